This design comes from an exercise in tuning for small area, a short achievable clock period and few clock cycles on the open sky130 flow, not from production work. RTL that was checked went through simulation tests only; none was proved equivalent to the original. The runs stand in the order in which they began. Some may have run side by side, so a run need not build on the results above it, and the first need not be the original design. Some runs may be left out. An edit can pass the tests and still lose a function that they never use. Only the layout flow was run in runs 2, 5 to 9, 11 to 13, 17 to 27 and 29 to 32; the RTL was not checked for function there.

$ cat flow/run.sh
#!/bin/bash
# synth_recipe.tcl (not shown) runs the flow's synth.tcl, then flattens the netlist and writes it again
# the make line also repeats each setting of config.mk as NAME=value (left out here)
make -C /OpenROAD-flow-scripts/flow DESIGN_CONFIG=/design/flow/config.mk WORK_HOME=/design/flow/orfs CLKGATE_MAP_FILE= SYNTH_SCRIPT=/design/flow/synth_recipe.tcl finish
$ cat flow/config.mk
export PLATFORM = sky130hd
export DESIGN_NAME = multiplicacao_matrizes_seq
export DESIGN_NICKNAME = multiplicacao_matrizes_seq
export VERILOG_FILES = /design/flow/design.v
export SDC_FILE = /design/flow/constraint.sdc
export NUM_CORES = 4
export LEC_CHECK = 0
export CAP_MARGIN = 20
export CORE_MARGIN = 2
export CORE_UTILIZATION = 40
export SLEW_MARGIN = 20
$ cat flow/constraint.sdc
create_clock -name core_clock -period 11.0 [get_ports {clk}]
set_input_delay 2.2000 -clock core_clock [delete_from_list [all_inputs] [get_ports {clk}]]
set_output_delay 2.2000 -clock core_clock [all_outputs]
set_load 0.01 [all_outputs]
$ cat flow/design.v
package multiplicacao_pkg;
  localparam int DATA_W_DEF = 8;
  localparam int MAX_N_DEF  = 5;
  typedef enum logic [1:0] {
    IDLE    = 2'd0,
    COMPUTE = 2'd1,
    DONE    = 2'd2
  } state_t;
  function automatic int data_max(input int w);
    data_max = (1 << (w - 1)) - 1;
  endfunction
  function automatic int data_min(input int w);
    data_min = -(1 << (w - 1));
  endfunction
  localparam int DATA_MAX = data_max(DATA_W_DEF);
  localparam int DATA_MIN = data_min(DATA_W_DEF);
  function automatic int idx(input int i, input int j, input int max_n,
                             input int data_w);
    idx = (i * max_n + j) * data_w;
  endfunction
  function automatic int decode_n(input int size, input int max_n);
    decode_n = (size + 2 > max_n) ? max_n : size + 2;
  endfunction
endpackage
module saturador #(
  parameter int ACC_W  = 19,
  parameter int DATA_W = 8
) (
  input  logic signed [ACC_W-1:0]  acc,
  input  logic                     sat_en,
  output logic        [DATA_W-1:0] y,
  output logic                     ovf
);
  localparam logic signed [ACC_W-1:0] HI = ACC_W'(multiplicacao_pkg::data_max(DATA_W));
  localparam logic signed [ACC_W-1:0] LO = ACC_W'(multiplicacao_pkg::data_min(DATA_W));
  logic above;
  logic below;
  always_comb begin
    above = (acc > HI);
    below = (acc < LO);
    ovf   = above | below;
    y     = acc[DATA_W-1:0];
    if (sat_en && above) begin
      y = HI[DATA_W-1:0];
    end else if (sat_en && below) begin
      y = LO[DATA_W-1:0];
    end
  end
endmodule
module multiplicacao_matrizes_seq #(
  parameter int DATA_W = multiplicacao_pkg::DATA_W_DEF,
  parameter int MAX_N  = multiplicacao_pkg::MAX_N_DEF,
  parameter int SIZE_W = $clog2(MAX_N - 1),
  parameter int ACC_W  = 2 * DATA_W + $clog2(MAX_N)
) (
  input  logic                            clk,
  input  logic                            rst_n,
  input  logic                            start,
  input  logic                            sat_en,
  input  logic [SIZE_W-1:0]               matrix_size,
  input  logic [MAX_N*MAX_N*DATA_W-1:0]   A,
  input  logic [MAX_N*MAX_N*DATA_W-1:0]   B,
  output logic                            busy,
  output logic                            done,
  output logic [MAX_N*MAX_N*DATA_W-1:0]   C,
  output logic                            overflow_flag
);
  localparam int IDX_W = (MAX_N > 2) ? $clog2(MAX_N) : 1;
  localparam int VEC_W = MAX_N * MAX_N * DATA_W;
  localparam int OFF_W = $clog2(VEC_W);
  multiplicacao_pkg::state_t state_q;
  multiplicacao_pkg::state_t state_d;
  logic [VEC_W-1:0]        a_q;
  logic [VEC_W-1:0]        b_q;
  logic [VEC_W-1:0]        c_q;
  logic                    ovf_q;
  logic                    sat_q;
  logic [IDX_W-1:0]        last_q;
  logic [IDX_W-1:0]        i_q;
  logic [IDX_W-1:0]        j_q;
  logic [IDX_W-1:0]        k_q;
  logic signed [ACC_W-1:0] acc_q;
  logic [OFF_W-1:0]         a_off;
  logic [OFF_W-1:0]         b_off;
  logic [OFF_W-1:0]         c_off;
  logic signed [DATA_W-1:0] a_el;
  logic signed [DATA_W-1:0] b_el;
  logic signed [2*DATA_W-1:0] prod;
  logic signed [ACC_W-1:0]  prod_ext;
  logic signed [ACC_W-1:0]  acc_next;
  logic [DATA_W-1:0]        elem;
  logic                     elem_ovf;
  logic                     k_last;
  logic                     j_last;
  logic                     i_last;
  logic                     final_mac;
  always_comb begin
    a_off    = OFF_W'(multiplicacao_pkg::idx(int'(i_q), int'(k_q), MAX_N, DATA_W));
    b_off    = OFF_W'(multiplicacao_pkg::idx(int'(k_q), int'(j_q), MAX_N, DATA_W));
    c_off    = OFF_W'(multiplicacao_pkg::idx(int'(i_q), int'(j_q), MAX_N, DATA_W));
    a_el     = a_q[a_off +: DATA_W];
    b_el     = b_q[b_off +: DATA_W];
    prod     = a_el * b_el;
    prod_ext = ACC_W'(prod);
    acc_next = acc_q + prod_ext;
    k_last   = (k_q == last_q);
    j_last   = (j_q == last_q);
    i_last   = (i_q == last_q);
    final_mac = k_last && j_last && i_last;
  end
  saturador #(
    .ACC_W  (ACC_W),
    .DATA_W (DATA_W)
  ) u_saturador (
    .acc    (acc_next),
    .sat_en (sat_q),
    .y      (elem),
    .ovf    (elem_ovf)
  );
  always_ff @(posedge clk or negedge rst_n) begin
    if (!rst_n) begin
      state_q <= multiplicacao_pkg::IDLE;
    end else begin
      state_q <= state_d;
    end
  end
  always_comb begin
    state_d = state_q;
    busy    = 1'b0;
    done    = 1'b0;
    case (state_q)
      multiplicacao_pkg::IDLE: begin
        if (start) state_d = multiplicacao_pkg::COMPUTE;
      end
      multiplicacao_pkg::COMPUTE: begin
        busy = 1'b1;
        if (final_mac) state_d = multiplicacao_pkg::DONE;
      end
      multiplicacao_pkg::DONE: begin
        done    = 1'b1;
        state_d = multiplicacao_pkg::IDLE;
      end
      default: state_d = multiplicacao_pkg::IDLE;
    endcase
  end
  always_ff @(posedge clk or negedge rst_n) begin
    if (!rst_n) begin
      a_q    <= '0;
      b_q    <= '0;
      c_q    <= '0;
      ovf_q  <= 1'b0;
      sat_q  <= 1'b0;
      last_q <= '0;
      i_q    <= '0;
      j_q    <= '0;
      k_q    <= '0;
      acc_q  <= '0;
    end else begin
      case (state_q)
        multiplicacao_pkg::IDLE: begin
          if (start) begin
            a_q    <= A;
            b_q    <= B;
            sat_q  <= sat_en;
            last_q <= IDX_W'(multiplicacao_pkg::decode_n(int'(matrix_size), MAX_N) - 1);
            c_q    <= '0;
            ovf_q  <= 1'b0;
            i_q    <= '0;
            j_q    <= '0;
            k_q    <= '0;
            acc_q  <= '0;
          end
        end
        multiplicacao_pkg::COMPUTE: begin
          if (k_last) begin
            c_q[c_off +: DATA_W] <= elem;
            if (elem_ovf) ovf_q <= 1'b1;
            acc_q <= '0;
            k_q   <= '0;
            if (j_last) begin
              j_q <= '0;
              i_q <= i_last ? '0 : i_q + 1'b1;
            end else begin
              j_q <= j_q + 1'b1;
            end
          end else begin
            acc_q <= acc_next;
            k_q   <= k_q + 1'b1;
          end
        end
        default: ;
      endcase
    end
  end
  assign C             = c_q;
  assign overflow_flag = ovf_q;
endmodule
==> flow_metrics.env, run 1 <==
export IMPL_synth_top_area_share_pct=50.2
export IMPL_cts_hold_buf=0
export IMPL_wire_per_inst_um=20.2
export IMPL_drc=0
export IMPL_ys_ff_latch=635
export IMPL_cp_start_kind="flip-flop"
export IMPL_clkSinkCount=635
export IMPL_rows=103
export IMPL_netlist_area_um2=31700
export IMPL_synth_area_top_cells="dfrtp_1 (50%), nand2_1 (16%), mux4_2 (7.9%)"
export IMPL_fillers=7222
export IMPL_routed_wl_um=99400
export IMPL_grt_pass1_vias=25100
export IMPL_hold_path_class="flip-flop to flip-flop"
export IMPL_clk_path_buf_depth=3
export IMPL_setup_viol=0
export IMPL_dp_hpwl_um=71600
export IMPL_globalplace_congestion=0.847
export IMPL_overflow=0
export IMPL_ant_nets=0
export IMPL_rsz0062_at_grt="no"
export IMPL_cts_root_buf="clkbuf_16"
export IMPL_syn2layout_area_growth_pct=30.5
export IMPL_cp_end_kind="flip-flop"
export IMPL_path_max_fanout=25
export IMPL_start_util_pct=40.3
export IMPL_period_needed_ps=9830
export IMPL_drtIter0Drc=1950
export IMPL_drive_gt1_share_pct=8.58
export IMPL_post_cts_buffers=0
export IMPL_pin_count=609
export IMPL_reg2reg_slack_ps=1170
export IMPL_status="finished clean"
export IMPL_cts_clk_slew_worst_paths_ps=60
export IMPL_cts_resized_gates=0
export IMPL_post_route_period_util_pct=89.4
export IMPL_cp_data_required_time_ps=11530
export IMPL_tightest_slew_ps=1220
export IMPL_cts_inserted_buffers=72
export IMPL_synthFlopType="dfrtp_1"
export IMPL_slowest_stage="fa_2"
export IMPL_slowest_delay_ps=1030
export IMPL_htree_num_levels=3
export IMPL_netlist_instances=3250
export IMPL_ys_warn_count=2
export IMPL_crit_family="adder cells"
export IMPL_ys_top_cells_by_count="nand2_1 (1319), dfrtp_1 (635), nand3_1 (172)"
export IMPL_multiInputGateArea_um2=14600
export IMPL_fmax_mhz=102
export IMPL_async_reset_ff_share_pct=100
export IMPL_core_um2=78600
export IMPL_arrival_ps=10370
export IMPL_synth_distinct_cells=68
export IMPL_path_buf_inv=5
export IMPL_yosysMostFrequentCell="nand2_1"
export IMPL_synth_area_per_cell_um2=9.74
export IMPL_skew_ps=43.7
export IMPL_antenna_found_initial=21
export IMPL_viasPerCell=5.02
export IMPL_grt_first_pass_wirelength_um=153000
export IMPL_vias=24700
export IMPL_grt_max_degree=221
export IMPL_tritoncts="built"
export IMPL_nets=4351
export IMPL_clk_latency_ps=630
export IMPL_portBuffers=608
export IMPL_seqCellArea_um2=15900
export IMPL_tns_ps=0
export IMPL_grtUsageTotal_pct=24.5
export IMPL_cpMostUsedCell="inv_1"
export IMPL_slew_headroom_pct=18.4
export IMPL_yosysTopAreaCell="dfrtp_1"
export IMPL_die_height_um=285
export IMPL_crit_type="flip-flop to flip-flop"
export IMPL_cap_violations=0
export IMPL_yosysSeqAreaShare_pct=50.2
export IMPL_first_pass_iters=5
export IMPL_synth_edf_count=0
export IMPL_drv_slew=0
export IMPL_die_area_um2=81400
export IMPL_die_w_um=285
export IMPL_hold_viol=0
## cells by family (layout without fill, tap and decap cells)
| logic type | Yosys count | in the layout | share of synthesized area (%) |
|---|---|---|---|
| AOI/OAI and AO/OA | 300 | 300 | 5.88 |
| muxes | 178 | 178 | 10.0 |
| buffers and inverters | 314 | 908 | 3.92 |
| DFF | 635 | 635 | 50.2 |
| xor gates and xnor gates | 39 | 39 | 1.08 |
| and+or+nand+nor | 1630 | 1630 | 20.7 |
| other | 0 | 18 | 0 |
| adders and majority gates | 154 | 154 | 8.17 |
## cells in the final DEF, fill, tap and decap left out, types with 4 or more instances in the layout
master              n
nand2_1          1318
dfrtp_1           635
clkdlybuf4s50_1   607
nand3_1           172
o21ai_0           159
inv_1             124
mux4_2            111
fa_1               87
clkbuf_16          72
mux2i_1            67
ha_1               63
nor2_1             59
buf_4              40
a21oi_1            36
xnor2_1            29
or2_2              24
clkbuf_1           22
diode_2            18
a22o_1             16
clkbuf_8           16
a31oi_1            13
o21ai_1            12
nor3_1             11
o21ai_2            10
a21o_1              9
nor2b_1             9
a21boi_0            8
xor2_1              7
nand2b_1            7
buf_12              7
a211oi_1            6
a211oi_4            6
clkinv_2            6
and3_1              4
clkinv_16           4
## tightest hold or removal path: stages, from the launching register on
cell	delay (ps)
dfrtp_1	330
nand2_1	50
nand2_1	50
## final cells by class
cell class / instances / share of cell area, %
Clock buffer: 110 / 5.09
Tap cell: 1050 / 3.18
Inverter: 124 / 1.13
Antenna cell: 18 / 0.109
Clock inverter: 17 / 0.730
Sequential cell: 635 / 38.5
Timing Repair Buffer: 657 / 15.9
Multi-Input combinational cell: 2301 / 35.4
## routing by layer
metal / track usage, % / up-vias / wire, um
met5: 0 / - / 33
met4: 11.4 / 6 / 4310
met3: 4.18 / 186 / 4540
met2: 40.2 / 591 / 48500
met1: 31.8 / 12100 / 42000
li1: - / 11700 / -
## stage by stage
stage,cells,cell area [um^2],hold slack [ps],setup slack [ps],utilization (%)
floorplan,3250,31700,438,2130,-
global placement,4766,38800,453,832,49.4
detailed placement,4766,38800,456,631,49.4
CTS,4893,41200,470,609,52.4
global route,4912,41300,486,477,52.5
finish,4912,41300,466,1170,52.5
## state kept, by name (all words and copies together) (netlist names)
register / flops
a_q: 200
k_q: 3
sat_q: 1
acc_q: 19
c_q: 200
state_q: 2
j_q: 3
i_q: 3
b_q: 200
ovf_q: 1
last_q: 3
## worst paths after layout
| kind | startpoint | end | depth (start not counted) |
|---|---|---|---|
| worst max-delay path | k_q[0] | c_q[69] | 26 |
| worst min register to register | b_q[133] | b_q[133] | 2 |
| worst max register to register | k_q[0] | c_q[69] | 26 |
| max in group asynchronous | rst_n | c_q[176] | 3 |
| min in group asynchronous | rst_n | a_q[14] | 1 |
| worst min-delay path | b_q[133] | b_q[133] | 2 |
Testbench counts, summed over its fixed seeds: cycles 17,742.
Power of run 1 is not shown: default switching activity piles up to over one toggle a cycle in this logic, so the estimate is an artifact.
==> run 2: changes to the inputs <==
==> flow/design.v (replaced) <==
package multiplicacao_pkg;
  localparam int DATA_W_DEF = 8;
  localparam int MAX_N_DEF  = 5;
  typedef enum logic [1:0] {
    IDLE    = 2'd0,
    COMPUTE = 2'd1,
    DONE    = 2'd2
  } state_t;
  function automatic int data_max(input int w);
    data_max = (1 << (w - 1)) - 1;
  endfunction
  function automatic int data_min(input int w);
    data_min = -(1 << (w - 1));
  endfunction
  localparam int DATA_MAX = data_max(DATA_W_DEF);
  localparam int DATA_MIN = data_min(DATA_W_DEF);
  function automatic int idx(input int i, input int j, input int max_n,
                             input int data_w);
    idx = (i * max_n + j) * data_w;
  endfunction
  function automatic int decode_n(input int size, input int max_n);
    decode_n = (size + 2 > max_n) ? max_n : size + 2;
  endfunction
endpackage
module saturador #(
  parameter int ACC_W  = 19,
  parameter int DATA_W = 8
) (
  input  logic signed [ACC_W-1:0]  acc,
  input  logic                     sat_en,
  output logic        [DATA_W-1:0] y,
  output logic                     ovf
);
  logic above;
  logic below;
  always_comb begin
    above = !acc[ACC_W-1] && (acc[ACC_W-2:DATA_W-1] != '0);
    below =  acc[ACC_W-1] && (acc[ACC_W-2:DATA_W-1] != '1);
    ovf   = above | below;
    y     = acc[DATA_W-1:0];
    if (sat_en && above) begin
      y = {1'b0, {(DATA_W-1){1'b1}}};
    end else if (sat_en && below) begin
      y = {1'b1, {(DATA_W-1){1'b0}}};
    end
  end
endmodule
module multiplicacao_matrizes_seq #(
  parameter int DATA_W = multiplicacao_pkg::DATA_W_DEF,
  parameter int MAX_N  = multiplicacao_pkg::MAX_N_DEF,
  parameter int SIZE_W = $clog2(MAX_N - 1),
  parameter int ACC_W  = 18
) (
  input  logic                            clk,
  input  logic                            rst_n,
  input  logic                            start,
  input  logic                            sat_en,
  input  logic [SIZE_W-1:0]               matrix_size,
  input  logic [MAX_N*MAX_N*DATA_W-1:0]   A,
  input  logic [MAX_N*MAX_N*DATA_W-1:0]   B,
  output logic                            busy,
  output logic                            done,
  output logic [MAX_N*MAX_N*DATA_W-1:0]   C,
  output logic                            overflow_flag
);
  localparam int CNT_W = 3;
  logic             run_q;      
  logic             done_q;     
  logic             first_q;    
  logic [CNT_W-1:0] cnt_q;
  logic             sat_q;
  logic [SIZE_W-1:0] size_q;
  logic [MAX_N-1:0] vld_q;      
  logic [DATA_W-1:0] a_q [MAX_N][MAX_N];
  logic [DATA_W-1:0] b_q [MAX_N][MAX_N];
  logic [ACC_W-1:0]  acc_q [MAX_N][MAX_N];
  logic [ACC_W-1:0]  acc_d [MAX_N][MAX_N];
  logic [ACC_W-1:0]  acc_init;
  logic idle;
  logic [CNT_W-1:0] n_m1;
  assign idle = !run_q && !done_q;
  assign busy = run_q;
  assign done = done_q;
  assign n_m1 = CNT_W'(multiplicacao_pkg::decode_n(int'(matrix_size), MAX_N) - 1);
  always_ff @(posedge clk or negedge rst_n) begin
    if (!rst_n) begin
      run_q   <= 1'b0;
      done_q  <= 1'b0;
      first_q <= 1'b0;
      cnt_q   <= '0;
      sat_q   <= 1'b0;
      size_q  <= '0;
      vld_q   <= '0;
    end else begin
      done_q  <= 1'b0;
      first_q <= 1'b0;
      if (idle) begin
        if (start) begin
          run_q   <= 1'b1;
          first_q <= 1'b1;
          cnt_q   <= n_m1;
          sat_q   <= sat_en;
          size_q  <= matrix_size;
          for (int i = 0; i < MAX_N; i++) vld_q[i] <= (i <= int'(n_m1));
        end
      end else if (run_q) begin
        cnt_q <= cnt_q - 1'b1;
        if (cnt_q == '0) begin
          run_q  <= 1'b0;
          done_q <= 1'b1;
        end
      end
    end
  end
  always_ff @(posedge clk) begin
    for (int i = 0; i < MAX_N; i++) begin
      for (int k = 0; k < MAX_N; k++) begin
        if (!run_q) begin
          a_q[i][k] <= A[(i*MAX_N + k)*DATA_W +: DATA_W];
          b_q[k][i] <= B[(k*MAX_N + i)*DATA_W +: DATA_W];
        end else begin
          a_q[i][k] <= (k < MAX_N-1) ? a_q[i][(k+1) % MAX_N] : '0;
          b_q[k][i] <= (k < MAX_N-1) ? b_q[(k+1) % MAX_N][i] : '0;
        end
      end
    end
  end
  always_comb begin
    case (size_q)
      2'd0:    acc_init = ACC_W'(197120);
      2'd1:    acc_init = ACC_W'(164608);
      2'd2:    acc_init = ACC_W'(132096);
      default: acc_init = ACC_W'(99584);
    endcase
  end
  for (genvar gi = 0; gi < MAX_N; gi++) begin : g_mr
    for (genvar gj = 0; gj < MAX_N; gj++) begin : g_mc
      mac_unit u_mac (
        .a      (a_q[gi][0]),
        .b      (b_q[0][gj]),
        .run    (run_q),
        .acc_in (first_q ? acc_init : acc_q[gi][gj]),
        .sum    (acc_d[gi][gj])
      );
      always_ff @(posedge clk) acc_q[gi][gj] <= acc_d[gi][gj];
    end
  end
  logic [MAX_N*MAX_N-1:0] ovf_e;
  for (genvar gi = 0; gi < MAX_N; gi++) begin : g_row
    for (genvar gj = 0; gj < MAX_N; gj++) begin : g_col
      logic [DATA_W-1:0] y;
      logic              o;
      saturador #(
        .ACC_W  (ACC_W),
        .DATA_W (DATA_W)
      ) u_sat (
        .acc    (acc_q[gi][gj]),
        .sat_en (sat_q),
        .y      (y),
        .ovf    (o)
      );
      assign C[(gi*MAX_N + gj)*DATA_W +: DATA_W] = (vld_q[gi] && vld_q[gj]) ? y : '0;
      assign ovf_e[gi*MAX_N + gj] = vld_q[gi] && vld_q[gj] && o;
    end
  end
  assign overflow_flag = |ovf_e;
endmodule
module mac_unit (
  input  logic [7:0]  a,
  input  logic [7:0]  b,
  input  logic        run,
  input  logic [17:0] acc_in,
  output logic [17:0] sum
);
  logic pp_0_0;
  logic pp_0_1;
  logic pp_0_2;
  logic pp_0_3;
  logic pp_0_4;
  logic pp_0_5;
  logic pp_0_6;
  logic pp_0_7;
  logic pp_1_0;
  logic pp_1_1;
  logic pp_1_2;
  logic pp_1_3;
  logic pp_1_4;
  logic pp_1_5;
  logic pp_1_6;
  logic pp_1_7;
  logic pp_2_0;
  logic pp_2_1;
  logic pp_2_2;
  logic pp_2_3;
  logic pp_2_4;
  logic pp_2_5;
  logic pp_2_6;
  logic pp_2_7;
  logic pp_3_0;
  logic pp_3_1;
  logic pp_3_2;
  logic pp_3_3;
  logic pp_3_4;
  logic pp_3_5;
  logic pp_3_6;
  logic pp_3_7;
  logic pp_4_0;
  logic pp_4_1;
  logic pp_4_2;
  logic pp_4_3;
  logic pp_4_4;
  logic pp_4_5;
  logic pp_4_6;
  logic pp_4_7;
  logic pp_5_0;
  logic pp_5_1;
  logic pp_5_2;
  logic pp_5_3;
  logic pp_5_4;
  logic pp_5_5;
  logic pp_5_6;
  logic pp_5_7;
  logic pp_6_0;
  logic pp_6_1;
  logic pp_6_2;
  logic pp_6_3;
  logic pp_6_4;
  logic pp_6_5;
  logic pp_6_6;
  logic pp_6_7;
  logic pp_7_0;
  logic pp_7_1;
  logic pp_7_2;
  logic pp_7_3;
  logic pp_7_4;
  logic pp_7_5;
  logic pp_7_6;
  logic pp_7_7;
  logic s0, c0;
  logic s1, c1;
  logic s2, c2;
  logic s3, c3;
  logic s4, c4;
  logic s5, c5;
  logic s6, c6;
  logic s7, c7;
  logic s8, c8;
  logic s9, c9;
  logic s10, c10;
  logic s11, c11;
  logic s12, c12;
  logic s13, c13;
  logic s14, c14;
  logic s15, c15;
  logic s16, c16;
  logic s17, c17;
  logic s18, c18;
  logic s19, c19;
  logic s20, c20;
  logic s21, c21;
  logic s22, c22;
  logic s23, c23;
  logic s24, c24;
  logic s25, c25;
  logic s26, c26;
  logic s27, c27;
  logic s28, c28;
  logic s29, c29;
  logic s30, c30;
  logic s31, c31;
  logic s32, c32;
  logic s33, c33;
  logic s34, c34;
  logic s35, c35;
  logic s36, c36;
  logic s37, c37;
  logic s38, c38;
  logic s39, c39;
  logic s40, c40;
  logic s41, c41;
  logic s42, c42;
  logic s43, c43;
  logic s44, c44;
  logic s45, c45;
  logic s46, c46;
  logic s47, c47;
  logic s48, c48;
  logic s49, c49;
  logic s50, c50;
  logic s51, c51;
  logic s52, c52;
  logic s53, c53;
  logic s54, c54;
  logic s55, c55;
  logic [17:0] r0, r1;
  assign pp_0_0 = run & a[0] & b[0];
  assign pp_0_1 = run & a[0] & b[1];
  assign pp_0_2 = run & a[0] & b[2];
  assign pp_0_3 = run & a[0] & b[3];
  assign pp_0_4 = run & a[0] & b[4];
  assign pp_0_5 = run & a[0] & b[5];
  assign pp_0_6 = run & a[0] & b[6];
  assign pp_0_7 = run & ~(a[0] & b[7]);
  assign pp_1_0 = run & a[1] & b[0];
  assign pp_1_1 = run & a[1] & b[1];
  assign pp_1_2 = run & a[1] & b[2];
  assign pp_1_3 = run & a[1] & b[3];
  assign pp_1_4 = run & a[1] & b[4];
  assign pp_1_5 = run & a[1] & b[5];
  assign pp_1_6 = run & a[1] & b[6];
  assign pp_1_7 = run & ~(a[1] & b[7]);
  assign pp_2_0 = run & a[2] & b[0];
  assign pp_2_1 = run & a[2] & b[1];
  assign pp_2_2 = run & a[2] & b[2];
  assign pp_2_3 = run & a[2] & b[3];
  assign pp_2_4 = run & a[2] & b[4];
  assign pp_2_5 = run & a[2] & b[5];
  assign pp_2_6 = run & a[2] & b[6];
  assign pp_2_7 = run & ~(a[2] & b[7]);
  assign pp_3_0 = run & a[3] & b[0];
  assign pp_3_1 = run & a[3] & b[1];
  assign pp_3_2 = run & a[3] & b[2];
  assign pp_3_3 = run & a[3] & b[3];
  assign pp_3_4 = run & a[3] & b[4];
  assign pp_3_5 = run & a[3] & b[5];
  assign pp_3_6 = run & a[3] & b[6];
  assign pp_3_7 = run & ~(a[3] & b[7]);
  assign pp_4_0 = run & a[4] & b[0];
  assign pp_4_1 = run & a[4] & b[1];
  assign pp_4_2 = run & a[4] & b[2];
  assign pp_4_3 = run & a[4] & b[3];
  assign pp_4_4 = run & a[4] & b[4];
  assign pp_4_5 = run & a[4] & b[5];
  assign pp_4_6 = run & a[4] & b[6];
  assign pp_4_7 = run & ~(a[4] & b[7]);
  assign pp_5_0 = run & a[5] & b[0];
  assign pp_5_1 = run & a[5] & b[1];
  assign pp_5_2 = run & a[5] & b[2];
  assign pp_5_3 = run & a[5] & b[3];
  assign pp_5_4 = run & a[5] & b[4];
  assign pp_5_5 = run & a[5] & b[5];
  assign pp_5_6 = run & a[5] & b[6];
  assign pp_5_7 = run & ~(a[5] & b[7]);
  assign pp_6_0 = run & a[6] & b[0];
  assign pp_6_1 = run & a[6] & b[1];
  assign pp_6_2 = run & a[6] & b[2];
  assign pp_6_3 = run & a[6] & b[3];
  assign pp_6_4 = run & a[6] & b[4];
  assign pp_6_5 = run & a[6] & b[5];
  assign pp_6_6 = run & a[6] & b[6];
  assign pp_6_7 = run & ~(a[6] & b[7]);
  assign pp_7_0 = run & ~(a[7] & b[0]);
  assign pp_7_1 = run & ~(a[7] & b[1]);
  assign pp_7_2 = run & ~(a[7] & b[2]);
  assign pp_7_3 = run & ~(a[7] & b[3]);
  assign pp_7_4 = run & ~(a[7] & b[4]);
  assign pp_7_5 = run & ~(a[7] & b[5]);
  assign pp_7_6 = run & ~(a[7] & b[6]);
  assign pp_7_7 = run & a[7] & b[7];
  assign s0 = pp_0_5 ^ pp_1_4;
  assign c0 = pp_0_5 & pp_1_4;
  assign s1 = pp_0_6 ^ pp_1_5 ^ pp_2_4;
  assign c1 = (pp_0_6 & pp_1_5) | (pp_0_6 & pp_2_4) | (pp_1_5 & pp_2_4);
  assign s2 = pp_3_3 ^ pp_4_2;
  assign c2 = pp_3_3 & pp_4_2;
  assign s3 = pp_0_7 ^ pp_1_6 ^ pp_2_5;
  assign c3 = (pp_0_7 & pp_1_6) | (pp_0_7 & pp_2_5) | (pp_1_6 & pp_2_5);
  assign s4 = pp_3_4 ^ pp_4_3 ^ pp_5_2;
  assign c4 = (pp_3_4 & pp_4_3) | (pp_3_4 & pp_5_2) | (pp_4_3 & pp_5_2);
  assign s5 = pp_6_1 ^ pp_7_0;
  assign c5 = pp_6_1 & pp_7_0;
  assign s6 = pp_1_7 ^ pp_2_6 ^ pp_3_5;
  assign c6 = (pp_1_7 & pp_2_6) | (pp_1_7 & pp_3_5) | (pp_2_6 & pp_3_5);
  assign s7 = pp_4_4 ^ pp_5_3 ^ pp_6_2;
  assign c7 = (pp_4_4 & pp_5_3) | (pp_4_4 & pp_6_2) | (pp_5_3 & pp_6_2);
  assign s8 = pp_7_1 ^ acc_in[8];
  assign c8 = pp_7_1 & acc_in[8];
  assign s9 = pp_2_7 ^ pp_3_6 ^ pp_4_5;
  assign c9 = (pp_2_7 & pp_3_6) | (pp_2_7 & pp_4_5) | (pp_3_6 & pp_4_5);
  assign s10 = pp_5_4 ^ pp_6_3 ^ pp_7_2;
  assign c10 = (pp_5_4 & pp_6_3) | (pp_5_4 & pp_7_2) | (pp_6_3 & pp_7_2);
  assign s11 = pp_3_7 ^ pp_4_6 ^ pp_5_5;
  assign c11 = (pp_3_7 & pp_4_6) | (pp_3_7 & pp_5_5) | (pp_4_6 & pp_5_5);
  assign s12 = pp_0_3 ^ pp_1_2;
  assign c12 = pp_0_3 & pp_1_2;
  assign s13 = pp_0_4 ^ pp_1_3 ^ pp_2_2;
  assign c13 = (pp_0_4 & pp_1_3) | (pp_0_4 & pp_2_2) | (pp_1_3 & pp_2_2);
  assign s14 = pp_3_1 ^ pp_4_0;
  assign c14 = pp_3_1 & pp_4_0;
  assign s15 = s0 ^ pp_2_3 ^ pp_3_2;
  assign c15 = (s0 & pp_2_3) | (s0 & pp_3_2) | (pp_2_3 & pp_3_2);
  assign s16 = pp_4_1 ^ pp_5_0 ^ acc_in[5];
  assign c16 = (pp_4_1 & pp_5_0) | (pp_4_1 & acc_in[5]) | (pp_5_0 & acc_in[5]);
  assign s17 = c0 ^ s1 ^ s2;
  assign c17 = (c0 & s1) | (c0 & s2) | (s1 & s2);
  assign s18 = pp_5_1 ^ pp_6_0 ^ acc_in[6];
  assign c18 = (pp_5_1 & pp_6_0) | (pp_5_1 & acc_in[6]) | (pp_6_0 & acc_in[6]);
  assign s19 = c1 ^ c2 ^ s3;
  assign c19 = (c1 & c2) | (c1 & s3) | (c2 & s3);
  assign s20 = s4 ^ s5 ^ acc_in[7];
  assign c20 = (s4 & s5) | (s4 & acc_in[7]) | (s5 & acc_in[7]);
  assign s21 = c3 ^ c4 ^ c5;
  assign c21 = (c3 & c4) | (c3 & c5) | (c4 & c5);
  assign s22 = s6 ^ s7 ^ s8;
  assign c22 = (s6 & s7) | (s6 & s8) | (s7 & s8);
  assign s23 = c6 ^ c7 ^ c8;
  assign c23 = (c6 & c7) | (c6 & c8) | (c7 & c8);
  assign s24 = s9 ^ s10 ^ acc_in[9];
  assign c24 = (s9 & s10) | (s9 & acc_in[9]) | (s10 & acc_in[9]);
  assign s25 = c9 ^ c10 ^ s11;
  assign c25 = (c9 & c10) | (c9 & s11) | (c10 & s11);
  assign s26 = pp_6_4 ^ pp_7_3 ^ acc_in[10];
  assign c26 = (pp_6_4 & pp_7_3) | (pp_6_4 & acc_in[10]) | (pp_7_3 & acc_in[10]);
  assign s27 = c11 ^ pp_4_7 ^ pp_5_6;
  assign c27 = (c11 & pp_4_7) | (c11 & pp_5_6) | (pp_4_7 & pp_5_6);
  assign s28 = pp_6_5 ^ pp_7_4 ^ acc_in[11];
  assign c28 = (pp_6_5 & pp_7_4) | (pp_6_5 & acc_in[11]) | (pp_7_4 & acc_in[11]);
  assign s29 = pp_5_7 ^ pp_6_6 ^ pp_7_5;
  assign c29 = (pp_5_7 & pp_6_6) | (pp_5_7 & pp_7_5) | (pp_6_6 & pp_7_5);
  assign s30 = pp_0_2 ^ pp_1_1;
  assign c30 = pp_0_2 & pp_1_1;
  assign s31 = s12 ^ pp_2_1 ^ pp_3_0;
  assign c31 = (s12 & pp_2_1) | (s12 & pp_3_0) | (pp_2_1 & pp_3_0);
  assign s32 = c12 ^ s13 ^ s14;
  assign c32 = (c12 & s13) | (c12 & s14) | (s13 & s14);
  assign s33 = c13 ^ c14 ^ s15;
  assign c33 = (c13 & c14) | (c13 & s15) | (c14 & s15);
  assign s34 = c15 ^ c16 ^ s17;
  assign c34 = (c15 & c16) | (c15 & s17) | (c16 & s17);
  assign s35 = c17 ^ c18 ^ s19;
  assign c35 = (c17 & c18) | (c17 & s19) | (c18 & s19);
  assign s36 = c19 ^ c20 ^ s21;
  assign c36 = (c19 & c20) | (c19 & s21) | (c20 & s21);
  assign s37 = c21 ^ c22 ^ s23;
  assign c37 = (c21 & c22) | (c21 & s23) | (c22 & s23);
  assign s38 = c23 ^ c24 ^ s25;
  assign c38 = (c23 & c24) | (c23 & s25) | (c24 & s25);
  assign s39 = c25 ^ c26 ^ s27;
  assign c39 = (c25 & c26) | (c25 & s27) | (c26 & s27);
  assign s40 = c27 ^ c28 ^ s29;
  assign c40 = (c27 & c28) | (c27 & s29) | (c28 & s29);
  assign s41 = c29 ^ pp_6_7 ^ pp_7_6;
  assign c41 = (c29 & pp_6_7) | (c29 & pp_7_6) | (pp_6_7 & pp_7_6);
  assign s42 = pp_0_1 ^ pp_1_0;
  assign c42 = pp_0_1 & pp_1_0;
  assign s43 = s30 ^ pp_2_0 ^ acc_in[2];
  assign c43 = (s30 & pp_2_0) | (s30 & acc_in[2]) | (pp_2_0 & acc_in[2]);
  assign s44 = c30 ^ s31 ^ acc_in[3];
  assign c44 = (c30 & s31) | (c30 & acc_in[3]) | (s31 & acc_in[3]);
  assign s45 = c31 ^ s32 ^ acc_in[4];
  assign c45 = (c31 & s32) | (c31 & acc_in[4]) | (s32 & acc_in[4]);
  assign s46 = c32 ^ s33 ^ s16;
  assign c46 = (c32 & s33) | (c32 & s16) | (s33 & s16);
  assign s47 = c33 ^ s34 ^ s18;
  assign c47 = (c33 & s34) | (c33 & s18) | (s34 & s18);
  assign s48 = c34 ^ s35 ^ s20;
  assign c48 = (c34 & s35) | (c34 & s20) | (s35 & s20);
  assign s49 = c35 ^ s36 ^ s22;
  assign c49 = (c35 & s36) | (c35 & s22) | (s36 & s22);
  assign s50 = c36 ^ s37 ^ s24;
  assign c50 = (c36 & s37) | (c36 & s24) | (s37 & s24);
  assign s51 = c37 ^ s38 ^ s26;
  assign c51 = (c37 & s38) | (c37 & s26) | (s38 & s26);
  assign s52 = c38 ^ s39 ^ s28;
  assign c52 = (c38 & s39) | (c38 & s28) | (s39 & s28);
  assign s53 = c39 ^ s40 ^ acc_in[12];
  assign c53 = (c39 & s40) | (c39 & acc_in[12]) | (s40 & acc_in[12]);
  assign s54 = c40 ^ s41 ^ acc_in[13];
  assign c54 = (c40 & s41) | (c40 & acc_in[13]) | (s41 & acc_in[13]);
  assign s55 = c41 ^ pp_7_7 ^ acc_in[14];
  assign c55 = (c41 & pp_7_7) | (c41 & acc_in[14]) | (pp_7_7 & acc_in[14]);
  assign r0 = {acc_in[17], acc_in[16], c55, c54, c53, c52, c51, c50, c49, c48, c47, c46, c45, c44, c43, c42, s42, pp_0_0};
  assign r1 = {1'b0, 1'b0, acc_in[15], s55, s54, s53, s52, s51, s50, s49, s48, s47, s46, s45, s44, s43, acc_in[1], acc_in[0]};
  assign sum = r0 + r1;
endmodule
==> flow_metrics.env, run 2 <==
export IMPL_dp_hpwl_um=232000
export IMPL_synth_area_top_cells="fa_1 (27%), dfxtp_1 (19%), ha_1 (8.3%)"
export IMPL_die_height_um=481
export IMPL_synthFlopType="dfxtp_1"
export IMPL_htree_num_levels=3
export IMPL_cts_inserted_buffers=108
export IMPL_crit_type="flip-flop to primary output"
export IMPL_yosysSeqAreaShare_pct=19.1
export IMPL_yosys_area_share_xor_xnor_pct=3.29
export IMPL_drc=0
export IMPL_hold_viol=0
export IMPL_clk_path_buf_depth=3
export IMPL_nets=13100
export IMPL_tightest_slew_ps=1250
export IMPL_globalplace_congestion=0.920
export IMPL_netlist_area_um2=91100
export IMPL_vias=76000
export IMPL_cp_endpoint="overflow_flag"
export IMPL_overflow=0
export IMPL_final_cell_mix="inv_1 (1805), fa_1 (1225), nand2_1 (1123)"
export IMPL_routed_wl_um=324000
export IMPL_netlist_instances=10600
export IMPL_die_area_um2=232000
export IMPL_skew_ps=94.6
export IMPL_ys_ff_latch=864
export IMPL_arrival_ps=4910
export IMPL_start_util_pct=40.1
export IMPL_post_cts_buffers=0
export IMPL_reg_top3="acc_q: 450 flops, a_q: 200 flops, b_q: 200 flops"
export IMPL_die_w_um=481
export IMPL_tritoncts="built"
export IMPL_rsz0062_at_grt="no"
export IMPL_ys_warn_count=9
export IMPL_rows=175
export IMPL_core_um2=227000
export IMPL_cts_root_buf="clkbuf_16"
export IMPL_cts_hold_buf=0
export IMPL_synth_distinct_cells=87
export IMPL_viasPerCell=5.44
export IMPL_first_pass_iters=8
export IMPL_cts_resized_gates=0
export IMPL_top_register="acc_q"
export IMPL_synth_area_mux_share_pct=4.07
export IMPL_pin_count=609
export IMPL_synth_compound_area_share_pct=9.64
export IMPL_ant_nets=0
export IMPL_cts_clk_slew_worst_paths_ps=60
export IMPL_clk_latency_ps=810
export IMPL_period_needed_ps=7110
export IMPL_clkSinkCount=864
export IMPL_fmax_mhz=141
export IMPL_async_reset_ff_share_pct=1.62
export IMPL_wire_per_inst_um=23.2
export IMPL_synth_comb_area_leader="adder cells"
export IMPL_crit_path_start="vld_q[3]"
export IMPL_grt_pass1_vias=79100
export IMPL_synthAdderAreaFrac_pct=35.3
export IMPL_r2r_end="acc_q[13][17]"
export IMPL_path_max_fanout=17
export IMPL_layout_commonest_cell="inv_1"
export IMPL_grtUsageTotal_pct=27.8
export IMPL_yosysMostFrequentCell="inv_1"
export IMPL_status="finished clean"
export IMPL_cp_end_kind="primary output"
export IMPL_drv_slew=0
export IMPL_antenna_found_initial=36
export IMPL_portBuffers=608
export IMPL_slew_headroom_pct=16.8
export IMPL_rr_worst_depth=19
export IMPL_drive_gt1_share_pct=7.20
export IMPL_grt_max_degree=187
export IMPL_synth_area_per_cell_um2=8.59
export IMPL_tns_ps=0
export IMPL_syn2layout_area_growth_pct=13.9
export IMPL_cap_violations=0
export IMPL_timing_rr_start="run_q"
export IMPL_yosysTopAreaCell="fa_1"
export IMPL_ys_top_cells_by_count="inv_1 (1806), fa_1 (1225), nand2_1 (1123)"
export IMPL_setup_viol=0
export IMPL_drtIter0Drc=6095
export IMPL_hold_path_class="flip-flop to flip-flop"
export IMPL_grt_first_pass_wirelength_um=487000
export IMPL_reg2reg_slack_ps=3990
export IMPL_yosys_area_share_simple_pct=18.7
export IMPL_cp_data_required_time_ps=8800
export IMPL_largest_reg_flops=450
export IMPL_synth_top_area_share_pct=26.9
export IMPL_post_route_period_util_pct=64.6
export IMPL_synth_edf_count=0
export IMPL_cp_start_kind="flip-flop"
[run 2: cell count changes in the layout (fill, tap and decap cells not counted), moves of 195 or more]
| cell | change |
|---|---|
| a21oi_1 | +609 |
| nor2b_1 | +287 |
| fa_1 | +1138 |
| dfxtp_1 | +814 |
| inv_1 | +1681 |
| mux2_2 | +322 |
| dfrtp_1 | -624 |
| xnor2_1 | +228 |
| nor2_1 | +458 |
| nand2_1 | -195 |
| and3_1 | +799 |
| ha_1 | +545 |
[run 2: final cells by class]
type,instances,area (um^2)
diodes,12,30.0
clock buffers,147,3040
clock inverters,54,826
flip-flops and latches,864,17400
fillers,22000,123000
well taps,3009,3760
multi-input cells,7326,64700
inverters,1808,6800
repair buffers,746,7220
[run 2: stage by stage]
| step | instance area (um^2) | cells | hold slack [ps] | util, % | setup WS (ps) |
|---|---|---|---|---|---|
| detailed placement | 99900 | 13800 | 438 | 44.0 | 4030 |
| global placement | 99900 | 13800 | 436 | 44.0 | 4120 |
| CTS | 104000 | 14000 | 440 | 45.7 | 4030 |
| finish | 104000 | 14000 | 441 | 45.7 | 3890 |
| floorplan | 91100 | 10600 | 433 | - | 5640 |
| global route | 104000 | 14000 | 460 | 45.7 | 3550 |
[run 2: how the worst min path moves through the flow]
stage	from	to	slack, ps	depth (start not counted)
floorplan	a_q[1][7]	a_q[0][7]	430	1
global placement	b_q[18][4]	b_q[13][4]	440	1
detailed placement	b_q[9][4]	b_q[4][4]	440	1
CTS	a_q[12][3]	a_q[11][3]	440	1
global route	b_q[10][3]	b_q[5][3]	460	1
finish	a_q[12][3]	a_q[11][3]	440	1
[run 2: metal layers]
layer  routed length [um]  track usage (%)  share of wire, %  up-vias
met5                   84                0             0.026        -
met3                30600             6.62               9.5      643
li1                     -                -                 -    34400
met1               125000             34.0                39    37700
met2               148000             45.1                46     3219
met4                19800             15.4               6.1       14
[run 2: kinds of logic (layout without fill, tap and decap cells)]
logic type                 after synthesis  count (layout)
buffers and inverters                 2415            2755
and+or+nand+nor                       3409            3409
adders and majority gates             1833            1833
xor gates and xnor gates               342             342
DFF                                    864             864
muxes                                  330             330
AOI/OAI and AO/OA                     1412            1412
other                                    0              12
[run 2: critical path: stages (launching register included)]
cell,delay (ps)
dfrtp_1,1160
nand2_1,930
a21oi_1,840
nor4_1,180
nand4_1,390
clkdlybuf4s50_1,620
Power of run 2 is left out for the same reason.
==> run 3: changes to the inputs <==
--- a/flow/design.v
+++ b/flow/design.v
@@ -71,3 +71,2 @@
   logic             sat_q;
-  logic [SIZE_W-1:0] size_q;
   logic [MAX_N-1:0] vld_q;      
@@ -77,3 +76,2 @@
   logic [ACC_W-1:0]  acc_d [MAX_N][MAX_N];
-  logic [ACC_W-1:0]  acc_init;
   logic idle;
@@ -91,3 +89,2 @@
       sat_q   <= 1'b0;
-      size_q  <= '0;
       vld_q   <= '0;
@@ -102,3 +99,2 @@
           sat_q   <= sat_en;
-          size_q  <= matrix_size;
           for (int i = 0; i < MAX_N; i++) vld_q[i] <= (i <= int'(n_m1));
@@ -114,2 +110,6 @@
   end
+  logic accept;
+  logic more;
+  assign accept = idle && start;
+  assign more   = run_q && (cnt_q != '0);
   always_ff @(posedge clk) begin
@@ -118,6 +118,4 @@
         if (!run_q) begin
-          a_q[i][k] <= A[(i*MAX_N + k)*DATA_W +: DATA_W];
           b_q[k][i] <= B[(k*MAX_N + i)*DATA_W +: DATA_W];
         end else begin
-          a_q[i][k] <= (k < MAX_N-1) ? a_q[i][(k+1) % MAX_N] : '0;
           b_q[k][i] <= (k < MAX_N-1) ? b_q[(k+1) % MAX_N][i] : '0;
@@ -125,11 +123,20 @@
       end
+      for (int k = 1; k < MAX_N; k++) begin
+        if (!run_q) begin
+          a_q[i][k] <= A[(i*MAX_N + k)*DATA_W +: DATA_W];
+        end else begin
+          a_q[i][k] <= (k < MAX_N-1) ? a_q[i][(k+1) % MAX_N] : '0;
+        end
+      end
     end
   end
-  always_comb begin
-    case (size_q)
-      2'd0:    acc_init = ACC_W'(197120);
-      2'd1:    acc_init = ACC_W'(164608);
-      2'd2:    acc_init = ACC_W'(132096);
-      default: acc_init = ACC_W'(99584);
-    endcase
+  always_ff @(posedge clk or negedge rst_n) begin
+    if (!rst_n) begin
+      for (int i = 0; i < MAX_N; i++) a_q[i][0] <= '0;
+    end else begin
+      for (int i = 0; i < MAX_N; i++) begin
+        a_q[i][0] <= ({DATA_W{accept}} & A[(i*MAX_N)*DATA_W +: DATA_W]) |
+                     ({DATA_W{more}} & a_q[i][1]);
+      end
+    end
   end
@@ -140,4 +147,3 @@
         .b      (b_q[0][gj]),
-        .run    (run_q),
-        .acc_in (first_q ? acc_init : acc_q[gi][gj]),
+        .acc_in (first_q ? '0 : acc_q[gi][gj]),
         .sum    (acc_d[gi][gj])
@@ -170,3 +176,2 @@
   input  logic [7:0]  b,
-  input  logic        run,
   input  logic [17:0] acc_in,
@@ -294,67 +299,70 @@
   logic s55, c55;
+  logic s56, c56;
+  logic s57, c57;
+  logic s58, c58;
   logic [17:0] r0, r1;
-  assign pp_0_0 = run & a[0] & b[0];
-  assign pp_0_1 = run & a[0] & b[1];
-  assign pp_0_2 = run & a[0] & b[2];
-  assign pp_0_3 = run & a[0] & b[3];
-  assign pp_0_4 = run & a[0] & b[4];
-  assign pp_0_5 = run & a[0] & b[5];
-  assign pp_0_6 = run & a[0] & b[6];
-  assign pp_0_7 = run & ~(a[0] & b[7]);
-  assign pp_1_0 = run & a[1] & b[0];
-  assign pp_1_1 = run & a[1] & b[1];
-  assign pp_1_2 = run & a[1] & b[2];
-  assign pp_1_3 = run & a[1] & b[3];
-  assign pp_1_4 = run & a[1] & b[4];
-  assign pp_1_5 = run & a[1] & b[5];
-  assign pp_1_6 = run & a[1] & b[6];
-  assign pp_1_7 = run & ~(a[1] & b[7]);
-  assign pp_2_0 = run & a[2] & b[0];
-  assign pp_2_1 = run & a[2] & b[1];
-  assign pp_2_2 = run & a[2] & b[2];
-  assign pp_2_3 = run & a[2] & b[3];
-  assign pp_2_4 = run & a[2] & b[4];
-  assign pp_2_5 = run & a[2] & b[5];
-  assign pp_2_6 = run & a[2] & b[6];
-  assign pp_2_7 = run & ~(a[2] & b[7]);
-  assign pp_3_0 = run & a[3] & b[0];
-  assign pp_3_1 = run & a[3] & b[1];
-  assign pp_3_2 = run & a[3] & b[2];
-  assign pp_3_3 = run & a[3] & b[3];
-  assign pp_3_4 = run & a[3] & b[4];
-  assign pp_3_5 = run & a[3] & b[5];
-  assign pp_3_6 = run & a[3] & b[6];
-  assign pp_3_7 = run & ~(a[3] & b[7]);
-  assign pp_4_0 = run & a[4] & b[0];
-  assign pp_4_1 = run & a[4] & b[1];
-  assign pp_4_2 = run & a[4] & b[2];
-  assign pp_4_3 = run & a[4] & b[3];
-  assign pp_4_4 = run & a[4] & b[4];
-  assign pp_4_5 = run & a[4] & b[5];
-  assign pp_4_6 = run & a[4] & b[6];
-  assign pp_4_7 = run & ~(a[4] & b[7]);
-  assign pp_5_0 = run & a[5] & b[0];
-  assign pp_5_1 = run & a[5] & b[1];
-  assign pp_5_2 = run & a[5] & b[2];
-  assign pp_5_3 = run & a[5] & b[3];
-  assign pp_5_4 = run & a[5] & b[4];
-  assign pp_5_5 = run & a[5] & b[5];
-  assign pp_5_6 = run & a[5] & b[6];
-  assign pp_5_7 = run & ~(a[5] & b[7]);
-  assign pp_6_0 = run & a[6] & b[0];
-  assign pp_6_1 = run & a[6] & b[1];
-  assign pp_6_2 = run & a[6] & b[2];
-  assign pp_6_3 = run & a[6] & b[3];
-  assign pp_6_4 = run & a[6] & b[4];
-  assign pp_6_5 = run & a[6] & b[5];
-  assign pp_6_6 = run & a[6] & b[6];
-  assign pp_6_7 = run & ~(a[6] & b[7]);
-  assign pp_7_0 = run & ~(a[7] & b[0]);
-  assign pp_7_1 = run & ~(a[7] & b[1]);
-  assign pp_7_2 = run & ~(a[7] & b[2]);
-  assign pp_7_3 = run & ~(a[7] & b[3]);
-  assign pp_7_4 = run & ~(a[7] & b[4]);
-  assign pp_7_5 = run & ~(a[7] & b[5]);
-  assign pp_7_6 = run & ~(a[7] & b[6]);
-  assign pp_7_7 = run & a[7] & b[7];
+  assign pp_0_0 = a[0] & b[0];
+  assign pp_0_1 = a[0] & b[1];
+  assign pp_0_2 = a[0] & b[2];
+  assign pp_0_3 = a[0] & b[3];
+  assign pp_0_4 = a[0] & b[4];
+  assign pp_0_5 = a[0] & b[5];
+  assign pp_0_6 = a[0] & b[6];
+  assign pp_0_7 = ~(a[0] & b[7]);
+  assign pp_1_0 = a[1] & b[0];
+  assign pp_1_1 = a[1] & b[1];
+  assign pp_1_2 = a[1] & b[2];
+  assign pp_1_3 = a[1] & b[3];
+  assign pp_1_4 = a[1] & b[4];
+  assign pp_1_5 = a[1] & b[5];
+  assign pp_1_6 = a[1] & b[6];
+  assign pp_1_7 = ~(a[1] & b[7]);
+  assign pp_2_0 = a[2] & b[0];
+  assign pp_2_1 = a[2] & b[1];
+  assign pp_2_2 = a[2] & b[2];
+  assign pp_2_3 = a[2] & b[3];
+  assign pp_2_4 = a[2] & b[4];
+  assign pp_2_5 = a[2] & b[5];
+  assign pp_2_6 = a[2] & b[6];
+  assign pp_2_7 = ~(a[2] & b[7]);
+  assign pp_3_0 = a[3] & b[0];
+  assign pp_3_1 = a[3] & b[1];
+  assign pp_3_2 = a[3] & b[2];
+  assign pp_3_3 = a[3] & b[3];
+  assign pp_3_4 = a[3] & b[4];
+  assign pp_3_5 = a[3] & b[5];
+  assign pp_3_6 = a[3] & b[6];
+  assign pp_3_7 = ~(a[3] & b[7]);
+  assign pp_4_0 = a[4] & b[0];
+  assign pp_4_1 = a[4] & b[1];
+  assign pp_4_2 = a[4] & b[2];
+  assign pp_4_3 = a[4] & b[3];
+  assign pp_4_4 = a[4] & b[4];
+  assign pp_4_5 = a[4] & b[5];
+  assign pp_4_6 = a[4] & b[6];
+  assign pp_4_7 = ~(a[4] & b[7]);
+  assign pp_5_0 = a[5] & b[0];
+  assign pp_5_1 = a[5] & b[1];
+  assign pp_5_2 = a[5] & b[2];
+  assign pp_5_3 = a[5] & b[3];
+  assign pp_5_4 = a[5] & b[4];
+  assign pp_5_5 = a[5] & b[5];
+  assign pp_5_6 = a[5] & b[6];
+  assign pp_5_7 = ~(a[5] & b[7]);
+  assign pp_6_0 = a[6] & b[0];
+  assign pp_6_1 = a[6] & b[1];
+  assign pp_6_2 = a[6] & b[2];
+  assign pp_6_3 = a[6] & b[3];
+  assign pp_6_4 = a[6] & b[4];
+  assign pp_6_5 = a[6] & b[5];
+  assign pp_6_6 = a[6] & b[6];
+  assign pp_6_7 = ~(a[6] & b[7]);
+  assign pp_7_0 = ~(a[7] & b[0]);
+  assign pp_7_1 = ~(a[7] & b[1]);
+  assign pp_7_2 = ~(a[7] & b[2]);
+  assign pp_7_3 = ~(a[7] & b[3]);
+  assign pp_7_4 = ~(a[7] & b[4]);
+  assign pp_7_5 = ~(a[7] & b[5]);
+  assign pp_7_6 = ~(a[7] & b[6]);
+  assign pp_7_7 = a[7] & b[7];
   assign s0 = pp_0_5 ^ pp_1_4;
@@ -375,4 +383,4 @@
   assign c7 = (pp_4_4 & pp_5_3) | (pp_4_4 & pp_6_2) | (pp_5_3 & pp_6_2);
-  assign s8 = pp_7_1 ^ acc_in[8];
-  assign c8 = pp_7_1 & acc_in[8];
+  assign s8 = pp_7_1 ^ acc_in[8] ^ 1'b1;
+  assign c8 = (pp_7_1 & acc_in[8]) | (pp_7_1 & 1'b1) | (acc_in[8] & 1'b1);
   assign s9 = pp_2_7 ^ pp_3_6 ^ pp_4_5;
@@ -471,4 +479,10 @@
   assign c55 = (c41 & pp_7_7) | (c41 & acc_in[14]) | (pp_7_7 & acc_in[14]);
-  assign r0 = {acc_in[17], acc_in[16], c55, c54, c53, c52, c51, c50, c49, c48, c47, c46, c45, c44, c43, c42, s42, pp_0_0};
-  assign r1 = {1'b0, 1'b0, acc_in[15], s55, s54, s53, s52, s51, s50, s49, s48, s47, s46, s45, s44, s43, acc_in[1], acc_in[0]};
+  assign s56 = acc_in[15] ^ 1'b1;
+  assign c56 = acc_in[15] & 1'b1;
+  assign s57 = acc_in[16] ^ 1'b1;
+  assign c57 = acc_in[16] & 1'b1;
+  assign s58 = acc_in[17] ^ 1'b1;
+  assign c58 = acc_in[17] & 1'b1;
+  assign r0 = {c57, c56, c55, c54, c53, c52, c51, c50, c49, c48, c47, c46, c45, c44, c43, c42, s42, pp_0_0};
+  assign r1 = {s58, s57, s56, s55, s54, s53, s52, s51, s50, s49, s48, s47, s46, s45, s44, s43, acc_in[1], acc_in[0]};
   assign sum = r0 + r1;
--- a/flow/config.mk
+++ b/flow/config.mk
@@ -10,2 +10,3 @@
 export CORE_UTILIZATION = 40
+export SETUP_SLACK_MARGIN = 5
 export SLEW_MARGIN = 20
==> flow_metrics.env, run 3 <==
export IMPL_wl_met2_um=128000
export IMPL_crit_path_start="acc_q[10][9]"
export IMPL_reg2reg_slack_ps=5460
export IMPL_rr_worst_depth=17
export IMPL_path_buf_inv=1
export IMPL_slew_headroom_pct=27.1
export IMPL_netlist_instances=9757
export IMPL_wire_per_inst_um=20.6
export IMPL_drive_gt1_share_pct=6.97
export IMPL_vias=67200
export IMPL_slowest_stage="o21ai_0"
export IMPL_path_max_fanout=3
export IMPL_setup_viol=0
export IMPL_overflow=0
export IMPL_yosysSeqAreaShare_pct=19.9
export IMPL_die_height_um=473
export IMPL_grt_max_degree=169
export IMPL_grtUsageTotal_pct=24.2
export IMPL_utilization_pct=46.1
export IMPL_ys_top_cells_by_count="inv_1 (1519), fa_1 (1225), nand2_1 (973)"
export IMPL_yosysMostFrequentCell="inv_1"
export IMPL_viasPerCell=5.13
export IMPL_hold_viol=0
export IMPL_die_area_um2=224000
export IMPL_drc=0
export IMPL_first_pass_iters=6
export IMPL_drv_slew=0
export IMPL_wl_met1_um=109000
export IMPL_portBuffers=608
export IMPL_largest_reg_flops=450
export IMPL_synth_edf_count=0
export IMPL_netlist_area_um2=88000
export IMPL_top_layer_used="met5"
export IMPL_rsz0062_at_grt="yes"
export IMPL_hold_path_class="flip-flop to flip-flop"
export IMPL_tritoncts="built"
export IMPL_ant_nets=0
export IMPL_syn2layout_area_growth_pct=14.7
export IMPL_worst_path_stages=7
export IMPL_synthFlopType="dfxtp_1"
export IMPL_crit_type="flip-flop to primary output"
export IMPL_core_um2=219000
export IMPL_skew_ps=70.9
export IMPL_clkSinkCount=862
export IMPL_cp_endpoint="overflow_flag"
export IMPL_layout_commonest_cell="inv_1"
export IMPL_yosysTopAreaCell="fa_1"
export IMPL_final_cell_mix="inv_1 (1518), fa_1 (1225), nand2_1 (968)"
export IMPL_route_met3_wl_um=18500
export IMPL_dp_hpwl_um=199000
export IMPL_cp_end_kind="primary output"
export IMPL_cts_root_buf="clkbuf_16"
export IMPL_routed_wl_um=269000
export IMPL_post_cts_buffers=0
export IMPL_async_reset_ff_share_pct=6.03
export IMPL_synth_distinct_cells=79
export IMPL_crit_chain="nor4_1 > nand3_1 > o21ai_0 > a31oi_1 > nor4_1 > nand4_1 > clkdlybuf4s50_1"
export IMPL_start_util_pct=40.2
export IMPL_ys_warn_count=9
export IMPL_cp_data_required_time_ps=8800
export IMPL_ys_ff_latch=862
export IMPL_drtIter0Drc=3596
export IMPL_arrival_ps=3850
export IMPL_reg_top3="acc_q: 450 flops, a_q: 200 flops, b_q: 200 flops"
export IMPL_synth_area_top_cells="fa_1 (28%), dfxtp_1 (18%), ha_1 (8.9%)"
export IMPL_fmax_mhz=165
export IMPL_post_route_period_util_pct=55.0
export IMPL_rows=172
export IMPL_grt_first_pass_wirelength_um=416000
export IMPL_pin_count=609
export IMPL_tns_ps=0
export IMPL_synth_area_per_cell_um2=9.02
export IMPL_crit_family="simple AND/OR/NAND/NOR gates"
export IMPL_htree_num_levels=3
export IMPL_cp_start_kind="flip-flop"
export IMPL_cpMostUsedCell="nor4_1"
export IMPL_tightest_slew_ps=1090
export IMPL_antenna_found_initial=27
export IMPL_cts_clk_slew_worst_paths_ps=60
export IMPL_nets=12400
export IMPL_r2r_end="acc_q[20][17]"
export IMPL_slowest_delay_ps=720
export IMPL_top_register="acc_q"
export IMPL_cts_inserted_buffers=108
export IMPL_status="finished clean"
export IMPL_die_w_um=473
export IMPL_grt_pass1_vias=71400
export IMPL_globalplace_congestion=0.897
export IMPL_clk_path_buf_depth=3
export IMPL_clk_latency_ps=790
export IMPL_cap_violations=0
export IMPL_synth_top_area_share_pct=27.9
export IMPL_timing_rr_start="b_q[0][4]"
export IMPL_period_needed_ps=6050
[run 3: worst register-to-register path: stages, from the launching register on]
cell and delay [ps]:
dfxtp_2 630, buf_4 490, and2_1 250, fa_1 410, inv_1 90, fa_1 460, fa_1 550, inv_1 60
fa_1 460, ha_1 300, nor4_1 290, o21ai_0 130, nor3b_1 200, o41ai_2 350, o2111ai_1 220, a31o_2 270
a21oi_1 190, xor2_1 150
[run 3: cell type report]
class                   instances  area (um^2)
clock inverters                60          816
well taps                    2871         3590
clock buffers                 143         3090
repair buffers                715         6940
diodes                          8         20.0
flip-flops and latches        862        17600
inverters                    1520         5710
multi-input cells            6917        63300
fillers                     20900       118000
[run 3: how the worst min path moves through the flow]
stage | from | end | slack [ps] | depth (start not counted)
4_1_cts | b_q[24][5] | b_q[19][5] | 440 | 1
2_1_floorplan | a_q[1][0] | a_q[0][0] | 430 | 1
5_1_grt | b_q[24][5] | b_q[19][5] | 460 | 1
3_3_place_gp | a_q[11][5] | a_q[10][5] | 430 | 1
6_report | b_q[24][5] | b_q[19][5] | 440 | 1
3_5_place_dp | a_q[16][5] | a_q[15][5] | 440 | 1
[run 3: stage by stage]
step                cells  cell area, um^2  hold WS (ps)  worst slack (ps)
finish              13100           101000           440              4950
global route        13100           101000           457              4860
CTS                 13100           101000           441              4720
detailed placement  12900            96900           436              5290
global placement    12900            96900           433              4090
floorplan            9757            88000           427              6260
[run 3: routing by layer]
layer,vias to the layer above,global-route usage [%]
met2,1813,41.1
met5,-,0
met4,12,11.2
met1,33700,29.5
met3,377,4.97
li1,31300,-
[run 3: timing repair]
item | 4_1_cts | 5_1_grt
hold buffers | 0 | 0
gates cloned | 0 | 0
gates resized for setup | 6 | 24
setup endpoints to repair | 131 | 80
[run 3: kinds of logic (layout without fill, tap and decap cells)]
| family | after synthesis | count (layout) | synth area share (%) |
|---|---|---|---|
| muxes | 289 | 289 | 3.69 |
| xor gates and xnor gates | 391 | 391 | 3.89 |
| and+or+nand+nor | 3316 | 3316 | 19.4 |
| AOI/OAI and AO/OA | 1067 | 1067 | 7.86 |
| other | 0 | 8 | 0 |
| adders and majority gates | 1854 | 1854 | 36.8 |
| DFF | 862 | 862 | 19.9 |
| buffers and inverters | 1978 | 2438 | 8.43 |
Testbench counts for the RTL of run 3, summed over its fixed seeds: cycles 1,734.
Power of run 3 is left out for the same reason.
==> run 4: changes to the inputs <==
==> flow/flow/run.sh (new file) <==
#!/bin/bash
set -euo pipefail
MARGIN=$(cat flow/margin.txt)
bash standard.sh SETUP_SLACK_MARGIN=$MARGIN finish > standard_flow.log 2>&1
==> flow/flow/margin.txt (new file) <==
7
==> flow/standard.sh (new file) <==
#!/bin/bash
# synth_recipe.tcl (not shown) runs the flow's synth.tcl, then flattens the netlist and writes it again
# the make line also repeats each setting of config.mk as NAME=value (left out here)
make -C /OpenROAD-flow-scripts/flow DESIGN_CONFIG=/design/flow/config.mk WORK_HOME=/design/flow/orfs CLKGATE_MAP_FILE= SYNTH_SCRIPT=/design/flow/synth_recipe.tcl "${@:-finish}"
--- a/flow/config.mk
+++ b/flow/config.mk
@@ -10,3 +10,2 @@
 export CORE_UTILIZATION = 40
-export SETUP_SLACK_MARGIN = 5
 export SLEW_MARGIN = 20
removed: flow/run.sh
==> flow_metrics.env, run 4 <==
export IMPL_status="finished clean"
export IMPL_routed_wl_um=359000
export IMPL_syn2layout_area_growth_pct=38.2
export IMPL_crit_type="flip-flop to primary output"
export IMPL_cts_root_buf="clkbuf_16"
export IMPL_min_from="b_q[9][0]"
export IMPL_slew_headroom_pct=32.0
export IMPL_drc=0
export IMPL_clk_path_buf_depth=3
export IMPL_netlist_area_um2=88000
export IMPL_timing_rr_start="a_q[5][2]"
export IMPL_hold_viol=0
export IMPL_fmax_mhz=187
export IMPL_wire_per_inst_um=25.4
export IMPL_path_max_fanout=3
export IMPL_reg_top3="acc_q: 450 flops, a_q: 200 flops, b_q: 200 flops"
export IMPL_crit_path_start="acc_q[18][12]"
export IMPL_synth_top_area_share_pct=27.9
export IMPL_portBuffers=608
export IMPL_dp_hpwl_um=201000
export IMPL_post_route_period_util_pct=48.7
export IMPL_yosysTopAreaCell="fa_1"
export IMPL_slowest_stage="nand3b_1"
export IMPL_arrival_ps=3160
export IMPL_synth_distinct_cells=79
export IMPL_rsz0062_at_grt="yes"
export IMPL_period_needed_ps=5360
export IMPL_ys_top_cells_by_count="inv_1 (1519), fa_1 (1225), nand2_1 (973)"
export IMPL_die_height_um=473
export IMPL_drtIter0Drc=5867
export IMPL_cts_inserted_buffers=108
export IMPL_drive_gt1_share_pct=29.0
export IMPL_cp_data_required_time_ps=8800
export IMPL_ys_ff_latch=862
export IMPL_viasPerCell=5.43
export IMPL_die_area_um2=224000
export IMPL_yosysMostFrequentCell="inv_1"
export IMPL_htree_num_levels=3
export IMPL_synth_area_top_cells="fa_1 (28%), dfxtp_1 (18%), ha_1 (8.9%)"
export IMPL_pin_count=609
export IMPL_fillers=18700
export IMPL_overflow=0
export IMPL_tns_ps=0
export IMPL_async_reset_ff_share_pct=6.03
export IMPL_die_w_um=473
export IMPL_first_pass_iters=8
export IMPL_tightest_slew_ps=1020
export IMPL_netlist_instances=9757
export IMPL_grt_first_pass_wirelength_um=507000
export IMPL_yosysSeqAreaShare_pct=19.9
export IMPL_globalplace_congestion=0.896
export IMPL_clk_latency_ps=800
export IMPL_hold_path_class="flip-flop to flip-flop"
export IMPL_largest_reg_flops=450
export IMPL_start_util_pct=40.2
export IMPL_antenna_found_initial=54
export IMPL_ant_nets=0
export IMPL_grt_max_degree=85
export IMPL_drv_slew=0
export IMPL_skew_ps=52.9
export IMPL_synthFlopType="dfxtp_1"
export IMPL_cp_end_kind="primary output"
export IMPL_cp_start_kind="flip-flop"
export IMPL_layout_commonest_cell="inv_1"
export IMPL_setup_viol=0
export IMPL_rows=172
export IMPL_path_buf_inv=1
export IMPL_tritoncts="built"
export IMPL_ys_warn_count=9
export IMPL_grt_pass1_vias=78700
export IMPL_cts_clk_slew_worst_paths_ps=60
export IMPL_synth_area_per_cell_um2=9.02
export IMPL_crit_family="simple AND/OR/NAND/NOR gates"
export IMPL_crit_chain="nor4_1 > a31oi_1 > nand3b_1 > a22oi_2 > nand4_1 > buf_2"
export IMPL_nets=13400
export IMPL_synth_edf_count=0
export IMPL_top_register="acc_q"
export IMPL_grtUsageTotal_pct=30.6
export IMPL_vias=76700
export IMPL_core_um2=219000
export IMPL_clkSinkCount=862
export IMPL_cap_violations=0
export IMPL_final_cell_mix="inv_1 (1437), fa_1 (1101), nand2_1 (909)"
export IMPL_slowest_delay_ps=420
[run 4: cell count changes in the layout (fill, tap and decap cells not counted), sizes merged]
cell and change:
dlymetal6s2s +1, clkinvlp -3, clkinv -1, clkbuf +10, clkdlybuf4s50 -201, buf +1156
bufinv +13, dlygate4sd2 +1, diode +19, bufbuf +36, inv -5
[run 4: final timing paths]
path / cells after the start / slack (ps) / end
worst max-delay path: 6 / 5640 / overflow_flag
worst min-delay path: 1 / 450 / b_q[4][0]
worst max register to register: 16 / 6050 / acc_q[9][17]
worst min register to register: 1 / 450 / b_q[4][0]
max in group asynchronous: 2 / 8550 / a_q[15][2]
min in group asynchronous: 1 / 1380 / done_q
[run 4: per-stage QoR]
stage               hold slack, ps  worst slack (ps)  std cells  util (%)  area (um^2)
finish                         449              5640      14100      55.5       122000
global route                   459              5690      14100      55.5       122000
global placement               437              4720      12900      44.9        98500
CTS                            449              5780      13800      53.0       116000
detailed placement             436              5260      12900      44.9        98500
floorplan                      427              6620       9757         -        90100
[run 4: layer usage]
layer	wire length, um	vias up	GRT usage [%]	share of wire [%]
li1	-	33400	-	-
met5	152	-	0	0.042
met4	28000	22	19.4	7.8
met3	39000	959	8.49	11
met1	131000	38500	36.6	36
met2	161000	3754	48.6	45
[run 4: repair_timing]
action                                  4_1_cts  5_1_grt
pin swaps                                   771      652
resized for setup                          2201      803
endpoints found under the setup margin      489      482
gates cloned                                 91       12
hold buffers                                  0        0
setup buffers                               617      287
[run 4: worst register-to-register path: stages (launching register included)]
cell,delay [ps]
dfrtp_4,560
buf_6,170
buf_12,130
and2_4,160
fa_2,540
inv_2,40
fa_2,520
fa_1,400
inv_1,70
fa_1,440
ha_4,210
a2111oi_4,450
o311ai_4,190
a2111oi_4,450
o31ai_2,130
a21oi_1,200
xor2_1,210
[run 4: area by class of cell]
type / count / area, um^2 / share of cell area [%]
antenna: 27 / 67.6 / 0.0555
clock buffer: 138 / 2980 / 2.45
clock inverter: 63 / 1100 / 0.907
inverter: 1520 / 5730 / 4.71
multi-input combinational: 6917 / 71100 / 58.4
sequential: 862 / 17800 / 14.6
tap: 2871 / 3590 / 2.95
timing repair buffer: 1723 / 19400 / 15.9
timing repair inverter: 1 / 16.3 / 0.0134
[run 4: kinds of logic after synthesis]
| family | count (synthesis) | synth area share [%] |
|---|---|---|
| flops | 862 | 19.9 |
| mux | 289 | 3.69 |
| xor+xnor | 391 | 3.89 |
| simple gates | 3316 | 19.4 |
| compound gates | 1067 | 7.86 |
| fa+ha+maj | 1854 | 36.8 |
| buf+inv | 1978 | 8.43 |
Power of run 4 is left out for the same reason.
==> run 5: changes to the inputs <==
==> flow/design.v (replaced) <==
package multiplicacao_pkg;
  localparam int DATA_W_DEF = 8;
  localparam int MAX_N_DEF  = 5;
  typedef enum logic [1:0] {
    IDLE    = 2'd0,
    COMPUTE = 2'd1,
    DONE    = 2'd2
  } state_t;
  function automatic int data_max(input int w);
    data_max = (1 << (w - 1)) - 1;
  endfunction
  function automatic int data_min(input int w);
    data_min = -(1 << (w - 1));
  endfunction
  localparam int DATA_MAX = data_max(DATA_W_DEF);
  localparam int DATA_MIN = data_min(DATA_W_DEF);
  function automatic int idx(input int i, input int j, input int max_n,
                             input int data_w);
    idx = (i * max_n + j) * data_w;
  endfunction
  function automatic int decode_n(input int size, input int max_n);
    decode_n = (size + 2 > max_n) ? max_n : size + 2;
  endfunction
endpackage
module saturador #(
  parameter int ACC_W  = 18,
  parameter int DATA_W = 8,
  parameter int SPLIT  = 9
) (
  input  logic [ACC_W-1:0]  acc,
  input  logic              cy,
  input  logic              sat_en,
  output logic [DATA_W-1:0] y,
  output logic              ovf
);
  localparam int HW = ACC_W - SPLIT;
  logic [HW-1:0] hi;
  logic          lo_zero;    
  logic          lo_ones;    
  logic          hi_zero;    
  logic          hi_ones;    
  logic          neg;        
  logic          above;
  logic          below;
  always_comb begin
    hi      = acc[ACC_W-1:SPLIT];
    lo_zero = (acc[SPLIT-1:DATA_W-1] == '0);
    lo_ones = (acc[SPLIT-1:DATA_W-1] == '1);
    hi_zero = cy ? (hi == '1) : (hi == '0);
    hi_ones = cy ? (hi == {{(HW-1){1'b1}}, 1'b0}) : (hi == '1);
    neg     = acc[ACC_W-1] ^ (cy && (acc[ACC_W-2:SPLIT] == '1));
    above   = !neg && !(hi_zero && lo_zero);
    below   =  neg && !(hi_ones && lo_ones);
    ovf     = above | below;
    y       = acc[DATA_W-1:0];
    if (sat_en && above) begin
      y = {1'b0, {(DATA_W-1){1'b1}}};
    end else if (sat_en && below) begin
      y = {1'b1, {(DATA_W-1){1'b0}}};
    end
  end
endmodule
module multiplicacao_matrizes_seq #(
  parameter int DATA_W = multiplicacao_pkg::DATA_W_DEF,
  parameter int MAX_N  = multiplicacao_pkg::MAX_N_DEF,
  parameter int SIZE_W = $clog2(MAX_N - 1),
  parameter int ACC_W  = 18
) (
  input  logic                            clk,
  input  logic                            rst_n,
  input  logic                            start,
  input  logic                            sat_en,
  input  logic [SIZE_W-1:0]               matrix_size,
  input  logic [MAX_N*MAX_N*DATA_W-1:0]   A,
  input  logic [MAX_N*MAX_N*DATA_W-1:0]   B,
  output logic                            busy,
  output logic                            done,
  output logic [MAX_N*MAX_N*DATA_W-1:0]   C,
  output logic                            overflow_flag
);
  localparam int CNT_W = 3;
  logic             run_q;      
  logic             done_q;     
  logic             first_q;    
  logic [CNT_W-1:0] cnt_q;
  logic [MAX_N-1:0] sat_q;      
  logic [DATA_W-1:0] a_q [MAX_N][MAX_N];
  logic [DATA_W-1:0] b_q [MAX_N][MAX_N];
  logic [ACC_W-1:0]  acc_q [MAX_N][MAX_N];
  logic              cy_q  [MAX_N][MAX_N];
  logic [ACC_W-1:0]  acc_d [MAX_N][MAX_N];
  logic              cy_d  [MAX_N][MAX_N];
  logic idle;
  logic accept;
  logic more;
  logic [CNT_W-1:0] n_m1;
  logic [MAX_N-1:0] in_n;       
  assign idle   = !run_q && !done_q;
  assign accept = idle && start;
  assign more   = run_q && (cnt_q != '0);
  assign busy   = run_q;
  assign done   = done_q;
  assign n_m1   = CNT_W'(multiplicacao_pkg::decode_n(int'(matrix_size), MAX_N) - 1);
  always_comb begin
    for (int i = 0; i < MAX_N; i++) in_n[i] = (i <= int'(n_m1));
  end
  always_ff @(posedge clk or negedge rst_n) begin
    if (!rst_n) begin
      run_q   <= 1'b0;
      done_q  <= 1'b0;
      first_q <= 1'b0;
      cnt_q   <= '0;
      sat_q   <= '0;
    end else begin
      done_q  <= 1'b0;
      first_q <= 1'b0;
      if (accept) begin
        run_q   <= 1'b1;
        first_q <= 1'b1;
        cnt_q   <= n_m1;
        sat_q   <= {MAX_N{sat_en}} & in_n;
      end else if (run_q) begin
        cnt_q <= cnt_q - 1'b1;
        if (cnt_q == '0) begin
          run_q  <= 1'b0;
          done_q <= 1'b1;
        end
      end
    end
  end
  always_ff @(posedge clk) begin
    for (int i = 0; i < MAX_N; i++) begin
      for (int k = 0; k < MAX_N; k++) begin
        if (!run_q) begin
          b_q[k][i] <= B[(k*MAX_N + i)*DATA_W +: DATA_W] & {DATA_W{in_n[i]}};
        end else begin
          b_q[k][i] <= (k < MAX_N-1) ? b_q[(k+1) % MAX_N][i] : '0;
        end
      end
      for (int k = 1; k < MAX_N; k++) begin
        if (!run_q) begin
          a_q[i][k] <= A[(i*MAX_N + k)*DATA_W +: DATA_W] & {DATA_W{in_n[i]}};
        end else begin
          a_q[i][k] <= (k < MAX_N-1) ? a_q[i][(k+1) % MAX_N] : '0;
        end
      end
      a_q[i][0] <= ({DATA_W{accept && in_n[i]}} & A[(i*MAX_N)*DATA_W +: DATA_W]) |
                   ({DATA_W{more}} & a_q[i][1]);
    end
  end
  for (genvar gi = 0; gi < MAX_N; gi++) begin : g_mr
    for (genvar gj = 0; gj < MAX_N; gj++) begin : g_mc
      mac_unit u_mac (
        .a      (a_q[gi][0]),
        .b      (b_q[0][gj]),
        .acc_in (first_q ? '0 : acc_q[gi][gj]),
        .cy_in  (!first_q && cy_q[gi][gj]),
        .sum    (acc_d[gi][gj]),
        .cy     (cy_d[gi][gj])
      );
      always_ff @(posedge clk or negedge rst_n) begin
        if (!rst_n) begin
          acc_q[gi][gj] <= '0;
          cy_q[gi][gj]  <= 1'b0;
        end else begin
          acc_q[gi][gj] <= acc_d[gi][gj];
          cy_q[gi][gj]  <= cy_d[gi][gj];
        end
      end
    end
  end
  logic [MAX_N*MAX_N-1:0] ovf_e;
  for (genvar gi = 0; gi < MAX_N; gi++) begin : g_row
    for (genvar gj = 0; gj < MAX_N; gj++) begin : g_col
      saturador #(
        .ACC_W  (ACC_W),
        .DATA_W (DATA_W),
        .SPLIT  (9)
      ) u_sat (
        .acc    (acc_q[gi][gj]),
        .cy     (cy_q[gi][gj]),
        .sat_en (sat_q[gi]),
        .y      (C[(gi*MAX_N + gj)*DATA_W +: DATA_W]),
        .ovf    (ovf_e[gi*MAX_N + gj])
      );
    end
  end
  assign overflow_flag = |ovf_e;
endmodule
module mac_unit (
  input  logic [7:0]  a,
  input  logic [7:0]  b,
  input  logic [17:0] acc_in,
  input  logic        cy_in,
  output logic [17:0] sum,
  output logic        cy
);
  logic pp_0_0;
  logic pp_0_1;
  logic pp_0_2;
  logic pp_0_3;
  logic pp_0_4;
  logic pp_0_5;
  logic pp_0_6;
  logic pp_0_7;
  logic pp_1_0;
  logic pp_1_1;
  logic pp_1_2;
  logic pp_1_3;
  logic pp_1_4;
  logic pp_1_5;
  logic pp_1_6;
  logic pp_1_7;
  logic pp_2_0;
  logic pp_2_1;
  logic pp_2_2;
  logic pp_2_3;
  logic pp_2_4;
  logic pp_2_5;
  logic pp_2_6;
  logic pp_2_7;
  logic pp_3_0;
  logic pp_3_1;
  logic pp_3_2;
  logic pp_3_3;
  logic pp_3_4;
  logic pp_3_5;
  logic pp_3_6;
  logic pp_3_7;
  logic pp_4_0;
  logic pp_4_1;
  logic pp_4_2;
  logic pp_4_3;
  logic pp_4_4;
  logic pp_4_5;
  logic pp_4_6;
  logic pp_4_7;
  logic pp_5_0;
  logic pp_5_1;
  logic pp_5_2;
  logic pp_5_3;
  logic pp_5_4;
  logic pp_5_5;
  logic pp_5_6;
  logic pp_5_7;
  logic pp_6_0;
  logic pp_6_1;
  logic pp_6_2;
  logic pp_6_3;
  logic pp_6_4;
  logic pp_6_5;
  logic pp_6_6;
  logic pp_6_7;
  logic pp_7_0;
  logic pp_7_1;
  logic pp_7_2;
  logic pp_7_3;
  logic pp_7_4;
  logic pp_7_5;
  logic pp_7_6;
  logic pp_7_7;
  logic s0, c0;
  logic s1, c1;
  logic s2, c2;
  logic s3, c3;
  logic s4, c4;
  logic s5, c5;
  logic s6, c6;
  logic s7, c7;
  logic s8, c8;
  logic s9, c9;
  logic s10, c10;
  logic s11, c11;
  logic s12, c12;
  logic s13, c13;
  logic s14, c14;
  logic s15, c15;
  logic s16, c16;
  logic s17, c17;
  logic s18, c18;
  logic s19, c19;
  logic s20, c20;
  logic s21, c21;
  logic s22, c22;
  logic s23, c23;
  logic s24, c24;
  logic s25, c25;
  logic s26, c26;
  logic s27, c27;
  logic s28, c28;
  logic s29, c29;
  logic s30, c30;
  logic s31, c31;
  logic s32, c32;
  logic s33, c33;
  logic s34, c34;
  logic s35, c35;
  logic s36, c36;
  logic s37, c37;
  logic s38, c38;
  logic s39, c39;
  logic s40, c40;
  logic s41, c41;
  logic s42, c42;
  logic s43, c43;
  logic s44, c44;
  logic s45, c45;
  logic s46, c46;
  logic s47, c47;
  logic s48, c48;
  logic s49, c49;
  logic s50, c50;
  logic s51, c51;
  logic s52, c52;
  logic s53, c53;
  logic s54, c54;
  logic s55, c55;
  logic s56, c56;
  logic s57, c57;
  logic s58, c58;
  logic s59, c59;
  logic s60, c60;
  logic s61, c61;
  logic s62, c62;
  logic s63, c63;
  logic s64, c64;
  logic [17:0] r0, r1;
  assign pp_0_0 = a[0] & b[0];
  assign pp_0_1 = a[0] & b[1];
  assign pp_0_2 = a[0] & b[2];
  assign pp_0_3 = a[0] & b[3];
  assign pp_0_4 = a[0] & b[4];
  assign pp_0_5 = a[0] & b[5];
  assign pp_0_6 = a[0] & b[6];
  assign pp_0_7 = ~(a[0] & b[7]);
  assign pp_1_0 = a[1] & b[0];
  assign pp_1_1 = a[1] & b[1];
  assign pp_1_2 = a[1] & b[2];
  assign pp_1_3 = a[1] & b[3];
  assign pp_1_4 = a[1] & b[4];
  assign pp_1_5 = a[1] & b[5];
  assign pp_1_6 = a[1] & b[6];
  assign pp_1_7 = ~(a[1] & b[7]);
  assign pp_2_0 = a[2] & b[0];
  assign pp_2_1 = a[2] & b[1];
  assign pp_2_2 = a[2] & b[2];
  assign pp_2_3 = a[2] & b[3];
  assign pp_2_4 = a[2] & b[4];
  assign pp_2_5 = a[2] & b[5];
  assign pp_2_6 = a[2] & b[6];
  assign pp_2_7 = ~(a[2] & b[7]);
  assign pp_3_0 = a[3] & b[0];
  assign pp_3_1 = a[3] & b[1];
  assign pp_3_2 = a[3] & b[2];
  assign pp_3_3 = a[3] & b[3];
  assign pp_3_4 = a[3] & b[4];
  assign pp_3_5 = a[3] & b[5];
  assign pp_3_6 = a[3] & b[6];
  assign pp_3_7 = ~(a[3] & b[7]);
  assign pp_4_0 = a[4] & b[0];
  assign pp_4_1 = a[4] & b[1];
  assign pp_4_2 = a[4] & b[2];
  assign pp_4_3 = a[4] & b[3];
  assign pp_4_4 = a[4] & b[4];
  assign pp_4_5 = a[4] & b[5];
  assign pp_4_6 = a[4] & b[6];
  assign pp_4_7 = ~(a[4] & b[7]);
  assign pp_5_0 = a[5] & b[0];
  assign pp_5_1 = a[5] & b[1];
  assign pp_5_2 = a[5] & b[2];
  assign pp_5_3 = a[5] & b[3];
  assign pp_5_4 = a[5] & b[4];
  assign pp_5_5 = a[5] & b[5];
  assign pp_5_6 = a[5] & b[6];
  assign pp_5_7 = ~(a[5] & b[7]);
  assign pp_6_0 = a[6] & b[0];
  assign pp_6_1 = a[6] & b[1];
  assign pp_6_2 = a[6] & b[2];
  assign pp_6_3 = a[6] & b[3];
  assign pp_6_4 = a[6] & b[4];
  assign pp_6_5 = a[6] & b[5];
  assign pp_6_6 = a[6] & b[6];
  assign pp_6_7 = ~(a[6] & b[7]);
  assign pp_7_0 = ~(a[7] & b[0]);
  assign pp_7_1 = ~(a[7] & b[1]);
  assign pp_7_2 = ~(a[7] & b[2]);
  assign pp_7_3 = ~(a[7] & b[3]);
  assign pp_7_4 = ~(a[7] & b[4]);
  assign pp_7_5 = ~(a[7] & b[5]);
  assign pp_7_6 = ~(a[7] & b[6]);
  assign pp_7_7 = a[7] & b[7];
  assign s0 = pp_0_1 ^ pp_1_0 ^ acc_in[1];
  assign c0 = (pp_0_1 & pp_1_0) | (pp_0_1 & acc_in[1]) | (pp_1_0 & acc_in[1]);
  assign s1 = pp_0_2 ^ pp_1_1 ^ pp_2_0;
  assign c1 = (pp_0_2 & pp_1_1) | (pp_0_2 & pp_2_0) | (pp_1_1 & pp_2_0);
  assign s2 = acc_in[2] ^ c0;
  assign c2 = acc_in[2] & c0;
  assign s3 = pp_0_3 ^ pp_1_2 ^ pp_2_1;
  assign c3 = (pp_0_3 & pp_1_2) | (pp_0_3 & pp_2_1) | (pp_1_2 & pp_2_1);
  assign s4 = pp_3_0 ^ acc_in[3] ^ c1;
  assign c4 = (pp_3_0 & acc_in[3]) | (pp_3_0 & c1) | (acc_in[3] & c1);
  assign s5 = s3 ^ c2;
  assign c5 = s3 & c2;
  assign s6 = pp_0_4 ^ pp_1_3 ^ pp_2_2;
  assign c6 = (pp_0_4 & pp_1_3) | (pp_0_4 & pp_2_2) | (pp_1_3 & pp_2_2);
  assign s7 = pp_3_1 ^ pp_4_0 ^ acc_in[4];
  assign c7 = (pp_3_1 & pp_4_0) | (pp_3_1 & acc_in[4]) | (pp_4_0 & acc_in[4]);
  assign s8 = c3 ^ s6 ^ s7;
  assign c8 = (c3 & s6) | (c3 & s7) | (s6 & s7);
  assign s9 = c4 ^ c5;
  assign c9 = c4 & c5;
  assign s10 = pp_0_5 ^ pp_1_4 ^ pp_2_3;
  assign c10 = (pp_0_5 & pp_1_4) | (pp_0_5 & pp_2_3) | (pp_1_4 & pp_2_3);
  assign s11 = pp_3_2 ^ pp_4_1 ^ pp_5_0;
  assign c11 = (pp_3_2 & pp_4_1) | (pp_3_2 & pp_5_0) | (pp_4_1 & pp_5_0);
  assign s12 = acc_in[5] ^ c6 ^ c7;
  assign c12 = (acc_in[5] & c6) | (acc_in[5] & c7) | (c6 & c7);
  assign s13 = s10 ^ s11 ^ c8;
  assign c13 = (s10 & s11) | (s10 & c8) | (s11 & c8);
  assign s14 = s12 ^ c9;
  assign c14 = s12 & c9;
  assign s15 = pp_0_6 ^ pp_1_5 ^ pp_2_4;
  assign c15 = (pp_0_6 & pp_1_5) | (pp_0_6 & pp_2_4) | (pp_1_5 & pp_2_4);
  assign s16 = pp_3_3 ^ pp_4_2 ^ pp_5_1;
  assign c16 = (pp_3_3 & pp_4_2) | (pp_3_3 & pp_5_1) | (pp_4_2 & pp_5_1);
  assign s17 = pp_6_0 ^ acc_in[6] ^ c10;
  assign c17 = (pp_6_0 & acc_in[6]) | (pp_6_0 & c10) | (acc_in[6] & c10);
  assign s18 = c11 ^ s15 ^ s16;
  assign c18 = (c11 & s15) | (c11 & s16) | (s15 & s16);
  assign s19 = c12 ^ s17 ^ s18;
  assign c19 = (c12 & s17) | (c12 & s18) | (s17 & s18);
  assign s20 = c14 ^ c13;
  assign c20 = c14 & c13;
  assign s21 = pp_0_7 ^ pp_1_6 ^ pp_2_5;
  assign c21 = (pp_0_7 & pp_1_6) | (pp_0_7 & pp_2_5) | (pp_1_6 & pp_2_5);
  assign s22 = pp_3_4 ^ pp_4_3 ^ pp_5_2;
  assign c22 = (pp_3_4 & pp_4_3) | (pp_3_4 & pp_5_2) | (pp_4_3 & pp_5_2);
  assign s23 = pp_6_1 ^ pp_7_0 ^ acc_in[7];
  assign c23 = (pp_6_1 & pp_7_0) | (pp_6_1 & acc_in[7]) | (pp_7_0 & acc_in[7]);
  assign s24 = c15 ^ c16 ^ s21;
  assign c24 = (c15 & c16) | (c15 & s21) | (c16 & s21);
  assign s25 = s22 ^ s23 ^ c17;
  assign c25 = (s22 & s23) | (s22 & c17) | (s23 & c17);
  assign s26 = c18 ^ s24 ^ s25;
  assign c26 = (c18 & s24) | (c18 & s25) | (s24 & s25);
  assign s27 = c19 ^ c20;
  assign c27 = c19 & c20;
  assign s28 = 1'b1 ^ pp_1_7 ^ pp_2_6;
  assign c28 = (1'b1 & pp_1_7) | (1'b1 & pp_2_6) | (pp_1_7 & pp_2_6);
  assign s29 = pp_3_5 ^ pp_4_4 ^ pp_5_3;
  assign c29 = (pp_3_5 & pp_4_4) | (pp_3_5 & pp_5_3) | (pp_4_4 & pp_5_3);
  assign s30 = pp_6_2 ^ pp_7_1 ^ acc_in[8];
  assign c30 = (pp_6_2 & pp_7_1) | (pp_6_2 & acc_in[8]) | (pp_7_1 & acc_in[8]);
  assign s31 = c21 ^ c22 ^ c23;
  assign c31 = (c21 & c22) | (c21 & c23) | (c22 & c23);
  assign s32 = s28 ^ s29 ^ s30;
  assign c32 = (s28 & s29) | (s28 & s30) | (s29 & s30);
  assign s33 = c24 ^ s31 ^ s32;
  assign c33 = (c24 & s31) | (c24 & s32) | (s31 & s32);
  assign s34 = c25 ^ s33 ^ c27;
  assign c34 = (c25 & s33) | (c25 & c27) | (s33 & c27);
  assign s35 = pp_2_7 ^ pp_3_6 ^ pp_4_5;
  assign c35 = (pp_2_7 & pp_3_6) | (pp_2_7 & pp_4_5) | (pp_3_6 & pp_4_5);
  assign s36 = pp_5_4 ^ pp_6_3 ^ pp_7_2;
  assign c36 = (pp_5_4 & pp_6_3) | (pp_5_4 & pp_7_2) | (pp_6_3 & pp_7_2);
  assign s37 = acc_in[9] ^ cy_in ^ c28;
  assign c37 = (acc_in[9] & cy_in) | (acc_in[9] & c28) | (cy_in & c28);
  assign s38 = c29 ^ c30 ^ s35;
  assign c38 = (c29 & c30) | (c29 & s35) | (c30 & s35);
  assign s39 = s36 ^ c31 ^ c32;
  assign c39 = (s36 & c31) | (s36 & c32) | (c31 & c32);
  assign s40 = s37 ^ s38 ^ c33;
  assign c40 = (s37 & s38) | (s37 & c33) | (s38 & c33);
  assign s41 = s39 ^ s40;
  assign c41 = s39 & s40;
  assign s42 = pp_3_7 ^ pp_4_6 ^ pp_5_5;
  assign c42 = (pp_3_7 & pp_4_6) | (pp_3_7 & pp_5_5) | (pp_4_6 & pp_5_5);
  assign s43 = pp_6_4 ^ pp_7_3 ^ acc_in[10];
  assign c43 = (pp_6_4 & pp_7_3) | (pp_6_4 & acc_in[10]) | (pp_7_3 & acc_in[10]);
  assign s44 = c35 ^ c36 ^ s42;
  assign c44 = (c35 & c36) | (c35 & s42) | (c36 & s42);
  assign s45 = s43 ^ c37 ^ c38;
  assign c45 = (s43 & c37) | (s43 & c38) | (c37 & c38);
  assign s46 = s44 ^ c39 ^ s45;
  assign c46 = (s44 & c39) | (s44 & s45) | (c39 & s45);
  assign s47 = c40 ^ s46;
  assign c47 = c40 & s46;
  assign s48 = pp_4_7 ^ pp_5_6 ^ pp_6_5;
  assign c48 = (pp_4_7 & pp_5_6) | (pp_4_7 & pp_6_5) | (pp_5_6 & pp_6_5);
  assign s49 = pp_7_4 ^ acc_in[11] ^ c42;
  assign c49 = (pp_7_4 & acc_in[11]) | (pp_7_4 & c42) | (acc_in[11] & c42);
  assign s50 = c43 ^ s48 ^ c44;
  assign c50 = (c43 & s48) | (c43 & c44) | (s48 & c44);
  assign s51 = s49 ^ c45 ^ s50;
  assign c51 = (s49 & c45) | (s49 & s50) | (c45 & s50);
  assign s52 = c46 ^ s51;
  assign c52 = c46 & s51;
  assign s53 = pp_5_7 ^ pp_6_6 ^ pp_7_5;
  assign c53 = (pp_5_7 & pp_6_6) | (pp_5_7 & pp_7_5) | (pp_6_6 & pp_7_5);
  assign s54 = acc_in[12] ^ c48 ^ s53;
  assign c54 = (acc_in[12] & c48) | (acc_in[12] & s53) | (c48 & s53);
  assign s55 = c49 ^ s54 ^ c50;
  assign c55 = (c49 & s54) | (c49 & c50) | (s54 & c50);
  assign s56 = c51 ^ s55;
  assign c56 = c51 & s55;
  assign s57 = pp_6_7 ^ pp_7_6 ^ acc_in[13];
  assign c57 = (pp_6_7 & pp_7_6) | (pp_6_7 & acc_in[13]) | (pp_7_6 & acc_in[13]);
  assign s58 = c53 ^ s57 ^ c54;
  assign c58 = (c53 & s57) | (c53 & c54) | (s57 & c54);
  assign s59 = s58 ^ c55;
  assign c59 = s58 & c55;
  assign s60 = pp_7_7 ^ acc_in[14] ^ c57;
  assign c60 = (pp_7_7 & acc_in[14]) | (pp_7_7 & c57) | (acc_in[14] & c57);
  assign s61 = s60 ^ c58;
  assign c61 = s60 & c58;
  assign s62 = 1'b1 ^ acc_in[15] ^ c60;
  assign c62 = (1'b1 & acc_in[15]) | (1'b1 & c60) | (acc_in[15] & c60);
  assign s63 = 1'b1 ^ acc_in[16];
  assign c63 = 1'b1 & acc_in[16];
  assign s64 = 1'b1 ^ acc_in[17];
  assign c64 = 1'b1 & acc_in[17];
  assign r0 = {c63, s63, s62, s61, s59, s56, c47, c41, c34, c26, s26, s19, s14, s8, s4, s1, s0, acc_in[0]};
  assign r1 = {s64, c62, c61, c59, c56, c52, s52, s47, s41, s34, s27, s20, s13, s9, s5, s2, 1'b0, pp_0_0};
  assign {cy, sum[8:0]} = r0[8:0] + r1[8:0];
  assign sum[17:9] = r0[17:9] + r1[17:9];
endmodule
==> flow/flow/run.sh (replaced) <==
#!/bin/bash
# The standard layout (standard.sh, unchanged synthesis), with extra
# ORFS settings from flow/knobs.txt (one VAR=value per line): a larger
# setup margin for timing repair and a plain buffer for the port buffers.
# The constraints, clock period and checks are unchanged.
set -euo pipefail
mapfile -t KNOBS < <(grep -v '^#' flow/knobs.txt | sed '/^$/d')
bash standard.sh "${KNOBS[@]}" finish > standard_flow.log 2>&1
==> flow/flow/knobs.txt (new file) <==
SETUP_SLACK_MARGIN=6.5
BUFFER_PORTS_ARGS=-buffer_cell sky130_fd_sc_hd__buf_2
removed: flow/flow/margin.txt
==> flow_metrics.env, run 5 <==
export IMPL_routed_wl_um=291000
export IMPL_clk_path_buf_depth=3
export IMPL_drive_gt1_share_pct=23.6
export IMPL_synth_distinct_cells=59
export IMPL_viasPerCell=5.20
export IMPL_synth_top_area_share_pct=28.3
export IMPL_arrival_ps=3820
export IMPL_tightest_slew_ps=982
export IMPL_dp_hpwl_um=193000
export IMPL_cp_data_required_time_ps=8800
export IMPL_synth_edf_count=0
export IMPL_crit_path_start="acc_q[21][10]"
export IMPL_rsz0062_at_grt="yes"
export IMPL_wire_per_inst_um=22.1
export IMPL_top_register="acc_q"
export IMPL_nets=12700
export IMPL_start_util_pct=40.2
export IMPL_antenna_found_initial=56
export IMPL_hold_viol=0
export IMPL_crit_type="flip-flop to primary output"
export IMPL_layout_commonest_cell="inv_1"
export IMPL_ys_warn_count=12
export IMPL_tns_ps=0
export IMPL_die_height_um=474
export IMPL_async_reset_ff_share_pct=54.9
export IMPL_min_from="b_q[6][6]"
export IMPL_globalplace_congestion=0.868
export IMPL_clk_latency_ps=800
export IMPL_drtIter0Drc=3997
export IMPL_synth_area_top_cells="fa_1 (28%), dfrtp_1 (14%), ha_1 (11%)"
export IMPL_grt_max_degree=141
export IMPL_yosysSeqAreaShare_pct=22.8
export IMPL_drv_slew=0
export IMPL_core_um2=220000
export IMPL_yosysMostFrequentCell="inv_1"
export IMPL_drc=0
export IMPL_vias=68700
export IMPL_overflow=0
export IMPL_ant_nets=0
export IMPL_hold_path_class="flip-flop to flip-flop"
export IMPL_portBuffers=608
export IMPL_post_route_period_util_pct=54.8
export IMPL_rows=172
export IMPL_grt_pass1_vias=74200
export IMPL_setup_slack_ps=4980
export IMPL_synthFlopType="dfrtp_1"
export IMPL_preCtsSetupSlack_ps=5100
export IMPL_grtUsageTotal_pct=25.8
export IMPL_path_max_fanout=3
export IMPL_utilization_pct=50.3
export IMPL_die_w_um=474
export IMPL_grt_first_pass_wirelength_um=440000
export IMPL_ys_ff_latch=886
export IMPL_cap_violations=0
export IMPL_timing_rr_start="first_q"
export IMPL_netlist_area_um2=88300
export IMPL_skew_ps=54.4
export IMPL_clkSinkCount=886
export IMPL_die_area_um2=225000
export IMPL_cts_inserted_buffers=111
export IMPL_slew_headroom_pct=34.6
export IMPL_final_cell_mix="inv_1 (1416), fa_1 (1102), nand2_1 (1077)"
export IMPL_tritoncts="built"
export IMPL_ys_top_cells_by_count="inv_1 (1487), nand2_1 (1254), fa_1 (1250)"
export IMPL_reg_top3="acc_q: 450 flops, a_q: 200 flops, b_q: 200 flops"
export IMPL_yosysTopAreaCell="fa_1"
export IMPL_htree_num_levels=3
export IMPL_period_needed_ps=6020
export IMPL_synth_area_per_cell_um2=9.43
export IMPL_cts_clk_slew_worst_paths_ps=60
export IMPL_setup_viol=0
export IMPL_fmax_mhz=166
export IMPL_status="finished clean"
export IMPL_cts_root_buf="clkbuf_16"
export IMPL_whs_ps=436
export IMPL_first_pass_iters=5
export IMPL_syn2layout_area_growth_pct=25.1
export IMPL_cp_start_kind="flip-flop"
export IMPL_largest_reg_flops=450
export IMPL_cp_end_kind="primary output"
export IMPL_pin_count=609
export IMPL_netlist_instances=9360
## run 5: cell types whose count changed in the layout (fill, tap and decap cells not counted), moves of 140 or more
cell / before / now
nand2_1: 909 / 1077
dfrtp_1: 22 / 462
dfxtp_1: 725 / 360
buf_2: 179 / 502
a22o_1: 40 / 325
nor2_1: 354 / 198
clkdlybuf4s50_1: 406 / 0
mux2_2: 282 / 0
ha_1: 462 / 658
buf_4: 485 / 345
## run 5: metrics by stage
step	cells	instance area, um^2
after floorplan	9360	89000
after global routing	13200	110000
after global placement	12500	94600
after CTS	13100	106000
after detailed placement	12500	94600
final	13200	110000
## run 5: worst paths after layout
check                                endpoint  slack [ps]  cells past startpoint
worst min register to register      b_q[1][6]         440                      1
worst min-delay path                b_q[1][6]         440                      1
min in group asynchronous         acc_q[6][3]        1310                      1
max in group asynchronous        acc_q[13][9]        7750                      3
worst max register to register  acc_q[17][17]        6070                     23
worst max-delay path            overflow_flag        4980                      8
## run 5: final cells by class
type | count | area, um^2
Fill cell | 19900 | 109000
Timing Repair Buffer | 1216 | 10400
Inverter | 1487 | 5580
Sequential cell | 886 | 20300
Clock buffer | 153 | 3220
Multi-Input combinational cell | 6521 | 66600
Clock inverter | 58 | 786
Antenna cell | 25 | 62.6
Tap cell | 2871 | 3590
## run 5: logic make-up (layout without fill, tap and decap cells)
| logic type | after synthesis | count (layout) | synth area share, % |
|---|---|---|---|
| AO/OA/AOI/OAI | 1113 | 1113 | 8.70 |
| XOR/XNOR | 351 | 351 | 3.48 |
| adder cells (fa/ha/maj) | 2030 | 2030 | 39.4 |
| buffers and inverters | 1953 | 2914 | 8.30 |
| flip-flops | 886 | 886 | 22.8 |
| multiplexers | 14 | 14 | 0.162 |
| other | 0 | 25 | 0 |
| AND/OR/NAND/NOR | 3013 | 3013 | 17.1 |
## run 5: routing by layer
layer  track usage [%]  wire [um]  vias up
li1                  -          -    30900
met3              4.63      20200      516
met4              10.3      12900       32
met5                 0        196        -
met1              32.5     117000    35100
met2              43.6     141000     2149
## run 5: repair_timing
| action | 4_1_cts | 5_1_grt |
|---|---|---|
| pin swaps | 507 | 464 |
| gates cloned | 23 | 2 |
| setup buffers | 344 | 137 |
| endpoints found under the setup margin | 464 | 331 |
| hold buffers | 0 | 0 |
| gates resized for setup | 1031 | 560 |
## run 5: worst max-delay path, cell delays in order, from the launching register on
cell and delay [ps]:
dfrtp_1 370, and4_1 180, nand4_1 140, or4_4 640, a22oi_2 440, and4_1 300
nand4_1 190, or4_4 640, buf_6 160
Power of run 5 is left out for the same reason.
==> run 6: changes to the inputs <==
==> flow/run.sh (new file) <==
#!/bin/bash
# synth_recipe.tcl (not shown) runs the flow's synth.tcl, then flattens the netlist and writes it again
# the make line also repeats each setting of config.mk as NAME=value (left out here)
make -C /OpenROAD-flow-scripts/flow DESIGN_CONFIG=/design/flow/config.mk WORK_HOME=/design/flow/orfs CLKGATE_MAP_FILE= SYNTH_SCRIPT=/design/flow/synth_recipe.tcl finish
--- a/flow/config.mk
+++ b/flow/config.mk
@@ -10,2 +10,3 @@
 export CORE_UTILIZATION = 40
+export SETUP_SLACK_MARGIN = 5
 export SLEW_MARGIN = 20
removed: flow/flow/run.sh
removed: flow/flow/knobs.txt
removed: flow/standard.sh
==> flow_metrics.env, run 6 <==
export IMPL_status="finished clean"
export IMPL_pin_count=609
export IMPL_rsz0062_at_grt="yes"
export IMPL_fmax_mhz=167
export IMPL_cts_hold_buf=0
export IMPL_portBuffers=608
export IMPL_die_height_um=474
export IMPL_crit_type="flip-flop to primary output"
export IMPL_drtIter0Drc=3345
export IMPL_post_route_period_util_pct=54.3
export IMPL_grt_max_degree=147
export IMPL_core_um2=220000
export IMPL_drv_slew=0
export IMPL_wire_per_inst_um=20.8
export IMPL_yosysSeqAreaShare_pct=22.8
export IMPL_largest_reg_flops=450
export IMPL_ys_warn_count=12
export IMPL_period_needed_ps=5980
export IMPL_cp_start_kind="flip-flop"
export IMPL_die_w_um=474
export IMPL_cp_data_required_time_ps=8800
export IMPL_nets=12200
export IMPL_cts_clk_slew_worst_paths_ps=60
export IMPL_skew_ps=78.6
export IMPL_seqCellArea_um2=20200
export IMPL_hold_viol=0
export IMPL_tightest_slew_ps=1020
export IMPL_synth_edf_count=0
export IMPL_cp_end_kind="primary output"
export IMPL_fillers=21000
export IMPL_htree_num_levels=3
export IMPL_start_util_pct=40.2
export IMPL_synth_distinct_cells=59
export IMPL_placed_area_um2=97200
export IMPL_final_cell_mix="inv_1 (1487), nand2_1 (1254), fa_1 (1250)"
export IMPL_synth_area_per_cell_um2=9.43
export IMPL_ys_top_cells_by_count="inv_1 (1487), nand2_1 (1254), fa_1 (1250)"
export IMPL_antenna_found_initial=21
export IMPL_utilization_pct=46.2
export IMPL_ys_ff_latch=886
export IMPL_drive_gt1_share_pct=3.89
export IMPL_ant_nets=0
export IMPL_async_reset_ff_share_pct=54.9
export IMPL_slew_headroom_pct=31.8
export IMPL_grt_first_pass_wirelength_um=413000
export IMPL_dp_hpwl_um=196000
export IMPL_first_pass_iters=6
export IMPL_viasPerCell=5.09
export IMPL_arrival_ps=3780
export IMPL_globalplace_congestion=0.876
export IMPL_drc=0
export IMPL_routed_wl_um=265000
export IMPL_path_max_fanout=3
export IMPL_die_area_um2=225000
export IMPL_overflow=0
export IMPL_clkSinkCount=886
export IMPL_layout_commonest_cell="inv_1"
export IMPL_reg_top3="acc_q: 450 flops, a_q: 200 flops, b_q: 200 flops"
export IMPL_cts_inserted_buffers=111
export IMPL_grtUsageTotal_pct=23.9
export IMPL_cap_violations=0
export IMPL_clk_path_buf_depth=3
export IMPL_yosysTopAreaCell="fa_1"
export IMPL_clk_latency_ps=790
export IMPL_fin_area_um2=101000
export IMPL_rows=172
export IMPL_netlist_area_um2=88300
export IMPL_hold_path_class="flip-flop to flip-flop"
export IMPL_synth_area_top_cells="fa_1 (28%), dfrtp_1 (14%), ha_1 (11%)"
export IMPL_syn2layout_area_growth_pct=14.8
export IMPL_netlist_instances=9360
export IMPL_top_register="acc_q"
export IMPL_setup_viol=0
export IMPL_synth_top_area_share_pct=28.3
export IMPL_cts_root_buf="clkbuf_16"
export IMPL_grt_pass1_vias=70200
export IMPL_multiInputGateArea_um2=60900
export IMPL_tritoncts="built"
export IMPL_whs_ps=424
export IMPL_vias=64800
export IMPL_tns_ps=0
export IMPL_synthFlopType="dfrtp_1"
export IMPL_yosysMostFrequentCell="inv_1"
==> run 6: path summary, 6_finish.rpt <==
path                            cells after the start       endpoint  slack, ps     startpoint
worst max-delay path                                8  overflow_flag       5020  acc_q[22][10]
worst min-delay path                                1     b_q[10][3]        420     b_q[15][3]
worst max register to register                     19   acc_q[4][17]       5470        first_q
worst min register to register                      1     b_q[10][3]        420     b_q[15][3]
max in group asynchronous                           3    acc_q[9][0]       7180          rst_n
min in group asynchronous                           1    acc_q[6][4]       1400          rst_n
==> run 6: layer usage <==
metal / vias up / GRT usage, % / wire (um)
li1: 29900 / - / -
met1: 33000 / 30.7 / 112000
met2: 1626 / 40.9 / 129000
met3: 300 / 3.90 / 15000
met4: 8 / 7.52 / 8680
met5: - / 0 / 57
==> run 6: kinds of logic (layout without fill, tap and decap cells) <==
| family | Yosys count | in the layout | synth area share [%] |
|---|---|---|---|
| and+or+nand+nor | 3013 | 3013 | 17.1 |
| adders and majority gates | 2030 | 2030 | 39.4 |
| buffers and inverters | 1953 | 2425 | 8.30 |
| AOI/OAI and AO/OA | 1113 | 1113 | 8.70 |
| DFF | 886 | 886 | 22.8 |
| xor gates and xnor gates | 351 | 351 | 3.48 |
| muxes | 14 | 14 | 0.162 |
| other | 0 | 9 | 0 |
==> run 6: layout make-up <==
| class | count | share of cell area, % |
|---|---|---|
| diodes | 9 | 0.0222 |
| clock buffers | 152 | 3.20 |
| flip-flops and latches | 886 | 19.9 |
| clock inverters | 57 | 0.695 |
| multi-input cells | 6521 | 60.1 |
| inverters | 1487 | 5.50 |
| repair buffers | 729 | 7.00 |
| well taps | 2871 | 3.54 |
==> run 6: what timing repair did <==
action,CTS,global route
setup buffers,2,7
resized for setup,18,6
hold endpoints to repair,0,0
endpoints found under the setup margin,7,24
pin swaps,5,3
gates cloned,0,1
==> run 6: metrics by stage <==
stage	worst slack (ps)	std cells
after CTS	4840	12700
final	5020	12700
after floorplan	5870	9360
after detailed placement	4870	12500
after global placement	4720	12500
after global routing	4910	12700
==> run 6: critical path, cell delays in order (launching register included) <==
cell and delay (ps):
dfrtp_1 380, and4_1 210, nand4_1 130, or4_4 570, a22oi_2 410, and4_4 320
nand4_1 160, or4_4 660, clkbuf_2 160
Power of run 6 is left out for the same reason.
==> run 7: changes to the inputs <==
--- a/flow/design.v
+++ b/flow/design.v
@@ -31,30 +31,16 @@
   input  logic              cy,
+  input  logic              oor,
   input  logic              sat_en,
-  output logic [DATA_W-1:0] y,
-  output logic              ovf
+  output logic [DATA_W-1:0] y
 );
-  localparam int HW = ACC_W - SPLIT;
-  logic [HW-1:0] hi;
-  logic          lo_zero;    
-  logic          lo_ones;    
-  logic          hi_zero;    
-  logic          hi_ones;    
-  logic          neg;        
-  logic          above;
-  logic          below;
+  logic neg;    
   always_comb begin
-    hi      = acc[ACC_W-1:SPLIT];
-    lo_zero = (acc[SPLIT-1:DATA_W-1] == '0);
-    lo_ones = (acc[SPLIT-1:DATA_W-1] == '1);
-    hi_zero = cy ? (hi == '1) : (hi == '0);
-    hi_ones = cy ? (hi == {{(HW-1){1'b1}}, 1'b0}) : (hi == '1);
-    neg     = acc[ACC_W-1] ^ (cy && (acc[ACC_W-2:SPLIT] == '1));
-    above   = !neg && !(hi_zero && lo_zero);
-    below   =  neg && !(hi_ones && lo_ones);
-    ovf     = above | below;
-    y       = acc[DATA_W-1:0];
-    if (sat_en && above) begin
-      y = {1'b0, {(DATA_W-1){1'b1}}};
-    end else if (sat_en && below) begin
-      y = {1'b1, {(DATA_W-1){1'b0}}};
+    if (SPLIT < ACC_W - 1) begin
+      neg = acc[ACC_W-1] ^ (cy && (acc[ACC_W-2:SPLIT] == '1));
+    end else begin
+      neg = acc[ACC_W-1] ^ cy;
+    end
+    y = acc[DATA_W-1:0];
+    if (sat_en && oor) begin
+      y = neg ? {1'b1, {(DATA_W-1){1'b0}}} : {1'b0, {(DATA_W-1){1'b1}}};
     end
@@ -83,3 +69,2 @@
   logic             done_q;     
-  logic             first_q;    
   logic [CNT_W-1:0] cnt_q;
@@ -92,2 +77,4 @@
   logic              cy_d  [MAX_N][MAX_N];
+  logic              oor_q [MAX_N][MAX_N];
+  logic              oor_d [MAX_N][MAX_N];
   logic idle;
@@ -110,3 +97,2 @@
       done_q  <= 1'b0;
-      first_q <= 1'b0;
       cnt_q   <= '0;
@@ -115,6 +101,4 @@
       done_q  <= 1'b0;
-      first_q <= 1'b0;
       if (accept) begin
         run_q   <= 1'b1;
-        first_q <= 1'b1;
         cnt_q   <= n_m1;
@@ -155,6 +139,7 @@
         .b      (b_q[0][gj]),
-        .acc_in (first_q ? '0 : acc_q[gi][gj]),
-        .cy_in  (!first_q && cy_q[gi][gj]),
+        .acc_in (acc_q[gi][gj]),
+        .cy_in  (cy_q[gi][gj]),
         .sum    (acc_d[gi][gj]),
-        .cy     (cy_d[gi][gj])
+        .cy     (cy_d[gi][gj]),
+        .oor    (oor_d[gi][gj])
       );
@@ -164,2 +149,7 @@
           cy_q[gi][gj]  <= 1'b0;
+          oor_q[gi][gj] <= 1'b0;
+        end else if (accept) begin
+          acc_q[gi][gj] <= '0;
+          cy_q[gi][gj]  <= 1'b0;
+          oor_q[gi][gj] <= 1'b0;
         end else begin
@@ -167,2 +157,3 @@
           cy_q[gi][gj]  <= cy_d[gi][gj];
+          oor_q[gi][gj] <= oor_d[gi][gj];
         end
@@ -181,6 +172,7 @@
         .cy     (cy_q[gi][gj]),
+        .oor    (oor_q[gi][gj]),
         .sat_en (sat_q[gi]),
-        .y      (C[(gi*MAX_N + gj)*DATA_W +: DATA_W]),
-        .ovf    (ovf_e[gi*MAX_N + gj])
+        .y      (C[(gi*MAX_N + gj)*DATA_W +: DATA_W])
       );
+      assign ovf_e[gi*MAX_N + gj] = oor_q[gi][gj];
     end
@@ -195,3 +187,4 @@
   output logic [17:0] sum,
-  output logic        cy
+  output logic        cy,
+  output logic        oor
 );
@@ -391,18 +384,18 @@
   assign pp_7_7 = a[7] & b[7];
-  assign s0 = pp_0_1 ^ pp_1_0 ^ acc_in[1];
-  assign c0 = (pp_0_1 & pp_1_0) | (pp_0_1 & acc_in[1]) | (pp_1_0 & acc_in[1]);
-  assign s1 = pp_0_2 ^ pp_1_1 ^ pp_2_0;
-  assign c1 = (pp_0_2 & pp_1_1) | (pp_0_2 & pp_2_0) | (pp_1_1 & pp_2_0);
-  assign s2 = acc_in[2] ^ c0;
-  assign c2 = acc_in[2] & c0;
-  assign s3 = pp_0_3 ^ pp_1_2 ^ pp_2_1;
-  assign c3 = (pp_0_3 & pp_1_2) | (pp_0_3 & pp_2_1) | (pp_1_2 & pp_2_1);
-  assign s4 = pp_3_0 ^ acc_in[3] ^ c1;
-  assign c4 = (pp_3_0 & acc_in[3]) | (pp_3_0 & c1) | (acc_in[3] & c1);
+  assign s0 = acc_in[1] ^ pp_0_1 ^ pp_1_0;
+  assign c0 = (acc_in[1] & pp_0_1) | (acc_in[1] & pp_1_0) | (pp_0_1 & pp_1_0);
+  assign s1 = acc_in[2] ^ pp_0_2 ^ pp_1_1;
+  assign c1 = (acc_in[2] & pp_0_2) | (acc_in[2] & pp_1_1) | (pp_0_2 & pp_1_1);
+  assign s2 = pp_2_0 ^ c0;
+  assign c2 = pp_2_0 & c0;
+  assign s3 = acc_in[3] ^ pp_0_3 ^ pp_1_2;
+  assign c3 = (acc_in[3] & pp_0_3) | (acc_in[3] & pp_1_2) | (pp_0_3 & pp_1_2);
+  assign s4 = pp_2_1 ^ pp_3_0 ^ c1;
+  assign c4 = (pp_2_1 & pp_3_0) | (pp_2_1 & c1) | (pp_3_0 & c1);
   assign s5 = s3 ^ c2;
   assign c5 = s3 & c2;
-  assign s6 = pp_0_4 ^ pp_1_3 ^ pp_2_2;
-  assign c6 = (pp_0_4 & pp_1_3) | (pp_0_4 & pp_2_2) | (pp_1_3 & pp_2_2);
-  assign s7 = pp_3_1 ^ pp_4_0 ^ acc_in[4];
-  assign c7 = (pp_3_1 & pp_4_0) | (pp_3_1 & acc_in[4]) | (pp_4_0 & acc_in[4]);
+  assign s6 = acc_in[4] ^ pp_0_4 ^ pp_1_3;
+  assign c6 = (acc_in[4] & pp_0_4) | (acc_in[4] & pp_1_3) | (pp_0_4 & pp_1_3);
+  assign s7 = pp_2_2 ^ pp_3_1 ^ pp_4_0;
+  assign c7 = (pp_2_2 & pp_3_1) | (pp_2_2 & pp_4_0) | (pp_3_1 & pp_4_0);
   assign s8 = c3 ^ s6 ^ s7;
@@ -411,8 +404,8 @@
   assign c9 = c4 & c5;
-  assign s10 = pp_0_5 ^ pp_1_4 ^ pp_2_3;
-  assign c10 = (pp_0_5 & pp_1_4) | (pp_0_5 & pp_2_3) | (pp_1_4 & pp_2_3);
-  assign s11 = pp_3_2 ^ pp_4_1 ^ pp_5_0;
-  assign c11 = (pp_3_2 & pp_4_1) | (pp_3_2 & pp_5_0) | (pp_4_1 & pp_5_0);
-  assign s12 = acc_in[5] ^ c6 ^ c7;
-  assign c12 = (acc_in[5] & c6) | (acc_in[5] & c7) | (c6 & c7);
+  assign s10 = acc_in[5] ^ pp_0_5 ^ pp_1_4;
+  assign c10 = (acc_in[5] & pp_0_5) | (acc_in[5] & pp_1_4) | (pp_0_5 & pp_1_4);
+  assign s11 = pp_2_3 ^ pp_3_2 ^ pp_4_1;
+  assign c11 = (pp_2_3 & pp_3_2) | (pp_2_3 & pp_4_1) | (pp_3_2 & pp_4_1);
+  assign s12 = pp_5_0 ^ c6 ^ c7;
+  assign c12 = (pp_5_0 & c6) | (pp_5_0 & c7) | (c6 & c7);
   assign s13 = s10 ^ s11 ^ c8;
@@ -421,8 +414,8 @@
   assign c14 = s12 & c9;
-  assign s15 = pp_0_6 ^ pp_1_5 ^ pp_2_4;
-  assign c15 = (pp_0_6 & pp_1_5) | (pp_0_6 & pp_2_4) | (pp_1_5 & pp_2_4);
-  assign s16 = pp_3_3 ^ pp_4_2 ^ pp_5_1;
-  assign c16 = (pp_3_3 & pp_4_2) | (pp_3_3 & pp_5_1) | (pp_4_2 & pp_5_1);
-  assign s17 = pp_6_0 ^ acc_in[6] ^ c10;
-  assign c17 = (pp_6_0 & acc_in[6]) | (pp_6_0 & c10) | (acc_in[6] & c10);
+  assign s15 = acc_in[6] ^ pp_0_6 ^ pp_1_5;
+  assign c15 = (acc_in[6] & pp_0_6) | (acc_in[6] & pp_1_5) | (pp_0_6 & pp_1_5);
+  assign s16 = pp_2_4 ^ pp_3_3 ^ pp_4_2;
+  assign c16 = (pp_2_4 & pp_3_3) | (pp_2_4 & pp_4_2) | (pp_3_3 & pp_4_2);
+  assign s17 = pp_5_1 ^ pp_6_0 ^ c10;
+  assign c17 = (pp_5_1 & pp_6_0) | (pp_5_1 & c10) | (pp_6_0 & c10);
   assign s18 = c11 ^ s15 ^ s16;
@@ -433,8 +426,8 @@
   assign c20 = c14 & c13;
-  assign s21 = pp_0_7 ^ pp_1_6 ^ pp_2_5;
-  assign c21 = (pp_0_7 & pp_1_6) | (pp_0_7 & pp_2_5) | (pp_1_6 & pp_2_5);
-  assign s22 = pp_3_4 ^ pp_4_3 ^ pp_5_2;
-  assign c22 = (pp_3_4 & pp_4_3) | (pp_3_4 & pp_5_2) | (pp_4_3 & pp_5_2);
-  assign s23 = pp_6_1 ^ pp_7_0 ^ acc_in[7];
-  assign c23 = (pp_6_1 & pp_7_0) | (pp_6_1 & acc_in[7]) | (pp_7_0 & acc_in[7]);
+  assign s21 = acc_in[7] ^ pp_0_7 ^ pp_1_6;
+  assign c21 = (acc_in[7] & pp_0_7) | (acc_in[7] & pp_1_6) | (pp_0_7 & pp_1_6);
+  assign s22 = pp_2_5 ^ pp_3_4 ^ pp_4_3;
+  assign c22 = (pp_2_5 & pp_3_4) | (pp_2_5 & pp_4_3) | (pp_3_4 & pp_4_3);
+  assign s23 = pp_5_2 ^ pp_6_1 ^ pp_7_0;
+  assign c23 = (pp_5_2 & pp_6_1) | (pp_5_2 & pp_7_0) | (pp_6_1 & pp_7_0);
   assign s24 = c15 ^ c16 ^ s21;
@@ -447,8 +440,8 @@
   assign c27 = c19 & c20;
-  assign s28 = 1'b1 ^ pp_1_7 ^ pp_2_6;
-  assign c28 = (1'b1 & pp_1_7) | (1'b1 & pp_2_6) | (pp_1_7 & pp_2_6);
-  assign s29 = pp_3_5 ^ pp_4_4 ^ pp_5_3;
-  assign c29 = (pp_3_5 & pp_4_4) | (pp_3_5 & pp_5_3) | (pp_4_4 & pp_5_3);
-  assign s30 = pp_6_2 ^ pp_7_1 ^ acc_in[8];
-  assign c30 = (pp_6_2 & pp_7_1) | (pp_6_2 & acc_in[8]) | (pp_7_1 & acc_in[8]);
+  assign s28 = 1'b1 ^ acc_in[8] ^ pp_1_7;
+  assign c28 = (1'b1 & acc_in[8]) | (1'b1 & pp_1_7) | (acc_in[8] & pp_1_7);
+  assign s29 = pp_2_6 ^ pp_3_5 ^ pp_4_4;
+  assign c29 = (pp_2_6 & pp_3_5) | (pp_2_6 & pp_4_4) | (pp_3_5 & pp_4_4);
+  assign s30 = pp_5_3 ^ pp_6_2 ^ pp_7_1;
+  assign c30 = (pp_5_3 & pp_6_2) | (pp_5_3 & pp_7_1) | (pp_6_2 & pp_7_1);
   assign s31 = c21 ^ c22 ^ c23;
@@ -461,8 +454,8 @@
   assign c34 = (c25 & s33) | (c25 & c27) | (s33 & c27);
-  assign s35 = pp_2_7 ^ pp_3_6 ^ pp_4_5;
-  assign c35 = (pp_2_7 & pp_3_6) | (pp_2_7 & pp_4_5) | (pp_3_6 & pp_4_5);
-  assign s36 = pp_5_4 ^ pp_6_3 ^ pp_7_2;
-  assign c36 = (pp_5_4 & pp_6_3) | (pp_5_4 & pp_7_2) | (pp_6_3 & pp_7_2);
-  assign s37 = acc_in[9] ^ cy_in ^ c28;
-  assign c37 = (acc_in[9] & cy_in) | (acc_in[9] & c28) | (cy_in & c28);
+  assign s35 = acc_in[9] ^ cy_in ^ pp_2_7;
+  assign c35 = (acc_in[9] & cy_in) | (acc_in[9] & pp_2_7) | (cy_in & pp_2_7);
+  assign s36 = pp_3_6 ^ pp_4_5 ^ pp_5_4;
+  assign c36 = (pp_3_6 & pp_4_5) | (pp_3_6 & pp_5_4) | (pp_4_5 & pp_5_4);
+  assign s37 = pp_6_3 ^ pp_7_2 ^ c28;
+  assign c37 = (pp_6_3 & pp_7_2) | (pp_6_3 & c28) | (pp_7_2 & c28);
   assign s38 = c29 ^ c30 ^ s35;
@@ -475,6 +468,6 @@
   assign c41 = s39 & s40;
-  assign s42 = pp_3_7 ^ pp_4_6 ^ pp_5_5;
-  assign c42 = (pp_3_7 & pp_4_6) | (pp_3_7 & pp_5_5) | (pp_4_6 & pp_5_5);
-  assign s43 = pp_6_4 ^ pp_7_3 ^ acc_in[10];
-  assign c43 = (pp_6_4 & pp_7_3) | (pp_6_4 & acc_in[10]) | (pp_7_3 & acc_in[10]);
+  assign s42 = acc_in[10] ^ pp_3_7 ^ pp_4_6;
+  assign c42 = (acc_in[10] & pp_3_7) | (acc_in[10] & pp_4_6) | (pp_3_7 & pp_4_6);
+  assign s43 = pp_5_5 ^ pp_6_4 ^ pp_7_3;
+  assign c43 = (pp_5_5 & pp_6_4) | (pp_5_5 & pp_7_3) | (pp_6_4 & pp_7_3);
   assign s44 = c35 ^ c36 ^ s42;
@@ -487,6 +480,6 @@
   assign c47 = c40 & s46;
-  assign s48 = pp_4_7 ^ pp_5_6 ^ pp_6_5;
-  assign c48 = (pp_4_7 & pp_5_6) | (pp_4_7 & pp_6_5) | (pp_5_6 & pp_6_5);
-  assign s49 = pp_7_4 ^ acc_in[11] ^ c42;
-  assign c49 = (pp_7_4 & acc_in[11]) | (pp_7_4 & c42) | (acc_in[11] & c42);
+  assign s48 = acc_in[11] ^ pp_4_7 ^ pp_5_6;
+  assign c48 = (acc_in[11] & pp_4_7) | (acc_in[11] & pp_5_6) | (pp_4_7 & pp_5_6);
+  assign s49 = pp_6_5 ^ pp_7_4 ^ c42;
+  assign c49 = (pp_6_5 & pp_7_4) | (pp_6_5 & c42) | (pp_7_4 & c42);
   assign s50 = c43 ^ s48 ^ c44;
@@ -497,6 +490,6 @@
   assign c52 = c46 & s51;
-  assign s53 = pp_5_7 ^ pp_6_6 ^ pp_7_5;
-  assign c53 = (pp_5_7 & pp_6_6) | (pp_5_7 & pp_7_5) | (pp_6_6 & pp_7_5);
-  assign s54 = acc_in[12] ^ c48 ^ s53;
-  assign c54 = (acc_in[12] & c48) | (acc_in[12] & s53) | (c48 & s53);
+  assign s53 = acc_in[12] ^ pp_5_7 ^ pp_6_6;
+  assign c53 = (acc_in[12] & pp_5_7) | (acc_in[12] & pp_6_6) | (pp_5_7 & pp_6_6);
+  assign s54 = pp_7_5 ^ c48 ^ s53;
+  assign c54 = (pp_7_5 & c48) | (pp_7_5 & s53) | (c48 & s53);
   assign s55 = c49 ^ s54 ^ c50;
@@ -505,4 +498,4 @@
   assign c56 = c51 & s55;
-  assign s57 = pp_6_7 ^ pp_7_6 ^ acc_in[13];
-  assign c57 = (pp_6_7 & pp_7_6) | (pp_6_7 & acc_in[13]) | (pp_7_6 & acc_in[13]);
+  assign s57 = acc_in[13] ^ pp_6_7 ^ pp_7_6;
+  assign c57 = (acc_in[13] & pp_6_7) | (acc_in[13] & pp_7_6) | (pp_6_7 & pp_7_6);
   assign s58 = c53 ^ s57 ^ c54;
@@ -511,4 +504,4 @@
   assign c59 = s58 & c55;
-  assign s60 = pp_7_7 ^ acc_in[14] ^ c57;
-  assign c60 = (pp_7_7 & acc_in[14]) | (pp_7_7 & c57) | (acc_in[14] & c57);
+  assign s60 = acc_in[14] ^ pp_7_7 ^ c57;
+  assign c60 = (acc_in[14] & pp_7_7) | (acc_in[14] & c57) | (pp_7_7 & c57);
   assign s61 = s60 ^ c58;
@@ -523,4 +516,11 @@
   assign r1 = {s64, c62, c61, c59, c56, c52, s52, s47, s41, s34, s27, s20, s13, s9, s5, s2, 1'b0, pp_0_0};
-  assign {cy, sum[8:0]} = r0[8:0] + r1[8:0];
+  logic c7q;
+  assign {c7q, sum[6:0]} = r0[6:0] + r1[6:0];
+  assign {cy, sum[8:7]} = r0[8:7] + r1[8:7] + c7q;
   assign sum[17:9] = r0[17:9] + r1[17:9];
+  logic [17:7] px, need0, need1;
+  assign px = r0[17:7] ^ r1[17:7];
+  assign need0 = {r0[16:7] | r1[16:7], c7q};
+  assign need1 = {r0[16:7] & r1[16:7], c7q};
+  assign oor = !((px == need0) || (~px == need1));
 endmodule
==> flow/flow/run.sh (new file) <==
#!/bin/bash
# The standard layout (standard.sh, unchanged synthesis), with extra
# ORFS settings from flow/knobs.txt (one VAR=value per line): a larger
# setup margin for timing repair and a plain buffer for the port buffers.
# The constraints, clock period and checks are unchanged.
set -euo pipefail
mapfile -t KNOBS < <(grep -v '^#' flow/knobs.txt | sed '/^$/d')
bash standard.sh "${KNOBS[@]}" finish > standard_flow.log 2>&1
==> flow/flow/knobs.txt (new file) <==
SETUP_SLACK_MARGIN=6.5
BUFFER_PORTS_ARGS=-buffer_cell sky130_fd_sc_hd__buf_2
==> flow/standard.sh (new file) <==
#!/bin/bash
# synth_recipe.tcl (not shown) runs the flow's synth.tcl, then flattens the netlist and writes it again
# the make line also repeats each setting of config.mk as NAME=value (left out here)
make -C /OpenROAD-flow-scripts/flow DESIGN_CONFIG=/design/flow/config.mk WORK_HOME=/design/flow/orfs CLKGATE_MAP_FILE= SYNTH_SCRIPT=/design/flow/synth_recipe.tcl "${@:-finish}"
--- a/flow/config.mk
+++ b/flow/config.mk
@@ -10,3 +10,2 @@
 export CORE_UTILIZATION = 40
-export SETUP_SLACK_MARGIN = 5
 export SLEW_MARGIN = 20
removed: flow/run.sh
==> flow_metrics.env, run 7 <==
export IMPL_synthFlopType="dfrtp_1"
export IMPL_drc=0
export IMPL_nets=15000
export IMPL_yosysSeqAreaShare_pct=20.4
export IMPL_clk_path_buf_depth=3
export IMPL_whs_path_depth=2
export IMPL_ys_warn_count=15
export IMPL_crit_type="flip-flop to primary output"
export IMPL_die_w_um=509
export IMPL_tightest_slew_ps=1030
export IMPL_tns_ps=0
export IMPL_layout_commonest_cell="inv_1"
export IMPL_period_needed_ps=5320
export IMPL_vias=84100
export IMPL_synth_edf_count=0
export IMPL_cts_inserted_buffers=121
export IMPL_yosysTopAreaCell="fa_1"
export IMPL_largest_reg_flops=450
export IMPL_cp_start_kind="flip-flop"
export IMPL_die_area_um2=259000
export IMPL_hold_path_class="flip-flop to flip-flop"
export IMPL_grtUsageTotal_pct=30.1
export IMPL_grt_pass1_vias=88000
export IMPL_core_um2=254000
export IMPL_netlist_area_um2=102000
export IMPL_drv_slew=0
export IMPL_drive_gt1_share_pct=25.3
export IMPL_routed_wl_um=411000
export IMPL_ys_ff_latch=910
export IMPL_cp_end_kind="primary output"
export IMPL_path_max_fanout=2
export IMPL_rr_worst_depth=18
export IMPL_r2r_end="oor_q[21]"
export IMPL_fillers=22400
export IMPL_skew_ps=76.3
export IMPL_yosysMostFrequentCell="inv_1"
export IMPL_dp_hpwl_um=235000
export IMPL_drtIter0Drc=7129
export IMPL_cts_root_buf="clkbuf_16"
export IMPL_slew_headroom_pct=31.3
export IMPL_top_register="acc_q"
export IMPL_rsz0062_at_grt="yes"
export IMPL_synth_top_area_share_pct=28.5
export IMPL_min_from="b_q[9][5]"
export IMPL_ys_top_cells_by_count="inv_1 (2265), fa_1 (1450), nand2_1 (1292)"
export IMPL_setup_viol=0
export IMPL_cp_data_required_time_ps=8800
export IMPL_clkSinkCount=910
export IMPL_rows=185
export IMPL_timing_rr_start="a_q[20][4]"
export IMPL_die_height_um=509
export IMPL_reg2reg_slack_ps=6180
export IMPL_wire_per_inst_um=26.2
export IMPL_cts_clk_slew_worst_paths_ps=70
export IMPL_htree_num_levels=3
export IMPL_netlist_instances=11000
export IMPL_post_route_period_util_pct=48.3
export IMPL_reg_top3="acc_q: 450 flops, a_q: 200 flops, b_q: 200 flops"
export IMPL_final_cell_mix="inv_1 (2118), nand2_1 (1209), fa_1 (1119)"
export IMPL_viasPerCell=5.37
export IMPL_syn2layout_area_growth_pct=29.2
export IMPL_violatedChecks="antenna rules"
export IMPL_cts_hold_buf=0
export IMPL_fmax_mhz=188
export IMPL_status="failed layout checks"
export IMPL_synth_distinct_cells=63
export IMPL_clk_latency_ps=850
export IMPL_arrival_ps=3120
export IMPL_async_reset_ff_share_pct=56.0
export IMPL_first_pass_iters=6
export IMPL_start_util_pct=40.2
export IMPL_overflow=0
export IMPL_ant_nets=1
export IMPL_synth_area_top_cells="fa_1 (28%), ha_1 (13%), dfrtp_1 (13%)"
export IMPL_portBuffers=608
export IMPL_cap_violations=0
export IMPL_grt_max_degree=207
export IMPL_grt_first_pass_wirelength_um=572000
export IMPL_globalplace_congestion=0.937
export IMPL_tritoncts="built"
export IMPL_hold_viol=0
export IMPL_hold_path_endpoint="b_q[4][5]"
export IMPL_antenna_found_initial=89
export IMPL_pin_count=609
export IMPL_synth_area_per_cell_um2=9.29
==> run 7: timing repair <==
item | CTS | global route
setup buffers | 470 | 234
resized for setup | 1417 | 733
setup endpoints to repair | 429 | 370
pin swaps | 516 | 498
gates cloned | 94 | 30
==> run 7: final cells by class <==
class,instances,area (um^2),area share (%)
clock inverter,63,694,0.528
clock buffer,164,3430,2.61
multi-input combinational,7304,76900,58.4
inverter,2265,8500,6.46
timing repair buffer,1547,16700,12.7
sequential,910,21000,16.0
antenna,56,140,0.106
tap,3366,4210,3.20
==> run 7: worst max-delay path: stages, from the launching register on <==
cell     delay, ps
dfrtp_2        510
nor4_4         450
nand2_2        180
nor4_4         430
nand4_1        420
buf_2          280
==> run 7: how the worst max path moves through the flow <==
stage / from / to / slack [ps]
finish: oor_q[17] / overflow_flag / 5680
global route: oor_q[17] / overflow_flag / 5610
CTS: oor_q[17] / overflow_flag / 5590
detailed placement: b_q[3][1] / oor_q[8] / 5580
global placement: oor_q[17] / overflow_flag / 5200
floorplan: a_q[20][4] / oor_q[21] / 6440
==> run 7: per-stage QoR <==
step                      setup slack [ps]  instance area, um^2  instances  util (%)  hold slack [ps]
after floorplan                       6440               102000      11000         -              401
final                                 5680               132000      15700      51.9              426
after detailed placement              5580               108000      14600      42.6              414
after CTS                             5590               126000      15400      49.5              427
after global placement                5200               108000      14600      42.6              408
after global routing                  5610               131000      15600      51.8              447
==> run 7: logic make-up after synthesis <==
family	after synthesis	synth area share (%)
flops	910	20.4
xor+xnor	542	4.66
simple gates	3214	15.9
buf+inv	2757	10.5
fa+ha+maj	2480	41.1
compound gates	1063	7.39
mux	5	0.0516
==> run 7: metal layers <==
layer / share of wire [%] / GRT usage (%)
met1: 36 / 36.2
met2: 44 / 47.5
met3: 11 / 8.46
met4: 8.6 / 19.2
met5: 0.14 / 0
Power of run 7 is left out for the same reason.
==> run 8: changes to the inputs <==
--- a/flow/design.v
+++ b/flow/design.v
@@ -31,16 +31,30 @@
   input  logic              cy,
-  input  logic              oor,
   input  logic              sat_en,
-  output logic [DATA_W-1:0] y
+  output logic [DATA_W-1:0] y,
+  output logic              ovf
 );
-  logic neg;    
+  localparam int HW = ACC_W - SPLIT;
+  logic [HW-1:0] hi;
+  logic          lo_zero;    
+  logic          lo_ones;    
+  logic          hi_zero;    
+  logic          hi_ones;    
+  logic          neg;        
+  logic          above;
+  logic          below;
   always_comb begin
-    if (SPLIT < ACC_W - 1) begin
-      neg = acc[ACC_W-1] ^ (cy && (acc[ACC_W-2:SPLIT] == '1));
-    end else begin
-      neg = acc[ACC_W-1] ^ cy;
-    end
-    y = acc[DATA_W-1:0];
-    if (sat_en && oor) begin
-      y = neg ? {1'b1, {(DATA_W-1){1'b0}}} : {1'b0, {(DATA_W-1){1'b1}}};
+    hi      = acc[ACC_W-1:SPLIT];
+    lo_zero = (acc[SPLIT-1:DATA_W-1] == '0);
+    lo_ones = (acc[SPLIT-1:DATA_W-1] == '1);
+    hi_zero = cy ? (hi == '1) : (hi == '0);
+    hi_ones = cy ? (hi == {{(HW-1){1'b1}}, 1'b0}) : (hi == '1);
+    neg     = acc[ACC_W-1] ^ (cy && (acc[ACC_W-2:SPLIT] == '1));
+    above   = !neg && !(hi_zero && lo_zero);
+    below   =  neg && !(hi_ones && lo_ones);
+    ovf     = above | below;
+    y       = acc[DATA_W-1:0];
+    if (sat_en && above) begin
+      y = {1'b0, {(DATA_W-1){1'b1}}};
+    end else if (sat_en && below) begin
+      y = {1'b1, {(DATA_W-1){1'b0}}};
     end
@@ -77,4 +91,2 @@
   logic              cy_d  [MAX_N][MAX_N];
-  logic              oor_q [MAX_N][MAX_N];
-  logic              oor_d [MAX_N][MAX_N];
   logic idle;
@@ -142,4 +154,3 @@
         .sum    (acc_d[gi][gj]),
-        .cy     (cy_d[gi][gj]),
-        .oor    (oor_d[gi][gj])
+        .cy     (cy_d[gi][gj])
       );
@@ -149,3 +160,2 @@
           cy_q[gi][gj]  <= 1'b0;
-          oor_q[gi][gj] <= 1'b0;
         end else if (accept) begin
@@ -153,3 +163,2 @@
           cy_q[gi][gj]  <= 1'b0;
-          oor_q[gi][gj] <= 1'b0;
         end else begin
@@ -157,3 +166,2 @@
           cy_q[gi][gj]  <= cy_d[gi][gj];
-          oor_q[gi][gj] <= oor_d[gi][gj];
         end
@@ -172,7 +180,6 @@
         .cy     (cy_q[gi][gj]),
-        .oor    (oor_q[gi][gj]),
         .sat_en (sat_q[gi]),
-        .y      (C[(gi*MAX_N + gj)*DATA_W +: DATA_W])
+        .y      (C[(gi*MAX_N + gj)*DATA_W +: DATA_W]),
+        .ovf    (ovf_e[gi*MAX_N + gj])
       );
-      assign ovf_e[gi*MAX_N + gj] = oor_q[gi][gj];
     end
@@ -187,4 +194,3 @@
   output logic [17:0] sum,
-  output logic        cy,
-  output logic        oor
+  output logic        cy
 );
@@ -516,11 +522,4 @@
   assign r1 = {s64, c62, c61, c59, c56, c52, s52, s47, s41, s34, s27, s20, s13, s9, s5, s2, 1'b0, pp_0_0};
-  logic c7q;
-  assign {c7q, sum[6:0]} = r0[6:0] + r1[6:0];
-  assign {cy, sum[8:7]} = r0[8:7] + r1[8:7] + c7q;
+  assign {cy, sum[8:0]} = r0[8:0] + r1[8:0];
   assign sum[17:9] = r0[17:9] + r1[17:9];
-  logic [17:7] px, need0, need1;
-  assign px = r0[17:7] ^ r1[17:7];
-  assign need0 = {r0[16:7] | r1[16:7], c7q};
-  assign need1 = {r0[16:7] & r1[16:7], c7q};
-  assign oor = !((px == need0) || (~px == need1));
 endmodule
==> flow_metrics.env, run 8 <==
export IMPL_status="finished clean"
export IMPL_reg_top3="acc_q: 450 flops, a_q: 200 flops, b_q: 200 flops"
export IMPL_cpMostUsedCell="or4_4"
export IMPL_crit_type="flip-flop to primary output"
export IMPL_htree_num_levels=3
export IMPL_syn2layout_area_growth_pct=33.5
export IMPL_cts_root_buf="clkbuf_16"
export IMPL_fillers=19200
export IMPL_final_cell_mix="inv_1 (1605), nand2_1 (1226), fa_1 (982)"
export IMPL_core_um2=222000
export IMPL_slowest_delay_ps=590
export IMPL_die_height_um=477
export IMPL_routed_wl_um=381000
export IMPL_slew_headroom_pct=26.6
export IMPL_drtIter0Drc=6579
export IMPL_cap_violations=0
export IMPL_clkSinkCount=885
export IMPL_overflow=0
export IMPL_cts_clk_slew_worst_paths_ps=60
export IMPL_fmax_mhz=164
export IMPL_period_needed_ps=6090
export IMPL_path_max_fanout=5
export IMPL_synth_edf_count=0
export IMPL_start_util_pct=40.2
export IMPL_crit_chain="a22oi_1 > o41ai_2 > o21ai_2 > or4_4 > nor4b_4 > nand4b_1 > or4_4 > buf_2"
export IMPL_synth_area_per_cell_um2=9.11
export IMPL_cp_end_kind="primary output"
export IMPL_yosysMostFrequentCell="inv_1"
export IMPL_hold_viol=0
export IMPL_dp_cells=13000
export IMPL_netlist_instances=9817
export IMPL_vias=77100
export IMPL_cts_inserted_buffers=114
export IMPL_drc=0
export IMPL_setup_viol=0
export IMPL_nets=13500
export IMPL_top_register="acc_q"
export IMPL_ys_warn_count=12
export IMPL_pin_count=609
export IMPL_drive_gt1_share_pct=27.8
export IMPL_async_reset_ff_share_pct=54.8
export IMPL_skew_ps=78.8
export IMPL_ant_nets=0
export IMPL_rows=173
export IMPL_tns_ps=0
export IMPL_tritoncts="built"
export IMPL_viasPerCell=5.44
export IMPL_globalplace_congestion=0.900
export IMPL_die_area_um2=227000
export IMPL_arrival_ps=3890
export IMPL_grtUsageTotal_pct=32.4
export IMPL_fin_cells=14200
export IMPL_hold_path_class="flip-flop to flip-flop"
export IMPL_post_route_period_util_pct=55.4
export IMPL_tightest_slew_ps=1100
export IMPL_first_pass_iters=5
export IMPL_seqCellArea_um2=20400
export IMPL_cp_start_kind="flip-flop"
export IMPL_slowest_stage="nor4b_4"
export IMPL_clk_path_buf_depth=3
export IMPL_grt_first_pass_wirelength_um=536000
export IMPL_clk_latency_ps=830
export IMPL_ys_ff_latch=885
export IMPL_netlist_area_um2=89400
export IMPL_yosysTopAreaCell="fa_1"
export IMPL_synthFlopType="dfrtp_1"
export IMPL_die_w_um=477
export IMPL_ys_top_cells_by_count="inv_1 (1721), nand2_1 (1447), fa_1 (1250)"
export IMPL_cp_data_required_time_ps=8800
export IMPL_synth_distinct_cells=69
export IMPL_synth_top_area_share_pct=28.0
export IMPL_grt_max_degree=146
export IMPL_whs_ps=396
export IMPL_drv_slew=0
export IMPL_grt_pass1_vias=80000
export IMPL_largest_reg_flops=450
export IMPL_wire_per_inst_um=26.9
export IMPL_layout_commonest_cell="inv_1"
export IMPL_portBuffers=608
export IMPL_dp_hpwl_um=200000
export IMPL_rsz0062_at_grt="yes"
export IMPL_synth_area_top_cells="fa_1 (28%), dfrtp_1 (14%), ha_1 (11%)"
export IMPL_multiInputGateArea_um2=67400
export IMPL_yosysSeqAreaShare_pct=22.5
export IMPL_antenna_found_initial=71
## run 8: cell types whose count changed after synthesis, sizes merged, moves of 54 or more
cell    delta
xor2      -54
o41ai     +61
nand2    +155
inv      -542
nor2     +171
clkbuf    +93
buf      -108
a211oi    -73
xnor2    -158
fa       -200
ha       -250
and2     +141
## run 8: layout make-up
class	instances	share of cell area, %
Inverter	1723	5.42
Clock buffer	160	2.77
Multi-Input combinational cell	6732	56.5
Timing Repair Buffer	1604	14.5
Antenna cell	54	0.113
Tap cell	2975	3.12
Sequential cell	885	17.1
Clock inverter	56	0.512
## run 8: final timing paths
check	to	start	slack, ps	depth (start not counted)
max	overflow_flag	acc_q[11][7]	4910	8
min	a_q[2][7]	a_q[3][7]	400	1
max reg2reg	acc_q[9][17]	b_q[4][1]	6000	20
min reg2reg	a_q[2][7]	a_q[3][7]	400	1
max in group asynchronous	run_q	rst_n	7340	3
min in group asynchronous	acc_q[0][4]	rst_n	1360	1
## run 8: metrics by stage
stage | setup slack [ps] | util, % | cell area, um^2
after CTS | 5000 | 51.6 | 115000
after global placement | 5060 | 43.1 | 95700
after global routing | 4910 | 53.7 | 119000
after detailed placement | 5450 | 43.1 | 95700
final | 4910 | 53.7 | 119000
after floorplan | 6400 | - | 90200
## run 8: per-layer routing
metal	vias to the layer above	global-route usage, %	share of wire [%]
li1	33000	-	-
met1	38600	39.2	36
met2	4318	49.0	43
met3	1220	10.9	13
met4	52	21.6	8.4
met5	-	0	0.089
## run 8: critical path: cells and delay by family, from the launching register on
| kind | cells | cell delay (ps) |
|---|---|---|
| and+or+nand+nor | 4 | 1840 |
| AOI/OAI and AO/OA | 3 | 670 |
| DFF | 1 | 430 |
| buffers and inverters | 1 | 170 |
## run 8: timing repair
item                                    in CTS  in global routing
setup buffers                              558                193
endpoints found under the hold margin        0                  0
resized for setup                         1596                580
gates cloned                               127                 11
hold buffers                                 0                  0
endpoints found under the setup margin     360                328
pin swaps                                  559                458
## run 8: cells by family after synthesis
| logic type | Yosys count | share of synthesized area, % |
|---|---|---|
| muxes | 23 | 0.264 |
| xor gates and xnor gates | 330 | 3.23 |
| and+or+nand+nor | 3356 | 17.6 |
| adders and majority gates | 2030 | 38.9 |
| DFF | 885 | 22.5 |
| AOI/OAI and AO/OA | 993 | 8.21 |
| buffers and inverters | 2200 | 9.24 |
Power of run 8 is left out for the same reason.
==> run 9: too many edits to list; what changed since run 8 <==
flow/design.v: 525 -> 549 lines; modules unchanged: 0
  saturador: edited, 38 -> 23 lines, not shown
  multiplicacao_matrizes_seq: edited, 126 -> 132 lines, not shown
  mac_unit: edited, 337 -> 370 lines, shown in part
==> module mac_unit, changes in run 9, first 30 of 291 lines <==
@@ -3,6 +3,6 @@
   input  logic [7:0]  b,
-  input  logic [17:0] acc_in,
-  input  logic        cy_in,
-  output logic [17:0] sum,
-  output logic        cy
+  input  logic [17:0] s_in,
+  input  logic [17:0] c_in,
+  output logic [17:0] s_out,
+  output logic [17:0] c_out
 );
@@ -137,3 +137,14 @@
   logic s64, c64;
-  logic [17:0] r0, r1;
+  logic s65, c65;
+  logic s66, c66;
+  logic s67, c67;
+  logic s68, c68;
+  logic s69, c69;
+  logic s70, c70;
+  logic s71, c71;
+  logic s72, c72;
+  logic s73, c73;
+  logic s74, c74;
+  logic s75, c75;
+  logic s76, c76;
   assign pp_0_0 = a[0] & b[0];
@@ -202,18 +213,18 @@
   assign pp_7_7 = a[7] & b[7];
-  assign s0 = acc_in[1] ^ pp_0_1 ^ pp_1_0;
==> flow/flow/knobs.txt (replaced) <==
SETUP_SLACK_MARGIN=7
BUFFER_PORTS_ARGS=-buffer_cell sky130_fd_sc_hd__buf_1
==> flow_metrics.env, run 9 <==
export IMPL_status="finished clean"
export IMPL_start_util_pct=40.2
export IMPL_post_route_period_util_pct=39.4
export IMPL_antenna_found_initial=35
export IMPL_cp_start_kind="flip-flop"
export IMPL_setup_viol=0
export IMPL_rows=198
export IMPL_synth_area_top_cells="fa_1 (27%), dfxtp_1 (19%), and2_1 (9.6%)"
export IMPL_r2r_end="ovf_q"
export IMPL_ys_warn_count=15
export IMPL_layout_commonest_cell="inv_1"
export IMPL_fmax_mhz=230
export IMPL_timing_rr_start="s_lo_q[15][2]"
export IMPL_globalplace_congestion=0.881
export IMPL_cts_root_buf="clkbuf_16"
export IMPL_min_from="a_q[24][0]"
export IMPL_die_height_um=545
export IMPL_clk_latency_ps=890
export IMPL_wire_per_inst_um=21.5
export IMPL_pin_count=609
export IMPL_ys_top_cells_by_count="inv_1 (2108), and2_1 (1797), fa_1 (1550)"
export IMPL_synth_top_area_share_pct=26.5
export IMPL_cts_inserted_buffers=173
export IMPL_first_pass_iters=7
export IMPL_cp_end_kind="flip-flop"
export IMPL_routed_wl_um=366000
export IMPL_skew_ps=124
export IMPL_grt_first_pass_wirelength_um=562000
export IMPL_tritoncts="built"
export IMPL_fillers=28500
export IMPL_rsz0062_at_grt="yes"
export IMPL_netlist_area_um2=117000
export IMPL_largest_reg_flops=450
export IMPL_async_reset_ff_share_pct=16.2
export IMPL_synthFlopType="dfxtp_1"
export IMPL_cts_clk_slew_worst_paths_ps=60
export IMPL_clkSinkCount=1312
export IMPL_ant_nets=0
export IMPL_clk_path_buf_depth=4
export IMPL_vias=87200
export IMPL_grt_pass1_vias=90900
export IMPL_die_area_um2=297000
export IMPL_drv_slew=0
export IMPL_yosysMostFrequentCell="inv_1"
export IMPL_top_register="c_q"
export IMPL_cp_data_required_time_ps=11700
export IMPL_slew_headroom_pct=18.4
export IMPL_ys_ff_latch=1312
export IMPL_die_w_um=545
export IMPL_arrival_ps=5040
export IMPL_portBuffers=608
export IMPL_fin_area_um2=129000
export IMPL_yosysSeqAreaShare_pct=23.3
export IMPL_grtUsageTotal_pct=24.9
export IMPL_netlist_instances=12900
export IMPL_period_needed_ps=4340
export IMPL_yosysTopAreaCell="fa_1"
export IMPL_dp_hpwl_um=262000
export IMPL_drive_gt1_share_pct=6.29
export IMPL_synth_distinct_cells=107
export IMPL_hold_viol=0
export IMPL_synth_edf_count=0
export IMPL_nets=15700
export IMPL_reg2reg_slack_ps=6660
export IMPL_hold_path_class="flip-flop to flip-flop"
export IMPL_drtIter0Drc=5597
export IMPL_fin_cells=17000
export IMPL_cap_violations=0
export IMPL_syn2layout_area_growth_pct=10.4
export IMPL_crit_type="flip-flop to flip-flop"
export IMPL_cts_hold_buf=0
export IMPL_whs_path_depth=2
export IMPL_dp_cells=16700
export IMPL_rr_worst_depth=13
export IMPL_hold_path_endpoint="a_q[23][0]"
export IMPL_synth_area_per_cell_um2=9.10
export IMPL_overflow=0
export IMPL_grt_max_degree=230
export IMPL_reg_top3="c_q: 450 flops, s_hi_q: 250 flops"
export IMPL_path_max_fanout=5
export IMPL_tns_ps=0
export IMPL_tightest_slew_ps=1210
export IMPL_htree_num_levels=4
export IMPL_drc=0
export IMPL_viasPerCell=5.12
export IMPL_core_um2=291000
export IMPL_final_cell_mix="inv_1 (2106), and2_1 (1791), fa_1 (1532)"
export IMPL_placed_area_um2=121000
[run 9: critical path, cell delays in order, from the launching register on]
cell	delay, ps
dfrtp_1	430
ha_1	380
o21ai_0	320
o21ai_0	220
a211oi_1	370
o21bai_1	190
o311a_1	320
o21ai_0	290
a21oi_1	140
a31oi_2	300
mux2i_4	410
nand4_1	350
nor4_4	360
a31oi_1	130
[run 9: worst max-delay path by stage]
stage	to	start	slack [ps]	depth (start not counted)
floorplan	ovf_q	s_lo_q[14][0]	7160	14
global placement	c_q[7][2]	start	5050	7
detailed placement	c_q[9][14]	start	5030	7
CTS	ovf_q	s_lo_q[23][0]	6720	14
global route	ovf_q	s_lo_q[14][0]	6530	14
finish	ovf_q	s_lo_q[15][2]	6660	13
[run 9: area by class of cell]
cell class | count | area, um^2 | share of cell area (%)
diodes | 15 | 37.5 | 0.0290
clock buffers | 239 | 4950 | 3.83
well taps | 3900 | 4880 | 3.78
repair buffers | 801 | 4140 | 3.21
multi-input cells | 8599 | 79200 | 61.3
clock inverters | 68 | 691 | 0.534
flip-flops and latches | 1312 | 27400 | 21.2
inverters | 2108 | 7920 | 6.13
[run 9: through the flow]
| stage | setup WS, ps | utilization [%] | hold WS (ps) |
|---|---|---|---|
| after floorplan | 7160 | - | 388 |
| after global placement | 5050 | 41.7 | 411 |
| after detailed placement | 5030 | 41.7 | 415 |
| after CTS | 6720 | 44.0 | 401 |
| after global routing | 6530 | 44.4 | 426 |
| final | 6660 | 44.4 | 417 |
[run 9: kinds of logic after synthesis]
group                      share of synthesized area (%)
adders and majority gates                           34.3
xor gates and xnor gates                            3.06
AOI/OAI and AO/OA                                   11.5
DFF                                                 23.3
muxes                                              0.160
and+or+nand+nor                                     17.4
buffers and inverters                               10.2
[run 9: what timing repair did]
action,CTS,global route
setup buffers,20,46
pin swaps,44,73
setup endpoints to repair,476,325
resized for setup,162,194
[run 9: routing by layer]
layer | part of all wire [%] | GRT usage, % | vias to the layer above
met4 | 3.9 | 8.63 | 8
met5 | 0.015 | 0 | -
met3 | 7.2 | 4.94 | 460
met2 | 46 | 40.7 | 2430
met1 | 43 | 32.8 | 43600
li1 | - | - | 40700
Power of run 9 is not shown: the default activity estimate is doubtful for this run.
==> run 10: changes to the inputs <==
==> flow/design.v: back to that of run 3 <==
==> flow/flow/knobs.txt (replaced) <==
SETUP_SLACK_MARGIN=5.5
BUFFER_PORTS_ARGS=-buffer_cell sky130_fd_sc_hd__buf_1
==> flow_metrics.env, run 10 <==
export IMPL_route_met3_wl_um=19000
export IMPL_syn2layout_area_growth_pct=10.8
export IMPL_yosysTopAreaCell="fa_1"
export IMPL_tritoncts="built"
export IMPL_synthFlopType="dfxtp_1"
export IMPL_period_needed_ps=5580
export IMPL_drc=0
export IMPL_yosysSeqAreaShare_pct=19.9
export IMPL_wl_met2_um=128000
export IMPL_drtIter0Drc=3527
export IMPL_ys_warn_count=9
export IMPL_vias=67600
export IMPL_cp_start_kind="flip-flop"
export IMPL_cp_data_required_time_ps=8800
export IMPL_wl_met1_um=109000
export IMPL_top_layer_used="met5"
export IMPL_dp_cells=12900
export IMPL_tightest_slew_ps=1060
export IMPL_synth_edf_count=0
export IMPL_largest_reg_flops=450
export IMPL_synth_top_area_share_pct=27.9
export IMPL_drv_slew=0
export IMPL_synth_area_top_cells="fa_1 (28%), dfxtp_1 (18%), ha_1 (8.9%)"
export IMPL_portBuffers=608
export IMPL_ys_top_cells_by_count="inv_1 (1519), fa_1 (1225), nand2_1 (973)"
export IMPL_skew_ps=40.9
export IMPL_grtUsageTotal_pct=24.3
export IMPL_cts_inserted_buffers=109
export IMPL_cts_root_buf="clkbuf_16"
export IMPL_rows=172
export IMPL_cap_violations=0
export IMPL_netlist_area_um2=88000
export IMPL_nets=12400
export IMPL_tns_ps=0
export IMPL_synth_area_per_cell_um2=9.02
export IMPL_antenna_found_initial=19
export IMPL_async_reset_ff_share_pct=6.03
export IMPL_crit_type="flip-flop to primary output"
export IMPL_die_height_um=473
export IMPL_cp_end_kind="primary output"
export IMPL_path_max_fanout=4
export IMPL_top_register="acc_q"
export IMPL_routed_wl_um=270000
export IMPL_post_route_period_util_pct=50.7
export IMPL_layout_commonest_cell="inv_1"
export IMPL_start_util_pct=40.2
export IMPL_first_pass_iters=6
export IMPL_whs_path_depth=1
export IMPL_drive_gt1_share_pct=7.04
export IMPL_setup_viol=0
export IMPL_clk_latency_ps=780
export IMPL_pin_count=609
export IMPL_core_um2=219000
export IMPL_globalplace_congestion=0.927
export IMPL_final_cell_mix="inv_1 (1518), fa_1 (1225), nand2_1 (966)"
export IMPL_slew_headroom_pct=29.6
export IMPL_viasPerCell=5.16
export IMPL_fin_cells=13100
export IMPL_overflow=0
export IMPL_ant_nets=0
export IMPL_die_w_um=473
export IMPL_fmax_mhz=179
export IMPL_die_area_um2=224000
export IMPL_grt_first_pass_wirelength_um=418000
export IMPL_hold_path_class="flip-flop to flip-flop"
export IMPL_clk_path_buf_depth=3
export IMPL_netlist_instances=9757
export IMPL_synth_distinct_cells=79
export IMPL_dp_hpwl_um=199000
export IMPL_htree_num_levels=3
export IMPL_rsz0062_at_grt="yes"
export IMPL_hold_viol=0
export IMPL_grt_pass1_vias=72300
export IMPL_cts_clk_slew_worst_paths_ps=60
export IMPL_reg_top3="acc_q: 450 flops, a_q: 200 flops, b_q: 200 flops"
export IMPL_cts_hold_buf=0
export IMPL_yosysMostFrequentCell="inv_1"
export IMPL_ys_ff_latch=862
export IMPL_clkSinkCount=862
export IMPL_grt_max_degree=138
export IMPL_wire_per_inst_um=20.6
export IMPL_arrival_ps=3380
export IMPL_rr_worst_depth=17
export IMPL_status="finished clean"
==> run 10: per-layer routing <==
layer / global-route usage [%] / vias up
met5: 0 / -
li1: - / 31300
met4: 10.9 / 4
met1: 29.8 / 33900
met3: 4.58 / 409
met2: 41.3 / 1952
==> run 10: cell type report <==
type                            count  area (um^2)
Clock inverter                     47          798
Sequential cell                   862        17600
Fill cell                       21200       122000
Clock buffer                      151         3150
Timing Repair Buffer              721         3320
Tap cell                         2871         3590
Inverter                         1520         5710
Antenna cell                        9         22.5
Multi-Input combinational cell   6917        63400
==> run 10: worst paths after layout <==
kind / startpoint / end / slack (ps)
max: acc_q[20][16] / overflow_flag / 5420
min reg2reg: b_q[24][5] / b_q[19][5] / 440
max in group asynchronous: rst_n / first_q / 8640
min: b_q[24][5] / b_q[19][5] / 440
min in group asynchronous: rst_n / done_q / 1610
max reg2reg: a_q[5][0] / acc_q[6][16] / 5740
==> run 10: metrics by stage <==
stage	area (um^2)	hold WS, ps	utilization, %	worst slack [ps]
floorplan	88000	427	-	6260
global placement	93100	436	42.4	4980
detailed placement	93100	434	42.5	5000
CTS	97300	441	44.4	5130
global route	97500	452	44.5	5400
finish	97500	442	44.5	5420
==> run 10: repair_timing <==
| action | in CTS | in global routing |
|---|---|---|
| gates cloned | 0 | 0 |
| gates resized for setup | 36 | 58 |
| endpoints found under the setup margin | 143 | 25 |
| setup buffers | 2 | 3 |
| pin swaps | 1 | 2 |
==> run 10: worst max-delay path, cell delays in order (launching register included) <==
cell and delay, ps:
dfxtp_1 350, nor4_1 350, nand3_1 190, o21ai_1 520, a21oi_1 280, nor4_1 230
nand4_1 420, buf_1 250
==> run 10: logic make-up (layout without fill, tap and decap cells) <==
kind of cell	count (synthesis)	in the layout	share of synthesized area, %
simple gates	3316	3316	19.4
buf+inv	1978	2439	8.43
fa+ha+maj	1854	1854	36.8
compound gates	1067	1067	7.86
flops	862	862	19.9
xor+xnor	391	391	3.89
mux	289	289	3.69
other cells	0	9	0
Testbench counts for the RTL of run 10, summed over its fixed seeds: cycles 1,734.
Power of run 10 is left out: the tool's default activity adds up to more than one toggle a clock period on the data nets, which glitch-free logic cannot reach.
==> run 11: changes to the inputs <==
==> flow/design.v (replaced) <==
package multiplicacao_pkg;
  localparam int DATA_W_DEF = 8;
  localparam int MAX_N_DEF  = 5;
  typedef enum logic [1:0] {
    IDLE    = 2'd0,
    COMPUTE = 2'd1,
    DONE    = 2'd2
  } state_t;
  function automatic int data_max(input int w);
    data_max = (1 << (w - 1)) - 1;
  endfunction
  function automatic int data_min(input int w);
    data_min = -(1 << (w - 1));
  endfunction
  localparam int DATA_MAX = data_max(DATA_W_DEF);
  localparam int DATA_MIN = data_min(DATA_W_DEF);
  function automatic int idx(input int i, input int j, input int max_n,
                             input int data_w);
    idx = (i * max_n + j) * data_w;
  endfunction
  function automatic int decode_n(input int size, input int max_n);
    decode_n = (size + 2 > max_n) ? max_n : size + 2;
  endfunction
endpackage
module range_check #(
  parameter int ACC_W  = 18,
  parameter int DATA_W = 8,
  parameter int SPLIT  = 9
) (
  input  logic [ACC_W-1:0] acc,
  input  logic             cy,
  output logic             oor,
  output logic             neg
);
  localparam int HW = ACC_W - SPLIT;
  logic [HW-1:0] hi;
  logic          lo_zero;    
  logic          lo_ones;    
  logic          hi_zero;    
  logic          hi_ones;    
  always_comb begin
    hi      = acc[ACC_W-1:SPLIT];
    lo_zero = (acc[SPLIT-1:DATA_W-1] == '0);
    lo_ones = (acc[SPLIT-1:DATA_W-1] == '1);
    hi_zero = cy ? (hi == '1) : (hi == '0);
    hi_ones = cy ? (hi == {{(HW-1){1'b1}}, 1'b0}) : (hi == '1);
    neg     = acc[ACC_W-1] ^ (cy && (acc[ACC_W-2:SPLIT] == '1));
    oor     = !((hi_zero && lo_zero) || (hi_ones && lo_ones));
  end
endmodule
module saturador #(
  parameter int DATA_W = 8
) (
  input  logic [DATA_W-1:0] lo,
  input  logic              oor,
  input  logic              neg,
  input  logic              sat_en,
  output logic [DATA_W-1:0] y
);
  always_comb begin
    y = lo;
    if (sat_en && oor) begin
      y = neg ? {1'b1, {(DATA_W-1){1'b0}}} : {1'b0, {(DATA_W-1){1'b1}}};
    end
  end
endmodule
module multiplicacao_matrizes_seq #(
  parameter int DATA_W = multiplicacao_pkg::DATA_W_DEF,
  parameter int MAX_N  = multiplicacao_pkg::MAX_N_DEF,
  parameter int SIZE_W = $clog2(MAX_N - 1),
  parameter int ACC_W  = 18
) (
  input  logic                            clk,
  input  logic                            rst_n,
  input  logic                            start,
  input  logic                            sat_en,
  input  logic [SIZE_W-1:0]               matrix_size,
  input  logic [MAX_N*MAX_N*DATA_W-1:0]   A,
  input  logic [MAX_N*MAX_N*DATA_W-1:0]   B,
  output logic                            busy,
  output logic                            done,
  output logic [MAX_N*MAX_N*DATA_W-1:0]   C,
  output logic                            overflow_flag
);
  localparam int CNT_W = 3;
  logic             run_q;      
  logic             done_q;     
  logic [CNT_W-1:0] cnt_q;
  logic [MAX_N-1:0] sat_q;      
  logic [DATA_W-1:0] a_q [MAX_N][MAX_N];
  logic [DATA_W-1:0] b_q [MAX_N][MAX_N];
  logic idle;
  logic accept;
  logic more;
  logic [CNT_W-1:0] n_m1;
  logic [MAX_N-1:0] in_n;       
  assign idle   = !run_q && !done_q;
  assign accept = idle && start;
  assign more   = run_q && (cnt_q != '0);
  assign busy   = run_q;
  assign done   = done_q;
  assign n_m1   = CNT_W'(multiplicacao_pkg::decode_n(int'(matrix_size), MAX_N) - 1);
  always_comb begin
    for (int i = 0; i < MAX_N; i++) in_n[i] = (i <= int'(n_m1));
  end
  always_ff @(posedge clk or negedge rst_n) begin
    if (!rst_n) begin
      run_q  <= 1'b0;
      done_q <= 1'b0;
      cnt_q  <= '0;
      sat_q  <= '0;
    end else begin
      done_q <= 1'b0;
      if (accept) begin
        run_q <= 1'b1;
        cnt_q <= n_m1;
        sat_q <= {MAX_N{sat_en}} & in_n;
      end else if (run_q) begin
        cnt_q <= cnt_q - 1'b1;
        if (cnt_q == '0) begin
          run_q  <= 1'b0;
          done_q <= 1'b1;
        end
      end
    end
  end
  always_ff @(posedge clk) begin
    for (int i = 0; i < MAX_N; i++) begin
      for (int k = 0; k < MAX_N; k++) begin
        if (!run_q) begin
          b_q[k][i] <= B[(k*MAX_N + i)*DATA_W +: DATA_W] & {DATA_W{in_n[i]}};
        end else begin
          b_q[k][i] <= (k < MAX_N-1) ? b_q[(k+1) % MAX_N][i] : '0;
        end
      end
      for (int k = 1; k < MAX_N; k++) begin
        if (!run_q) begin
          a_q[i][k] <= A[(i*MAX_N + k)*DATA_W +: DATA_W] & {DATA_W{in_n[i]}};
        end else begin
          a_q[i][k] <= (k < MAX_N-1) ? a_q[i][(k+1) % MAX_N] : '0;
        end
      end
      a_q[i][0] <= ({DATA_W{accept && in_n[i]}} & A[(i*MAX_N)*DATA_W +: DATA_W]) |
                   ({DATA_W{more}} & a_q[i][1]);
    end
  end
  logic [MAX_N*MAX_N-1:0] ovf_e;
  for (genvar gi = 0; gi < MAX_N; gi++) begin : g_mr
    for (genvar gj = 0; gj < MAX_N; gj++) begin : g_mc
      logic [ACC_W-1:0] acc_q;
      logic             cy_q;
      logic             oor_q;
      logic             neg_q;
      logic [ACC_W-1:0] acc_d;
      logic             cy_d;
      logic             oor_d;
      logic             neg_d;
      mac_unit u_mac (
        .a      (a_q[gi][0]),
        .b      (b_q[0][gj]),
        .acc_in (acc_q),
        .cy_in  (cy_q),
        .sum    (acc_d),
        .cy     (cy_d),
        .oor    (oor_d),
        .neg    (neg_d)
      );
      always_ff @(posedge clk or negedge rst_n) begin
        if (!rst_n) begin
          acc_q <= '0;
          cy_q  <= 1'b0;
          oor_q <= 1'b0;
          neg_q <= 1'b0;
        end else if (accept) begin
          acc_q <= '0;
          cy_q  <= 1'b0;
          oor_q <= 1'b0;
          neg_q <= 1'b0;
        end else begin
          acc_q <= acc_d;
          cy_q  <= cy_d;
          oor_q <= oor_d;
          neg_q <= neg_d;
        end
      end
      saturador #(
        .DATA_W (DATA_W)
      ) u_sat (
        .lo     (acc_q[DATA_W-1:0]),
        .oor    (oor_q),
        .neg    (neg_q),
        .sat_en (sat_q[gi]),
        .y      (C[(gi*MAX_N + gj)*DATA_W +: DATA_W])
      );
      assign ovf_e[gi*MAX_N + gj] = oor_q;
    end
  end
  assign overflow_flag = |ovf_e;
endmodule
module mac_unit (
  input  logic [7:0]  a,
  input  logic [7:0]  b,
  input  logic [17:0] acc_in,
  input  logic        cy_in,
  output logic [17:0] sum,
  output logic        cy,
  output logic        oor,
  output logic        neg
);
  logic pp_0_0;
  logic pp_0_1;
  logic pp_0_2;
  logic pp_0_3;
  logic pp_0_4;
  logic pp_0_5;
  logic pp_0_6;
  logic pp_0_7;
  logic pp_1_0;
  logic pp_1_1;
  logic pp_1_2;
  logic pp_1_3;
  logic pp_1_4;
  logic pp_1_5;
  logic pp_1_6;
  logic pp_1_7;
  logic pp_2_0;
  logic pp_2_1;
  logic pp_2_2;
  logic pp_2_3;
  logic pp_2_4;
  logic pp_2_5;
  logic pp_2_6;
  logic pp_2_7;
  logic pp_3_0;
  logic pp_3_1;
  logic pp_3_2;
  logic pp_3_3;
  logic pp_3_4;
  logic pp_3_5;
  logic pp_3_6;
  logic pp_3_7;
  logic pp_4_0;
  logic pp_4_1;
  logic pp_4_2;
  logic pp_4_3;
  logic pp_4_4;
  logic pp_4_5;
  logic pp_4_6;
  logic pp_4_7;
  logic pp_5_0;
  logic pp_5_1;
  logic pp_5_2;
  logic pp_5_3;
  logic pp_5_4;
  logic pp_5_5;
  logic pp_5_6;
  logic pp_5_7;
  logic pp_6_0;
  logic pp_6_1;
  logic pp_6_2;
  logic pp_6_3;
  logic pp_6_4;
  logic pp_6_5;
  logic pp_6_6;
  logic pp_6_7;
  logic pp_7_0;
  logic pp_7_1;
  logic pp_7_2;
  logic pp_7_3;
  logic pp_7_4;
  logic pp_7_5;
  logic pp_7_6;
  logic pp_7_7;
  logic s0, c0;
  logic s1, c1;
  logic s2, c2;
  logic s3, c3;
  logic s4, c4;
  logic s5, c5;
  logic s6, c6;
  logic s7, c7;
  logic s8, c8;
  logic s9, c9;
  logic s10, c10;
  logic s11, c11;
  logic s12, c12;
  logic s13, c13;
  logic s14, c14;
  logic s15, c15;
  logic s16, c16;
  logic s17, c17;
  logic s18, c18;
  logic s19, c19;
  logic s20, c20;
  logic s21, c21;
  logic s22, c22;
  logic s23, c23;
  logic s24, c24;
  logic s25, c25;
  logic s26, c26;
  logic s27, c27;
  logic s28, c28;
  logic s29, c29;
  logic s30, c30;
  logic s31, c31;
  logic s32, c32;
  logic s33, c33;
  logic s34, c34;
  logic s35, c35;
  logic s36, c36;
  logic s37, c37;
  logic s38, c38;
  logic s39, c39;
  logic s40, c40;
  logic s41, c41;
  logic s42, c42;
  logic s43, c43;
  logic s44, c44;
  logic s45, c45;
  logic s46, c46;
  logic s47, c47;
  logic s48, c48;
  logic s49, c49;
  logic s50, c50;
  logic s51, c51;
  logic s52, c52;
  logic s53, c53;
  logic s54, c54;
  logic s55, c55;
  logic s56, c56;
  logic s57, c57;
  logic s58, c58;
  logic s59, c59;
  logic s60, c60;
  logic s61, c61;
  logic s62, c62;
  logic s63, c63;
  logic s64, c64;
  logic [17:0] r0, r1;
  assign pp_0_0 = a[0] & b[0];
  assign pp_0_1 = a[0] & b[1];
  assign pp_0_2 = a[0] & b[2];
  assign pp_0_3 = a[0] & b[3];
  assign pp_0_4 = a[0] & b[4];
  assign pp_0_5 = a[0] & b[5];
  assign pp_0_6 = a[0] & b[6];
  assign pp_0_7 = ~(a[0] & b[7]);
  assign pp_1_0 = a[1] & b[0];
  assign pp_1_1 = a[1] & b[1];
  assign pp_1_2 = a[1] & b[2];
  assign pp_1_3 = a[1] & b[3];
  assign pp_1_4 = a[1] & b[4];
  assign pp_1_5 = a[1] & b[5];
  assign pp_1_6 = a[1] & b[6];
  assign pp_1_7 = ~(a[1] & b[7]);
  assign pp_2_0 = a[2] & b[0];
  assign pp_2_1 = a[2] & b[1];
  assign pp_2_2 = a[2] & b[2];
  assign pp_2_3 = a[2] & b[3];
  assign pp_2_4 = a[2] & b[4];
  assign pp_2_5 = a[2] & b[5];
  assign pp_2_6 = a[2] & b[6];
  assign pp_2_7 = ~(a[2] & b[7]);
  assign pp_3_0 = a[3] & b[0];
  assign pp_3_1 = a[3] & b[1];
  assign pp_3_2 = a[3] & b[2];
  assign pp_3_3 = a[3] & b[3];
  assign pp_3_4 = a[3] & b[4];
  assign pp_3_5 = a[3] & b[5];
  assign pp_3_6 = a[3] & b[6];
  assign pp_3_7 = ~(a[3] & b[7]);
  assign pp_4_0 = a[4] & b[0];
  assign pp_4_1 = a[4] & b[1];
  assign pp_4_2 = a[4] & b[2];
  assign pp_4_3 = a[4] & b[3];
  assign pp_4_4 = a[4] & b[4];
  assign pp_4_5 = a[4] & b[5];
  assign pp_4_6 = a[4] & b[6];
  assign pp_4_7 = ~(a[4] & b[7]);
  assign pp_5_0 = a[5] & b[0];
  assign pp_5_1 = a[5] & b[1];
  assign pp_5_2 = a[5] & b[2];
  assign pp_5_3 = a[5] & b[3];
  assign pp_5_4 = a[5] & b[4];
  assign pp_5_5 = a[5] & b[5];
  assign pp_5_6 = a[5] & b[6];
  assign pp_5_7 = ~(a[5] & b[7]);
  assign pp_6_0 = a[6] & b[0];
  assign pp_6_1 = a[6] & b[1];
  assign pp_6_2 = a[6] & b[2];
  assign pp_6_3 = a[6] & b[3];
  assign pp_6_4 = a[6] & b[4];
  assign pp_6_5 = a[6] & b[5];
  assign pp_6_6 = a[6] & b[6];
  assign pp_6_7 = ~(a[6] & b[7]);
  assign pp_7_0 = ~(a[7] & b[0]);
  assign pp_7_1 = ~(a[7] & b[1]);
  assign pp_7_2 = ~(a[7] & b[2]);
  assign pp_7_3 = ~(a[7] & b[3]);
  assign pp_7_4 = ~(a[7] & b[4]);
  assign pp_7_5 = ~(a[7] & b[5]);
  assign pp_7_6 = ~(a[7] & b[6]);
  assign pp_7_7 = a[7] & b[7];
  assign s0 = acc_in[1] ^ pp_0_1 ^ pp_1_0;
  assign c0 = (acc_in[1] & pp_0_1) | (acc_in[1] & pp_1_0) | (pp_0_1 & pp_1_0);
  assign s1 = acc_in[2] ^ pp_0_2 ^ pp_1_1;
  assign c1 = (acc_in[2] & pp_0_2) | (acc_in[2] & pp_1_1) | (pp_0_2 & pp_1_1);
  assign s2 = pp_2_0 ^ c0;
  assign c2 = pp_2_0 & c0;
  assign s3 = acc_in[3] ^ pp_0_3 ^ pp_1_2;
  assign c3 = (acc_in[3] & pp_0_3) | (acc_in[3] & pp_1_2) | (pp_0_3 & pp_1_2);
  assign s4 = pp_2_1 ^ pp_3_0 ^ c1;
  assign c4 = (pp_2_1 & pp_3_0) | (pp_2_1 & c1) | (pp_3_0 & c1);
  assign s5 = s3 ^ c2;
  assign c5 = s3 & c2;
  assign s6 = acc_in[4] ^ pp_0_4 ^ pp_1_3;
  assign c6 = (acc_in[4] & pp_0_4) | (acc_in[4] & pp_1_3) | (pp_0_4 & pp_1_3);
  assign s7 = pp_2_2 ^ pp_3_1 ^ pp_4_0;
  assign c7 = (pp_2_2 & pp_3_1) | (pp_2_2 & pp_4_0) | (pp_3_1 & pp_4_0);
  assign s8 = c3 ^ s6 ^ s7;
  assign c8 = (c3 & s6) | (c3 & s7) | (s6 & s7);
  assign s9 = c4 ^ c5;
  assign c9 = c4 & c5;
  assign s10 = acc_in[5] ^ pp_0_5 ^ pp_1_4;
  assign c10 = (acc_in[5] & pp_0_5) | (acc_in[5] & pp_1_4) | (pp_0_5 & pp_1_4);
  assign s11 = pp_2_3 ^ pp_3_2 ^ pp_4_1;
  assign c11 = (pp_2_3 & pp_3_2) | (pp_2_3 & pp_4_1) | (pp_3_2 & pp_4_1);
  assign s12 = pp_5_0 ^ c6 ^ c7;
  assign c12 = (pp_5_0 & c6) | (pp_5_0 & c7) | (c6 & c7);
  assign s13 = s10 ^ s11 ^ c8;
  assign c13 = (s10 & s11) | (s10 & c8) | (s11 & c8);
  assign s14 = s12 ^ c9;
  assign c14 = s12 & c9;
  assign s15 = acc_in[6] ^ pp_0_6 ^ pp_1_5;
  assign c15 = (acc_in[6] & pp_0_6) | (acc_in[6] & pp_1_5) | (pp_0_6 & pp_1_5);
  assign s16 = pp_2_4 ^ pp_3_3 ^ pp_4_2;
  assign c16 = (pp_2_4 & pp_3_3) | (pp_2_4 & pp_4_2) | (pp_3_3 & pp_4_2);
  assign s17 = pp_5_1 ^ pp_6_0 ^ c10;
  assign c17 = (pp_5_1 & pp_6_0) | (pp_5_1 & c10) | (pp_6_0 & c10);
  assign s18 = c11 ^ s15 ^ s16;
  assign c18 = (c11 & s15) | (c11 & s16) | (s15 & s16);
  assign s19 = c12 ^ s17 ^ s18;
  assign c19 = (c12 & s17) | (c12 & s18) | (s17 & s18);
  assign s20 = c14 ^ c13;
  assign c20 = c14 & c13;
  assign s21 = acc_in[7] ^ pp_0_7 ^ pp_1_6;
  assign c21 = (acc_in[7] & pp_0_7) | (acc_in[7] & pp_1_6) | (pp_0_7 & pp_1_6);
  assign s22 = pp_2_5 ^ pp_3_4 ^ pp_4_3;
  assign c22 = (pp_2_5 & pp_3_4) | (pp_2_5 & pp_4_3) | (pp_3_4 & pp_4_3);
  assign s23 = pp_5_2 ^ pp_6_1 ^ pp_7_0;
  assign c23 = (pp_5_2 & pp_6_1) | (pp_5_2 & pp_7_0) | (pp_6_1 & pp_7_0);
  assign s24 = c15 ^ c16 ^ s21;
  assign c24 = (c15 & c16) | (c15 & s21) | (c16 & s21);
  assign s25 = s22 ^ s23 ^ c17;
  assign c25 = (s22 & s23) | (s22 & c17) | (s23 & c17);
  assign s26 = c18 ^ s24 ^ s25;
  assign c26 = (c18 & s24) | (c18 & s25) | (s24 & s25);
  assign s27 = c19 ^ c20;
  assign c27 = c19 & c20;
  assign s28 = 1'b1 ^ acc_in[8] ^ pp_1_7;
  assign c28 = (1'b1 & acc_in[8]) | (1'b1 & pp_1_7) | (acc_in[8] & pp_1_7);
  assign s29 = pp_2_6 ^ pp_3_5 ^ pp_4_4;
  assign c29 = (pp_2_6 & pp_3_5) | (pp_2_6 & pp_4_4) | (pp_3_5 & pp_4_4);
  assign s30 = pp_5_3 ^ pp_6_2 ^ pp_7_1;
  assign c30 = (pp_5_3 & pp_6_2) | (pp_5_3 & pp_7_1) | (pp_6_2 & pp_7_1);
  assign s31 = c21 ^ c22 ^ c23;
  assign c31 = (c21 & c22) | (c21 & c23) | (c22 & c23);
  assign s32 = s28 ^ s29 ^ s30;
  assign c32 = (s28 & s29) | (s28 & s30) | (s29 & s30);
  assign s33 = c24 ^ s31 ^ s32;
  assign c33 = (c24 & s31) | (c24 & s32) | (s31 & s32);
  assign s34 = c25 ^ s33 ^ c27;
  assign c34 = (c25 & s33) | (c25 & c27) | (s33 & c27);
  assign s35 = acc_in[9] ^ cy_in ^ pp_2_7;
  assign c35 = (acc_in[9] & cy_in) | (acc_in[9] & pp_2_7) | (cy_in & pp_2_7);
  assign s36 = pp_3_6 ^ pp_4_5 ^ pp_5_4;
  assign c36 = (pp_3_6 & pp_4_5) | (pp_3_6 & pp_5_4) | (pp_4_5 & pp_5_4);
  assign s37 = pp_6_3 ^ pp_7_2 ^ c28;
  assign c37 = (pp_6_3 & pp_7_2) | (pp_6_3 & c28) | (pp_7_2 & c28);
  assign s38 = c29 ^ c30 ^ s35;
  assign c38 = (c29 & c30) | (c29 & s35) | (c30 & s35);
  assign s39 = s36 ^ c31 ^ c32;
  assign c39 = (s36 & c31) | (s36 & c32) | (c31 & c32);
  assign s40 = s37 ^ s38 ^ c33;
  assign c40 = (s37 & s38) | (s37 & c33) | (s38 & c33);
  assign s41 = s39 ^ s40;
  assign c41 = s39 & s40;
  assign s42 = acc_in[10] ^ pp_3_7 ^ pp_4_6;
  assign c42 = (acc_in[10] & pp_3_7) | (acc_in[10] & pp_4_6) | (pp_3_7 & pp_4_6);
  assign s43 = pp_5_5 ^ pp_6_4 ^ pp_7_3;
  assign c43 = (pp_5_5 & pp_6_4) | (pp_5_5 & pp_7_3) | (pp_6_4 & pp_7_3);
  assign s44 = c35 ^ c36 ^ s42;
  assign c44 = (c35 & c36) | (c35 & s42) | (c36 & s42);
  assign s45 = s43 ^ c37 ^ c38;
  assign c45 = (s43 & c37) | (s43 & c38) | (c37 & c38);
  assign s46 = s44 ^ c39 ^ s45;
  assign c46 = (s44 & c39) | (s44 & s45) | (c39 & s45);
  assign s47 = c40 ^ s46;
  assign c47 = c40 & s46;
  assign s48 = acc_in[11] ^ pp_4_7 ^ pp_5_6;
  assign c48 = (acc_in[11] & pp_4_7) | (acc_in[11] & pp_5_6) | (pp_4_7 & pp_5_6);
  assign s49 = pp_6_5 ^ pp_7_4 ^ c42;
  assign c49 = (pp_6_5 & pp_7_4) | (pp_6_5 & c42) | (pp_7_4 & c42);
  assign s50 = c43 ^ s48 ^ c44;
  assign c50 = (c43 & s48) | (c43 & c44) | (s48 & c44);
  assign s51 = s49 ^ c45 ^ s50;
  assign c51 = (s49 & c45) | (s49 & s50) | (c45 & s50);
  assign s52 = c46 ^ s51;
  assign c52 = c46 & s51;
  assign s53 = acc_in[12] ^ pp_5_7 ^ pp_6_6;
  assign c53 = (acc_in[12] & pp_5_7) | (acc_in[12] & pp_6_6) | (pp_5_7 & pp_6_6);
  assign s54 = pp_7_5 ^ c48 ^ s53;
  assign c54 = (pp_7_5 & c48) | (pp_7_5 & s53) | (c48 & s53);
  assign s55 = c49 ^ s54 ^ c50;
  assign c55 = (c49 & s54) | (c49 & c50) | (s54 & c50);
  assign s56 = c51 ^ s55;
  assign c56 = c51 & s55;
  assign s57 = acc_in[13] ^ pp_6_7 ^ pp_7_6;
  assign c57 = (acc_in[13] & pp_6_7) | (acc_in[13] & pp_7_6) | (pp_6_7 & pp_7_6);
  assign s58 = c53 ^ s57 ^ c54;
  assign c58 = (c53 & s57) | (c53 & c54) | (s57 & c54);
  assign s59 = s58 ^ c55;
  assign c59 = s58 & c55;
  assign s60 = acc_in[14] ^ pp_7_7 ^ c57;
  assign c60 = (acc_in[14] & pp_7_7) | (acc_in[14] & c57) | (pp_7_7 & c57);
  assign s61 = s60 ^ c58;
  assign c61 = s60 & c58;
  assign s62 = 1'b1 ^ acc_in[15] ^ c60;
  assign c62 = (1'b1 & acc_in[15]) | (1'b1 & c60) | (acc_in[15] & c60);
  assign s63 = 1'b1 ^ acc_in[16];
  assign c63 = 1'b1 & acc_in[16];
  assign s64 = 1'b1 ^ acc_in[17];
  assign c64 = 1'b1 & acc_in[17];
  assign r0 = {c63, s63, s62, s61, s59, s56, c47, c41, c34, c26, s26, s19, s14, s8, s4, s1, s0, acc_in[0]};
  assign r1 = {s64, c62, c61, c59, c56, c52, s52, s47, s41, s34, s27, s20, s13, s9, s5, s2, 1'b0, pp_0_0};
  assign {cy, sum[8:0]} = r0[8:0] + r1[8:0];
  assign sum[17:9] = r0[17:9] + r1[17:9];
  range_check #(.ACC_W(18), .DATA_W(8), .SPLIT(9)) u_rc (
    .acc (sum),
    .cy  (cy),
    .oor (oor),
    .neg (neg)
  );
endmodule
==> flow/flow/knobs.txt (replaced) <==
SETUP_SLACK_MARGIN=6
BUFFER_PORTS_ARGS=-buffer_cell sky130_fd_sc_hd__buf_1
==> flow_metrics.env, run 11 <==
export IMPL_cp_start_kind="flip-flop"
export IMPL_drtIter0Drc=5775
export IMPL_path_buf_inv=8
export IMPL_synth_edf_count=0
export IMPL_preCtsSetupSlack_ps=5080
export IMPL_ant_nets=0
export IMPL_synth_area_top_cells="fa_1 (26%), dfrtp_1 (14%), ha_1 (10%)"
export IMPL_hold_viol=0
export IMPL_core_um2=235000
export IMPL_synth_distinct_cells=86
export IMPL_hold_path_class="flip-flop to flip-flop"
export IMPL_arrival_ps=6070
export IMPL_post_route_period_util_pct=49.1
export IMPL_grt_pass1_vias=81100
export IMPL_grt_first_pass_wirelength_um=504000
export IMPL_fin_area_um2=116000
export IMPL_async_reset_ff_share_pct=57.2
export IMPL_netlist_area_um2=94500
export IMPL_fillers=21800
export IMPL_slew_headroom_pct=24.5
export IMPL_crit_type="flip-flop to flip-flop"
export IMPL_viasPerCell=5.41
export IMPL_die_area_um2=240000
export IMPL_vias=78300
export IMPL_nets=13600
export IMPL_htree_num_levels=3
export IMPL_dp_cells=13700
export IMPL_largest_reg_flops=450
export IMPL_dp_hpwl_um=208000
export IMPL_multiInputGateArea_um2=68300
export IMPL_pin_count=609
export IMPL_ys_warn_count=7
export IMPL_synth_top_area_share_pct=26.5
export IMPL_cp_data_required_time_ps=11670
export IMPL_die_w_um=490
export IMPL_drv_slew=0
export IMPL_drive_gt1_share_pct=14.7
export IMPL_cp_end_kind="flip-flop"
export IMPL_globalplace_congestion=0.939
export IMPL_cts_root_buf="clkbuf_16"
export IMPL_seqCellArea_um2=21600
export IMPL_reg_top3="g_mr.g_mc.acc_q: 450 flops, a_q: 200 flops, b_q: 200 flops"
export IMPL_clkSinkCount=935
export IMPL_tightest_slew_ps=1120
export IMPL_path_max_fanout=6
export IMPL_antenna_found_initial=40
export IMPL_overflow=0
export IMPL_slowest_stage="fa_1"
export IMPL_crit_chain="buf_12 > buf_12 > buf_8 > and2_4 > fa_1 > inv_1 > fa_1 > inv_2 > fa_2 > inv_2 > fa_1 > inv_2 > ha_4 > ha_4 > fa_2 > a211oi_4 > buf_6 > nor2_4 > xnor2_2 > nand3_1 > nor4_2 > nand4b_1 > and3_1"
export IMPL_portBuffers=608
export IMPL_syn2layout_area_growth_pct=22.4
export IMPL_ys_top_cells_by_count="inv_1 (1720), fa_1 (1250), nand2_1 (1121)"
export IMPL_yosysTopAreaCell="fa_1"
export IMPL_yosysSeqAreaShare_pct=22.7
export IMPL_fmax_mhz=185
export IMPL_synth_area_per_cell_um2=9.11
export IMPL_layout_commonest_cell="inv_1"
export IMPL_rows=178
export IMPL_first_pass_iters=6
export IMPL_drc=0
export IMPL_netlist_instances=10400
export IMPL_grt_max_degree=210
export IMPL_placed_area_um2=100000
export IMPL_grtUsageTotal_pct=27.7
export IMPL_ys_ff_latch=935
export IMPL_yosysMostFrequentCell="inv_1"
export IMPL_wire_per_inst_um=24.8
export IMPL_die_height_um=490
export IMPL_final_cell_mix="inv_1 (1608), fa_1 (1119), nand2_1 (1112)"
export IMPL_tritoncts="built"
export IMPL_top_register="g_mr.g_mc.acc_q"
export IMPL_cts_inserted_buffers=115
export IMPL_cts_clk_slew_worst_paths_ps=60
export IMPL_setup_slack_ps=5600
export IMPL_crit_family="adder cells"
export IMPL_clk_latency_ps=820
export IMPL_period_needed_ps=5400
export IMPL_fin_cells=14500
export IMPL_synthFlopType="dfrtp_1"
export IMPL_status="finished clean"
export IMPL_setup_viol=0
export IMPL_cap_violations=0
export IMPL_start_util_pct=40.2
export IMPL_routed_wl_um=358000
export IMPL_skew_ps=50.7
export IMPL_clk_path_buf_depth=3
export IMPL_rsz0062_at_grt="yes"
export IMPL_tns_ps=0
export IMPL_slowest_delay_ps=540
[run 11: cell count changes after synthesis, sizes merged, moves of 210 or more]
cell	delta
mux2	-280
nand2b	-331
dfrtp	+483
dfxtp	-410
nor2b	-210
and2	+244
[run 11: cells by family (layout without fill, tap and decap cells)]
kind of cell,after synthesis,in the layout,share of synthesized area (%)
compound gates,1312,1312,9.57
fa+ha+maj,2030,2030,36.8
xor+xnor,342,342,3.17
other cells,0,22,0
buf+inv,2223,3140,8.84
flops,935,935,22.7
simple gates,3522,3522,18.9
mux,8,8,0.0874
[run 11: worst paths after layout]
check,cells past startpoint,endpoint,startpoint,slack [ps]
setup / recovery,23,g_mr[3].g_mc[3].oor_q,b_q[3][4],5600
min in group asynchronous,1,done_q,rst_n,1440
hold reg to reg,2,b_q[9][0],b_q[14][0],420
setup reg to reg,23,g_mr[3].g_mc[3].oor_q,b_q[3][4],5600
hold / removal,2,b_q[9][0],b_q[14][0],420
max in group asynchronous,3,g_mr[1].g_mc[2].oor_q,rst_n,7150
[run 11: tightest hold or removal path: cells and delay by family (launching register included)]
kind            cells  cell delay (ps)
compound gates      1               50
flops               1              300
simple gates        1               40
[run 11: metal layers]
| metal | GRT usage (%) | share of wire [%] | vias to the layer above |
|---|---|---|---|
| li1 | - | - | 34600 |
| met1 | 34.3 | 38 | 39500 |
| met2 | 45.6 | 46 | 3353 |
| met3 | 5.49 | 9.0 | 882 |
| met4 | 14.5 | 7.2 | 34 |
| met5 | 0 | 0.13 | - |
[run 11: repair_timing]
| item | 4_1_cts | 5_1_grt |
|---|---|---|
| setup endpoints to repair | 139 | 76 |
| setup buffers | 237 | 129 |
| pin swaps | 291 | 302 |
| hold buffers | 0 | 0 |
| cloned | 86 | 34 |
| resized for setup | 746 | 410 |
[run 11: cell type report]
cell class | instances | share of cell area (%)
flip-flops and latches | 935 | 18.7
clock inverters | 54 | 0.518
multi-input cells | 7214 | 59.0
inverters | 1720 | 5.58
clock buffers | 163 | 2.97
well taps | 3150 | 3.41
repair buffers | 1203 | 9.72
diodes | 22 | 0.0476
[run 11: through the flow]
| stage | util (%) | hold slack [ps] |
|---|---|---|
| 3_5_place_dp | 42.6 | 414 |
| 4_1_cts | 47.6 | 425 |
| 2_1_floorplan | - | 401 |
| 5_1_grt | 49.2 | 445 |
| 6_report | 49.2 | 425 |
| 3_3_place_gp | 42.6 | 412 |
Power of run 11 is left out for the same reason.
==> run 12: changes to the inputs <==
--- a/flow/design.v
+++ b/flow/design.v
@@ -403,134 +403,134 @@
   assign pp_7_7 = a[7] & b[7];
-  assign s0 = acc_in[1] ^ pp_0_1 ^ pp_1_0;
-  assign c0 = (acc_in[1] & pp_0_1) | (acc_in[1] & pp_1_0) | (pp_0_1 & pp_1_0);
-  assign s1 = acc_in[2] ^ pp_0_2 ^ pp_1_1;
-  assign c1 = (acc_in[2] & pp_0_2) | (acc_in[2] & pp_1_1) | (pp_0_2 & pp_1_1);
-  assign s2 = pp_2_0 ^ c0;
-  assign c2 = pp_2_0 & c0;
-  assign s3 = acc_in[3] ^ pp_0_3 ^ pp_1_2;
-  assign c3 = (acc_in[3] & pp_0_3) | (acc_in[3] & pp_1_2) | (pp_0_3 & pp_1_2);
-  assign s4 = pp_2_1 ^ pp_3_0 ^ c1;
-  assign c4 = (pp_2_1 & pp_3_0) | (pp_2_1 & c1) | (pp_3_0 & c1);
-  assign s5 = s3 ^ c2;
-  assign c5 = s3 & c2;
-  assign s6 = acc_in[4] ^ pp_0_4 ^ pp_1_3;
-  assign c6 = (acc_in[4] & pp_0_4) | (acc_in[4] & pp_1_3) | (pp_0_4 & pp_1_3);
-  assign s7 = pp_2_2 ^ pp_3_1 ^ pp_4_0;
-  assign c7 = (pp_2_2 & pp_3_1) | (pp_2_2 & pp_4_0) | (pp_3_1 & pp_4_0);
-  assign s8 = c3 ^ s6 ^ s7;
-  assign c8 = (c3 & s6) | (c3 & s7) | (s6 & s7);
-  assign s9 = c4 ^ c5;
-  assign c9 = c4 & c5;
-  assign s10 = acc_in[5] ^ pp_0_5 ^ pp_1_4;
-  assign c10 = (acc_in[5] & pp_0_5) | (acc_in[5] & pp_1_4) | (pp_0_5 & pp_1_4);
-  assign s11 = pp_2_3 ^ pp_3_2 ^ pp_4_1;
-  assign c11 = (pp_2_3 & pp_3_2) | (pp_2_3 & pp_4_1) | (pp_3_2 & pp_4_1);
-  assign s12 = pp_5_0 ^ c6 ^ c7;
-  assign c12 = (pp_5_0 & c6) | (pp_5_0 & c7) | (c6 & c7);
-  assign s13 = s10 ^ s11 ^ c8;
-  assign c13 = (s10 & s11) | (s10 & c8) | (s11 & c8);
-  assign s14 = s12 ^ c9;
-  assign c14 = s12 & c9;
-  assign s15 = acc_in[6] ^ pp_0_6 ^ pp_1_5;
-  assign c15 = (acc_in[6] & pp_0_6) | (acc_in[6] & pp_1_5) | (pp_0_6 & pp_1_5);
-  assign s16 = pp_2_4 ^ pp_3_3 ^ pp_4_2;
-  assign c16 = (pp_2_4 & pp_3_3) | (pp_2_4 & pp_4_2) | (pp_3_3 & pp_4_2);
-  assign s17 = pp_5_1 ^ pp_6_0 ^ c10;
-  assign c17 = (pp_5_1 & pp_6_0) | (pp_5_1 & c10) | (pp_6_0 & c10);
-  assign s18 = c11 ^ s15 ^ s16;
-  assign c18 = (c11 & s15) | (c11 & s16) | (s15 & s16);
-  assign s19 = c12 ^ s17 ^ s18;
-  assign c19 = (c12 & s17) | (c12 & s18) | (s17 & s18);
-  assign s20 = c14 ^ c13;
-  assign c20 = c14 & c13;
-  assign s21 = acc_in[7] ^ pp_0_7 ^ pp_1_6;
-  assign c21 = (acc_in[7] & pp_0_7) | (acc_in[7] & pp_1_6) | (pp_0_7 & pp_1_6);
-  assign s22 = pp_2_5 ^ pp_3_4 ^ pp_4_3;
-  assign c22 = (pp_2_5 & pp_3_4) | (pp_2_5 & pp_4_3) | (pp_3_4 & pp_4_3);
-  assign s23 = pp_5_2 ^ pp_6_1 ^ pp_7_0;
-  assign c23 = (pp_5_2 & pp_6_1) | (pp_5_2 & pp_7_0) | (pp_6_1 & pp_7_0);
-  assign s24 = c15 ^ c16 ^ s21;
-  assign c24 = (c15 & c16) | (c15 & s21) | (c16 & s21);
-  assign s25 = s22 ^ s23 ^ c17;
-  assign c25 = (s22 & s23) | (s22 & c17) | (s23 & c17);
-  assign s26 = c18 ^ s24 ^ s25;
-  assign c26 = (c18 & s24) | (c18 & s25) | (s24 & s25);
-  assign s27 = c19 ^ c20;
-  assign c27 = c19 & c20;
-  assign s28 = 1'b1 ^ acc_in[8] ^ pp_1_7;
-  assign c28 = (1'b1 & acc_in[8]) | (1'b1 & pp_1_7) | (acc_in[8] & pp_1_7);
-  assign s29 = pp_2_6 ^ pp_3_5 ^ pp_4_4;
-  assign c29 = (pp_2_6 & pp_3_5) | (pp_2_6 & pp_4_4) | (pp_3_5 & pp_4_4);
-  assign s30 = pp_5_3 ^ pp_6_2 ^ pp_7_1;
-  assign c30 = (pp_5_3 & pp_6_2) | (pp_5_3 & pp_7_1) | (pp_6_2 & pp_7_1);
-  assign s31 = c21 ^ c22 ^ c23;
-  assign c31 = (c21 & c22) | (c21 & c23) | (c22 & c23);
-  assign s32 = s28 ^ s29 ^ s30;
-  assign c32 = (s28 & s29) | (s28 & s30) | (s29 & s30);
-  assign s33 = c24 ^ s31 ^ s32;
-  assign c33 = (c24 & s31) | (c24 & s32) | (s31 & s32);
-  assign s34 = c25 ^ s33 ^ c27;
-  assign c34 = (c25 & s33) | (c25 & c27) | (s33 & c27);
-  assign s35 = acc_in[9] ^ cy_in ^ pp_2_7;
-  assign c35 = (acc_in[9] & cy_in) | (acc_in[9] & pp_2_7) | (cy_in & pp_2_7);
-  assign s36 = pp_3_6 ^ pp_4_5 ^ pp_5_4;
-  assign c36 = (pp_3_6 & pp_4_5) | (pp_3_6 & pp_5_4) | (pp_4_5 & pp_5_4);
-  assign s37 = pp_6_3 ^ pp_7_2 ^ c28;
-  assign c37 = (pp_6_3 & pp_7_2) | (pp_6_3 & c28) | (pp_7_2 & c28);
-  assign s38 = c29 ^ c30 ^ s35;
-  assign c38 = (c29 & c30) | (c29 & s35) | (c30 & s35);
-  assign s39 = s36 ^ c31 ^ c32;
-  assign c39 = (s36 & c31) | (s36 & c32) | (c31 & c32);
-  assign s40 = s37 ^ s38 ^ c33;
-  assign c40 = (s37 & s38) | (s37 & c33) | (s38 & c33);
-  assign s41 = s39 ^ s40;
-  assign c41 = s39 & s40;
-  assign s42 = acc_in[10] ^ pp_3_7 ^ pp_4_6;
-  assign c42 = (acc_in[10] & pp_3_7) | (acc_in[10] & pp_4_6) | (pp_3_7 & pp_4_6);
-  assign s43 = pp_5_5 ^ pp_6_4 ^ pp_7_3;
-  assign c43 = (pp_5_5 & pp_6_4) | (pp_5_5 & pp_7_3) | (pp_6_4 & pp_7_3);
-  assign s44 = c35 ^ c36 ^ s42;
-  assign c44 = (c35 & c36) | (c35 & s42) | (c36 & s42);
-  assign s45 = s43 ^ c37 ^ c38;
-  assign c45 = (s43 & c37) | (s43 & c38) | (c37 & c38);
-  assign s46 = s44 ^ c39 ^ s45;
-  assign c46 = (s44 & c39) | (s44 & s45) | (c39 & s45);
-  assign s47 = c40 ^ s46;
-  assign c47 = c40 & s46;
-  assign s48 = acc_in[11] ^ pp_4_7 ^ pp_5_6;
-  assign c48 = (acc_in[11] & pp_4_7) | (acc_in[11] & pp_5_6) | (pp_4_7 & pp_5_6);
-  assign s49 = pp_6_5 ^ pp_7_4 ^ c42;
-  assign c49 = (pp_6_5 & pp_7_4) | (pp_6_5 & c42) | (pp_7_4 & c42);
-  assign s50 = c43 ^ s48 ^ c44;
-  assign c50 = (c43 & s48) | (c43 & c44) | (s48 & c44);
-  assign s51 = s49 ^ c45 ^ s50;
-  assign c51 = (s49 & c45) | (s49 & s50) | (c45 & s50);
-  assign s52 = c46 ^ s51;
-  assign c52 = c46 & s51;
-  assign s53 = acc_in[12] ^ pp_5_7 ^ pp_6_6;
-  assign c53 = (acc_in[12] & pp_5_7) | (acc_in[12] & pp_6_6) | (pp_5_7 & pp_6_6);
-  assign s54 = pp_7_5 ^ c48 ^ s53;
-  assign c54 = (pp_7_5 & c48) | (pp_7_5 & s53) | (c48 & s53);
-  assign s55 = c49 ^ s54 ^ c50;
-  assign c55 = (c49 & s54) | (c49 & c50) | (s54 & c50);
-  assign s56 = c51 ^ s55;
-  assign c56 = c51 & s55;
-  assign s57 = acc_in[13] ^ pp_6_7 ^ pp_7_6;
-  assign c57 = (acc_in[13] & pp_6_7) | (acc_in[13] & pp_7_6) | (pp_6_7 & pp_7_6);
-  assign s58 = c53 ^ s57 ^ c54;
-  assign c58 = (c53 & s57) | (c53 & c54) | (s57 & c54);
-  assign s59 = s58 ^ c55;
-  assign c59 = s58 & c55;
-  assign s60 = acc_in[14] ^ pp_7_7 ^ c57;
-  assign c60 = (acc_in[14] & pp_7_7) | (acc_in[14] & c57) | (pp_7_7 & c57);
-  assign s61 = s60 ^ c58;
-  assign c61 = s60 & c58;
-  assign s62 = 1'b1 ^ acc_in[15] ^ c60;
-  assign c62 = (1'b1 & acc_in[15]) | (1'b1 & c60) | (acc_in[15] & c60);
-  assign s63 = 1'b1 ^ acc_in[16];
-  assign c63 = 1'b1 & acc_in[16];
-  assign s64 = 1'b1 ^ acc_in[17];
-  assign c64 = 1'b1 & acc_in[17];
-  assign r0 = {c63, s63, s62, s61, s59, s56, c47, c41, c34, c26, s26, s19, s14, s8, s4, s1, s0, acc_in[0]};
-  assign r1 = {s64, c62, c61, c59, c56, c52, s52, s47, s41, s34, s27, s20, s13, s9, s5, s2, 1'b0, pp_0_0};
+  assign s0 = pp_0_5 ^ pp_1_4;
+  assign c0 = pp_0_5 & pp_1_4;
+  assign s1 = pp_0_6 ^ pp_1_5 ^ pp_2_4;
+  assign c1 = (pp_0_6 & pp_1_5) | (pp_0_6 & pp_2_4) | (pp_1_5 & pp_2_4);
+  assign s2 = pp_3_3 ^ pp_4_2;
+  assign c2 = pp_3_3 & pp_4_2;
+  assign s3 = pp_0_7 ^ pp_1_6 ^ pp_2_5;
+  assign c3 = (pp_0_7 & pp_1_6) | (pp_0_7 & pp_2_5) | (pp_1_6 & pp_2_5);
+  assign s4 = pp_3_4 ^ pp_4_3 ^ pp_5_2;
+  assign c4 = (pp_3_4 & pp_4_3) | (pp_3_4 & pp_5_2) | (pp_4_3 & pp_5_2);
+  assign s5 = pp_6_1 ^ pp_7_0;
+  assign c5 = pp_6_1 & pp_7_0;
+  assign s6 = pp_1_7 ^ pp_2_6 ^ pp_3_5;
+  assign c6 = (pp_1_7 & pp_2_6) | (pp_1_7 & pp_3_5) | (pp_2_6 & pp_3_5);
+  assign s7 = pp_4_4 ^ pp_5_3 ^ pp_6_2;
+  assign c7 = (pp_4_4 & pp_5_3) | (pp_4_4 & pp_6_2) | (pp_5_3 & pp_6_2);
+  assign s8 = pp_7_1 ^ acc_in[8] ^ 1'b1;
+  assign c8 = (pp_7_1 & acc_in[8]) | (pp_7_1 & 1'b1) | (acc_in[8] & 1'b1);
+  assign s9 = pp_2_7 ^ pp_3_6 ^ pp_4_5;
+  assign c9 = (pp_2_7 & pp_3_6) | (pp_2_7 & pp_4_5) | (pp_3_6 & pp_4_5);
+  assign s10 = pp_5_4 ^ pp_6_3 ^ pp_7_2;
+  assign c10 = (pp_5_4 & pp_6_3) | (pp_5_4 & pp_7_2) | (pp_6_3 & pp_7_2);
+  assign s11 = acc_in[9] ^ cy_in;
+  assign c11 = acc_in[9] & cy_in;
+  assign s12 = pp_3_7 ^ pp_4_6 ^ pp_5_5;
+  assign c12 = (pp_3_7 & pp_4_6) | (pp_3_7 & pp_5_5) | (pp_4_6 & pp_5_5);
+  assign s13 = pp_6_4 ^ pp_7_3;
+  assign c13 = pp_6_4 & pp_7_3;
+  assign s14 = pp_4_7 ^ pp_5_6;
+  assign c14 = pp_4_7 & pp_5_6;
+  assign s15 = pp_0_3 ^ pp_1_2;
+  assign c15 = pp_0_3 & pp_1_2;
+  assign s16 = pp_0_4 ^ pp_1_3 ^ pp_2_2;
+  assign c16 = (pp_0_4 & pp_1_3) | (pp_0_4 & pp_2_2) | (pp_1_3 & pp_2_2);
+  assign s17 = pp_3_1 ^ pp_4_0;
+  assign c17 = pp_3_1 & pp_4_0;
+  assign s18 = s0 ^ pp_2_3 ^ pp_3_2;
+  assign c18 = (s0 & pp_2_3) | (s0 & pp_3_2) | (pp_2_3 & pp_3_2);
+  assign s19 = pp_4_1 ^ pp_5_0 ^ acc_in[5];
+  assign c19 = (pp_4_1 & pp_5_0) | (pp_4_1 & acc_in[5]) | (pp_5_0 & acc_in[5]);
+  assign s20 = c0 ^ s1 ^ s2;
+  assign c20 = (c0 & s1) | (c0 & s2) | (s1 & s2);
+  assign s21 = pp_5_1 ^ pp_6_0 ^ acc_in[6];
+  assign c21 = (pp_5_1 & pp_6_0) | (pp_5_1 & acc_in[6]) | (pp_6_0 & acc_in[6]);
+  assign s22 = c1 ^ c2 ^ s3;
+  assign c22 = (c1 & c2) | (c1 & s3) | (c2 & s3);
+  assign s23 = s4 ^ s5 ^ acc_in[7];
+  assign c23 = (s4 & s5) | (s4 & acc_in[7]) | (s5 & acc_in[7]);
+  assign s24 = c3 ^ c4 ^ c5;
+  assign c24 = (c3 & c4) | (c3 & c5) | (c4 & c5);
+  assign s25 = s6 ^ s7 ^ s8;
+  assign c25 = (s6 & s7) | (s6 & s8) | (s7 & s8);
+  assign s26 = c6 ^ c7 ^ c8;
+  assign c26 = (c6 & c7) | (c6 & c8) | (c7 & c8);
+  assign s27 = s9 ^ s10 ^ s11;
+  assign c27 = (s9 & s10) | (s9 & s11) | (s10 & s11);
+  assign s28 = c9 ^ c10 ^ c11;
+  assign c28 = (c9 & c10) | (c9 & c11) | (c10 & c11);
+  assign s29 = s12 ^ s13 ^ acc_in[10];
+  assign c29 = (s12 & s13) | (s12 & acc_in[10]) | (s13 & acc_in[10]);
+  assign s30 = c12 ^ c13 ^ s14;
+  assign c30 = (c12 & c13) | (c12 & s14) | (c13 & s14);
+  assign s31 = pp_6_5 ^ pp_7_4 ^ acc_in[11];
+  assign c31 = (pp_6_5 & pp_7_4) | (pp_6_5 & acc_in[11]) | (pp_7_4 & acc_in[11]);
+  assign s32 = c14 ^ pp_5_7 ^ pp_6_6;
+  assign c32 = (c14 & pp_5_7) | (c14 & pp_6_6) | (pp_5_7 & pp_6_6);
+  assign s33 = pp_7_5 ^ acc_in[12];
+  assign c33 = pp_7_5 & acc_in[12];
+  assign s34 = pp_6_7 ^ pp_7_6;
+  assign c34 = pp_6_7 & pp_7_6;
+  assign s35 = pp_0_2 ^ pp_1_1;
+  assign c35 = pp_0_2 & pp_1_1;
+  assign s36 = s15 ^ pp_2_1 ^ pp_3_0;
+  assign c36 = (s15 & pp_2_1) | (s15 & pp_3_0) | (pp_2_1 & pp_3_0);
+  assign s37 = c15 ^ s16 ^ s17;
+  assign c37 = (c15 & s16) | (c15 & s17) | (s16 & s17);
+  assign s38 = c16 ^ c17 ^ s18;
+  assign c38 = (c16 & c17) | (c16 & s18) | (c17 & s18);
+  assign s39 = c18 ^ c19 ^ s20;
+  assign c39 = (c18 & c19) | (c18 & s20) | (c19 & s20);
+  assign s40 = c20 ^ c21 ^ s22;
+  assign c40 = (c20 & c21) | (c20 & s22) | (c21 & s22);
+  assign s41 = c22 ^ c23 ^ s24;
+  assign c41 = (c22 & c23) | (c22 & s24) | (c23 & s24);
+  assign s42 = c24 ^ c25 ^ s26;
+  assign c42 = (c24 & c25) | (c24 & s26) | (c25 & s26);
+  assign s43 = c26 ^ c27 ^ s28;
+  assign c43 = (c26 & c27) | (c26 & s28) | (c27 & s28);
+  assign s44 = c28 ^ c29 ^ s30;
+  assign c44 = (c28 & c29) | (c28 & s30) | (c29 & s30);
+  assign s45 = c30 ^ c31 ^ s32;
+  assign c45 = (c30 & c31) | (c30 & s32) | (c31 & s32);
+  assign s46 = c32 ^ c33 ^ s34;
+  assign c46 = (c32 & c33) | (c32 & s34) | (c33 & s34);
+  assign s47 = c34 ^ pp_7_7;
+  assign c47 = c34 & pp_7_7;
+  assign s48 = pp_0_1 ^ pp_1_0;
+  assign c48 = pp_0_1 & pp_1_0;
+  assign s49 = s35 ^ pp_2_0 ^ acc_in[2];
+  assign c49 = (s35 & pp_2_0) | (s35 & acc_in[2]) | (pp_2_0 & acc_in[2]);
+  assign s50 = c35 ^ s36 ^ acc_in[3];
+  assign c50 = (c35 & s36) | (c35 & acc_in[3]) | (s36 & acc_in[3]);
+  assign s51 = c36 ^ s37 ^ acc_in[4];
+  assign c51 = (c36 & s37) | (c36 & acc_in[4]) | (s37 & acc_in[4]);
+  assign s52 = c37 ^ s38 ^ s19;
+  assign c52 = (c37 & s38) | (c37 & s19) | (s38 & s19);
+  assign s53 = c38 ^ s39 ^ s21;
+  assign c53 = (c38 & s39) | (c38 & s21) | (s39 & s21);
+  assign s54 = c39 ^ s40 ^ s23;
+  assign c54 = (c39 & s40) | (c39 & s23) | (s40 & s23);
+  assign s55 = c40 ^ s41 ^ s25;
+  assign c55 = (c40 & s41) | (c40 & s25) | (s41 & s25);
+  assign s56 = c41 ^ s42 ^ s27;
+  assign c56 = (c41 & s42) | (c41 & s27) | (s42 & s27);
+  assign s57 = c42 ^ s43 ^ s29;
+  assign c57 = (c42 & s43) | (c42 & s29) | (s43 & s29);
+  assign s58 = c43 ^ s44 ^ s31;
+  assign c58 = (c43 & s44) | (c43 & s31) | (s44 & s31);
+  assign s59 = c44 ^ s45 ^ s33;
+  assign c59 = (c44 & s45) | (c44 & s33) | (s45 & s33);
+  assign s60 = c45 ^ s46 ^ acc_in[13];
+  assign c60 = (c45 & s46) | (c45 & acc_in[13]) | (s46 & acc_in[13]);
+  assign s61 = c46 ^ s47 ^ acc_in[14];
+  assign c61 = (c46 & s47) | (c46 & acc_in[14]) | (s47 & acc_in[14]);
+  assign s62 = c47 ^ acc_in[15] ^ 1'b1;
+  assign c62 = (c47 & acc_in[15]) | (c47 & 1'b1) | (acc_in[15] & 1'b1);
+  assign s63 = acc_in[16] ^ 1'b1;
+  assign c63 = acc_in[16] & 1'b1;
+  assign s64 = acc_in[17] ^ 1'b1;
+  assign c64 = acc_in[17] & 1'b1;
+  assign r0 = {c63, c62, c61, c60, c59, c58, c57, c56, c55, c54, c53, c52, c51, c50, c49, c48, s48, pp_0_0};
+  assign r1 = {s64, s63, s62, s61, s60, s59, s58, s57, s56, s55, s54, s53, s52, s51, s50, s49, acc_in[1], acc_in[0]};
   assign {cy, sum[8:0]} = r0[8:0] + r1[8:0];
==> flow_metrics.env, run 12 <==
export IMPL_hold_path_class="flip-flop to flip-flop"
export IMPL_path_max_fanout=3
export IMPL_globalplace_congestion=0.927
export IMPL_post_route_period_util_pct=48.6
export IMPL_overflow=0
export IMPL_routed_wl_um=365000
export IMPL_netlist_instances=10500
export IMPL_fillers=21600
export IMPL_syn2layout_area_growth_pct=23.7
export IMPL_viasPerCell=5.32
export IMPL_die_height_um=492
export IMPL_htree_num_levels=3
export IMPL_cts_root_buf="clkbuf_16"
export IMPL_tightest_slew_ps=1010
export IMPL_ant_nets=0
export IMPL_synth_distinct_cells=84
export IMPL_largest_reg_flops=450
export IMPL_cts_hold_buf=0
export IMPL_antenna_found_initial=60
export IMPL_period_needed_ps=5340
export IMPL_nets=13900
export IMPL_wire_per_inst_um=24.7
export IMPL_async_reset_ff_share_pct=57.2
export IMPL_ys_ff_latch=935
export IMPL_drtIter0Drc=6405
export IMPL_cap_violations=0
export IMPL_start_util_pct=40.1
export IMPL_setup_viol=0
export IMPL_tns_ps=0
export IMPL_reg_top3="g_mr.g_mc.acc_q: 450 flops, a_q: 200 flops, b_q: 200 flops"
export IMPL_cts_inserted_buffers=119
export IMPL_portBuffers=608
export IMPL_clkSinkCount=935
export IMPL_grtUsageTotal_pct=28.6
export IMPL_die_w_um=492
export IMPL_layout_commonest_cell="inv_1"
export IMPL_cp_data_required_time_ps=11650
export IMPL_tritoncts="built"
export IMPL_fin_cells=14800
export IMPL_grt_first_pass_wirelength_um=515000
export IMPL_whs_ps=416
export IMPL_hold_viol=0
export IMPL_skew_ps=95.1
export IMPL_synth_area_per_cell_um2=9.03
export IMPL_preCtsSetupSlack_ps=4980
export IMPL_cts_clk_slew_worst_paths_ps=60
export IMPL_core_um2=237000
export IMPL_pin_count=609
export IMPL_vias=78600
export IMPL_yosysMostFrequentCell="inv_1"
export IMPL_dp_hpwl_um=210000
export IMPL_final_cell_mix="inv_1 (1857), and2_1 (1227), fa_1 (1019)"
export IMPL_grt_max_degree=150
export IMPL_first_pass_iters=6
export IMPL_synth_top_area_share_pct=25.8
export IMPL_slew_headroom_pct=32.5
export IMPL_grt_pass1_vias=81400
export IMPL_crit_type="flip-flop to flip-flop"
export IMPL_cp_end_kind="flip-flop"
export IMPL_netlist_area_um2=95200
export IMPL_synth_edf_count=0
export IMPL_fmax_mhz=187
export IMPL_drive_gt1_share_pct=16.1
export IMPL_clk_path_buf_depth=3
export IMPL_drc=0
export IMPL_yosysTopAreaCell="fa_1"
export IMPL_ys_top_cells_by_count="inv_1 (1969), and2_1 (1299), fa_1 (1225)"
export IMPL_synth_area_top_cells="fa_1 (26%), dfrtp_1 (14%), ha_1 (11%)"
export IMPL_cp_start_kind="flip-flop"
export IMPL_top_register="g_mr.g_mc.acc_q"
export IMPL_drv_slew=0
export IMPL_yosysSeqAreaShare_pct=22.5
export IMPL_rsz0062_at_grt="yes"
export IMPL_dp_cells=13900
export IMPL_die_area_um2=242000
export IMPL_setup_slack_ps=5660
export IMPL_ys_warn_count=7
export IMPL_synthFlopType="dfrtp_1"
export IMPL_clk_latency_ps=870
export IMPL_rows=179
export IMPL_status="finished clean"
export IMPL_arrival_ps=6000
run 12: cell count changes after synthesis, moves of 32 or more:
cell	delta
nor2_1	+122
and2_1	+221
inv_1	+249
nand2_1	-259
nand4b_1	-32
ha_1	+50
nor3_1	-48
run 12: critical path, stage by stage, from the launching register on:
cell      delay (ps)
dfxtp_4          370
buf_12           110
buf_12           130
buf_6            110
nand2_4           50
fa_2             410
fa_1             540
inv_2             40
fa_1             550
fa_1             420
ha_2             210
fa_2             330
a21o_1           200
a2111o_1         480
xor2_2           210
nand3_1          110
nor4_2           160
or4b_4           490
xnor2_1          140
nor2_1            50
run 12: routing by layer:
metal / vias to the layer above / GRT usage (%) / part of all wire [%]
met1: 39400 / 34.9 / 37
met5: - / 0 / 0.039
li1: 34700 / - / -
met4: 22 / 15.5 / 6.9
met3: 900 / 7.78 / 11
met2: 3523 / 46.0 / 45
run 12: area by class of cell:
type | instances | area, um^2 | share of cell area (%)
Tap cell | 3167 | 3960 | 3.37
Clock inverter | 62 | 721 | 0.612
Sequential cell | 935 | 21700 | 18.4
Multi-Input combinational cell | 7137 | 68400 | 58.1
Timing Repair Buffer | 1293 | 12100 | 10.3
Clock buffer | 159 | 3330 | 2.83
Inverter | 1969 | 7390 | 6.28
Antenna cell | 44 | 110 | 0.0935
run 12: worst paths after layout:
| path | from | endpoint | slack [ps] | cells past startpoint |
|---|---|---|---|---|
| max | b_q[1][2] | g_mr[0].g_mc[1].neg_q | 5660 | 19 |
| min | b_q[19][2] | b_q[14][2] | 420 | 2 |
| max reg2reg | b_q[1][2] | g_mr[0].g_mc[1].neg_q | 5660 | 19 |
| min reg2reg | b_q[19][2] | b_q[14][2] | 420 | 2 |
| max in group asynchronous | rst_n | g_mr[0].g_mc[4].oor_q | 7210 | 3 |
| min in group asynchronous | rst_n | g_mr[2].g_mc[1].acc_q[14] | 1420 | 1 |
run 12: stage by stage:
step,area [um^2],util [%]
after global routing,118000,49.6
final,118000,49.6
after floorplan,95500,-
after global placement,101000,42.5
after CTS,113000,47.7
after detailed placement,101000,42.5
run 12: cells by family (layout without fill, tap and decap cells):
kind of cell    count (synthesis)  in the layout  synth area share, %
flops                         935            935                 22.5
mux                             7              7               0.0789
simple gates                 3408           3408                 18.3
buf+inv                      2466           3483                 9.73
fa+ha+maj                    2055           2055                 36.7
other cells                     0             44                    0
compound gates               1300           1300                 9.37
xor+xnor                      367            367                 3.41
run 12: timing repair:
action,CTS,global route
resized for setup,815,585
endpoints found under the setup margin,129,81
gates cloned,88,28
pin swaps,352,434
setup buffers,279,179
Power of run 12 is left out for the same reason.
==> run 13: changes to the inputs <==
--- a/flow/design.v
+++ b/flow/design.v
@@ -34,16 +34,21 @@
 );
-  localparam int HW = ACC_W - SPLIT;
-  logic [HW-1:0] hi;
-  logic          lo_zero;    
-  logic          lo_ones;    
-  logic          hi_zero;    
-  logic          hi_ones;    
-  always_comb begin
-    hi      = acc[ACC_W-1:SPLIT];
-    lo_zero = (acc[SPLIT-1:DATA_W-1] == '0);
-    lo_ones = (acc[SPLIT-1:DATA_W-1] == '1);
-    hi_zero = cy ? (hi == '1) : (hi == '0);
-    hi_ones = cy ? (hi == {{(HW-1){1'b1}}, 1'b0}) : (hi == '1);
-    neg     = acc[ACC_W-1] ^ (cy && (acc[ACC_W-2:SPLIT] == '1));
-    oor     = !((hi_zero && lo_zero) || (hi_ones && lo_ones));
+  if (SPLIT >= ACC_W) begin : g_plain
+    assign neg = acc[ACC_W-1];
+    assign oor = !((acc[ACC_W-1:DATA_W-1] == '0) || (acc[ACC_W-1:DATA_W-1] == '1));
+  end else begin : g_split
+    localparam int HW = ACC_W - SPLIT;
+    logic [HW-1:0] hi;
+    logic          lo_zero;    
+    logic          lo_ones;    
+    logic          hi_zero;    
+    logic          hi_ones;    
+    always_comb begin
+      hi      = acc[ACC_W-1:SPLIT];
+      lo_zero = (acc[SPLIT-1:DATA_W-1] == '0);
+      lo_ones = (acc[SPLIT-1:DATA_W-1] == '1);
+      hi_zero = cy ? (hi == '1) : (hi == '0);
+      hi_ones = cy ? (hi == {{(HW-1){1'b1}}, 1'b0}) : (hi == '1);
+      neg     = acc[ACC_W-1] ^ (cy && (acc[ACC_W-2:SPLIT] == '1));
+      oor     = !((hi_zero && lo_zero) || (hi_ones && lo_ones));
+    end
   end
@@ -151,8 +156,4 @@
       logic             cy_q;
-      logic             oor_q;
-      logic             neg_q;
       logic [ACC_W-1:0] acc_d;
       logic             cy_d;
-      logic             oor_d;
-      logic             neg_d;
       mac_unit u_mac (
@@ -163,5 +164,3 @@
         .sum    (acc_d),
-        .cy     (cy_d),
-        .oor    (oor_d),
-        .neg    (neg_d)
+        .cy     (cy_d)
       );
@@ -171,4 +170,2 @@
           cy_q  <= 1'b0;
-          oor_q <= 1'b0;
-          neg_q <= 1'b0;
         end else if (accept) begin
@@ -176,4 +173,2 @@
           cy_q  <= 1'b0;
-          oor_q <= 1'b0;
-          neg_q <= 1'b0;
         end else begin
@@ -181,6 +176,16 @@
           cy_q  <= cy_d;
-          oor_q <= oor_d;
-          neg_q <= neg_d;
         end
       end
+      logic oor;
+      logic neg;
+      range_check #(
+        .ACC_W  (ACC_W),
+        .DATA_W (DATA_W),
+        .SPLIT  (18)
+      ) u_rc (
+        .acc    (acc_q),
+        .cy     (cy_q),
+        .oor    (oor),
+        .neg    (neg)
+      );
       saturador #(
@@ -189,4 +194,4 @@
         .lo     (acc_q[DATA_W-1:0]),
-        .oor    (oor_q),
-        .neg    (neg_q),
+        .oor    (oor),
+        .neg    (neg),
         .sat_en (sat_q[gi]),
@@ -194,3 +199,3 @@
       );
-      assign ovf_e[gi*MAX_N + gj] = oor_q;
+      assign ovf_e[gi*MAX_N + gj] = oor;
     end
@@ -205,5 +210,3 @@
   output logic [17:0] sum,
-  output logic        cy,
-  output logic        oor,
-  output logic        neg
+  output logic        cy
 );
@@ -332,8 +335,2 @@
   logic s58, c58;
-  logic s59, c59;
-  logic s60, c60;
-  logic s61, c61;
-  logic s62, c62;
-  logic s63, c63;
-  logic s64, c64;
   logic [17:0] r0, r1;
@@ -425,120 +422,102 @@
   assign c10 = (pp_5_4 & pp_6_3) | (pp_5_4 & pp_7_2) | (pp_6_3 & pp_7_2);
-  assign s11 = acc_in[9] ^ cy_in;
-  assign c11 = acc_in[9] & cy_in;
-  assign s12 = pp_3_7 ^ pp_4_6 ^ pp_5_5;
-  assign c12 = (pp_3_7 & pp_4_6) | (pp_3_7 & pp_5_5) | (pp_4_6 & pp_5_5);
-  assign s13 = pp_6_4 ^ pp_7_3;
-  assign c13 = pp_6_4 & pp_7_3;
-  assign s14 = pp_4_7 ^ pp_5_6;
-  assign c14 = pp_4_7 & pp_5_6;
-  assign s15 = pp_0_3 ^ pp_1_2;
-  assign c15 = pp_0_3 & pp_1_2;
-  assign s16 = pp_0_4 ^ pp_1_3 ^ pp_2_2;
-  assign c16 = (pp_0_4 & pp_1_3) | (pp_0_4 & pp_2_2) | (pp_1_3 & pp_2_2);
-  assign s17 = pp_3_1 ^ pp_4_0;
-  assign c17 = pp_3_1 & pp_4_0;
-  assign s18 = s0 ^ pp_2_3 ^ pp_3_2;
-  assign c18 = (s0 & pp_2_3) | (s0 & pp_3_2) | (pp_2_3 & pp_3_2);
-  assign s19 = pp_4_1 ^ pp_5_0 ^ acc_in[5];
-  assign c19 = (pp_4_1 & pp_5_0) | (pp_4_1 & acc_in[5]) | (pp_5_0 & acc_in[5]);
-  assign s20 = c0 ^ s1 ^ s2;
-  assign c20 = (c0 & s1) | (c0 & s2) | (s1 & s2);
-  assign s21 = pp_5_1 ^ pp_6_0 ^ acc_in[6];
-  assign c21 = (pp_5_1 & pp_6_0) | (pp_5_1 & acc_in[6]) | (pp_6_0 & acc_in[6]);
-  assign s22 = c1 ^ c2 ^ s3;
-  assign c22 = (c1 & c2) | (c1 & s3) | (c2 & s3);
-  assign s23 = s4 ^ s5 ^ acc_in[7];
-  assign c23 = (s4 & s5) | (s4 & acc_in[7]) | (s5 & acc_in[7]);
-  assign s24 = c3 ^ c4 ^ c5;
-  assign c24 = (c3 & c4) | (c3 & c5) | (c4 & c5);
-  assign s25 = s6 ^ s7 ^ s8;
-  assign c25 = (s6 & s7) | (s6 & s8) | (s7 & s8);
-  assign s26 = c6 ^ c7 ^ c8;
-  assign c26 = (c6 & c7) | (c6 & c8) | (c7 & c8);
-  assign s27 = s9 ^ s10 ^ s11;
-  assign c27 = (s9 & s10) | (s9 & s11) | (s10 & s11);
-  assign s28 = c9 ^ c10 ^ c11;
-  assign c28 = (c9 & c10) | (c9 & c11) | (c10 & c11);
-  assign s29 = s12 ^ s13 ^ acc_in[10];
-  assign c29 = (s12 & s13) | (s12 & acc_in[10]) | (s13 & acc_in[10]);
-  assign s30 = c12 ^ c13 ^ s14;
-  assign c30 = (c12 & c13) | (c12 & s14) | (c13 & s14);
-  assign s31 = pp_6_5 ^ pp_7_4 ^ acc_in[11];
-  assign c31 = (pp_6_5 & pp_7_4) | (pp_6_5 & acc_in[11]) | (pp_7_4 & acc_in[11]);
-  assign s32 = c14 ^ pp_5_7 ^ pp_6_6;
-  assign c32 = (c14 & pp_5_7) | (c14 & pp_6_6) | (pp_5_7 & pp_6_6);
-  assign s33 = pp_7_5 ^ acc_in[12];
-  assign c33 = pp_7_5 & acc_in[12];
-  assign s34 = pp_6_7 ^ pp_7_6;
-  assign c34 = pp_6_7 & pp_7_6;
-  assign s35 = pp_0_2 ^ pp_1_1;
-  assign c35 = pp_0_2 & pp_1_1;
-  assign s36 = s15 ^ pp_2_1 ^ pp_3_0;
-  assign c36 = (s15 & pp_2_1) | (s15 & pp_3_0) | (pp_2_1 & pp_3_0);
-  assign s37 = c15 ^ s16 ^ s17;
-  assign c37 = (c15 & s16) | (c15 & s17) | (s16 & s17);
-  assign s38 = c16 ^ c17 ^ s18;
-  assign c38 = (c16 & c17) | (c16 & s18) | (c17 & s18);
-  assign s39 = c18 ^ c19 ^ s20;
-  assign c39 = (c18 & c19) | (c18 & s20) | (c19 & s20);
-  assign s40 = c20 ^ c21 ^ s22;
-  assign c40 = (c20 & c21) | (c20 & s22) | (c21 & s22);
-  assign s41 = c22 ^ c23 ^ s24;
-  assign c41 = (c22 & c23) | (c22 & s24) | (c23 & s24);
-  assign s42 = c24 ^ c25 ^ s26;
-  assign c42 = (c24 & c25) | (c24 & s26) | (c25 & s26);
-  assign s43 = c26 ^ c27 ^ s28;
-  assign c43 = (c26 & c27) | (c26 & s28) | (c27 & s28);
-  assign s44 = c28 ^ c29 ^ s30;
-  assign c44 = (c28 & c29) | (c28 & s30) | (c29 & s30);
-  assign s45 = c30 ^ c31 ^ s32;
-  assign c45 = (c30 & c31) | (c30 & s32) | (c31 & s32);
-  assign s46 = c32 ^ c33 ^ s34;
-  assign c46 = (c32 & c33) | (c32 & s34) | (c33 & s34);
-  assign s47 = c34 ^ pp_7_7;
-  assign c47 = c34 & pp_7_7;
-  assign s48 = pp_0_1 ^ pp_1_0;
-  assign c48 = pp_0_1 & pp_1_0;
-  assign s49 = s35 ^ pp_2_0 ^ acc_in[2];
-  assign c49 = (s35 & pp_2_0) | (s35 & acc_in[2]) | (pp_2_0 & acc_in[2]);
-  assign s50 = c35 ^ s36 ^ acc_in[3];
-  assign c50 = (c35 & s36) | (c35 & acc_in[3]) | (s36 & acc_in[3]);
-  assign s51 = c36 ^ s37 ^ acc_in[4];
-  assign c51 = (c36 & s37) | (c36 & acc_in[4]) | (s37 & acc_in[4]);
-  assign s52 = c37 ^ s38 ^ s19;
-  assign c52 = (c37 & s38) | (c37 & s19) | (s38 & s19);
-  assign s53 = c38 ^ s39 ^ s21;
-  assign c53 = (c38 & s39) | (c38 & s21) | (s39 & s21);
-  assign s54 = c39 ^ s40 ^ s23;
-  assign c54 = (c39 & s40) | (c39 & s23) | (s40 & s23);
-  assign s55 = c40 ^ s41 ^ s25;
-  assign c55 = (c40 & s41) | (c40 & s25) | (s41 & s25);
-  assign s56 = c41 ^ s42 ^ s27;
-  assign c56 = (c41 & s42) | (c41 & s27) | (s42 & s27);
-  assign s57 = c42 ^ s43 ^ s29;
-  assign c57 = (c42 & s43) | (c42 & s29) | (s43 & s29);
-  assign s58 = c43 ^ s44 ^ s31;
-  assign c58 = (c43 & s44) | (c43 & s31) | (s44 & s31);
-  assign s59 = c44 ^ s45 ^ s33;
-  assign c59 = (c44 & s45) | (c44 & s33) | (s45 & s33);
-  assign s60 = c45 ^ s46 ^ acc_in[13];
-  assign c60 = (c45 & s46) | (c45 & acc_in[13]) | (s46 & acc_in[13]);
-  assign s61 = c46 ^ s47 ^ acc_in[14];
-  assign c61 = (c46 & s47) | (c46 & acc_in[14]) | (s47 & acc_in[14]);
-  assign s62 = c47 ^ acc_in[15] ^ 1'b1;
-  assign c62 = (c47 & acc_in[15]) | (c47 & 1'b1) | (acc_in[15] & 1'b1);
-  assign s63 = acc_in[16] ^ 1'b1;
-  assign c63 = acc_in[16] & 1'b1;
-  assign s64 = acc_in[17] ^ 1'b1;
-  assign c64 = acc_in[17] & 1'b1;
-  assign r0 = {c63, c62, c61, c60, c59, c58, c57, c56, c55, c54, c53, c52, c51, c50, c49, c48, s48, pp_0_0};
-  assign r1 = {s64, s63, s62, s61, s60, s59, s58, s57, s56, s55, s54, s53, s52, s51, s50, s49, acc_in[1], acc_in[0]};
-  assign {cy, sum[8:0]} = r0[8:0] + r1[8:0];
-  assign sum[17:9] = r0[17:9] + r1[17:9];
-  range_check #(.ACC_W(18), .DATA_W(8), .SPLIT(9)) u_rc (
-    .acc (sum),
-    .cy  (cy),
-    .oor (oor),
-    .neg (neg)
-  );
+  assign s11 = pp_3_7 ^ pp_4_6 ^ pp_5_5;
+  assign c11 = (pp_3_7 & pp_4_6) | (pp_3_7 & pp_5_5) | (pp_4_6 & pp_5_5);
+  assign s12 = pp_0_3 ^ pp_1_2;
+  assign c12 = pp_0_3 & pp_1_2;
+  assign s13 = pp_0_4 ^ pp_1_3 ^ pp_2_2;
+  assign c13 = (pp_0_4 & pp_1_3) | (pp_0_4 & pp_2_2) | (pp_1_3 & pp_2_2);
+  assign s14 = pp_3_1 ^ pp_4_0;
+  assign c14 = pp_3_1 & pp_4_0;
+  assign s15 = s0 ^ pp_2_3 ^ pp_3_2;
+  assign c15 = (s0 & pp_2_3) | (s0 & pp_3_2) | (pp_2_3 & pp_3_2);
+  assign s16 = pp_4_1 ^ pp_5_0 ^ acc_in[5];
+  assign c16 = (pp_4_1 & pp_5_0) | (pp_4_1 & acc_in[5]) | (pp_5_0 & acc_in[5]);
+  assign s17 = c0 ^ s1 ^ s2;
+  assign c17 = (c0 & s1) | (c0 & s2) | (s1 & s2);
+  assign s18 = pp_5_1 ^ pp_6_0 ^ acc_in[6];
+  assign c18 = (pp_5_1 & pp_6_0) | (pp_5_1 & acc_in[6]) | (pp_6_0 & acc_in[6]);
+  assign s19 = c1 ^ c2 ^ s3;
+  assign c19 = (c1 & c2) | (c1 & s3) | (c2 & s3);
+  assign s20 = s4 ^ s5 ^ acc_in[7];
+  assign c20 = (s4 & s5) | (s4 & acc_in[7]) | (s5 & acc_in[7]);
+  assign s21 = c3 ^ c4 ^ c5;
+  assign c21 = (c3 & c4) | (c3 & c5) | (c4 & c5);
+  assign s22 = s6 ^ s7 ^ s8;
+  assign c22 = (s6 & s7) | (s6 & s8) | (s7 & s8);
+  assign s23 = c6 ^ c7 ^ c8;
+  assign c23 = (c6 & c7) | (c6 & c8) | (c7 & c8);
+  assign s24 = s9 ^ s10 ^ acc_in[9];
+  assign c24 = (s9 & s10) | (s9 & acc_in[9]) | (s10 & acc_in[9]);
+  assign s25 = c9 ^ c10 ^ s11;
+  assign c25 = (c9 & c10) | (c9 & s11) | (c10 & s11);
+  assign s26 = pp_6_4 ^ pp_7_3 ^ acc_in[10];
+  assign c26 = (pp_6_4 & pp_7_3) | (pp_6_4 & acc_in[10]) | (pp_7_3 & acc_in[10]);
+  assign s27 = c11 ^ pp_4_7 ^ pp_5_6;
+  assign c27 = (c11 & pp_4_7) | (c11 & pp_5_6) | (pp_4_7 & pp_5_6);
+  assign s28 = pp_6_5 ^ pp_7_4 ^ acc_in[11];
+  assign c28 = (pp_6_5 & pp_7_4) | (pp_6_5 & acc_in[11]) | (pp_7_4 & acc_in[11]);
+  assign s29 = pp_5_7 ^ pp_6_6 ^ pp_7_5;
+  assign c29 = (pp_5_7 & pp_6_6) | (pp_5_7 & pp_7_5) | (pp_6_6 & pp_7_5);
+  assign s30 = pp_0_2 ^ pp_1_1;
+  assign c30 = pp_0_2 & pp_1_1;
+  assign s31 = s12 ^ pp_2_1 ^ pp_3_0;
+  assign c31 = (s12 & pp_2_1) | (s12 & pp_3_0) | (pp_2_1 & pp_3_0);
+  assign s32 = c12 ^ s13 ^ s14;
+  assign c32 = (c12 & s13) | (c12 & s14) | (s13 & s14);
+  assign s33 = c13 ^ c14 ^ s15;
+  assign c33 = (c13 & c14) | (c13 & s15) | (c14 & s15);
+  assign s34 = c15 ^ c16 ^ s17;
+  assign c34 = (c15 & c16) | (c15 & s17) | (c16 & s17);
+  assign s35 = c17 ^ c18 ^ s19;
+  assign c35 = (c17 & c18) | (c17 & s19) | (c18 & s19);
+  assign s36 = c19 ^ c20 ^ s21;
+  assign c36 = (c19 & c20) | (c19 & s21) | (c20 & s21);
+  assign s37 = c21 ^ c22 ^ s23;
+  assign c37 = (c21 & c22) | (c21 & s23) | (c22 & s23);
+  assign s38 = c23 ^ c24 ^ s25;
+  assign c38 = (c23 & c24) | (c23 & s25) | (c24 & s25);
+  assign s39 = c25 ^ c26 ^ s27;
+  assign c39 = (c25 & c26) | (c25 & s27) | (c26 & s27);
+  assign s40 = c27 ^ c28 ^ s29;
+  assign c40 = (c27 & c28) | (c27 & s29) | (c28 & s29);
+  assign s41 = c29 ^ pp_6_7 ^ pp_7_6;
+  assign c41 = (c29 & pp_6_7) | (c29 & pp_7_6) | (pp_6_7 & pp_7_6);
+  assign s42 = pp_0_1 ^ pp_1_0;
+  assign c42 = pp_0_1 & pp_1_0;
+  assign s43 = s30 ^ pp_2_0 ^ acc_in[2];
+  assign c43 = (s30 & pp_2_0) | (s30 & acc_in[2]) | (pp_2_0 & acc_in[2]);
+  assign s44 = c30 ^ s31 ^ acc_in[3];
+  assign c44 = (c30 & s31) | (c30 & acc_in[3]) | (s31 & acc_in[3]);
+  assign s45 = c31 ^ s32 ^ acc_in[4];
+  assign c45 = (c31 & s32) | (c31 & acc_in[4]) | (s32 & acc_in[4]);
+  assign s46 = c32 ^ s33 ^ s16;
+  assign c46 = (c32 & s33) | (c32 & s16) | (s33 & s16);
+  assign s47 = c33 ^ s34 ^ s18;
+  assign c47 = (c33 & s34) | (c33 & s18) | (s34 & s18);
+  assign s48 = c34 ^ s35 ^ s20;
+  assign c48 = (c34 & s35) | (c34 & s20) | (s35 & s20);
+  assign s49 = c35 ^ s36 ^ s22;
+  assign c49 = (c35 & s36) | (c35 & s22) | (s36 & s22);
+  assign s50 = c36 ^ s37 ^ s24;
+  assign c50 = (c36 & s37) | (c36 & s24) | (s37 & s24);
+  assign s51 = c37 ^ s38 ^ s26;
+  assign c51 = (c37 & s38) | (c37 & s26) | (s38 & s26);
+  assign s52 = c38 ^ s39 ^ s28;
+  assign c52 = (c38 & s39) | (c38 & s28) | (s39 & s28);
+  assign s53 = c39 ^ s40 ^ acc_in[12];
+  assign c53 = (c39 & s40) | (c39 & acc_in[12]) | (s40 & acc_in[12]);
+  assign s54 = c40 ^ s41 ^ acc_in[13];
+  assign c54 = (c40 & s41) | (c40 & acc_in[13]) | (s41 & acc_in[13]);
+  assign s55 = c41 ^ pp_7_7 ^ acc_in[14];
+  assign c55 = (c41 & pp_7_7) | (c41 & acc_in[14]) | (pp_7_7 & acc_in[14]);
+  assign s56 = acc_in[15] ^ 1'b1;
+  assign c56 = acc_in[15] & 1'b1;
+  assign s57 = acc_in[16] ^ 1'b1;
+  assign c57 = acc_in[16] & 1'b1;
+  assign s58 = acc_in[17] ^ 1'b1;
+  assign c58 = acc_in[17] & 1'b1;
+  assign r0 = {c57, c56, c55, c54, c53, c52, c51, c50, c49, c48, c47, c46, c45, c44, c43, c42, s42, pp_0_0};
+  assign r1 = {s58, s57, s56, s55, s54, s53, s52, s51, s50, s49, s48, s47, s46, s45, s44, s43, acc_in[1], acc_in[0]};
+  assign sum = r0 + r1;
+  assign cy = 1'b0;
 endmodule
==> flow/flow/knobs.txt (replaced) <==
SETUP_SLACK_MARGIN=5.5
BUFFER_PORTS_ARGS=-buffer_cell sky130_fd_sc_hd__buf_1
==> flow_metrics.env, run 13 <==
export IMPL_netlist_area_um2=92400
export IMPL_globalplace_congestion=0.912
export IMPL_path_max_fanout=4
export IMPL_layout_commonest_cell="inv_1"
export IMPL_tritoncts="built"
export IMPL_slowest_delay_ps=550
export IMPL_cap_violations=0
export IMPL_ant_nets=0
export IMPL_clkSinkCount=860
export IMPL_seqCellArea_um2=19600
export IMPL_drtIter0Drc=4273
export IMPL_yosysMostFrequentCell="inv_1"
export IMPL_overflow=0
export IMPL_placed_area_um2=97400
export IMPL_netlist_instances=10500
export IMPL_crit_family="simple AND/OR/NAND/NOR gates"
export IMPL_fin_area_um2=102000
export IMPL_grtUsageTotal_pct=23.6
export IMPL_ys_warn_count=6
export IMPL_drv_slew=0
export IMPL_syn2layout_area_growth_pct=10.0
export IMPL_htree_num_levels=3
export IMPL_period_needed_ps=5570
export IMPL_reg2reg_slack_ps=5790
export IMPL_whs_ps=426
export IMPL_r2r_end="g_mr[3].g_mc[0].acc_q[14]"
export IMPL_clk_path_buf_depth=3
export IMPL_start_util_pct=40.2
export IMPL_vias=72200
export IMPL_cts_hold_buf=0
export IMPL_cp_start_kind="flip-flop"
export IMPL_setup_viol=0
export IMPL_hold_viol=0
export IMPL_dp_hpwl_um=203000
export IMPL_pin_count=609
export IMPL_hold_path_class="flip-flop to flip-flop"
export IMPL_core_um2=230000
export IMPL_wire_per_inst_um=19.9
export IMPL_grt_pass1_vias=76400
export IMPL_multiInputGateArea_um2=63900
export IMPL_tns_ps=0
export IMPL_antenna_found_initial=22
export IMPL_fmax_mhz=180
export IMPL_status="finished clean"
export IMPL_clk_latency_ps=770
export IMPL_slowest_stage="or4_4"
export IMPL_largest_reg_flops=450
export IMPL_grt_first_pass_wirelength_um=435000
export IMPL_final_cell_mix="inv_1 (1897), fa_1 (1225), and2_1 (1121)"
export IMPL_reg_top3="g_mr.g_mc.acc_q: 450 flops, a_q: 200 flops, b_q: 200 flops"
export IMPL_rr_worst_depth=16
export IMPL_post_route_period_util_pct=50.6
export IMPL_cts_clk_slew_worst_paths_ps=60
export IMPL_crit_path_start="g_mr[2].g_mc[0].acc_q[9]"
export IMPL_yosysSeqAreaShare_pct=21.1
export IMPL_ys_top_cells_by_count="inv_1 (1897), fa_1 (1225), and2_1 (1122)"
export IMPL_top_register="g_mr.g_mc.acc_q"
export IMPL_rsz0062_at_grt="yes"
export IMPL_hold_path_endpoint="a_q[23][2]"
export IMPL_cp_end_kind="primary output"
export IMPL_drc=0
export IMPL_yosysTopAreaCell="fa_1"
export IMPL_first_pass_iters=6
export IMPL_min_from="a_q[24][2]"
export IMPL_synth_area_per_cell_um2=8.82
export IMPL_cts_root_buf="clkbuf_16"
export IMPL_die_area_um2=235000
export IMPL_grt_max_degree=152
export IMPL_drive_gt1_share_pct=4.19
export IMPL_nets=13100
export IMPL_whs_path_depth=2
export IMPL_die_w_um=485
export IMPL_cts_inserted_buffers=111
export IMPL_portBuffers=608
export IMPL_die_height_um=485
export IMPL_synth_edf_count=0
export IMPL_rows=176
export IMPL_tightest_slew_ps=1040
export IMPL_ys_ff_latch=860
export IMPL_synthFlopType="dfrtp_1"
export IMPL_cp_data_required_time_ps=8800
export IMPL_fillers=22700
export IMPL_arrival_ps=3370
export IMPL_synth_area_top_cells="fa_1 (27%), dfrtp_1 (12%), ha_1 (9.2%)"
export IMPL_skew_ps=38.1
export IMPL_timing_rr_start="b_q[0][6]"
export IMPL_synth_top_area_share_pct=26.5
export IMPL_slew_headroom_pct=29.8
export IMPL_crit_chain="or4_4 > nor3_4 > a41oi_4 > or3_4 > nor4_4 > nand4_1 > buf_2"
export IMPL_synth_distinct_cells=94
export IMPL_async_reset_ff_share_pct=53.5
export IMPL_crit_type="flip-flop to primary output"
export IMPL_path_buf_inv=1
export IMPL_routed_wl_um=276000
export IMPL_viasPerCell=5.20
==> run 13: cell type report <==
class	count	area share [%]
antenna	7	0.0172
clock buffer	158	3.25
clock inverter	50	0.662
inverter	1897	7.00
multi-input combinational	7159	62.8
sequential	860	19.3
tap	3026	3.72
timing repair buffer	737	3.25
==> run 13: worst max-delay path by stage <==
stage | end | cells after the start
finish | overflow_flag | 7
global route | C[131] | 7
CTS | overflow_flag | 10
detailed placement | a_q[0][0] | 9
global placement | g_mr[0].g_mc[0].acc_q[11] | 8
floorplan | g_mr[3].g_mc[2].acc_q[14] | 17
==> run 13: what timing repair did <==
item,4_1_cts,5_1_grt
setup endpoints to repair,25,29
setup buffers,1,3
pin swaps,2,6
hold endpoints to repair,0,0
cloned,0,0
gates resized for setup,17,29
==> run 13: per-stage QoR <==
stage | cells | setup WS (ps) | util (%)
floorplan | 10500 | 6330 | -
global placement | 13700 | 5330 | 42.4
detailed placement | 13700 | 5240 | 42.4
CTS | 13900 | 5210 | 44.1
global route | 13900 | 5350 | 44.2
finish | 13900 | 5430 | 44.2
==> run 13: cell families (layout without fill, tap and decap cells) <==
| family | after synthesis | count (layout) | share of synthesized area [%] |
|---|---|---|---|
| AO/OA/AOI/OAI | 1592 | 1592 | 11.7 |
| adder cells (fa/ha/maj) | 1905 | 1905 | 35.8 |
| multiplexers | 16 | 16 | 0.180 |
| AND/OR/NAND/NOR | 3330 | 3330 | 18.2 |
| XOR/XNOR | 316 | 316 | 3.00 |
| buffers and inverters | 2454 | 2842 | 10.0 |
| flip-flops | 860 | 860 | 21.1 |
| other | 0 | 7 | 0 |
==> run 13: tightest hold or removal path, delay by kind of cell, from the launching register on <==
family	cells	cell delay, ps
flip-flops	1	300
AO/OA/AOI/OAI	1	50
AND/OR/NAND/NOR	1	40
==> run 13: per-layer routing <==
| metal | vias up | global-route usage, % | routed length, um |
|---|---|---|---|
| li1 | 33400 | - | - |
| met1 | 36300 | 29.8 | 114000 |
| met2 | 2040 | 40.3 | 133000 |
| met3 | 408 | 4.07 | 17600 |
| met4 | 6 | 9.12 | 11600 |
| met5 | - | 0 | 44 |
Power of run 13 is left out for the same reason.
==> run 14: changes to the inputs <==
==> flow/design.v: back to that of run 3 <==
--- a/flow/config.mk
+++ b/flow/config.mk
@@ -9,3 +9,3 @@
 export CORE_MARGIN = 2
-export CORE_UTILIZATION = 40
+export CORE_UTILIZATION = 60
 export SLEW_MARGIN = 20
==> flow_metrics.env, run 14 <==
export IMPL_netlist_instances=9757
export IMPL_yosysTopAreaCell="fa_1"
export IMPL_die_w_um=387
export IMPL_grt_first_pass_wirelength_um=389000
export IMPL_rsz0062_at_grt="yes"
export IMPL_die_area_um2=150000
export IMPL_dp_hpwl_um=177000
export IMPL_cp_end_kind="primary output"
export IMPL_preCtsSetupSlack_ps=5360
export IMPL_cts_inserted_buffers=102
export IMPL_cap_violations=0
export IMPL_start_util_pct=60.4
export IMPL_rr_worst_depth=16
export IMPL_netlist_area_um2=88000
export IMPL_antenna_found_initial=12
export IMPL_fmax_mhz=174
export IMPL_layout_commonest_cell="inv_1"
export IMPL_tns_ps=0
export IMPL_yosys_area_share_xor_xnor_pct=3.89
export IMPL_grt_pass1_vias=70200
export IMPL_reg_top3="acc_q: 450 flops, a_q: 200 flops, b_q: 200 flops"
export IMPL_setup_slack_ps=5260
export IMPL_die_height_um=387
export IMPL_top_register="acc_q"
export IMPL_drv_slew=0
export IMPL_nets=12400
export IMPL_ys_top_cells_by_count="inv_1 (1519), fa_1 (1225), nand2_1 (973)"
export IMPL_clk_latency_ps=760
export IMPL_grtUsageTotal_pct=33.2
export IMPL_period_needed_ps=5740
export IMPL_skew_ps=64.2
export IMPL_reg2reg_slack_ps=5690
export IMPL_synth_compound_area_share_pct=7.86
export IMPL_yosysSeqAreaShare_pct=19.9
export IMPL_drtIter0Drc=3759
export IMPL_synth_distinct_cells=79
export IMPL_yosysMostFrequentCell="inv_1"
export IMPL_whs_ps=426
export IMPL_cp_start_kind="flip-flop"
export IMPL_slew_headroom_pct=28.6
export IMPL_slowest_stage="nand4_1"
export IMPL_clkSinkCount=862
export IMPL_portBuffers=608
export IMPL_tightest_slew_ps=1070
export IMPL_routed_wl_um=247000
export IMPL_hold_path_class="flip-flop to flip-flop"
export IMPL_yosys_area_share_simple_pct=19.4
export IMPL_globalplace_congestion=0.929
export IMPL_ys_warn_count=9
export IMPL_hold_viol=0
export IMPL_cp_data_required_time_ps=8800
export IMPL_ant_nets=0
export IMPL_first_pass_iters=6
export IMPL_wire_per_inst_um=20.4
export IMPL_clk_path_buf_depth=3
export IMPL_grt_max_degree=163
export IMPL_drive_gt1_share_pct=6.81
export IMPL_largest_reg_flops=450
export IMPL_post_route_period_util_pct=52.2
export IMPL_async_reset_ff_share_pct=6.03
export IMPL_drc=0
export IMPL_synth_comb_area_leader="adder cells"
export IMPL_synth_area_top_cells="fa_1 (28%), dfxtp_1 (18%), ha_1 (8.9%)"
export IMPL_synth_edf_count=0
export IMPL_cts_root_buf="clkbuf_16"
export IMPL_synthAdderAreaFrac_pct=36.8
export IMPL_crit_chain="nor4_1 > a31oi_2 > o21ai_0 > nand3b_1 > a22oi_2 > nand4_1 > buf_2"
export IMPL_arrival_ps=3540
export IMPL_viasPerCell=5.56
export IMPL_whs_path_depth=1
export IMPL_syn2layout_area_growth_pct=8.67
export IMPL_synth_area_per_cell_um2=9.02
export IMPL_htree_num_levels=3
export IMPL_overflow=0
export IMPL_synth_top_area_share_pct=27.9
export IMPL_setup_viol=0
export IMPL_synth_area_mux_share_pct=3.69
export IMPL_tritoncts="built"
export IMPL_cts_clk_slew_worst_paths_ps=60
export IMPL_final_cell_mix="inv_1 (1518), fa_1 (1225), nand2_1 (968)"
export IMPL_pin_count=609
export IMPL_ys_ff_latch=862
export IMPL_vias=67300
export IMPL_slowest_delay_ps=520
export IMPL_crit_type="flip-flop to primary output"
export IMPL_path_max_fanout=3
export IMPL_core_um2=146000
export IMPL_status="finished clean"
export IMPL_rows=140
export IMPL_synthFlopType="dfxtp_1"
-- run 14: cell types whose count changed after synthesis, sizes merged, moves of 54 or more --
| cell | before | now |
|---|---|---|
| xnor2 | 155 | 279 |
| nor2 | 615 | 413 |
| nor2b | 78 | 250 |
| dfrtp | 460 | 52 |
| o21ai | 266 | 137 |
| a21o | 241 | 115 |
| buf | 59 | 5 |
| dfxtp | 400 | 810 |
| and2 | 1122 | 834 |
| a22o | 226 | 40 |
| nand2b | 61 | 362 |
| inv | 1897 | 1520 |
| mux2 | 5 | 282 |
-- run 14: what timing repair did --
action                                  in CTS  in global routing
resized for setup                           25                 48
hold buffers                                 0                  0
endpoints found under the setup margin     180                 74
pin swaps                                    1                  3
setup buffers                                0                  3
gates cloned                                 0                  1
-- run 14: path summary, 6_finish.rpt --
check	endpoint	from
setup / recovery	overflow_flag	acc_q[16][12]
setup reg to reg	acc_q[9][17]	b_q[4][2]
hold / removal	a_q[1][1]	a_q[2][1]
hold reg to reg	a_q[1][1]	a_q[2][1]
min in group asynchronous	a_q[20][0]	rst_n
max in group asynchronous	sat_q	rst_n
-- run 14: per-stage QoR --
stage          util [%]  cell area (um^2)  instances
6_report           65.7             95700      12100
5_1_grt            65.6             95700      12100
4_1_cts            65.5             95400      12100
3_5_place_dp       63.0             91800      11900
3_3_place_gp       63.0             91800      11900
2_1_floorplan         -             88000       9757
-- run 14: cell families (layout without fill, tap and decap cells) --
family                   Yosys count  count (layout)
other                              0               3
XOR/XNOR                         391             391
AND/OR/NAND/NOR                 3316            3316
flip-flops                       862             862
adder cells (fa/ha/maj)         1854            1854
multiplexers                     289             289
buffers and inverters           1978            2420
AO/OA/AOI/OAI                   1067            1067
-- run 14: routing by layer --
layer / vias to the layer above / GRT usage [%] / part of all wire (%)
met4: 4 / 12.8 / 4.1
li1: 31300 / - / -
met5: - / 0 / 0.011
met1: 33500 / 43.1 / 41
met3: 422 / 6.62 / 8.3
met2: 2180 / 54.7 / 47
-- run 14: cell type report --
class	count	area (um^2)
inverter	1520	5710
clock inverter	42	536
sequential	862	17600
fill	12300	50100
multi-input combinational	6917	63300
tap	1917	2400
timing repair buffer	712	3190
antenna	3	7.51
clock buffer	146	2960
-- run 14: worst max-delay path: cells and delay by family (launching register included) --
family | cells | cell delay, ps
AO/OA/AOI/OAI | 3 | 860
buffers and inverters | 1 | 330
flip-flops | 1 | 340
AND/OR/NAND/NOR | 3 | 1230
Testbench counts for the RTL of run 14, summed over its fixed seeds: cycles 1,734.
Power of run 14 is left out for the same reason.
==> run 15: changes to the inputs <==
==> flow/flow/knobs.txt (replaced) <==
SETUP_SLACK_MARGIN=6
BUFFER_PORTS_ARGS=-buffer_cell sky130_fd_sc_hd__buf_1
--- a/flow/config.mk
+++ b/flow/config.mk
@@ -9,3 +9,3 @@
 export CORE_MARGIN = 2
-export CORE_UTILIZATION = 60
+export CORE_UTILIZATION = 40
 export SLEW_MARGIN = 20
==> flow_metrics.env, run 15 <==
export IMPL_drc=0
export IMPL_die_area_um2=224000
export IMPL_top_register="acc_q"
export IMPL_ant_nets=0
export IMPL_layout_commonest_cell="inv_1"
export IMPL_tritoncts="built"
export IMPL_clk_latency_ps=810
export IMPL_netlist_instances=9757
export IMPL_portBuffers=608
export IMPL_ys_top_cells_by_count="inv_1 (1519), fa_1 (1225), nand2_1 (973)"
export IMPL_netlist_area_um2=88000
export IMPL_grt_max_degree=89
export IMPL_drv_slew=0
export IMPL_syn2layout_area_growth_pct=14.5
export IMPL_rows=172
export IMPL_period_needed_ps=5340
export IMPL_clk_path_buf_depth=3
export IMPL_setup_slack_ps=5660
export IMPL_path_buf_inv=1
export IMPL_crit_path_start="acc_q[5][13]"
export IMPL_routed_wl_um=291000
export IMPL_cts_inserted_buffers=109
export IMPL_htree_num_levels=3
export IMPL_overflow=0
export IMPL_rsz0062_at_grt="yes"
export IMPL_cts_root_buf="clkbuf_16"
export IMPL_hold_path_class="flip-flop to flip-flop"
export IMPL_slew_headroom_pct=28.3
export IMPL_cp_start_kind="flip-flop"
export IMPL_hold_viol=0
export IMPL_cts_hold_buf=0
export IMPL_cp_end_kind="primary output"
export IMPL_setup_viol=0
export IMPL_synthFlopType="dfxtp_1"
export IMPL_r2r_end="acc_q[21][16]"
export IMPL_drive_gt1_share_pct=9.85
export IMPL_drtIter0Drc=4456
export IMPL_preCtsSetupSlack_ps=5000
export IMPL_antenna_found_initial=29
export IMPL_reg_top3="acc_q: 450 flops, a_q: 200 flops, b_q: 200 flops"
export IMPL_tightest_slew_ps=1080
export IMPL_yosysSeqAreaShare_pct=19.9
export IMPL_yosysTopAreaCell="fa_1"
export IMPL_grt_first_pass_wirelength_um=423000
export IMPL_timing_rr_start="b_q[1][4]"
export IMPL_skew_ps=41.3
export IMPL_cp_data_required_time_ps=8800
export IMPL_whs_path_depth=1
export IMPL_die_w_um=473
export IMPL_largest_reg_flops=450
export IMPL_final_cell_mix="inv_1 (1517), fa_1 (1223), nand2_1 (965)"
export IMPL_cap_violations=0
export IMPL_slowest_stage="nand4_1"
export IMPL_first_pass_iters=6
export IMPL_reg2reg_slack_ps=6030
export IMPL_crit_family="simple AND/OR/NAND/NOR gates"
export IMPL_cts_clk_slew_worst_paths_ps=60
export IMPL_crit_chain="nand4_1 > or3_4 > mux2i_4 > a21oi_4 > nor4_4 > nand4_1 > buf_2"
export IMPL_cpMostUsedCell="nand4_1"
export IMPL_synth_edf_count=0
export IMPL_hold_path_endpoint="b_q[19][5]"
export IMPL_dp_hpwl_um=199000
export IMPL_viasPerCell=5.23
export IMPL_clkSinkCount=862
export IMPL_die_height_um=473
export IMPL_synth_top_area_share_pct=27.9
export IMPL_pin_count=609
export IMPL_grtUsageTotal_pct=24.6
export IMPL_globalplace_congestion=0.927
export IMPL_path_max_fanout=3
export IMPL_fmax_mhz=187
export IMPL_rr_worst_depth=16
export IMPL_start_util_pct=40.2
export IMPL_grt_pass1_vias=72700
export IMPL_synth_distinct_cells=79
export IMPL_synth_area_per_cell_um2=9.02
export IMPL_yosysMostFrequentCell="inv_1"
export IMPL_async_reset_ff_share_pct=6.03
export IMPL_arrival_ps=3140
export IMPL_tns_ps=0
export IMPL_slowest_delay_ps=430
export IMPL_wire_per_inst_um=22.0
export IMPL_ys_ff_latch=862
export IMPL_core_um2=219000
export IMPL_nets=12500
export IMPL_min_from="b_q[24][5]"
export IMPL_crit_type="flip-flop to primary output"
export IMPL_synth_area_top_cells="fa_1 (28%), dfxtp_1 (18%), ha_1 (8.9%)"
export IMPL_status="finished clean"
export IMPL_vias=69100
export IMPL_post_route_period_util_pct=48.6
export IMPL_ys_warn_count=9
-- run 15: cell counts after synthesis --
No cell type changed its count.
-- run 15: worst max-delay path by stage --
stage                    endpoint  cells after the start
global placement     acc_q[9][16]                     16
detailed placement   acc_q[9][17]                     16
global route        overflow_flag                      7
finish              overflow_flag                      7
floorplan            acc_q[6][14]                     16
CTS                 overflow_flag                      7
-- run 15: metal layers --
layer	global-route usage [%]	part of all wire [%]	vias to the layer above
met2	41.7	47	2328
met4	11.2	5.8	8
met1	30.1	39	34700
met3	5.04	8.2	521
met5	0	0.020	-
li1	-	-	31600
-- run 15: layout make-up --
type	count	area (um^2)
sequential	862	17600
timing repair buffer	832	5400
clock inverter	47	798
tap	2871	3590
multi-input combinational	6917	64500
inverter	1520	5720
antenna	14	35.0
fill	20900	118000
clock buffer	151	3150
-- run 15: cells by family after synthesis --
kind of cell	after synthesis	synth area share, %
fa+ha+maj	1854	36.8
simple gates	3316	19.4
compound gates	1067	7.86
buf+inv	1978	8.43
xor+xnor	391	3.89
mux	289	3.69
flops	862	19.9
-- run 15: through the flow --
step	area (um^2)	util [%]	hold slack, ps	instances
finish	101000	46.0	440	13200
global route	101000	46.0	452	13200
CTS	98600	45.0	441	13100
detailed placement	93100	42.5	434	12900
global placement	93100	42.4	436	12900
floorplan	88000	-	427	9757
-- run 15: what timing repair did --
item,CTS,global route
gates cloned,5,25
pin swaps,26,81
gates resized for setup,250,266
setup endpoints to repair,290,135
setup buffers,35,51
Power of run 15 is left out for the same reason.
==> run 16: changes to the inputs <==
==> flow/flow/knobs.txt (replaced) <==
SETUP_SLACK_MARGIN=5.5
BUFFER_PORTS_ARGS=-buffer_cell sky130_fd_sc_hd__buf_1
--- a/flow/config.mk
+++ b/flow/config.mk
@@ -10,2 +10,4 @@
 export CORE_UTILIZATION = 40
+export CTS_CLUSTER_DIAMETER = 100
+export CTS_CLUSTER_SIZE = 30
 export SLEW_MARGIN = 20
==> flow_metrics.env, run 16 <==
export IMPL_reg_top3="acc_q: 450 flops, a_q: 200 flops, b_q: 200 flops"
export IMPL_preCtsSetupSlack_ps=5000
export IMPL_die_w_um=473
export IMPL_netlist_area_um2=88000
export IMPL_slew_headroom_pct=29.6
export IMPL_clkSinkCount=862
export IMPL_start_util_pct=40.2
export IMPL_yosys_area_share_simple_pct=19.4
export IMPL_drv_slew=0
export IMPL_fillers=21400
export IMPL_crit_type="flip-flop to primary output"
export IMPL_yosysTopAreaCell="fa_1"
export IMPL_async_reset_ff_share_pct=6.03
export IMPL_grt_max_degree=138
export IMPL_htree_num_levels=2
export IMPL_clk_latency_ps=750
export IMPL_layout_commonest_cell="inv_1"
export IMPL_cp_start_kind="flip-flop"
export IMPL_synth_top_area_share_pct=27.9
export IMPL_utilization_pct=43.6
export IMPL_die_area_um2=224000
export IMPL_whs_path_depth=1
export IMPL_core_um2=219000
export IMPL_viasPerCell=5.16
export IMPL_cts_inserted_buffers=53
export IMPL_first_pass_iters=6
export IMPL_routed_wl_um=268000
export IMPL_tritoncts="built"
export IMPL_hold_viol=0
export IMPL_largest_reg_flops=450
export IMPL_die_height_um=473
export IMPL_fmax_mhz=182
export IMPL_period_needed_ps=5500
export IMPL_dp_hpwl_um=199000
export IMPL_synth_area_top_cells="fa_1 (28%), dfxtp_1 (18%), ha_1 (8.9%)"
export IMPL_setup_viol=0
export IMPL_portBuffers=608
export IMPL_overflow=0
export IMPL_synth_comb_area_leader="adder cells"
export IMPL_ys_ff_latch=862
export IMPL_top_register="acc_q"
export IMPL_ys_top_cells_by_count="inv_1 (1519), fa_1 (1225), nand2_1 (973)"
export IMPL_yosysMostFrequentCell="inv_1"
export IMPL_cts_clk_slew_worst_paths_ps=120
export IMPL_synthAdderAreaFrac_pct=36.8
export IMPL_grtUsageTotal_pct=24.0
export IMPL_ys_warn_count=9
export IMPL_cts_root_buf="clkbuf_16"
export IMPL_synth_edf_count=0
export IMPL_synth_area_mux_share_pct=3.69
export IMPL_status="finished clean"
export IMPL_vias=67100
export IMPL_post_route_period_util_pct=50.0
export IMPL_tightest_slew_ps=1060
export IMPL_rows=172
export IMPL_path_max_fanout=3
export IMPL_synthFlopType="dfxtp_1"
export IMPL_drtIter0Drc=3795
export IMPL_yosys_area_share_xor_xnor_pct=3.89
export IMPL_cp_end_kind="primary output"
export IMPL_ant_nets=0
export IMPL_clk_path_buf_depth=3
export IMPL_synth_distinct_cells=79
export IMPL_skew_ps=39.3
export IMPL_drc=0
export IMPL_pin_count=609
export IMPL_tns_ps=0
export IMPL_hold_path_class="flip-flop to flip-flop"
export IMPL_rsz0062_at_grt="yes"
export IMPL_whs_ps=451
export IMPL_grt_pass1_vias=71500
export IMPL_netlist_instances=9757
export IMPL_grt_first_pass_wirelength_um=414000
export IMPL_globalplace_congestion=0.927
export IMPL_synth_area_per_cell_um2=9.02
export IMPL_nets=12300
export IMPL_synth_compound_area_share_pct=7.86
export IMPL_setup_slack_ps=5500
export IMPL_final_cell_mix="inv_1 (1518), fa_1 (1225), nand2_1 (966)"
export IMPL_wire_per_inst_um=20.6
export IMPL_arrival_ps=3300
export IMPL_syn2layout_area_growth_pct=8.48
export IMPL_antenna_found_initial=22
export IMPL_cp_data_required_time_ps=8800
export IMPL_drive_gt1_share_pct=6.25
export IMPL_yosysSeqAreaShare_pct=19.9
export IMPL_cap_violations=0
export IMPL_rr_worst_depth=16
## run 16: cell counts after synthesis
No cell type changed its count.
## run 16: per-layer routing
layer | GRT usage [%] | routed length, um
met2 | 41.2 | 127000
met5 | 0 | 25
met1 | 30.0 | 109000
met3 | 3.97 | 17700
met4 | 10.0 | 13100
## run 16: worst paths after layout
path	startpoint	to	slack, ps
worst max-delay path	acc_q[7][13]	overflow_flag	5500
worst min-delay path	a_q[21][3]	a_q[20][3]	450
worst max register to register	first_q	acc_q[19][17]	5740
worst min register to register	a_q[21][3]	a_q[20][3]	450
max in group asynchronous	rst_n	first_q	8620
min in group asynchronous	rst_n	done_q	1640
## run 16: per-stage QoR
stage	area, um^2	instances
after floorplan	88000	9757
after global placement	93100	12900
after detailed placement	93100	12900
after CTS	95200	13000
after global routing	95500	13000
final	95500	13000
## run 16: what timing repair did
action / CTS / global route
resized for setup: 34 / 66
hold buffers: 0 / 0
setup buffers: 2 / 3
setup endpoints to repair: 142 / 40
pin swaps: 1 / 2
## run 16: critical path: stages (launching register included)
cell,delay (ps)
dfxtp_1,350
nor4_1,380
nand3_1,150
o21ai_1,420
a21oi_1,250
nor4_4,360
nand4_1,430
buf_1,250
## run 16: kinds of logic (layout without fill, tap and decap cells)
| logic type | after synthesis | after routing |
|---|---|---|
| AOI/OAI and AO/OA | 1067 | 1067 |
| xor gates and xnor gates | 391 | 391 |
| adders and majority gates | 1854 | 1854 |
| buffers and inverters | 1978 | 2341 |
| DFF | 862 | 862 |
| muxes | 289 | 289 |
| other | 0 | 10 |
| and+or+nand+nor | 3316 | 3316 |
## run 16: area by class of cell
| type | instances | area [um^2] | area share, % |
|---|---|---|---|
| diodes | 10 | 25.0 | 0.0262 |
| clock buffers | 62 | 1400 | 1.47 |
| clock inverters | 38 | 519 | 0.544 |
| inverters | 1520 | 5710 | 5.98 |
| multi-input cells | 6917 | 63400 | 66.3 |
| flip-flops and latches | 862 | 17600 | 18.4 |
| well taps | 2871 | 3590 | 3.76 |
| repair buffers | 721 | 3340 | 3.49 |
Power of run 16 is left out for the same reason.
==> run 17: changes to the inputs <==
--- a/flow/design.v
+++ b/flow/design.v
@@ -68,3 +68,3 @@
   logic             done_q;     
-  logic             first_q;    
+  logic [MAX_N-1:0] first_q;    
   logic [CNT_W-1:0] cnt_q;
@@ -86,3 +86,3 @@
       done_q  <= 1'b0;
-      first_q <= 1'b0;
+      first_q <= '0;
       cnt_q   <= '0;
@@ -92,3 +92,3 @@
       done_q  <= 1'b0;
-      first_q <= 1'b0;
+      first_q <= '0;
       if (idle) begin
@@ -96,3 +96,3 @@
           run_q   <= 1'b1;
-          first_q <= 1'b1;
+          for (int i = 0; i < MAX_N; i++) first_q[i] <= (i <= int'(n_m1));
           cnt_q   <= n_m1;
@@ -147,3 +147,3 @@
         .b      (b_q[0][gj]),
-        .acc_in (first_q ? '0 : acc_q[gi][gj]),
+        .acc_in (first_q[gi] ? '0 : acc_q[gi][gj]),
         .sum    (acc_d[gi][gj])
==> flow/flow/knobs.txt (replaced) <==
SETUP_SLACK_MARGIN=6
BUFFER_PORTS_ARGS=-buffer_cell sky130_fd_sc_hd__buf_1
--- a/flow/config.mk
+++ b/flow/config.mk
@@ -10,4 +10,2 @@
 export CORE_UTILIZATION = 40
-export CTS_CLUSTER_DIAMETER = 100
-export CTS_CLUSTER_SIZE = 30
 export SLEW_MARGIN = 20
==> flow_metrics.env, run 17 <==
export IMPL_timing_rr_start="a_q[0][2]"
export IMPL_tightest_slew_ps=1090
export IMPL_first_pass_iters=6
export IMPL_reg_top3="acc_q: 450 flops, a_q: 200 flops, b_q: 200 flops"
export IMPL_die_area_um2=224000
export IMPL_vias=69100
export IMPL_start_util_pct=40.2
export IMPL_pin_count=609
export IMPL_yosysSeqAreaShare_pct=20.0
export IMPL_synthFlopType="dfxtp_1"
export IMPL_die_height_um=473
export IMPL_die_w_um=473
export IMPL_synth_area_top_cells="fa_1 (28%), dfxtp_1 (18%), ha_1 (8.9%)"
export IMPL_cts_root_buf="clkbuf_16"
export IMPL_cp_end_kind="primary output"
export IMPL_yosysTopAreaCell="fa_1"
export IMPL_synth_area_per_cell_um2=9.00
export IMPL_htree_num_levels=3
export IMPL_nets=12500
export IMPL_ys_top_cells_by_count="inv_1 (1517), fa_1 (1225), nand2_1 (970)"
export IMPL_routed_wl_um=292000
export IMPL_hold_path_class="flip-flop to flip-flop"
export IMPL_multiInputGateArea_um2=64300
export IMPL_seqCellArea_um2=17800
export IMPL_synth_distinct_cells=77
export IMPL_portBuffers=608
export IMPL_core_um2=219000
export IMPL_min_from="a_q[1][7]"
export IMPL_fmax_mhz=191
export IMPL_synth_top_area_share_pct=27.8
export IMPL_fillers=21000
export IMPL_clk_latency_ps=770
export IMPL_ys_ff_latch=866
export IMPL_setup_viol=0
export IMPL_drtIter0Drc=4199
export IMPL_post_route_period_util_pct=47.7
export IMPL_overflow=0
export IMPL_antenna_found_initial=29
export IMPL_rsz0062_at_grt="yes"
export IMPL_slowest_delay_ps=420
export IMPL_cp_data_required_time_ps=8800
export IMPL_wire_per_inst_um=22.0
export IMPL_largest_reg_flops=450
export IMPL_grt_first_pass_wirelength_um=427000
export IMPL_top_register="acc_q"
export IMPL_grt_max_degree=189
export IMPL_ant_nets=0
export IMPL_crit_chain="nor4_2 > nand3_2 > o211ai_1 > nand3b_1 > a21oi_4 > nand4_1 > clkbuf_2"
export IMPL_async_reset_ff_share_pct=6.47
export IMPL_tritoncts="built"
export IMPL_rr_worst_depth=18
export IMPL_drive_gt1_share_pct=9.52
export IMPL_cts_clk_slew_worst_paths_ps=60
export IMPL_arrival_ps=3040
export IMPL_yosysMostFrequentCell="inv_1"
export IMPL_status="finished clean"
export IMPL_slew_headroom_pct=27.6
export IMPL_drc=0
export IMPL_reg2reg_slack_ps=6040
export IMPL_cp_start_kind="flip-flop"
export IMPL_skew_ps=45.6
export IMPL_hold_path_endpoint="a_q[0][7]"
export IMPL_slowest_stage="o211ai_1"
export IMPL_dp_hpwl_um=206000
export IMPL_cts_hold_buf=0
export IMPL_grt_pass1_vias=71800
export IMPL_clkSinkCount=866
export IMPL_netlist_area_um2=88200
export IMPL_crit_type="flip-flop to primary output"
export IMPL_tns_ps=0
export IMPL_grtUsageTotal_pct=25.0
export IMPL_layout_commonest_cell="inv_1"
export IMPL_rows=172
export IMPL_hold_viol=0
export IMPL_period_needed_ps=5240
export IMPL_cap_violations=0
export IMPL_r2r_end="acc_q[3][17]"
export IMPL_drv_slew=0
export IMPL_whs_path_depth=1
export IMPL_synth_edf_count=0
export IMPL_cts_inserted_buffers=105
export IMPL_viasPerCell=5.22
export IMPL_netlist_instances=9796
export IMPL_path_max_fanout=3
export IMPL_clk_path_buf_depth=3
export IMPL_ys_warn_count=9
export IMPL_final_cell_mix="inv_1 (1517), fa_1 (1225), nand2_1 (960)"
export IMPL_globalplace_congestion=0.929
export IMPL_syn2layout_area_growth_pct=13.8
## run 17: changes by cell type after synthesis, moves of 10 or more
cell,previous run,this run
nand3b_1,23,11
o21a_1,39,49
o21ai_1,5,49
o21ai_0,131,89
xnor2_1,279,267
nor2_1,413,440
a31o_1,1,11
## run 17: cell families after synthesis
group / Yosys count / share of synthesized area (%)
AND/OR/NAND/NOR: 3343 / 19.5
buffers and inverters: 1981 / 8.43
adder cells (fa/ha/maj): 1855 / 36.8
AO/OA/AOI/OAI: 1074 / 7.77
flip-flops: 866 / 20.0
XOR/XNOR: 383 / 3.81
multiplexers: 294 / 3.74
## run 17: worst max path at each step
| stage | end | start | cells past startpoint | slack, ps |
|---|---|---|---|---|
| after global placement | C[121] | sat_q | 6 | 4730 |
| final | overflow_flag | acc_q[21][13] | 7 | 5760 |
| after global routing | overflow_flag | acc_q[22][11] | 7 | 5750 |
| after detailed placement | overflow_flag | vld_q[4] | 5 | 5160 |
| after floorplan | acc_q[3][17] | a_q[0][2] | 17 | 6140 |
| after CTS | overflow_flag | acc_q[21][16] | 7 | 5610 |
## run 17: metrics by stage
stage | util, % | cells | instance area, um^2 | hold WS [ps] | setup WS [ps]
2_1_floorplan | - | 9796 | 88200 | 427 | 6140
3_3_place_gp | 42.5 | 12900 | 93200 | 434 | 4730
3_5_place_dp | 42.5 | 12900 | 93200 | 439 | 5160
4_1_cts | 44.8 | 13200 | 98200 | 443 | 5610
5_1_grt | 45.7 | 13200 | 100000 | 462 | 5750
6_report | 45.7 | 13200 | 100000 | 450 | 5760
## run 17: cell type report
| cell class | count | share of cell area, % |
|---|---|---|
| Sequential cell | 866 | 17.7 |
| Tap cell | 2871 | 3.58 |
| Inverter | 1519 | 5.71 |
| Timing Repair Buffer | 823 | 5.18 |
| Multi-Input combinational cell | 6949 | 64.1 |
| Clock inverter | 72 | 0.797 |
| Antenna cell | 18 | 0.0449 |
| Clock buffer | 127 | 2.84 |
## run 17: what timing repair did
item / in CTS / in global routing
hold endpoints to repair: 0 / 0
setup buffers: 31 / 48
resized for setup: 226 / 280
setup endpoints to repair: 274 / 102
pin swaps: 21 / 63
gates cloned: 5 / 22
## run 17: metal layers
metal / global-route usage (%) / wire, um
met1: 30.3 / 115000
met2: 42.5 / 137000
met3: 4.48 / 21800
met4: 12.5 / 17600
met5: 0 / 33
## run 17: worst max-delay path: cells and delay by family (launching register included)
kind                   cells  cell delay, ps
and+or+nand+nor            4             950
AOI/OAI and AO/OA          2             810
DFF                        1             350
buffers and inverters      1             180
Power of run 17 is left out for the same reason.
==> run 18: changes to the inputs <==
--- a/flow/design.v
+++ b/flow/design.v
@@ -487,3 +487,110 @@
   assign r1 = {s58, s57, s56, s55, s54, s53, s52, s51, s50, s49, s48, s47, s46, s45, s44, s43, acc_in[1], acc_in[0]};
-  assign sum = r0 + r1;
+  logic [17:0] pg, gg;
+  assign pg = r0 ^ r1;
+  assign gg = r0 & r1;
+  logic bg0, bp0;
+  assign bg0 = gg[1] | (pg[1] & gg[0]);
+  assign bp0 = pg[1] & pg[0];
+  logic bg1, bp1;
+  assign bg1 = gg[3] | (pg[3] & gg[2]);
+  assign bp1 = pg[3] & pg[2];
+  logic bg2, bp2;
+  assign bg2 = gg[5] | (pg[5] & gg[4]);
+  assign bp2 = pg[5] & pg[4];
+  logic bg3, bp3;
+  assign bg3 = gg[7] | (pg[7] & gg[6]);
+  assign bp3 = pg[7] & pg[6];
+  logic bg4, bp4;
+  assign bg4 = gg[9] | (pg[9] & gg[8]);
+  assign bp4 = pg[9] & pg[8];
+  logic bg5, bp5;
+  assign bg5 = gg[11] | (pg[11] & gg[10]);
+  assign bp5 = pg[11] & pg[10];
+  logic bg6, bp6;
+  assign bg6 = gg[13] | (pg[13] & gg[12]);
+  assign bp6 = pg[13] & pg[12];
+  logic bg7, bp7;
+  assign bg7 = gg[15] | (pg[15] & gg[14]);
+  assign bp7 = pg[15] & pg[14];
+  logic bg8, bp8;
+  assign bg8 = gg[17] | (pg[17] & gg[16]);
+  assign bp8 = pg[17] & pg[16];
+  logic bg9, bp9;
+  assign bg9 = bg1 | (bp1 & bg0);
+  assign bp9 = bp1 & bp0;
+  logic bg10, bp10;
+  assign bg10 = bg3 | (bp3 & bg2);
+  assign bp10 = bp3 & bp2;
+  logic bg11, bp11;
+  assign bg11 = bg5 | (bp5 & bg4);
+  assign bp11 = bp5 & bp4;
+  logic bg12, bp12;
+  assign bg12 = bg7 | (bp7 & bg6);
+  assign bp12 = bp7 & bp6;
+  logic bg13, bp13;
+  assign bg13 = bg10 | (bp10 & bg9);
+  assign bp13 = bp10 & bp9;
+  logic bg14, bp14;
+  assign bg14 = bg12 | (bp12 & bg11);
+  assign bp14 = bp12 & bp11;
+  logic bg15, bp15;
+  assign bg15 = bg14 | (bp14 & bg13);
+  assign bp15 = bp14 & bp13;
+  logic bg16, bp16;
+  assign bg16 = bg11 | (bp11 & bg13);
+  assign bp16 = bp11 & bp13;
+  logic bg17, bp17;
+  assign bg17 = bg2 | (bp2 & bg9);
+  assign bp17 = bp2 & bp9;
+  logic bg18, bp18;
+  assign bg18 = bg4 | (bp4 & bg13);
+  assign bp18 = bp4 & bp13;
+  logic bg19, bp19;
+  assign bg19 = bg6 | (bp6 & bg16);
+  assign bp19 = bp6 & bp16;
+  logic bg20, bp20;
+  assign bg20 = bg8 | (bp8 & bg15);
+  assign bp20 = bp8 & bp15;
+  logic bg21, bp21;
+  assign bg21 = gg[2] | (pg[2] & bg0);
+  assign bp21 = pg[2] & bp0;
+  logic bg22, bp22;
+  assign bg22 = gg[4] | (pg[4] & bg9);
+  assign bp22 = pg[4] & bp9;
+  logic bg23, bp23;
+  assign bg23 = gg[6] | (pg[6] & bg17);
+  assign bp23 = pg[6] & bp17;
+  logic bg24, bp24;
+  assign bg24 = gg[8] | (pg[8] & bg13);
+  assign bp24 = pg[8] & bp13;
+  logic bg25, bp25;
+  assign bg25 = gg[10] | (pg[10] & bg18);
+  assign bp25 = pg[10] & bp18;
+  logic bg26, bp26;
+  assign bg26 = gg[12] | (pg[12] & bg16);
+  assign bp26 = pg[12] & bp16;
+  logic bg27, bp27;
+  assign bg27 = gg[14] | (pg[14] & bg19);
+  assign bp27 = pg[14] & bp19;
+  logic bg28, bp28;
+  assign bg28 = gg[16] | (pg[16] & bg15);
+  assign bp28 = pg[16] & bp15;
+  assign sum[0] = pg[0];
+  assign sum[1] = pg[1] ^ gg[0];
+  assign sum[2] = pg[2] ^ bg0;
+  assign sum[3] = pg[3] ^ bg21;
+  assign sum[4] = pg[4] ^ bg9;
+  assign sum[5] = pg[5] ^ bg22;
+  assign sum[6] = pg[6] ^ bg17;
+  assign sum[7] = pg[7] ^ bg23;
+  assign sum[8] = pg[8] ^ bg13;
+  assign sum[9] = pg[9] ^ bg24;
+  assign sum[10] = pg[10] ^ bg18;
+  assign sum[11] = pg[11] ^ bg25;
+  assign sum[12] = pg[12] ^ bg16;
+  assign sum[13] = pg[13] ^ bg26;
+  assign sum[14] = pg[14] ^ bg19;
+  assign sum[15] = pg[15] ^ bg27;
+  assign sum[16] = pg[16] ^ bg15;
+  assign sum[17] = pg[17] ^ bg28;
 endmodule
--- a/flow/config.mk
+++ b/flow/config.mk
@@ -10,2 +10,4 @@
 export CORE_UTILIZATION = 40
+export CTS_CLUSTER_DIAMETER = 100
+export CTS_CLUSTER_SIZE = 30
 export SLEW_MARGIN = 20
==> flow_metrics.env, run 18 <==
export IMPL_rsz0062_at_grt="yes"
export IMPL_fin_area_um2=102000
export IMPL_overflow=0
export IMPL_globalplace_congestion=0.869
export IMPL_status="finished clean"
export IMPL_tightest_slew_ps=1070
export IMPL_post_route_period_util_pct=51.6
export IMPL_grt_first_pass_wirelength_um=425000
export IMPL_layout_commonest_cell="inv_1"
export IMPL_clk_path_buf_depth=3
export IMPL_ant_nets=0
export IMPL_rr_worst_depth=14
export IMPL_die_height_um=468
export IMPL_cts_clk_slew_worst_paths_ps=110
export IMPL_top_usage_layer="met2"
export IMPL_grt_max_degree=154
export IMPL_grtUsageTotal_pct=26.0
export IMPL_core_um2=214000
export IMPL_cts_root_buf="clkbuf_16"
export IMPL_netlist_instances=9026
export IMPL_grt_met2_usage_pct=43.8
export IMPL_pin_count=609
export IMPL_netlist_area_um2=86100
export IMPL_path_max_fanout=3
export IMPL_hold_viol=0
export IMPL_top_register="acc_q"
export IMPL_ys_top_cells_by_count="inv_1 (1649), fa_1 (1425), and2_1 (960)"
export IMPL_final_cell_mix="inv_1 (1620), fa_1 (1328), and2_1 (917)"
export IMPL_yosysMostFrequentCell="inv_1"
export IMPL_synth_distinct_cells=49
export IMPL_vias=65400
export IMPL_largest_reg_flops=450
export IMPL_fmax_mhz=176
export IMPL_skew_ps=43.5
export IMPL_start_util_pct=40.2
export IMPL_setup_viol=0
export IMPL_multiInputGateArea_um2=63400
export IMPL_clk_latency_ps=750
export IMPL_synth_top_area_share_pct=33.1
export IMPL_rows=170
export IMPL_nets=12100
export IMPL_tritoncts="built"
export IMPL_synth_comb_area_leader="adder cells"
export IMPL_grt_pass1_vias=68700
export IMPL_portBuffers=608
export IMPL_synth_area_per_cell_um2=9.54
export IMPL_cts_inserted_buffers=51
export IMPL_drive_gt1_share_pct=14.2
export IMPL_synth_compound_area_share_pct=4.84
export IMPL_drv_slew=0
export IMPL_period_needed_ps=5680
export IMPL_slew_headroom_pct=29.0
export IMPL_use_met1_pct=32.1
export IMPL_routed_wl_um=304000
export IMPL_arrival_ps=3480
export IMPL_htree_num_levels=2
export IMPL_cap_violations=0
export IMPL_seqCellArea_um2=17800
export IMPL_dp_hpwl_um=186000
export IMPL_wire_per_inst_um=24.2
export IMPL_drc=0
export IMPL_yosys_area_share_simple_pct=17.8
export IMPL_cp_end_kind="primary output"
export IMPL_drtIter0Drc=4675
export IMPL_synth_area_mux_share_pct=3.83
export IMPL_tns_ps=0
export IMPL_reg_top3="acc_q: 450 flops, a_q: 200 flops, b_q: 200 flops"
export IMPL_yosysTopAreaCell="fa_1"
export IMPL_cp_start_kind="flip-flop"
export IMPL_synth_edf_count=0
export IMPL_hold_path_class="flip-flop to flip-flop"
export IMPL_met3_usage_pct=4.34
export IMPL_whs_path_depth=1
export IMPL_ys_warn_count=9
export IMPL_synthFlopType="dfxtp_1"
export IMPL_synth_area_top_cells="fa_1 (33%), dfxtp_1 (19%), ha_1 (8.4%)"
export IMPL_die_w_um=468
export IMPL_antenna_found_initial=41
export IMPL_crit_type="flip-flop to primary output"
export IMPL_cp_data_required_time_ps=8800
export IMPL_synthAdderAreaFrac_pct=41.6
export IMPL_first_pass_iters=7
export IMPL_clkSinkCount=866
export IMPL_placed_area_um2=91000
export IMPL_die_area_um2=219000
export IMPL_fillers=20000
export IMPL_syn2layout_area_growth_pct=18.2
export IMPL_viasPerCell=5.20
export IMPL_ys_ff_latch=866
export IMPL_async_reset_ff_share_pct=6.47
export IMPL_yosysSeqAreaShare_pct=20.5
export IMPL_yosys_area_share_xor_xnor_pct=2.30
==> run 18: metal layers <==
metal | part of all wire, % | wire length (um) | vias to the layer above
li1 | - | - | 28800
met1 | 38 | 116000 | 33300
met2 | 46 | 141000 | 2684
met3 | 8.8 | 26900 | 603
met4 | 6.8 | 20600 | 18
met5 | 0.044 | 135 | -
==> run 18: layout make-up <==
type / count / share of cell area (%)
multi-input combinational: 6044 / 62.4
antenna: 16 / 0.0394
sequential: 866 / 17.5
timing repair buffer: 1052 / 8.64
tap: 2838 / 3.49
inverter: 1650 / 6.09
clock inverter: 33 / 0.547
clock buffer: 63 / 1.37
==> run 18: path summary, 6_finish.rpt <==
check | from | end | slack (ps)
max reg2reg | a_q[15][2] | acc_q[15][15] | 5960
max | acc_q[2][15] | overflow_flag | 5320
min | b_q[17][0] | b_q[12][0] | 440
min in group asynchronous | rst_n | done_q | 1450
max in group asynchronous | rst_n | first_q[0] | 8500
min reg2reg | b_q[17][0] | b_q[12][0] | 440
==> run 18: logic make-up (layout without fill, tap and decap cells) <==
kind of cell / after synthesis / count (layout)
simple gates: 2842 / 2842
buf+inv: 2116 / 2798
fa+ha+maj: 2005 / 2005
flops: 866 / 866
compound gates: 677 / 677
mux: 294 / 294
xor+xnor: 226 / 226
other cells: 0 / 16
==> run 18: critical path, stage by stage (launching register included) <==
cell and delay (ps):
dfxtp_2 340, or4_4 550, nor4_4 280, o21ai_2 130, o21ba_4 250, nor4_4 510, nand4_1 400, buf_2 270
==> run 18: timing repair <==
action | 4_1_cts | 5_1_grt
pin swaps | 128 | 397
hold buffers | 0 | 0
resized for setup | 512 | 455
setup endpoints to repair | 316 | 140
setup buffers | 97 | 160
gates cloned | 41 | 45
==> run 18: per-stage QoR <==
step | cells | hold slack [ps] | setup WS (ps) | utilization, %
floorplan | 9026 | 433 | 6100 | -
global placement | 12100 | 437 | 4840 | 42.5
detailed placement | 12100 | 439 | 5350 | 42.5
CTS | 12300 | 431 | 5210 | 45.5
global route | 12600 | 452 | 5260 | 47.5
finish | 12600 | 436 | 5320 | 47.5
Power of run 18 is left out for the same reason.
==> run 19: changes to the inputs <==
--- a/flow/design.v
+++ b/flow/design.v
@@ -25,21 +25,17 @@
 module saturador #(
-  parameter int ACC_W  = 19,
+  parameter int ACC_W  = 18,
   parameter int DATA_W = 8
 ) (
-  input  logic signed [ACC_W-1:0]  acc,
-  input  logic                     sat_en,
-  output logic        [DATA_W-1:0] y,
-  output logic                     ovf
+  input  logic [ACC_W-1:0]  acc,
+  input  logic              sat_en,
+  output logic [DATA_W-1:0] y,
+  output logic              ovf
 );
-  logic above;
-  logic below;
+  logic neg;
   always_comb begin
-    above = !acc[ACC_W-1] && (acc[ACC_W-2:DATA_W-1] != '0);
-    below =  acc[ACC_W-1] && (acc[ACC_W-2:DATA_W-1] != '1);
-    ovf   = above | below;
-    y     = acc[DATA_W-1:0];
-    if (sat_en && above) begin
-      y = {1'b0, {(DATA_W-1){1'b1}}};
-    end else if (sat_en && below) begin
-      y = {1'b1, {(DATA_W-1){1'b0}}};
+    ovf = (acc[ACC_W-1:DATA_W] != '0);
+    neg = acc[ACC_W-1];
+    y   = {~acc[DATA_W-1], acc[DATA_W-2:0]};
+    if (sat_en && ovf) begin
+      y = neg ? {1'b1, {(DATA_W-1){1'b0}}} : {1'b0, {(DATA_W-1){1'b1}}};
     end
@@ -147,3 +143,3 @@
         .b      (b_q[0][gj]),
-        .acc_in (first_q[gi] ? '0 : acc_q[gi][gj]),
+        .acc_in (first_q[gi] ? ACC_W'(1 << (DATA_W-1)) : acc_q[gi][gj]),
         .sum    (acc_d[gi][gj])
==> flow_metrics.env, run 19 <==
export IMPL_clk_latency_ps=780
export IMPL_period_needed_ps=5410
export IMPL_globalplace_congestion=0.869
export IMPL_cts_hold_buf=0
export IMPL_setup_viol=0
export IMPL_wire_per_inst_um=23.6
export IMPL_cp_start_kind="flip-flop"
export IMPL_tns_ps=0
export IMPL_ys_top_cells_by_count="inv_1 (1682), fa_1 (1425), and2_1 (967)"
export IMPL_die_height_um=466
export IMPL_rsz0062_at_grt="yes"
export IMPL_reg_top3="acc_q: 450 flops, a_q: 200 flops, b_q: 200 flops"
export IMPL_grt_pass1_vias=66600
export IMPL_top_layer_used="met5"
export IMPL_cts_clk_slew_worst_paths_ps=110
export IMPL_nets=11900
export IMPL_ys_warn_count=9
export IMPL_dp_hpwl_um=184000
export IMPL_utilization_pct=46.7
export IMPL_synth_top_area_share_pct=33.5
export IMPL_drive_gt1_share_pct=12.1
export IMPL_syn2layout_area_growth_pct=16.0
export IMPL_synth_edf_count=0
export IMPL_wl_met2_um=139000
export IMPL_hold_viol=0
export IMPL_clk_path_buf_depth=3
export IMPL_cts_root_buf="clkbuf_16"
export IMPL_layout_commonest_cell="inv_1"
export IMPL_antenna_found_initial=52
export IMPL_fillers=20000
export IMPL_hold_path_class="flip-flop to flip-flop"
export IMPL_yosysSeqAreaShare_pct=20.7
export IMPL_synth_distinct_cells=56
export IMPL_synth_area_top_cells="fa_1 (33%), dfxtp_1 (19%), ha_1 (8.5%)"
export IMPL_cp_end_kind="primary output"
export IMPL_overflow=0
export IMPL_rows=169
export IMPL_synth_area_per_cell_um2=9.58
export IMPL_grt_max_degree=165
export IMPL_cp_data_required_time_ps=8800
export IMPL_route_met3_wl_um=24600
export IMPL_die_area_um2=217000
export IMPL_fmax_mhz=185
export IMPL_grtUsageTotal_pct=24.3
export IMPL_path_max_fanout=2
export IMPL_top_register="acc_q"
export IMPL_setup_slack_ps=5590
export IMPL_start_util_pct=40.2
export IMPL_first_pass_iters=6
export IMPL_viasPerCell=5.11
export IMPL_yosysMostFrequentCell="inv_1"
export IMPL_ant_nets=0
export IMPL_crit_type="flip-flop to primary output"
export IMPL_post_route_period_util_pct=49.2
export IMPL_synthFlopType="dfxtp_1"
export IMPL_routed_wl_um=292000
export IMPL_preCtsSetupSlack_ps=5500
export IMPL_status="finished clean"
export IMPL_drv_slew=0
export IMPL_cap_violations=0
export IMPL_arrival_ps=3210
export IMPL_slew_headroom_pct=33.2
export IMPL_wl_met1_um=111000
export IMPL_netlist_instances=8897
export IMPL_portBuffers=608
export IMPL_whs_ps=456
export IMPL_clkSinkCount=866
export IMPL_vias=63100
export IMPL_cts_inserted_buffers=54
export IMPL_ys_ff_latch=866
export IMPL_die_w_um=466
export IMPL_netlist_area_um2=85200
export IMPL_htree_num_levels=2
export IMPL_final_cell_mix="inv_1 (1676), fa_1 (1377), and2_1 (947)"
export IMPL_async_reset_ff_share_pct=6.47
export IMPL_drc=0
export IMPL_largest_reg_flops=450
export IMPL_tritoncts="built"
export IMPL_yosysTopAreaCell="fa_1"
export IMPL_tightest_slew_ps=997
export IMPL_drtIter0Drc=4202
export IMPL_whs_path_depth=1
export IMPL_pin_count=609
export IMPL_rr_worst_depth=15
export IMPL_grt_first_pass_wirelength_um=399000
export IMPL_skew_ps=44.5
export IMPL_core_um2=212000
run 19: final cells by class:
type                       instances  area [um^2]  area share [%]
clock inverter                    37          567           0.573
inverter                        1683         6320            6.40
clock buffer                      63         1420            1.43
sequential                       866        17800            18.0
timing repair buffer             945         7520            7.61
tap                             2821         3530            3.57
antenna                           39         97.6          0.0987
multi-input combinational       5900        61600            62.4
run 19: cell families after synthesis:
logic type	share of synthesized area [%]
xor+xnor	2.32
mux	3.78
flops	20.7
compound gates	4.67
fa+ha+maj	42.0
buf+inv	9.39
simple gates	17.2
run 19: per-layer routing:
layer | global-route usage (%) | up-vias
met3 | 4.04 | 574
met4 | 9.18 | 20
met1 | 30.5 | 32200
met2 | 41.8 | 2416
li1 | - | 27900
met5 | 0 | -
run 19: repair_timing:
action | CTS | global route
setup buffers | 36 | 113
gates cloned | 15 | 65
pin swaps | 50 | 242
setup endpoints to repair | 349 | 182
gates resized for setup | 368 | 397
run 19: critical path, stage by stage, from the launching register on:
cell and delay [ps]:
dfxtp_1 330, nor4_1 420, nand3_1 130, o211ai_1 470, o21ai_2 180, a2111oi_4 480
nand2_2 240, buf_6 180
run 19: metrics by stage:
step                cell area [um^2]  std cells
detailed placement             90200      12000
finish                         98900      12400
global route                   98800      12300
floorplan                      85200       8897
CTS                            94600      12100
global placement               90200      12000
run 19: path summary, 6_finish.rpt:
path | slack (ps) | end | start
min reg2reg | 460 | b_q[17][2] | b_q[22][2]
max reg2reg | 5990 | acc_q[10][16] | a_q[10][1]
max | 5590 | overflow_flag | acc_q[14][13]
min in group asynchronous | 1410 | a_q[20][0] | rst_n
min | 460 | b_q[17][2] | b_q[22][2]
max in group asynchronous | 8450 | sat_q | rst_n
Power of run 19 is left out for the same reason.
==> run 20: changes to the inputs <==
==> flow/flow/knobs.txt (replaced) <==
SETUP_SLACK_MARGIN=6.5
BUFFER_PORTS_ARGS=-buffer_cell sky130_fd_sc_hd__buf_1
==> flow_metrics.env, run 20 <==
export IMPL_status="finished clean"
export IMPL_cap_violations=0
export IMPL_cp_end_kind="primary output"
export IMPL_yosysMostFrequentCell="inv_1"
export IMPL_slowest_delay_ps=430
export IMPL_grt_first_pass_wirelength_um=447000
export IMPL_globalplace_congestion=0.863
export IMPL_die_height_um=466
export IMPL_synth_area_top_cells="fa_1 (33%), dfxtp_1 (19%), ha_1 (8.5%)"
export IMPL_portBuffers=608
export IMPL_netlist_instances=8897
export IMPL_min_from="a_q[9][1]"
export IMPL_layout_commonest_cell="inv_1"
export IMPL_yosysTopAreaCell="fa_1"
export IMPL_routed_wl_um=311000
export IMPL_top_register="acc_q"
export IMPL_nets=12100
export IMPL_ant_nets=0
export IMPL_synthFlopType="dfxtp_1"
export IMPL_reg_top3="acc_q: 450 flops, a_q: 200 flops, b_q: 200 flops"
export IMPL_dp_hpwl_um=182000
export IMPL_post_route_period_util_pct=46.9
export IMPL_path_max_fanout=2
export IMPL_grtUsageTotal_pct=28.0
export IMPL_ys_ff_latch=866
export IMPL_antenna_found_initial=38
export IMPL_fillers=19100
export IMPL_clkSinkCount=866
export IMPL_cp_data_required_time_ps=8800
export IMPL_die_w_um=466
export IMPL_clk_path_buf_depth=3
export IMPL_final_cell_mix="inv_1 (1602), fa_1 (1246), and2_1 (877)"
export IMPL_ys_top_cells_by_count="inv_1 (1682), fa_1 (1425), and2_1 (967)"
export IMPL_rows=169
export IMPL_tns_ps=0
export IMPL_clk_latency_ps=790
export IMPL_crit_type="flip-flop to primary output"
export IMPL_slew_headroom_pct=27.4
export IMPL_synth_area_per_cell_um2=9.58
export IMPL_cts_clk_slew_worst_paths_ps=110
export IMPL_slowest_stage="nor2_2"
export IMPL_core_um2=212000
export IMPL_start_util_pct=40.2
export IMPL_timing_rr_start="a_q[10][1]"
export IMPL_drv_slew=0
export IMPL_fmax_mhz=194
export IMPL_netlist_area_um2=85200
export IMPL_pin_count=609
export IMPL_grt_pass1_vias=69400
export IMPL_tritoncts="built"
export IMPL_first_pass_iters=7
export IMPL_largest_reg_flops=450
export IMPL_synth_edf_count=0
export IMPL_syn2layout_area_growth_pct=24.7
export IMPL_setup_viol=0
export IMPL_rsz0062_at_grt="yes"
export IMPL_synth_distinct_cells=56
export IMPL_cts_inserted_buffers=56
export IMPL_htree_num_levels=2
export IMPL_drive_gt1_share_pct=22.2
export IMPL_drtIter0Drc=4158
export IMPL_crit_path_start="acc_q[21][8]"
export IMPL_crit_chain="nor2_2 > nand3_1 > o21ai_2 > nand4b_1 > a22oi_2 > nand2_2 > buf_6"
export IMPL_synth_top_area_share_pct=33.5
export IMPL_overflow=0
export IMPL_skew_ps=45.1
export IMPL_die_area_um2=217000
export IMPL_drc=0
export IMPL_hold_path_class="flip-flop to flip-flop"
export IMPL_period_needed_ps=5160
export IMPL_grt_max_degree=92
export IMPL_viasPerCell=5.16
export IMPL_wire_per_inst_um=24.6
export IMPL_cp_start_kind="flip-flop"
export IMPL_arrival_ps=2960
export IMPL_tightest_slew_ps=1090
export IMPL_async_reset_ff_share_pct=6.47
export IMPL_vias=65100
export IMPL_yosysSeqAreaShare_pct=20.7
export IMPL_ys_warn_count=9
export IMPL_cts_root_buf="clkbuf_16"
export IMPL_hold_viol=0
==> run 20: through the flow <==
stage	setup WS [ps]	utilization (%)	instance area, um^2	hold slack (ps)	instances
2_1_floorplan	6450	-	86200	433	8897
3_3_place_gp	4250	42.9	90900	437	12000
3_5_place_dp	5360	42.9	91000	439	12000
4_1_cts	5820	48.6	103000	464	12400
5_1_grt	5810	50.1	106000	475	12600
6_report	5840	50.1	106000	459	12600
==> run 20: routing by layer <==
metal | share of wire [%] | global-route usage [%] | vias up
met4 | 7.2 | 15.2 | 12
met1 | 38 | 34.5 | 33100
met2 | 46 | 45.7 | 2766
met3 | 9.3 | 5.97 | 711
met5 | 0.024 | 0 | -
li1 | - | - | 28500
==> run 20: kinds of logic after synthesis <==
group	count (synthesis)	synth area share [%]
xor gates and xnor gates	226	2.32
muxes	287	3.78
adders and majority gates	2005	42.0
DFF	866	20.7
and+or+nand+nor	2790	17.2
buffers and inverters	2131	9.39
AOI/OAI and AO/OA	592	4.67
==> run 20: worst max-delay path: cells and delay by family, from the launching register on <==
kind / cells / cell delay (ps)
flops: 1 / 340
simple gates: 4 / 1010
compound gates: 2 / 680
buf+inv: 1 / 150
==> run 20: final timing paths <==
kind	cells after the start	endpoint	slack [ps]
setup / recovery	7	overflow_flag	5840
hold / removal	1	a_q[8][1]	460
setup reg to reg	15	acc_q[12][16]	6000
hold reg to reg	1	a_q[8][1]	460
max in group asynchronous	2	sat_q	8440
min in group asynchronous	1	a_q[20][4]	1280
==> run 20: repair_timing <==
item / 4_1_cts / 5_1_grt
setup buffers: 291 / 128
setup endpoints to repair: 447 / 444
resized for setup: 1244 / 515
pin swaps: 572 / 408
hold buffers: 0 / 0
gates cloned: 72 / 14
==> run 20: final cells by class <==
class	instances	area [um^2]	share of cell area, %
sequential	866	17800	16.8
timing repair buffer	1212	11400	10.7
clock buffer	64	1450	1.37
inverter	1683	6350	5.98
tap	2821	3530	3.32
clock inverter	41	689	0.649
antenna	27	67.6	0.0636
multi-input combinational	5903	65000	61.2
Power of run 20 is left out for the same reason.
==> run 21: changes to the inputs <==
==> flow/flow/knobs.txt (replaced) <==
SETUP_SLACK_MARGIN=6
BUFFER_PORTS_ARGS=-buffer_cell sky130_fd_sc_hd__buf_1
--- a/flow/config.mk
+++ b/flow/config.mk
@@ -11,3 +11,3 @@
 export CTS_CLUSTER_DIAMETER = 100
-export CTS_CLUSTER_SIZE = 30
+export CTS_CLUSTER_SIZE = 20
 export SLEW_MARGIN = 20
==> flow_metrics.env, run 21 <==
export IMPL_grt_pass1_vias=66700
export IMPL_cp_start_kind="flip-flop"
export IMPL_ys_warn_count=9
export IMPL_synth_edf_count=0
export IMPL_ant_nets=0
export IMPL_top_register="acc_q"
export IMPL_final_cell_mix="inv_1 (1675), fa_1 (1380), and2_1 (936)"
export IMPL_grt_max_degree=165
export IMPL_cap_violations=0
export IMPL_dp_hpwl_um=184000
export IMPL_rr_worst_depth=17
export IMPL_netlist_instances=8897
export IMPL_synth_area_per_cell_um2=9.58
export IMPL_htree_num_levels=2
export IMPL_wire_per_inst_um=23.1
export IMPL_die_height_um=466
export IMPL_synth_top_area_share_pct=33.5
export IMPL_drive_gt1_share_pct=12.5
export IMPL_grt_first_pass_wirelength_um=398000
export IMPL_yosysSeqAreaShare_pct=20.7
export IMPL_yosysTopAreaCell="fa_1"
export IMPL_globalplace_congestion=0.869
export IMPL_fillers=20000
export IMPL_cp_end_kind="primary output"
export IMPL_reg_top3="acc_q: 450 flops, a_q: 200 flops, b_q: 200 flops"
export IMPL_core_um2=212000
export IMPL_hold_viol=0
export IMPL_path_max_fanout=2
export IMPL_synthFlopType="dfxtp_1"
export IMPL_status="finished clean"
export IMPL_syn2layout_area_growth_pct=16.1
export IMPL_first_pass_iters=5
export IMPL_yosysMostFrequentCell="inv_1"
export IMPL_antenna_found_initial=37
export IMPL_ys_top_cells_by_count="inv_1 (1682), fa_1 (1425), and2_1 (967)"
export IMPL_placed_area_um2=90200
export IMPL_hold_path_endpoint="a_q[21][5]"
export IMPL_slew_headroom_pct=26.2
export IMPL_crit_chain="nor4_2 > nand3_1 > o211ai_1 > o21ai_2 > a2111oi_4 > nand2_2 > buf_6"
export IMPL_vias=62500
export IMPL_die_w_um=466
export IMPL_clk_path_buf_depth=3
export IMPL_slowest_delay_ps=500
export IMPL_fmax_mhz=185
export IMPL_layout_commonest_cell="inv_1"
export IMPL_synth_area_top_cells="fa_1 (33%), dfxtp_1 (19%), ha_1 (8.5%)"
export IMPL_synth_distinct_cells=56
export IMPL_post_route_period_util_pct=49.1
export IMPL_ys_ff_latch=866
export IMPL_start_util_pct=40.2
export IMPL_rsz0062_at_grt="yes"
export IMPL_cts_hold_buf=0
export IMPL_portBuffers=608
export IMPL_skew_ps=56.8
export IMPL_cp_data_required_time_ps=8800
export IMPL_async_reset_ff_share_pct=6.47
export IMPL_fin_area_um2=98900
export IMPL_tns_ps=0
export IMPL_clk_latency_ps=790
export IMPL_seqCellArea_um2=17700
export IMPL_nets=11900
export IMPL_path_buf_inv=1
export IMPL_grtUsageTotal_pct=24.1
export IMPL_multiInputGateArea_um2=61900
export IMPL_reg2reg_slack_ps=6000
export IMPL_setup_viol=0
export IMPL_r2r_end="acc_q[10][16]"
export IMPL_netlist_area_um2=85200
export IMPL_overflow=0
export IMPL_tritoncts="built"
export IMPL_whs_ps=451
export IMPL_routed_wl_um=285000
export IMPL_crit_type="flip-flop to primary output"
export IMPL_drv_slew=0
export IMPL_rows=169
export IMPL_die_area_um2=217000
export IMPL_viasPerCell=5.07
export IMPL_crit_family="compound AO/OA/AOI/OAI gates"
export IMPL_arrival_ps=3200
export IMPL_drtIter0Drc=3879
export IMPL_slowest_stage="o211ai_1"
export IMPL_tightest_slew_ps=1100
export IMPL_crit_path_start="acc_q[22][12]"
export IMPL_whs_path_depth=1
export IMPL_utilization_pct=46.7
export IMPL_clkSinkCount=866
export IMPL_period_needed_ps=5400
export IMPL_largest_reg_flops=450
export IMPL_cts_inserted_buffers=61
export IMPL_hold_path_class="flip-flop to flip-flop"
export IMPL_cts_clk_slew_worst_paths_ps=90
export IMPL_timing_rr_start="a_q[10][1]"
export IMPL_min_from="a_q[22][5]"
export IMPL_drc=0
export IMPL_cts_root_buf="clkbuf_16"
export IMPL_pin_count=609
==> run 21: cell types whose count changed in the layout (fill, tap and decap cells not counted), sizes merged <==
cell,change
bufinv,+1
diode,-9
bufbuf,-18
inv,-3
clkinvlp,+1
buf,-278
clkinv,-7
clkbuf,+44
nand2,-3
==> run 21: logic make-up after synthesis <==
kind of cell	after synthesis	synth area share [%]
flip-flops	866	20.7
adder cells (fa/ha/maj)	2005	42.0
AND/OR/NAND/NOR	2790	17.2
multiplexers	287	3.78
AO/OA/AOI/OAI	592	4.67
buffers and inverters	2131	9.39
XOR/XNOR	226	2.32
==> run 21: worst max path at each step <==
stage                     to  cells after the start
2_1_floorplan   acc_q[1][15]                     16
3_3_place_gp   acc_q[13][16]                     17
3_5_place_dp   acc_q[17][17]                     17
4_1_cts        overflow_flag                      7
5_1_grt        overflow_flag                      7
6_report       overflow_flag                      7
==> run 21: routing by layer <==
layer	share of wire [%]	vias to the layer above	GRT usage, %
met5	0.022	-	0
met4	5.4	10	9.17
met3	7.7	483	4.11
met2	48	2113	41.7
met1	39	32000	30.1
li1	-	27900	-
==> run 21: what timing repair did <==
action,4_1_cts,5_1_grt
endpoints found under the setup margin,356,189
gates cloned,11,59
setup buffers,35,127
pin swaps,50,263
resized for setup,376,417
==> run 21: per-stage QoR <==
step,worst slack [ps],std cells
floorplan,6010,8897
global placement,5510,12000
detailed placement,5500,12000
CTS,5590,12100
global route,5610,12300
finish,5600,12300
==> run 21: cell type report <==
class                   instances  share of cell area (%)
clock buffers                  76                    1.62
well taps                    2821                    3.57
repair buffers                948                    7.47
flip-flops and latches        866                    17.9
inverters                    1683                    6.40
multi-input cells            5900                    62.5
diodes                         18                  0.0455
clock inverters                33                   0.420
Power of run 21 is left out for the same reason.
==> run 22: changes to the inputs <==
==> flow/flow/knobs.txt (replaced) <==
SETUP_SLACK_MARGIN=5.5
BUFFER_PORTS_ARGS=-buffer_cell sky130_fd_sc_hd__buf_1
==> flow_metrics.env, run 22 <==
export IMPL_status="finished clean"
export IMPL_drive_gt1_share_pct=6.38
export IMPL_overflow=0
export IMPL_reg_top3="acc_q: 450 flops, a_q: 200 flops, b_q: 200 flops"
export IMPL_ys_ff_latch=866
export IMPL_grt_pass1_vias=66000
export IMPL_synth_area_top_cells="fa_1 (33%), dfxtp_1 (19%), ha_1 (8.5%)"
export IMPL_ant_nets=0
export IMPL_netlist_area_um2=85200
export IMPL_synthFlopType="dfxtp_1"
export IMPL_arrival_ps=3190
export IMPL_ys_warn_count=9
export IMPL_cp_endpoint="C[48]"
export IMPL_crit_path_start="sat_q"
export IMPL_hold_viol=0
export IMPL_grt_max_degree=148
export IMPL_hold_path_class="flip-flop to flip-flop"
export IMPL_clk_latency_ps=760
export IMPL_synth_edf_count=0
export IMPL_period_needed_ps=5390
export IMPL_largest_reg_flops=450
export IMPL_cts_clk_slew_worst_paths_ps=80
export IMPL_synth_comb_area_leader="adder cells"
export IMPL_die_w_um=466
export IMPL_wire_per_inst_um=20.8
export IMPL_viasPerCell=4.94
export IMPL_ys_top_cells_by_count="inv_1 (1682), fa_1 (1425), and2_1 (967)"
export IMPL_final_cell_mix="inv_1 (1681), fa_1 (1425), and2_1 (966)"
export IMPL_cp_end_kind="primary output"
export IMPL_die_height_um=466
export IMPL_drv_slew=0
export IMPL_yosysMostFrequentCell="inv_1"
export IMPL_setup_viol=0
export IMPL_path_max_fanout=26
export IMPL_slowest_stage="a31oi_1"
export IMPL_drtIter0Drc=3151
export IMPL_start_util_pct=40.2
export IMPL_drc=0
export IMPL_synth_area_mux_share_pct=3.78
export IMPL_r2r_end="acc_q[8][15]"
export IMPL_clk_path_buf_depth=3
export IMPL_rr_worst_depth=15
export IMPL_synthAdderAreaFrac_pct=42.0
export IMPL_yosysTopAreaCell="fa_1"
export IMPL_async_reset_ff_share_pct=6.47
export IMPL_slew_headroom_pct=25.1
export IMPL_crit_type="flip-flop to primary output"
export IMPL_whs_path_depth=1
export IMPL_clkSinkCount=866
export IMPL_synth_compound_area_share_pct=4.67
export IMPL_tns_ps=0
export IMPL_grt_first_pass_wirelength_um=390000
export IMPL_cts_root_buf="clkbuf_16"
export IMPL_portBuffers=608
export IMPL_fmax_mhz=186
export IMPL_post_route_period_util_pct=49.0
export IMPL_timing_rr_start="b_q[3][5]"
export IMPL_rsz0062_at_grt="no"
export IMPL_globalplace_congestion=0.861
export IMPL_tritoncts="built"
export IMPL_cp_data_required_time_ps=8800
export IMPL_synth_area_per_cell_um2=9.58
export IMPL_synth_top_area_share_pct=33.5
export IMPL_tightest_slew_ps=1120
export IMPL_cp_start_kind="flip-flop"
export IMPL_syn2layout_area_growth_pct=9.29
export IMPL_netlist_instances=8897
export IMPL_yosysSeqAreaShare_pct=20.7
export IMPL_layout_commonest_cell="inv_1"
export IMPL_antenna_found_initial=29
export IMPL_grtUsageTotal_pct=23.6
export IMPL_top_register="acc_q"
export IMPL_skew_ps=49.0
export IMPL_synth_distinct_cells=56
export IMPL_crit_chain="inv_2 > buf_6 > a31oi_1 > mux2i_1 > and2_1 > buf_1"
export IMPL_nets=11700
export IMPL_rows=169
export IMPL_dp_hpwl_um=184000
export IMPL_cts_inserted_buffers=69
export IMPL_yosys_area_share_simple_pct=17.2
export IMPL_slowest_delay_ps=850
export IMPL_die_area_um2=217000
export IMPL_reg2reg_slack_ps=5630
export IMPL_yosys_area_share_xor_xnor_pct=2.32
export IMPL_pin_count=609
export IMPL_htree_num_levels=3
export IMPL_vias=60000
export IMPL_core_um2=212000
export IMPL_routed_wl_um=252000
export IMPL_first_pass_iters=7
export IMPL_cap_violations=0
run 22: cell counts after synthesis:
No cell type changed its count.
run 22: what timing repair did:
item,CTS,global route
resized for setup,32,82
cloned,0,1
hold buffers,0,0
setup buffers,2,0
pin swaps,1,3
setup endpoints to repair,53,65
run 22: routing by layer:
metal | part of all wire, % | up-vias | GRT usage (%) | wire, um
li1 | - | 27400 | - | -
met1 | 42 | 30600 | 30.0 | 105000
met2 | 49 | 1627 | 40.7 | 122000
met3 | 6.3 | 307 | 4.29 | 15900
met4 | 3.3 | 6 | 7.20 | 8290
met5 | 0.016 | - | 0 | 41
run 22: worst min path at each step:
| stage | startpoint | end | slack, ps |
|---|---|---|---|
| 6_report | b_q[20][7] | b_q[15][7] | 440 |
| 5_1_grt | b_q[18][6] | b_q[13][6] | 450 |
| 4_1_cts | a_q[22][0] | a_q[21][0] | 450 |
| 3_5_place_dp | a_q[4][4] | a_q[3][4] | 440 |
| 3_3_place_gp | a_q[9][7] | a_q[8][7] | 440 |
| 2_1_floorplan | a_q[21][7] | a_q[20][7] | 430 |
run 22: layout make-up:
type / instances / area, um^2
fill: 20700 / 119000
multi-input combinational: 5900 / 59800
sequential: 866 / 17700
inverter: 1683 / 6320
tap: 2821 / 3530
timing repair buffer: 719 / 3410
clock buffer: 83 / 1800
clock inverter: 40 / 627
antenna: 13 / 32.5
run 22: kinds of logic after synthesis:
family	after synthesis
AOI/OAI and AO/OA	592
xor gates and xnor gates	226
adders and majority gates	2005
DFF	866
muxes	287
buffers and inverters	2131
and+or+nand+nor	2790
run 22: stage by stage:
stage	worst slack, ps	hold slack, ps	area [um^2]	util [%]	cells
final	5610	444	93100	44.0	12100
after global routing	5460	453	93100	43.9	12100
after CTS	5300	447	92800	43.8	12100
after detailed placement	5170	439	90200	42.6	12000
after global placement	5210	436	90200	42.6	12000
after floorplan	5880	433	85200	-	8897
run 22: worst max-delay path, delay by kind of cell, from the launching register on:
kind / cells / cell delay, ps
AOI/OAI and AO/OA: 1 / 850
buffers and inverters: 3 / 610
DFF: 1 / 410
muxes: 1 / 300
and+or+nand+nor: 1 / 180
Power of run 22 is left out for the same reason.
==> run 23: changes to the inputs <==
==> flow/flow/knobs.txt (replaced) <==
SETUP_SLACK_MARGIN=5
BUFFER_PORTS_ARGS=-buffer_cell sky130_fd_sc_hd__buf_1
==> flow_metrics.env, run 23 <==
export IMPL_tns_ps=0
export IMPL_synth_area_top_cells="fa_1 (33%), dfxtp_1 (19%), ha_1 (8.5%)"
export IMPL_cts_clk_slew_worst_paths_ps=90
export IMPL_grt_met2_usage_pct=40.7
export IMPL_reg_top3="acc_q: 450 flops, a_q: 200 flops, b_q: 200 flops"
export IMPL_arrival_ps=3590
export IMPL_post_route_period_util_pct=52.6
export IMPL_synth_area_per_cell_um2=9.58
export IMPL_antenna_found_initial=31
export IMPL_final_cell_mix="inv_1 (1681), fa_1 (1425), and2_1 (966)"
export IMPL_die_w_um=466
export IMPL_slew_headroom_pct=25.9
export IMPL_globalplace_congestion=0.861
export IMPL_met3_usage_pct=4.37
export IMPL_drv_slew=0
export IMPL_use_met1_pct=30.0
export IMPL_portBuffers=608
export IMPL_setup_viol=0
export IMPL_largest_reg_flops=450
export IMPL_top_register="acc_q"
export IMPL_start_util_pct=40.2
export IMPL_synthFlopType="dfxtp_1"
export IMPL_rsz0062_at_grt="no"
export IMPL_path_max_fanout=10
export IMPL_clk_path_buf_depth=3
export IMPL_netlist_instances=8897
export IMPL_die_height_um=466
export IMPL_rows=169
export IMPL_synth_edf_count=0
export IMPL_drtIter0Drc=3202
export IMPL_yosysTopAreaCell="fa_1"
export IMPL_vias=60000
export IMPL_status="finished clean"
export IMPL_grt_max_degree=148
export IMPL_grtUsageTotal_pct=23.6
export IMPL_pin_count=609
export IMPL_ys_warn_count=9
export IMPL_cp_data_required_time_ps=8800
export IMPL_cts_root_buf="clkbuf_16"
export IMPL_nets=11600
export IMPL_clk_latency_ps=760
export IMPL_ys_ff_latch=866
export IMPL_skew_ps=47.1
export IMPL_tritoncts="built"
export IMPL_layout_commonest_cell="inv_1"
export IMPL_hold_viol=0
export IMPL_htree_num_levels=3
export IMPL_synth_distinct_cells=56
export IMPL_grt_pass1_vias=65900
export IMPL_cap_violations=0
export IMPL_die_area_um2=217000
export IMPL_grt_first_pass_wirelength_um=390000
export IMPL_cts_inserted_buffers=69
export IMPL_clkSinkCount=866
export IMPL_core_um2=212000
export IMPL_syn2layout_area_growth_pct=8.75
export IMPL_synth_top_area_share_pct=33.5
export IMPL_ant_nets=0
export IMPL_crit_type="flip-flop to primary output"
export IMPL_post_cts_buffers=0
export IMPL_netlist_area_um2=85200
export IMPL_routed_wl_um=251000
export IMPL_overflow=0
export IMPL_cp_start_kind="flip-flop"
export IMPL_drc=0
export IMPL_hold_path_class="flip-flop to flip-flop"
export IMPL_first_pass_iters=5
export IMPL_yosysSeqAreaShare_pct=20.7
export IMPL_period_needed_ps=5790
export IMPL_viasPerCell=4.95
export IMPL_dp_hpwl_um=184000
export IMPL_top_usage_layer="met2"
export IMPL_ys_top_cells_by_count="inv_1 (1682), fa_1 (1425), and2_1 (967)"
export IMPL_async_reset_ff_share_pct=6.47
export IMPL_cp_end_kind="primary output"
export IMPL_cts_resized_gates=0
export IMPL_wire_per_inst_um=20.7
export IMPL_drive_gt1_share_pct=6.07
export IMPL_yosysMostFrequentCell="inv_1"
export IMPL_fmax_mhz=173
export IMPL_tightest_slew_ps=1110
export IMPL_cts_hold_buf=0
[run 23: changes by cell type in the layout (fill, tap and decap cells not counted), sizes merged]
cell,before,now
clkbuf,88,84
buf,714,715
diode,13,11
[run 23: layout make-up]
cell class	count	area, um^2
flip-flops and latches	866	17700
inverters	1683	6320
repair buffers	716	3120
clock buffers	83	1800
clock inverters	40	627
multi-input cells	5900	59600
fillers	20700	119000
diodes	11	27.5
well taps	2821	3530
[run 23: kinds of logic after synthesis]
logic type | after synthesis | share of synthesized area, %
AND/OR/NAND/NOR | 2790 | 17.2
buffers and inverters | 2131 | 9.39
adder cells (fa/ha/maj) | 2005 | 42.0
flip-flops | 866 | 20.7
AO/OA/AOI/OAI | 592 | 4.67
multiplexers | 287 | 3.78
XOR/XNOR | 226 | 2.32
[run 23: per-layer routing]
layer,routed length [um],vias up
met4,8090,6
li1,-,27400
met1,104000,30600
met3,16500,297
met5,41,-
met2,122000,1643
[run 23: worst paths after layout]
check / start / endpoint / slack [ps] / cells past startpoint
worst min register to register: b_q[20][7] / b_q[15][7] / 440 / 1
worst min-delay path: b_q[20][7] / b_q[15][7] / 440 / 1
worst max-delay path: acc_q[3][16] / overflow_flag / 5210 / 6
min in group asynchronous: rst_n / sat_q / 1380 / 1
worst max register to register: b_q[2][6] / acc_q[17][13] / 5310 / 16
max in group asynchronous: rst_n / run_q / 8380 / 2
[run 23: through the flow]
stage          setup slack (ps)  cells  hold WS, ps  util [%]  cell area, um^2
3_3_place_gp               5210  12000          436      42.6            90200
3_5_place_dp               5170  12000          439      42.6            90200
4_1_cts                    5090  12100          447      43.7            92600
5_1_grt                    5070  12100          453      43.7            92700
6_report                   5210  12100          442      43.7            92700
2_1_floorplan              5880   8897          433         -            85200
[run 23: worst max-delay path, cell delays in order (launching register included)]
cell,delay [ps]
dfxtp_1,340
or4_4,540
nor4_4,630
o21ai_2,180
a2111oi_2,570
nand2_1,340
buf_1,210
Power of run 23 is left out for the same reason.
==> run 24: changes to the inputs <==
==> flow/flow/knobs.txt (replaced) <==
SETUP_SLACK_MARGIN=5.25
BUFFER_PORTS_ARGS=-buffer_cell sky130_fd_sc_hd__buf_1
==> flow_metrics.env, run 24 <==
export IMPL_clk_path_buf_depth=3
export IMPL_die_height_um=466
export IMPL_antenna_found_initial=31
export IMPL_die_w_um=466
export IMPL_slowest_delay_ps=550
export IMPL_clkSinkCount=866
export IMPL_crit_type="flip-flop to primary output"
export IMPL_syn2layout_area_growth_pct=8.85
export IMPL_die_area_um2=217000
export IMPL_ant_nets=0
export IMPL_cp_end_kind="primary output"
export IMPL_async_reset_ff_share_pct=6.47
export IMPL_drive_gt1_share_pct=6.15
export IMPL_ys_top_cells_by_count="inv_1 (1682), fa_1 (1425), and2_1 (967)"
export IMPL_pin_count=609
export IMPL_synth_area_per_cell_um2=9.58
export IMPL_globalplace_congestion=0.861
export IMPL_hold_viol=0
export IMPL_drc=0
export IMPL_nets=11600
export IMPL_core_um2=212000
export IMPL_hold_path_class="flip-flop to flip-flop"
export IMPL_crit_family="simple AND/OR/NAND/NOR gates"
export IMPL_drv_slew=0
export IMPL_fillers=20700
export IMPL_path_buf_inv=1
export IMPL_slowest_stage="a2111oi_2"
export IMPL_fin_area_um2=92800
export IMPL_htree_num_levels=3
export IMPL_fmax_mhz=177
export IMPL_grt_pass1_vias=65900
export IMPL_yosysTopAreaCell="fa_1"
export IMPL_setup_viol=0
export IMPL_portBuffers=608
export IMPL_clk_latency_ps=760
export IMPL_routed_wl_um=251000
export IMPL_top_register="acc_q"
export IMPL_wire_per_inst_um=20.7
export IMPL_grt_first_pass_wirelength_um=390000
export IMPL_cts_root_buf="clkbuf_16"
export IMPL_overflow=0
export IMPL_path_max_fanout=3
export IMPL_yosysMostFrequentCell="inv_1"
export IMPL_start_util_pct=40.2
export IMPL_skew_ps=44.6
export IMPL_cap_violations=0
export IMPL_cts_clk_slew_worst_paths_ps=80
export IMPL_cts_hold_buf=0
export IMPL_status="finished clean"
export IMPL_ys_warn_count=9
export IMPL_synth_area_top_cells="fa_1 (33%), dfxtp_1 (19%), ha_1 (8.5%)"
export IMPL_synthFlopType="dfxtp_1"
export IMPL_largest_reg_flops=450
export IMPL_cp_start_kind="flip-flop"
export IMPL_period_needed_ps=5640
export IMPL_tns_ps=0
export IMPL_netlist_area_um2=85200
export IMPL_rsz0062_at_grt="no"
export IMPL_vias=60100
export IMPL_tritoncts="built"
export IMPL_crit_chain="nor4_1 > nand3_1 > nor2_1 > o21ai_0 > a2111oi_2 > nand2_1 > buf_1"
export IMPL_rows=169
export IMPL_viasPerCell=4.96
export IMPL_slew_headroom_pct=24.7
export IMPL_tightest_slew_ps=1120
export IMPL_ys_ff_latch=866
export IMPL_grtUsageTotal_pct=23.6
export IMPL_layout_commonest_cell="inv_1"
export IMPL_post_route_period_util_pct=51.3
export IMPL_synth_top_area_share_pct=33.5
export IMPL_yosysSeqAreaShare_pct=20.7
export IMPL_netlist_instances=8897
export IMPL_placed_area_um2=90200
export IMPL_dp_hpwl_um=184000
export IMPL_reg_top3="acc_q: 450 flops, a_q: 200 flops, b_q: 200 flops"
export IMPL_cp_data_required_time_ps=8800
export IMPL_cts_inserted_buffers=69
export IMPL_final_cell_mix="inv_1 (1681), fa_1 (1425), and2_1 (966)"
export IMPL_first_pass_iters=5
export IMPL_arrival_ps=3440
export IMPL_synth_edf_count=0
export IMPL_drtIter0Drc=3188
export IMPL_grt_max_degree=148
export IMPL_synth_distinct_cells=56
## run 24: cell counts after synthesis
No cell type changed its count.
## run 24: layout make-up
class                   count  area [um^2]  area share (%)
repair buffers            718         3180            3.43
diodes                     11         27.5          0.0297
well taps                2821         3530            3.80
flip-flops and latches    866        17700            19.0
multi-input cells        5900        59600            64.3
inverters                1683         6320            6.81
clock inverters            40          627           0.676
clock buffers              83         1800            1.94
## run 24: worst paths after layout
kind                              start             to  slack (ps)  depth (start not counted)
max                        acc_q[5][17]  overflow_flag        5360                          7
min                          b_q[20][7]     b_q[15][7]         440                          1
max reg2reg                   b_q[3][5]   acc_q[8][15]        5460                         15
min reg2reg                  b_q[20][7]     b_q[15][7]         440                          1
max in group asynchronous         rst_n     first_q[0]        8350                          2
min in group asynchronous         rst_n          sat_q        1370                          1
## run 24: repair_timing
item / 4_1_cts / 5_1_grt
endpoints found under the setup margin: 13 / 19
pin swaps: 1 / 0
setup buffers: 2 / 0
endpoints found under the hold margin: 0 / 0
gates resized for setup: 4 / 22
cloned: 0 / 0
## run 24: kinds of logic after synthesis
kind of cell               share of synthesized area (%)
and+or+nand+nor                                     17.2
DFF                                                 20.7
buffers and inverters                               9.39
xor gates and xnor gates                            2.32
AOI/OAI and AO/OA                                   4.67
adders and majority gates                           42.0
muxes                                               3.78
## run 24: worst reg2reg max path, stage by stage (launching register included)
cell and delay, ps:
dfxtp_1 310, buf_4 580, and2_1 330, fa_1 430
fa_1 520, fa_1 560, inv_1 70, fa_1 510
inv_1 40, ha_1 190, or4_1 510, nor2_1 220
o31ai_1 220, a31o_2 300, fa_1 440, xor2_1 170
## run 24: per-layer routing
layer / wire length [um] / part of all wire, % / track usage (%)
met1: 104000 / 42 / 30.0
met4: 8110 / 3.2 / 7.21
met5: 35 / 0.014 / 0
met3: 16700 / 6.6 / 4.39
met2: 122000 / 49 / 40.6
## run 24: metrics by stage
stage	std cells	hold WS, ps	util (%)	setup WS [ps]
6_report	12100	441	43.8	5360
5_1_grt	12100	453	43.8	5260
4_1_cts	12100	447	43.7	5130
3_5_place_dp	12000	439	42.6	5170
3_3_place_gp	12000	436	42.6	5210
2_1_floorplan	8897	433	-	5880
Power of run 24 is left out for the same reason.
==> run 25: changes to the inputs <==
==> flow/flow/knobs.txt (replaced) <==
SETUP_SLACK_MARGIN=5.65
BUFFER_PORTS_ARGS=-buffer_cell sky130_fd_sc_hd__buf_1
==> flow_metrics.env, run 25 <==
export IMPL_clkSinkCount=866
export IMPL_cts_root_buf="clkbuf_16"
export IMPL_antenna_found_initial=33
export IMPL_viasPerCell=4.97
export IMPL_yosysTopAreaCell="fa_1"
export IMPL_skew_ps=50.8
export IMPL_crit_type="flip-flop to primary output"
export IMPL_cp_data_required_time_ps=8800
export IMPL_clk_path_buf_depth=3
export IMPL_ys_ff_latch=866
export IMPL_netlist_instances=8897
export IMPL_synth_edf_count=0
export IMPL_async_reset_ff_share_pct=6.47
export IMPL_rr_worst_depth=18
export IMPL_cap_violations=0
export IMPL_die_area_um2=217000
export IMPL_die_w_um=466
export IMPL_routed_wl_um=257000
export IMPL_tightest_slew_ps=1110
export IMPL_first_pass_iters=6
export IMPL_slowest_stage="nor2_1"
export IMPL_yosysSeqAreaShare_pct=20.7
export IMPL_drc=0
export IMPL_cts_inserted_buffers=69
export IMPL_crit_chain="buf_6 > buf_8 > nand2_1 > nand3_1 > nor2_1 > buf_1"
export IMPL_htree_num_levels=3
export IMPL_cp_end_kind="primary output"
export IMPL_rows=169
export IMPL_ant_nets=0
export IMPL_tns_ps=0
export IMPL_ys_top_cells_by_count="inv_1 (1682), fa_1 (1425), and2_1 (967)"
export IMPL_path_max_fanout=17
export IMPL_wire_per_inst_um=21.2
export IMPL_vias=60400
export IMPL_rsz0062_at_grt="yes"
export IMPL_clk_latency_ps=770
export IMPL_hold_path_class="flip-flop to flip-flop"
export IMPL_globalplace_congestion=0.861
export IMPL_status="finished clean"
export IMPL_setup_viol=0
export IMPL_cts_hold_buf=0
export IMPL_die_height_um=466
export IMPL_grtUsageTotal_pct=23.7
export IMPL_core_um2=212000
export IMPL_grt_max_degree=148
export IMPL_synth_area_top_cells="fa_1 (33%), dfxtp_1 (19%), ha_1 (8.5%)"
export IMPL_fmax_mhz=188
export IMPL_yosysMostFrequentCell="inv_1"
export IMPL_timing_rr_start="first_q[1]"
export IMPL_top_register="acc_q"
export IMPL_final_cell_mix="inv_1 (1681), fa_1 (1425), and2_1 (966)"
export IMPL_min_from="b_q[14][6]"
export IMPL_largest_reg_flops=450
export IMPL_slew_headroom_pct=25.9
export IMPL_syn2layout_area_growth_pct=10.1
export IMPL_cts_clk_slew_worst_paths_ps=100
export IMPL_drive_gt1_share_pct=6.99
export IMPL_cp_start_kind="flip-flop"
export IMPL_whs_path_depth=1
export IMPL_reg_top3="acc_q: 450 flops, a_q: 200 flops, b_q: 200 flops"
export IMPL_portBuffers=608
export IMPL_grt_first_pass_wirelength_um=391000
export IMPL_pin_count=609
export IMPL_start_util_pct=40.2
export IMPL_slowest_delay_ps=620
export IMPL_synth_top_area_share_pct=33.5
export IMPL_synth_area_per_cell_um2=9.58
export IMPL_period_needed_ps=5330
export IMPL_drv_slew=0
export IMPL_crit_path_start="sat_q"
export IMPL_layout_commonest_cell="inv_1"
export IMPL_nets=11700
export IMPL_hold_viol=0
export IMPL_grt_pass1_vias=66000
export IMPL_dp_hpwl_um=184000
export IMPL_ys_warn_count=9
export IMPL_synth_distinct_cells=56
export IMPL_post_route_period_util_pct=48.4
export IMPL_synthFlopType="dfxtp_1"
export IMPL_overflow=0
export IMPL_tritoncts="built"
export IMPL_drtIter0Drc=3356
export IMPL_netlist_area_um2=85200
export IMPL_arrival_ps=3130
## run 25: cell count changes in the layout (fill, tap and decap cells not counted), sizes merged
cell,delta
buf,+7
bufbuf,+1
diode,+4
clkbuf,+10
## run 25: worst max-delay path: cells and delay by family, from the launching register on
family	cells	cell delay, ps
buf+inv	3	680
flops	1	440
simple gates	3	1200
## run 25: area by class of cell
cell class                      count  area [um^2]
Fill cell                       20600       118000
Clock buffer                       83         1800
Antenna cell                       15         37.5
Tap cell                         2821         3530
Sequential cell                   866        17700
Multi-Input combinational cell   5900        60000
Timing Repair Buffer              736         3870
Inverter                         1683         6320
Clock inverter                     40          627
## run 25: metal layers
metal  global-route usage, %  up-vias  wire [um]
met5                       0        -         49
met4                    7.22        8       9500
met3                    4.35      342      18600
met2                    40.8     1738     124000
met1                    30.0    30800     105000
li1                        -    27500          -
## run 25: kinds of logic (layout without fill, tap and decap cells)
| family | after synthesis | count (layout) | synth area share [%] |
|---|---|---|---|
| AND/OR/NAND/NOR | 2790 | 2790 | 17.2 |
| buffers and inverters | 2131 | 2542 | 9.39 |
| adder cells (fa/ha/maj) | 2005 | 2005 | 42.0 |
| flip-flops | 866 | 866 | 20.7 |
| AO/OA/AOI/OAI | 592 | 592 | 4.67 |
| multiplexers | 287 | 287 | 3.78 |
| XOR/XNOR | 226 | 226 | 2.32 |
| other | 0 | 15 | 0 |
## run 25: worst paths after layout
kind	endpoint	slack (ps)
max	C[134]	5670
min	b_q[9][6]	440
max reg2reg	acc_q[8][15]	5680
min reg2reg	b_q[9][6]	440
max in group asynchronous	first_q[0]	8350
min in group asynchronous	sat_q	1370
## run 25: what timing repair did
item	CTS	global route
setup buffers	2	11
setup endpoints to repair	133	86
pin swaps	1	10
resized for setup	77	150
gates cloned	1	6
## run 25: metrics by stage
| step | hold WS [ps] | setup WS, ps | std cells | cell area [um^2] | util [%] |
|---|---|---|---|---|---|
| floorplan | 433 | 5880 | 8897 | 85200 | - |
| global placement | 436 | 5210 | 12000 | 90200 | 42.6 |
| detailed placement | 439 | 5170 | 12000 | 90200 | 42.6 |
| CTS | 447 | 5540 | 12100 | 93000 | 43.9 |
| global route | 453 | 5450 | 12100 | 93800 | 44.3 |
| finish | 443 | 5670 | 12100 | 93800 | 44.3 |
Power of run 25 is left out for the same reason.
==> run 26: changes to the inputs <==
==> flow/flow/knobs.txt (replaced) <==
SETUP_SLACK_MARGIN=5.75
BUFFER_PORTS_ARGS=-buffer_cell sky130_fd_sc_hd__buf_1
==> flow_metrics.env, run 26 <==
export IMPL_synth_top_area_share_pct=33.5
export IMPL_netlist_area_um2=85200
export IMPL_syn2layout_area_growth_pct=10.5
export IMPL_grt_pass1_vias=66000
export IMPL_portBuffers=608
export IMPL_core_um2=212000
export IMPL_clk_latency_ps=760
export IMPL_routed_wl_um=257000
export IMPL_die_w_um=466
export IMPL_die_area_um2=217000
export IMPL_vias=60200
export IMPL_top_register="acc_q"
export IMPL_cp_start_kind="flip-flop"
export IMPL_arrival_ps=3140
export IMPL_status="finished clean"
export IMPL_cp_end_kind="primary output"
export IMPL_ys_ff_latch=866
export IMPL_cp_data_required_time_ps=8800
export IMPL_crit_path_start="acc_q[2][16]"
export IMPL_setup_viol=0
export IMPL_cts_hold_buf=0
export IMPL_cts_root_buf="clkbuf_16"
export IMPL_drv_slew=0
export IMPL_viasPerCell=4.96
export IMPL_clk_path_buf_depth=3
export IMPL_clkSinkCount=866
export IMPL_drtIter0Drc=3255
export IMPL_synthFlopType="dfxtp_1"
export IMPL_yosysSeqAreaShare_pct=20.7
export IMPL_synth_area_per_cell_um2=9.58
export IMPL_drive_gt1_share_pct=7.20
export IMPL_largest_reg_flops=450
export IMPL_layout_commonest_cell="inv_1"
export IMPL_ant_nets=0
export IMPL_htree_num_levels=3
export IMPL_rsz0062_at_grt="yes"
export IMPL_path_buf_inv=1
export IMPL_placed_area_um2=90200
export IMPL_grt_max_degree=148
export IMPL_synth_distinct_cells=56
export IMPL_wire_per_inst_um=21.1
export IMPL_setup_slack_ps=5660
export IMPL_crit_family="compound AO/OA/AOI/OAI gates"
export IMPL_yosysTopAreaCell="fa_1"
export IMPL_dp_hpwl_um=184000
export IMPL_timing_rr_start="b_q[3][6]"
export IMPL_start_util_pct=40.2
export IMPL_crit_type="flip-flop to primary output"
export IMPL_period_needed_ps=5340
export IMPL_rows=169
export IMPL_overflow=0
export IMPL_post_route_period_util_pct=48.5
export IMPL_first_pass_iters=5
export IMPL_yosysMostFrequentCell="inv_1"
export IMPL_fmax_mhz=187
export IMPL_fin_area_um2=94200
export IMPL_slew_headroom_pct=25.3
export IMPL_grtUsageTotal_pct=23.7
export IMPL_cts_clk_slew_worst_paths_ps=90
export IMPL_final_cell_mix="inv_1 (1681), fa_1 (1425), and2_1 (965)"
export IMPL_hold_viol=0
export IMPL_globalplace_congestion=0.861
export IMPL_grt_first_pass_wirelength_um=391000
export IMPL_ys_warn_count=9
export IMPL_async_reset_ff_share_pct=6.47
export IMPL_skew_ps=45.4
export IMPL_slowest_delay_ps=470
export IMPL_die_height_um=466
export IMPL_slowest_stage="a2111oi_4"
export IMPL_hold_path_class="flip-flop to flip-flop"
export IMPL_tritoncts="built"
export IMPL_pin_count=609
export IMPL_crit_chain="nor4_2 > nand3_1 > o211ai_1 > o21ai_0 > a2111oi_4 > nand2_2 > buf_1"
export IMPL_min_from="b_q[20][7]"
export IMPL_tightest_slew_ps=1120
export IMPL_tns_ps=0
export IMPL_synth_area_top_cells="fa_1 (33%), dfxtp_1 (19%), ha_1 (8.5%)"
export IMPL_nets=11700
export IMPL_netlist_instances=8897
export IMPL_hold_path_endpoint="b_q[15][7]"
export IMPL_reg2reg_slack_ps=5810
export IMPL_rr_worst_depth=15
export IMPL_cap_violations=0
export IMPL_ys_top_cells_by_count="inv_1 (1682), fa_1 (1425), and2_1 (967)"
export IMPL_antenna_found_initial=30
export IMPL_synth_edf_count=0
export IMPL_path_max_fanout=3
export IMPL_whs_path_depth=1
export IMPL_cts_inserted_buffers=69
export IMPL_preCtsSetupSlack_ps=5170
export IMPL_r2r_end="acc_q[8][15]"
export IMPL_drc=0
export IMPL_reg_top3="acc_q: 450 flops, a_q: 200 flops, b_q: 200 flops"
-- run 26: final cells by class --
cell class	count	area, um^2
clock buffers	83	1800
well taps	2821	3530
flip-flops and latches	866	17700
diodes	9	22.5
clock inverters	40	627
multi-input cells	5900	60100
inverters	1683	6320
repair buffers	740	4110
fillers	20600	118000
-- run 26: timing repair --
| item | 4_1_cts | 5_1_grt |
|---|---|---|
| pin swaps | 3 | 22 |
| setup endpoints to repair | 185 | 109 |
| hold endpoints to repair | 0 | 0 |
| setup buffers | 2 | 15 |
| resized for setup | 114 | 170 |
| gates cloned | 1 | 6 |
-- run 26: cells by family after synthesis --
| kind of cell | count (synthesis) | synth area share, % |
|---|---|---|
| mux | 287 | 3.78 |
| compound gates | 592 | 4.67 |
| buf+inv | 2131 | 9.39 |
| simple gates | 2790 | 17.2 |
| fa+ha+maj | 2005 | 42.0 |
| flops | 866 | 20.7 |
| xor+xnor | 226 | 2.32 |
-- run 26: routing by layer --
metal  GRT usage (%)  wire length [um]  up-vias
met5               0                41        -
met3            4.27             17000      333
met1            30.1            106000    30800
li1                -                 -    27500
met2            40.9            125000     1659
met4            7.18              9000        6
-- run 26: per-stage QoR --
stage               hold WS [ps]  util [%]  cells
finish                       445      44.4  12100
global placement             436      42.6  12000
CTS                          447      44.0  12100
floorplan                    433         -   8897
global route                 453      44.4  12100
detailed placement           439      42.6  12000
-- run 26: how the worst max path moves through the flow --
stage	slack, ps	endpoint	cells past startpoint
4_1_cts	5560	overflow_flag	7
3_3_place_gp	5210	acc_q[17][17]	17
2_1_floorplan	5880	acc_q[1][15]	16
6_report	5660	overflow_flag	7
3_5_place_dp	5170	acc_q[17][13]	16
5_1_grt	5590	overflow_flag	7
Power of run 26 is left out for the same reason.
--- run 27: outline of the changes from run 26 ---
flow/design.v: 592 -> 620 lines; modules unchanged: 0
  saturador: edited, 19 -> 28 lines, not shown
  multiplicacao_matrizes_seq: edited, 126 -> 136 lines, not shown
  mac_unit: edited, 423 -> 432 lines, not shown
==> flow_metrics.env, run 27 <==
export IMPL_status="finished clean"
export IMPL_ys_ff_latch=891
export IMPL_vias=62100
export IMPL_drc=0
export IMPL_utilization_pct=44.1
export IMPL_skew_ps=45.8
export IMPL_grtUsageTotal_pct=23.3
export IMPL_ant_nets=0
export IMPL_htree_num_levels=3
export IMPL_synth_area_per_cell_um2=9.46
export IMPL_ys_top_cells_by_count="inv_1 (2051), fa_1 (1425), and2_1 (1003)"
export IMPL_arrival_ps=3570
export IMPL_drv_slew=0
export IMPL_grt_pass1_vias=67900
export IMPL_start_util_pct=40.1
export IMPL_ys_warn_count=12
export IMPL_viasPerCell=4.86
export IMPL_yosysMostFrequentCell="inv_1"
export IMPL_wire_per_inst_um=20.4
export IMPL_period_needed_ps=5770
export IMPL_hold_viol=0
export IMPL_overflow=0
export IMPL_globalplace_congestion=0.922
export IMPL_tns_ps=0
export IMPL_grt_max_degree=93
export IMPL_first_pass_iters=7
export IMPL_drive_gt1_share_pct=6.77
export IMPL_grt_first_pass_wirelength_um=401000
export IMPL_cts_clk_slew_worst_paths_ps=80
export IMPL_netlist_instances=9401
export IMPL_clk_path_buf_depth=3
export IMPL_synth_distinct_cells=50
export IMPL_async_reset_ff_share_pct=6.29
export IMPL_core_um2=222000
export IMPL_synth_edf_count=0
export IMPL_rsz0062_at_grt="yes"
export IMPL_nets=12300
export IMPL_setup_slack_ps=5230
export IMPL_cts_root_buf="clkbuf_16"
export IMPL_hold_path_class="flip-flop to flip-flop"
export IMPL_slew_headroom_pct=28.0
export IMPL_clkSinkCount=891
export IMPL_portBuffers=608
export IMPL_rows=173
export IMPL_cts_inserted_buffers=66
export IMPL_crit_type="flip-flop to primary output"
export IMPL_final_cell_mix="inv_1 (2048), fa_1 (1425), and2_1 (1002)"
export IMPL_dp_hpwl_um=191000
export IMPL_tightest_slew_ps=1080
export IMPL_cp_start_kind="flip-flop"
export IMPL_fmax_mhz=173
export IMPL_layout_commonest_cell="inv_1"
export IMPL_cts_hold_buf=0
export IMPL_synthFlopType="dfxtp_1"
export IMPL_top_register="acc_q"
export IMPL_die_height_um=476
export IMPL_antenna_found_initial=31
export IMPL_post_route_period_util_pct=52.4
export IMPL_reg2reg_slack_ps=5960
export IMPL_synth_top_area_share_pct=32.1
export IMPL_routed_wl_um=261000
export IMPL_yosysTopAreaCell="fa_1"
export IMPL_preCtsSetupSlack_ps=5450
export IMPL_die_w_um=476
export IMPL_cap_violations=0
export IMPL_cp_end_kind="primary output"
export IMPL_largest_reg_flops=450
export IMPL_reg_top3="acc_q: 450 flops, a_q: 200 flops, b_q: 200 flops"
export IMPL_setup_viol=0
export IMPL_tritoncts="built"
export IMPL_syn2layout_area_growth_pct=9.92
export IMPL_die_area_um2=226000
export IMPL_drtIter0Drc=3040
export IMPL_netlist_area_um2=88900
export IMPL_pin_count=609
export IMPL_cp_data_required_time_ps=8800
export IMPL_yosysSeqAreaShare_pct=20.4
export IMPL_clk_latency_ps=730
export IMPL_synth_area_top_cells="fa_1 (32%), dfxtp_1 (19%), ha_1 (10%)"
export IMPL_path_max_fanout=3
-- run 27: metrics by stage --
stage,hold slack [ps],cell area [um^2],cells
finish,448,97700,12800
global route,464,97700,12800
CTS,450,96600,12700
detailed placement,436,94000,12600
global placement,436,94000,12600
floorplan,427,88900,9401
-- run 27: logic make-up (layout without fill, tap and decap cells) --
kind of cell,after synthesis,in the layout,synth area share [%]
simple gates,2728,2728,16.6
buf+inv,2521,2920,10.6
fa+ha+maj,2155,2155,42.4
flops,891,891,20.4
compound gates,598,598,4.25
mux,282,282,3.57
xor+xnor,226,226,2.23
other cells,0,19,0
-- run 27: routing by layer --
layer / track usage, % / wire length, um / up-vias
li1: - / - / 28700
met1: 28.5 / 105000 / 31600
met2: 41.0 / 128000 / 1527
met3: 4.22 / 16700 / 332
met4: 8.23 / 10500 / 12
met5: 0 / 80 / -
-- run 27: worst max-delay path: stages, from the launching register on --
cell      delay (ps)
dfxtp_2          340
nor4_1           260
and3_1           250
a31oi_4           90
or4_4            620
o41a_1           520
a2111o_1         580
buf_2            210
-- run 27: path summary, 6_finish.rpt --
check                              from       endpoint  cells past startpoint
setup reg to reg             first_q[2]  acc_q[13][16]                     19
setup / recovery           acc_q[3][11]  overflow_flag                      7
max in group asynchronous         rst_n     first_q[1]                      2
hold reg to reg              a_q[12][0]     a_q[11][0]                      1
min in group asynchronous         rst_n     a_q[15][2]                      1
hold / removal               a_q[12][0]     a_q[11][0]                      1
-- run 27: layout make-up --
| type | instances | area (um^2) |
|---|---|---|
| repair buffers | 752 | 4140 |
| flip-flops and latches | 891 | 18200 |
| diodes | 19 | 47.5 |
| clock buffers | 84 | 1760 |
| fillers | 21700 | 124000 |
| multi-input cells | 5989 | 61700 |
| clock inverters | 32 | 498 |
| inverters | 2052 | 7710 |
| well taps | 2975 | 3720 |
-- run 27: repair_timing --
| item | CTS | global route |
|---|---|---|
| setup buffers | 10 | 28 |
| endpoints found under the setup margin | 154 | 82 |
| pin swaps | 13 | 8 |
| resized for setup | 90 | 220 |
| cloned | 0 | 5 |
Power of run 27 is left out for the same reason.
--- run 28: outline of the changes from run 27 ---
flow/design.v: 620 -> 593 lines; modules unchanged: 0
  saturador: edited, 28 -> 19 lines, not shown
  multiplicacao_matrizes_seq: edited, 136 -> 127 lines, not shown
  mac_unit: edited, 432 -> 423 lines, not shown
==> flow_metrics.env, run 28 <==
export IMPL_status="finished clean"
export IMPL_slowest_stage="a221oi_4"
export IMPL_yosys_area_share_xor_xnor_pct=2.32
export IMPL_synth_distinct_cells=52
export IMPL_nets=11600
export IMPL_die_height_um=466
export IMPL_arrival_ps=3100
export IMPL_rsz0062_at_grt="yes"
export IMPL_first_pass_iters=5
export IMPL_cap_violations=0
export IMPL_yosysSeqAreaShare_pct=20.6
export IMPL_ys_top_cells_by_count="inv_1 (1678), fa_1 (1425), and2_1 (1007)"
export IMPL_grt_pass1_vias=65500
export IMPL_viasPerCell=4.97
export IMPL_drive_gt1_share_pct=7.85
export IMPL_post_route_period_util_pct=48.1
export IMPL_core_um2=212000
export IMPL_start_util_pct=40.2
export IMPL_ys_ff_latch=866
export IMPL_drv_slew=0
export IMPL_cts_inserted_buffers=69
export IMPL_cts_clk_slew_worst_paths_ps=90
export IMPL_grtUsageTotal_pct=23.2
export IMPL_cts_root_buf="clkbuf_16"
export IMPL_synth_comb_area_leader="adder cells"
export IMPL_path_max_fanout=2
export IMPL_htree_num_levels=3
export IMPL_grt_first_pass_wirelength_um=384000
export IMPL_tritoncts="built"
export IMPL_overflow=0
export IMPL_synthFlopType="dfxtp_1"
export IMPL_antenna_found_initial=31
export IMPL_cts_hold_buf=0
export IMPL_globalplace_congestion=0.887
export IMPL_synth_area_per_cell_um2=9.71
export IMPL_cpMostUsedCell="nor4_4"
export IMPL_cp_start_kind="flip-flop"
export IMPL_portBuffers=608
export IMPL_die_area_um2=217000
export IMPL_synth_area_mux_share_pct=3.77
export IMPL_synth_edf_count=0
export IMPL_synthAdderAreaFrac_pct=41.9
export IMPL_setup_slack_ps=5700
export IMPL_skew_ps=59.1
export IMPL_top_register="acc_q"
export IMPL_crit_type="flip-flop to primary output"
export IMPL_synth_area_top_cells="fa_1 (33%), dfxtp_1 (19%), ha_1 (8.5%)"
export IMPL_largest_reg_flops=450
export IMPL_yosys_area_share_simple_pct=16.3
export IMPL_reg_top3="acc_q: 450 flops, a_q: 200 flops, b_q: 200 flops"
export IMPL_dp_hpwl_um=180000
export IMPL_tightest_slew_ps=957
export IMPL_cp_end_kind="primary output"
export IMPL_reg2reg_slack_ps=5880
export IMPL_wire_per_inst_um=21.1
export IMPL_crit_family="simple AND/OR/NAND/NOR gates"
export IMPL_final_cell_mix="inv_1 (1676), fa_1 (1423), and2_1 (1004)"
export IMPL_layout_commonest_cell="inv_1"
export IMPL_fmax_mhz=189
export IMPL_synth_compound_area_share_pct=5.67
export IMPL_netlist_area_um2=85400
export IMPL_routed_wl_um=255000
export IMPL_netlist_instances=8790
export IMPL_yosysTopAreaCell="fa_1"
export IMPL_ys_warn_count=9
export IMPL_drc=0
export IMPL_rows=169
export IMPL_drtIter0Drc=2889
export IMPL_ant_nets=0
export IMPL_clkSinkCount=866
export IMPL_hold_viol=0
export IMPL_cp_data_required_time_ps=8800
export IMPL_crit_chain="nor4_4 > nand3_2 > nor4_4 > nand3b_1 > a221oi_4 > nand3_4 > buf_6"
export IMPL_slowest_delay_ps=500
export IMPL_slew_headroom_pct=35.9
export IMPL_preCtsSetupSlack_ps=5240
export IMPL_syn2layout_area_growth_pct=11.2
export IMPL_period_needed_ps=5300
export IMPL_tns_ps=0
export IMPL_pin_count=609
export IMPL_path_buf_inv=1
export IMPL_hold_path_class="flip-flop to flip-flop"
export IMPL_synth_top_area_share_pct=33.4
export IMPL_yosysMostFrequentCell="inv_1"
export IMPL_grt_max_degree=84
export IMPL_vias=60000
export IMPL_setup_viol=0
export IMPL_async_reset_ff_share_pct=6.47
export IMPL_clk_path_buf_depth=3
export IMPL_die_w_um=466
export IMPL_clk_latency_ps=760
==> run 28: cell types whose count changed in the layout (fill, tap and decap cells not counted), moves of 55 or more <==
cell / before / now
a21oi_1: 167 / 93
ha_1: 730 / 576
inv_1: 2048 / 1676
nand2b_1: 281 / 336
nor2b_1: 281 / 185
o21a_1: 28 / 152
==> run 28: final cells by class <==
class / count / area (um^2)
multi-input combinational: 5784 / 60700
fill: 20300 / 117000
tap: 2821 / 3530
inverter: 1679 / 6310
clock buffer: 92 / 1880
timing repair buffer: 750 / 4220
sequential: 866 / 17700
clock inverter: 34 / 480
antenna: 46 / 115
==> run 28: repair_timing <==
item | 4_1_cts | 5_1_grt
gates cloned | 0 | 10
resized for setup | 186 | 192
setup endpoints to repair | 241 | 103
pin swaps | 17 | 37
setup buffers | 9 | 24
==> run 28: worst reg2reg max path, stage by stage (launching register included) <==
cell and delay, ps:
dfrtp_4 630, buf_12 290, nand2b_1 210, ha_1 230, fa_1 540, inv_1 60, fa_1 530, inv_1 50
fa_1 500, inv_1 40, ha_1 340, nand3_1 110, a211oi_1 240, o41ai_2 160, a31oi_1 240, a21o_1 140
a21oi_1 90, fa_1 450, xor2_1 170
==> run 28: per-layer routing <==
metal / share of wire, % / global-route usage (%) / vias up / wire length, um
li1: - / - / 27300 / -
met1: 41 / 29.0 / 30800 / 104000
met2: 49 / 40.0 / 1607 / 125000
met3: 5.9 / 3.79 / 313 / 15000
met4: 4.3 / 8.59 / 4 / 10900
met5: 0.011 / 0 / - / 27
==> run 28: worst paths after layout <==
kind / startpoint / endpoint / cells after the start
setup / recovery: acc_q[23][15] / overflow_flag / 7
hold / removal: b_q[22][5] / b_q[17][5] / 1
max in group asynchronous: rst_n / a_q[20][3] / 2
min in group asynchronous: rst_n / vld_q[1] / 1
hold reg to reg: b_q[22][5] / b_q[17][5] / 1
setup reg to reg: first_q[4] / acc_q[20][17] / 18
==> run 28: per-stage QoR <==
step           cells  util [%]  hold WS [ps]  instance area, um^2
5_1_grt        12100      44.7           441                94900
4_1_cts        12000      44.1           436                93500
3_5_place_dp   11900      42.5           439                90200
6_report       12100      44.8           424                94900
3_3_place_gp   11900      42.5           435                90200
2_1_floorplan   8790         -           433                85400
==> run 28: kinds of logic (layout without fill, tap and decap cells) <==
| group | after synthesis | in the layout |
|---|---|---|
| AND/OR/NAND/NOR | 2564 | 2564 |
| other | 0 | 46 |
| AO/OA/AOI/OAI | 703 | 703 |
| flip-flops | 866 | 866 |
| multiplexers | 286 | 286 |
| buffers and inverters | 2140 | 2555 |
| adder cells (fa/ha/maj) | 2005 | 2005 |
| XOR/XNOR | 226 | 226 |
Testbench counts for the RTL of run 28, summed over its fixed seeds: cycles 1,734.
Power of run 28 is left out for the same reason.
==> run 29: changes to the inputs <==
--- a/flow/design.v
+++ b/flow/design.v
@@ -64,3 +64,2 @@
   logic             done_q;     
-  logic [MAX_N-1:0] first_q;    
   logic [CNT_W-1:0] cnt_q;
@@ -82,3 +81,2 @@
       done_q  <= 1'b0;
-      first_q <= '0;
       cnt_q   <= '0;
@@ -88,3 +86,2 @@
       done_q  <= 1'b0;
-      first_q <= '0;
       if (idle) begin
@@ -92,3 +89,2 @@
           run_q   <= 1'b1;
-          for (int i = 0; i < MAX_N; i++) first_q[i] <= (i <= int'(n_m1));
           cnt_q   <= n_m1;
@@ -113,6 +109,6 @@
       for (int k = 0; k < MAX_N; k++) begin
-        if (!run_q) begin
+        if (!run_q || k == MAX_N-1) begin
           b_q[k][i] <= B[(k*MAX_N + i)*DATA_W +: DATA_W];
         end else begin
-          b_q[k][i] <= (k < MAX_N-1) ? b_q[(k+1) % MAX_N][i] : '0;
+          b_q[k][i] <= b_q[(k+1) % MAX_N][i];
         end
@@ -120,18 +116,10 @@
       for (int k = 1; k < MAX_N; k++) begin
-        if (!run_q) begin
+        if (!run_q || k == MAX_N-1) begin
           a_q[i][k] <= A[(i*MAX_N + k)*DATA_W +: DATA_W];
         end else begin
-          a_q[i][k] <= (k < MAX_N-1) ? a_q[i][(k+1) % MAX_N] : '0;
+          a_q[i][k] <= a_q[i][(k+1) % MAX_N];
         end
       end
-    end
-  end
-  always_ff @(posedge clk or negedge rst_n) begin
-    if (!rst_n) begin
-      for (int i = 0; i < MAX_N; i++) a_q[i][0] <= '0;
-    end else begin
-      for (int i = 0; i < MAX_N; i++) begin
-        a_q[i][0] <= ({DATA_W{accept}} & A[(i*MAX_N)*DATA_W +: DATA_W]) |
-                     ({DATA_W{more}} & a_q[i][1]);
-      end
+      a_q[i][0] <= ({DATA_W{accept}} & A[(i*MAX_N)*DATA_W +: DATA_W]) |
+                   ({DATA_W{more}} & a_q[i][1]);
     end
@@ -143,6 +131,9 @@
         .b      (b_q[0][gj]),
-        .acc_in (first_q[gi] ? ACC_W'(1 << (DATA_W-1)) : acc_q[gi][gj]),
+        .acc_in (acc_q[gi][gj]),
         .sum    (acc_d[gi][gj])
       );
-      always_ff @(posedge clk) acc_q[gi][gj] <= acc_d[gi][gj];
+      always_ff @(posedge clk) begin
+        if (accept) acc_q[gi][gj] <= ACC_W'(1 << (DATA_W-1));
+        else        acc_q[gi][gj] <= acc_d[gi][gj];
+      end
     end
==> flow/flow/knobs.txt (replaced) <==
SETUP_SLACK_MARGIN=6
BUFFER_PORTS_ARGS=-buffer_cell sky130_fd_sc_hd__buf_1
==> flow_metrics.env, run 29 <==
export IMPL_status="finished clean"
export IMPL_grtUsageTotal_pct=25.2
export IMPL_die_w_um=466
export IMPL_yosysMostFrequentCell="inv_1"
export IMPL_dp_hpwl_um=178000
export IMPL_routed_wl_um=291000
export IMPL_top_register="acc_q"
export IMPL_crit_type="flip-flop to primary output"
export IMPL_async_reset_ff_share_pct=1.28
export IMPL_synth_top_area_share_pct=33.5
export IMPL_overflow=0
export IMPL_drc=0
export IMPL_ys_top_cells_by_count="inv_1 (1719), fa_1 (1425), and2_1 (1252)"
export IMPL_fmax_mhz=180
export IMPL_synth_distinct_cells=51
export IMPL_ys_ff_latch=861
export IMPL_skew_ps=69.1
export IMPL_core_um2=212000
export IMPL_ant_nets=0
export IMPL_tritoncts="built"
export IMPL_yosysSeqAreaShare_pct=20.3
export IMPL_cp_start_kind="flip-flop"
export IMPL_path_buf_inv=1
export IMPL_netlist_instances=8830
export IMPL_cts_inserted_buffers=60
export IMPL_viasPerCell=5.14
export IMPL_clk_path_buf_depth=3
export IMPL_syn2layout_area_growth_pct=17.5
export IMPL_setup_viol=0
export IMPL_period_needed_ps=5550
export IMPL_hold_viol=0
export IMPL_synth_area_top_cells="fa_1 (33%), dfxtp_1 (20%), and2_1 (9.2%)"
export IMPL_crit_family="simple AND/OR/NAND/NOR gates"
export IMPL_die_area_um2=217000
export IMPL_ys_warn_count=9
export IMPL_yosysTopAreaCell="fa_1"
export IMPL_antenna_found_initial=53
export IMPL_rsz0062_at_grt="yes"
export IMPL_rows=169
export IMPL_cp_data_required_time_ps=8800
export IMPL_slowest_delay_ps=510
export IMPL_hold_path_class="flip-flop to flip-flop"
export IMPL_vias=62900
export IMPL_cts_hold_buf=0
export IMPL_synth_edf_count=0
export IMPL_path_max_fanout=2
export IMPL_clkSinkCount=861
export IMPL_cp_end_kind="primary output"
export IMPL_post_route_period_util_pct=50.5
export IMPL_largest_reg_flops=450
export IMPL_clk_latency_ps=800
export IMPL_start_util_pct=40.2
export IMPL_htree_num_levels=2
export IMPL_final_cell_mix="inv_1 (1698), fa_1 (1287), and2_1 (1203)"
export IMPL_drive_gt1_share_pct=15.7
export IMPL_tns_ps=0
export IMPL_die_height_um=466
export IMPL_synthFlopType="dfxtp_1"
export IMPL_grt_max_degree=140
export IMPL_netlist_area_um2=85200
export IMPL_cts_clk_slew_worst_paths_ps=90
export IMPL_grt_first_pass_wirelength_um=409000
export IMPL_grt_pass1_vias=66600
export IMPL_pin_count=609
export IMPL_slowest_stage="nand4_1"
export IMPL_synth_area_per_cell_um2=9.65
export IMPL_cap_violations=0
export IMPL_nets=11800
export IMPL_drv_slew=0
export IMPL_slew_headroom_pct=33.6
export IMPL_reg_top3="acc_q: 450 flops, a_q: 200 flops, b_q: 200 flops"
export IMPL_wire_per_inst_um=23.7
export IMPL_drtIter0Drc=4015
export IMPL_layout_commonest_cell="inv_1"
export IMPL_tightest_slew_ps=996
export IMPL_crit_chain="nor4_4 > nand3b_1 > nor4_4 > nand4_1 > o31ai_4 > nand4_1 > buf_2"
export IMPL_globalplace_congestion=0.861
export IMPL_portBuffers=608
export IMPL_cts_root_buf="clkbuf_16"
export IMPL_arrival_ps=3350
export IMPL_first_pass_iters=5
## run 29: cell types whose count changed after synthesis, sizes merged, moves of 142 or more
cell / before / now
a21boi: 35 / 177
o21ai: 118 / 263
nand2: 731 / 563
and2: 1007 / 1252
nor2: 143 / 305
nand2b: 336 / 34
nor2b: 185 / 6
## run 29: final timing paths
| kind | slack [ps] | endpoint | cells past startpoint | startpoint |
|---|---|---|---|---|
| max | 5450 | overflow_flag | 7 | acc_q[22][13] |
| min | 450 | a_q[15][5] | 1 | a_q[16][5] |
| max reg2reg | 5910 | acc_q[11][16] | 18 | b_q[1][5] |
| min reg2reg | 450 | a_q[15][5] | 1 | a_q[16][5] |
| max in group asynchronous | 9160 | sat_q | 1 | rst_n |
| min in group asynchronous | 1370 | cnt_q[0] | 1 | rst_n |
## run 29: metrics by stage
stage          utilization, %  std cells  setup WS [ps]  cell area, um^2  hold WS (ps)
2_1_floorplan               -       8830           6150            85200           423
3_3_place_gp             42.4      11800           5420            89900           433
3_5_place_dp             42.4      11800           5370            89900           438
4_1_cts                  45.2      12100           5170            95800           441
5_1_grt                  47.2      12200           5390           100000           460
6_report                 47.3      12200           5450           100000           447
## run 29: kinds of logic (layout without fill, tap and decap cells)
family                     after synthesis  count (layout)  synth area share [%]
AOI/OAI and AO/OA                      858             858                  6.79
xor gates and xnor gates               201             201                  2.07
adders and majority gates             2029            2029                  42.3
buffers and inverters                 2225            2794                  9.82
DFF                                    861             861                  20.3
muxes                                  281             281                  3.71
other                                    0              29                     0
and+or+nand+nor                       2375            2375                  15.0
## run 29: repair_timing
item / CTS / global route
pin swaps: 125 / 492
setup buffers: 93 / 109
cloned: 36 / 37
gates resized for setup: 556 / 588
endpoints found under the setup margin: 366 / 258
## run 29: cell type report
type,instances,area [um^2]
fillers,19800,112000
multi-input cells,5744,62700
flip-flops and latches,861,17500
repair buffers,975,7870
inverters,1720,6480
well taps,2821,3530
clock buffers,66,1530
clock inverters,31,442
diodes,29,72.6
repair inverters,2,17.5
## run 29: per-layer routing
layer	up-vias	routed length [um]	global-route usage, %
li1	27800	-	-
met4	12	15100	10.3
met2	2300	139000	42.9
met3	535	24600	5.16
met5	-	88	0
met1	32200	112000	31.0
Power of run 29 is left out for the same reason.
==> run 30: changes to the inputs <==
==> flow/flow/knobs.txt (replaced) <==
SETUP_SLACK_MARGIN=5.75
BUFFER_PORTS_ARGS=-buffer_cell sky130_fd_sc_hd__buf_1
==> flow_metrics.env, run 30 <==
export IMPL_nets=11600
export IMPL_hold_viol=0
export IMPL_viasPerCell=5.04
export IMPL_setup_slack_ps=5440
export IMPL_synthFlopType="dfxtp_1"
export IMPL_cts_inserted_buffers=60
export IMPL_drc=0
export IMPL_cp_start_kind="flip-flop"
export IMPL_synth_area_per_cell_um2=9.65
export IMPL_first_pass_iters=8
export IMPL_status="finished clean"
export IMPL_synth_top_area_share_pct=33.5
export IMPL_crit_path_start="acc_q[15][12]"
export IMPL_ys_top_cells_by_count="inv_1 (1719), fa_1 (1425), and2_1 (1252)"
export IMPL_portBuffers=608
export IMPL_tritoncts="built"
export IMPL_die_area_um2=217000
export IMPL_largest_reg_flops=450
export IMPL_period_needed_ps=5560
export IMPL_slowest_delay_ps=590
export IMPL_cp_data_required_time_ps=8800
export IMPL_htree_num_levels=2
export IMPL_globalplace_congestion=0.861
export IMPL_clk_latency_ps=790
export IMPL_routed_wl_um=263000
export IMPL_grtUsageTotal_pct=23.3
export IMPL_skew_ps=64.3
export IMPL_vias=60600
export IMPL_arrival_ps=3360
export IMPL_clkSinkCount=861
export IMPL_synth_distinct_cells=51
export IMPL_ys_warn_count=9
export IMPL_crit_chain="nor4_1 > and4_1 > nand3_1 > o21ai_2 > nand4_1 > buf_2"
export IMPL_cts_clk_slew_worst_paths_ps=90
export IMPL_die_height_um=466
export IMPL_path_max_fanout=10
export IMPL_netlist_instances=8830
export IMPL_final_cell_mix="inv_1 (1719), fa_1 (1419), and2_1 (1249)"
export IMPL_wire_per_inst_um=21.9
export IMPL_netlist_area_um2=85200
export IMPL_ys_ff_latch=861
export IMPL_async_reset_ff_share_pct=1.28
export IMPL_fmax_mhz=180
export IMPL_timing_rr_start="b_q[3][5]"
export IMPL_drive_gt1_share_pct=8.02
export IMPL_reg2reg_slack_ps=5850
export IMPL_core_um2=212000
export IMPL_cap_violations=0
export IMPL_fin_cells=12000
export IMPL_synth_edf_count=0
export IMPL_post_route_period_util_pct=50.6
export IMPL_yosysSeqAreaShare_pct=20.3
export IMPL_grt_max_degree=140
export IMPL_overflow=0
export IMPL_die_w_um=466
export IMPL_antenna_found_initial=47
export IMPL_drtIter0Drc=3520
export IMPL_cp_end_kind="primary output"
export IMPL_slowest_stage="and4_1"
export IMPL_whs_ps=445
export IMPL_layout_commonest_cell="inv_1"
export IMPL_yosysMostFrequentCell="inv_1"
export IMPL_yosysTopAreaCell="fa_1"
export IMPL_ant_nets=0
export IMPL_grt_first_pass_wirelength_um=385000
export IMPL_rr_worst_depth=19
export IMPL_r2r_end="acc_q[13][16]"
export IMPL_cp_endpoint="overflow_flag"
export IMPL_slew_headroom_pct=33.4
export IMPL_synth_area_top_cells="fa_1 (33%), dfxtp_1 (20%), and2_1 (9.2%)"
export IMPL_drv_slew=0
export IMPL_syn2layout_area_growth_pct=11.0
export IMPL_fillers=20400
export IMPL_top_register="acc_q"
export IMPL_reg_top3="acc_q: 450 flops, a_q: 200 flops, b_q: 200 flops"
export IMPL_hold_path_class="flip-flop to flip-flop"
export IMPL_setup_viol=0
export IMPL_rsz0062_at_grt="yes"
export IMPL_tightest_slew_ps=999
export IMPL_start_util_pct=40.2
export IMPL_tns_ps=0
export IMPL_dp_hpwl_um=178000
export IMPL_pin_count=609
export IMPL_dp_cells=11800
export IMPL_crit_type="flip-flop to primary output"
export IMPL_preCtsSetupSlack_ps=5370
export IMPL_cts_root_buf="clkbuf_16"
export IMPL_clk_path_buf_depth=3
export IMPL_rows=169
export IMPL_grt_pass1_vias=65100
==> run 30: changes by cell type in the layout (fill, tap and decap cells not counted), sizes merged <==
cell	previous run	this run
buf	903	737
inv	1738	1736
bufbuf	13	4
diode	29	12
clkbuf	125	95
==> run 30: timing repair <==
action,CTS,global route
hold endpoints to repair,0,0
gates resized for setup,176,241
setup buffers,1,37
gates cloned,6,24
pin swaps,5,33
setup endpoints to repair,274,159
hold buffers,0,0
==> run 30: worst min-delay path by stage <==
stage               start         end  slack (ps)  cells after the start
3_5_place_dp    a_q[1][3]   a_q[0][3]         440                      1
4_1_cts        a_q[14][5]  a_q[13][5]         440                      1
6_report       a_q[14][5]  a_q[13][5]         440                      1
3_3_place_gp    a_q[1][5]   a_q[0][5]         430                      1
2_1_floorplan    cnt_q[0]    cnt_q[0]         420                      1
5_1_grt        a_q[14][5]  a_q[13][5]         460                      1
==> run 30: cells by family (layout without fill, tap and decap cells) <==
family | count (synthesis) | in the layout | synth area share (%)
AND/OR/NAND/NOR | 2375 | 2375 | 15.0
buffers and inverters | 2225 | 2587 | 9.82
adder cells (fa/ha/maj) | 2029 | 2029 | 42.3
flip-flops | 861 | 861 | 20.3
AO/OA/AOI/OAI | 858 | 858 | 6.79
multiplexers | 281 | 281 | 3.71
XOR/XNOR | 201 | 201 | 2.07
other | 0 | 12 | 0
==> run 30: final cells by class <==
type | count | area [um^2] | area share [%]
repair buffers | 770 | 4950 | 5.23
clock buffers | 66 | 1530 | 1.62
flip-flops and latches | 861 | 17400 | 18.4
multi-input cells | 5744 | 60200 | 63.6
well taps | 2821 | 3530 | 3.73
clock inverters | 31 | 442 | 0.467
diodes | 12 | 30.0 | 0.0318
inverters | 1720 | 6480 | 6.86
==> run 30: worst max-delay path, delay by kind of cell (launching register included) <==
kind / cells / cell delay (ps)
AO/OA/AOI/OAI: 1 / 440
flip-flops: 1 / 350
buffers and inverters: 1 / 250
AND/OR/NAND/NOR: 4 / 1570
==> run 30: metal layers <==
layer  global-route usage, %  vias up  part of all wire [%]
met4                    7.67       12                   4.0
met3                    3.87      376                   6.7
met1                    29.3    31000                    40
met5                       0        -                 0.032
li1                        -    27400                     -
met2                    40.5     1820                    49
==> run 30: metrics by stage <==
stage | instance area [um^2] | utilization, %
after floorplan | 85200 | -
after global placement | 89900 | 42.4
after detailed placement | 89900 | 42.4
after CTS | 92600 | 43.7
after global routing | 94500 | 44.6
final | 94500 | 44.6
Power of run 30 is left out for the same reason.
==> run 31: changes to the inputs <==
--- a/flow/design.v
+++ b/flow/design.v
@@ -25,16 +25,13 @@
 module saturador #(
-  parameter int ACC_W  = 18,
   parameter int DATA_W = 8
 ) (
-  input  logic [ACC_W-1:0]  acc,
+  input  logic [DATA_W-1:0] lo,
+  input  logic              oor,
+  input  logic              neg,
   input  logic              sat_en,
-  output logic [DATA_W-1:0] y,
-  output logic              ovf
+  output logic [DATA_W-1:0] y
 );
-  logic neg;
   always_comb begin
-    ovf = (acc[ACC_W-1:DATA_W] != '0);
-    neg = acc[ACC_W-1];
-    y   = {~acc[DATA_W-1], acc[DATA_W-2:0]};
-    if (sat_en && ovf) begin
+    y = {~lo[DATA_W-1], lo[DATA_W-2:0]};
+    if (sat_en && oor) begin
       y = neg ? {1'b1, {(DATA_W-1){1'b0}}} : {1'b0, {(DATA_W-1){1'b1}}};
@@ -71,2 +68,3 @@
   logic [ACC_W-1:0]  acc_d [MAX_N][MAX_N];
+  logic              oor_q [MAX_N][MAX_N];    
   logic idle;
@@ -135,4 +133,9 @@
       always_ff @(posedge clk) begin
-        if (accept) acc_q[gi][gj] <= ACC_W'(1 << (DATA_W-1));
-        else        acc_q[gi][gj] <= acc_d[gi][gj];
+        if (accept) begin
+          acc_q[gi][gj] <= ACC_W'(1 << (DATA_W-1));
+          oor_q[gi][gj] <= 1'b0;
+        end else begin
+          acc_q[gi][gj] <= acc_d[gi][gj];
+          oor_q[gi][gj] <= (acc_d[gi][gj][ACC_W-1:DATA_W] != '0);
+        end
       end
@@ -144,11 +147,10 @@
       logic [DATA_W-1:0] y;
-      logic              o;
       saturador #(
-        .ACC_W  (ACC_W),
         .DATA_W (DATA_W)
       ) u_sat (
-        .acc    (acc_q[gi][gj]),
+        .lo     (acc_q[gi][gj][DATA_W-1:0]),
+        .oor    (oor_q[gi][gj]),
+        .neg    (acc_q[gi][gj][ACC_W-1]),
         .sat_en (sat_q),
-        .y      (y),
-        .ovf    (o)
+        .y      (y)
       );
@@ -156,3 +158,3 @@
       assign C[(gi*MAX_N + gj)*DATA_W +: DATA_W] = vld_q[GM] ? y : '0;
-      assign ovf_e[gi*MAX_N + gj] = vld_q[GM] && o;
+      assign ovf_e[gi*MAX_N + gj] = vld_q[GM] && oor_q[gi][gj];
     end
==> flow/flow/knobs.txt (replaced) <==
SETUP_SLACK_MARGIN=6
BUFFER_PORTS_ARGS=-buffer_cell sky130_fd_sc_hd__buf_1
==> flow_metrics.env, run 31 <==
export IMPL_syn2layout_area_growth_pct=19.5
export IMPL_rsz0062_at_grt="yes"
export IMPL_ys_top_cells_by_count="inv_1 (1726), fa_1 (1400), and2_1 (1117)"
export IMPL_rows=170
export IMPL_synth_area_per_cell_um2=9.45
export IMPL_hold_viol=0
export IMPL_layout_commonest_cell="inv_1"
export IMPL_ant_nets=0
export IMPL_portBuffers=608
export IMPL_min_from="b_q[15][0]"
export IMPL_crit_type="flip-flop to flip-flop"
export IMPL_hold_path_class="flip-flop to flip-flop"
export IMPL_netlist_instances=9101
export IMPL_pin_count=609
export IMPL_status="finished clean"
export IMPL_grtUsageTotal_pct=25.8
export IMPL_tritoncts="built"
export IMPL_cap_violations=0
export IMPL_cp_start_kind="flip-flop"
export IMPL_cpMostUsedCell="fa_1"
export IMPL_drive_gt1_share_pct=16.0
export IMPL_fillers=19700
export IMPL_first_pass_iters=6
export IMPL_skew_ps=49.2
export IMPL_crit_chain="buf_12 > buf_16 > buf_6 > and2_1 > fa_1 > inv_2 > fa_2 > fa_1 > inv_1 > fa_1 > ha_1 > nand2_2 > o31a_1 > buf_6 > o21a_1 > fa_2 > nand4_1 > nor3_2 > a21oi_1"
export IMPL_clk_latency_ps=750
export IMPL_cts_inserted_buffers=66
export IMPL_wire_per_inst_um=24.3
export IMPL_overflow=0
export IMPL_grt_max_degree=163
export IMPL_vias=65900
export IMPL_slowest_stage="fa_2"
export IMPL_largest_reg_flops=450
export IMPL_die_w_um=468
export IMPL_synth_top_area_share_pct=32.6
export IMPL_path_max_fanout=8
export IMPL_grt_pass1_vias=68800
export IMPL_tns_ps=0
export IMPL_ys_warn_count=11
export IMPL_globalplace_congestion=0.848
export IMPL_reg_top3="acc_q: 450 flops, a_q: 200 flops, b_q: 200 flops"
export IMPL_htree_num_levels=3
export IMPL_timing_rr_start="b_q[1][6]"
export IMPL_drtIter0Drc=5270
export IMPL_path_buf_inv=6
export IMPL_synth_distinct_cells=43
export IMPL_die_height_um=468
export IMPL_drc=0
export IMPL_multiInputGateArea_um2=63700
export IMPL_arrival_ps=5760
export IMPL_die_area_um2=219000
export IMPL_worst_path_stages=19
export IMPL_antenna_found_initial=46
export IMPL_whs_path_depth=1
export IMPL_slowest_delay_ps=560
export IMPL_cts_hold_buf=0
export IMPL_clk_path_buf_depth=3
export IMPL_setup_viol=0
export IMPL_cts_root_buf="clkbuf_16"
export IMPL_top_register="acc_q"
export IMPL_crit_family="adder cells"
export IMPL_cp_end_kind="flip-flop"
export IMPL_seqCellArea_um2=18000
export IMPL_final_cell_mix="inv_1 (1688), fa_1 (1285), and2_1 (1036)"
export IMPL_tightest_slew_ps=995
export IMPL_nets=12200
export IMPL_yosysTopAreaCell="fa_1"
export IMPL_rr_worst_depth=19
export IMPL_core_um2=214000
export IMPL_routed_wl_um=308000
export IMPL_cts_clk_slew_worst_paths_ps=100
export IMPL_drv_slew=0
export IMPL_yosysSeqAreaShare_pct=20.7
export IMPL_post_route_period_util_pct=46.9
export IMPL_synth_area_top_cells="fa_1 (33%), dfxtp_1 (20%), ha_1 (8.8%)"
export IMPL_slew_headroom_pct=33.7
export IMPL_cp_data_required_time_ps=11590
export IMPL_synth_edf_count=0
export IMPL_fmax_mhz=194
export IMPL_start_util_pct=40.2
export IMPL_synthFlopType="dfxtp_1"
export IMPL_crit_path_start="b_q[1][6]"
export IMPL_async_reset_ff_share_pct=1.24
export IMPL_clkSinkCount=886
export IMPL_netlist_area_um2=86000
export IMPL_dp_hpwl_um=181000
export IMPL_viasPerCell=5.20
export IMPL_yosysMostFrequentCell="inv_1"
export IMPL_period_needed_ps=5160
export IMPL_grt_first_pass_wirelength_um=422000
export IMPL_ys_ff_latch=886
==> run 31: cells by family (layout without fill, tap and decap cells) <==
| family | count (synthesis) | count (layout) | synth area share (%) |
|---|---|---|---|
| muxes | 282 | 282 | 3.69 |
| xor gates and xnor gates | 251 | 251 | 2.56 |
| other | 0 | 37 | 0 |
| buffers and inverters | 2165 | 2878 | 9.56 |
| DFF | 886 | 886 | 20.7 |
| adders and majority gates | 2004 | 2004 | 41.4 |
| AOI/OAI and AO/OA | 764 | 764 | 6.07 |
| and+or+nand+nor | 2749 | 2749 | 16.1 |
==> run 31: routing by layer <==
| layer | up-vias | part of all wire, % | GRT usage (%) | wire length [um] |
|---|---|---|---|---|
| met5 | - | 0.040 | 0 | 124 |
| met4 | 14 | 7.2 | 12.8 | 22100 |
| met3 | 684 | 11 | 4.89 | 32700 |
| met2 | 3041 | 44 | 41.8 | 136000 |
| met1 | 33400 | 38 | 33.0 | 117000 |
| li1 | 28800 | - | - | - |
==> run 31: final timing paths <==
kind | to | slack, ps
worst max-delay path | oor_q[21] | 5840
worst min-delay path | b_q[10][0] | 440
worst max register to register | oor_q[21] | 5840
worst min register to register | b_q[10][0] | 440
max in group asynchronous | vld_q[2] | 9060
min in group asynchronous | vld_q[3] | 1450
==> run 31: what timing repair did <==
item                                    in CTS  in global routing
hold endpoints to repair                     0                  0
gates resized for setup                    536                489
setup buffers                              115                144
cloned                                      43                 46
endpoints found under the setup margin     342                106
pin swaps                                  276                500
==> run 31: area by class of cell <==
cell class,instances,share of cell area [%]
Multi-Input combinational cell,6050,62.0
Antenna cell,37,0.0901
Timing Repair Buffer,1048,8.61
Sequential cell,886,17.5
Inverter,1726,6.30
Clock buffer,73,1.69
Tap cell,2838,3.46
Clock inverter,31,0.353
==> run 31: through the flow <==
stage | instances | setup slack, ps | cell area, um^2 | hold WS (ps) | util, %
after floorplan | 9101 | 6010 | 86000 | 426 | -
after global placement | 12200 | 5270 | 90900 | 434 | 42.4
after detailed placement | 12200 | 5140 | 90900 | 435 | 42.4
after CTS | 12500 | 5910 | 97900 | 444 | 45.7
after global routing | 12700 | 5690 | 103000 | 455 | 47.9
final | 12700 | 5840 | 103000 | 442 | 48.0
==> run 31: worst register-to-register path: stages, from the launching register on <==
cell     delay (ps)
dfxtp_4         380
buf_12          150
buf_16          170
buf_6           140
and2_1          160
fa_1            510
inv_2            40
fa_2            450
fa_1            550
inv_1            50
fa_1            470
ha_1            320
nand2_2          80
o31a_1          370
buf_6           150
o21a_1          190
fa_2            560
nand4_1         100
nor3_2          140
a21oi_1          80
Power of run 31 is left out for the same reason.
==> run 32: changes to the inputs <==
==> flow/flow/knobs.txt (replaced) <==
SETUP_SLACK_MARGIN=5.75
BUFFER_PORTS_ARGS=-buffer_cell sky130_fd_sc_hd__buf_1
==> flow_metrics.env, run 32 <==
export IMPL_path_max_fanout=2
export IMPL_synth_area_mux_share_pct=3.69
export IMPL_synthAdderAreaFrac_pct=41.4
export IMPL_yosys_area_share_simple_pct=16.1
export IMPL_setup_slack_ps=5780
export IMPL_synth_top_area_share_pct=32.6
export IMPL_wire_per_inst_um=23.6
export IMPL_die_height_um=468
export IMPL_first_pass_iters=5
export IMPL_cts_root_buf="clkbuf_16"
export IMPL_slew_headroom_pct=22.8
export IMPL_tightest_slew_ps=1160
export IMPL_dp_hpwl_um=182000
export IMPL_start_util_pct=40.2
export IMPL_slowest_delay_ps=700
export IMPL_drc=0
export IMPL_post_route_period_util_pct=47.5
export IMPL_rsz0062_at_grt="yes"
export IMPL_yosysTopAreaCell="fa_1"
export IMPL_clk_path_buf_depth=3
export IMPL_synth_edf_count=0
export IMPL_status="finished clean"
export IMPL_antenna_found_initial=41
export IMPL_rr_worst_depth=18
export IMPL_rows=170
export IMPL_synth_compound_area_share_pct=6.07
export IMPL_crit_chain="or4_1 > o21ai_0 > nand3_1 > buf_1"
export IMPL_vias=64200
export IMPL_cp_data_required_time_ps=8800
export IMPL_routed_wl_um=296000
export IMPL_drv_slew=0
export IMPL_dp_cells=12200
export IMPL_reg_top3="acc_q: 450 flops, a_q: 200 flops, b_q: 200 flops"
export IMPL_crit_type="flip-flop to primary output"
export IMPL_yosysMostFrequentCell="inv_1"
export IMPL_tritoncts="built"
export IMPL_grtUsageTotal_pct=25.2
export IMPL_setup_viol=0
export IMPL_ys_warn_count=11
export IMPL_clkSinkCount=886
export IMPL_yosysSeqAreaShare_pct=20.7
export IMPL_grt_pass1_vias=68700
export IMPL_ys_ff_latch=886
export IMPL_slowest_stage="or4_1"
export IMPL_clk_latency_ps=740
export IMPL_synth_distinct_cells=43
export IMPL_cp_end_kind="primary output"
export IMPL_nets=12000
export IMPL_drtIter0Drc=4537
export IMPL_layout_commonest_cell="inv_1"
export IMPL_pin_count=609
export IMPL_cts_inserted_buffers=70
export IMPL_synthFlopType="dfxtp_1"
export IMPL_viasPerCell=5.13
export IMPL_async_reset_ff_share_pct=1.24
export IMPL_whs_path_depth=1
export IMPL_arrival_ps=3020
export IMPL_yosys_area_share_xor_xnor_pct=2.56
export IMPL_fin_cells=12500
export IMPL_synth_area_top_cells="fa_1 (33%), dfxtp_1 (20%), ha_1 (8.8%)"
export IMPL_drive_gt1_share_pct=10.7
export IMPL_largest_reg_flops=450
export IMPL_cap_violations=0
export IMPL_tns_ps=0
export IMPL_utilization_pct=46.0
export IMPL_core_um2=214000
export IMPL_portBuffers=608
export IMPL_top_register="acc_q"
export IMPL_path_buf_inv=1
export IMPL_htree_num_levels=3
export IMPL_globalplace_congestion=0.896
export IMPL_netlist_area_um2=86000
export IMPL_netlist_instances=9101
export IMPL_grt_max_degree=157
export IMPL_die_area_um2=219000
export IMPL_fmax_mhz=191
export IMPL_synth_area_per_cell_um2=9.45
export IMPL_die_w_um=468
export IMPL_hold_viol=0
export IMPL_crit_family="simple AND/OR/NAND/NOR gates"
export IMPL_synth_comb_area_leader="adder cells"
export IMPL_final_cell_mix="inv_1 (1725), fa_1 (1360), and2_1 (1102)"
export IMPL_syn2layout_area_growth_pct=14.7
export IMPL_preCtsSetupSlack_ps=5050
export IMPL_worst_path_stages=4
export IMPL_overflow=0
export IMPL_grt_first_pass_wirelength_um=413000
export IMPL_ant_nets=0
export IMPL_cp_start_kind="flip-flop"
export IMPL_cts_clk_slew_worst_paths_ps=90
export IMPL_ys_top_cells_by_count="inv_1 (1726), fa_1 (1400), and2_1 (1117)"
export IMPL_period_needed_ps=5220
export IMPL_skew_ps=47.4
export IMPL_hold_path_class="flip-flop to flip-flop"
==> run 32: cell count changes in the layout (fill, tap and decap cells not counted), moves of 22 or more <==
cell | before | now
buf_4 | 197 | 102
buf_12 | 107 | 73
fa_1 | 1285 | 1360
inv_1 | 1688 | 1725
ha_4 | 138 | 68
fa_2 | 115 | 40
and2_1 | 1036 | 1102
inv_2 | 38 | 1
buf_6 | 41 | 19
and2_4 | 80 | 14
ha_1 | 458 | 522
==> run 32: path summary, 6_finish.rpt <==
| kind | start | end | slack, ps |
|---|---|---|---|
| max | oor_q[2] | overflow_flag | 5780 |
| min | a_q[16][1] | a_q[15][1] | 440 |
| max reg2reg | a_q[5][2] | oor_q[9] | 5830 |
| min reg2reg | a_q[16][1] | a_q[15][1] | 440 |
| max in group asynchronous | rst_n | run_q | 9010 |
| min in group asynchronous | rst_n | vld_q[4] | 1480 |
==> run 32: layer usage <==
metal | track usage (%) | up-vias | share of wire (%)
li1 | - | 28500 | -
met1 | 31.3 | 32600 | 38
met2 | 42.5 | 2559 | 46
met3 | 4.68 | 535 | 9.3
met4 | 11.5 | 6 | 5.9
met5 | 0 | - | 0.016
==> run 32: cells by family after synthesis <==
family | Yosys count
and+or+nand+nor | 2749
xor gates and xnor gates | 251
AOI/OAI and AO/OA | 764
muxes | 282
adders and majority gates | 2004
DFF | 886
buffers and inverters | 2165
==> run 32: area by class of cell <==
class	count	area, um^2
multi-input combinational	6050	61800
fill	20400	116000
clock buffer	76	1790
sequential	886	18000
clock inverter	40	591
antenna	32	80.1
inverter	1726	6480
timing repair buffer	866	6410
tap	2838	3550
==> run 32: stage by stage <==
step	hold slack [ps]	cell area, um^2
floorplan	426	86000
global placement	432	90900
detailed placement	434	90900
CTS	439	95300
global route	456	98600
finish	442	98600
==> run 32: worst reg2reg max path: stages, from the launching register on <==
cell and delay (ps):
dfxtp_2 340, buf_12 160, and2_1 330, fa_1 550, inv_1 60, fa_1 490, fa_1 540, inv_1 50
fa_1 470, ha_1 240, a21o_1 200, a211o_1 300, a41oi_4 220, a22oi_1 130, fa_2 420, xnor2_2 170
nand4_1 130, nor3_2 130, a21oi_1 80
==> run 32: what timing repair did <==
item	4_1_cts	5_1_grt
gates cloned	20	31
resized for setup	175	407
setup buffers	53	64
hold buffers	0	0
endpoints found under the setup margin	276	58
pin swaps	27	195
Power of run 32 is left out for the same reason.
==> run 33: changes to the inputs <==
--- a/flow/design.v
+++ b/flow/design.v
@@ -25,13 +25,16 @@
 module saturador #(
+  parameter int ACC_W  = 18,
   parameter int DATA_W = 8
 ) (
-  input  logic [DATA_W-1:0] lo,
-  input  logic              oor,
-  input  logic              neg,
+  input  logic [ACC_W-1:0]  acc,
   input  logic              sat_en,
-  output logic [DATA_W-1:0] y
+  output logic [DATA_W-1:0] y,
+  output logic              ovf
 );
+  logic neg;
   always_comb begin
-    y = {~lo[DATA_W-1], lo[DATA_W-2:0]};
-    if (sat_en && oor) begin
+    ovf = (acc[ACC_W-1:DATA_W] != '0);
+    neg = acc[ACC_W-1];
+    y   = {~acc[DATA_W-1], acc[DATA_W-2:0]};
+    if (sat_en && ovf) begin
       y = neg ? {1'b1, {(DATA_W-1){1'b0}}} : {1'b0, {(DATA_W-1){1'b1}}};
@@ -61,2 +64,3 @@
   logic             done_q;     
+  logic [MAX_N-1:0] first_q;    
   logic [CNT_W-1:0] cnt_q;
@@ -68,3 +72,2 @@
   logic [ACC_W-1:0]  acc_d [MAX_N][MAX_N];
-  logic              oor_q [MAX_N][MAX_N];    
   logic idle;
@@ -79,2 +82,3 @@
       done_q  <= 1'b0;
+      first_q <= '0;
       cnt_q   <= '0;
@@ -84,2 +88,3 @@
       done_q  <= 1'b0;
+      first_q <= '0;
       if (idle) begin
@@ -87,2 +92,3 @@
           run_q   <= 1'b1;
+          for (int i = 0; i < MAX_N; i++) first_q[i] <= (i <= int'(n_m1));
           cnt_q   <= n_m1;
@@ -129,14 +135,6 @@
         .b      (b_q[0][gj]),
-        .acc_in (acc_q[gi][gj]),
+        .acc_in (first_q[gi] ? ACC_W'(1 << (DATA_W-1)) : acc_q[gi][gj]),
         .sum    (acc_d[gi][gj])
       );
-      always_ff @(posedge clk) begin
-        if (accept) begin
-          acc_q[gi][gj] <= ACC_W'(1 << (DATA_W-1));
-          oor_q[gi][gj] <= 1'b0;
-        end else begin
-          acc_q[gi][gj] <= acc_d[gi][gj];
-          oor_q[gi][gj] <= (acc_d[gi][gj][ACC_W-1:DATA_W] != '0);
-        end
-      end
+      always_ff @(posedge clk) acc_q[gi][gj] <= acc_d[gi][gj];
     end
@@ -147,10 +145,11 @@
       logic [DATA_W-1:0] y;
+      logic              o;
       saturador #(
+        .ACC_W  (ACC_W),
         .DATA_W (DATA_W)
       ) u_sat (
-        .lo     (acc_q[gi][gj][DATA_W-1:0]),
-        .oor    (oor_q[gi][gj]),
-        .neg    (acc_q[gi][gj][ACC_W-1]),
+        .acc    (acc_q[gi][gj]),
         .sat_en (sat_q),
-        .y      (y)
+        .y      (y),
+        .ovf    (o)
       );
@@ -158,3 +157,3 @@
       assign C[(gi*MAX_N + gj)*DATA_W +: DATA_W] = vld_q[GM] ? y : '0;
-      assign ovf_e[gi*MAX_N + gj] = vld_q[GM] && oor_q[gi][gj];
+      assign ovf_e[gi*MAX_N + gj] = vld_q[GM] && o;
     end
==> flow_metrics.env, run 33 <==
export IMPL_status="finished clean"
export IMPL_period_needed_ps=5370
export IMPL_pin_count=609
export IMPL_drive_gt1_share_pct=7.61
export IMPL_drc=0
export IMPL_wire_per_inst_um=21.4
export IMPL_viasPerCell=4.97
export IMPL_die_w_um=464
export IMPL_overflow=0
export IMPL_cts_root_buf="clkbuf_16"
export IMPL_drv_slew=0
export IMPL_tritoncts="built"
export IMPL_routed_wl_um=255000
export IMPL_antenna_found_initial=17
export IMPL_cp_end_kind="primary output"
export IMPL_cts_clk_slew_worst_paths_ps=100
export IMPL_cts_inserted_buffers=66
export IMPL_die_height_um=464
export IMPL_start_util_pct=40.3
export IMPL_syn2layout_area_growth_pct=10.6
export IMPL_yosysSeqAreaShare_pct=20.6
export IMPL_synth_edf_count=0
export IMPL_dp_hpwl_um=180000
export IMPL_ys_ff_latch=866
export IMPL_final_cell_mix="inv_1 (1675), fa_1 (1425), and2_1 (1006)"
export IMPL_cts_hold_buf=0
export IMPL_cp_start_kind="flip-flop"
export IMPL_clkSinkCount=866
export IMPL_crit_path_start="acc_q[5][17]"
export IMPL_synth_area_per_cell_um2=9.72
export IMPL_grt_max_degree=162
export IMPL_cap_violations=0
export IMPL_vias=59200
export IMPL_setup_viol=0
export IMPL_arrival_ps=3170
export IMPL_hold_path_class="flip-flop to flip-flop"
export IMPL_netlist_area_um2=84600
export IMPL_ant_nets=0
export IMPL_grt_pass1_vias=64500
export IMPL_clk_latency_ps=730
export IMPL_first_pass_iters=5
export IMPL_rows=168
export IMPL_timing_rr_start="b_q[3][5]"
export IMPL_min_from="a_q[11][3]"
export IMPL_yosysTopAreaCell="fa_1"
export IMPL_reg_top3="acc_q: 450 flops, a_q: 200 flops, b_q: 200 flops"
export IMPL_htree_num_levels=3
export IMPL_synth_distinct_cells=52
export IMPL_netlist_instances=8706
export IMPL_drtIter0Drc=2793
export IMPL_rsz0062_at_grt="yes"
export IMPL_skew_ps=58.7
export IMPL_nets=11500
export IMPL_synthFlopType="dfxtp_1"
export IMPL_synth_top_area_share_pct=33.7
export IMPL_yosysMostFrequentCell="inv_1"
export IMPL_tns_ps=0
export IMPL_post_route_period_util_pct=48.8
export IMPL_synth_area_top_cells="fa_1 (34%), dfxtp_1 (20%), ha_1 (8.6%)"
export IMPL_crit_type="flip-flop to primary output"
export IMPL_die_area_um2=215000
export IMPL_fmax_mhz=186
export IMPL_cp_data_required_time_ps=8800
export IMPL_layout_commonest_cell="inv_1"
export IMPL_clk_path_buf_depth=3
export IMPL_ys_warn_count=9
export IMPL_path_max_fanout=3
export IMPL_hold_viol=0
export IMPL_ys_top_cells_by_count="inv_1 (1678), fa_1 (1425), and2_1 (1007)"
export IMPL_largest_reg_flops=450
export IMPL_grt_first_pass_wirelength_um=385000
export IMPL_slew_headroom_pct=25.8
export IMPL_async_reset_ff_share_pct=1.85
export IMPL_portBuffers=608
export IMPL_reg2reg_slack_ps=5920
export IMPL_top_register="acc_q"
export IMPL_core_um2=210000
export IMPL_grtUsageTotal_pct=23.4
export IMPL_globalplace_congestion=0.873
export IMPL_tightest_slew_ps=1110
-- run 33: cell types whose count changed in the layout (fill, tap and decap cells not counted), moves of 70 or more --
cell,change
a21oi_1,-192
and2_1,-96
nand2_1,-81
nand2b_1,+334
nor2_1,-361
nor2b_1,-70
o21a_1,+121
-- run 33: repair_timing --
item | 4_1_cts | 5_1_grt
gates cloned | 2 | 10
setup buffers | 4 | 18
pin swaps | 6 | 15
gates resized for setup | 143 | 167
setup endpoints to repair | 261 | 109
-- run 33: worst max-delay path, stage by stage (launching register included) --
cell and delay [ps]:
dfxtp_1 340, or4_1 570, nor4_4 320, inv_2 110, o31a_1 320, a221oi_4 380, nand3_2 220, buf_6 180
-- run 33: area by class of cell --
type | instances | area, um^2
Timing Repair Buffer | 745 | 4200
Inverter | 1679 | 6310
Multi-Input combinational cell | 5709 | 59900
Clock buffer | 73 | 1740
Sequential cell | 866 | 17500
Tap cell | 2805 | 3510
Fill cell | 20200 | 116000
Antenna cell | 12 | 30.0
Clock inverter | 33 | 392
-- run 33: metal layers --
layer | vias to the layer above | share of wire, % | GRT usage (%)
met5 | - | 0.0071 | 0
met4 | 2 | 4.3 | 9.18
met3 | 318 | 6.7 | 4.35
met2 | 1549 | 49 | 40.5
met1 | 30400 | 40 | 28.6
li1 | 27000 | - | -
-- run 33: kinds of logic (layout without fill, tap and decap cells) --
| kind of cell | after synthesis | after routing | synth area share, % |
|---|---|---|---|
| DFF | 866 | 866 | 20.6 |
| xor gates and xnor gates | 226 | 226 | 2.34 |
| AOI/OAI and AO/OA | 702 | 702 | 5.71 |
| and+or+nand+nor | 2490 | 2490 | 15.8 |
| other | 0 | 12 | 0 |
| buffers and inverters | 2131 | 2530 | 9.45 |
| adders and majority gates | 2005 | 2005 | 42.3 |
| muxes | 286 | 286 | 3.80 |
-- run 33: stage by stage --
| step | instance area, um^2 | hold slack [ps] | setup slack (ps) | cells | utilization [%] |
|---|---|---|---|---|---|
| floorplan | 84600 | 426 | 5830 | 8706 | - |
| global placement | 89600 | 433 | 5110 | 11800 | 42.7 |
| detailed placement | 89600 | 434 | 5220 | 11800 | 42.7 |
| CTS | 92500 | 424 | 5550 | 11900 | 44.0 |
| global route | 93600 | 431 | 5510 | 11900 | 44.6 |
| finish | 93600 | 429 | 5630 | 11900 | 44.6 |
-- run 33: worst paths after layout --
check                                 to  cells after the start
min in group asynchronous     first_q[3]                      1
setup reg to reg           acc_q[13][16]                     16
max in group asynchronous          run_q                      1
setup / recovery           overflow_flag                      7
hold reg to reg               a_q[10][3]                      1
hold / removal                a_q[10][3]                      1
Testbench counts for the RTL of run 33, summed over its fixed seeds: cycles 1,734.
Power of run 33 is left out for the same reason.
==> run 34: changes to the inputs <==
==> flow/design.v (replaced) <==
package multiplicacao_pkg;
  localparam int DATA_W_DEF = 8;
  localparam int MAX_N_DEF  = 5;
  typedef enum logic [1:0] {
    IDLE    = 2'd0,
    COMPUTE = 2'd1,
    DONE    = 2'd2
  } state_t;
  function automatic int data_max(input int w);
    data_max = (1 << (w - 1)) - 1;
  endfunction
  function automatic int data_min(input int w);
    data_min = -(1 << (w - 1));
  endfunction
  localparam int DATA_MAX = data_max(DATA_W_DEF);
  localparam int DATA_MIN = data_min(DATA_W_DEF);
  function automatic int idx(input int i, input int j, input int max_n,
                             input int data_w);
    idx = (i * max_n + j) * data_w;
  endfunction
  function automatic int decode_n(input int size, input int max_n);
    decode_n = (size + 2 > max_n) ? max_n : size + 2;
  endfunction
endpackage
module saturador #(
  parameter int ACC_W  = 18,
  parameter int DATA_W = 8
) (
  input  logic [ACC_W-1:0]  acc,
  input  logic              sat_en,
  output logic [DATA_W-1:0] y,
  output logic              ovf
);
  logic neg;
  always_comb begin
    ovf = (acc[ACC_W-1:DATA_W] != '0);
    neg = acc[ACC_W-1];
    y   = {~acc[DATA_W-1], acc[DATA_W-2:0]};
    if (sat_en && ovf) begin
      y = neg ? {1'b1, {(DATA_W-1){1'b0}}} : {1'b0, {(DATA_W-1){1'b1}}};
    end
  end
endmodule
module multiplicacao_matrizes_seq #(
  parameter int DATA_W = multiplicacao_pkg::DATA_W_DEF,
  parameter int MAX_N  = multiplicacao_pkg::MAX_N_DEF,
  parameter int SIZE_W = $clog2(MAX_N - 1),
  parameter int ACC_W  = 18
) (
  input  logic                            clk,
  input  logic                            rst_n,
  input  logic                            start,
  input  logic                            sat_en,
  input  logic [SIZE_W-1:0]               matrix_size,
  input  logic [MAX_N*MAX_N*DATA_W-1:0]   A,
  input  logic [MAX_N*MAX_N*DATA_W-1:0]   B,
  output logic                            busy,
  output logic                            done,
  output logic [MAX_N*MAX_N*DATA_W-1:0]   C,
  output logic                            overflow_flag
);
  localparam int CNT_W = 3;
  logic             run_q;      
  logic             done_q;     
  logic [MAX_N-1:0] first_q;    
  logic [CNT_W-1:0] cnt_q;
  logic             sat_q;
  logic [MAX_N-1:0] vld_q;      
  logic [DATA_W-1:0] a_q [MAX_N][MAX_N];
  logic [DATA_W-1:0] b_q [MAX_N][MAX_N];
  logic [ACC_W-1:0]  acc_q [MAX_N][MAX_N];
  logic [ACC_W-1:0]  acc_d [MAX_N][MAX_N];
  logic idle;
  logic [CNT_W-1:0] n_m1;
  assign idle = !run_q && !done_q;
  assign busy = run_q;
  assign done = done_q;
  assign n_m1 = CNT_W'(multiplicacao_pkg::decode_n(int'(matrix_size), MAX_N) - 1);
  always_ff @(posedge clk or negedge rst_n) begin
    if (!rst_n) begin
      run_q   <= 1'b0;
      done_q  <= 1'b0;
      first_q <= '0;
      cnt_q   <= '0;
      sat_q   <= 1'b0;
      vld_q   <= '0;
    end else begin
      done_q  <= 1'b0;
      first_q <= '0;
      if (idle) begin
        if (start) begin
          run_q   <= 1'b1;
          for (int i = 0; i < MAX_N; i++) first_q[i] <= (i <= int'(n_m1));
          cnt_q   <= n_m1;
          sat_q   <= sat_en;
          for (int i = 0; i < MAX_N; i++) vld_q[i] <= (i <= int'(n_m1));
        end
      end else if (run_q) begin
        cnt_q <= cnt_q - 1'b1;
        if (cnt_q == '0) begin
          run_q  <= 1'b0;
          done_q <= 1'b1;
        end
      end
    end
  end
  logic accept;
  logic more;
  assign accept = idle && start;
  assign more   = run_q && (cnt_q != '0);
  always_ff @(posedge clk) begin
    for (int i = 0; i < MAX_N; i++) begin
      for (int k = 0; k < MAX_N; k++) begin
        if (!run_q || k == MAX_N-1) begin
          b_q[k][i] <= B[(k*MAX_N + i)*DATA_W +: DATA_W];
        end else begin
          b_q[k][i] <= b_q[(k+1) % MAX_N][i];
        end
      end
      for (int k = 1; k < MAX_N; k++) begin
        if (!run_q || k == MAX_N-1) begin
          a_q[i][k] <= A[(i*MAX_N + k)*DATA_W +: DATA_W];
        end else begin
          a_q[i][k] <= a_q[i][(k+1) % MAX_N];
        end
      end
      a_q[i][0] <= ({DATA_W{accept}} & A[(i*MAX_N)*DATA_W +: DATA_W]) |
                   ({DATA_W{more}} & a_q[i][1]);
    end
  end
  for (genvar gi = 0; gi < MAX_N; gi++) begin : g_mr
    for (genvar gj = 0; gj < MAX_N; gj++) begin : g_mc
      logic [7:0]  a;
      logic [7:0]  b;
      logic [17:0] acc_in;
      logic [17:0] sum;
      assign a      = a_q[gi][0];
      assign b      = b_q[0][gj];
      assign acc_in = first_q[gi] ? ACC_W'(1 << (DATA_W-1)) : acc_q[gi][gj];
      assign acc_d[gi][gj] = sum;
      logic pp_0_0;
      logic pp_0_1;
      logic pp_0_2;
      logic pp_0_3;
      logic pp_0_4;
      logic pp_0_5;
      logic pp_0_6;
      logic pp_0_7;
      logic pp_1_0;
      logic pp_1_1;
      logic pp_1_2;
      logic pp_1_3;
      logic pp_1_4;
      logic pp_1_5;
      logic pp_1_6;
      logic pp_1_7;
      logic pp_2_0;
      logic pp_2_1;
      logic pp_2_2;
      logic pp_2_3;
      logic pp_2_4;
      logic pp_2_5;
      logic pp_2_6;
      logic pp_2_7;
      logic pp_3_0;
      logic pp_3_1;
      logic pp_3_2;
      logic pp_3_3;
      logic pp_3_4;
      logic pp_3_5;
      logic pp_3_6;
      logic pp_3_7;
      logic pp_4_0;
      logic pp_4_1;
      logic pp_4_2;
      logic pp_4_3;
      logic pp_4_4;
      logic pp_4_5;
      logic pp_4_6;
      logic pp_4_7;
      logic pp_5_0;
      logic pp_5_1;
      logic pp_5_2;
      logic pp_5_3;
      logic pp_5_4;
      logic pp_5_5;
      logic pp_5_6;
      logic pp_5_7;
      logic pp_6_0;
      logic pp_6_1;
      logic pp_6_2;
      logic pp_6_3;
      logic pp_6_4;
      logic pp_6_5;
      logic pp_6_6;
      logic pp_6_7;
      logic pp_7_0;
      logic pp_7_1;
      logic pp_7_2;
      logic pp_7_3;
      logic pp_7_4;
      logic pp_7_5;
      logic pp_7_6;
      logic pp_7_7;
      logic s0, c0;
      logic s1, c1;
      logic s2, c2;
      logic s3, c3;
      logic s4, c4;
      logic s5, c5;
      logic s6, c6;
      logic s7, c7;
      logic s8, c8;
      logic s9, c9;
      logic s10, c10;
      logic s11, c11;
      logic s12, c12;
      logic s13, c13;
      logic s14, c14;
      logic s15, c15;
      logic s16, c16;
      logic s17, c17;
      logic s18, c18;
      logic s19, c19;
      logic s20, c20;
      logic s21, c21;
      logic s22, c22;
      logic s23, c23;
      logic s24, c24;
      logic s25, c25;
      logic s26, c26;
      logic s27, c27;
      logic s28, c28;
      logic s29, c29;
      logic s30, c30;
      logic s31, c31;
      logic s32, c32;
      logic s33, c33;
      logic s34, c34;
      logic s35, c35;
      logic s36, c36;
      logic s37, c37;
      logic s38, c38;
      logic s39, c39;
      logic s40, c40;
      logic s41, c41;
      logic s42, c42;
      logic s43, c43;
      logic s44, c44;
      logic s45, c45;
      logic s46, c46;
      logic s47, c47;
      logic s48, c48;
      logic s49, c49;
      logic s50, c50;
      logic s51, c51;
      logic s52, c52;
      logic s53, c53;
      logic s54, c54;
      logic s55, c55;
      logic s56, c56;
      logic s57, c57;
      logic s58, c58;
      logic [17:0] r0, r1;
      assign pp_0_0 = a[0] & b[0];
      assign pp_0_1 = a[0] & b[1];
      assign pp_0_2 = a[0] & b[2];
      assign pp_0_3 = a[0] & b[3];
      assign pp_0_4 = a[0] & b[4];
      assign pp_0_5 = a[0] & b[5];
      assign pp_0_6 = a[0] & b[6];
      assign pp_0_7 = ~(a[0] & b[7]);
      assign pp_1_0 = a[1] & b[0];
      assign pp_1_1 = a[1] & b[1];
      assign pp_1_2 = a[1] & b[2];
      assign pp_1_3 = a[1] & b[3];
      assign pp_1_4 = a[1] & b[4];
      assign pp_1_5 = a[1] & b[5];
      assign pp_1_6 = a[1] & b[6];
      assign pp_1_7 = ~(a[1] & b[7]);
      assign pp_2_0 = a[2] & b[0];
      assign pp_2_1 = a[2] & b[1];
      assign pp_2_2 = a[2] & b[2];
      assign pp_2_3 = a[2] & b[3];
      assign pp_2_4 = a[2] & b[4];
      assign pp_2_5 = a[2] & b[5];
      assign pp_2_6 = a[2] & b[6];
      assign pp_2_7 = ~(a[2] & b[7]);
      assign pp_3_0 = a[3] & b[0];
      assign pp_3_1 = a[3] & b[1];
      assign pp_3_2 = a[3] & b[2];
      assign pp_3_3 = a[3] & b[3];
      assign pp_3_4 = a[3] & b[4];
      assign pp_3_5 = a[3] & b[5];
      assign pp_3_6 = a[3] & b[6];
      assign pp_3_7 = ~(a[3] & b[7]);
      assign pp_4_0 = a[4] & b[0];
      assign pp_4_1 = a[4] & b[1];
      assign pp_4_2 = a[4] & b[2];
      assign pp_4_3 = a[4] & b[3];
      assign pp_4_4 = a[4] & b[4];
      assign pp_4_5 = a[4] & b[5];
      assign pp_4_6 = a[4] & b[6];
      assign pp_4_7 = ~(a[4] & b[7]);
      assign pp_5_0 = a[5] & b[0];
      assign pp_5_1 = a[5] & b[1];
      assign pp_5_2 = a[5] & b[2];
      assign pp_5_3 = a[5] & b[3];
      assign pp_5_4 = a[5] & b[4];
      assign pp_5_5 = a[5] & b[5];
      assign pp_5_6 = a[5] & b[6];
      assign pp_5_7 = ~(a[5] & b[7]);
      assign pp_6_0 = a[6] & b[0];
      assign pp_6_1 = a[6] & b[1];
      assign pp_6_2 = a[6] & b[2];
      assign pp_6_3 = a[6] & b[3];
      assign pp_6_4 = a[6] & b[4];
      assign pp_6_5 = a[6] & b[5];
      assign pp_6_6 = a[6] & b[6];
      assign pp_6_7 = ~(a[6] & b[7]);
      assign pp_7_0 = ~(a[7] & b[0]);
      assign pp_7_1 = ~(a[7] & b[1]);
      assign pp_7_2 = ~(a[7] & b[2]);
      assign pp_7_3 = ~(a[7] & b[3]);
      assign pp_7_4 = ~(a[7] & b[4]);
      assign pp_7_5 = ~(a[7] & b[5]);
      assign pp_7_6 = ~(a[7] & b[6]);
      assign pp_7_7 = a[7] & b[7];
      assign s0 = pp_0_5 ^ pp_1_4;
      assign c0 = pp_0_5 & pp_1_4;
      fa_bit u_fa1 (.a(pp_0_6), .b(pp_1_5), .c(pp_2_4), .s(s1), .co(c1));
      assign s2 = pp_3_3 ^ pp_4_2;
      assign c2 = pp_3_3 & pp_4_2;
      fa_bit u_fa3 (.a(pp_0_7), .b(pp_1_6), .c(pp_2_5), .s(s3), .co(c3));
      fa_bit u_fa4 (.a(pp_3_4), .b(pp_4_3), .c(pp_5_2), .s(s4), .co(c4));
      assign s5 = pp_6_1 ^ pp_7_0;
      assign c5 = pp_6_1 & pp_7_0;
      fa_bit u_fa6 (.a(pp_1_7), .b(pp_2_6), .c(pp_3_5), .s(s6), .co(c6));
      fa_bit u_fa7 (.a(pp_4_4), .b(pp_5_3), .c(pp_6_2), .s(s7), .co(c7));
      fa_bit u_fa8 (.a(pp_7_1), .b(acc_in[8]), .c(1'b1), .s(s8), .co(c8));
      fa_bit u_fa9 (.a(pp_2_7), .b(pp_3_6), .c(pp_4_5), .s(s9), .co(c9));
      fa_bit u_fa10 (.a(pp_5_4), .b(pp_6_3), .c(pp_7_2), .s(s10), .co(c10));
      fa_bit u_fa11 (.a(pp_3_7), .b(pp_4_6), .c(pp_5_5), .s(s11), .co(c11));
      assign s12 = pp_0_3 ^ pp_1_2;
      assign c12 = pp_0_3 & pp_1_2;
      fa_bit u_fa13 (.a(pp_0_4), .b(pp_1_3), .c(pp_2_2), .s(s13), .co(c13));
      assign s14 = pp_3_1 ^ pp_4_0;
      assign c14 = pp_3_1 & pp_4_0;
      fa_bit u_fa15 (.a(s0), .b(pp_2_3), .c(pp_3_2), .s(s15), .co(c15));
      fa_bit u_fa16 (.a(pp_4_1), .b(pp_5_0), .c(acc_in[5]), .s(s16), .co(c16));
      fa_bit u_fa17 (.a(c0), .b(s1), .c(s2), .s(s17), .co(c17));
      fa_bit u_fa18 (.a(pp_5_1), .b(pp_6_0), .c(acc_in[6]), .s(s18), .co(c18));
      fa_bit u_fa19 (.a(c1), .b(c2), .c(s3), .s(s19), .co(c19));
      fa_bit u_fa20 (.a(s4), .b(s5), .c(acc_in[7]), .s(s20), .co(c20));
      fa_bit u_fa21 (.a(c3), .b(c4), .c(c5), .s(s21), .co(c21));
      fa_bit u_fa22 (.a(s6), .b(s7), .c(s8), .s(s22), .co(c22));
      fa_bit u_fa23 (.a(c6), .b(c7), .c(c8), .s(s23), .co(c23));
      fa_bit u_fa24 (.a(s9), .b(s10), .c(acc_in[9]), .s(s24), .co(c24));
      fa_bit u_fa25 (.a(c9), .b(c10), .c(s11), .s(s25), .co(c25));
      fa_bit u_fa26 (.a(pp_6_4), .b(pp_7_3), .c(acc_in[10]), .s(s26), .co(c26));
      fa_bit u_fa27 (.a(c11), .b(pp_4_7), .c(pp_5_6), .s(s27), .co(c27));
      fa_bit u_fa28 (.a(pp_6_5), .b(pp_7_4), .c(acc_in[11]), .s(s28), .co(c28));
      fa_bit u_fa29 (.a(pp_5_7), .b(pp_6_6), .c(pp_7_5), .s(s29), .co(c29));
      assign s30 = pp_0_2 ^ pp_1_1;
      assign c30 = pp_0_2 & pp_1_1;
      fa_bit u_fa31 (.a(s12), .b(pp_2_1), .c(pp_3_0), .s(s31), .co(c31));
      fa_bit u_fa32 (.a(c12), .b(s13), .c(s14), .s(s32), .co(c32));
      fa_bit u_fa33 (.a(c13), .b(c14), .c(s15), .s(s33), .co(c33));
      fa_bit u_fa34 (.a(c15), .b(c16), .c(s17), .s(s34), .co(c34));
      fa_bit u_fa35 (.a(c17), .b(c18), .c(s19), .s(s35), .co(c35));
      fa_bit u_fa36 (.a(c19), .b(c20), .c(s21), .s(s36), .co(c36));
      fa_bit u_fa37 (.a(c21), .b(c22), .c(s23), .s(s37), .co(c37));
      fa_bit u_fa38 (.a(c23), .b(c24), .c(s25), .s(s38), .co(c38));
      fa_bit u_fa39 (.a(c25), .b(c26), .c(s27), .s(s39), .co(c39));
      fa_bit u_fa40 (.a(c27), .b(c28), .c(s29), .s(s40), .co(c40));
      fa_bit u_fa41 (.a(c29), .b(pp_6_7), .c(pp_7_6), .s(s41), .co(c41));
      assign s42 = pp_0_1 ^ pp_1_0;
      assign c42 = pp_0_1 & pp_1_0;
      fa_bit u_fa43 (.a(s30), .b(pp_2_0), .c(acc_in[2]), .s(s43), .co(c43));
      fa_bit u_fa44 (.a(c30), .b(s31), .c(acc_in[3]), .s(s44), .co(c44));
      fa_bit u_fa45 (.a(c31), .b(s32), .c(acc_in[4]), .s(s45), .co(c45));
      fa_bit u_fa46 (.a(c32), .b(s33), .c(s16), .s(s46), .co(c46));
      fa_bit u_fa47 (.a(c33), .b(s34), .c(s18), .s(s47), .co(c47));
      fa_bit u_fa48 (.a(c34), .b(s35), .c(s20), .s(s48), .co(c48));
      fa_bit u_fa49 (.a(c35), .b(s36), .c(s22), .s(s49), .co(c49));
      fa_bit u_fa50 (.a(c36), .b(s37), .c(s24), .s(s50), .co(c50));
      fa_bit u_fa51 (.a(c37), .b(s38), .c(s26), .s(s51), .co(c51));
      fa_bit u_fa52 (.a(c38), .b(s39), .c(s28), .s(s52), .co(c52));
      fa_bit u_fa53 (.a(c39), .b(s40), .c(acc_in[12]), .s(s53), .co(c53));
      fa_bit u_fa54 (.a(c40), .b(s41), .c(acc_in[13]), .s(s54), .co(c54));
      fa_bit u_fa55 (.a(c41), .b(pp_7_7), .c(acc_in[14]), .s(s55), .co(c55));
      assign s56 = acc_in[15] ^ 1'b1;
      assign c56 = acc_in[15] & 1'b1;
      assign s57 = acc_in[16] ^ 1'b1;
      assign c57 = acc_in[16] & 1'b1;
      assign s58 = acc_in[17] ^ 1'b1;
      assign c58 = acc_in[17] & 1'b1;
      assign r0 = {c57, c56, c55, c54, c53, c52, c51, c50, c49, c48, c47, c46, c45, c44, c43, c42, s42, pp_0_0};
      assign r1 = {s58, s57, s56, s55, s54, s53, s52, s51, s50, s49, s48, s47, s46, s45, s44, s43, acc_in[1], acc_in[0]};
      logic [17:0] pg, gg;
      assign pg = r0 ^ r1;
      assign gg = r0 & r1;
      logic bg0, bp0;
      assign bg0 = gg[1] | (pg[1] & gg[0]);
      assign bp0 = pg[1] & pg[0];
      logic bg1, bp1;
      assign bg1 = gg[3] | (pg[3] & gg[2]);
      assign bp1 = pg[3] & pg[2];
      logic bg2, bp2;
      assign bg2 = gg[5] | (pg[5] & gg[4]);
      assign bp2 = pg[5] & pg[4];
      logic bg3, bp3;
      assign bg3 = gg[7] | (pg[7] & gg[6]);
      assign bp3 = pg[7] & pg[6];
      logic bg4, bp4;
      assign bg4 = gg[9] | (pg[9] & gg[8]);
      assign bp4 = pg[9] & pg[8];
      logic bg5, bp5;
      assign bg5 = gg[11] | (pg[11] & gg[10]);
      assign bp5 = pg[11] & pg[10];
      logic bg6, bp6;
      assign bg6 = gg[13] | (pg[13] & gg[12]);
      assign bp6 = pg[13] & pg[12];
      logic bg7, bp7;
      assign bg7 = gg[15] | (pg[15] & gg[14]);
      assign bp7 = pg[15] & pg[14];
      logic bg8, bp8;
      assign bg8 = gg[17] | (pg[17] & gg[16]);
      assign bp8 = pg[17] & pg[16];
      logic bg9, bp9;
      assign bg9 = bg1 | (bp1 & bg0);
      assign bp9 = bp1 & bp0;
      logic bg10, bp10;
      assign bg10 = bg3 | (bp3 & bg2);
      assign bp10 = bp3 & bp2;
      logic bg11, bp11;
      assign bg11 = bg5 | (bp5 & bg4);
      assign bp11 = bp5 & bp4;
      logic bg12, bp12;
      assign bg12 = bg7 | (bp7 & bg6);
      assign bp12 = bp7 & bp6;
      logic bg13, bp13;
      assign bg13 = bg10 | (bp10 & bg9);
      assign bp13 = bp10 & bp9;
      logic bg14, bp14;
      assign bg14 = bg12 | (bp12 & bg11);
      assign bp14 = bp12 & bp11;
      logic bg15, bp15;
      assign bg15 = bg14 | (bp14 & bg13);
      assign bp15 = bp14 & bp13;
      logic bg16, bp16;
      assign bg16 = bg11 | (bp11 & bg13);
      assign bp16 = bp11 & bp13;
      logic bg17, bp17;
      assign bg17 = bg2 | (bp2 & bg9);
      assign bp17 = bp2 & bp9;
      logic bg18, bp18;
      assign bg18 = bg4 | (bp4 & bg13);
      assign bp18 = bp4 & bp13;
      logic bg19, bp19;
      assign bg19 = bg6 | (bp6 & bg16);
      assign bp19 = bp6 & bp16;
      logic bg20, bp20;
      assign bg20 = bg8 | (bp8 & bg15);
      assign bp20 = bp8 & bp15;
      logic bg21, bp21;
      assign bg21 = gg[2] | (pg[2] & bg0);
      assign bp21 = pg[2] & bp0;
      logic bg22, bp22;
      assign bg22 = gg[4] | (pg[4] & bg9);
      assign bp22 = pg[4] & bp9;
      logic bg23, bp23;
      assign bg23 = gg[6] | (pg[6] & bg17);
      assign bp23 = pg[6] & bp17;
      logic bg24, bp24;
      assign bg24 = gg[8] | (pg[8] & bg13);
      assign bp24 = pg[8] & bp13;
      logic bg25, bp25;
      assign bg25 = gg[10] | (pg[10] & bg18);
      assign bp25 = pg[10] & bp18;
      logic bg26, bp26;
      assign bg26 = gg[12] | (pg[12] & bg16);
      assign bp26 = pg[12] & bp16;
      logic bg27, bp27;
      assign bg27 = gg[14] | (pg[14] & bg19);
      assign bp27 = pg[14] & bp19;
      logic bg28, bp28;
      assign bg28 = gg[16] | (pg[16] & bg15);
      assign bp28 = pg[16] & bp15;
      assign sum[0] = pg[0];
      assign sum[1] = pg[1] ^ gg[0];
      assign sum[2] = pg[2] ^ bg0;
      assign sum[3] = pg[3] ^ bg21;
      assign sum[4] = pg[4] ^ bg9;
      assign sum[5] = pg[5] ^ bg22;
      assign sum[6] = pg[6] ^ bg17;
      assign sum[7] = pg[7] ^ bg23;
      assign sum[8] = pg[8] ^ bg13;
      assign sum[9] = pg[9] ^ bg24;
      assign sum[10] = pg[10] ^ bg18;
      assign sum[11] = pg[11] ^ bg25;
      assign sum[12] = pg[12] ^ bg16;
      assign sum[13] = pg[13] ^ bg26;
      assign sum[14] = pg[14] ^ bg19;
      assign sum[15] = pg[15] ^ bg27;
      assign sum[16] = pg[16] ^ bg15;
      assign sum[17] = pg[17] ^ bg28;
      always_ff @(posedge clk) acc_q[gi][gj] <= acc_d[gi][gj];
    end
  end
  logic [MAX_N*MAX_N-1:0] ovf_e;
  for (genvar gi = 0; gi < MAX_N; gi++) begin : g_row
    for (genvar gj = 0; gj < MAX_N; gj++) begin : g_col
      logic [DATA_W-1:0] y;
      logic              o;
      saturador #(
        .ACC_W  (ACC_W),
        .DATA_W (DATA_W)
      ) u_sat (
        .acc    (acc_q[gi][gj]),
        .sat_en (sat_q),
        .y      (y),
        .ovf    (o)
      );
      localparam int GM = (gi > gj) ? gi : gj;
      assign C[(gi*MAX_N + gj)*DATA_W +: DATA_W] = vld_q[GM] ? y : '0;
      assign ovf_e[gi*MAX_N + gj] = vld_q[GM] && o;
    end
  end
  assign overflow_flag = |ovf_e;
endmodule
module fa_bit (
  input  logic a,
  input  logic b,
  input  logic c,
  output logic s,
  output logic co
);
  assign s  = a ^ b ^ c;
  assign co = (a & b) | (a & c) | (b & c);
endmodule
--- a/flow/config.mk
+++ b/flow/config.mk
@@ -13 +13,3 @@
 export SLEW_MARGIN = 20
+export SYNTH_HIERARCHICAL = 1
+export SYNTH_MINIMUM_KEEP_SIZE = 0
==> flow_metrics.env, run 34 <==
export IMPL_status="finished clean"
export IMPL_setup_viol=0
export IMPL_post_route_period_util_pct=50.2
export IMPL_start_util_pct=40.2
export IMPL_route_met3_wl_um=13100
export IMPL_grtUsageTotal_pct=23.4
export IMPL_rsz0062_at_grt="yes"
export IMPL_yosysTopAreaCell="fa_1"
export IMPL_tritoncts="built"
export IMPL_overflow=0
export IMPL_cp_data_required_time_ps=8800
export IMPL_synth_area_per_cell_um2=10.9
export IMPL_cp_end_kind="primary output"
export IMPL_synth_area_top_cells="fa_1 (35%), dfxtp_1 (21%), and2_1 (11%)"
export IMPL_top_layer_used="met5"
export IMPL_synth_comb_area_leader="adder cells"
export IMPL_yosys_area_share_xor_xnor_pct=2.41
export IMPL_arrival_ps=3320
export IMPL_pin_count=609
export IMPL_hold_viol=0
export IMPL_drive_gt1_share_pct=7.81
export IMPL_rr_worst_depth=13
export IMPL_viasPerCell=5.18
export IMPL_synth_area_mux_share_pct=3.87
export IMPL_whs_ps=443
export IMPL_path_max_fanout=2
export IMPL_skew_ps=34.7
export IMPL_reg_top3="acc_q: 450 flops, a_q: 200 flops, b_q: 200 flops"
export IMPL_hold_path_endpoint="a_q[10][2]"
export IMPL_wl_met1_um=97100
export IMPL_synth_distinct_cells=49
export IMPL_ys_warn_count=16
export IMPL_syn2layout_area_growth_pct=8.48
export IMPL_htree_num_levels=2
export IMPL_async_reset_ff_share_pct=1.85
export IMPL_wl_met2_um=121000
export IMPL_synthFlopType="dfxtp_1"
export IMPL_wire_per_inst_um=22.7
export IMPL_cp_start_kind="flip-flop"
export IMPL_synth_edf_count=0
export IMPL_netlist_instances=7516
export IMPL_yosys_area_share_simple_pct=18.4
export IMPL_grt_max_degree=79
export IMPL_final_cell_mix="and2_1 (1476), fa_1 (1450), dfxtp_1 (829)"
export IMPL_vias=55000
export IMPL_drtIter0Drc=2955
export IMPL_hold_path_class="flip-flop to flip-flop"
export IMPL_synth_compound_area_share_pct=6.67
export IMPL_grt_pass1_vias=61900
export IMPL_clk_path_buf_depth=3
export IMPL_largest_reg_flops=450
export IMPL_synth_top_area_share_pct=35.4
export IMPL_crit_type="flip-flop to primary output"
export IMPL_top_register="acc_q"
export IMPL_cts_root_buf="clkbuf_16"
export IMPL_tns_ps=0
export IMPL_rows=166
export IMPL_drc=0
export IMPL_globalplace_congestion=0.855
export IMPL_cts_inserted_buffers=58
export IMPL_whs_path_depth=1
export IMPL_layout_commonest_cell="and2_1"
export IMPL_core_um2=204000
export IMPL_first_pass_iters=7
export IMPL_die_w_um=457
export IMPL_ant_nets=0
export IMPL_die_area_um2=209000
export IMPL_ys_ff_latch=866
export IMPL_nets=10300
export IMPL_synthAdderAreaFrac_pct=43.8
export IMPL_cts_hold_buf=0
export IMPL_cts_clk_slew_worst_paths_ps=80
export IMPL_netlist_area_um2=82100
export IMPL_die_height_um=457
export IMPL_grt_first_pass_wirelength_um=374000
export IMPL_drv_slew=0
export IMPL_ys_top_cells_by_count="and2_1 (1477), fa_1 (1450), dfxtp_1 (850)"
export IMPL_cap_violations=0
export IMPL_min_from="a_q[11][2]"
export IMPL_timing_rr_start="b_q[4][7]"
export IMPL_yosysMostFrequentCell="and2_1"
export IMPL_reg2reg_slack_ps=5910
export IMPL_antenna_found_initial=38
export IMPL_r2r_end="acc_q[14][15]"
export IMPL_routed_wl_um=241000
export IMPL_portBuffers=608
export IMPL_fmax_mhz=181
export IMPL_clkSinkCount=866
export IMPL_tightest_slew_ps=1050
export IMPL_clk_latency_ps=760
export IMPL_dp_hpwl_um=176000
export IMPL_period_needed_ps=5520
export IMPL_slew_headroom_pct=29.8
export IMPL_yosysSeqAreaShare_pct=21.2
-- run 34: cell types whose count changed after synthesis, sizes merged, moves of 35 or more --
| cell | previous run | this run |
|---|---|---|
| nand2b | 337 | 49 |
| and2 | 1007 | 1477 |
| clkbuf | 446 | 391 |
| a21o | 100 | 51 |
| buf | 6 | 41 |
| nor3 | 12 | 51 |
| a21boi | 35 | 0 |
| nor2b | 105 | 375 |
| o211ai | 4 | 75 |
| nor2 | 145 | 105 |
| a21oi | 101 | 158 |
| inv | 1678 | 310 |
| nand2 | 732 | 461 |
-- run 34: how the worst max path moves through the flow --
stage / from / end / depth (start not counted)
after floorplan: first_q[0] / acc_q[0][15] / 14
after global placement: first_q[4] / acc_q[22][15] / 13
after global routing: acc_q[13][14] / overflow_flag / 7
final: acc_q[13][14] / overflow_flag / 7
after CTS: acc_q[13][14] / overflow_flag / 7
after detailed placement: first_q[4] / acc_q[23][15] / 13
-- run 34: stage by stage --
stage | cells | cell area, um^2 | setup WS [ps] | util [%]
3_3_place_gp | 10500 | 86800 | 5630 | 42.5
5_1_grt | 10600 | 89000 | 5370 | 43.6
6_report | 10600 | 89100 | 5480 | 43.6
4_1_cts | 10600 | 88800 | 5300 | 43.5
3_5_place_dp | 10500 | 86800 | 5560 | 42.5
2_1_floorplan | 7540 | 82200 | 6580 | -
-- run 34: cell families after synthesis --
logic type | count (synthesis)
adder cells (fa/ha/maj) | 2005
multiplexers | 282
flip-flops | 866
other | 1
buffers and inverters | 742
AO/OA/AOI/OAI | 768
XOR/XNOR | 226
AND/OR/NAND/NOR | 2626
-- run 34: repair_timing --
item	4_1_cts	5_1_grt
resized for setup	33	30
setup buffers	2	4
endpoints found under the setup margin	135	90
pin swaps	8	7
-- run 34: area by class of cell --
cell class	instances	area, um^2
fill	19500	115000
multi-input combinational	5932	62000
sequential	866	17500
tap	2688	3360
timing repair buffer	709	3190
clock buffer	66	1490
inverter	310	1170
clock inverter	26	329
antenna	14	35.0
-- run 34: layer usage --
metal / vias up / global-route usage [%]
li1: 24800 / -
met1: 28500 / 29.0
met2: 1358 / 41.6
met3: 284 / 3.40
met4: 2 / 8.04
met5: - / 0
-- run 34: modules after synthesis (local to each module, per instance), a selection --
module | flops+latches | area (um^2) | copies in the design | cells inside
fa_bit | 0 | 20.0 | 1225 | 1
multiplicacao_matrizes_seq | 866 | 54900 | 1 | 5916
-- run 34: critical path, stage by stage, from the launching register on --
cell      delay, ps
dfxtp_2         340
nor4_4          290
nand4b_1        470
nor3_2          310
nand2_1          90
a222oi_1        500
nand3_2         330
buf_6           220
Testbench counts for the RTL of run 34, summed over its fixed seeds: cycles 1,734.
Power of run 34 is left out for the same reason.
==> run 35: changes to the inputs <==
==> flow/flow/knobs.txt (replaced) <==
SETUP_SLACK_MARGIN=6
BUFFER_PORTS_ARGS=-buffer_cell sky130_fd_sc_hd__buf_1
==> flow_metrics.env, run 35 <==
export IMPL_cts_root_buf="clkbuf_16"
export IMPL_cap_violations=0
export IMPL_ys_warn_count=16
export IMPL_cp_data_required_time_ps=8800
export IMPL_drv_slew=0
export IMPL_die_w_um=457
export IMPL_pin_count=609
export IMPL_clkSinkCount=866
export IMPL_die_area_um2=209000
export IMPL_grt_pass1_vias=62000
export IMPL_rsz0062_at_grt="yes"
export IMPL_cts_hold_buf=0
export IMPL_netlist_area_um2=82100
export IMPL_start_util_pct=40.2
export IMPL_cp_start_kind="flip-flop"
export IMPL_yosysSeqAreaShare_pct=21.2
export IMPL_whs_path_depth=1
export IMPL_vias=55400
export IMPL_yosysMostFrequentCell="and2_1"
export IMPL_cp_end_kind="primary output"
export IMPL_viasPerCell=5.21
export IMPL_antenna_found_initial=40
export IMPL_rr_worst_depth=13
export IMPL_reg_top3="acc_q: 450 flops, a_q: 200 flops, b_q: 200 flops"
export IMPL_top_register="acc_q"
export IMPL_nets=10300
export IMPL_synth_top_area_share_pct=35.4
export IMPL_final_cell_mix="and2_1 (1476), fa_1 (1450), dfxtp_1 (827)"
export IMPL_wire_per_inst_um=23.4
export IMPL_skew_ps=37.5
export IMPL_dp_hpwl_um=176000
export IMPL_tritoncts="built"
export IMPL_grt_first_pass_wirelength_um=376000
export IMPL_die_height_um=457
export IMPL_setup_viol=0
export IMPL_synth_area_per_cell_um2=10.9
export IMPL_crit_chain="nor4_2 > nand4b_1 > nor3_2 > nand2_1 > a222oi_1 > nand3_2 > buf_6"
export IMPL_drtIter0Drc=3011
export IMPL_clk_latency_ps=770
export IMPL_period_needed_ps=5520
export IMPL_status="finished clean"
export IMPL_ys_ff_latch=866
export IMPL_syn2layout_area_growth_pct=9.45
export IMPL_globalplace_congestion=0.855
export IMPL_synth_area_top_cells="fa_1 (35%), dfxtp_1 (21%), and2_1 (11%)"
export IMPL_hold_path_class="flip-flop to flip-flop"
export IMPL_tns_ps=0
export IMPL_slew_headroom_pct=26.1
export IMPL_ys_top_cells_by_count="and2_1 (1477), fa_1 (1450), dfxtp_1 (850)"
export IMPL_cts_inserted_buffers=58
export IMPL_clk_path_buf_depth=3
export IMPL_overflow=0
export IMPL_slowest_stage="a222oi_1"
export IMPL_synth_edf_count=0
export IMPL_post_route_period_util_pct=50.2
export IMPL_grt_max_degree=79
export IMPL_core_um2=204000
export IMPL_routed_wl_um=249000
export IMPL_drive_gt1_share_pct=8.15
export IMPL_hold_viol=0
export IMPL_portBuffers=608
export IMPL_tightest_slew_ps=1100
export IMPL_drc=0
export IMPL_layout_commonest_cell="and2_1"
export IMPL_rows=166
export IMPL_preCtsSetupSlack_ps=5560
export IMPL_ant_nets=0
export IMPL_netlist_instances=7516
export IMPL_path_max_fanout=3
export IMPL_first_pass_iters=7
export IMPL_arrival_ps=3320
export IMPL_largest_reg_flops=450
export IMPL_synthFlopType="dfxtp_1"
export IMPL_async_reset_ff_share_pct=1.85
export IMPL_htree_num_levels=2
export IMPL_yosysTopAreaCell="fa_1"
export IMPL_cts_clk_slew_worst_paths_ps=90
export IMPL_fmax_mhz=181
export IMPL_grtUsageTotal_pct=23.6
export IMPL_crit_type="flip-flop to primary output"
export IMPL_synth_distinct_cells=49
export IMPL_setup_slack_ps=5480
export IMPL_slowest_delay_ps=510
run 35: cell counts after synthesis:
Identical to the previous run, type by type.
run 35: path summary, 6_finish.rpt:
kind                         startpoint       endpoint  slack, ps
setup reg to reg             a_q[15][2]  acc_q[16][15]       6160
max in group asynchronous         rst_n     first_q[1]       8800
hold reg to reg               a_q[6][2]      a_q[5][2]        440
hold / removal                a_q[6][2]      a_q[5][2]        440
min in group asynchronous         rst_n     first_q[0]       1530
setup / recovery           acc_q[8][16]  overflow_flag       5480
run 35: kinds of logic after synthesis:
logic type | after synthesis | share of synthesized area, %
flops | 866 | 21.2
compound gates | 768 | 6.67
xor+xnor | 226 | 2.41
mux | 282 | 3.87
fa+ha+maj | 2005 | 43.8
buf+inv | 742 | 3.56
simple gates | 2626 | 18.4
other cells | 1 | 0.00457
run 35: what timing repair did:
action                                  CTS  global route
pin swaps                                 8             7
setup buffers                             8             5
endpoints found under the setup margin  256            79
gates cloned                              2             8
gates resized for setup                  81           128
run 35: cell type report:
class	count	area, um^2
antenna	15	37.5
clock buffer	66	1490
clock inverter	26	329
fill	19400	115000
inverter	310	1170
multi-input combinational	5932	62000
sequential	866	17500
tap	2688	3360
timing repair buffer	726	3940
run 35: worst max-delay path: cells and delay by family (launching register included):
kind	cells	cell delay [ps]
buffers and inverters	1	220
AND/OR/NAND/NOR	5	1490
AO/OA/AOI/OAI	1	510
flip-flops	1	350
run 35: metal layers:
layer	wire length, um	GRT usage [%]	vias to the layer above
li1	-	-	24900
met1	98400	29.2	28700
met2	124000	42.0	1502
met3	15200	3.44	314
met4	11400	7.85	2
met5	13	0	-
run 35: stage by stage:
step / area, um^2 / instances / hold slack (ps) / util [%]
finish: 89800 / 10600 / 442 / 44.0
floorplan: 82200 / 7540 / 420 / -
detailed placement: 86800 / 10500 / 423 / 42.5
CTS: 89100 / 10600 / 440 / 43.6
global route: 89800 / 10600 / 453 / 43.9
global placement: 86800 / 10500 / 428 / 42.5
run 35: per-module statistics from Yosys (local to each module, per instance), a selection:
| module | area, um^2 | cells inside | copies in the design | flip-flops and latches |
|---|---|---|---|---|
| multiplicacao_matrizes_seq | 54900 | 5916 | 1 | 866 |
| fa_bit | 20.0 | 1 | 1225 | 0 |
Power of run 35 is left out for the same reason.
==> run 36: changes to the inputs <==
--- a/flow/design.v
+++ b/flow/design.v
@@ -25,16 +25,13 @@
 module saturador #(
-  parameter int ACC_W  = 18,
   parameter int DATA_W = 8
 ) (
-  input  logic [ACC_W-1:0]  acc,
+  input  logic [DATA_W-1:0] lo,
+  input  logic              oor,
+  input  logic              neg,
   input  logic              sat_en,
-  output logic [DATA_W-1:0] y,
-  output logic              ovf
+  output logic [DATA_W-1:0] y
 );
-  logic neg;
   always_comb begin
-    ovf = (acc[ACC_W-1:DATA_W] != '0);
-    neg = acc[ACC_W-1];
-    y   = {~acc[DATA_W-1], acc[DATA_W-2:0]};
-    if (sat_en && ovf) begin
+    y = {~lo[DATA_W-1], lo[DATA_W-2:0]};
+    if (sat_en && oor) begin
       y = neg ? {1'b1, {(DATA_W-1){1'b0}}} : {1'b0, {(DATA_W-1){1'b1}}};
@@ -64,3 +61,2 @@
   logic             done_q;     
-  logic [MAX_N-1:0] first_q;    
   logic [CNT_W-1:0] cnt_q;
@@ -72,2 +68,3 @@
   logic [ACC_W-1:0]  acc_d [MAX_N][MAX_N];
+  logic              oor_q [MAX_N][MAX_N];    
   logic idle;
@@ -82,3 +79,2 @@
       done_q  <= 1'b0;
-      first_q <= '0;
       cnt_q   <= '0;
@@ -88,3 +84,2 @@
       done_q  <= 1'b0;
-      first_q <= '0;
       if (idle) begin
@@ -92,3 +87,2 @@
           run_q   <= 1'b1;
-          for (int i = 0; i < MAX_N; i++) first_q[i] <= (i <= int'(n_m1));
           cnt_q   <= n_m1;
@@ -138,3 +132,3 @@
       assign b      = b_q[0][gj];
-      assign acc_in = first_q[gi] ? ACC_W'(1 << (DATA_W-1)) : acc_q[gi][gj];
+      assign acc_in = acc_q[gi][gj];
       assign acc_d[gi][gj] = sum;
@@ -507,3 +501,11 @@
       assign sum[17] = pg[17] ^ bg28;
-      always_ff @(posedge clk) acc_q[gi][gj] <= acc_d[gi][gj];
+      always_ff @(posedge clk) begin
+        if (accept) begin
+          acc_q[gi][gj] <= ACC_W'(1 << (DATA_W-1));
+          oor_q[gi][gj] <= 1'b0;
+        end else begin
+          acc_q[gi][gj] <= acc_d[gi][gj];
+          oor_q[gi][gj] <= (acc_d[gi][gj][ACC_W-1:DATA_W] != '0);
+        end
+      end
     end
@@ -514,11 +516,10 @@
       logic [DATA_W-1:0] y;
-      logic              o;
       saturador #(
-        .ACC_W  (ACC_W),
         .DATA_W (DATA_W)
       ) u_sat (
-        .acc    (acc_q[gi][gj]),
+        .lo     (acc_q[gi][gj][DATA_W-1:0]),
+        .oor    (oor_q[gi][gj]),
+        .neg    (acc_q[gi][gj][ACC_W-1]),
         .sat_en (sat_q),
-        .y      (y),
-        .ovf    (o)
+        .y      (y)
       );
@@ -526,3 +527,3 @@
       assign C[(gi*MAX_N + gj)*DATA_W +: DATA_W] = vld_q[GM] ? y : '0;
-      assign ovf_e[gi*MAX_N + gj] = vld_q[GM] && o;
+      assign ovf_e[gi*MAX_N + gj] = vld_q[GM] && oor_q[gi][gj];
     end
==> flow/flow/knobs.txt (replaced) <==
SETUP_SLACK_MARGIN=5.75
BUFFER_PORTS_ARGS=-buffer_cell sky130_fd_sc_hd__buf_1
==> flow_metrics.env, run 36 <==
export IMPL_synth_top_area_share_pct=35.6
export IMPL_wire_per_inst_um=25.7
export IMPL_largest_reg_flops=450
export IMPL_nets=10300
export IMPL_arrival_ps=5780
export IMPL_ys_top_cells_by_count="and2_1 (1638), fa_1 (1450), dfxtp_1 (875)"
export IMPL_tightest_slew_ps=1150
export IMPL_dp_hpwl_um=172000
export IMPL_drv_slew=0
export IMPL_die_height_um=455
export IMPL_vias=56700
export IMPL_cp_end_kind="flip-flop"
export IMPL_ys_warn_count=18
export IMPL_netlist_instances=7498
export IMPL_status="finished clean"
export IMPL_synth_edf_count=0
export IMPL_syn2layout_area_growth_pct=12.7
export IMPL_core_um2=202000
export IMPL_clk_path_buf_depth=3
export IMPL_drive_gt1_share_pct=10.3
export IMPL_grtUsageTotal_pct=23.9
export IMPL_cp_data_required_time_ps=11620
export IMPL_drc=0
export IMPL_crit_chain="buf_12 > and2_1 > fa_1 > fa_1 > fa_1 > fa_1 > ha_1 > a21oi_2 > nor2_1 > a211oi_2 > o21ai_2 > o31a_1 > fa_1 > xnor2_2 > nand4_1 > nor2_1 > a21oi_1"
export IMPL_overflow=0
export IMPL_final_cell_mix="and2_1 (1635), fa_1 (1425), dfxtp_1 (839)"
export IMPL_period_needed_ps=5160
export IMPL_pin_count=609
export IMPL_whs_path_depth=1
export IMPL_synth_area_top_cells="fa_1 (36%), dfxtp_1 (22%), and2_1 (13%)"
export IMPL_ant_nets=0
export IMPL_yosysTopAreaCell="fa_1"
export IMPL_post_route_period_util_pct=46.9
export IMPL_cap_violations=0
export IMPL_crit_type="flip-flop to flip-flop"
export IMPL_cts_hold_buf=0
export IMPL_rsz0062_at_grt="yes"
export IMPL_synth_area_per_cell_um2=10.9
export IMPL_clk_latency_ps=770
export IMPL_grt_pass1_vias=61500
export IMPL_cts_root_buf="clkbuf_16"
export IMPL_rows=165
export IMPL_async_reset_ff_share_pct=1.24
export IMPL_netlist_area_um2=81400
export IMPL_layout_commonest_cell="and2_1"
export IMPL_die_w_um=455
export IMPL_ys_ff_latch=886
export IMPL_cts_inserted_buffers=60
export IMPL_die_area_um2=207000
export IMPL_routed_wl_um=274000
export IMPL_viasPerCell=5.31
export IMPL_reg_top3="acc_q: 450 flops, a_q: 200 flops, b_q: 200 flops"
export IMPL_slew_headroom_pct=23.3
export IMPL_grt_max_degree=167
export IMPL_fillers=18900
export IMPL_cp_start_kind="flip-flop"
export IMPL_grt_first_pass_wirelength_um=375000
export IMPL_yosysSeqAreaShare_pct=21.9
export IMPL_drtIter0Drc=3531
export IMPL_setup_viol=0
export IMPL_tritoncts="built"
export IMPL_slowest_stage="fa_1"
export IMPL_hold_path_class="flip-flop to flip-flop"
export IMPL_fmax_mhz=194
export IMPL_skew_ps=27.8
export IMPL_slowest_delay_ps=550
export IMPL_antenna_found_initial=48
export IMPL_top_register="acc_q"
export IMPL_cpMostUsedCell="fa_1"
export IMPL_tns_ps=0
export IMPL_cts_clk_slew_worst_paths_ps=100
export IMPL_start_util_pct=40.2
export IMPL_globalplace_congestion=0.855
export IMPL_rr_worst_depth=17
export IMPL_htree_num_levels=2
export IMPL_synth_distinct_cells=42
export IMPL_hold_viol=0
export IMPL_yosysMostFrequentCell="and2_1"
export IMPL_synthFlopType="dfxtp_1"
export IMPL_clkSinkCount=886
export IMPL_path_max_fanout=21
export IMPL_portBuffers=608
export IMPL_first_pass_iters=5
[run 36: timing repair]
| item | 4_1_cts | 5_1_grt |
|---|---|---|
| resized for setup | 173 | 345 |
| pin swaps | 0 | 56 |
| endpoints found under the setup margin | 174 | 43 |
| gates cloned | 4 | 47 |
| setup buffers | 4 | 52 |
[run 36: modules after synthesis, one instance, submodules excluded, excerpt]
| module | cells inside | copies in the design | area (um^2) |
|---|---|---|---|
| fa_bit | 1 | 1225 | 20.0 |
| multiplicacao_matrizes_seq | 5998 | 1 | 54900 |
[run 36: stage by stage]
stage	instances	area, um^2	setup slack [ps]	hold WS (ps)	utilization (%)
2_1_floorplan	7522	81500	6210	423	-
3_3_place_gp	10400	85800	5390	435	42.4
3_5_place_dp	10400	85800	5350	437	42.4
4_1_cts	10500	88600	5710	441	43.8
5_1_grt	10600	91700	5660	454	45.3
6_report	10700	91800	5840	443	45.4
[run 36: cells by family (layout without fill, tap and decap cells)]
kind of cell | Yosys count | after routing | share of synthesized area [%]
adder cells (fa/ha/maj) | 2004 | 2004 | 44.2
AO/OA/AOI/OAI | 697 | 697 | 5.74
other | 1 | 72 | 0.00461
multiplexers | 281 | 281 | 3.89
buffers and inverters | 667 | 1107 | 3.49
XOR/XNOR | 226 | 226 | 2.43
AND/OR/NAND/NOR | 2736 | 2736 | 18.4
flip-flops | 886 | 886 | 21.9
[run 36: critical path: cells and delay by family, from the launching register on]
kind | cells | cell delay, ps
fa+ha+maj | 6 | 2740
flops | 1 | 400
buf+inv | 1 | 160
compound gates | 5 | 900
xor+xnor | 1 | 230
simple gates | 4 | 490
[run 36: final timing paths]
check	start	endpoint	slack [ps]
max in group asynchronous	rst_n	sat_q	8830
hold / removal	a_q[11][5]	a_q[10][5]	440
setup reg to reg	b_q[3][4]	oor_q[23]	5840
hold reg to reg	a_q[11][5]	a_q[10][5]	440
min in group asynchronous	rst_n	run_q	1530
setup / recovery	b_q[3][4]	oor_q[23]	5840
[run 36: cell type report]
type,count,area (um^2),area share [%]
Antenna cell,47,118,0.128
Clock buffer,67,1550,1.69
Clock inverter,28,338,0.368
Tap cell,2672,3340,3.64
Inverter,205,769,0.838
Timing Repair Buffer,807,5740,6.25
Sequential cell,886,17900,19.5
Multi-Input combinational cell,5969,62000,67.6
[run 36: per-layer routing]
layer / part of all wire, % / track usage [%]
met5: 0 / 0
met4: 6.6 / 9.59
met3: 7.4 / 3.26
met2: 49 / 41.9
met1: 37 / 29.6
Testbench counts for the RTL of run 36, summed over its fixed seeds: cycles 1,734.
Power of run 36 is left out for the same reason.
==> run 37: changes to the inputs <==
==> flow/flow/knobs.txt (replaced) <==
SETUP_SLACK_MARGIN=5.5
BUFFER_PORTS_ARGS=-buffer_cell sky130_fd_sc_hd__buf_1
==> flow_metrics.env, run 37 <==
export IMPL_hold_path_class="flip-flop to flip-flop"
export IMPL_skew_ps=25.7
export IMPL_viasPerCell=5.18
export IMPL_cap_violations=0
export IMPL_synth_area_mux_share_pct=3.89
export IMPL_core_um2=202000
export IMPL_first_pass_iters=5
export IMPL_cts_root_buf="clkbuf_16"
export IMPL_top_register="acc_q"
export IMPL_drv_slew=0
export IMPL_fin_cells=10600
export IMPL_tritoncts="built"
export IMPL_final_cell_mix="and2_1 (1636), fa_1 (1450), dfxtp_1 (856)"
export IMPL_synth_distinct_cells=42
export IMPL_layout_commonest_cell="and2_1"
export IMPL_timing_rr_start="a_q[10][4]"
export IMPL_htree_num_levels=2
export IMPL_cts_clk_slew_worst_paths_ps=100
export IMPL_syn2layout_area_growth_pct=8.96
export IMPL_largest_reg_flops=450
export IMPL_nets=10200
export IMPL_synth_comb_area_leader="adder cells"
export IMPL_portBuffers=608
export IMPL_ys_top_cells_by_count="and2_1 (1638), fa_1 (1450), dfxtp_1 (875)"
export IMPL_synth_top_area_share_pct=35.6
export IMPL_die_height_um=455
export IMPL_routed_wl_um=243000
export IMPL_tns_ps=0
export IMPL_synth_compound_area_share_pct=5.74
export IMPL_die_w_um=455
export IMPL_clk_latency_ps=760
export IMPL_netlist_instances=7498
export IMPL_fmax_mhz=187
export IMPL_yosysTopAreaCell="fa_1"
export IMPL_rows=165
export IMPL_overflow=0
export IMPL_cts_inserted_buffers=60
export IMPL_status="finished clean"
export IMPL_yosysSeqAreaShare_pct=21.9
export IMPL_crit_path_start="sat_q"
export IMPL_hold_viol=0
export IMPL_globalplace_congestion=0.855
export IMPL_cp_data_required_time_ps=8800
export IMPL_drive_gt1_share_pct=6.54
export IMPL_rsz0062_at_grt="yes"
export IMPL_slew_headroom_pct=26.5
export IMPL_arrival_ps=3140
export IMPL_netlist_area_um2=81400
export IMPL_crit_type="flip-flop to primary output"
export IMPL_vias=54700
export IMPL_grt_first_pass_wirelength_um=371000
export IMPL_pin_count=609
export IMPL_ys_ff_latch=886
export IMPL_cp_end_kind="primary output"
export IMPL_yosys_area_share_simple_pct=18.4
export IMPL_synth_area_top_cells="fa_1 (36%), dfxtp_1 (22%), and2_1 (13%)"
export IMPL_grt_pass1_vias=61400
export IMPL_dp_cells=10400
export IMPL_yosys_area_share_xor_xnor_pct=2.43
export IMPL_die_area_um2=207000
export IMPL_ys_warn_count=18
export IMPL_drc=0
export IMPL_ant_nets=0
export IMPL_yosysMostFrequentCell="and2_1"
export IMPL_tightest_slew_ps=1100
export IMPL_synthFlopType="dfxtp_1"
export IMPL_clkSinkCount=886
export IMPL_crit_chain="buf_6 > nand2_1 > a21oi_1 > and2_1 > buf_1"
export IMPL_slowest_stage="dfrtp_4"
export IMPL_path_max_fanout=30
export IMPL_reg_top3="acc_q: 450 flops, a_q: 200 flops, b_q: 200 flops"
export IMPL_synth_edf_count=0
export IMPL_slowest_delay_ps=710
export IMPL_async_reset_ff_share_pct=1.24
export IMPL_synth_area_per_cell_um2=10.9
export IMPL_multiInputGateArea_um2=61000
export IMPL_start_util_pct=40.2
export IMPL_grtUsageTotal_pct=23.6
export IMPL_dp_hpwl_um=172000
export IMPL_period_needed_ps=5340
export IMPL_post_route_period_util_pct=48.5
export IMPL_synthAdderAreaFrac_pct=44.2
export IMPL_cp_start_kind="flip-flop"
export IMPL_min_from="a_q[11][4]"
export IMPL_drtIter0Drc=2808
export IMPL_antenna_found_initial=32
export IMPL_setup_viol=0
export IMPL_seqCellArea_um2=17800
export IMPL_clk_path_buf_depth=3
export IMPL_wire_per_inst_um=23.0
export IMPL_grt_max_degree=167
export IMPL_cts_hold_buf=0
export IMPL_fillers=19100
[run 37: cell counts after synthesis]
Identical to the previous run, type by type.
[run 37: worst max-delay path: cells and delay by family, from the launching register on]
kind | cells | cell delay [ps]
buffers and inverters | 2 | 630
and+or+nand+nor | 2 | 490
AOI/OAI and AO/OA | 1 | 520
DFF | 1 | 710
[run 37: final timing paths]
path | to | slack (ps) | cells past startpoint
setup / recovery | C[79] | 5660 | 5
hold / removal | a_q[10][4] | 440 | 1
setup reg to reg | oor_q[14] | 5730 | 16
hold reg to reg | a_q[10][4] | 440 | 1
max in group asynchronous | sat_q | 8850 | 1
min in group asynchronous | run_q | 1530 | 1
[run 37: through the flow]
step / utilization, % / hold WS (ps) / setup slack, ps / cell area (um^2)
finish: 43.9 / 445 / 5660 / 88700
global route: 43.8 / 455 / 5470 / 88700
CTS: 43.4 / 441 / 5380 / 87800
detailed placement: 42.4 / 437 / 5350 / 85800
global placement: 42.4 / 435 / 5390 / 85800
floorplan: - / 423 / 6210 / 81500
[run 37: area by class of cell]
type,count,area share [%]
timing repair buffer,710,4.38
tap,2672,3.77
inverter,205,0.867
clock inverter,28,0.381
antenna,18,0.0508
clock buffer,67,1.74
sequential,886,20.1
multi-input combinational,5969,68.7
[run 37: cell families (layout without fill, tap and decap cells)]
logic type,Yosys count,count (layout)
mux,281,281
fa+ha+maj,2004,2004
compound gates,697,697
flops,886,886
simple gates,2736,2736
other cells,1,43
buf+inv,667,1010
xor+xnor,226,226
[run 37: repair_timing]
| action | 4_1_cts | 5_1_grt |
|---|---|---|
| setup endpoints to repair | 137 | 37 |
| setup buffers | 1 | 5 |
| cloned | 0 | 4 |
| resized for setup | 23 | 237 |
[run 37: modules after synthesis (local to each module, per instance), excerpt]
module                      flops+latches  copies in the design  cells
fa_bit                                  0                  1225      1
multiplicacao_matrizes_seq            886                     1   5998
[run 37: routing by layer]
layer	global-route usage [%]	up-vias	routed length, um
li1	-	24600	-
met1	29.1	28300	96300
met2	41.5	1438	121000
met3	3.34	303	13900
met4	9.01	0	11500
met5	0	-	0
Power of run 37 is left out for the same reason.

[separate check: timing with driven ports]
In the flow no input, the clock included, has a driving cell. The finished layouts below were timed again as built, in two steps. Step 1: set_driving_cell puts a clkbuf_16 on clk and a buf_2 on each other input, an assumption about the parent block. Step 2 adds t to the input delays and takes it off the output delays; t is the mean of the earliest and latest rising clock arrival at the registers after step 1. Input paths then give back, and output paths get back, about the clock's delay inside the block. Three values: no drivers, after step 1, after step 2; two values: the first two.
run	t (ns)	setup WS [ns]	pins driven straight from the clock port
run 1	0.681	1.167 / 1.167 / 1.167	1
run 2	0.855	3.893 / 3.803 / 3.986	1
run 3	0.848	4.945 / 4.856 / 5.465	1
run 4	0.869	5.642 / 5.549 / 6.050	1
run 5	0.868	4.976 / 4.876 / 5.744	1
run 6	0.841	5.023 / 4.940 / 5.467	1
run 7	0.907	5.682 / 5.585 / 5.845	1
run 8	0.895	4.909 / 4.806 / 5.701	1
run 9	0.939	6.661 / 6.661 / 6.261	1
run 10	0.852	5.422 / 5.336 / 5.741	1
run 11	0.882	5.602 / 5.602 / 5.502	1
run 12	0.923	5.656 / 5.565 / 5.570	1
run 13	0.851	5.433 / 5.337 / 5.302	1
run 14	0.818	5.262 / 5.177 / 5.694	1
run 15	0.869	5.656 / 5.566 / 6.027	1
run 16	0.823	5.503 / 5.411 / 5.743	1
run 17	0.837	5.756 / 5.664 / 6.037	1
run 18	0.825	5.319 / 5.218 / 5.958	1
run 19	0.833	5.589 / 5.508 / 5.991	1
run 20	0.862	5.839 / 5.745 / 6.002	1
run 21	0.864	5.599 / 5.498 / 5.998	1
run 22	0.826	5.611 / 5.520 / 5.634	1
run 23	0.826	5.214 / 5.123 / 5.311	1
run 24	0.827	5.357 / 5.266 / 5.458	1
run 25	0.830	5.674 / 5.582 / 5.682	1
run 26	0.826	5.661 / 5.570 / 5.811	1
run 27	0.804	5.235 / 5.137 / 5.942	1
run 28	0.825	5.705 / 5.609 / 5.884	1
run 29	0.865	5.448 / 5.347 / 5.727	1
run 30	0.855	5.436 / 5.337 / 5.718	1
run 31	0.826	5.838 / 5.838 / 5.838	1
run 32	0.814	5.775 / 5.683 / 5.833	1
run 33	0.791	5.631 / 5.548 / 5.924	1
run 34	0.833	5.483 / 5.398 / 5.912	1
run 35	0.833	5.483 / 5.397 / 6.165	1
run 36	0.852	5.843 / 5.811 / 5.843	1
run 37	0.839	5.662 / 5.572 / 5.730	1
The setup slack of run 9, which loses most, moves by 0.000 ns with the drivers and by -0.400 ns with both steps.
